From an optimization exercise on the open Yosys and OpenROAD flow, aimed at small area, a short achievable clock period and few clock cycles per item; shortcuts taken in it are not production practice. At most, simulation tests tie the RTL to the original design; equivalence was not proved. The runs stand in the order in which they began. Some may have run side by side, so a run need not build on the results above it, and the first need not be the original design. Some runs may be left out. An edit can pass the tests and still lose a function that they never use. Function not checked in runs 2 to 4, 9 to 16, 18, 19, 21, 24, 25, 27, 28, 30 to 32, 39, 43 to 46, 56, 57, 62, 63, 76 to 78, 81, 83 and 84: the RTL went through the layout flow alone.

`flow/design.v`:
```
package stt_pkg;
  localparam int unsigned LineBits   = 16;
  localparam int unsigned ColBits    = 16;
  localparam int unsigned OffsetBits = 32;
  localparam int unsigned LengthBits = 16;
  localparam int unsigned KindBits   = 5;
  typedef logic [LineBits-1:0]   line_t;
  typedef logic [ColBits-1:0]    col_t;
  typedef logic [OffsetBits-1:0] offset_t;
  typedef logic [LengthBits-1:0] length_t;
  localparam logic [7:0] ChNul   = 8'h00;
  localparam logic [7:0] ChTab   = 8'h09;
  localparam logic [7:0] ChLf    = 8'h0A;
  localparam logic [7:0] ChCr    = 8'h0D;
  localparam logic [7:0] ChSpace = 8'h20;
  localparam logic [7:0] ChBang  = 8'h21;
  localparam logic [7:0] ChDot   = 8'h2E;
  localparam logic [7:0] ChEq    = 8'h3D;
  localparam logic [7:0] ChUnder = 8'h5F;
  typedef enum logic [KindBits-1:0] {
    TK_ILLEGAL  = 5'd0,
    TK_EOF      = 5'd1,
    TK_IDENT    = 5'd2,
    TK_INT      = 5'd3,
    TK_DOUBLE   = 5'd4,
    TK_ASSIGN   = 5'd5,
    TK_EQ       = 5'd6,
    TK_BANG     = 5'd7,
    TK_NOT_EQ   = 5'd8,
    TK_PLUS     = 5'd9,
    TK_MINUS    = 5'd10,
    TK_ASTERISK = 5'd11,
    TK_SLASH    = 5'd12,
    TK_MODULO   = 5'd13,
    TK_SEMI     = 5'd14,
    TK_LPAREN   = 5'd15,
    TK_RPAREN   = 5'd16,
    TK_COMMA    = 5'd17,
    TK_LBRACE   = 5'd18,
    TK_RBRACE   = 5'd19,
    TK_LT       = 5'd20,
    TK_GT       = 5'd21
  } token_kind_e;
  typedef enum logic [2:0] {
    MODE_IDLE   = 3'd0,
    MODE_IDENT  = 3'd1,
    MODE_NUM    = 3'd2,
    MODE_NUMDOT = 3'd3,
    MODE_EQ     = 3'd4,
    MODE_BANG   = 3'd5
  } scan_mode_e;
  typedef struct packed {
    token_kind_e kind;
    line_t       line;
    col_t        col;
    offset_t     offset;
    length_t     len;
    logic        last;
  } tok_t;
  function automatic logic is_alpha(input logic [7:0] c);
    is_alpha = ((c >= 8'h61 && c <= 8'h7A) || (c >= 8'h41 && c <= 8'h5A) || (c == stt_pkg::ChUnder));
  endfunction
  function automatic logic is_digit(input logic [7:0] c);
    is_digit = (c >= 8'h30 && c <= 8'h39);
  endfunction
  function automatic logic is_space(input logic [7:0] c);
    is_space = ((c == stt_pkg::ChSpace) || (c == stt_pkg::ChTab) || (c == stt_pkg::ChLf) || (c == stt_pkg::ChCr));
  endfunction
  function automatic token_kind_e single_kind(input logic [7:0] c);
    token_kind_e k;
    unique case (c)
      8'h2B:   k = stt_pkg::TK_PLUS;
      8'h2D:   k = stt_pkg::TK_MINUS;
      8'h2A:   k = stt_pkg::TK_ASTERISK;
      8'h2F:   k = stt_pkg::TK_SLASH;
      8'h25:   k = stt_pkg::TK_MODULO;
      8'h3B:   k = stt_pkg::TK_SEMI;
      8'h28:   k = stt_pkg::TK_LPAREN;
      8'h29:   k = stt_pkg::TK_RPAREN;
      8'h2C:   k = stt_pkg::TK_COMMA;
      8'h7B:   k = stt_pkg::TK_LBRACE;
      8'h7D:   k = stt_pkg::TK_RBRACE;
      8'h3C:   k = stt_pkg::TK_LT;
      8'h3E:   k = stt_pkg::TK_GT;
      default: k = stt_pkg::TK_ILLEGAL;
    endcase
    single_kind = k;
  endfunction
  localparam int unsigned TokBits = KindBits + LineBits + ColBits + OffsetBits + LengthBits + 1;
  function automatic logic [TokBits-1:0] mk_tok(input token_kind_e kind, input line_t line,
                                                input col_t col, input offset_t offset,
                                                input length_t len);
    mk_tok = {kind, line, col, offset, len, 1'b0};
  endfunction
endpackage
module source_text_tokenizer (
  input  logic                             clk_i,
  input  logic                             rst_ni,
  input  logic                             txt_valid_i,
  output logic                             txt_ready_o,
  input  logic [7:0]                       txt_char_i,
  input  logic                             txt_end_i,
  output logic                             tok_valid_o,
  input  logic                             tok_ready_i,
  output logic [stt_pkg::KindBits-1:0]     tok_kind_o,
  output logic [stt_pkg::LineBits-1:0]     tok_line_o,
  output logic [stt_pkg::ColBits-1:0]      tok_col_o,
  output logic [stt_pkg::OffsetBits-1:0]   tok_offset_o,
  output logic [stt_pkg::LengthBits-1:0]   tok_length_o,
  output logic                             tok_last_o
);
  logic       in_vld_q, in_vld_d;
  logic [7:0] in_char_q;
  logic       in_end_q;
  stt_pkg::scan_mode_e mode_q, mode_d;
  stt_pkg::line_t      line_q, line_d, tsl_q, tsl_d;
  stt_pkg::col_t       col_q, col_d, tsc_q, tsc_d;
  stt_pkg::offset_t    off_q, off_d, tso_q, tso_d;
  stt_pkg::length_t    run_q, run_d;
  logic                seen_q, seen_d;
  stt_pkg::tok_t slot0_q, slot1_q, slot2_q;
  stt_pkg::tok_t slot0_d, slot1_d, slot2_d;
  logic [1:0]    cnt_q, cnt_d;
  logic          in_xfer, out_xfer, buf_free, proc;
  logic          is_end, absorbed;
  logic [7:0]    ce;
  logic          v_a, v_b, v_c;
  stt_pkg::tok_t tok_a, tok_b, tok_c;
  stt_pkg::length_t run_inc, run_inc2;
  stt_pkg::col_t    col_back;
  stt_pkg::offset_t off_back;
  assign out_xfer    = tok_valid_o && tok_ready_i;
  assign buf_free    = (cnt_q == 2'd0) || ((cnt_q == 2'd1) && out_xfer);
  assign proc        = in_vld_q && buf_free;
  assign txt_ready_o = !in_vld_q || proc;
  assign in_xfer     = txt_valid_i && txt_ready_o;
  always_comb begin
    in_vld_d = in_vld_q;
    if (in_xfer) begin
      in_vld_d = 1'b1;
    end else if (proc) begin
      in_vld_d = 1'b0;
    end
  end
  assign is_end   = in_end_q || (in_char_q == stt_pkg::ChNul);
  assign ce       = is_end ? stt_pkg::ChNul : in_char_q;
  assign run_inc  = (run_q == '1) ? run_q : run_q + 1'b1;
  assign run_inc2 = (run_inc == '1) ? run_inc : run_inc + 1'b1;
  assign col_back = ((col_q == '1) || (col_q == '0)) ? col_q : col_q - 1'b1;
  assign off_back = ((off_q == '1) || (off_q == '0)) ? off_q : off_q - 1'b1;
  always_comb begin
    mode_d   = stt_pkg::MODE_IDLE;
    run_d    = run_q;
    seen_d   = seen_q;
    tsl_d    = tsl_q;
    tsc_d    = tsc_q;
    tso_d    = tso_q;
    absorbed = 1'b0;
    v_a      = 1'b0;
    v_b      = 1'b0;
    v_c      = 1'b0;
    tok_a    = '0;
    tok_b    = '0;
    tok_c    = '0;
    unique case (mode_q)
      stt_pkg::MODE_IDENT: begin
        if (stt_pkg::is_alpha(ce)) begin
          mode_d   = stt_pkg::MODE_IDENT;
          run_d    = run_inc;
          absorbed = 1'b1;
        end else begin
          v_a   = 1'b1;
          tok_a = stt_pkg::mk_tok(stt_pkg::TK_IDENT, tsl_q, tsc_q, tso_q, run_q);
        end
      end
      stt_pkg::MODE_NUM: begin
        if (stt_pkg::is_digit(ce)) begin
          mode_d   = stt_pkg::MODE_NUM;
          run_d    = run_inc;
          absorbed = 1'b1;
        end else if ((ce == stt_pkg::ChDot) && !seen_q) begin
          mode_d   = stt_pkg::MODE_NUMDOT;
          absorbed = 1'b1;
        end else begin
          v_a   = 1'b1;
          tok_a = stt_pkg::mk_tok(seen_q ? stt_pkg::TK_DOUBLE : stt_pkg::TK_INT,
                                  tsl_q, tsc_q, tso_q, run_q);
        end
      end
      stt_pkg::MODE_NUMDOT: begin
        if (stt_pkg::is_digit(ce)) begin
          mode_d   = stt_pkg::MODE_NUM;
          seen_d   = 1'b1;
          run_d    = run_inc2;
          absorbed = 1'b1;
        end else begin
          v_a   = 1'b1;
          tok_a = stt_pkg::mk_tok(stt_pkg::TK_INT, tsl_q, tsc_q, tso_q, run_q);
          v_b   = 1'b1;
          tok_b = stt_pkg::mk_tok(stt_pkg::TK_ILLEGAL, line_q, col_back, off_back,
                                  stt_pkg::length_t'(1));
        end
      end
      stt_pkg::MODE_EQ: begin
        v_a = 1'b1;
        if (ce == stt_pkg::ChEq) begin
          absorbed = 1'b1;
          tok_a = stt_pkg::mk_tok(stt_pkg::TK_EQ, tsl_q, tsc_q, tso_q,
                                  stt_pkg::length_t'(2));
        end else begin
          tok_a = stt_pkg::mk_tok(stt_pkg::TK_ASSIGN, tsl_q, tsc_q, tso_q,
                                  stt_pkg::length_t'(1));
        end
      end
      stt_pkg::MODE_BANG: begin
        v_a = 1'b1;
        if (ce == stt_pkg::ChEq) begin
          absorbed = 1'b1;
          tok_a = stt_pkg::mk_tok(stt_pkg::TK_NOT_EQ, tsl_q, tsc_q, tso_q,
                                  stt_pkg::length_t'(2));
        end else begin
          tok_a = stt_pkg::mk_tok(stt_pkg::TK_BANG, tsl_q, tsc_q, tso_q,
                                  stt_pkg::length_t'(1));
        end
      end
      default: begin
      end
    endcase
    if (is_end) begin
      v_c    = 1'b1;
      tok_c  = stt_pkg::mk_tok(stt_pkg::TK_EOF, line_q, col_q, off_q, '0);
      mode_d = stt_pkg::MODE_IDLE;
      run_d  = '0;
      seen_d = 1'b0;
    end else if (!absorbed) begin
      priority if (stt_pkg::is_space(ce)) begin
      end else if (stt_pkg::is_alpha(ce) || stt_pkg::is_digit(ce) ||
                   (ce == stt_pkg::ChEq) || (ce == stt_pkg::ChBang)) begin
        tsl_d  = line_q;
        tsc_d  = col_q;
        tso_d  = off_q;
        run_d  = stt_pkg::length_t'(1);
        seen_d = 1'b0;
        priority if (stt_pkg::is_alpha(ce)) begin
          mode_d = stt_pkg::MODE_IDENT;
        end else if (stt_pkg::is_digit(ce)) begin
          mode_d = stt_pkg::MODE_NUM;
        end else if (ce == stt_pkg::ChEq) begin
          mode_d = stt_pkg::MODE_EQ;
        end else begin
          mode_d = stt_pkg::MODE_BANG;
        end
      end else begin
        v_c   = 1'b1;
        tok_c = stt_pkg::mk_tok(stt_pkg::single_kind(ce), line_q, col_q, off_q,
                                stt_pkg::length_t'(1));
      end
    end
  end
  always_comb begin
    line_d = line_q;
    col_d  = col_q;
    off_d  = off_q;
    if (!is_end) begin
      if (ce == stt_pkg::ChLf) begin
        line_d = (line_q == '1) ? line_q : line_q + 1'b1;
        col_d  = stt_pkg::col_t'(1);
      end else begin
        col_d  = (col_q == '1) ? col_q : col_q + 1'b1;
      end
      off_d = (off_q == '1) ? off_q : off_q + 1'b1;
    end
  end
  always_comb begin
    slot0_d = slot0_q;
    slot1_d = slot1_q;
    slot2_d = slot2_q;
    cnt_d   = cnt_q;
    if (proc) begin
      cnt_d        = 2'(v_a) + 2'(v_b) + 2'(v_c);
      slot0_d      = v_a ? tok_a : tok_c;
      slot1_d      = v_b ? tok_b : tok_c;
      slot2_d      = tok_c;
      slot0_d.last = (cnt_d == 2'd1);
      slot1_d.last = (cnt_d == 2'd2);
      slot2_d.last = (cnt_d == 2'd3);
    end else if (out_xfer) begin
      cnt_d   = cnt_q - 2'd1;
      slot0_d = slot1_q;
      slot1_d = slot2_q;
    end
  end
  always_ff @(posedge clk_i or negedge rst_ni) begin
    if (!rst_ni) begin
      in_vld_q <= 1'b0;
      cnt_q    <= 2'd0;
      mode_q   <= stt_pkg::MODE_IDLE;
      line_q   <= stt_pkg::line_t'(1);
      col_q    <= stt_pkg::col_t'(1);
      off_q    <= '0;
      tsl_q    <= stt_pkg::line_t'(1);
      tsc_q    <= stt_pkg::col_t'(1);
      tso_q    <= '0;
      run_q    <= '0;
      seen_q   <= 1'b0;
    end else begin
      in_vld_q <= in_vld_d;
      cnt_q    <= cnt_d;
      if (proc) begin
        mode_q <= mode_d;
        line_q <= line_d;
        col_q  <= col_d;
        off_q  <= off_d;
        tsl_q  <= tsl_d;
        tsc_q  <= tsc_d;
        tso_q  <= tso_d;
        run_q  <= run_d;
        seen_q <= seen_d;
      end
    end
  end
  always_ff @(posedge clk_i) begin
    if (in_xfer) begin
      in_char_q <= txt_char_i;
      in_end_q  <= txt_end_i;
    end
    slot0_q <= slot0_d;
    slot1_q <= slot1_d;
    slot2_q <= slot2_d;
  end
  assign tok_valid_o        = (cnt_q != 2'd0);
  assign tok_kind_o   = slot0_q.kind;
  assign tok_line_o   = slot0_q.line;
  assign tok_col_o    = slot0_q.col;
  assign tok_offset_o = slot0_q.offset;
  assign tok_length_o = slot0_q.len;
  assign tok_last_o  = slot0_q.last;
endmodule
```
`flow/run.sh`:
```
#!/bin/bash
# synth_recipe.tcl (not shown) runs the flow's synth.tcl, then flattens the netlist and writes it again
# the make line also repeats each setting of config.mk as NAME=value (left out here)
make -C /OpenROAD-flow-scripts/flow DESIGN_CONFIG=/design/flow/config.mk WORK_HOME=/design/flow/orfs CLKGATE_MAP_FILE= SYNTH_SCRIPT=/design/flow/synth_recipe.tcl finish
```
`flow/config.mk`:
```
export PLATFORM = sky130hd
export DESIGN_NAME = source_text_tokenizer
export DESIGN_NICKNAME = source_text_tokenizer
export VERILOG_FILES = /design/flow/design.v
export SDC_FILE = /design/flow/constraint.sdc
export NUM_CORES = 4
export LEC_CHECK = 0
export CAP_MARGIN = 20
export CORE_MARGIN = 2
export CORE_UTILIZATION = 40
export SLEW_MARGIN = 20
```
`flow/constraint.sdc`:
```
create_clock -name core_clock -period 5.0 [get_ports {clk_i}]
set_input_delay 1.0000 -clock core_clock [delete_from_list [all_inputs] [get_ports {clk_i}]]
set_output_delay 1.0000 -clock core_clock [all_outputs]
set_load 0.01 [all_outputs]
```
==> results of run 1 <==
state kept, by name (all words and copies together) (netlist names):
name,cells
slot0_q,86
slot1_q,71
slot2_q,71
off_q,32
tso_q,32
col_q,16
line_q,16
run_q,16
tsc_q,16
tsl_q,16
in_char_q,8
mode_q,3
cnt_q,2
in_end_q,1
in_vld_q,1
seen_q,1
layout by cell type, fill, tap and decap left out, types with 16 or more instances in the layout:
| cell | count |
|---|---|
| clkbuf_16 | 46 |
| nor2_1 | 124 |
| nand3_1 | 59 |
| a21oi_1 | 60 |
| a31oi_1 | 20 |
| and2_1 | 90 |
| mux2_2 | 41 |
| buf_4 | 24 |
| xnor2_1 | 48 |
| clkdlybuf4s50_1 | 99 |
| nand4_1 | 32 |
| nor3_1 | 40 |
| dfrtp_1 | 147 |
| o211ai_1 | 16 |
| edfxtp_1 | 237 |
| inv_1 | 99 |
| xor2_1 | 24 |
| nand2_1 | 196 |
| a222oi_1 | 61 |
| o21ai_0 | 126 |
through the flow:
step	instance area, sq um	util	setup slack [ns]	hold slack (ns)	instances
detailed placement	21300	0.435	0.968	0.472	2509
finish	22800	0.466	0.962	0.488	2591
floorplan	19800	-	0.0278	0.450	1861
global placement	21300	0.435	0.997	0.463	2509
global route	22800	0.466	0.692	0.508	2591
CTS	22800	0.466	0.994	0.485	2591
layer usage:
metal  vias to the layer above  track usage  wire, um
met3                        74       0.0319      2720
li1                       6879            -         -
met4                         0       0.0571      1050
met5                         -            0         0
met2                       448        0.309     23100
met1                      7317        0.287     23700
cell type report:
type                            count  area [sq um]  area share
Clock inverter                     19           279      0.0122
Clock buffer                       63          1250      0.0550
Sequential cell                   388         10900       0.478
Timing Repair Buffer              128          1260      0.0553
Multi-Input combinational cell   1229          7920       0.347
Tap cell                          664           831      0.0364
Inverter                          100           378      0.0166
cells by family after synthesis:
| logic type | Yosys count | synth area share |
|---|---|---|
| flip-flops | 388 | 0.549 |
| buffers and inverters | 244 | 0.0537 |
| adder cells (fa/ha/maj) | 13 | 0.00858 |
| AND/OR/NAND/NOR | 680 | 0.180 |
| XOR/XNOR | 73 | 0.0326 |
| multiplexers | 62 | 0.0351 |
| AO/OA/AOI/OAI | 401 | 0.141 |
worst min path at each step:
stage	from	to	cells past startpoint
floorplan	tsc_q[10]	tsc_q[10]	2
global placement	tso_q[5]	tso_q[5]	2
detailed placement	tso_q[30]	tso_q[30]	2
CTS	tso_q[30]	tso_q[30]	2
global route	tso_q[30]	tso_q[30]	2
finish	tsc_q[0]	tsc_q[0]	2
tightest hold or removal path, delay by kind of cell, from the launching register on:
| family | cells | cell delay (ns) |
|---|---|---|
| compound gates | 1 | 0.07 |
| flops | 1 | 0.37 |
| simple gates | 1 | 0.05 |
==> run summary, run 1 <==
In the finished design, the share of the clock period the worst path needs comes to 0.808. For this run, the number of Yosys warnings is 1. The clock sink count came out at 388. The global-route usage over all layers is 0.199. The number of cells upsized or downsized after cts is 0. Setup violations remaining at the end of the flow were counted as 0. The number of buffers inserted by hold repair at cts is 0. The part of the Yosys area used for sequential elements is 0.549. The signal on the critical path passes through buf_4, ha_1, and4_1, and4_1, xnor2_1, ha_1, and2_1, o31ai_1, a211oi_2, nand3b_4, or2_4, a221oi_2, o21a_1, o32ai_1.

The floorplan die height is 227 um. The startpoint identified for the worst register-to-register timing path is run_q[1]. In the post-synthesis netlist, the cell with the most instances is edfxtp_1. The category of the critical setup timing path is reg -> reg. The final number of hold-violating endpoints is 0. The routed wirelength normalized by instance count is 19.5 um. Row generation in the floorplan step produced 81 rows. The floorplan step defined a die boundary enclosing 0.0514 sq mm. The largest stage delay on the critical path is 0.43 ns. The portion of synthesized cell area occupied by the leading cell type came out at 0.359. The count of flip-flops with a built-in enable after synthesis came out at 237. The detailed router's first-iteration violation count came out at 1461.

The worst setup path is launched from a register. Based on the critical path, the design can be clocked at up to 248 MHz. The global-route wire length before repair is 80700 um. The net total in the final layout is 1917. The post-CTS repair timing setup buffer count came out at 0. The placer congestion estimate is 0.906.

The number of remaining DRC errors came out at 0. The cell type with the highest aggregate area in the netlist is edfxtp_1. The slowest stage of the critical path is the ha_1 cell. The initial core utilization is 0.405. The max capacitance violation total is 0. In this run the worst hold path is classified as reg -> reg.

The clock skew after layout came out at 0.0157 ns. The arrival time at the worst endpoint came out at 4.45 ns. The number of cells produced by synthesis is 1861.

The final antenna-violating net count came out at 0. The clock insertion delay at the later pin of the skew report came out at 0.58 ns. The prevailing post-synth register cell is edfxtp_1. Sorting the synthesized cells by area gives the leading types as edfxtp_1, dfrtp_1, nand2_1.

The cell sitting at the root of the clock tree is a clkbuf_16. The number of global-route vias before repair came out at 14.4k. The number of antenna violations at the first check in global routing came to 0.

The pin slew with the least headroom to its limit is 1.04 ns. The CTS tree is done. Dividing the detail-routed via count by the number of cells gives 5.68. The H-tree was split into 2 levels.

The total of fill cells in the finished design came out at 4541. After synthesis the netlist holds a flip-flop and latch count of 388. The total half-perimeter wirelength after legalization and detailed placement came out at 32000 um. Setup repair after global routing left no endpoint under its margin. The worst relative slew slack came out at 0.304. The pin count of the biggest net entering global routing came out at 98. The total negative slack came out at 0 ns. The number of antenna diodes is 0. The data required time of the critical path is 5.41 ns. The worst register-to-register path ends at run_q[4].

Measured along the x axis, the die boundary spans 227 um. The capturing element of the worst setup path is run_q[4]. The first-pass detailed-route iteration total is 9. The run finished with no timing, DRC or antenna violations.

The number of clock buffers inserted by TritonCTS came out at 44. The final number of max-transition violations came out at 0. The share of post-route cells with drive strength above 1 came out at 0.102. Counting every net in the synthesized netlist gives 1887. The detailed-route via count came out at 14.7k.

The cell depth of the worst flop-to-flop path is 14. The mapped netlist covers 0.0198 sq mm. Broken down by cell family, the worst path's largest delay share belongs to simple AND/OR/NAND/NOR gates.

The count of unique library cells instantiated by Yosys came out at 100. In this run the number of cells on the critical path is 14. The worst setup path is captured at a register.

The share of synthesized registers carrying an async set or reset came out at 0.389. In this run the worst setup path begins at run_q[1]. The area added between synthesis and finish came out at 15.0%.

The count of input and output buffers is 100. The buffers plus inverters on the worst setup path is 1. The final routed wirelength across all metal layers came out at 50600 um. The setup slack on the worst flop-to-flop path came out at 0.96 ns.

The peak fanout along the critical path is 14. The total area inside the core boundary comes to 0.0490 sq mm. The clock passes through at most 3 buffers. The CTS clock-pin slew for the worst setup and hold paths is 0.06 ns.

The final critical path time including I/O delays and setup is 4.04 ns. The commonest cells after synthesis are edfxtp_1, nand2_1, dfrtp_1. The total I/O pin count is 101.

For this run the aggregate overflow at the end of global routing stands at 0. In this run the mean area of a mapped cell was 10.7 sq um.
Testbench counts, summed over its fixed seeds: cycles 24,824, bytes 24,017.
Power of run 1 is not shown: the default activity estimate is doubtful for this run.
==> run 2: changes to the inputs <==
==> flow/design.v (replaced) <==
package stt_pkg;
  localparam int unsigned LineBits   = 16;
  localparam int unsigned ColBits    = 16;
  localparam int unsigned OffsetBits = 32;
  localparam int unsigned LengthBits = 16;
  localparam int unsigned KindBits   = 5;
  typedef logic [LineBits-1:0]   line_t;
  typedef logic [ColBits-1:0]    col_t;
  typedef logic [OffsetBits-1:0] offset_t;
  typedef logic [LengthBits-1:0] length_t;
  localparam logic [7:0] ChNul   = 8'h00;
  localparam logic [7:0] ChTab   = 8'h09;
  localparam logic [7:0] ChLf    = 8'h0A;
  localparam logic [7:0] ChCr    = 8'h0D;
  localparam logic [7:0] ChSpace = 8'h20;
  localparam logic [7:0] ChBang  = 8'h21;
  localparam logic [7:0] ChDot   = 8'h2E;
  localparam logic [7:0] ChEq    = 8'h3D;
  localparam logic [7:0] ChUnder = 8'h5F;
  typedef enum logic [KindBits-1:0] {
    TK_ILLEGAL  = 5'd0,
    TK_EOF      = 5'd1,
    TK_IDENT    = 5'd2,
    TK_INT      = 5'd3,
    TK_DOUBLE   = 5'd4,
    TK_ASSIGN   = 5'd5,
    TK_EQ       = 5'd6,
    TK_BANG     = 5'd7,
    TK_NOT_EQ   = 5'd8,
    TK_PLUS     = 5'd9,
    TK_MINUS    = 5'd10,
    TK_ASTERISK = 5'd11,
    TK_SLASH    = 5'd12,
    TK_MODULO   = 5'd13,
    TK_SEMI     = 5'd14,
    TK_LPAREN   = 5'd15,
    TK_RPAREN   = 5'd16,
    TK_COMMA    = 5'd17,
    TK_LBRACE   = 5'd18,
    TK_RBRACE   = 5'd19,
    TK_LT       = 5'd20,
    TK_GT       = 5'd21
  } token_kind_e;
  typedef enum logic [2:0] {
    MODE_IDLE   = 3'd0,
    MODE_IDENT  = 3'd1,
    MODE_NUM    = 3'd2,
    MODE_NUMDOT = 3'd3,
    MODE_EQ     = 3'd4,
    MODE_BANG   = 3'd5
  } scan_mode_e;
  typedef struct packed {
    token_kind_e kind;
    line_t       line;
    col_t        col;
    offset_t     offset;
    length_t     len;
    logic        last;
  } tok_t;
  function automatic logic is_alpha(input logic [7:0] c);
    is_alpha = ((c >= 8'h61 && c <= 8'h7A) || (c >= 8'h41 && c <= 8'h5A) || (c == stt_pkg::ChUnder));
  endfunction
  function automatic logic is_digit(input logic [7:0] c);
    is_digit = (c >= 8'h30 && c <= 8'h39);
  endfunction
  function automatic logic is_space(input logic [7:0] c);
    is_space = ((c == stt_pkg::ChSpace) || (c == stt_pkg::ChTab) || (c == stt_pkg::ChLf) || (c == stt_pkg::ChCr));
  endfunction
  function automatic token_kind_e single_kind(input logic [7:0] c);
    token_kind_e k;
    unique case (c)
      8'h2B:   k = stt_pkg::TK_PLUS;
      8'h2D:   k = stt_pkg::TK_MINUS;
      8'h2A:   k = stt_pkg::TK_ASTERISK;
      8'h2F:   k = stt_pkg::TK_SLASH;
      8'h25:   k = stt_pkg::TK_MODULO;
      8'h3B:   k = stt_pkg::TK_SEMI;
      8'h28:   k = stt_pkg::TK_LPAREN;
      8'h29:   k = stt_pkg::TK_RPAREN;
      8'h2C:   k = stt_pkg::TK_COMMA;
      8'h7B:   k = stt_pkg::TK_LBRACE;
      8'h7D:   k = stt_pkg::TK_RBRACE;
      8'h3C:   k = stt_pkg::TK_LT;
      8'h3E:   k = stt_pkg::TK_GT;
      default: k = stt_pkg::TK_ILLEGAL;
    endcase
    single_kind = k;
  endfunction
  localparam int unsigned TokBits = KindBits + LineBits + ColBits + OffsetBits + LengthBits + 1;
  function automatic logic [TokBits-1:0] mk_tok(input token_kind_e kind, input line_t line,
                                                input col_t col, input offset_t offset,
                                                input length_t len);
    mk_tok = {kind, line, col, offset, len, 1'b0};
  endfunction
endpackage
module source_text_tokenizer (
  input  logic                             clk_i,
  input  logic                             rst_ni,
  input  logic                             txt_valid_i,
  output logic                             txt_ready_o,
  input  logic [7:0]                       txt_char_i,
  input  logic                             txt_end_i,
  output logic                             tok_valid_o,
  input  logic                             tok_ready_i,
  output logic [stt_pkg::KindBits-1:0]     tok_kind_o,
  output logic [stt_pkg::LineBits-1:0]     tok_line_o,
  output logic [stt_pkg::ColBits-1:0]      tok_col_o,
  output logic [stt_pkg::OffsetBits-1:0]   tok_offset_o,
  output logic [stt_pkg::LengthBits-1:0]   tok_length_o,
  output logic                             tok_last_o
);
  typedef struct packed {
    logic       e;
    logic       al;
    logic       dg;
    logic       dt;
    logic       eq;
    logic       bg;
    logic       lf;
    logic       sg;
    logic [4:0] sk;
  } cls_t;
  function automatic cls_t classify(input logic [7:0] c, input logic end_i);
    cls_t r;
    logic e;
    e    = end_i || (c == stt_pkg::ChNul);
    r.e  = e;
    r.al = !e && stt_pkg::is_alpha(c);
    r.dg = !e && stt_pkg::is_digit(c);
    r.dt = !e && (c == stt_pkg::ChDot);
    r.eq = !e && (c == stt_pkg::ChEq);
    r.bg = !e && (c == stt_pkg::ChBang);
    r.lf = !e && (c == stt_pkg::ChLf);
    r.sg = !e && !stt_pkg::is_alpha(c) && !stt_pkg::is_digit(c) && !stt_pkg::is_space(c) &&
           (c != stt_pkg::ChEq) && (c != stt_pkg::ChBang);
    r.sk = stt_pkg::single_kind(c);
    classify = r;
  endfunction
  logic cur_vld_q, skd_vld_q;
  cls_t cur_q, skd_q, in_cls;
  stt_pkg::scan_mode_e mode_q;
  stt_pkg::line_t      line_q;
  stt_pkg::col_t       col_q, tsc_q;
  stt_pkg::offset_t    off_q, tso_q;
  stt_pkg::length_t    run_q;
  logic                seen_q;
  logic                ph_q;      
  logic m_ident, m_num, m_numdot, m_eq, m_bang;
  logic absorbed, a_ex, c_ex, c_idle, special;
  logic sp_x, take, last, consume, step, cur_free, in_xfer;
  logic adv, two, lf_adv;
  assign m_ident  = (mode_q == stt_pkg::MODE_IDENT);
  assign m_num    = (mode_q == stt_pkg::MODE_NUM);
  assign m_numdot = (mode_q == stt_pkg::MODE_NUMDOT);
  assign m_eq     = (mode_q == stt_pkg::MODE_EQ);
  assign m_bang   = (mode_q == stt_pkg::MODE_BANG);
  assign absorbed = (m_ident && cur_q.al) || (m_num && (cur_q.dg || (cur_q.dt && !seen_q))) ||
                    (m_numdot && cur_q.dg) || ((m_eq || m_bang) && cur_q.eq);
  assign a_ex    = (m_ident && !cur_q.al) || (m_num && !absorbed) || (m_numdot && !cur_q.dg) ||
                   m_eq || m_bang;
  assign c_idle  = cur_q.e || cur_q.sg;
  assign c_ex    = cur_q.e || (cur_q.sg && !absorbed);
  assign special = m_numdot && !cur_q.dg;
  always_comb begin
    tok_valid_o  = 1'b0;
    tok_kind_o   = stt_pkg::TK_ILLEGAL;
    tok_line_o   = line_q;
    tok_col_o    = col_q;
    tok_offset_o = off_q;
    tok_length_o = cur_q.e ? stt_pkg::length_t'(0) : stt_pkg::length_t'(1);
    tok_last_o   = 1'b1;
    if (special) begin
      tok_valid_o = cur_vld_q;
      if (!ph_q) begin
        tok_kind_o   = stt_pkg::TK_INT;
        tok_col_o    = tsc_q;
        tok_offset_o = tso_q;
        tok_length_o = run_q;
        tok_last_o   = 1'b0;
      end else begin
        tok_kind_o   = stt_pkg::TK_ILLEGAL;
        tok_col_o    = (col_q == 16'hFFFE) ? 16'hFFFF : col_q;
        tok_offset_o = (off_q == 32'hFFFF_FFFE) ? 32'hFFFF_FFFF : off_q;
        tok_length_o = stt_pkg::length_t'(1);
        tok_last_o   = !c_idle;
      end
    end else if (a_ex && !ph_q) begin
      tok_valid_o  = cur_vld_q;
      tok_col_o    = tsc_q;
      tok_offset_o = tso_q;
      tok_length_o = run_q;
      tok_last_o   = !c_ex;
      unique case (mode_q)
        stt_pkg::MODE_IDENT: tok_kind_o = stt_pkg::TK_IDENT;
        stt_pkg::MODE_NUM:   tok_kind_o = seen_q ? stt_pkg::TK_DOUBLE : stt_pkg::TK_INT;
        stt_pkg::MODE_EQ: begin
          tok_kind_o   = cur_q.eq ? stt_pkg::TK_EQ : stt_pkg::TK_ASSIGN;
          tok_length_o = cur_q.eq ? stt_pkg::length_t'(2) : stt_pkg::length_t'(1);
        end
        default: begin
          tok_kind_o   = cur_q.eq ? stt_pkg::TK_NOT_EQ : stt_pkg::TK_BANG;
          tok_length_o = cur_q.eq ? stt_pkg::length_t'(2) : stt_pkg::length_t'(1);
        end
      endcase
    end else if (c_ex) begin
      tok_valid_o = cur_vld_q;
      tok_kind_o  = cur_q.e ? stt_pkg::TK_EOF : stt_pkg::token_kind_e'(cur_q.sk);
    end
  end
  assign take     = tok_valid_o && tok_ready_i;
  assign last     = tok_last_o;
  assign sp_x     = !(cur_q.e || cur_q.al || cur_q.dg || cur_q.eq || cur_q.bg || cur_q.sg);
  assign step     = special && ph_q && take && !sp_x;
  assign consume  = cur_vld_q && (special ? (ph_q && take && sp_x) : (!tok_valid_o || (take && last)));
  assign cur_free = !cur_vld_q || consume;
  assign txt_ready_o = !skd_vld_q;
  assign in_xfer     = txt_valid_i && !skd_vld_q;
  assign in_cls      = classify(txt_char_i, txt_end_i);
  assign adv    = step || (consume && !cur_q.e && !(m_num && cur_q.dt && !seen_q));
  assign two    = consume && m_numdot;
  assign lf_adv = consume && cur_q.lf;
  always_ff @(posedge clk_i or negedge rst_ni) begin
    if (!rst_ni) begin
      cur_vld_q <= 1'b0;
      skd_vld_q <= 1'b0;
      ph_q      <= 1'b0;
      mode_q    <= stt_pkg::MODE_IDLE;
      line_q    <= stt_pkg::line_t'(1);
      col_q     <= stt_pkg::col_t'(1);
      off_q     <= '0;
      tsc_q     <= stt_pkg::col_t'(1);
      tso_q     <= '0;
      run_q     <= '0;
      seen_q    <= 1'b0;
    end else begin
      if (cur_free) begin
        if (skd_vld_q) begin
          cur_vld_q <= 1'b1;
          skd_vld_q <= 1'b0;
        end else begin
          cur_vld_q <= in_xfer;
        end
      end else if (in_xfer) begin
        skd_vld_q <= 1'b1;
      end
      if (consume || step) begin
        ph_q <= 1'b0;
      end else if (take) begin
        ph_q <= 1'b1;
      end
      if (adv) begin
        off_q <= (off_q == '1) ? off_q :
                 (two && off_q == 32'hFFFF_FFFE) ? 32'hFFFF_FFFF : off_q + (two ? 32'd2 : 32'd1);
        if (lf_adv) begin
          line_q <= (line_q == '1) ? line_q : line_q + 1'b1;
          col_q  <= stt_pkg::col_t'(1);
        end else begin
          col_q <= (col_q == '1) ? col_q :
                   (two && col_q == 16'hFFFE) ? 16'hFFFF : col_q + (two ? 16'd2 : 16'd1);
        end
      end
      if (step) begin
        mode_q <= stt_pkg::MODE_IDLE;
      end else if (consume) begin
        if (cur_q.e) begin
          mode_q <= stt_pkg::MODE_IDLE;
          seen_q <= 1'b0;
        end else if (absorbed) begin
          if (m_ident || (m_num && cur_q.dg)) begin
            run_q <= (run_q == '1) ? run_q : run_q + 1'b1;
          end else if (m_num) begin
            mode_q <= stt_pkg::MODE_NUMDOT;
          end else if (m_numdot) begin
            mode_q <= stt_pkg::MODE_NUM;
            seen_q <= 1'b1;
            run_q  <= (run_q == '1) ? run_q :
                      (run_q == 16'hFFFE) ? 16'hFFFF : run_q + 16'd2;
          end else begin
            mode_q <= stt_pkg::MODE_IDLE;
          end
        end else if (cur_q.al || cur_q.dg || cur_q.eq || cur_q.bg) begin
          tsc_q  <= col_q;
          tso_q  <= off_q;
          run_q  <= stt_pkg::length_t'(1);
          seen_q <= 1'b0;
          mode_q <= cur_q.al ? stt_pkg::MODE_IDENT :
                    cur_q.dg ? stt_pkg::MODE_NUM :
                    cur_q.eq ? stt_pkg::MODE_EQ : stt_pkg::MODE_BANG;
        end else begin
          mode_q <= stt_pkg::MODE_IDLE;
        end
      end
    end
  end
  always_ff @(posedge clk_i) begin
    if (cur_free) begin
      cur_q <= skd_vld_q ? skd_q : in_cls;
    end
    if (in_xfer && !cur_free) begin
      skd_q <= in_cls;
    end
  end
endmodule
==> run summary, run 2 <==
Result of the run: complete, no violations (unchanged). The clock insertion delay at the later pin of the skew report came out at 0.43 ns (was 0.58 ns). The count of unique library cells instantiated by Yosys came out at 85 (was 100). The final antenna-violating net count is 0 (unchanged). The share of post-route cells with drive strength above 1 was 0.126 (was 0.102). RSZ-0062 raised after global routing: no (unchanged). The type of origin of the critical path is a register (unchanged). The global-route wire length before repair is 42500 um (was 80700 um). The total half-perimeter wirelength after legalization and detailed placement is 18200 um (was 32000 um). The detailed-route via count came to 8415 (was 14.7k). The global-route usage over all layers came out at 0.202 (was 0.199). The highest attainable clock frequency came to 213 MHz (was 248 MHz). The launch instance of the worst register-to-register path is mode_q[0] (was run_q[1]).

The cell family with the largest share of critical-path delay was simple AND/OR/NAND/NOR gates (unchanged). The met1 routing resource usage after global routing was 0.279 (was 0.287). The final number of max-transition violations is 0 (unchanged). The width of the die is 161 um (was 227 um).

The placement row count came out at 57 (was 81). The total number of H-tree levels came to 4 (was 2). The largest stage delay on the critical path is 0.78 ns (was 0.43 ns). The number of antenna violations at the first check in global routing came to 0 (unchanged). The worst setup path startpoint is mode_q[0] (was run_q[1]).

The setup slack of the critical path after layout came out at 0.313 ns (was 0.962 ns). The category of the critical setup timing path is reg -> out (was reg -> reg). The pin count of the biggest net entering global routing is 68 (was 98). The number of global-route vias before repair is 7910 (was 14.4k). The final number of hold-violating endpoints is 0 (unchanged).

The worst-case clock buffer depth came out at 2 (was 3). The CTS tree is done (unchanged). The placer congestion estimate is 0.927 (was 0.906). The global-route met3 utilization is 0.0308 (was 0.0319). The floorplan die height is 161 um (was 227 um). Top area cells in the synthesized netlist: dfrtp_1, nand2_1, edfxtp_1 (was edfxtp_1, dfrtp_1, nand2_1). The met2 routing resource usage after global routing was 0.330 (was 0.309).
[run 2: cell type report]
| class | count | area (sq um) |
|---|---|---|
| timing repair buffer | 119 | 1160 |
| multi-input combinational | 838 | 5300 |
| fill | 2318 | 12500 |
| sequential | 161 | 4160 |
| clock inverter | 13 | 158 |
| tap | 324 | 405 |
| clock buffer | 19 | 464 |
| inverter | 23 | 86.3 |
[run 2: worst paths after layout]
kind / depth (start not counted) / end / slack [ns]
setup / recovery: 8 / tok_kind_o[2] / 0.31
hold / removal: 1 / line_q[5] / 0.49
min in group asynchronous: 1 / tsc_q[10] / 0.57
setup reg to reg: 12 / off_q[12] / 0.66
hold reg to reg: 1 / line_q[5] / 0.49
max in group asynchronous: 2 / ph_q / 3.43
[run 2: logic make-up (layout without fill, tap and decap cells)]
| family | after synthesis | in the layout | synth area share |
|---|---|---|---|
| xor+xnor | 27 | 27 | 0.0240 |
| compound gates | 235 | 235 | 0.158 |
| simple gates | 499 | 499 | 0.255 |
| mux | 66 | 66 | 0.0826 |
| buf+inv | 92 | 174 | 0.0427 |
| flops | 161 | 161 | 0.422 |
| fa+ha+maj | 11 | 11 | 0.0152 |
Power of run 2 is not shown: the default activity estimate is doubtful for this run.
==> run 3: changes to the inputs <==
--- a/flow/config.mk
+++ b/flow/config.mk
@@ -5,7 +5,9 @@
 export SDC_FILE = /design/flow/constraint.sdc
 export NUM_CORES = 4
 export LEC_CHECK = 0
+export ABC_CLOCK_PERIOD_IN_PS = 2500
 export CAP_MARGIN = 20
 export CORE_MARGIN = 2
 export CORE_UTILIZATION = 40
+export SETUP_SLACK_MARGIN = 2
 export SLEW_MARGIN = 20
==> run summary, run 3 <==
The final number of hold-violating endpoints is 0 (unchanged). The endpoint kind of the worst setup timing path was a register (was output port). The placement row count is 57 (unchanged). Result of the run: complete, no violations (unchanged). The most frequent cell after synthesis is nand2_1 (unchanged). The worst reg2reg path endpoint was off_q[12] (unchanged).

Most used standard cells in the synthesized netlist: nand2_1, dfrtp_1, a21oi_1 (unchanged). The worst hold path cell count is 1 (unchanged). The final routed wirelength across all metal layers came out at 33600 um (was 26000 um).

The final number of max-transition violations was 0 (unchanged). The most congested layer reported by global routing is met2 (unchanged). The area of the multi-input gates came out at 0.00667 sq mm (was 0.00530 sq mm).

The number of clock buffers inserted by TritonCTS came to 17 (unchanged). The setup slack after placement came out at 0.697 ns (was 0.488 ns). The count of flip-flops with a built-in enable after synthesis came out at 26 (unchanged). The path category of the worst min-delay check is reg -> reg (unchanged).

The capturing element of the worst setup path is off_q[12] (was tok_kind_o[2]). The worst setup path startpoint is mode_q[1] (was mode_q[0]). The yosys synthesis warning count came out at 1 (unchanged). The total negative slack is 0 ns (unchanged). The share of post-route cells with drive strength above 1 came out at 0.471 (was 0.126).

The portion of synthesized cell area occupied by the leading cell type came out at 0.335 (unchanged). The initial core utilization came out at 0.407 (unchanged). The worst-case clock buffer depth was 2 (unchanged). The type of origin of the critical path was a register (unchanged). The final antenna-violating net count came to 0 (unchanged). The via density per instance came out at 5.94 (was 5.62). RSZ-0062 raised after global routing: yes (was no). The share of the core filled with cells is 0.610 (was 0.484).

The number of antenna violations at the first check in global routing came out at 1 (was 0). The CTS clock-pin slew for the worst setup and hold paths is 0.07 ns (was 0.06 ns). The launch instance of the worst register-to-register path is mode_q[1] (was mode_q[0]). The arrival time at the worst endpoint is 3.93 ns (was 3.69 ns). The met2 routing resource usage after global routing came to 0.384 (was 0.330).
run 3: cell counts after synthesis:
Identical to the previous run, type by type.
run 3: logic make-up after synthesis:
| logic type | share of synthesized area |
|---|---|
| buffers and inverters | 0.0427 |
| AND/OR/NAND/NOR | 0.255 |
| multiplexers | 0.0826 |
| adder cells (fa/ha/maj) | 0.0152 |
| flip-flops | 0.422 |
| AO/OA/AOI/OAI | 0.158 |
| XOR/XNOR | 0.0240 |
run 3: worst max-delay path: stages, from the launching register on:
cell	delay [ns]
dfrtp_2	0.47
buf_6	0.14
buf_4	0.13
nor4b_4	0.25
nand3_2	0.14
buf_6	0.16
a31oi_4	0.16
o31a_4	0.21
nor2_4	0.06
inv_4	0.09
ha_4	0.15
inv_2	0.04
fa_2	0.39
nor2_4	0.11
o211ai_1	0.16
or3_4	0.44
or3_1	0.32
nand3_1	0.09
run 3: layout make-up:
cell class	instances	share of cell area
multi-input cells	838	0.451
inverters	23	0.00643
flip-flops and latches	161	0.283
well taps	324	0.0274
clock buffers	19	0.0293
repair buffers	279	0.192
clock inverters	13	0.0109
Power of run 3 is not shown: the default activity estimate is doubtful for this run.
==> run 4: changes to the inputs <==
--- a/flow/config.mk
+++ b/flow/config.mk
@@ -9,5 +9,5 @@
 export CAP_MARGIN = 20
 export CORE_MARGIN = 2
 export CORE_UTILIZATION = 40
-export SETUP_SLACK_MARGIN = 2
+export SETUP_SLACK_MARGIN = 2.5
 export SLEW_MARGIN = 20
==> run summary, run 4 <==
The most frequent cell after synthesis was nand2_1 (unchanged). The number of cells produced by synthesis came out at 1091 (unchanged). The launch instance of the worst register-to-register path is mode_q[0] (was mode_q[1]). The CTS tree is done (unchanged). The count of flip-flops with a built-in enable after synthesis is 26 (unchanged). The total number of H-tree levels is 4 (unchanged).

Result of the run: complete, no violations (unchanged). The number of antenna diodes is 0 (unchanged). The endpoint kind of the worst setup timing path is a register (unchanged).

The via density per instance was 5.93 (was 5.94). The area added between synthesis and finish is 61.6% (was 49.9%). The total setup violations reported at the end of the flow is 0 (unchanged).

The share of the core filled with cells came out at 0.657 (was 0.610). The most prevalent standard cell on the critical path is nor2_4. The clock skew after layout is 0.0102 ns (was 0.0113 ns).

The initial core utilization is 0.407 (unchanged). The global-route congestion overflow total came out at 0 (unchanged). The final routed wirelength across all metal layers is 35100 um (was 33600 um). The worst hold path cell count was 1 (unchanged). The post-layout instance count excluding filler cells is 1698 (was 1657). The worst setup path startpoint is mode_q[0] (was mode_q[1]).

The detailed-route via count came out at 10.1k (was 9843). The global-route usage over all layers is 0.249 (was 0.239). The final-layout worst hold slack is 0.490 ns (was 0.491 ns). The beginning of the worst hold path is line_q[5] (unchanged). The path category of the worst min-delay check is reg -> reg (unchanged). The width of the die was 161 um (unchanged). The largest stage delay on the critical path is 0.52 ns (was 0.47 ns). Most used standard cells in the synthesized netlist: nand2_1, dfrtp_1, a21oi_1 (unchanged).

The most common cell after layout, fill and taps aside is buf_4 (was nand2_1). The capturing element of the worst setup path was off_q[12] (unchanged). Biggest regs: off_q x32, tso_q x32 (unchanged).

The floorplan die height came out at 161 um (unchanged). The data required time of the critical path is 5.36 ns (was 5.37 ns).
## run 4: per-layer routing
metal	track usage	part of all wire	wire, um	vias up
met5	0	0	0	-
met4	0.0897	0.030	1060	0
met3	0.0449	0.061	2150	105
met2	0.414	0.49	17300	450
met1	0.326	0.41	14500	4994
li1	-	-	-	4522
## run 4: worst max-delay path: cells and delay by family, from the launching register on
kind,cells,cell delay [ns]
AO/OA/AOI/OAI,3,0.80
adder cells (fa/ha/maj),1,0.37
buffers and inverters,2,0.23
flip-flops,1,0.52
AND/OR/NAND/NOR,7,1.56
## run 4: cells by family (layout without fill, tap and decap cells)
logic type      after synthesis  after routing  share of synthesized area
xor+xnor                     27             27                     0.0240
fa+ha+maj                    11             11                     0.0152
compound gates              235            235                      0.158
flops                       161            161                      0.422
mux                          66             66                     0.0826
buf+inv                      92            375                     0.0427
simple gates                499            499                      0.255
## run 4: cell type report
class	count	area (sq um)	area share
multi-input cells	838	7130	0.447
flip-flops and latches	161	4200	0.263
repair buffers	322	3560	0.224
clock buffers	24	472	0.0296
well taps	324	405	0.0254
inverters	23	92.6	0.00581
clock inverters	6	85.1	0.00534
Power of run 4 is not shown: the default activity estimate is doubtful for this run.
==> run 5: changes to the inputs <==
==> flow/design.v (replaced) <==
package stt_pkg;
  localparam int unsigned LineBits   = 16;
  localparam int unsigned ColBits    = 16;
  localparam int unsigned OffsetBits = 32;
  localparam int unsigned LengthBits = 16;
  localparam int unsigned KindBits   = 5;
  typedef logic [LineBits-1:0]   line_t;
  typedef logic [ColBits-1:0]    col_t;
  typedef logic [OffsetBits-1:0] offset_t;
  typedef logic [LengthBits-1:0] length_t;
  localparam logic [7:0] ChNul   = 8'h00;
  localparam logic [7:0] ChTab   = 8'h09;
  localparam logic [7:0] ChLf    = 8'h0A;
  localparam logic [7:0] ChCr    = 8'h0D;
  localparam logic [7:0] ChSpace = 8'h20;
  localparam logic [7:0] ChBang  = 8'h21;
  localparam logic [7:0] ChDot   = 8'h2E;
  localparam logic [7:0] ChEq    = 8'h3D;
  localparam logic [7:0] ChUnder = 8'h5F;
  typedef enum logic [KindBits-1:0] {
    TK_ILLEGAL  = 5'd0,
    TK_EOF      = 5'd1,
    TK_IDENT    = 5'd2,
    TK_INT      = 5'd3,
    TK_DOUBLE   = 5'd4,
    TK_ASSIGN   = 5'd5,
    TK_EQ       = 5'd6,
    TK_BANG     = 5'd7,
    TK_NOT_EQ   = 5'd8,
    TK_PLUS     = 5'd9,
    TK_MINUS    = 5'd10,
    TK_ASTERISK = 5'd11,
    TK_SLASH    = 5'd12,
    TK_MODULO   = 5'd13,
    TK_SEMI     = 5'd14,
    TK_LPAREN   = 5'd15,
    TK_RPAREN   = 5'd16,
    TK_COMMA    = 5'd17,
    TK_LBRACE   = 5'd18,
    TK_RBRACE   = 5'd19,
    TK_LT       = 5'd20,
    TK_GT       = 5'd21
  } token_kind_e;
  typedef enum logic [2:0] {
    MODE_IDLE   = 3'd0,
    MODE_IDENT  = 3'd1,
    MODE_NUM    = 3'd2,
    MODE_NUMDOT = 3'd3,
    MODE_EQ     = 3'd4,
    MODE_BANG   = 3'd5
  } scan_mode_e;
  typedef struct packed {
    token_kind_e kind;
    line_t       line;
    col_t        col;
    offset_t     offset;
    length_t     len;
    logic        last;
  } tok_t;
  function automatic logic is_alpha(input logic [7:0] c);
    is_alpha = ((c >= 8'h61 && c <= 8'h7A) || (c >= 8'h41 && c <= 8'h5A) || (c == stt_pkg::ChUnder));
  endfunction
  function automatic logic is_digit(input logic [7:0] c);
    is_digit = (c >= 8'h30 && c <= 8'h39);
  endfunction
  function automatic logic is_space(input logic [7:0] c);
    is_space = ((c == stt_pkg::ChSpace) || (c == stt_pkg::ChTab) || (c == stt_pkg::ChLf) || (c == stt_pkg::ChCr));
  endfunction
  function automatic token_kind_e single_kind(input logic [7:0] c);
    token_kind_e k;
    unique case (c)
      8'h2B:   k = stt_pkg::TK_PLUS;
      8'h2D:   k = stt_pkg::TK_MINUS;
      8'h2A:   k = stt_pkg::TK_ASTERISK;
      8'h2F:   k = stt_pkg::TK_SLASH;
      8'h25:   k = stt_pkg::TK_MODULO;
      8'h3B:   k = stt_pkg::TK_SEMI;
      8'h28:   k = stt_pkg::TK_LPAREN;
      8'h29:   k = stt_pkg::TK_RPAREN;
      8'h2C:   k = stt_pkg::TK_COMMA;
      8'h7B:   k = stt_pkg::TK_LBRACE;
      8'h7D:   k = stt_pkg::TK_RBRACE;
      8'h3C:   k = stt_pkg::TK_LT;
      8'h3E:   k = stt_pkg::TK_GT;
      default: k = stt_pkg::TK_ILLEGAL;
    endcase
    single_kind = k;
  endfunction
  localparam int unsigned TokBits = KindBits + LineBits + ColBits + OffsetBits + LengthBits + 1;
  function automatic logic [TokBits-1:0] mk_tok(input token_kind_e kind, input line_t line,
                                                input col_t col, input offset_t offset,
                                                input length_t len);
    mk_tok = {kind, line, col, offset, len, 1'b0};
  endfunction
endpackage
module source_text_tokenizer (
  input  logic                             clk_i,
  input  logic                             rst_ni,
  input  logic                             txt_valid_i,
  output logic                             txt_ready_o,
  input  logic [7:0]                       txt_char_i,
  input  logic                             txt_end_i,
  output logic                             tok_valid_o,
  input  logic                             tok_ready_i,
  output logic [stt_pkg::KindBits-1:0]     tok_kind_o,
  output logic [stt_pkg::LineBits-1:0]     tok_line_o,
  output logic [stt_pkg::ColBits-1:0]      tok_col_o,
  output logic [stt_pkg::OffsetBits-1:0]   tok_offset_o,
  output logic [stt_pkg::LengthBits-1:0]   tok_length_o,
  output logic                             tok_last_o
);
  typedef struct packed {
    logic       e;
    logic       al;
    logic       dg;
    logic       dt;
    logic       eq;
    logic       bg;
    logic       lf;
    logic       sg;
    logic [4:0] sk;
  } cls_t;
  function automatic cls_t classify(input logic [7:0] c, input logic end_i);
    cls_t r;
    logic e;
    e    = end_i || (c == stt_pkg::ChNul);
    r.e  = e;
    r.al = !e && stt_pkg::is_alpha(c);
    r.dg = !e && stt_pkg::is_digit(c);
    r.dt = !e && (c == stt_pkg::ChDot);
    r.eq = !e && (c == stt_pkg::ChEq);
    r.bg = !e && (c == stt_pkg::ChBang);
    r.lf = !e && (c == stt_pkg::ChLf);
    r.sg = !e && !stt_pkg::is_alpha(c) && !stt_pkg::is_digit(c) && !stt_pkg::is_space(c) &&
           (c != stt_pkg::ChEq) && (c != stt_pkg::ChBang);
    r.sk = stt_pkg::single_kind(c);
    classify = r;
  endfunction
  logic cur_vld_q, skd_vld_q;
  cls_t cur_q, skd_q, in_cls;
  logic             m_id_q, m_num_q, m_dot_q, m_op_q;
  logic             bang_q;    
  logic             seen_q;    
  stt_pkg::line_t   line_q;
  stt_pkg::col_t    col_q, tsc_q;
  stt_pkg::offset_t off_q, tso_q;
  stt_pkg::length_t run_q;
  logic             ph_q;      
  logic hold_dot, absorbed, a_ex, c_ex, c_idle, special, sp_x, start;
  logic sel_a, sel_b;
  logic take, consume, step, cur_free, in_xfer;
  logic adv, two, lf_adv, radv;
  logic off_top, col_top, run_top;
  assign hold_dot = m_num_q && cur_q.dt && !seen_q;
  assign absorbed = (m_id_q && cur_q.al) || (m_num_q && cur_q.dg) || hold_dot ||
                    (m_dot_q && cur_q.dg) || (m_op_q && cur_q.eq);
  assign a_ex    = (m_id_q && !cur_q.al) || (m_num_q && !cur_q.dg && !hold_dot) ||
                   (m_dot_q && !cur_q.dg) || m_op_q;
  assign c_idle  = cur_q.e || cur_q.sg;
  assign c_ex    = cur_q.e || (cur_q.sg && !hold_dot);
  assign special = m_dot_q && !cur_q.dg;
  assign sp_x    = !(cur_q.e || cur_q.al || cur_q.dg || cur_q.eq || cur_q.bg || cur_q.sg);
  assign start   = !cur_q.e && !absorbed && (cur_q.al || cur_q.dg || cur_q.eq || cur_q.bg);
  assign sel_a   = a_ex && !ph_q;
  assign sel_b   = special && ph_q;
  assign off_top = &off_q[31:1];
  assign col_top = &col_q[15:1];
  assign run_top = &run_q[15:1];
  always_comb begin
    tok_valid_o  = cur_vld_q && (a_ex || c_ex);
    tok_line_o   = line_q;
    tok_col_o    = sel_a ? tsc_q : {col_q[15:1], col_q[0] || (sel_b && col_top)};
    tok_offset_o = sel_a ? tso_q : {off_q[31:1], off_q[0] || (sel_b && off_top)};
    if (sel_a) begin
      tok_length_o = m_op_q ? {14'd0, cur_q.eq, !cur_q.eq} : run_q;
      tok_last_o   = !special && !c_ex;
    end else begin
      tok_length_o = {15'd0, !cur_q.e || sel_b};
      tok_last_o   = !sel_b || !c_idle;
    end
    if (sel_a) begin
      if (m_id_q)       tok_kind_o = stt_pkg::TK_IDENT;
      else if (m_op_q)  tok_kind_o = bang_q ? (cur_q.eq ? stt_pkg::TK_NOT_EQ : stt_pkg::TK_BANG)
                                            : (cur_q.eq ? stt_pkg::TK_EQ : stt_pkg::TK_ASSIGN);
      else              tok_kind_o = (m_num_q && seen_q) ? stt_pkg::TK_DOUBLE : stt_pkg::TK_INT;
    end else if (sel_b) begin
      tok_kind_o = stt_pkg::TK_ILLEGAL;
    end else begin
      tok_kind_o = cur_q.e ? stt_pkg::TK_EOF : cur_q.sk;
    end
  end
  assign take     = tok_valid_o && tok_ready_i;
  assign step     = sel_b && take && !sp_x;
  assign consume  = cur_vld_q && (special ? (sel_b && take && sp_x)
                                          : (!tok_valid_o || (take && tok_last_o)));
  assign cur_free = !cur_vld_q || consume;
  assign txt_ready_o = !skd_vld_q;
  assign in_xfer     = txt_valid_i && !skd_vld_q;
  assign in_cls      = classify(txt_char_i, txt_end_i);
  assign adv    = step || (consume && !cur_q.e && !hold_dot);
  assign two    = consume && m_dot_q;
  assign lf_adv = consume && cur_q.lf;
  assign radv   = consume && (m_id_q || m_num_q || m_dot_q) && absorbed && !hold_dot;
  always_ff @(posedge clk_i or negedge rst_ni) begin
    if (!rst_ni) begin
      cur_vld_q <= 1'b0;
      skd_vld_q <= 1'b0;
      ph_q      <= 1'b0;
      m_id_q    <= 1'b0;
      m_num_q   <= 1'b0;
      m_dot_q   <= 1'b0;
      m_op_q    <= 1'b0;
      line_q    <= stt_pkg::line_t'(1);
      col_q     <= stt_pkg::col_t'(1);
      off_q     <= '0;
    end else begin
      if (cur_free) begin
        cur_vld_q <= skd_vld_q || in_xfer;
        skd_vld_q <= 1'b0;
      end else if (in_xfer) begin
        skd_vld_q <= 1'b1;
      end
      if (consume || step) begin
        ph_q <= 1'b0;
      end else if (take) begin
        ph_q <= 1'b1;
      end
      off_q[0]    <= adv ? (off_top || (off_q[0] ^ !two)) : off_q[0];
      off_q[31:1] <= off_q[31:1] + 31'(adv && !off_top && (two || off_q[0]));
      line_q      <= line_q + 16'(lf_adv && !(&line_q));
      if (lf_adv) begin
        col_q <= stt_pkg::col_t'(1);
      end else begin
        col_q[0]    <= adv ? (col_top || (col_q[0] ^ !two)) : col_q[0];
        col_q[15:1] <= col_q[15:1] + 15'(adv && !col_top && (two || col_q[0]));
      end
      if (step) begin
        m_dot_q <= 1'b0;
      end else if (consume) begin
        m_id_q  <= start ? cur_q.al : (m_id_q && cur_q.al);
        m_num_q <= start ? cur_q.dg : (m_num_q && cur_q.dg) || (m_dot_q && cur_q.dg);
        m_dot_q <= hold_dot;
        m_op_q  <= start && (cur_q.eq || cur_q.bg);
      end
    end
  end
  always_ff @(posedge clk_i) begin
    if (cur_free) begin
      cur_q <= skd_vld_q ? skd_q : in_cls;
    end
    if (!skd_vld_q) begin
      skd_q <= in_cls;
    end
    if (consume && start) begin
      tsc_q  <= col_q;
      tso_q  <= off_q;
      bang_q <= cur_q.bg;
      seen_q <= 1'b0;
      run_q  <= stt_pkg::length_t'(1);
    end else begin
      if (consume && m_dot_q && cur_q.dg) begin
        seen_q <= 1'b1;
      end
      run_q[0]    <= radv ? (run_top || (run_q[0] ^ !m_dot_q)) : run_q[0];
      run_q[15:1] <= run_q[15:1] + 15'(radv && !run_top && (m_dot_q || run_q[0]));
    end
  end
endmodule
--- a/flow/config.mk
+++ b/flow/config.mk
@@ -5,9 +5,7 @@
 export SDC_FILE = /design/flow/constraint.sdc
 export NUM_CORES = 4
 export LEC_CHECK = 0
-export ABC_CLOCK_PERIOD_IN_PS = 2500
 export CAP_MARGIN = 20
 export CORE_MARGIN = 2
 export CORE_UTILIZATION = 40
-export SETUP_SLACK_MARGIN = 2.5
 export SLEW_MARGIN = 20
==> run summary, run 5 <==
The yosys synthesis warning count is 1 (unchanged). The area of the mapped netlist came out at 0.00766 sq mm (was 0.00986 sq mm). The placer congestion estimate came out at 0.889 (was 0.873).

The setup slack after placement came out at 0.451 ns (was 0.666 ns). The cell type of the slowest stage on the worst timing path is clkdlybuf4s50_1 (was dfrtp_4). The relative area of clock buffers and inverters in the final design is 0.0646 (was 0.0349).

The dominant combinational cell family by area after synthesis is simple AND/OR/NAND/NOR gates (unchanged). The net total in the final layout came out at 905 (was 1386). The footprint of the flip-flops and latches came out at 0.00424 sq mm (was 0.00420 sq mm). The clock root buffer is clkbuf_16 (unchanged). The capturing element of the worst setup path is tok_offset_o[1] (was off_q[12]). The width of the die came out at 142 um (was 161 um). The total negative slack is 0 ns (unchanged).

The area of the core region is 0.0188 sq mm (was 0.0242 sq mm). The worst reg2reg path endpoint is off_q[31] (was off_q[12]). The cell depth of the worst flop-to-flop path came out at 14 (was 13).

The share of the final layout cell area in multi-input gates came out at 0.339 (was 0.447). The detailed-route via count is 5794 (was 10.1k). The type of origin of the critical path was a register (unchanged). The final critical path time including I/O delays and setup was 4.27 ns (was 3.56 ns). The most frequent cell after synthesis is nand2_1 (unchanged). The synthesized area per cell is 9.71 sq um (was 9.04 sq um). The via density per instance is 5.14 (was 5.93).

The fraction of area in registers came out at 0.446 (was 0.263). The clock insertion delay at the later pin of the skew report came out at 0.42 ns (was 0.43 ns). The global-route wire length before repair came to 27700 um (was 51300 um).

The clock sink count came out at 163 (was 161). The number of global-route vias before repair is 5439 (was 9387). The number of clock-tree buffers in the layout was 22 (was 24). The number of cells upsized or downsized after cts is 0 (was 589). Result of the run: complete, no violations (unchanged). The count of flip-flops with a built-in enable after synthesis came out at 62 (was 26). Sequence of cells on the critical path: nor2b_1, a311oi_4, nand2_1, nand2_2, buf_4, nand2_1, nand2_1, clkdlybuf4s50_1 (was nor3b_4, buf_6, nor4b_4, a211o_4, o31a_4, nor2_4, inv_4, fa_2, nor2_4, o211ai_1, or3_4, or3_1, nand3_1). The arrival time at the worst endpoint came out at 3.27 ns (was 3.92 ns).
-- run 5: cell types whose count changed in the layout (fill, tap and decap cells not counted), moves of 26 or more --
cell / change
dfrtp_1: -38
dfxtp_1: +30
nand2_1: +95
edfxtp_1: +36
mux2_2: -38
nor2_1: +26
xor2_1: +26
buf_6: -108
nand2_4: -69
buf_4: -116
a21oi_1: -36
clkdlybuf4s50_1: +82
nand2_2: -48
-- run 5: how the worst min path moves through the flow --
stage | startpoint | to | slack [ns]
floorplan | skd_q[2] | skd_q[2] | 0.42
detailed placement | off_q[30] | tso_q[30] | 0.44
CTS | off_q[30] | tso_q[30] | 0.45
global route | off_q[30] | tso_q[30] | 0.47
finish | off_q[30] | tso_q[30] | 0.46
global placement | off_q[30] | tso_q[30] | 0.43
-- run 5: metal layers --
| layer | part of all wire | global-route usage | up-vias | routed length, um |
|---|---|---|---|---|
| li1 | - | - | 2922 | - |
| met1 | 0.50 | 0.241 | 2726 | 8330 |
| met2 | 0.46 | 0.266 | 128 | 7640 |
| met3 | 0.036 | 0.0333 | 18 | 608 |
| met4 | 0.013 | 0.0594 | 0 | 218 |
| met5 | 0 | 0 | - | 0 |
Testbench counts for the RTL of run 5, summed over its fixed seeds: cycles 24,838, bytes 24,017.
Power of run 5 is not shown: the default activity estimate is doubtful for this run.
==> run 6: changes to the inputs <==
--- a/flow/design.v
+++ b/flow/design.v
@@ -120,6 +120,23 @@
     logic       sg;
     logic [4:0] sk;
   } cls_t;
+  typedef struct packed {
+    logic id;
+    logic num;
+    logic dot;    
+    logic op;     
+  } mode_t;
+  typedef struct packed {
+    logic       v;       
+    logic       sa;      
+    logic       sb;      
+    logic       last;
+    logic       fin;     
+    logic       stp;     
+    logic       lrun;    
+    logic [1:0] lsm;     
+    logic [4:0] kind;
+  } pres_t;
   function automatic cls_t classify(input logic [7:0] c, input logic end_i);
     cls_t r;
     logic e;
@@ -136,133 +153,178 @@
     r.sk = stt_pkg::single_kind(c);
     classify = r;
   endfunction
-  logic cur_vld_q, skd_vld_q;
-  cls_t cur_q, skd_q, in_cls;
-  logic             m_id_q, m_num_q, m_dot_q, m_op_q;
-  logic             bang_q;    
-  logic             seen_q;    
-  stt_pkg::line_t   line_q;
-  stt_pkg::col_t    col_q, tsc_q;
-  stt_pkg::offset_t off_q, tso_q;
-  stt_pkg::length_t run_q;
-  logic             ph_q;      
-  logic hold_dot, absorbed, a_ex, c_ex, c_idle, special, sp_x, start;
-  logic sel_a, sel_b;
+  function automatic pres_t present(input cls_t x, input logic vld, input mode_t m,
+                                    input logic bang, input logic seen, input logic ph);
+    pres_t r;
+    logic hold_dot, a_ex, c_ex, c_idle, special, sp_x;
+    hold_dot = m.num && x.dt && !seen;
+    a_ex     = (m.id && !x.al) || (m.num && !x.dg && !hold_dot) || (m.dot && !x.dg) || m.op;
+    c_ex     = x.e || (x.sg && !hold_dot);
+    c_idle   = x.e || x.sg;
+    special  = m.dot && !x.dg;
+    sp_x     = !(x.e || x.al || x.dg || x.eq || x.bg || x.sg);
+    r.sa     = a_ex && !ph;
+    r.sb     = special && ph;
+    r.v      = vld && (a_ex || c_ex);
+    if (r.sa) begin
+      r.last = !special && !c_ex;
+      r.fin  = !special && !c_ex;
+      r.stp  = 1'b0;
+      r.lrun = !m.op;
+      r.lsm  = {x.eq, !x.eq};
+      if (m.id)       r.kind = stt_pkg::TK_IDENT;
+      else if (m.op)  r.kind = bang ? (x.eq ? stt_pkg::TK_NOT_EQ : stt_pkg::TK_BANG)
+                                    : (x.eq ? stt_pkg::TK_EQ : stt_pkg::TK_ASSIGN);
+      else            r.kind = (m.num && seen) ? stt_pkg::TK_DOUBLE : stt_pkg::TK_INT;
+    end else if (r.sb) begin
+      r.last = !c_idle;
+      r.fin  = sp_x;
+      r.stp  = !sp_x;
+      r.lrun = 1'b0;
+      r.lsm  = 2'd1;
+      r.kind = stt_pkg::TK_ILLEGAL;
+    end else begin
+      r.last = 1'b1;
+      r.fin  = 1'b1;
+      r.stp  = 1'b0;
+      r.lrun = 1'b0;
+      r.lsm  = {1'b0, !x.e};
+      r.kind = x.e ? stt_pkg::TK_EOF : x.sk;
+    end
+    present = r;
+  endfunction
+  logic cur_vld_q, skd_vld_q, cur_vld_d;
+  cls_t cur_q, skd_q, in_cls, cur_d;
+  mode_t            mode_q, mode_d;
+  logic             bang_q, bang_d;    
+  logic             seen_q, seen_d;    
+  stt_pkg::line_t   line_q, line_d;
+  stt_pkg::col_t    col_q, col_d, tsc_q;
+  stt_pkg::offset_t off_q, off_d, tso_q;
+  stt_pkg::length_t run_q, run_d;
+  logic             ph_q, ph_d;        
+  logic             ctop_q, otop_q;    
+  pres_t            pr_q, pr_d;
+  logic hold_dot, absorbed, start;
   logic take, consume, step, cur_free, in_xfer;
   logic adv, two, lf_adv, radv;
-  logic off_top, col_top, run_top;
-  assign hold_dot = m_num_q && cur_q.dt && !seen_q;
-  assign absorbed = (m_id_q && cur_q.al) || (m_num_q && cur_q.dg) || hold_dot ||
-                    (m_dot_q && cur_q.dg) || (m_op_q && cur_q.eq);
-  assign a_ex    = (m_id_q && !cur_q.al) || (m_num_q && !cur_q.dg && !hold_dot) ||
-                   (m_dot_q && !cur_q.dg) || m_op_q;
-  assign c_idle  = cur_q.e || cur_q.sg;
-  assign c_ex    = cur_q.e || (cur_q.sg && !hold_dot);
-  assign special = m_dot_q && !cur_q.dg;
-  assign sp_x    = !(cur_q.e || cur_q.al || cur_q.dg || cur_q.eq || cur_q.bg || cur_q.sg);
-  assign start   = !cur_q.e && !absorbed && (cur_q.al || cur_q.dg || cur_q.eq || cur_q.bg);
-  assign sel_a   = a_ex && !ph_q;
-  assign sel_b   = special && ph_q;
-  assign off_top = &off_q[31:1];
-  assign col_top = &col_q[15:1];
-  assign run_top = &run_q[15:1];
-  always_comb begin
-    tok_valid_o  = cur_vld_q && (a_ex || c_ex);
-    tok_line_o   = line_q;
-    tok_col_o    = sel_a ? tsc_q : {col_q[15:1], col_q[0] || (sel_b && col_top)};
-    tok_offset_o = sel_a ? tso_q : {off_q[31:1], off_q[0] || (sel_b && off_top)};
-    if (sel_a) begin
-      tok_length_o = m_op_q ? {14'd0, cur_q.eq, !cur_q.eq} : run_q;
-      tok_last_o   = !special && !c_ex;
-    end else begin
-      tok_length_o = {15'd0, !cur_q.e || sel_b};
-      tok_last_o   = !sel_b || !c_idle;
-    end
-    if (sel_a) begin
-      if (m_id_q)       tok_kind_o = stt_pkg::TK_IDENT;
-      else if (m_op_q)  tok_kind_o = bang_q ? (cur_q.eq ? stt_pkg::TK_NOT_EQ : stt_pkg::TK_BANG)
-                                            : (cur_q.eq ? stt_pkg::TK_EQ : stt_pkg::TK_ASSIGN);
-      else              tok_kind_o = (m_num_q && seen_q) ? stt_pkg::TK_DOUBLE : stt_pkg::TK_INT;
-    end else if (sel_b) begin
-      tok_kind_o = stt_pkg::TK_ILLEGAL;
-    end else begin
-      tok_kind_o = cur_q.e ? stt_pkg::TK_EOF : cur_q.sk;
-    end
-  end
-  assign take     = tok_valid_o && tok_ready_i;
-  assign step     = sel_b && take && !sp_x;
-  assign consume  = cur_vld_q && (special ? (sel_b && take && sp_x)
-                                          : (!tok_valid_o || (take && tok_last_o)));
+  logic off_top, col_top, run_top, oc1, cc1, rc1;
+  assign hold_dot = mode_q.num && cur_q.dt && !seen_q;
+  assign absorbed = (mode_q.id && cur_q.al) || (mode_q.num && cur_q.dg) || hold_dot ||
+                    (mode_q.dot && cur_q.dg) || (mode_q.op && cur_q.eq);
+  assign start    = !cur_q.e && !absorbed && (cur_q.al || cur_q.dg || cur_q.eq || cur_q.bg);
+  assign tok_valid_o  = pr_q.v;
+  assign tok_kind_o   = pr_q.kind;
+  assign tok_last_o   = pr_q.last;
+  assign tok_line_o   = line_q;
+  assign tok_col_o    = pr_q.sa ? tsc_q : {col_q[15:1], col_q[0] || (pr_q.sb && ctop_q)};
+  assign tok_offset_o = pr_q.sa ? tso_q : {off_q[31:1], off_q[0] || (pr_q.sb && otop_q)};
+  assign tok_length_o = pr_q.lrun ? run_q : {14'd0, pr_q.lsm};
+  assign take     = pr_q.v && tok_ready_i;
+  assign step     = take && pr_q.stp;
+  assign consume  = (cur_vld_q && !pr_q.v) || (take && pr_q.fin);
   assign cur_free = !cur_vld_q || consume;
   assign txt_ready_o = !skd_vld_q;
   assign in_xfer     = txt_valid_i && !skd_vld_q;
   assign in_cls      = classify(txt_char_i, txt_end_i);
   assign adv    = step || (consume && !cur_q.e && !hold_dot);
-  assign two    = consume && m_dot_q;
+  assign two    = consume && mode_q.dot;
   assign lf_adv = consume && cur_q.lf;
-  assign radv   = consume && (m_id_q || m_num_q || m_dot_q) && absorbed && !hold_dot;
+  assign radv   = consume && (mode_q.id || mode_q.num || mode_q.dot) && absorbed && !hold_dot;
+  assign off_top = &off_q[31:1];
+  assign col_top = &col_q[15:1];
+  assign run_top = &run_q[15:1];
+  assign oc1     = adv && !off_top && (two || off_q[0]);
+  assign cc1     = adv && !col_top && (two || col_q[0]);
+  assign rc1     = radv && !run_top && (mode_q.dot || run_q[0]);
+  always_comb begin
+    cur_vld_d = cur_vld_q;
+    cur_d     = cur_q;
+    if (cur_free) begin
+      cur_vld_d = skd_vld_q || in_xfer;
+      cur_d     = skd_vld_q ? skd_q : in_cls;
+    end
+    ph_d = ph_q;
+    if (consume || step) begin
+      ph_d = 1'b0;
+    end else if (take) begin
+      ph_d = 1'b1;
+    end
+    off_d[0] = adv ? (off_top || (off_q[0] ^ !two)) : off_q[0];
+    for (int i = 1; i < 32; i++) begin
+      off_d[i] = off_q[i] ^ (oc1 && (&(off_q | ~((32'd1 << i) - 32'd2))));
+    end
+    line_d[0] = line_q[0] ^ (lf_adv && !(&line_q));
+    for (int i = 1; i < 16; i++) begin
+      line_d[i] = line_q[i] ^ (lf_adv && !(&line_q) && (&(line_q | ~((16'd1 << i) - 16'd1))));
+    end
+    col_d[0] = lf_adv || (adv ? (col_top || (col_q[0] ^ !two)) : col_q[0]);
+    for (int i = 1; i < 16; i++) begin
+      col_d[i] = !lf_adv && (col_q[i] ^ (cc1 && (&(col_q | ~((16'd1 << i) - 16'd2)))));
+    end
+    if (consume && start) begin
+      run_d = stt_pkg::length_t'(1);
+    end else begin
+      run_d[0] = radv ? (run_top || (run_q[0] ^ !mode_q.dot)) : run_q[0];
+      for (int i = 1; i < 16; i++) begin
+        run_d[i] = run_q[i] ^ (rc1 && (&(run_q | ~((16'd1 << i) - 16'd2))));
+      end
+    end
+    mode_d = mode_q;
+    bang_d = bang_q;
+    seen_d = seen_q;
+    if (step) begin
+      mode_d.dot = 1'b0;
+    end else if (consume) begin
+      mode_d.id  = start ? cur_q.al : (mode_q.id && cur_q.al);
+      mode_d.num = start ? cur_q.dg : (mode_q.num && cur_q.dg) || (mode_q.dot && cur_q.dg);
+      mode_d.dot = hold_dot;
+      mode_d.op  = start && (cur_q.eq || cur_q.bg);
+      if (start) begin
+        bang_d = cur_q.bg;
+        seen_d = 1'b0;
+      end else if (mode_q.dot && cur_q.dg) begin
+        seen_d = 1'b1;
+      end
+    end
+    pr_d = present(cur_d, cur_vld_d, mode_d, bang_d, seen_d, ph_d);
+  end
   always_ff @(posedge clk_i or negedge rst_ni) begin
     if (!rst_ni) begin
       cur_vld_q <= 1'b0;
       skd_vld_q <= 1'b0;
       ph_q      <= 1'b0;
-      m_id_q    <= 1'b0;
-      m_num_q   <= 1'b0;
-      m_dot_q   <= 1'b0;
-      m_op_q    <= 1'b0;
+      mode_q    <= '0;
       line_q    <= stt_pkg::line_t'(1);
       col_q     <= stt_pkg::col_t'(1);
       off_q     <= '0;
+      pr_q.v    <= 1'b0;
     end else begin
-      if (cur_free) begin
-        cur_vld_q <= skd_vld_q || in_xfer;
-        skd_vld_q <= 1'b0;
-      end else if (in_xfer) begin
-        skd_vld_q <= 1'b1;
-      end
-      if (consume || step) begin
-        ph_q <= 1'b0;
-      end else if (take) begin
-        ph_q <= 1'b1;
-      end
-      off_q[0]    <= adv ? (off_top || (off_q[0] ^ !two)) : off_q[0];
-      off_q[31:1] <= off_q[31:1] + 31'(adv && !off_top && (two || off_q[0]));
-      line_q      <= line_q + 16'(lf_adv && !(&line_q));
-      if (lf_adv) begin
-        col_q <= stt_pkg::col_t'(1);
-      end else begin
-        col_q[0]    <= adv ? (col_top || (col_q[0] ^ !two)) : col_q[0];
-        col_q[15:1] <= col_q[15:1] + 15'(adv && !col_top && (two || col_q[0]));
-      end
-      if (step) begin
-        m_dot_q <= 1'b0;
-      end else if (consume) begin
-        m_id_q  <= start ? cur_q.al : (m_id_q && cur_q.al);
-        m_num_q <= start ? cur_q.dg : (m_num_q && cur_q.dg) || (m_dot_q && cur_q.dg);
-        m_dot_q <= hold_dot;
-        m_op_q  <= start && (cur_q.eq || cur_q.bg);
-      end
+      cur_vld_q <= cur_vld_d;
+      skd_vld_q <= cur_free ? 1'b0 : (skd_vld_q || in_xfer);
+      ph_q      <= ph_d;
+      mode_q    <= mode_d;
+      line_q    <= line_d;
+      col_q     <= col_d;
+      off_q     <= off_d;
+      pr_q.v    <= pr_d.v;
     end
   end
   always_ff @(posedge clk_i) begin
-    if (cur_free) begin
-      cur_q <= skd_vld_q ? skd_q : in_cls;
-    end
+    cur_q  <= cur_d;
     if (!skd_vld_q) begin
       skd_q <= in_cls;
     end
     if (consume && start) begin
-      tsc_q  <= col_q;
-      tso_q  <= off_q;
-      bang_q <= cur_q.bg;
-      seen_q <= 1'b0;
-      run_q  <= stt_pkg::length_t'(1);
-    end else begin
-      if (consume && m_dot_q && cur_q.dg) begin
-        seen_q <= 1'b1;
-      end
-      run_q[0]    <= radv ? (run_top || (run_q[0] ^ !m_dot_q)) : run_q[0];
-      run_q[15:1] <= run_q[15:1] + 15'(radv && !run_top && (m_dot_q || run_q[0]));
-    end
+      tsc_q <= col_q;
+      tso_q <= off_q;
+    end
+    run_q  <= run_d;
+    bang_q <= bang_d;
+    seen_q <= seen_d;
+    ctop_q <= col_top;
+    otop_q <= off_top;
+    {pr_q.sa, pr_q.sb, pr_q.last, pr_q.fin, pr_q.stp, pr_q.lrun, pr_q.lsm, pr_q.kind} <=
+      {pr_d.sa, pr_d.sb, pr_d.last, pr_d.fin, pr_d.stp, pr_d.lrun, pr_d.lsm, pr_d.kind};
   end
 endmodule
--- a/flow/config.mk
+++ b/flow/config.mk
@@ -8,4 +8,5 @@
 export CAP_MARGIN = 20
 export CORE_MARGIN = 2
 export CORE_UTILIZATION = 40
+export SETUP_SLACK_MARGIN = 2
 export SLEW_MARGIN = 20
==> run summary, run 6 <==
Result of the run: complete, no violations (unchanged). The number of cells after detailed placement is 1066 (was 1095). The pin count of the biggest net entering global routing came out at 73 (was 72). The most prevalent standard cell on the critical path is a31oi_4 (was nand2_1). The launch instance of the worst register-to-register path is pr_q[13] (was m_id_q). The pin slew with the least headroom to its limit is 1.00 ns (was 0.928 ns). The number of antenna violations at the first check in global routing came out at 0 (unchanged). The global-route congestion overflow total came out at 0 (unchanged). The synthesis-stage register bit count was 179 (was 163). The full die area came out at 0.0214 sq mm (was 0.0203 sq mm).

The CTS clock-pin slew for the worst setup and hold paths came out at 0.07 ns (was 0.06 ns). The final-layout worst hold slack was 0.444 ns (was 0.459 ns). The width of the die was 146 um (was 142 um).

The clock insertion delay at the later pin of the skew report came out at 0.42 ns (about the same). The number of cells produced by synthesis came out at 724 (was 789). The first-pass detailed-route iteration total came to 4 (was 5). The type of origin of the critical path is an input pin (was register). The post-layout instance count excluding filler cells was 1107 (was 1127).

The arrival time at the worst endpoint is 3.19 ns (was 3.27 ns). Biggest regs: off_q x32, tso_q x32 (unchanged). The global-route wire length before repair came out at 29300 um (was 27700 um). The CTS tree is done (unchanged). The final worst-path cycle share was 0.575 (was 0.854). The largest stage delay on the critical path came out at 0.56 ns (was 0.54 ns). The final number of hold-violating endpoints is 0 (unchanged).

The placer congestion estimate was 0.891 (was 0.889). The count of cell instances traversed by the critical path came to 7 (was 8). The worst reg2reg path endpoint is off_q[20] (was off_q[31]). The number of buffers inserted by hold repair at cts came out at 0 (unchanged).

The dominant combinational cell family by area after synthesis is simple AND/OR/NAND/NOR gates (unchanged). The most common cell after layout, fill and taps aside is clkdlybuf4s50_1 (was nand2_1). The total number of H-tree levels is 4 (unchanged). The placement row count came out at 52 (was 50). The number of global-route vias before repair came to 5733 (was 5439).
-- run 6: per-stage QoR --
step / util / cell area, sq um
finish: 0.505 / 10100
global route: 0.505 / 10100
detailed placement: 0.464 / 9300
CTS: 0.502 / 10100
global placement: 0.464 / 9290
floorplan: - / 8090
-- run 6: metal layers --
| layer | global-route usage | up-vias | part of all wire |
|---|---|---|---|
| li1 | - | 2793 | - |
| met1 | 0.212 | 2838 | 0.44 |
| met2 | 0.288 | 123 | 0.50 |
| met3 | 0.0350 | 27 | 0.033 |
| met4 | 0.0762 | 0 | 0.026 |
| met5 | 0 | - | 0 |
-- run 6: final cells by class --
cell class / instances / area [sq um]
Clock buffer: 17 / 425
Inverter: 20 / 83.8
Tap cell: 270 / 338
Sequential cell: 179 / 4440
Clock inverter: 15 / 180
Fill cell: 1831 / 9930
Timing Repair Buffer: 110 / 1100
Multi-Input combinational cell: 496 / 3540
-- run 6: tightest hold or removal path, cell delays in order (launching register included) --
cell	delay, ns
dfxtp_1	0.31
nand2_1	0.06
nand2_1	0.05
-- run 6: what timing repair did --
item	4_1_cts	5_1_grt
gates cloned	1	0
gates resized for setup	27	15
setup endpoints to repair	81	24
pin swaps	2	4
setup buffers	8	0
Testbench counts for the RTL of run 6, summed over its fixed seeds: cycles 24,838, bytes 24,017.
Power of run 6 is not shown: the default activity estimate is doubtful for this run.
==> run 7: changes to the inputs <==
--- a/flow/config.mk
+++ b/flow/config.mk
@@ -8,5 +8,5 @@
 export CAP_MARGIN = 20
 export CORE_MARGIN = 2
 export CORE_UTILIZATION = 40
-export SETUP_SLACK_MARGIN = 2
+export SETUP_SLACK_MARGIN = 2.5
 export SLEW_MARGIN = 20
==> run summary, run 7 <==
The total setup violations reported at the end of the flow came out at 0 (unchanged). Result of the run: complete, no violations (unchanged). The largest stage delay on the critical path is 0.44 ns (was 0.56 ns). The number of cells upsized or downsized after cts came out at 291 (was 27). The data required time of the critical path is 4.00 ns (was 5.31 ns). The routed wirelength normalized by instance count came to 16.7 um (was 16.2 um). The via density per instance came out at 5.19 (was 5.22). The number of remaining DRC errors was 0 (unchanged). The cell group occupying the most layout area is registers (unchanged). The final number of hold-violating endpoints is 0 (unchanged). The clock skew after layout came out at 0.00835 ns (was 0.00753 ns).

The relative area of clock buffers and inverters in the final design came out at 0.0534 (was 0.0599). The portion of synthesized cell area occupied by the leading cell type came out at 0.217 (unchanged). The initial core utilization is 0.404 (unchanged). The clock root buffer is clkbuf_16 (unchanged). The area of the mapped netlist came out at 0.00809 sq mm (unchanged). The share of post-route cells with drive strength above 1 was 0.294 (was 0.166).

The pin slew with the least headroom to its limit was 0.921 ns (was 1.00 ns). The number of sequential storage elements is 179 (unchanged). The tap cell count came to 270 (unchanged). The fraction of area in registers came out at 0.406 (was 0.439). The global-route met3 utilization came out at 0.0397 (was 0.0350). The number of clock buffers inserted by TritonCTS came to 17 (unchanged). The share of synthesized registers carrying an async set or reset is 0.402 (unchanged).

The synthesis-stage register bit count is 179 (unchanged). The global-route wire length before repair was 31000 um (was 29300 um). The full die area is 0.0214 sq mm (unchanged). The footprint of the flip-flops and latches is 0.00445 sq mm (was 0.00444 sq mm). The most congested layer reported by global routing was met2 (unchanged). The portion of netlist area occupied by mux cells came out at 0.0777 (unchanged).

The clock insertion delay at the later pin of the skew report came out at 0.42 ns (about the same). The final number of max-transition violations is 0 (unchanged). The first-pass detailed-route iteration total was 4 (unchanged). The count of flip-flops with a built-in enable after synthesis came to 49 (unchanged).
run 7: cell counts after synthesis:
Identical to the previous run, type by type.
run 7: stage by stage:
stage | hold slack (ns) | cells | util | cell area (sq um)
after floorplan | 0.404 | 724 | - | 8260
after CTS | 0.451 | 1133 | 0.527 | 10600
after global placement | 0.429 | 1066 | 0.470 | 9420
after global routing | 0.478 | 1152 | 0.547 | 11000
after detailed placement | 0.437 | 1066 | 0.470 | 9420
final | 0.448 | 1152 | 0.547 | 11000
run 7: final timing paths:
path	from	end	slack, ns	cells past startpoint
max in group asynchronous	rst_ni	skd_vld_q	3.63	1
min in group asynchronous	rst_ni	col_q[15]	0.72	1
setup / recovery	pr_q[12]	tok_offset_o[12]	2.34	5
setup reg to reg	mode_q[3]	pr_q[1]	2.55	7
hold reg to reg	skd_q[7]	skd_q[7]	0.45	2
hold / removal	skd_q[7]	skd_q[7]	0.45	2
run 7: worst reg2reg max path, cell delays in order, from the launching register on:
cell and delay (ns):
dfrtp_1 0.41, a221o_1 0.38, or3_4 0.38, o32ai_4 0.36, a211o_4 0.23, a31oi_4 0.14
buf_4 0.19, o31ai_2 0.26
Power of run 7 is not shown: the default activity estimate is doubtful for this run.
==> run 8: changes to the inputs <==
--- a/flow/config.mk
+++ b/flow/config.mk
@@ -8,5 +8,5 @@
 export CAP_MARGIN = 20
 export CORE_MARGIN = 2
 export CORE_UTILIZATION = 40
-export SETUP_SLACK_MARGIN = 2.5
+export SETUP_SLACK_MARGIN = 3
 export SLEW_MARGIN = 20
==> run summary, run 8 <==
Result of the run: complete, no violations (unchanged). The number of antenna violations at the first check in global routing is 0 (unchanged). The share of post-route cells with drive strength above 1 is 0.521 (was 0.294). The setup slack after placement came out at 1.15 ns (was 1.09 ns).

The portion of synthesized cell area occupied by the leading cell type was 0.217 (unchanged). Most used standard cells in the synthesized netlist: dfrtp_1, nor2_1, dfxtp_1 (unchanged). The arrival time at the worst endpoint is 1.62 ns (was 1.66 ns). The synthesized netlist net count came out at 745 (unchanged). Commonest cells after routing, fill and taps aside: buf_6, buf_4, dfrtp_1, nor2_1, mux2_4 (was dfrtp_1, nor2_1, dfxtp_1, nand2_1, edfxtp_1).

The met2 routing resource usage after global routing is 0.341 (was 0.322). The total half-perimeter wirelength after legalization and detailed placement came out at 12200 um (was 12400 um). The capturing element of the worst setup path is tok_offset_o[30] (was tok_offset_o[12]).

The most congested layer reported by global routing is met2 (unchanged). The total negative slack was 0 ns (unchanged). The via density per instance is 5.22 (was 5.19). The adder and majority cell fraction of the synthesized area came out at 0.0124 (unchanged). The total I/O pin count is 101 (unchanged). The final routed wirelength across all metal layers came to 21900 um (was 19300 um). The simple-gate share of the synthesized area is 0.172 (unchanged). The final number of max-transition violations is 0 (unchanged). The highest attainable clock frequency is 381 MHz (was 376 MHz). The top routing layer in use is met4 (unchanged). The clock root buffer is clkbuf_16 (unchanged). The synthesized-area fraction occupied by ao, oa, aoi and oai cells is 0.0871 (unchanged). The worst hold path endpoint is skd_q[7] (unchanged). The initial core utilization came out at 0.404 (unchanged). The routed wirelength normalized by instance count came out at 17.7 um (was 16.7 um). The category of the critical setup timing path is reg -> out (unchanged). The cell type with the highest aggregate area in the netlist was dfrtp_1 (unchanged).

The total number of H-tree levels is 4 (unchanged). The global-route met3 utilization was 0.0356 (was 0.0397). Top area cells in the synthesized netlist: dfrtp_1, edfxtp_1, dfxtp_1 (unchanged). The endpoint kind of the worst setup timing path is an output port (unchanged). The net total in the final layout came to 978 (was 890).
-- run 8: area by class of cell --
cell class                      instances  area, sq um  area share
Clock buffer                           17          425      0.0339
Inverter                               20         86.3     0.00688
Clock inverter                         15          145      0.0116
Tap cell                              270          338      0.0269
Timing Repair Buffer                  242         2560       0.204
Sequential cell                       179         4470       0.356
Multi-Input combinational cell        497         4530       0.361
-- run 8: through the flow --
step / std cells / hold slack (ns) / cell area, sq um / utilization
global placement: 1065 / 0.426 / 9600 / 0.479
global route: 1240 / 0.474 / 12600 / 0.626
CTS: 1200 / 0.449 / 11700 / 0.584
detailed placement: 1066 / 0.429 / 9620 / 0.480
floorplan: 724 / 0.404 / 8580 / -
finish: 1240 / 0.446 / 12600 / 0.626
-- run 8: tightest hold or removal path: cells and delay by family (launching register included) --
| kind | cells | cell delay [ns] |
|---|---|---|
| flip-flops | 1 | 0.31 |
| AND/OR/NAND/NOR | 2 | 0.11 |
-- run 8: what timing repair did --
item	4_1_cts	5_1_grt
setup buffers	93	35
gates resized for setup	648	106
endpoints found under the setup margin	261	202
pin swaps	59	59
gates cloned	9	5
Power of run 8 is not shown: the default activity estimate is doubtful for this run.
==> run 9: too many edits to list; what changed since run 8 <==
flow/design.v: 330 -> 370 lines; modules unchanged: 0
  source_text_tokenizer: edited, 235 -> 275 lines, shown in part
==> module source_text_tokenizer, changes in run 9, first 50 of 375 lines <==
@@ -33,15 +33,18 @@
   } mode_t;
   typedef struct packed {
     logic       v;       
-    logic       sa;      
-    logic       sb;      
     logic       last;
     logic       fin;     
     logic       stp;     
-    logic       lrun;    
-    logic [1:0] lsm;     
     logic [4:0] kind;
   } pres_t;
+  typedef struct packed {
+    pres_t      p;
+    logic       sa;      
+    logic       sb;      
+    logic       lrun;    
+    logic [1:0] lsm;
+  } pinfo_t;
   function automatic cls_t classify(input logic [7:0] c, input logic end_i);
     cls_t r;
     logic e;
@@ -58,9 +61,9 @@
     r.sk = stt_pkg::single_kind(c);
     classify = r;
   endfunction
-  function automatic pres_t present(input cls_t x, input logic vld, input mode_t m,
-                                    input logic bang, input logic seen, input logic ph);
-    pres_t r;
+  function automatic pinfo_t present(input cls_t x, input logic vld, input mode_t m,
+                                     input logic bang, input logic seen, input logic ph);
+    pinfo_t r;
     logic hold_dot, a_ex, c_ex, c_idle, special, sp_x;
     hold_dot = m.num && x.dt && !seen;
     a_ex     = (m.id && !x.al) || (m.num && !x.dg && !hold_dot) || (m.dot && !x.dg) || m.op;
@@ -70,166 +73,203 @@
     sp_x     = !(x.e || x.al || x.dg || x.eq || x.bg || x.sg);
     r.sa     = a_ex && !ph;
     r.sb     = special && ph;
-    r.v      = vld && (a_ex || c_ex);
+    r.p.v    = vld && (a_ex || c_ex);
     if (r.sa) begin
-      r.last = !special && !c_ex;
-      r.fin  = !special && !c_ex;
-      r.stp  = 1'b0;
-      r.lrun = !m.op;
-      r.lsm  = {x.eq, !x.eq};
-      if (m.id)       r.kind = stt_pkg::TK_IDENT;
-      else if (m.op)  r.kind = bang ? (x.eq ? stt_pkg::TK_NOT_EQ : stt_pkg::TK_BANG)
--- a/flow/config.mk
+++ b/flow/config.mk
@@ -8,5 +8,5 @@
 export CAP_MARGIN = 20
 export CORE_MARGIN = 2
 export CORE_UTILIZATION = 40
-export SETUP_SLACK_MARGIN = 3
+export SETUP_SLACK_MARGIN = 2.5
 export SLEW_MARGIN = 20
==> run summary, run 9 <==
The adder and majority cell fraction of the synthesized area is 0.0123 (was 0.0124). The detailed router's first-iteration violation count is 497 (was 338). The most congested layer reported by global routing is met2 (unchanged).

The final worst-path cycle share is 0.600 (was 0.525). The worst relative slew slack came out at 0.331 (was 0.356). The clock root buffer was clkbuf_16 (unchanged). The clock skew after layout is 0.0128 ns (was 0.0122 ns). The global-route congestion overflow total is 0 (unchanged). The endpoint kind of the worst setup timing path is a register (was output port). The via density per instance is 5.51 (was 5.22). The setup slack after placement came out at 1.16 ns (was 1.15 ns). The dominant combinational cell family by area after synthesis was simple AND/OR/NAND/NOR gates (unchanged). The net total in the final layout is 1076 (was 978). The synthesized area per cell came to 10.4 sq um (was 11.2 sq um). The placed standard-cell area came out at 0.0104 sq mm (was 0.00962 sq mm). The routed length on met3 is 984 um (was 682 um).

Result of the run: complete, no violations (unchanged). The total negative slack is 0 ns (unchanged). The peak fanout along the critical path came to 8 (was 7).

Top area cells in the synthesized netlist: edfxtp_1, dfrtp_1, xnor2_1 (was dfrtp_1, edfxtp_1, dfxtp_1). The synthesized netlist net count is 897 (was 745). The total setup violations reported at the end of the flow is 0 (unchanged). The pin slew with the least headroom to its limit came to 1.00 ns (was 0.965 ns). The area of the core region was 0.0225 sq mm (was 0.0200 sq mm). The initial core utilization is 0.406 (was 0.404). The met1 routing resource usage after global routing came out at 0.253 (was 0.245). The count of input and output buffers came to 100 (unchanged). The placement row count came out at 55 (was 52). The most common cell after layout, fill and taps aside is edfxtp_1 (was buf_6). The routed wirelength normalized by instance count is 17.9 um (was 17.7 um). The met2 routing resource usage after global routing is 0.337 (was 0.341).

The number of global-route vias before repair came to 7009 (was 6386). The total met2 wirelength after detailed routing came to 12300 um (was 11600 um). Biggest regs: off_q x32, ooff_q x32 (was off_q x32, tso_q x32).
[run 9: area by class of cell]
class                   instances  area (sq um)
inverters                      23          92.6
clock inverters                14           166
well taps                     285           357
flip-flops and latches        177          4970
multi-input cells             632          4550
fillers                      1869          9850
repair buffers                203          2070
clock buffers                  18           439
[run 9: final timing paths]
check                           from         to  slack, ns  cells after the start
setup / recovery           cur_q[11]  ocol_q[4]       2.00                     11
hold / removal             line_q[0]  line_q[0]       0.49                      2
setup reg to reg           cur_q[11]  ocol_q[4]       2.00                     11
hold reg to reg            line_q[0]  line_q[0]       0.49                      2
max in group asynchronous     rst_ni  line_q[2]       3.54                      1
min in group asynchronous     rst_ni  off_q[22]       0.74                      1
[run 9: timing repair]
item                       CTS  global route
pin swaps                   43            32
gates resized for setup    120            72
setup endpoints to repair  211           146
gates cloned                 4             5
setup buffers               62            24
[run 9: through the flow]
stage               utilization  cells
finish                    0.562   1352
global route              0.562   1352
CTS                       0.536   1323
detailed placement        0.463   1225
global placement          0.463   1225
floorplan                     -    875
Power of run 9 is not shown: the default activity estimate is doubtful for this run.
==> run 10: changes to the inputs <==
--- a/flow/config.mk
+++ b/flow/config.mk
@@ -8,5 +8,5 @@
 export CAP_MARGIN = 20
 export CORE_MARGIN = 2
 export CORE_UTILIZATION = 40
-export SETUP_SLACK_MARGIN = 2.5
+export SETUP_SLACK_MARGIN = 3
 export SLEW_MARGIN = 20
==> run summary, run 10 <==
Result of the run: complete, no violations (unchanged). Top area cells in the synthesized netlist: edfxtp_1, dfrtp_1, xnor2_1 (unchanged). The number of clock-tree buffers in the layout is 19 (was 18). The placer congestion estimate came out at 0.833 (was 0.874). The setup slack of the critical path after layout came out at 1.93 ns (was 2.00 ns). The area added between synthesis and finish came to 47.0% (was 38.5%).

Biggest regs: off_q x32, ooff_q x32 (unchanged). The width of the die is 155 um (unchanged). The met1 layer wirelength in the final routing was 11700 um (was 10300 um). The total negative slack came to 0 ns (unchanged). The final worst-path cycle share is 0.614 (was 0.600). The cell type with the highest aggregate area in the netlist is edfxtp_1 (unchanged).

The highest attainable clock frequency came out at 326 MHz (was 333 MHz). The clock skew after layout was 0.0156 ns (was 0.0128 ns). The cell group occupying the most layout area is registers (unchanged). The full die area is 0.0241 sq mm (unchanged). The max capacitance violation total came out at 0 (unchanged). The pin count of the biggest net entering global routing is 73 (unchanged).

The global-route wire length before repair is 40200 um (was 37200 um). The area of the core region is 0.0225 sq mm (unchanged). The relative area of clock buffers and inverters in the final design came out at 0.0467 (was 0.0479). The area of the mapped netlist came out at 0.00914 sq mm (unchanged).

The category of the critical setup timing path is reg -> reg (unchanged). The synthesized area per cell was 10.4 sq um (unchanged). The final antenna-violating net count is 0 (unchanged). Commonest cells after routing, fill and taps aside: buf_4, edfxtp_1, buf_2, nand2_1, nor2_1 (was edfxtp_1, clkdlybuf4s50_1, nand2_1, buf_4, nor2_1). The total of fill cells in the finished design was 1836 (was 1869). The floorplan die height is 155 um (unchanged).

The CTS clock-pin slew for the worst setup and hold paths came out at 0.07 ns (about the same). The type of origin of the critical path is a register (unchanged). The final-layout worst hold slack is 0.511 ns (was 0.487 ns). The number of cells upsized or downsized after cts is 504 (was 120). The setup slack after placement came out at 1.17 ns (was 1.16 ns).

The number of global-route vias before repair was 7717 (was 7009).
## run 10: cell counts after synthesis
Identical to the previous run, type by type.
## run 10: kinds of logic (layout without fill, tap and decap cells)
group,Yosys count,count (layout),share of synthesized area
AOI/OAI and AO/OA,181,181,0.125
DFF,177,177,0.541
buffers and inverters,66,334,0.0345
and+or+nand+nor,348,349,0.194
xor gates and xnor gates,83,83,0.0796
adders and majority gates,9,9,0.0123
muxes,11,11,0.0133
## run 10: worst max-delay path, cell delays in order (launching register included)
cell,delay [ns]
edfxtp_1,0.50
buf_6,0.19
o41ai_4,0.36
nor2_1,0.07
or4_4,0.56
o21ai_4,0.17
buf_12,0.15
buf_6,0.10
a41oi_4,0.17
buf_6,0.22
o21ai_0,0.21
o31ai_1,0.11
## run 10: worst paths after layout
path                                start   endpoint  slack (ns)  cells past startpoint
worst max-delay path             fq0_q[0]  ocol_q[7]        1.93                     11
worst min-delay path            off_q[27]  off_q[27]        0.51                      1
worst max register to register   fq0_q[0]  ocol_q[7]        1.93                     11
worst min register to register  off_q[27]  off_q[27]        0.51                      1
max in group asynchronous          rst_ni  off_q[12]        3.85                      1
min in group asynchronous          rst_ni   col_q[5]        0.56                      1
Power of run 10 is not shown: the default activity estimate is doubtful for this run.
==> run 11: changes to the inputs <==
--- a/flow/design.v
+++ b/flow/design.v
@@ -196,19 +196,42 @@
     end
     present = r;
   endfunction
+  typedef struct packed {
+    mode_t m;
+    logic  bang;
+    logic  seen;
+    logic  hold;     
+    logic  start;    
+    logic  radv;     
+  } scan_t;
+  function automatic scan_t scan(input cls_t x, input mode_t m, input logic bang,
+                                 input logic seen);
+    scan_t r;
+    logic absorbed;
+    r.hold   = m.num && x.dt && !seen;
+    absorbed = (m.id && x.al) || (m.num && x.dg) || r.hold || (m.dot && x.dg) || (m.op && x.eq);
+    r.start  = !x.e && !absorbed && (x.al || x.dg || x.eq || x.bg);
+    r.radv   = (m.id || m.num || m.dot) && absorbed && !r.hold;
+    r.m.id   = r.start ? x.al : (m.id && x.al);
+    r.m.num  = r.start ? x.dg : (m.num && x.dg) || (m.dot && x.dg);
+    r.m.dot  = r.hold;
+    r.m.op   = r.start && (x.eq || x.bg);
+    r.bang   = r.start ? x.bg : bang;
+    r.seen   = r.start ? 1'b0 : (m.dot && x.dg) || seen;
+    scan = r;
+  endfunction
   logic       fv0_q, fv1_q, cur_vld_q;
-  logic [8:0] fq0_q, fq1_q, in_byte;
-  cls_t       cur_q, nxt_byte;
-  mode_t            mode_q;
-  logic             bang_q, seen_q, ph_q;
+  cls_t       fq0_q, fq1_q, in_byte, cur_q;
+  mode_t            mode_q, nmode_q;
+  logic             bang_q, seen_q, nbang_q, nseen_q, ph_q;
+  logic             x_hold_q, x_start_q, x_radv_q;
+  scan_t            nscan;
   stt_pkg::line_t   line_q;
   stt_pkg::col_t    col_q, ocol_q;
   stt_pkg::offset_t off_q, ooff_q;
   stt_pkg::length_t olen_q;
   pres_t            pr_q;
-  logic             hold_dot, absorbed, start, radv, run_top;
-  mode_t            fin_mode;
-  logic             fin_bang, fin_seen;
+  logic             run_top;
   stt_pkg::length_t fin_run;
   pinfo_t           fin_p, stp_p, nxt_p;
   mode_t            stp_mode;
@@ -226,47 +249,26 @@
   assign tok_length_o = olen_q;
   assign txt_ready_o = !fv1_q;
   assign push        = txt_valid_i && !fv1_q;
-  assign in_byte     = {txt_end_i, txt_char_i};
-  assign nxt_byte    = classify(fq0_q[7:0], fq0_q[8]);
-  assign hold_dot = mode_q.num && cur_q.dt && !seen_q;
-  assign absorbed = (mode_q.id && cur_q.al) || (mode_q.num && cur_q.dg) || hold_dot ||
-                    (mode_q.dot && cur_q.dg) || (mode_q.op && cur_q.eq);
-  assign start    = cur_vld_q && !cur_q.e && !absorbed &&
-                    (cur_q.al || cur_q.dg || cur_q.eq || cur_q.bg);
-  assign radv     = cur_vld_q && (mode_q.id || mode_q.num || mode_q.dot) && absorbed && !hold_dot;
+  assign in_byte     = classify(txt_char_i, txt_end_i);
   assign run_top  = &olen_q[15:1];
+  assign nscan    = scan(fq0_q, nmode_q, nbang_q, nseen_q);
   always_comb begin
-    fin_mode = mode_q;
-    fin_bang = bang_q;
-    fin_seen = seen_q;
-    if (cur_vld_q) begin
-      fin_mode.id  = start ? cur_q.al : (mode_q.id && cur_q.al);
-      fin_mode.num = start ? cur_q.dg : (mode_q.num && cur_q.dg) || (mode_q.dot && cur_q.dg);
-      fin_mode.dot = hold_dot;
-      fin_mode.op  = start && (cur_q.eq || cur_q.bg);
-      if (start) begin
-        fin_bang = cur_q.bg;
-        fin_seen = 1'b0;
-      end else if (mode_q.dot && cur_q.dg) begin
-        fin_seen = 1'b1;
-      end
-    end
-    if (start) begin
+    if (x_start_q) begin
       fin_run = stt_pkg::length_t'(1);
     end else begin
-      fin_run[0] = radv ? (run_top || (olen_q[0] ^ !mode_q.dot)) : olen_q[0];
+      fin_run[0] = x_radv_q ? (run_top || (olen_q[0] ^ !mode_q.dot)) : olen_q[0];
       for (int i = 1; i < 16; i++) begin
-        fin_run[i] = olen_q[i] ^ (radv && !run_top && (mode_q.dot || olen_q[0]) &&
+        fin_run[i] = olen_q[i] ^ (x_radv_q && !run_top && (mode_q.dot || olen_q[0]) &&
                                   (&(olen_q | ~((16'd1 << i) - 16'd2))));
       end
     end
     stp_mode     = mode_q;
     stp_mode.dot = 1'b0;
   end
-  assign fin_p = present(nxt_byte, fv0_q, fin_mode, fin_bang, fin_seen, 1'b0);
+  assign fin_p = present(fq0_q, fv0_q, nmode_q, nbang_q, nseen_q, 1'b0);
   assign stp_p = present(cur_q, 1'b1, stp_mode, bang_q, seen_q, 1'b0);
   assign nxt_p = present(cur_q, 1'b1, mode_q, bang_q, seen_q, 1'b1);
-  assign a1      = pr_q.stp || (cur_vld_q && !cur_q.e && !hold_dot);
+  assign a1      = pr_q.stp || (cur_vld_q && !cur_q.e && !x_hold_q);
   assign t1      = !pr_q.stp && mode_q.dot;
   assign l1      = !pr_q.stp && cur_vld_q && cur_q.lf;
   assign off_top = &off_q[31:1];
@@ -298,6 +300,7 @@
       fv1_q     <= 1'b0;
       cur_vld_q <= 1'b0;
       mode_q    <= '0;
+      nmode_q   <= '0;
       ph_q      <= 1'b0;
       line_q    <= stt_pkg::line_t'(1);
       col_q     <= stt_pkg::col_t'(1);
@@ -312,7 +315,8 @@
       end
       if (do_fin) begin
         cur_vld_q <= fv0_q;
-        mode_q    <= fin_mode;
+        mode_q    <= nmode_q;
+        if (fv0_q) nmode_q <= nscan.m;
         ph_q      <= 1'b0;
         pr_q.v    <= fin_p.p.v;
       end else if (do_stp) begin
@@ -338,15 +342,22 @@
       else               fq1_q <= in_byte;
     end
     if (do_fin) begin
-      cur_q    <= nxt_byte;
-      bang_q   <= fin_bang;
-      seen_q   <= fin_seen;
+      cur_q     <= fq0_q;
+      bang_q    <= nbang_q;
+      seen_q    <= nseen_q;
+      x_hold_q  <= fv0_q && nscan.hold;
+      x_start_q <= fv0_q && nscan.start;
+      x_radv_q  <= fv0_q && nscan.radv;
+      if (fv0_q) begin
+        nbang_q <= nscan.bang;
+        nseen_q <= nscan.seen;
+      end
       {pr_q.last, pr_q.fin, pr_q.stp, pr_q.kind} <=
         {fin_p.p.last, fin_p.p.fin, fin_p.p.stp, fin_p.p.kind};
       if (fin_p.p.v && !fin_p.sa) begin
         ocol_q <= col_inc;
         ooff_q <= off_inc;
-      end else if (start) begin
+      end else if (x_start_q) begin
         ocol_q <= col_q;
         ooff_q <= off_q;
       end
--- a/flow/config.mk
+++ b/flow/config.mk
@@ -8,5 +8,5 @@
 export CAP_MARGIN = 20
 export CORE_MARGIN = 2
 export CORE_UTILIZATION = 40
-export SETUP_SLACK_MARGIN = 3
+export SETUP_SLACK_MARGIN = 2.5
 export SLEW_MARGIN = 20
==> run summary, run 11 <==
The part of the Yosys area used for sequential elements came out at 0.544 (was 0.541). The cell type of the slowest stage on the worst timing path is dlygate4sd2_1 (was or4_4). The number of cells produced by synthesis came to 924 (was 875). The CTS clock-pin slew for the worst setup and hold paths was 0.07 ns (about the same).

The detailed-route via count is 7475 (was 7810). The total negative slack came to 0 ns (unchanged). The placement row count came out at 57 (was 55). The number of sequential storage elements came out at 194 (was 177).

The clock insertion delay at the later pin of the skew report is 0.43 ns (was 0.44 ns). The launch instance of the worst register-to-register path is mode_q[1] (was fq0_q[0]). The synthesis-stage register bit count is 194 (was 177). The placed standard-cell area came out at 0.0113 sq mm (was 0.0106 sq mm). The total setup violations reported at the end of the flow is 0 (unchanged). The setup slack on the worst flop-to-flop path is 2.68 ns (was 1.93 ns). The synthesized netlist net count was 946 (was 897). The final-layout worst hold slack is 0.443 ns (was 0.511 ns). The footprint of the flip-flops and latches came to 0.00544 sq mm (was 0.00497 sq mm). The initial core utilization came out at 0.410 (was 0.406). The share of the core filled with cells came out at 0.500 (was 0.597). The largest stage delay on the critical path is 0.44 ns (was 0.56 ns). The peak fanout along the critical path came out at 20 (was 10). Top area cells in the synthesized netlist: edfxtp_1, dfrtp_1, xnor2_1 (unchanged).

The highest attainable clock frequency came out at 405 MHz (was 326 MHz). The worst hold path endpoint is cur_q[6] (was off_q[27]). The most prevalent standard cell on the critical path is mux2_2 (was buf_6). The count of unique library cells instantiated by Yosys came out at 84 (was 71). The clock root buffer is clkbuf_16 (unchanged). The pin slew with the least headroom to its limit came out at 0.913 ns (was 0.926 ns).

The endpoint kind of the worst setup timing path was a register (unchanged). The floorplan die height is 162 um (was 155 um). The yosys synthesis warning count came out at 1 (unchanged). The worst relative slew slack is 0.387 (was 0.365). The number of cells after detailed placement came out at 1300 (was 1223). Result of the run: complete, no violations (unchanged).
==> run 11: cells by family (layout without fill, tap and decap cells) <==
family	count (synthesis)	after routing	synth area share
AO/OA/AOI/OAI	189	190	0.127
XOR/XNOR	84	84	0.0736
adder cells (fa/ha/maj)	9	9	0.0113
buffers and inverters	83	192	0.0372
flip-flops	194	194	0.544
multiplexers	13	13	0.0145
AND/OR/NAND/NOR	352	352	0.193
==> run 11: how the worst max path moves through the flow <==
stage,start,end,slack [ns],cells after the start
floorplan,tok_ready_i,ocol_q[0],2.24,7
detailed placement,tok_ready_i,ooff_q[26],1.16,5
global route,txt_char_i[1],fq0_q[0],2.41,5
CTS,txt_char_i[7],fq0_q[10],2.49,6
finish,txt_char_i[1],fq0_q[0],2.53,5
global placement,tok_ready_i,ooff_q[26],1.23,5
==> run 11: metal layers <==
metal  global-route usage  routed length [um]  vias to the layer above
met1                0.262               11100                     3656
met2                0.281               10900                      171
met4               0.0559                 276                        0
met5                    0                   0                        -
li1                     -                   -                     3628
met3               0.0286                1020                       20
==> run 11: timing repair <==
action / CTS / global route
resized for setup: 30 / 20
gates cloned: 2 / 0
pin swaps: 4 / 3
setup endpoints to repair: 221 / 104
setup buffers: 11 / 13
Power of run 11 is not shown: the default activity estimate is doubtful for this run.
==> run 12: changes to the inputs <==
--- a/flow/config.mk
+++ b/flow/config.mk
@@ -8,5 +8,5 @@
 export CAP_MARGIN = 20
 export CORE_MARGIN = 2
 export CORE_UTILIZATION = 40
-export SETUP_SLACK_MARGIN = 2.5
+export SETUP_SLACK_MARGIN = 3
 export SLEW_MARGIN = 20
==> run summary, run 12 <==
Commonest cells after routing, fill and taps aside: edfxtp_1, buf_4, buf_2, dfrtp_1, nand2_1 (was edfxtp_1, clkdlybuf4s50_1, nand2_1, dfrtp_1, xnor2_1). Result of the run: complete, no violations (unchanged). The area of the mapped netlist came out at 0.00999 sq mm (unchanged). The detailed router's first-iteration violation count is 718 (was 462).

The floorplan die height came out at 162 um (unchanged). The count of unique library cells instantiated by Yosys is 84 (unchanged). The type of origin of the critical path is a register (was input pin).

The synthesis-stage register bit count is 194 (unchanged). The global-route congestion overflow total is 0 (unchanged). The total of fill cells in the finished design came out at 2051 (was 2253).

The initial core utilization is 0.410 (unchanged). The placement row count came to 57 (unchanged). The launch instance of the worst register-to-register path was fq0_q[10] (was mode_q[1]). The clock insertion delay at the later pin of the skew report is 0.44 ns (was 0.43 ns).

The data required time of the critical path came to 5.19 ns (was 5.31 ns). The peak fanout along the critical path is 6 (was 20). The global-route usage over all layers is 0.221 (was 0.181). The number of cells after detailed placement was 1297 (was 1300). The design area was 0.0142 sq mm (was 0.0122 sq mm). The count of cell instances traversed by the critical path was 9 (was 5).

The worst setup path startpoint was fq0_q[10] (was txt_char_i[1]). The category of the critical setup timing path was reg -> reg (was in -> reg). The largest stage delay on the critical path came out at 0.48 ns (was 0.44 ns).

The max capacitance violation total is 0 (unchanged). The area of the multi-input gates was 0.00539 sq mm (was 0.00436 sq mm). The share of the core filled with cells came out at 0.582 (was 0.500).

The prevailing post-synth register cell is edfxtp_1 (unchanged). The final number of hold-violating endpoints came to 0 (unchanged). The final worst-path cycle share came out at 0.443 (was 0.494). The first-pass detailed-route iteration total is 5 (was 7). The total number of H-tree levels is 4 (unchanged). The pin slew with the least headroom to its limit was 0.869 ns (was 0.913 ns).

The number of cells produced by synthesis came out at 924 (unchanged). The clock sink count is 194 (unchanged).
==> run 12: layer usage <==
| layer | track usage | up-vias | share of wire |
|---|---|---|---|
| li1 | - | 3929 | - |
| met2 | 0.335 | 349 | 0.47 |
| met3 | 0.0434 | 57 | 0.071 |
| met5 | 0 | - | 0 |
| met4 | 0.0728 | 0 | 0.021 |
| met1 | 0.318 | 4242 | 0.44 |
==> run 12: cell families after synthesis <==
group                      synth area share
and+or+nand+nor                       0.193
DFF                                   0.544
AOI/OAI and AO/OA                     0.127
xor gates and xnor gates             0.0736
buffers and inverters                0.0372
muxes                                0.0145
adders and majority gates            0.0113
==> run 12: timing repair <==
item                                    CTS  global route
cloned                                   20             1
hold buffers                              0             0
setup buffers                           105            33
pin swaps                                60            55
endpoints found under the setup margin  380           262
resized for setup                       564            98
==> run 12: final cells by class <==
cell class / count / area share
Tap cell: 324 / 0.0286
Timing Repair Buffer: 256 / 0.161
Inverter: 25 / 0.00794
Multi-Input combinational cell: 655 / 0.380
Clock inverter: 13 / 0.00723
Sequential cell: 194 / 0.384
Timing Repair inverter: 2 / 0.000882
Clock buffer: 19 / 0.0305
Power of run 12 is not shown: the default activity estimate is doubtful for this run.
==> run 13: changes to the inputs <==
==> flow/flow/run.sh (new file) <==
#!/bin/bash
# Standard layout, with the port buffers made from buf_2 cells instead of the
# default delay buffer. Make's full output goes to make.log here.
set -euo pipefail
export BUFFER_PORTS_ARGS="-buffer_cell sky130_fd_sc_hd__buf_2"
bash standard.sh > make.log 2>&1
==> flow/standard.sh (new file) <==
#!/bin/bash
# synth_recipe.tcl (not shown) runs the flow's synth.tcl, then flattens the netlist and writes it again
# the make line also repeats each setting of config.mk as NAME=value (left out here)
make -C /OpenROAD-flow-scripts/flow DESIGN_CONFIG=/design/flow/config.mk WORK_HOME=/design/flow/orfs CLKGATE_MAP_FILE= SYNTH_SCRIPT=/design/flow/synth_recipe.tcl "${@:-finish}"
--- a/flow/config.mk
+++ b/flow/config.mk
@@ -8,5 +8,6 @@
 export CAP_MARGIN = 20
 export CORE_MARGIN = 2
 export CORE_UTILIZATION = 40
-export SETUP_SLACK_MARGIN = 3
+export CTS_BUF_LIST = sky130_fd_sc_hd__clkbuf_8
+export SETUP_SLACK_MARGIN = 2.5
 export SLEW_MARGIN = 20
removed: flow/run.sh
==> run summary, run 13 <==
The most frequent cell after synthesis was edfxtp_1 (unchanged). The area of the core region came out at 0.0244 sq mm (unchanged). The fraction of area in registers is 0.477 (was 0.384).

The footprint of the flip-flops and latches is 0.00544 sq mm (was 0.00545 sq mm). The pin slew with the least headroom to its limit is 0.887 ns (was 0.869 ns). The area added between synthesis and finish is 14.1% (was 42.0%). The yosys synthesis warning count came out at 1 (unchanged). The number of clock-tree buffers in the layout came to 17 (was 19). The width of the die is 162 um (unchanged). The worst-case clock buffer depth is 2 (unchanged).

The share of post-route cells with drive strength above 1 came out at 0.202 (was 0.414). The category of the critical setup timing path is in -> reg (was reg -> reg). The worst relative slew slack came out at 0.393 (was 0.420).

The global-route met3 utilization is 0.0378 (was 0.0434). Result of the run: complete, no violations (unchanged). The number of cells upsized or downsized after cts is 11 (was 564). The max capacitance violation total is 0 (unchanged). The part of the Yosys area used for sequential elements was 0.544 (unchanged).

The post-CTS repair timing setup buffer count came to 8 (was 105). The share of synthesized registers carrying an async set or reset came out at 0.392 (unchanged). The number of buffers inserted by hold repair at cts came out at 0 (unchanged). The synthesized area per cell came to 10.8 sq um (unchanged). The worst hold path cell count was 0 (unchanged).

The number of cells produced by synthesis came out at 924 (unchanged). The count of unique library cells instantiated by Yosys came out at 84 (unchanged). The area of the mapped netlist is 0.00999 sq mm (unchanged). The total of fill cells in the finished design is 2298 (was 2051). The clock root buffer is clkbuf_8 (was clkbuf_16). The setup slack on the worst flop-to-flop path came out at 2.64 ns (was 2.79 ns).

The CTS tree is done (unchanged). The post-layout instance count excluding filler cells is 1347 (was 1488). The capturing element of the worst setup path is ocol_q[4] (was ooff_q[20]).

The placer congestion estimate is 0.850 (was 0.824). The met1 routing resource usage after global routing came to 0.251 (was 0.318).
run 13: cell counts after synthesis:
No cell type changed its count.
run 13: critical path, stage by stage:
cell and delay [ns]:
buf_2 0.20, nand3_1 0.22, nor3b_4 0.45, a41o_1 0.20, buf_12 0.24, nand2_2 0.14
o31ai_1 0.27
run 13: kinds of logic (layout without fill, tap and decap cells):
family                   Yosys count  count (layout)  synth area share
AND/OR/NAND/NOR                  352             352             0.193
AO/OA/AOI/OAI                    189             190             0.127
adder cells (fa/ha/maj)            9               9            0.0113
multiplexers                      13              13            0.0145
XOR/XNOR                          84              84            0.0736
buffers and inverters             83             181            0.0372
flip-flops                       194             194             0.544
run 13: metal layers:
layer,vias to the layer above,wire length [um]
met4,0,503
met1,3526,10700
met3,32,980
li1,3596,-
met2,164,10300
met5,-,0
run 13: stage by stage:
stage | hold WS (ns) | instance area [sq um] | util
global route | 0.464 | 11400 | 0.467
floorplan | 0.400 | 10100 | -
global placement | 0.412 | 10800 | 0.441
detailed placement | 0.414 | 10800 | 0.441
CTS | 0.439 | 11300 | 0.462
finish | 0.437 | 11400 | 0.467
Power of run 13 is not shown: the default activity estimate is doubtful for this run.
==> run 14: changes to the inputs <==
==> flow/run.sh (new file) <==
#!/bin/bash
# synth_recipe.tcl (not shown) runs the flow's synth.tcl, then flattens the netlist and writes it again
# the make line also repeats each setting of config.mk as NAME=value (left out here)
make -C /OpenROAD-flow-scripts/flow DESIGN_CONFIG=/design/flow/config.mk WORK_HOME=/design/flow/orfs CLKGATE_MAP_FILE= SYNTH_SCRIPT=/design/flow/synth_recipe.tcl finish
removed: flow/flow/run.sh
removed: flow/standard.sh
==> run summary, run 14 <==
Result of the run: complete, no violations (unchanged). The number of cells produced by synthesis came out at 924 (unchanged). The prevailing post-synth register cell is edfxtp_1 (unchanged). The met2 routing resource usage after global routing is 0.279 (was 0.265). The area of the mapped netlist is 0.00999 sq mm (unchanged).

The simple-gate share of the synthesized area is 0.193 (unchanged). The number of cells after detailed placement came to 1300 (was 1298). The path category of the worst min-delay check is reg -> reg (unchanged).

The net total in the final layout was 1060 (was 1032). The first-pass detailed-route iteration total came out at 7 (was 4). The type of origin of the critical path is a register (was input pin). The pin slew with the least headroom to its limit was 0.913 ns (was 0.887 ns). The worst relative slew slack came to 0.387 (was 0.393). The portion of synthesized cell area occupied by the leading cell type came out at 0.352 (unchanged). The top routing layer in use is met4 (unchanged). The post-CTS repair timing setup buffer count came out at 21 (was 8). The synthesized-area fraction occupied by ao, oa, aoi and oai cells came out at 0.127 (unchanged). Most used standard cells in the synthesized netlist: edfxtp_1, nand2_1, dfrtp_1 (unchanged). The floorplan die height is 162 um (unchanged).

The cell type of the slowest stage on the worst timing path is clkdlybuf4s50_1 (was nor3b_4). The dominant combinational cell family by area after synthesis is simple AND/OR/NAND/NOR gates (unchanged). The detailed router's first-iteration violation count is 550 (was 518). The setup slack on the worst flop-to-flop path came out at 2.65 ns (was 2.64 ns).

The share of synthesized registers carrying an async set or reset came out at 0.392 (unchanged). The total of fill cells in the finished design came out at 2264 (was 2298). The peak fanout along the critical path is 3 (was 47). The post-layout instance count excluding filler cells is 1375 (was 1347). The count of unique library cells instantiated by Yosys is 84 (unchanged).

The adder and majority cell fraction of the synthesized area came to 0.0113 (unchanged). The launch instance of the worst register-to-register path was cur_q[12] (was pr_q[5]). The total negative slack came out at 0 ns (unchanged). The category of the critical setup timing path is reg -> out (was in -> reg). The area added between synthesis and finish came to 21.0% (was 14.1%). The number of clock buffers inserted by TritonCTS came out at 17 (unchanged).
[run 14: cell count changes in the layout (fill, tap and decap cells not counted), moves of 2 or more]
| cell | previous run | this run |
|---|---|---|
| nor4_2 | 0 | 2 |
| buf_2 | 99 | 0 |
| clkinvlp_4 | 6 | 4 |
| clkdlybuf4s50_1 | 0 | 84 |
| clkbuf_2 | 0 | 2 |
| buf_12 | 4 | 1 |
| dlygate4sd2_1 | 0 | 8 |
| buf_4 | 20 | 52 |
| dlymetal6s2s_1 | 0 | 4 |
| nor4_1 | 6 | 3 |
[run 14: per-stage QoR]
step                      hold WS (ns)  setup slack [ns]
final                            0.458              2.56
after global routing             0.468              2.50
after CTS                        0.461              2.50
after detailed placement         0.426              1.16
after global placement           0.425              1.23
after floorplan                  0.400              2.24
[run 14: area by class of cell]
class | instances | area (sq um) | area share
Clock inverter | 15 | 159 | 0.0131
Inverter | 25 | 101 | 0.00838
Tap cell | 324 | 405 | 0.0335
Sequential cell | 194 | 5440 | 0.450
Clock buffer | 17 | 234 | 0.0194
Timing Repair Buffer | 152 | 1390 | 0.115
Multi-Input combinational cell | 648 | 4360 | 0.360
Power of run 14 is not shown: the default activity estimate is doubtful for this run.
==> run 15: changes to the inputs <==
==> flow/flow/run.sh (new file) <==
#!/bin/bash
# The standard layout (standard.sh, the standard flow's own ORFS run) with these ORFS
# settings changed; make's full output goes to make.log here, each ORFS step's
# log to orfs/logs.
set -euo pipefail
export BUFFER_PORTS_ARGS="-buffer_cell sky130_fd_sc_hd__buf_1"
bash standard.sh > make.log 2>&1
==> flow/standard.sh (new file) <==
#!/bin/bash
# synth_recipe.tcl (not shown) runs the flow's synth.tcl, then flattens the netlist and writes it again
# the make line also repeats each setting of config.mk as NAME=value (left out here)
make -C /OpenROAD-flow-scripts/flow DESIGN_CONFIG=/design/flow/config.mk WORK_HOME=/design/flow/orfs CLKGATE_MAP_FILE= SYNTH_SCRIPT=/design/flow/synth_recipe.tcl "${@:-finish}"
removed: flow/run.sh
==> run summary, run 15 <==
The initial core utilization was 0.410 (unchanged). The global-route wire length before repair is 37300 um (about the same). The highest attainable clock frequency came to 419 MHz (was 410 MHz).

The count of input and output buffers is 100 (unchanged). RSZ-0062 raised after global routing: yes (was no). The final number of max-transition violations is 0 (unchanged). The setup slack of the critical path after layout came out at 2.61 ns (was 2.56 ns). The number of clock buffers inserted by TritonCTS is 17 (unchanged). The final routed wirelength across all metal layers came out at 23000 um (was 23500 um).

The final worst-path cycle share is 0.478 (was 0.488). The peak fanout along the critical path is 24 (was 3). The global-route met3 utilization came out at 0.0278 (was 0.0322). The placement row count came out at 57 (unchanged).

The setup slack on the worst flop-to-flop path came out at 2.61 ns (was 2.65 ns). Result of the run: complete, no violations (unchanged). The synthesized area per cell came out at 10.8 sq um (unchanged). The met1 layer wirelength in the final routing came to 11100 um (was 10900 um).

The max capacitance violation total is 0 (unchanged). The post-layout instance count excluding filler cells is 1348 (was 1375). The detailed-route via count came to 7454 (was 7526).

The area of the mapped netlist was 0.00999 sq mm (unchanged). The part of the Yosys area used for sequential elements is 0.544 (unchanged). The final-layout worst hold slack came out at 0.443 ns (was 0.458 ns). The global-route congestion overflow total came out at 0 (unchanged).

The met2 routing resource usage after global routing is 0.273 (was 0.279). The yosys synthesis warning count is 1 (unchanged). The design area came out at 0.0113 sq mm (was 0.0121 sq mm). The pin slew with the least headroom to its limit came out at 0.935 ns (was 0.913 ns). The category of the critical setup timing path is reg -> reg (was reg -> out). The share of post-route cells with drive strength above 1 is 0.110 (was 0.140). The total met2 wirelength after detailed routing came out at 10400 um (was 11200 um). The number of cells produced by synthesis is 924 (unchanged). The worst relative slew slack was 0.372 (was 0.387). The post-CTS repair timing setup buffer count came to 9 (was 21).
run 15: final cells by class:
| type | instances | area, sq um |
|---|---|---|
| timing repair inverter | 1 | 5.00 |
| clock inverter | 12 | 163 |
| inverter | 25 | 101 |
| sequential | 194 | 5440 |
| tap | 324 | 405 |
| timing repair buffer | 124 | 589 |
| multi-input combinational | 648 | 4340 |
| fill | 2325 | 13100 |
| clock buffer | 20 | 275 |
run 15: path summary, 6_finish.rpt:
path / to / startpoint / depth (start not counted)
setup / recovery: ooff_q[20] / nmode_q[2] / 5
setup reg to reg: ooff_q[20] / nmode_q[2] / 5
min in group asynchronous: col_q[13] / rst_ni / 1
hold / removal: cur_q[6] / fq0_q[6] / 0
hold reg to reg: cur_q[6] / fq0_q[6] / 0
max in group asynchronous: line_q[0] / rst_ni / 2
run 15: logic make-up (layout without fill, tap and decap cells):
group	count (synthesis)	count (layout)	share of synthesized area
AND/OR/NAND/NOR	352	352	0.193
flip-flops	194	194	0.544
AO/OA/AOI/OAI	189	190	0.127
XOR/XNOR	84	84	0.0736
buffers and inverters	83	182	0.0372
multiplexers	13	13	0.0145
adder cells (fa/ha/maj)	9	9	0.0113
Power of run 15 is not shown: the default activity estimate is doubtful for this run.
==> run 16: changes to the inputs <==
==> flow/flow/run.sh (replaced) <==
#!/bin/bash
# The standard layout (standard.sh, the standard flow's own ORFS run) with these ORFS
# settings changed; make's full output goes to make.log here, each ORFS step's
# log to orfs/logs.
set -euo pipefail
export BUFFER_PORTS_ARGS="-buffer_cell sky130_fd_sc_hd__buf_2"
export RECOVER_POWER=100
bash standard.sh > make.log 2>&1
==> run summary, run 16 <==
The layout checks failed on capacitance limit, slew limit. The routed wirelength normalized by instance count is 16.7 um (was 17.1 um). The fraction of area in registers was 0.490 (was 0.481). The global-route wire length before repair came out at 37100 um (was 37300 um). The cell type with the highest aggregate area in the netlist is edfxtp_1 (unchanged).

The final critical path time including I/O delays and setup is 3.43 ns (was 2.39 ns). The post-layout instance count excluding filler cells is 1347 (was 1348). The most common cell after layout, fill and taps aside was edfxtp_1 (unchanged). The synthesized netlist net count came to 946 (unchanged).

The max capacitance violation total is 1 (was 0). The portion of netlist area occupied by mux cells came out at 0.0145 (unchanged). The clock skew after layout came out at 0.0190 ns (was 0.0135 ns). The most frequent cell after synthesis is edfxtp_1 (unchanged). The detailed-route via count is 7365 (was 7454). The setup slack after placement came out at 1.71 ns (was 1.53 ns). The width of the die came to 162 um (unchanged). The count of flip-flops with a built-in enable after synthesis was 117 (unchanged). The met1 layer wirelength in the final routing came out at 10700 um (was 11100 um). The total met2 wirelength after detailed routing came out at 10500 um (was 10400 um).

The via density per instance came to 5.47 (was 5.53). Result of the run: complete, but fails checks (was complete, no violations). The final number of max-transition violations came out at 17 (was 0).

The setup slack of the critical path after layout came out at 1.57 ns (was 2.61 ns). The number of cells produced by synthesis is 924 (unchanged). The number of non-clock buffers came out at 124 (unchanged). The tap cell count is 324 (unchanged). The cell family with the largest share of critical-path delay is compound AO/OA/AOI/OAI gates (unchanged).

The part of the Yosys area used for sequential elements came out at 0.544 (unchanged). The number of remaining DRC errors was 0 (unchanged). The post-synthesis xor/xnor area fraction is 0.0736 (unchanged). The full die area came to 0.0263 sq mm (unchanged). The total of fill cells in the finished design is 2366 (was 2325).

The pin slew with the least headroom to its limit is 1.91 ns (was 0.935 ns). The area added between synthesis and finish came out at 11.1% (was 13.3%).
==> run 16: changes by cell type in the layout (fill, tap and decap cells not counted), moves of 3 or more <==
cell        before  now
buf_4           21   15
clkbuf_1         0   96
clkbuf_8        20   17
clkinvlp_4       2    6
buf_1           98    0
buf_2            1   10
inv_6            0    3
==> run 16: layer usage <==
metal	vias to the layer above	GRT usage
li1	3593	-
met1	3581	0.251
met2	169	0.265
met3	22	0.0378
met4	0	0.0599
met5	-	0
==> run 16: final timing paths <==
| kind | slack [ns] | depth (start not counted) | end |
|---|---|---|---|
| min | 0.44 | 0 | cur_q[6] |
| max reg2reg | 1.70 | 6 | fq1_q[8] |
| max | 1.57 | 6 | ocol_q[11] |
| min in group asynchronous | 0.57 | 1 | col_q[14] |
| max in group asynchronous | 3.91 | 1 | line_q[9] |
| min reg2reg | 0.44 | 0 | cur_q[6] |
==> run 16: cells by family (layout without fill, tap and decap cells) <==
| family | count (synthesis) | after routing |
|---|---|---|
| AO/OA/AOI/OAI | 189 | 190 |
| XOR/XNOR | 84 | 84 |
| adder cells (fa/ha/maj) | 9 | 9 |
| buffers and inverters | 83 | 181 |
| flip-flops | 194 | 194 |
| multiplexers | 13 | 13 |
| AND/OR/NAND/NOR | 352 | 352 |
Power of run 16 is not shown: the default activity estimate is doubtful for this run.
==> run 17: changes to the inputs <==
==> flow/design.v: back to that of run 6 <==
--- a/flow/flow/run.sh
+++ b/flow/flow/run.sh
@@ -4,5 +4,4 @@
 # log to orfs/logs.
 set -euo pipefail
 export BUFFER_PORTS_ARGS="-buffer_cell sky130_fd_sc_hd__buf_2"
-export RECOVER_POWER=100
 bash standard.sh > make.log 2>&1
==> run summary, run 17 <==
The number of antenna violations at the first check in global routing is 0 (unchanged). The cell family with the largest share of critical-path delay is flip-flops (was compound AO/OA/AOI/OAI gates). Most used standard cells in the synthesized netlist: dfrtp_1, nor2_1, dfxtp_1 (was edfxtp_1, nand2_1, dfrtp_1). The CTS clock-pin slew for the worst setup and hold paths is 0.08 ns (was 0.09 ns).

The total setup violations reported at the end of the flow was 0 (unchanged). The peak fanout along the critical path is 6 (was 24). The total negative slack came out at 0 ns (unchanged). The number of buffers inserted by hold repair at cts is 0 (unchanged). The number of remaining DRC errors came out at 0 (unchanged). Result of the run: complete, no violations (was complete, but fails checks). The data required time of the critical path is 4.00 ns (was 5.08 ns). The most frequent cell after synthesis is dfrtp_1 (was edfxtp_1). The setup slack after placement is 1.83 ns (was 1.71 ns).

The pin slew with the least headroom to its limit came to 0.974 ns (was 1.91 ns). The number of cells after detailed placement is 1066 (was 1298). The part of the Yosys area used for sequential elements was 0.549 (was 0.544). The cell type of the slowest stage on the worst timing path is dfxtp_4 (was o31a_1). The global-route met3 utilization is 0.0422 (was 0.0378). The detailed-route via count is 5784 (was 7365). The worst relative slew slack is 0.351 (was -0.285). The post-CTS repair timing setup buffer count is 11 (was 8). The worst-case clock buffer depth came out at 2 (unchanged). The number of cells upsized or downsized after cts is 40 (was 11). The synthesized area per cell came to 11.2 sq um (was 10.8 sq um).

The endpoint kind of the worst setup timing path is an output port (was register). The CTS tree is done (unchanged). The area added between synthesis and finish is 25.1% (was 11.1%). The max capacitance violation total came out at 0 (was 1). The cell type with the highest aggregate area in the netlist is dfrtp_1 (was edfxtp_1). Commonest cells after routing, fill and taps aside: buf_2, dfrtp_1, nor2_1, dfxtp_1, nand2_1 (was edfxtp_1, clkbuf_1, nand2_1, dfrtp_1, xnor2_1). The final number of hold-violating endpoints is 0 (unchanged).

The via density per instance came out at 5.11 (was 5.47). The most congested layer reported by global routing was met2 (unchanged). The global-route usage over all layers was 0.162 (was 0.176).
[run 17: changes by cell type in the layout (fill, tap and decap cells not counted), moves of 25 or more]
cell,before,now
mux2_4,0,26
buf_6,1,28
nand2_1,80,53
o21ai_0,42,17
a21oi_1,57,19
clkbuf_1,96,0
edfxtp_1,117,49
dfxtp_1,1,55
buf_2,10,70
xnor2_1,66,32
[run 17: final timing paths]
path                               endpoint  slack (ns)  startpoint  depth (start not counted)
hold / removal                     cur_q[4]        0.44    cur_q[4]                          2
setup reg to reg                    pr_q[1]        2.56   cur_q[11]                          9
setup / recovery           tok_offset_o[21]        2.44    pr_q[12]                          4
max in group asynchronous         skd_vld_q        3.59      rst_ni                          1
min in group asynchronous          off_q[4]        0.68      rst_ni                          1
hold reg to reg                    cur_q[4]        0.44    cur_q[4]                          2
[run 17: cell families after synthesis]
family	after synthesis
AND/OR/NAND/NOR	268
flip-flops	179
AO/OA/AOI/OAI	95
XOR/XNOR	68
multiplexers	56
buffers and inverters	50
adder cells (fa/ha/maj)	8
[run 17: area by class of cell]
cell class	instances	area, sq um
well taps	270	338
clock inverters	14	115
multi-input cells	496	3790
clock buffers	18	248
flip-flops and latches	179	4450
repair buffers	135	1080
fillers	1824	9930
inverters	20	88.8
Testbench counts for the RTL of run 17, summed over its fixed seeds: cycles 24,838, bytes 24,017.
Power of run 17 is not shown: the default activity estimate is doubtful for this run.
==> run 18: changes to the inputs <==
==> flow/design.v: back to that of run 11 <==
==> flow/flow/run.sh (replaced) <==
#!/bin/bash
# The standard layout (standard.sh, the standard flow's own ORFS run) with these ORFS
# settings changed; make's full output goes to make.log here, each ORFS step's
# log to orfs/logs.
set -euo pipefail
export BUFFER_PORTS_ARGS="-buffer_cell sky130_fd_sc_hd__buf_1"
bash standard.sh > make.log 2>&1
--- a/flow/config.mk
+++ b/flow/config.mk
@@ -9,5 +9,5 @@
 export CORE_MARGIN = 2
 export CORE_UTILIZATION = 40
 export CTS_BUF_LIST = sky130_fd_sc_hd__clkbuf_8
-export SETUP_SLACK_MARGIN = 2.5
+export SETUP_SLACK_MARGIN = 2.75
 export SLEW_MARGIN = 20
==> run summary, run 18 <==
Result of the run: complete, no violations (unchanged). The number of remaining DRC errors is 0 (unchanged). The total I/O pin count came out at 101 (unchanged). The clock sink count is 194 (was 179). The highest attainable clock frequency was 447 MHz (was 390 MHz). The type of origin of the critical path was an input pin (was register).

The number of buffers inserted by hold repair at cts came out at 0 (unchanged). The pin slew with the least headroom to its limit was 0.797 ns (was 0.974 ns). The number of global-route vias before repair is 7148 (was 5404). The category of the critical setup timing path was in -> reg (was reg -> out). The worst-case clock buffer depth came out at 2 (unchanged). The share of synthesized registers carrying an async set or reset came out at 0.392 (was 0.402). The met1 routing resource usage after global routing is 0.267 (was 0.211). Most used standard cells in the synthesized netlist: edfxtp_1, nand2_1, dfrtp_1 (was dfrtp_1, nor2_1, dfxtp_1). The footprint of the flip-flops and latches was 0.00545 sq mm (was 0.00445 sq mm). The adder and majority cell fraction of the synthesized area came out at 0.0113 (was 0.0124).

The final-layout worst hold slack came out at 0.442 ns (was 0.439 ns). The number of antenna diodes came out at 0 (unchanged). The detailed router's first-iteration violation count came out at 511 (was 417). The most common cell after layout, fill and taps aside is edfxtp_1 (was buf_2).

Top area cells in the synthesized netlist: edfxtp_1, dfrtp_1, xnor2_1 (was dfrtp_1, edfxtp_1, dfxtp_1). The total number of H-tree levels was 4 (unchanged). The peak fanout along the critical path came out at 8 (was 6). The CTS tree was done (unchanged). The endpoint kind of the worst setup timing path is a register (was output port). The post-layout instance count excluding filler cells came out at 1377 (was 1132). The count of flip-flops with a built-in enable after synthesis is 117 (was 49). The share of the core filled with cells is 0.483 (was 0.505).

The synthesis-stage register bit count is 194 (was 179). The share of post-route cells with drive strength above 1 came out at 0.171 (was 0.327). RSZ-0062 raised after global routing: yes (unchanged).

The first-pass detailed-route iteration total is 5 (unchanged). The total half-perimeter wirelength after legalization and detailed placement came to 15000 um (was 11500 um). The routed length on met3 came out at 1190 um (was 590 um).
## run 18: what timing repair did
action / in CTS / in global routing
setup buffers: 27 / 13
gates resized for setup: 33 / 31
pin swaps: 9 / 7
endpoints found under the setup margin: 217 / 144
gates cloned: 4 / 3
hold endpoints to repair: 0 / 0
## run 18: area by class of cell
type                    count  area share
inverters                  25     0.00860
clock inverters            15      0.0169
multi-input cells         653       0.388
flip-flops and latches    194       0.462
well taps                 324      0.0344
clock buffers              17      0.0199
repair buffers            149      0.0704
## run 18: worst paths after layout
path	start	to	slack, ns	cells past startpoint
worst max-delay path	tok_ready_i	ocol_q[5]	2.76	8
worst min-delay path	fq0_q[6]	cur_q[6]	0.44	0
worst max register to register	nmode_q[2]	ocol_q[5]	2.78	7
worst min register to register	fq0_q[6]	cur_q[6]	0.44	0
max in group asynchronous	rst_ni	line_q[5]	3.50	2
min in group asynchronous	rst_ni	col_q[13]	0.64	1
## run 18: worst max-delay path, stage by stage
cell and delay [ns]:
buf_4 0.17, nand3_4 0.12, nor3b_4 0.28, buf_4 0.17, a41oi_1 0.04, buf_4 0.17
or4_1 0.49, nand3_1 0.11
Power of run 18 is not shown: the default activity estimate is doubtful for this run.
==> run 19: changes to the inputs <==
--- a/flow/config.mk
+++ b/flow/config.mk
@@ -9,5 +9,5 @@
 export CORE_MARGIN = 2
 export CORE_UTILIZATION = 40
 export CTS_BUF_LIST = sky130_fd_sc_hd__clkbuf_8
-export SETUP_SLACK_MARGIN = 2.75
+export SETUP_SLACK_MARGIN = 2.25
 export SLEW_MARGIN = 20
==> run summary, run 19 <==
Result of the run: complete, no violations (unchanged). The final number of max-transition violations came out at 0 (unchanged). The worst setup path startpoint is tok_ready_i (unchanged). The simple-gate share of the synthesized area is 0.193 (unchanged). The final antenna-violating net count is 0 (unchanged). The path category of the worst min-delay check is reg -> reg (unchanged). The category of the critical setup timing path is in -> reg (unchanged). The routed wirelength normalized by instance count is 16.8 um (was 17.7 um). The data required time of the critical path is 5.10 ns (was 5.32 ns). The count of unique library cells instantiated by Yosys is 84 (unchanged). The design area was 0.0112 sq mm (was 0.0118 sq mm). The setup slack on the worst flop-to-flop path came to 2.28 ns (was 2.78 ns). The portion of netlist area occupied by mux cells is 0.0145 (unchanged). The final critical path time including I/O delays and setup is 2.78 ns (was 2.24 ns). The area added between synthesis and finish is 12.6% (was 17.9%). The share of synthesized registers carrying an async set or reset is 0.392 (unchanged). Top area cells in the synthesized netlist: edfxtp_1, dfrtp_1, xnor2_1 (unchanged). The number of buffers inserted by hold repair at cts came out at 0 (unchanged). The synthesized area per cell is 10.8 sq um (unchanged). The total I/O pin count came out at 101 (unchanged). The number of clock buffers inserted by TritonCTS is 17 (unchanged). The detailed router's first-iteration violation count is 473 (was 511). The number of antenna violations at the first check in global routing came out at 0 (unchanged).

The endpoint kind of the worst setup timing path was a register (unchanged). The via density per instance came out at 5.47 (was 5.51). The most frequent cell after synthesis is edfxtp_1 (unchanged). The clock insertion delay at the later pin of the skew report came to 0.46 ns (was 0.47 ns). The count of flip-flops with a built-in enable after synthesis is 117 (unchanged). The floorplan die height was 162 um (unchanged). The adder and majority cell fraction of the synthesized area is 0.0113 (unchanged). The placed standard-cell area came out at 0.0106 sq mm (was 0.0107 sq mm). The net total in the final layout is 1033 (was 1062).

The post-synthesis xor/xnor area fraction came out at 0.0736 (unchanged). The total setup violations reported at the end of the flow came out at 0 (unchanged).
-- run 19: per-layer routing --
layer,up-vias,track usage,wire length [um]
li1,3601,-,-
met1,3562,0.254,10900
met2,186,0.269,10400
met3,22,0.0340,1070
met4,0,0.0438,286
met5,-,0,0
-- run 19: kinds of logic (layout without fill, tap and decap cells) --
| group | count (synthesis) | after routing |
|---|---|---|
| flip-flops | 194 | 194 |
| multiplexers | 13 | 13 |
| buffers and inverters | 83 | 182 |
| AO/OA/AOI/OAI | 189 | 190 |
| XOR/XNOR | 84 | 84 |
| AND/OR/NAND/NOR | 352 | 352 |
| adder cells (fa/ha/maj) | 9 | 9 |
-- run 19: what timing repair did --
action                     CTS  global route
setup buffers                3            12
setup endpoints to repair  109            40
cloned                       1             0
resized for setup            8             4
pin swaps                    2             2
-- run 19: area by class of cell --
class / count / area share
Clock buffer: 18 / 0.0220
Clock inverter: 14 / 0.0145
Inverter: 25 / 0.00901
Multi-Input combinational cell: 648 / 0.384
Sequential cell: 194 / 0.483
Tap cell: 324 / 0.0360
Timing Repair Buffer: 125 / 0.0508
-- run 19: critical path, cell delays in order --
cell and delay, ns:
clkbuf_2 0.17, a21oi_2 0.63, inv_2 0.16, buf_4 0.32, nor3_4 0.58
Power of run 19 is not shown: the default activity estimate is doubtful for this run.
==> run 20: changes to the inputs <==
==> flow/design.v (replaced) <==
package stt_pkg;
  localparam int unsigned LineBits   = 16;
  localparam int unsigned ColBits    = 16;
  localparam int unsigned OffsetBits = 32;
  localparam int unsigned LengthBits = 16;
  localparam int unsigned KindBits   = 5;
  typedef logic [LineBits-1:0]   line_t;
  typedef logic [ColBits-1:0]    col_t;
  typedef logic [OffsetBits-1:0] offset_t;
  typedef logic [LengthBits-1:0] length_t;
  localparam logic [7:0] ChNul   = 8'h00;
  localparam logic [7:0] ChTab   = 8'h09;
  localparam logic [7:0] ChLf    = 8'h0A;
  localparam logic [7:0] ChCr    = 8'h0D;
  localparam logic [7:0] ChSpace = 8'h20;
  localparam logic [7:0] ChBang  = 8'h21;
  localparam logic [7:0] ChDot   = 8'h2E;
  localparam logic [7:0] ChEq    = 8'h3D;
  localparam logic [7:0] ChUnder = 8'h5F;
  typedef enum logic [KindBits-1:0] {
    TK_ILLEGAL  = 5'd0,
    TK_EOF      = 5'd1,
    TK_IDENT    = 5'd2,
    TK_INT      = 5'd3,
    TK_DOUBLE   = 5'd4,
    TK_ASSIGN   = 5'd5,
    TK_EQ       = 5'd6,
    TK_BANG     = 5'd7,
    TK_NOT_EQ   = 5'd8,
    TK_PLUS     = 5'd9,
    TK_MINUS    = 5'd10,
    TK_ASTERISK = 5'd11,
    TK_SLASH    = 5'd12,
    TK_MODULO   = 5'd13,
    TK_SEMI     = 5'd14,
    TK_LPAREN   = 5'd15,
    TK_RPAREN   = 5'd16,
    TK_COMMA    = 5'd17,
    TK_LBRACE   = 5'd18,
    TK_RBRACE   = 5'd19,
    TK_LT       = 5'd20,
    TK_GT       = 5'd21
  } token_kind_e;
  typedef enum logic [2:0] {
    MODE_IDLE   = 3'd0,
    MODE_IDENT  = 3'd1,
    MODE_NUM    = 3'd2,
    MODE_NUMDOT = 3'd3,
    MODE_EQ     = 3'd4,
    MODE_BANG   = 3'd5
  } scan_mode_e;
  typedef struct packed {
    token_kind_e kind;
    line_t       line;
    col_t        col;
    offset_t     offset;
    length_t     len;
    logic        last;
  } tok_t;
  function automatic logic is_alpha(input logic [7:0] c);
    is_alpha = ((c >= 8'h61 && c <= 8'h7A) || (c >= 8'h41 && c <= 8'h5A) || (c == stt_pkg::ChUnder));
  endfunction
  function automatic logic is_digit(input logic [7:0] c);
    is_digit = (c >= 8'h30 && c <= 8'h39);
  endfunction
  function automatic logic is_space(input logic [7:0] c);
    is_space = ((c == stt_pkg::ChSpace) || (c == stt_pkg::ChTab) || (c == stt_pkg::ChLf) || (c == stt_pkg::ChCr));
  endfunction
  function automatic token_kind_e single_kind(input logic [7:0] c);
    token_kind_e k;
    unique case (c)
      8'h2B:   k = stt_pkg::TK_PLUS;
      8'h2D:   k = stt_pkg::TK_MINUS;
      8'h2A:   k = stt_pkg::TK_ASTERISK;
      8'h2F:   k = stt_pkg::TK_SLASH;
      8'h25:   k = stt_pkg::TK_MODULO;
      8'h3B:   k = stt_pkg::TK_SEMI;
      8'h28:   k = stt_pkg::TK_LPAREN;
      8'h29:   k = stt_pkg::TK_RPAREN;
      8'h2C:   k = stt_pkg::TK_COMMA;
      8'h7B:   k = stt_pkg::TK_LBRACE;
      8'h7D:   k = stt_pkg::TK_RBRACE;
      8'h3C:   k = stt_pkg::TK_LT;
      8'h3E:   k = stt_pkg::TK_GT;
      default: k = stt_pkg::TK_ILLEGAL;
    endcase
    single_kind = k;
  endfunction
  localparam int unsigned TokBits = KindBits + LineBits + ColBits + OffsetBits + LengthBits + 1;
  function automatic logic [TokBits-1:0] mk_tok(input token_kind_e kind, input line_t line,
                                                input col_t col, input offset_t offset,
                                                input length_t len);
    mk_tok = {kind, line, col, offset, len, 1'b0};
  endfunction
endpackage
module source_text_tokenizer (
  input  logic                             clk_i,
  input  logic                             rst_ni,
  input  logic                             txt_valid_i,
  output logic                             txt_ready_o,
  input  logic [7:0]                       txt_char_i,
  input  logic                             txt_end_i,
  output logic                             tok_valid_o,
  input  logic                             tok_ready_i,
  output logic [stt_pkg::KindBits-1:0]     tok_kind_o,
  output logic [stt_pkg::LineBits-1:0]     tok_line_o,
  output logic [stt_pkg::ColBits-1:0]      tok_col_o,
  output logic [stt_pkg::OffsetBits-1:0]   tok_offset_o,
  output logic [stt_pkg::LengthBits-1:0]   tok_length_o,
  output logic                             tok_last_o
);
  typedef struct packed {
    logic       e;
    logic       al;
    logic       dg;
    logic       dt;
    logic       eq;
    logic       bg;
    logic       lf;
    logic       sg;
    logic [4:0] sk;
  } cls_t;
  typedef struct packed {
    logic id;
    logic num;
    logic dot;    
    logic op;     
  } mode_t;
  typedef struct packed {
    logic       v;       
    logic       sa;      
    logic       sb;      
    logic       last;
    logic       fin;     
    logic       stp;     
    logic       lrun;    
    logic [1:0] lsm;     
    logic [4:0] kind;
  } pres_t;
  function automatic cls_t classify(input logic [7:0] c, input logic end_i);
    cls_t r;
    logic e;
    e    = end_i || (c == stt_pkg::ChNul);
    r.e  = e;
    r.al = !e && stt_pkg::is_alpha(c);
    r.dg = !e && stt_pkg::is_digit(c);
    r.dt = !e && (c == stt_pkg::ChDot);
    r.eq = !e && (c == stt_pkg::ChEq);
    r.bg = !e && (c == stt_pkg::ChBang);
    r.lf = !e && (c == stt_pkg::ChLf);
    r.sg = !e && !stt_pkg::is_alpha(c) && !stt_pkg::is_digit(c) && !stt_pkg::is_space(c) &&
           (c != stt_pkg::ChEq) && (c != stt_pkg::ChBang);
    r.sk = stt_pkg::single_kind(c);
    classify = r;
  endfunction
  function automatic pres_t present(input cls_t x, input logic vld, input mode_t m,
                                    input logic bang, input logic seen, input logic ph);
    pres_t r;
    logic hold_dot, a_ex, c_ex, c_idle, special, sp_x;
    hold_dot = m.num && x.dt && !seen;
    a_ex     = (m.id && !x.al) || (m.num && !x.dg && !hold_dot) || (m.dot && !x.dg) || m.op;
    c_ex     = x.e || (x.sg && !hold_dot);
    c_idle   = x.e || x.sg;
    special  = m.dot && !x.dg;
    sp_x     = !(x.e || x.al || x.dg || x.eq || x.bg || x.sg);
    r.sa     = a_ex && !ph;
    r.sb     = special && ph;
    r.v      = vld && (a_ex || c_ex);
    if (r.sa) begin
      r.last = !special && !c_ex;
      r.fin  = !special && !c_ex;
      r.stp  = 1'b0;
      r.lrun = !m.op;
      r.lsm  = {x.eq, !x.eq};
      if (m.id)       r.kind = stt_pkg::TK_IDENT;
      else if (m.op)  r.kind = bang ? (x.eq ? stt_pkg::TK_NOT_EQ : stt_pkg::TK_BANG)
                                    : (x.eq ? stt_pkg::TK_EQ : stt_pkg::TK_ASSIGN);
      else            r.kind = (m.num && seen) ? stt_pkg::TK_DOUBLE : stt_pkg::TK_INT;
    end else if (r.sb) begin
      r.last = !c_idle;
      r.fin  = sp_x;
      r.stp  = !sp_x;
      r.lrun = 1'b0;
      r.lsm  = 2'd1;
      r.kind = stt_pkg::TK_ILLEGAL;
    end else begin
      r.last = 1'b1;
      r.fin  = 1'b1;
      r.stp  = 1'b0;
      r.lrun = 1'b0;
      r.lsm  = {1'b0, !x.e};
      r.kind = x.e ? stt_pkg::TK_EOF : x.sk;
    end
    present = r;
  endfunction
  logic cur_vld_q, cur_vld_d;
  cls_t cur_q, in_cls, cur_d;
  mode_t            mode_q, mode_d;
  logic             bang_q, bang_d;    
  logic             seen_q, seen_d;    
  stt_pkg::line_t   line_q, line_d;
  stt_pkg::col_t    col_q, col_d, tsc_q;
  stt_pkg::offset_t off_q, off_d, tso_q;
  stt_pkg::length_t run_q, run_d;
  logic             ph_q, ph_d;        
  logic             ctop_q, otop_q;    
  pres_t            pr_q, pr_d;
  logic hold_dot, absorbed, start;
  logic take, consume, step, cur_free, in_xfer;
  logic adv, two, lf_adv, radv;
  logic off_top, col_top, run_top, oc1, cc1, rc1;
  assign hold_dot = mode_q.num && cur_q.dt && !seen_q;
  assign absorbed = (mode_q.id && cur_q.al) || (mode_q.num && cur_q.dg) || hold_dot ||
                    (mode_q.dot && cur_q.dg) || (mode_q.op && cur_q.eq);
  assign start    = !cur_q.e && !absorbed && (cur_q.al || cur_q.dg || cur_q.eq || cur_q.bg);
  assign tok_valid_o  = pr_q.v;
  assign tok_kind_o   = pr_q.kind;
  assign tok_last_o   = pr_q.last;
  assign tok_line_o   = line_q;
  assign tok_col_o    = pr_q.sa ? tsc_q : {col_q[15:1], col_q[0] || (pr_q.sb && ctop_q)};
  assign tok_offset_o = pr_q.sa ? tso_q : {off_q[31:1], off_q[0] || (pr_q.sb && otop_q)};
  assign tok_length_o = pr_q.lrun ? run_q : {14'd0, pr_q.lsm};
  assign take     = pr_q.v && tok_ready_i;
  assign step     = take && pr_q.stp;
  assign consume  = (cur_vld_q && !pr_q.v) || (take && pr_q.fin);
  assign cur_free = !cur_vld_q || consume;
  assign txt_ready_o = cur_free;
  assign in_xfer     = txt_valid_i && cur_free;
  assign in_cls      = classify(txt_char_i, txt_end_i);
  assign adv    = step || (consume && !cur_q.e && !hold_dot);
  assign two    = consume && mode_q.dot;
  assign lf_adv = consume && cur_q.lf;
  assign radv   = consume && (mode_q.id || mode_q.num || mode_q.dot) && absorbed && !hold_dot;
  assign off_top = &off_q[31:1];
  assign col_top = &col_q[15:1];
  assign run_top = &run_q[15:1];
  assign oc1     = adv && !off_top && (two || off_q[0]);
  assign cc1     = adv && !col_top && (two || col_q[0]);
  assign rc1     = radv && !run_top && (mode_q.dot || run_q[0]);
  always_comb begin
    cur_vld_d = cur_vld_q;
    cur_d     = cur_q;
    if (cur_free) begin
      cur_vld_d = txt_valid_i;
      cur_d     = in_cls;
    end
    ph_d = ph_q;
    if (consume || step) begin
      ph_d = 1'b0;
    end else if (take) begin
      ph_d = 1'b1;
    end
    off_d[0] = adv ? (off_top || (off_q[0] ^ !two)) : off_q[0];
    for (int i = 1; i < 32; i++) begin
      off_d[i] = off_q[i] ^ (oc1 && (&(off_q | ~((32'd1 << i) - 32'd2))));
    end
    line_d[0] = line_q[0] ^ (lf_adv && !(&line_q));
    for (int i = 1; i < 16; i++) begin
      line_d[i] = line_q[i] ^ (lf_adv && !(&line_q) && (&(line_q | ~((16'd1 << i) - 16'd1))));
    end
    col_d[0] = lf_adv || (adv ? (col_top || (col_q[0] ^ !two)) : col_q[0]);
    for (int i = 1; i < 16; i++) begin
      col_d[i] = !lf_adv && (col_q[i] ^ (cc1 && (&(col_q | ~((16'd1 << i) - 16'd2)))));
    end
    if (consume && start) begin
      run_d = stt_pkg::length_t'(1);
    end else begin
      run_d[0] = radv ? (run_top || (run_q[0] ^ !mode_q.dot)) : run_q[0];
      for (int i = 1; i < 16; i++) begin
        run_d[i] = run_q[i] ^ (rc1 && (&(run_q | ~((16'd1 << i) - 16'd2))));
      end
    end
    mode_d = mode_q;
    bang_d = bang_q;
    seen_d = seen_q;
    if (step) begin
      mode_d.dot = 1'b0;
    end else if (consume) begin
      mode_d.id  = start ? cur_q.al : (mode_q.id && cur_q.al);
      mode_d.num = start ? cur_q.dg : (mode_q.num && cur_q.dg) || (mode_q.dot && cur_q.dg);
      mode_d.dot = hold_dot;
      mode_d.op  = start && (cur_q.eq || cur_q.bg);
      if (start) begin
        bang_d = cur_q.bg;
        seen_d = 1'b0;
      end else if (mode_q.dot && cur_q.dg) begin
        seen_d = 1'b1;
      end
    end
    pr_d = present(cur_d, cur_vld_d, mode_d, bang_d, seen_d, ph_d);
  end
  always_ff @(posedge clk_i or negedge rst_ni) begin
    if (!rst_ni) begin
      cur_vld_q <= 1'b0;
      ph_q      <= 1'b0;
      mode_q    <= '0;
      line_q    <= stt_pkg::line_t'(1);
      col_q     <= stt_pkg::col_t'(1);
      off_q     <= '0;
      pr_q.v    <= 1'b0;
    end else begin
      cur_vld_q <= cur_vld_d;
      ph_q      <= ph_d;
      mode_q    <= mode_d;
      line_q    <= line_d;
      col_q     <= col_d;
      off_q     <= off_d;
      pr_q.v    <= pr_d.v;
    end
  end
  always_ff @(posedge clk_i) begin
    cur_q  <= cur_d;
    if (consume && start) begin
      tsc_q <= col_q;
      tso_q <= off_q;
    end
    run_q  <= run_d;
    bang_q <= bang_d;
    seen_q <= seen_d;
    ctop_q <= col_top;
    otop_q <= off_top;
    {pr_q.sa, pr_q.sb, pr_q.last, pr_q.fin, pr_q.stp, pr_q.lrun, pr_q.lsm, pr_q.kind} <=
      {pr_d.sa, pr_d.sb, pr_d.last, pr_d.fin, pr_d.stp, pr_d.lrun, pr_d.lsm, pr_d.kind};
  end
endmodule
--- a/flow/config.mk
+++ b/flow/config.mk
@@ -9,5 +9,5 @@
 export CORE_MARGIN = 2
 export CORE_UTILIZATION = 40
 export CTS_BUF_LIST = sky130_fd_sc_hd__clkbuf_8
-export SETUP_SLACK_MARGIN = 2.25
+export SETUP_SLACK_MARGIN = 2.5
 export SLEW_MARGIN = 20
==> run summary, run 20 <==
The category of the critical setup timing path is reg -> out (was in -> reg). The final routed wirelength across all metal layers came out at 18100 um (was 22600 um). The total number of H-tree levels is 4 (unchanged). The buffers plus inverters on the worst setup path came out at 3 (unchanged). The final worst-path cycle share is 0.525 (was 0.555).

The number of antenna violations at the first check in global routing was 0 (unchanged). The CTS clock-pin slew for the worst setup and hold paths came out at 0.09 ns (was 0.10 ns). The synthesized netlist net count is 733 (was 946). The floorplan die height was 144 um (was 162 um).

The synthesized area per cell is 11.0 sq um (was 10.8 sq um). The net total in the final layout was 860 (was 1033). The path category of the worst min-delay check is reg -> reg (unchanged).

The arrival time at the worst endpoint is 1.63 ns (was 2.88 ns). The count of unique library cells instantiated by Yosys was 79 (was 84). The highest attainable clock frequency came out at 381 MHz (was 360 MHz). The count of flip-flops with a built-in enable after synthesis is 49 (was 117).

The post-layout instance count excluding filler cells came out at 1117 (was 1348). The placer congestion estimate came out at 0.836 (was 0.843). Result of the run: complete, no violations (unchanged).

The area of the mapped netlist is 0.00781 sq mm (was 0.00999 sq mm). The global-route met3 utilization is 0.0363 (was 0.0340). The total negative slack came out at 0 ns (unchanged). The number of global-route vias before repair is 5483 (was 6933). The most common cell after layout, fill and taps aside is buf_1 (was edfxtp_1).

Most used standard cells in the synthesized netlist: dfrtp_1, nand2_1, edfxtp_1 (was edfxtp_1, nand2_1, dfrtp_1). The total I/O pin count is 101 (unchanged). The type of origin of the critical path is a register (was input pin). The share of post-route cells with drive strength above 1 was 0.255 (was 0.104).

Top area cells in the synthesized netlist: dfrtp_1, edfxtp_1, dfxtp_1 (was edfxtp_1, dfrtp_1, xnor2_1). The pin slew with the least headroom to its limit came to 0.936 ns (was 0.983 ns). The clock sink count came to 165 (was 194). The yosys synthesis warning count came to 1 (unchanged). The clock skew after layout came out at 0.0144 ns (was 0.0145 ns). The number of buffers inserted by hold repair at cts came out at 0 (unchanged).
## run 20: metal layers
layer	vias up	routed length [um]
li1	2822	-
met1	2834	8260
met2	93	8920
met3	22	689
met4	0	250
met5	-	0
## run 20: cell families (layout without fill, tap and decap cells)
group           count (synthesis)  in the layout  share of synthesized area
flops                         165            165                      0.532
fa+ha+maj                       8              8                     0.0128
simple gates                  264            264                      0.186
compound gates                 93             93                     0.0854
mux                            53             53                     0.0761
xor+xnor                       66             66                     0.0740
buf+inv                        63            203                     0.0341
## run 20: worst paths after layout
path	startpoint	to	slack, ns	depth (start not counted)
setup / recovery	pr_q[12]	tok_offset_o[20]	2.37	4
hold / removal	cur_q[4]	cur_q[4]	0.46	1
setup reg to reg	mode_q[3]	pr_q[13]	2.49	7
hold reg to reg	cur_q[4]	cur_q[4]	0.46	1
max in group asynchronous	rst_ni	pr_q[13]	3.68	1
min in group asynchronous	rst_ni	off_q[9]	0.67	1
## run 20: cell type report
type	count	share of cell area
inverters	30	0.0119
flip-flops and latches	165	0.421
repair buffers	141	0.108
multi-input cells	484	0.383
clock inverters	15	0.0196
clock buffers	17	0.0237
well taps	265	0.0335
Testbench counts for the RTL of run 20, summed over its fixed seeds: cycles 24,838, bytes 24,017.
Power of run 20 is not shown: the default activity estimate is doubtful for this run.
==> run 21: changes to the inputs <==
==> flow/design.v: back to that of run 11 <==
--- a/flow/config.mk
+++ b/flow/config.mk
@@ -9,5 +9,5 @@
 export CORE_MARGIN = 2
 export CORE_UTILIZATION = 40
 export CTS_BUF_LIST = sky130_fd_sc_hd__clkbuf_8
-export SETUP_SLACK_MARGIN = 2.5
+export SETUP_SLACK_MARGIN = 3
 export SLEW_MARGIN = 20
==> run summary, run 21 <==
Result of the run: complete, no violations (unchanged). The synthesis-stage register bit count came out at 194 (was 165). The post-layout instance count excluding filler cells came out at 1469 (was 1117). The final antenna-violating net count came out at 0 (unchanged). The share of post-route cells with drive strength above 1 came to 0.387 (was 0.255).

The number of buffers inserted by hold repair at cts came out at 0 (unchanged). The highest attainable clock frequency came to 454 MHz (was 381 MHz). The global-route wire length before repair is 41800 um (was 28700 um). The routed wirelength normalized by instance count came to 18.5 um (was 16.2 um). The count of unique library cells instantiated by Yosys is 84 (was 79). The post-CTS repair timing setup buffer count came out at 97 (was 14). The net total in the final layout came out at 1154 (was 860). The initial core utilization came out at 0.410 (was 0.404).

The share of synthesized registers carrying an async set or reset was 0.392 (was 0.430). The clock sink count is 194 (was 165). The final number of hold-violating endpoints came to 0 (unchanged).

The number of cells after detailed placement is 1296 (was 1047). The total setup violations reported at the end of the flow was 0 (unchanged). The dominant combinational cell family by area after synthesis is simple AND/OR/NAND/NOR gates (unchanged). The max capacitance violation total is 0 (unchanged). The cell type with the highest aggregate area in the netlist is edfxtp_1 (was dfrtp_1). The setup slack of the critical path after layout is 2.80 ns (was 2.37 ns). The detailed router's first-iteration violation count came to 650 (was 287).

The width of the die was 162 um (was 144 um). The total met2 wirelength after detailed routing is 12700 um (was 8920 um). The number of remaining DRC errors is 0 (unchanged). The global-route met3 utilization is 0.0406 (was 0.0363). The clock insertion delay at the later pin of the skew report came out at 0.49 ns (was 0.47 ns).

The clock skew after layout is 0.0210 ns (was 0.0144 ns). The floorplan die height is 162 um (was 144 um). The placer congestion estimate came to 0.822 (was 0.836). The design area came out at 0.0134 sq mm (was 0.00989 sq mm). The path category of the worst min-delay check was reg -> reg (unchanged). The area added between synthesis and finish was 34.2% (was 26.6%).
-- run 21: cell types whose count changed after synthesis, moves of 19 or more --
cell / before / now
and3_1: 14 / 33
mux2_2: 47 / 12
o21ai_0: 20 / 41
a21oi_1: 23 / 56
nand4_1: 17 / 37
edfxtp_1: 49 / 117
dfxtp_1: 45 / 1
xnor2_1: 44 / 66
nand2_1: 52 / 83
-- run 21: layout make-up --
cell class	count	area, sq um	share of cell area
well taps	324	405	0.0302
repair buffers	242	1980	0.148
repair inverters	2	17.5	0.00131
flip-flops and latches	194	5460	0.407
inverters	25	131	0.00979
clock inverters	14	131	0.00979
multi-input cells	650	5030	0.375
clock buffers	18	248	0.0185
-- run 21: final timing paths --
check / to / slack, ns / cells past startpoint
hold / removal: cur_q[6] / 0.43 / 0
setup reg to reg: off_q[11] / 2.80 / 6
setup / recovery: off_q[11] / 2.80 / 6
max in group asynchronous: nmode_q[3] / 3.46 / 2
min in group asynchronous: off_q[27] / 0.55 / 1
hold reg to reg: cur_q[6] / 0.43 / 0
-- run 21: worst max-delay path, cell delays in order (launching register included) --
cell and delay (ns):
edfxtp_1 0.45, or3b_4 0.49, a221oi_4 0.44, a21boi_4 0.27, buf_12 0.18, nand4_1 0.12, xnor2_1 0.15
Power of run 21 is not shown: the default activity estimate is doubtful for this run.
==> run 22: changes to the inputs <==
==> flow/design.v: back to that of run 6 <==
==> run summary, run 22 <==
The synthesized netlist net count came out at 745 (was 946). The worst relative slew slack is 0.479 (was 0.529). The clock root buffer is clkbuf_8 (unchanged).

The share of post-route cells with drive strength above 1 came out at 0.475 (was 0.387). The number of remaining DRC errors was 0 (unchanged). The number of clock-tree buffers in the layout is 17 (was 18). Result of the run: complete, no violations (unchanged). The buffer share of cell area is 0.172 (was 0.148). The count of multi-input gates came out at 497 (was 650).

The total I/O pin count came out at 101 (unchanged). The met1 layer wirelength in the final routing is 9080 um (was 12500 um). The part of the Yosys area used for sequential elements is 0.549 (was 0.544). The routed length on met3 is 599 um (was 1350 um). The number of clock buffers inserted by TritonCTS is 17 (unchanged). The CTS clock-pin slew for the worst setup and hold paths is 0.09 ns (was 0.10 ns).

The total of fill cells in the finished design came out at 1677 (was 2124). The global-route wire length before repair is 31100 um (was 41800 um). The capturing element of the worst setup path is tok_offset_o[31] (was off_q[11]). The number of non-clock buffers came out at 227 (was 242). The final worst-path cycle share came out at 0.514 (was 0.440). The endpoint kind of the worst setup timing path was an output port (was register). The tap cell count came out at 270 (was 324). The count of cell instances traversed by the critical path came out at 3 (was 6). The path category of the worst min-delay check was reg -> reg (unchanged).

The synthesis-stage register bit count is 179 (was 194). The clock skew after layout came to 0.0130 ns (was 0.0210 ns). The first-pass detailed-route iteration total is 5 (unchanged). The cell depth of the worst flop-to-flop path came out at 8 (was 6). The count of input and output buffers came out at 100 (unchanged).

The final critical path time including I/O delays and setup was 2.57 ns (was 2.20 ns). The portion of synthesized cell area occupied by the leading cell type came out at 0.217 (was 0.352). Sequence of cells on the critical path: buf_12, mux2_2, buf_1 (was or3b_4, a221oi_4, a21boi_4, buf_12, nand4_1, xnor2_1). The routed wirelength normalized by instance count came to 16.5 um (was 18.5 um). The total half-perimeter wirelength after legalization and detailed placement was 11600 um (was 15200 um).
==> run 22: cell count changes after synthesis, moves of 13 or more <==
cell / before / now
edfxtp_1: 117 / 49
xnor2_1: 66 / 32
dfxtp_1: 1 / 58
xor2_1: 18 / 36
mux2_2: 12 / 54
clkbuf_1: 32 / 17
nand4_1: 37 / 18
nand2_1: 83 / 57
a21oi_1: 56 / 20
and3_1: 33 / 8
o21ai_0: 41 / 20
o31ai_1: 15 / 2
==> run 22: per-stage QoR <==
step | area, sq um | hold slack (ns) | util
after detailed placement | 9000 | 0.422 | 0.449
after global routing | 11800 | 0.472 | 0.586
after CTS | 10800 | 0.448 | 0.539
final | 11800 | 0.447 | 0.586
after global placement | 9000 | 0.426 | 0.449
after floorplan | 8580 | 0.404 | -
==> run 22: cells by family (layout without fill, tap and decap cells) <==
family | count (synthesis) | after routing | synth area share
flip-flops | 179 | 179 | 0.549
XOR/XNOR | 68 | 68 | 0.0736
buffers and inverters | 50 | 279 | 0.0282
AND/OR/NAND/NOR | 268 | 269 | 0.172
AO/OA/AOI/OAI | 95 | 96 | 0.0871
adder cells (fa/ha/maj) | 8 | 8 | 0.0124
multiplexers | 56 | 56 | 0.0777
Testbench counts for the RTL of run 22, summed over its fixed seeds: cycles 24,838, bytes 24,017.
Power of run 22 is not shown: the default activity estimate is doubtful for this run.
==> run 23: changes to the inputs <==
--- a/flow/design.v
+++ b/flow/design.v
@@ -193,8 +193,8 @@
     end
     present = r;
   endfunction
-  logic cur_vld_q, skd_vld_q, cur_vld_d;
-  cls_t cur_q, skd_q, in_cls, cur_d;
+  logic cur_vld_q, cur_vld_d;
+  cls_t cur_q, in_cls, cur_d;
   mode_t            mode_q, mode_d;
   logic             bang_q, bang_d;    
   logic             seen_q, seen_d;    
@@ -224,8 +224,8 @@
   assign step     = take && pr_q.stp;
   assign consume  = (cur_vld_q && !pr_q.v) || (take && pr_q.fin);
   assign cur_free = !cur_vld_q || consume;
-  assign txt_ready_o = !skd_vld_q;
-  assign in_xfer     = txt_valid_i && !skd_vld_q;
+  assign txt_ready_o = cur_free;
+  assign in_xfer     = txt_valid_i && cur_free;
   assign in_cls      = classify(txt_char_i, txt_end_i);
   assign adv    = step || (consume && !cur_q.e && !hold_dot);
   assign two    = consume && mode_q.dot;
@@ -241,8 +241,8 @@
     cur_vld_d = cur_vld_q;
     cur_d     = cur_q;
     if (cur_free) begin
-      cur_vld_d = skd_vld_q || in_xfer;
-      cur_d     = skd_vld_q ? skd_q : in_cls;
+      cur_vld_d = txt_valid_i;
+      cur_d     = in_cls;
     end
     ph_d = ph_q;
     if (consume || step) begin
@@ -292,7 +292,6 @@
   always_ff @(posedge clk_i or negedge rst_ni) begin
     if (!rst_ni) begin
       cur_vld_q <= 1'b0;
-      skd_vld_q <= 1'b0;
       ph_q      <= 1'b0;
       mode_q    <= '0;
       line_q    <= stt_pkg::line_t'(1);
@@ -301,7 +300,6 @@
       pr_q.v    <= 1'b0;
     end else begin
       cur_vld_q <= cur_vld_d;
-      skd_vld_q <= cur_free ? 1'b0 : (skd_vld_q || in_xfer);
       ph_q      <= ph_d;
       mode_q    <= mode_d;
       line_q    <= line_d;
@@ -312,9 +310,6 @@
   end
   always_ff @(posedge clk_i) begin
     cur_q  <= cur_d;
-    if (!skd_vld_q) begin
-      skd_q <= in_cls;
-    end
     if (consume && start) begin
       tsc_q <= col_q;
       tso_q <= off_q;
==> run summary, run 23 <==
The capturing element of the worst setup path was tok_offset_o[29] (was tok_offset_o[31]). The arrival time at the worst endpoint came out at 1.62 ns (was 1.57 ns). The global-route wire length before repair came to 31900 um (was 31100 um). The cell depth of the worst flop-to-flop path is 7 (was 8).

The final routed wirelength across all metal layers is 21400 um (was 20200 um). The prevailing post-synth register cell is dfrtp_1 (unchanged). The max capacitance violation total came out at 0 (unchanged). Sequence of cells on the critical path: clkbuf_16, mux2_2, buf_1 (was buf_12, mux2_2, buf_1). The share of post-route cells with drive strength above 1 is 0.436 (was 0.475). The largest stage delay on the critical path is 0.45 ns (was 0.46 ns). Result of the run: complete, no violations (unchanged).

The number of clock buffers inserted by TritonCTS is 17 (unchanged). The clock root buffer is clkbuf_8 (unchanged). The global-route congestion overflow total came out at 0 (unchanged). The number of global-route vias before repair came to 6271 (was 5934).

The data required time of the critical path came to 4.00 ns (about the same). The worst-case clock buffer depth came out at 2 (unchanged). The via density per instance was 5.32 (was 5.09). The cell type of the slowest stage on the worst timing path is dfxtp_4 (unchanged). The placed standard-cell area came to 0.00879 sq mm (was 0.00900 sq mm). The count of unique library cells instantiated by Yosys is 79 (was 75).

The synthesized area per cell came out at 11.0 sq um (was 11.2 sq um). The total negative slack came out at 0 ns (unchanged). Top area cells in the synthesized netlist: dfrtp_1, edfxtp_1, dfxtp_1 (unchanged). The endpoint kind of the worst setup timing path is an output port (unchanged).

The CTS tree is done (unchanged). The final antenna-violating net count came to 0 (unchanged). The clock insertion delay at the later pin of the skew report came out at 0.46 ns (about the same).

The total number of H-tree levels is 4 (unchanged). The synthesized-area fraction occupied by ao, oa, aoi and oai cells came out at 0.0854 (was 0.0871). The first-pass detailed-route iteration total was 5 (unchanged).

The post-synthesis xor/xnor area fraction came out at 0.0740 (was 0.0737). The yosys synthesis warning count came to 1 (unchanged). The full die area came out at 0.0207 sq mm (was 0.0214 sq mm).
-- run 23: final cells by class --
type                            instances  area [sq um]
Clock buffer                           18           248
Clock inverter                         14           151
Fill cell                            1585          8070
Inverter                               30           130
Multi-Input combinational cell        492          4410
Sequential cell                       165          4170
Tap cell                              265           332
Timing Repair Buffer                  215          1820
-- run 23: worst min path at each step --
stage                     startpoint        to  slack (ns)
after global placement      cur_q[4]  cur_q[4]        0.45
after detailed placement    cur_q[4]  cur_q[4]        0.44
after CTS                   cur_q[4]  cur_q[4]        0.47
after floorplan             cur_q[4]  cur_q[4]        0.42
final                       cur_q[4]  cur_q[4]        0.46
after global routing        cur_q[4]  cur_q[4]        0.48
-- run 23: layer usage --
layer | wire length (um) | vias to the layer above | share of wire | GRT usage
li1 | - | 2997 | - | -
met1 | 9320 | 3174 | 0.43 | 0.252
met2 | 10700 | 167 | 0.50 | 0.335
met3 | 817 | 45 | 0.038 | 0.0387
met4 | 606 | 0 | 0.028 | 0.0774
met5 | 0 | - | 0 | 0
-- run 23: per-stage QoR --
stage	std cells	setup WS [ns]
after floorplan	712	2.21
after global placement	1046	1.34
after detailed placement	1046	1.23
after CTS	1160	2.33
after global routing	1199	2.32
final	1199	2.38
Testbench counts for the RTL of run 23, summed over its fixed seeds: cycles 24,838, bytes 24,017.
Power of run 23 is not shown: the default activity estimate is doubtful for this run.
## Run 24: large edit since run 23, in outline
flow/design.v: 325 -> 352 lines; modules unchanged: 0
  source_text_tokenizer: edited, 230 -> 257 lines, shown in part
==> module source_text_tokenizer, changes in run 24, first 50 of 357 lines <==
@@ -33,15 +33,16 @@
   } mode_t;
   typedef struct packed {
     logic       v;       
-    logic       sa;      
-    logic       sb;      
     logic       last;
     logic       fin;     
     logic       stp;     
-    logic       lrun;    
-    logic [1:0] lsm;     
     logic [4:0] kind;
   } pres_t;
+  typedef struct packed {
+    pres_t      p;
+    logic       sb;      
+    logic [1:0] lsm;     
+  } pinfo_t;
   function automatic cls_t classify(input logic [7:0] c, input logic end_i);
     cls_t r;
     logic e;
@@ -58,173 +59,199 @@
     r.sk = stt_pkg::single_kind(c);
     classify = r;
   endfunction
-  function automatic pres_t present(input cls_t x, input logic vld, input mode_t m,
-                                    input logic bang, input logic seen, input logic ph);
-    pres_t r;
-    logic hold_dot, a_ex, c_ex, c_idle, special, sp_x;
+  function automatic pinfo_t present(input cls_t x, input logic vld, input mode_t m,
+                                     input logic bang, input logic seen, input logic ph);
+    pinfo_t r;
+    logic hold_dot, a_ex, c_ex, c_idle, special, sp_x, sa;
     hold_dot = m.num && x.dt && !seen;
     a_ex     = (m.id && !x.al) || (m.num && !x.dg && !hold_dot) || (m.dot && !x.dg) || m.op;
     c_ex     = x.e || (x.sg && !hold_dot);
     c_idle   = x.e || x.sg;
     special  = m.dot && !x.dg;
     sp_x     = !(x.e || x.al || x.dg || x.eq || x.bg || x.sg);
-    r.sa     = a_ex && !ph;
+    sa       = a_ex && !ph;
     r.sb     = special && ph;
-    r.v      = vld && (a_ex || c_ex);
-    if (r.sa) begin
-      r.last = !special && !c_ex;
-      r.fin  = !special && !c_ex;
-      r.stp  = 1'b0;
-      r.lrun = !m.op;
-      r.lsm  = {x.eq, !x.eq};
-      if (m.id)       r.kind = stt_pkg::TK_IDENT;
--- a/flow/config.mk
+++ b/flow/config.mk
@@ -9,5 +9,5 @@
 export CORE_MARGIN = 2
 export CORE_UTILIZATION = 40
 export CTS_BUF_LIST = sky130_fd_sc_hd__clkbuf_8
-export SETUP_SLACK_MARGIN = 3
+export SETUP_SLACK_MARGIN = 2.75
 export SLEW_MARGIN = 20
==> run summary, run 24 <==
The worst relative slew slack is 0.402 (was 0.360). The final number of max-transition violations is 0 (unchanged). The number of cells after detailed placement came out at 1151 (was 1046). The number of antenna violations at the first check in global routing came out at 0 (unchanged). Top area cells in the synthesized netlist: edfxtp_1, dfrtp_1, xnor2_1 (was dfrtp_1, edfxtp_1, dfxtp_1). The relative area of clock buffers and inverters in the final design is 0.0319 (was 0.0354). The simple-gate share of the synthesized area is 0.218 (was 0.186). The number of non-clock buffers was 247 (was 215). The full die area was 0.0221 sq mm (was 0.0207 sq mm). The type of origin of the critical path is an input pin (was register). The design area came out at 0.0123 sq mm (was 0.0113 sq mm). The portion of synthesized cell area occupied by the leading cell type is 0.309 (was 0.221). The total number of H-tree levels came out at 4 (unchanged). The cell type of the slowest stage on the worst timing path was a21oi_4 (was dfxtp_4). The buffer share of cell area is 0.162 (about the same). The net total in the final layout is 1073 (was 942).

The floorplan die height came out at 149 um (was 144 um). Biggest regs: off_q x32, ooff_q x32 (was off_q x32, tso_q x32). The routed wirelength normalized by instance count came out at 18.4 um (was 17.9 um). The cell group occupying the most layout area is multi-input combinational cells (unchanged). The most common cell after layout, fill and taps aside is buf_1 (was buf_4). Most used standard cells in the synthesized netlist: edfxtp_1, nand2_1, nor2_1 (was dfrtp_1, nand2_1, edfxtp_1). The final-layout worst hold slack came out at 0.486 ns (was 0.459 ns).

The global-route usage over all layers is 0.198 (was 0.199). The number of clock-tree buffers in the layout is 19 (was 18). The number of global-route vias before repair is 6516 (was 6271). Result of the run: complete, no violations (unchanged). The cell type with the highest aggregate area in the netlist is edfxtp_1 (was dfrtp_1). The arrival time at the worst endpoint is 1.60 ns (was 1.62 ns). The fraction of area in registers is 0.356 (was 0.370).

The cell family with the largest share of critical-path delay is buffers and inverters (was flip-flops). The number of buffers inserted by hold repair at cts came out at 0 (unchanged). The area of the multi-input gates is 0.00512 sq mm (was 0.00441 sq mm). The area of the core region is 0.0204 sq mm (was 0.0193 sq mm).
-- run 24: cell types whose count changed after synthesis, moves of 14 or more --
cell      previous run  this run
mux2_2              47         2
dfxtp_1             45         1
edfxtp_1            49        86
o21ai_0             20        56
nor2_1              44        79
nand2_1             52        80
nand3_1             35        52
xor2_1              22        36
-- run 24: what timing repair did --
item	CTS	global route
pin swaps	35	91
setup buffers	79	58
cloned	6	7
setup endpoints to repair	190	170
resized for setup	135	209
-- run 24: path summary, 6_finish.rpt --
| check | from | endpoint | slack [ns] | cells after the start |
|---|---|---|---|---|
| setup / recovery | tok_ready_i | txt_ready_o | 2.40 | 5 |
| hold / removal | rst_ni | off_q[29] | 0.49 | 1 |
| setup reg to reg | cur_q[11] | ocol_q[6] | 2.49 | 10 |
| hold reg to reg | line_q[0] | line_q[0] | 0.49 | 2 |
| max in group asynchronous | rst_ni | mode_q[0] | 3.50 | 2 |
| min in group core_clock | line_q[0] | line_q[0] | 0.49 | 2 |
-- run 24: metal layers --
metal,vias to the layer above,global-route usage
met5,-,0
met4,0,0.0643
met3,68,0.0383
met2,250,0.334
met1,3569,0.257
li1,3422,-
Power of run 24 is not shown: the default activity estimate is doubtful for this run.
==> run 25: changes to the inputs <==
--- a/flow/config.mk
+++ b/flow/config.mk
@@ -9,5 +9,5 @@
 export CORE_MARGIN = 2
 export CORE_UTILIZATION = 40
 export CTS_BUF_LIST = sky130_fd_sc_hd__clkbuf_8
-export SETUP_SLACK_MARGIN = 2.75
+export SETUP_SLACK_MARGIN = 3
 export SLEW_MARGIN = 20
==> run summary, run 25 <==
The final critical path time including I/O delays and setup was 2.55 ns (was 2.60 ns). The cell type of the slowest stage on the worst timing path is edfxtp_1 (was a21oi_4). The launch instance of the worst register-to-register path was cur_q[8] (was cur_q[11]). The total setup violations reported at the end of the flow was 0 (unchanged).

The floorplan die height came to 149 um (unchanged). The highest attainable clock frequency came out at 392 MHz (was 384 MHz). The clock skew after layout came out at 0.0160 ns (was 0.0134 ns). The net total in the final layout is 1140 (was 1073).

The relative area of clock buffers and inverters in the final design is 0.0312 (was 0.0319). The count of inverters other than clock inverters in the layout is 20 (was 18). Top area cells in the synthesized netlist: edfxtp_1, dfrtp_1, xnor2_1 (unchanged). The most common cell after layout, fill and taps aside is buf_4 (was buf_1). The final routed wirelength across all metal layers was 26400 um (was 24600 um). The cell group occupying the most layout area is multi-input combinational cells (unchanged). The clock insertion delay at the later pin of the skew report came out at 0.48 ns (was 0.47 ns). The final number of hold-violating endpoints was 0 (unchanged). The share of post-route cells with drive strength above 1 was 0.537 (was 0.381).

The area of the core region came out at 0.0204 sq mm (unchanged). The footprint of the flip-flops and latches came to 0.00438 sq mm (about the same). The width of the die is 149 um (unchanged). The final number of max-transition violations was 0 (unchanged). The number of cells after detailed placement was 1151 (unchanged).

The type of origin of the critical path is a register (was input pin). Result of the run: complete, no violations (unchanged). The prevailing post-synth register cell is edfxtp_1 (unchanged). The number of clock buffers inserted by TritonCTS came to 17 (unchanged). The total of fill cells in the finished design was 1505 (was 1600). The category of the critical setup timing path was reg -> reg (was in -> out). The total I/O pin count came to 101 (unchanged). The initial core utilization came out at 0.410 (unchanged). The placed standard-cell area was 0.00941 sq mm (was 0.00919 sq mm).

The number of clock-tree buffers in the layout came out at 18 (was 19). The number of cells upsized or downsized after cts came out at 253 (was 135). The setup slack of the critical path after layout came out at 2.45 ns (was 2.40 ns).
[run 25: cell count changes in the layout (fill, tap and decap cells not counted), sizes merged]
cell	previous run	this run
clkinvlp	2	4
a21oi	38	37
inv	22	27
bufbuf	1	0
buf	243	254
bufinv	1	2
clkbuf	22	78
clkinv	6	1
nand2	84	83
[run 25: worst max-delay path by stage]
stage	start	end	slack, ns	depth (start not counted)
4_1_cts	tok_ready_i	txt_ready_o	2.45	4
2_1_floorplan	txt_char_i[4]	pr_q[8]	2.17	7
6_report	cur_q[8]	ooff_q[26]	2.45	12
5_1_grt	cur_q[11]	ooff_q[16]	2.39	11
3_3_place_gp	tok_ready_i	ocol_q[11]	1.57	7
3_5_place_dp	tok_ready_i	ocol_q[11]	1.47	7
[run 25: cells by family after synthesis]
| group | share of synthesized area |
|---|---|
| fa+ha+maj | 0.0150 |
| flops | 0.522 |
| mux | 0.00509 |
| xor+xnor | 0.0902 |
| simple gates | 0.218 |
| buf+inv | 0.0315 |
| compound gates | 0.119 |
[run 25: layer usage]
layer	wire length, um	track usage
met1	11000	0.304
met2	13000	0.363
met3	1560	0.0472
met4	820	0.0795
met5	0	0
Power of run 25 is not shown: the default activity estimate is doubtful for this run.
==> run 26: changes to the inputs <==
==> flow/design.v: back to that of run 6 <==
--- a/flow/config.mk
+++ b/flow/config.mk
@@ -9,5 +9,5 @@
 export CORE_MARGIN = 2
 export CORE_UTILIZATION = 40
 export CTS_BUF_LIST = sky130_fd_sc_hd__clkbuf_8
-export SETUP_SLACK_MARGIN = 3
+export SETUP_SLACK_MARGIN = 2.5
 export SLEW_MARGIN = 20
==> run summary, run 26 <==
Result of the run: complete, no violations (unchanged). The cell family with the largest share of critical-path delay was flip-flops (was buffers and inverters). The most common cell after layout, fill and taps aside is buf_1 (was buf_4). The floorplan die height came out at 146 um (was 149 um). The pin count of the biggest net entering global routing is 43 (was 40). The routed length on met3 came out at 596 um (was 1560 um).

The full die area came out at 0.0214 sq mm (was 0.0221 sq mm). Commonest cells after routing, fill and taps aside: buf_1, dfrtp_1, nor2_1, dfxtp_1, nand2_1 (was buf_4, edfxtp_1, buf_6, clkbuf_2, dfrtp_1). The share of synthesized registers carrying an async set or reset is 0.402 (was 0.446). The endpoint kind of the worst setup timing path is an output port (was register). The net total in the final layout came to 871 (was 1140). The met1 layer wirelength in the final routing came to 7860 um (was 11000 um). The footprint of the flip-flops and latches was 0.00445 sq mm (was 0.00438 sq mm).

The via density per instance is 5.04 (was 5.51). The clock skew after layout is 0.0140 ns (was 0.0160 ns). The category of the critical setup timing path is reg -> out (was reg -> reg).

The routed wirelength normalized by instance count came out at 15.4 um (was 18.9 um). The share of post-route cells with drive strength above 1 came out at 0.243 (was 0.537). The first-pass detailed-route iteration total came out at 4 (was 5).

The count of unique library cells instantiated by Yosys came out at 75 (was 77). The buffers plus inverters on the worst setup path came out at 3 (was 7). The clock root buffer is clkbuf_8 (unchanged). The pin slew with the least headroom to its limit came to 0.791 ns (was 0.640 ns). The total negative slack is 0 ns (unchanged). The global-route usage over all layers is 0.160 (was 0.226). Sequence of cells on the critical path: buf_4, buf_16, mux2_4, buf_6 (was buf_4, buf_6, a22o_4, buf_6, o31ai_4, buf_12, nor2_4, nor2_4, a21oi_4, buf_12, buf_8, clkbuf_16). The number of cells upsized or downsized after cts is 44 (was 253). The type of origin of the critical path is a register (unchanged).

RSZ-0062 raised after global routing: yes (unchanged). The final-layout worst hold slack is 0.448 ns (was 0.496 ns). The total half-perimeter wirelength after legalization and detailed placement is 11600 um (was 13500 um). The number of cells after detailed placement came out at 1068 (was 1151). The setup slack of the critical path after layout came out at 2.42 ns (was 2.45 ns). The most frequent cell after synthesis is dfrtp_1 (was edfxtp_1).
==> run 26: changes by cell type in the layout (fill, tap and decap cells not counted), moves of 51 or more <==
cell	delta
buf_1	+60
buf_4	-106
buf_6	-51
clkbuf_2	-55
dfxtp_1	+55
==> run 26: worst paths after layout <==
path,depth (start not counted),start,endpoint
worst max-delay path,4,pr_q[12],tok_col_o[11]
min in group asynchronous,1,rst_ni,off_q[14]
worst max register to register,5,mode_q[3],tso_q[8]
max in group asynchronous,2,rst_ni,line_q[0]
worst min-delay path,2,skd_q[7],skd_q[7]
worst min register to register,2,skd_q[7],skd_q[7]
==> run 26: cell families (layout without fill, tap and decap cells) <==
| kind of cell | Yosys count | count (layout) | share of synthesized area |
|---|---|---|---|
| XOR/XNOR | 68 | 68 | 0.0736 |
| buffers and inverters | 50 | 189 | 0.0282 |
| AO/OA/AOI/OAI | 95 | 95 | 0.0871 |
| AND/OR/NAND/NOR | 268 | 268 | 0.172 |
| multiplexers | 56 | 56 | 0.0777 |
| adder cells (fa/ha/maj) | 8 | 8 | 0.0124 |
| flip-flops | 179 | 179 | 0.549 |
Testbench counts for the RTL of run 26, summed over its fixed seeds: cycles 24,838, bytes 24,017.
Power of run 26 is not shown: the default activity estimate is doubtful for this run.
==> run 27: too many edits to list; what changed since run 26 <==
flow/design.v: 330 -> 387 lines; modules unchanged: 0
  source_text_tokenizer: edited, 235 -> 292 lines, shown in part
==> module source_text_tokenizer, changes in run 27, first 50 of 392 lines <==
@@ -33,15 +33,18 @@
   } mode_t;
   typedef struct packed {
     logic       v;       
-    logic       sa;      
-    logic       sb;      
     logic       last;
     logic       fin;     
     logic       stp;     
-    logic       lrun;    
-    logic [1:0] lsm;     
     logic [4:0] kind;
   } pres_t;
+  typedef struct packed {
+    pres_t      p;
+    logic       sa;      
+    logic       sb;      
+    logic       lrun;    
+    logic [1:0] lsm;
+  } pinfo_t;
   function automatic cls_t classify(input logic [7:0] c, input logic end_i);
     cls_t r;
     logic e;
@@ -58,9 +61,9 @@
     r.sk = stt_pkg::single_kind(c);
     classify = r;
   endfunction
-  function automatic pres_t present(input cls_t x, input logic vld, input mode_t m,
-                                    input logic bang, input logic seen, input logic ph);
-    pres_t r;
+  function automatic pinfo_t present(input cls_t x, input logic vld, input mode_t m,
+                                     input logic bang, input logic seen, input logic ph);
+    pinfo_t r;
     logic hold_dot, a_ex, c_ex, c_idle, special, sp_x;
     hold_dot = m.num && x.dt && !seen;
     a_ex     = (m.id && !x.al) || (m.num && !x.dg && !hold_dot) || (m.dot && !x.dg) || m.op;
@@ -70,166 +73,220 @@
     sp_x     = !(x.e || x.al || x.dg || x.eq || x.bg || x.sg);
     r.sa     = a_ex && !ph;
     r.sb     = special && ph;
-    r.v      = vld && (a_ex || c_ex);
+    r.p.v    = vld && (a_ex || c_ex);
     if (r.sa) begin
-      r.last = !special && !c_ex;
-      r.fin  = !special && !c_ex;
-      r.stp  = 1'b0;
-      r.lrun = !m.op;
-      r.lsm  = {x.eq, !x.eq};
-      if (m.id)       r.kind = stt_pkg::TK_IDENT;
-      else if (m.op)  r.kind = bang ? (x.eq ? stt_pkg::TK_NOT_EQ : stt_pkg::TK_BANG)
--- a/flow/config.mk
+++ b/flow/config.mk
@@ -9,5 +9,5 @@
 export CORE_MARGIN = 2
 export CORE_UTILIZATION = 40
 export CTS_BUF_LIST = sky130_fd_sc_hd__clkbuf_8
-export SETUP_SLACK_MARGIN = 2.5
+export SETUP_SLACK_MARGIN = 2.75
 export SLEW_MARGIN = 20
==> run summary, run 27 <==
The number of remaining DRC errors came out at 0 (unchanged). The number of clock buffers inserted by TritonCTS is 17 (unchanged). The cell group occupying the most layout area is registers (unchanged).

The total setup violations reported at the end of the flow is 0 (unchanged). The area of the core region came out at 0.0242 sq mm (was 0.0200 sq mm). The global-route congestion overflow total came out at 0 (unchanged). The pin count of the biggest net entering global routing is 42 (was 43). The cell depth of the worst flop-to-flop path is 6 (was 5). The detailed-route via count is 7599 (was 5711). The total negative slack came out at 0 ns (unchanged). The area of the multi-input gates came out at 0.00451 sq mm (was 0.00382 sq mm). The most frequent cell after synthesis is edfxtp_1 (was dfrtp_1).

The CTS tree is done (unchanged). The count of inverters other than clock inverters in the layout is 25 (was 20). The type of origin of the critical path is a register (unchanged). Result of the run: complete, no violations (unchanged).

The number of antenna violations at the first check in global routing was 0 (was 1). The met2 routing resource usage after global routing came out at 0.291 (was 0.272). The setup slack of the critical path after layout was 2.73 ns (was 2.42 ns). The total I/O pin count was 101 (unchanged). The data required time of the critical path is 5.22 ns (was 4.00 ns).

The most congested layer reported by global routing is met2 (unchanged). The share of post-route cells with drive strength above 1 came out at 0.167 (was 0.243). The prevailing post-synth register cell was edfxtp_1 (was dfrtp_1).

The total of fill cells in the finished design is 2295 (was 1875). The synthesized-area fraction occupied by ao, oa, aoi and oai cells is 0.119 (was 0.0871). The relative area of clock buffers and inverters in the final design is 0.0294 (was 0.0445). The synthesis-stage register bit count was 194 (was 179). The worst hold path endpoint is cur_q[6] (was skd_q[7]).

The post-layout instance count excluding filler cells came out at 1382 (was 1133). The count of multi-input gates came to 664 (was 495). The worst reg2reg path endpoint is ooff_q[27] (was tso_q[8]). The final number of max-transition violations is 0 (unchanged). The fraction of area in registers came out at 0.472 (was 0.446).
==> run 27: cell count changes after synthesis, moves of 20 or more <==
| cell | previous run | this run |
|---|---|---|
| a21oi_1 | 20 | 48 |
| clkbuf_1 | 17 | 37 |
| dfxtp_1 | 58 | 1 |
| edfxtp_1 | 49 | 117 |
| mux2_2 | 54 | 9 |
| nand2_1 | 57 | 97 |
| nor3_1 | 15 | 35 |
==> run 27: repair_timing <==
| action | in CTS | in global routing |
|---|---|---|
| endpoints found under the setup margin | 198 | 83 |
| pin swaps | 12 | 9 |
| setup buffers | 30 | 11 |
| gates resized for setup | 48 | 30 |
| cloned | 3 | 0 |
==> run 27: through the flow <==
step | cell area, sq um | hold WS, ns | util
after floorplan | 10100 | 0.400 | -
after global placement | 10600 | 0.416 | 0.437
after detailed placement | 10600 | 0.434 | 0.437
after CTS | 11400 | 0.459 | 0.470
after global routing | 11600 | 0.477 | 0.477
final | 11600 | 0.465 | 0.477
==> run 27: worst max-delay path: stages (launching register included) <==
cell	delay (ns)
edfxtp_1	0.40
or3b_4	0.42
a21o_4	0.22
or4_4	0.48
buf_4	0.17
nor4_4	0.23
xor2_1	0.09
Power of run 27 is not shown: the default activity estimate is doubtful for this run.
==> run 28: changes to the inputs <==
--- a/flow/config.mk
+++ b/flow/config.mk
@@ -9,5 +9,5 @@
 export CORE_MARGIN = 2
 export CORE_UTILIZATION = 40
 export CTS_BUF_LIST = sky130_fd_sc_hd__clkbuf_8
-export SETUP_SLACK_MARGIN = 2.75
+export SETUP_SLACK_MARGIN = 3
 export SLEW_MARGIN = 20
==> run summary, run 28 <==
The buffer share of cell area was 0.145 (was 0.0654). The number of global-route vias before repair came out at 7728 (was 7118). The global-route congestion overflow total is 0 (unchanged). The total half-perimeter wirelength after legalization and detailed placement is 14900 um (was 15000 um). The most common cell after layout, fill and taps aside is buf_4 (was edfxtp_1). The count of flip-flops with a built-in enable after synthesis was 117 (unchanged). The routed wirelength normalized by instance count is 17.5 um (was 16.9 um). Sequence of cells on the critical path: or3b_4, buf_12, a21o_4, or4_4, nor3_2, mux2_4 (was or3b_4, a21o_4, or4_4, buf_4, nor4_4, xor2_1). The total setup violations reported at the end of the flow was 0 (unchanged).

The part of the Yosys area used for sequential elements is 0.552 (unchanged). Biggest regs: off_q x32, ooff_q x32 (unchanged). The number of cells produced by synthesis was 928 (unchanged). The category of the critical setup timing path is reg -> reg (unchanged). The number of antenna violations at the first check in global routing is 0 (unchanged). The setup slack on the worst flop-to-flop path is 2.48 ns (was 2.73 ns). The global-route usage over all layers came to 0.198 (was 0.181). The setup slack of the critical path after layout came to 2.48 ns (was 2.73 ns). The number of non-clock buffers was 264 (was 143).

The final antenna-violating net count came out at 0 (unchanged). The setup slack after placement is 1.55 ns (was 1.58 ns). The max capacitance violation total came out at 0 (unchanged).

The area of the multi-input gates was 0.00536 sq mm (was 0.00451 sq mm). The final number of hold-violating endpoints was 0 (unchanged). The number of buffers inserted by hold repair at cts came to 0 (unchanged). The final number of max-transition violations was 0 (unchanged).

The type of origin of the critical path is a register (unchanged). The clock root buffer is clkbuf_8 (unchanged). The arrival time at the worst endpoint came out at 2.76 ns (was 2.49 ns). The detailed router's first-iteration violation count is 600 (was 473).

The CTS tree is done (unchanged). The synthesized netlist net count is 950 (unchanged). Commonest cells after routing, fill and taps aside: buf_4, edfxtp_1, nand2_1, clkbuf_2, dfrtp_1 (was edfxtp_1, nand2_1, buf_1, dfrtp_1, nor2_1). Result of the run: complete, no violations (unchanged).

The buffers plus inverters on the worst setup path came to 1 (unchanged).
[run 28: cell counts after synthesis]
No cell type changed its count.
[run 28: cells by family (layout without fill, tap and decap cells)]
group / Yosys count / count (layout) / share of synthesized area
AO/OA/AOI/OAI: 178 / 181 / 0.119
XOR/XNOR: 78 / 78 / 0.0693
adder cells (fa/ha/maj): 9 / 9 / 0.0114
buffers and inverters: 73 / 321 / 0.0310
flip-flops: 194 / 194 / 0.552
multiplexers: 10 / 10 / 0.0113
AND/OR/NAND/NOR: 386 / 390 / 0.206
[run 28: timing repair]
action                                  CTS  global route
cloned                                    7             2
endpoints found under the setup margin  329           208
pin swaps                                44            92
setup buffers                           101            60
gates resized for setup                 127           200
[run 28: how the worst max path moves through the flow]
stage	cells past startpoint	endpoint	from
after CTS	5	ooff_q[30]	cur_q[12]
after global routing	6	ooff_q[30]	cur_q[12]
after global placement	6	ooff_q[30]	tok_ready_i
after floorplan	7	ooff_q[26]	cur_q[12]
after detailed placement	6	ooff_q[30]	tok_ready_i
final	6	ooff_q[30]	cur_q[12]
[run 28: layer usage]
layer,track usage,routed length [um],vias up
li1,-,-,3947
met1,0.283,12100,4066
met2,0.319,12700,239
met3,0.0367,1290,23
met4,0.0402,278,0
met5,0,0,-
Power of run 28 is not shown: the default activity estimate is doubtful for this run.
==> run 29: changes to the inputs <==
==> flow/design.v: back to that of run 6 <==
--- a/flow/flow/run.sh
+++ b/flow/flow/run.sh
@@ -4,4 +4,5 @@
 # log to orfs/logs.
 set -euo pipefail
 export BUFFER_PORTS_ARGS="-buffer_cell sky130_fd_sc_hd__buf_1"
+export SKIP_GATE_CLONING=1
 bash standard.sh > make.log 2>&1
--- a/flow/config.mk
+++ b/flow/config.mk
@@ -9,5 +9,5 @@
 export CORE_MARGIN = 2
 export CORE_UTILIZATION = 40
 export CTS_BUF_LIST = sky130_fd_sc_hd__clkbuf_8
-export SETUP_SLACK_MARGIN = 3
+export SETUP_SLACK_MARGIN = 2.5
 export SLEW_MARGIN = 20
==> run summary, run 29 <==
Result of the run: complete, no violations (unchanged). Top area cells in the synthesized netlist: dfrtp_1, edfxtp_1, dfxtp_1 (was edfxtp_1, dfrtp_1, nand2_1). The number of remaining DRC errors is 0 (unchanged). The setup slack on the worst flop-to-flop path is 2.54 ns (was 2.48 ns).

The width of the die is 146 um (was 161 um). The total number of H-tree levels came out at 4 (unchanged). The detailed-route via count is 5693 (was 8275). The worst relative slew slack came out at 0.463 (was 0.498). The arrival time at the worst endpoint came out at 1.56 ns (was 2.76 ns). The fraction of area in registers is 0.454 (was 0.398).

The synthesis-stage register bit count is 179 (was 194). The pin slew with the least headroom to its limit was 0.799 ns (was 0.747 ns). The dominant combinational cell family by area after synthesis was simple AND/OR/NAND/NOR gates (unchanged).

The prevailing post-synth register cell was dfrtp_1 (was edfxtp_1). The tap cell count came out at 270 (was 324). The cell group occupying the most layout area was registers (unchanged).

The total I/O pin count came to 101 (unchanged). The simple-gate share of the synthesized area came to 0.172 (was 0.206). The total negative slack came out at 0 ns (unchanged). The most common cell after layout, fill and taps aside is buf_1 (was buf_4). The initial core utilization is 0.404 (was 0.407).

The number of clock buffers inserted by TritonCTS came out at 17 (unchanged). The area added between synthesis and finish came out at 21.3% (was 39.1%). The post-synthesis xor/xnor area fraction is 0.0737 (was 0.0693). The part of the Yosys area used for sequential elements came out at 0.549 (was 0.552).

The buffer share of cell area came to 0.0742 (was 0.145). The clock root buffer is clkbuf_8 (unchanged). The synthesized area per cell came out at 11.2 sq um (was 10.6 sq um). The number of buffers inserted by hold repair at cts is 0 (unchanged). The placement row count came out at 52 (was 57).

The number of clock-tree buffers in the layout was 18 (was 17). The worst hold path cell count came out at 2 (was 0). The number of global-route vias before repair is 5469 (was 7728). The cell type with the highest aggregate area in the netlist is dfrtp_1 (was edfxtp_1). The count of flip-flops with a built-in enable after synthesis came out at 49 (was 117).

The clock insertion delay at the later pin of the skew report is 0.45 ns (was 0.48 ns). The final number of hold-violating endpoints came out at 0 (unchanged). The number of antenna violations at the first check in global routing was 1 (was 0). The cell depth of the worst flop-to-flop path is 5 (was 6). The setup slack after placement came to 1.41 ns (was 1.55 ns). The number of cells produced by synthesis came out at 724 (was 928). The endpoint kind of the worst setup timing path was an output port (was register). The final number of max-transition violations is 0 (unchanged).

The placed standard-cell area is 0.00880 sq mm (was 0.0108 sq mm). The total half-perimeter wirelength after legalization and detailed placement was 11600 um (was 14900 um). The net total in the final layout is 867 (was 1192). The count of multi-input gates came to 495 (was 668). The share of the core filled with cells is 0.490 (was 0.565). The floorplan die height is 146 um (was 161 um).
[run 29: changes by cell type after synthesis, sizes merged, moves of 9 or more]
cell    previous run  this run
a21oi             48        20
o31ai             17         2
mux2               9        54
o21ai             32        20
nor3              37        15
a31oi             15         6
edfxtp           117        49
nand3             53        38
and2              11        25
nand2             97        57
clkbuf            37        18
nor4              20         6
dfxtp              1        58
[run 29: cells by family after synthesis]
kind of cell	after synthesis
compound gates	95
fa+ha+maj	8
xor+xnor	68
mux	56
buf+inv	50
simple gates	268
flops	179
[run 29: timing repair]
item,4_1_cts,5_1_grt
setup endpoints to repair,86,88
cloned,0,0
setup buffers,10,19
gates resized for setup,40,55
pin swaps,4,22
[run 29: worst max-delay path: stages, from the launching register on]
cell     delay, ns
dfxtp_4       0.42
buf_12        0.18
mux2_2        0.36
buf_1         0.14
[run 29: routing by layer]
metal  wire, um  share of wire
met1       7760           0.45
met2       8490           0.49
met3        646          0.038
met4        314          0.018
met5         13        0.00075
Testbench counts for the RTL of run 29, summed over its fixed seeds: cycles 24,838, bytes 24,017.
Power of run 29 is not shown: the default activity estimate is doubtful for this run.
==> run 30: changes to the inputs <==
==> flow/design.v: back to that of run 27 <==
--- a/flow/config.mk
+++ b/flow/config.mk
@@ -9,5 +9,5 @@
 export CORE_MARGIN = 2
 export CORE_UTILIZATION = 40
 export CTS_BUF_LIST = sky130_fd_sc_hd__clkbuf_8
-export SETUP_SLACK_MARGIN = 2.5
+export SETUP_SLACK_MARGIN = 2.75
 export SLEW_MARGIN = 20
==> run summary, run 30 <==
The number of remaining DRC errors is 0 (unchanged). The total half-perimeter wirelength after legalization and detailed placement is 15000 um (was 11600 um). The full die area was 0.0259 sq mm (was 0.0214 sq mm). The synthesized-area fraction occupied by ao, oa, aoi and oai cells came out at 0.119 (was 0.0871). The worst relative slew slack came to 0.570 (was 0.463). The setup slack after placement is 1.58 ns (was 1.41 ns).

The peak fanout along the critical path is 6 (was 23). The number of global-route vias before repair came out at 7058 (was 5469). Result of the run: complete, no violations (unchanged). RSZ-0062 raised after global routing: yes (unchanged). The count of flip-flops with a built-in enable after synthesis is 117 (was 49). The CTS tree is done (unchanged).

The synthesized area per cell came to 10.6 sq um (was 11.2 sq um). The portion of synthesized cell area occupied by the leading cell type is 0.356 (was 0.217). The highest attainable clock frequency is 432 MHz (was 391 MHz). The net total in the final layout came to 1061 (was 867). The total negative slack came out at 0 ns (unchanged).

The type of origin of the critical path is a register (unchanged). The portion of netlist area occupied by mux cells is 0.0113 (was 0.0777). The number of antenna violations at the first check in global routing is 0 (was 1). The synthesized netlist net count is 950 (was 745). The initial core utilization is 0.407 (was 0.404). The count of input and output buffers is 100 (unchanged). The pin count of the biggest net entering global routing came out at 42 (was 43). The worst-case clock buffer depth is 2 (unchanged). The share of the core filled with cells came out at 0.473 (was 0.490). The final number of max-transition violations is 0 (unchanged).

The global-route wire length before repair came out at 37300 um (was 27400 um). The area of the mapped netlist is 0.00986 sq mm (was 0.00809 sq mm). The post-layout instance count excluding filler cells is 1376 (was 1129). The final antenna-violating net count is 0 (unchanged). The clock sink count is 194 (was 179).

The post-synthesis xor/xnor area fraction is 0.0693 (was 0.0737). The routed wirelength normalized by instance count came out at 16.8 um (was 15.3 um).
==> run 30: cell types whose count changed after synthesis, moves of 20 or more <==
cell,before,now
edfxtp_1,49,117
dfxtp_1,58,1
nor3_1,15,35
clkbuf_1,17,37
nand2_1,57,97
a21oi_1,20,48
mux2_2,54,9
==> run 30: layout make-up <==
class | instances | share of cell area
inverters | 25 | 0.00916
multi-input cells | 661 | 0.385
well taps | 324 | 0.0353
clock inverters | 14 | 0.00807
clock buffers | 18 | 0.0216
repair buffers | 140 | 0.0654
flip-flops and latches | 194 | 0.475
==> run 30: final timing paths <==
kind	start	endpoint	slack [ns]
hold reg to reg	fq0_q[0]	cur_q[0]	0.46
hold / removal	fq0_q[0]	cur_q[0]	0.46
setup / recovery	off_q[13]	ooff_q[30]	2.69
max in group asynchronous	rst_ni	off_q[10]	3.45
setup reg to reg	off_q[13]	ooff_q[30]	2.69
min in group asynchronous	rst_ni	col_q[11]	0.55
==> run 30: metal layers <==
metal | global-route usage | vias to the layer above
met1 | 0.257 | 3684
met2 | 0.283 | 201
met3 | 0.0308 | 20
li1 | - | 3675
met5 | 0 | -
met4 | 0.0442 | 0
Power of run 30 is not shown: the default activity estimate is doubtful for this run.
==> run 31: changes to the inputs <==
--- a/flow/design.v
+++ b/flow/design.v
@@ -135,10 +135,8 @@
   } pres_t;
   typedef struct packed {
     pres_t      p;
-    logic       sa;      
     logic       sb;      
-    logic       lrun;    
-    logic [1:0] lsm;
+    logic [1:0] lsm;     
   } pinfo_t;
   function automatic cls_t classify(input logic [7:0] c, input logic end_i);
     cls_t r;
@@ -159,22 +157,21 @@
   function automatic pinfo_t present(input cls_t x, input logic vld, input mode_t m,
                                      input logic bang, input logic seen, input logic ph);
     pinfo_t r;
-    logic hold_dot, a_ex, c_ex, c_idle, special, sp_x;
+    logic hold_dot, a_ex, c_ex, c_idle, special, sp_x, sa;
     hold_dot = m.num && x.dt && !seen;
     a_ex     = (m.id && !x.al) || (m.num && !x.dg && !hold_dot) || (m.dot && !x.dg) || m.op;
     c_ex     = x.e || (x.sg && !hold_dot);
     c_idle   = x.e || x.sg;
     special  = m.dot && !x.dg;
     sp_x     = !(x.e || x.al || x.dg || x.eq || x.bg || x.sg);
-    r.sa     = a_ex && !ph;
+    sa       = a_ex && !ph;
     r.sb     = special && ph;
     r.p.v    = vld && (a_ex || c_ex);
-    if (r.sa) begin
+    if (sa) begin
       r.p.last = !special && !c_ex;
       r.p.fin  = !special && !c_ex;
       r.p.stp  = 1'b0;
-      r.lrun   = !m.op;
-      r.lsm    = {x.eq, !x.eq};
+      r.lsm    = 2'd1;
       if (m.id)       r.p.kind = stt_pkg::TK_IDENT;
       else if (m.op)  r.p.kind = bang ? (x.eq ? stt_pkg::TK_NOT_EQ : stt_pkg::TK_BANG)
                                       : (x.eq ? stt_pkg::TK_EQ : stt_pkg::TK_ASSIGN);
@@ -183,58 +180,31 @@
       r.p.last = !c_idle;
       r.p.fin  = sp_x;
       r.p.stp  = !sp_x;
-      r.lrun   = 1'b0;
       r.lsm    = 2'd1;
       r.p.kind = stt_pkg::TK_ILLEGAL;
     end else begin
       r.p.last = 1'b1;
       r.p.fin  = 1'b1;
       r.p.stp  = 1'b0;
-      r.lrun   = 1'b0;
       r.lsm    = {1'b0, !x.e};
       r.p.kind = x.e ? stt_pkg::TK_EOF : x.sk;
     end
     present = r;
   endfunction
-  typedef struct packed {
-    mode_t m;
-    logic  bang;
-    logic  seen;
-    logic  hold;     
-    logic  start;    
-    logic  radv;     
-  } scan_t;
-  function automatic scan_t scan(input cls_t x, input mode_t m, input logic bang,
-                                 input logic seen);
-    scan_t r;
-    logic absorbed;
-    r.hold   = m.num && x.dt && !seen;
-    absorbed = (m.id && x.al) || (m.num && x.dg) || r.hold || (m.dot && x.dg) || (m.op && x.eq);
-    r.start  = !x.e && !absorbed && (x.al || x.dg || x.eq || x.bg);
-    r.radv   = (m.id || m.num || m.dot) && absorbed && !r.hold;
-    r.m.id   = r.start ? x.al : (m.id && x.al);
-    r.m.num  = r.start ? x.dg : (m.num && x.dg) || (m.dot && x.dg);
-    r.m.dot  = r.hold;
-    r.m.op   = r.start && (x.eq || x.bg);
-    r.bang   = r.start ? x.bg : bang;
-    r.seen   = r.start ? 1'b0 : (m.dot && x.dg) || seen;
-    scan = r;
-  endfunction
-  logic       fv0_q, fv1_q, cur_vld_q;
-  cls_t       fq0_q, fq1_q, in_byte, cur_q;
-  mode_t            mode_q, nmode_q;
-  logic             bang_q, seen_q, nbang_q, nseen_q, ph_q;
-  logic             x_hold_q, x_start_q, x_radv_q;
-  scan_t            nscan;
+  logic fv0_q, fv1_q, cur_vld_q;
+  cls_t fq0_q, fq1_q, in_cls, cur_q;
+  mode_t            mode_q;
+  logic             bang_q, seen_q, ph_q;
   stt_pkg::line_t   line_q;
   stt_pkg::col_t    col_q, ocol_q;
   stt_pkg::offset_t off_q, ooff_q;
   stt_pkg::length_t olen_q;
   pres_t            pr_q;
-  logic             run_top, fin_idle;
+  logic             hold_dot, absorbed, start, radv, run_top, fin_idle;
+  mode_t            fin_mode, stp_mode;
+  logic             fin_bang, fin_seen;
   stt_pkg::length_t fin_run, fin_len;
   pinfo_t           fin_p, stp_p, nxt_p;
-  mode_t            stp_mode;
   logic             a1, t1, l1, off_top, col_top, oc1, cc1, lc1;
   stt_pkg::line_t   line_inc;
   stt_pkg::col_t    col_inc;
@@ -247,25 +217,43 @@
   assign tok_col_o    = ocol_q;
   assign tok_offset_o = ooff_q;
   assign tok_length_o = olen_q;
-  assign txt_ready_o = !fv1_q;
-  assign push        = txt_valid_i && !fv1_q;
-  assign in_byte     = classify(txt_char_i, txt_end_i);
+  assign in_cls = classify(txt_char_i, txt_end_i);
+  assign hold_dot = mode_q.num && cur_q.dt && !seen_q;
+  assign absorbed = (mode_q.id && cur_q.al) || (mode_q.num && cur_q.dg) || hold_dot ||
+                    (mode_q.dot && cur_q.dg) || (mode_q.op && cur_q.eq);
+  assign start    = cur_vld_q && !cur_q.e && !absorbed &&
+                    (cur_q.al || cur_q.dg || cur_q.eq || cur_q.bg);
+  assign radv     = cur_vld_q && (mode_q.id || mode_q.num || mode_q.dot) && absorbed && !hold_dot;
   assign run_top  = &olen_q[15:1];
-  assign nscan    = scan(fq0_q, nmode_q, nbang_q, nseen_q);
-  assign fin_idle = !(nmode_q.id || nmode_q.num || nmode_q.dot || nmode_q.op);
   always_comb begin
-    if (x_start_q) begin
+    fin_mode = mode_q;
+    fin_bang = bang_q;
+    fin_seen = seen_q;
+    if (cur_vld_q) begin
+      fin_mode.id  = start ? cur_q.al : (mode_q.id && cur_q.al);
+      fin_mode.num = start ? cur_q.dg : (mode_q.num && cur_q.dg) || (mode_q.dot && cur_q.dg);
+      fin_mode.dot = hold_dot;
+      fin_mode.op  = start && (cur_q.eq || cur_q.bg);
+      if (start) begin
+        fin_bang = cur_q.bg;
+        fin_seen = 1'b0;
+      end else if (mode_q.dot && cur_q.dg) begin
+        fin_seen = 1'b1;
+      end
+    end
+    fin_idle = !(fin_mode.id || fin_mode.num || fin_mode.dot || fin_mode.op);
+    if (start) begin
       fin_run = stt_pkg::length_t'(1);
     end else begin
-      fin_run[0] = x_radv_q ? (run_top || (olen_q[0] ^ !mode_q.dot)) : olen_q[0];
+      fin_run[0] = radv ? (run_top || (olen_q[0] ^ !mode_q.dot)) : olen_q[0];
       for (int i = 1; i < 16; i++) begin
-        fin_run[i] = olen_q[i] ^ (x_radv_q && !run_top && (mode_q.dot || olen_q[0]) &&
+        fin_run[i] = olen_q[i] ^ (radv && !run_top && (mode_q.dot || olen_q[0]) &&
                                   (&(olen_q | ~((16'd1 << i) - 16'd2))));
       end
     end
     if (fin_idle) begin
       fin_len = {15'd0, !fq0_q.e};
-    end else if (nmode_q.op) begin
+    end else if (fin_mode.op) begin
       fin_len = {14'd0, fq0_q.eq, !fq0_q.eq};
     end else begin
       fin_len = fin_run;
@@ -273,10 +261,10 @@
     stp_mode     = mode_q;
     stp_mode.dot = 1'b0;
   end
-  assign fin_p = present(fq0_q, fv0_q, nmode_q, nbang_q, nseen_q, 1'b0);
+  assign fin_p = present(fq0_q, fv0_q, fin_mode, fin_bang, fin_seen, 1'b0);
   assign stp_p = present(cur_q, 1'b1, stp_mode, bang_q, seen_q, 1'b0);
   assign nxt_p = present(cur_q, 1'b1, mode_q, bang_q, seen_q, 1'b1);
-  assign a1      = pr_q.stp || (cur_vld_q && !cur_q.e && !x_hold_q);
+  assign a1      = pr_q.stp || (cur_vld_q && !cur_q.e && !hold_dot);
   assign t1      = !pr_q.stp && mode_q.dot;
   assign l1      = !pr_q.stp && cur_vld_q && cur_q.lf;
   assign off_top = &off_q[31:1];
@@ -302,13 +290,14 @@
   assign do_stp = take && pr_q.stp;
   assign do_nxt = take && !pr_q.fin && !pr_q.stp;
   assign pop    = do_fin && fv0_q;
+  assign txt_ready_o = !fv1_q;
+  assign push        = txt_valid_i && !fv1_q;
   always_ff @(posedge clk_i or negedge rst_ni) begin
     if (!rst_ni) begin
       fv0_q     <= 1'b0;
       fv1_q     <= 1'b0;
       cur_vld_q <= 1'b0;
       mode_q    <= '0;
-      nmode_q   <= '0;
       ph_q      <= 1'b0;
       line_q    <= stt_pkg::line_t'(1);
       col_q     <= stt_pkg::col_t'(1);
@@ -323,8 +312,7 @@
       end
       if (do_fin) begin
         cur_vld_q <= fv0_q;
-        mode_q    <= nmode_q;
-        if (fv0_q) nmode_q <= nscan.m;
+        mode_q    <= fin_mode;
         ph_q      <= 1'b0;
         pr_q.v    <= fin_p.p.v;
       end else if (do_stp) begin
@@ -346,26 +334,19 @@
     if (fv1_q) begin
       if (pop) fq0_q <= fq1_q;
     end else begin
-      if (!fv0_q || pop) fq0_q <= in_byte;
-      else               fq1_q <= in_byte;
+      if (!fv0_q || pop) fq0_q <= in_cls;
+      else               fq1_q <= in_cls;
     end
     if (do_fin) begin
-      cur_q     <= fq0_q;
-      bang_q    <= nbang_q;
-      seen_q    <= nseen_q;
-      x_hold_q  <= fv0_q && nscan.hold;
-      x_start_q <= fv0_q && nscan.start;
-      x_radv_q  <= fv0_q && nscan.radv;
-      if (fv0_q) begin
-        nbang_q <= nscan.bang;
-        nseen_q <= nscan.seen;
-      end
+      cur_q    <= fq0_q;
+      bang_q   <= fin_bang;
+      seen_q   <= fin_seen;
       {pr_q.last, pr_q.fin, pr_q.stp, pr_q.kind} <=
         {fin_p.p.last, fin_p.p.fin, fin_p.p.stp, fin_p.p.kind};
       if (fin_idle) begin
         ocol_q <= col_inc;
         ooff_q <= off_inc;
-      end else if (x_start_q) begin
+      end else if (start) begin
         ocol_q <= col_q;
         ooff_q <= off_q;
       end
--- a/flow/flow/run.sh
+++ b/flow/flow/run.sh
@@ -4,5 +4,4 @@
 # log to orfs/logs.
 set -euo pipefail
 export BUFFER_PORTS_ARGS="-buffer_cell sky130_fd_sc_hd__buf_1"
-export SKIP_GATE_CLONING=1
 bash standard.sh > make.log 2>&1
==> run summary, run 31 <==
Result of the run: complete, no violations (unchanged). The cell group occupying the most layout area was registers (unchanged). The final antenna-violating net count came to 0 (unchanged). Most used standard cells in the synthesized netlist: edfxtp_1, nand2_1, dfrtp_1 (unchanged). The count of multi-input gates is 643 (was 661). The most common cell after layout, fill and taps aside is edfxtp_1 (unchanged). The path category of the worst min-delay check is reg -> reg (unchanged).

The placed standard-cell area is 0.0105 sq mm (was 0.0106 sq mm). The buffers plus inverters on the worst setup path came out at 0 (unchanged). The part of the Yosys area used for sequential elements was 0.541 (was 0.552). The fraction of area in registers is 0.422 (was 0.475).

Biggest regs: off_q x32, ooff_q x32 (unchanged). The routed wirelength normalized by instance count is 18.1 um (was 16.8 um). The arrival time at the worst endpoint came out at 2.64 ns (was 2.54 ns). Top area cells in the synthesized netlist: edfxtp_1, dfrtp_1, xnor2_1 (was edfxtp_1, dfrtp_1, nand2_1). The portion of synthesized cell area occupied by the leading cell type is 0.350 (was 0.356). The share of the final layout cell area in multi-input gates is 0.400 (was 0.385). The worst hold path endpoint was cur_q[6] (was cur_q[0]). The detailed-route via count came to 7777 (was 7580). The clock sink count came out at 185 (was 194). The final worst-path cycle share came out at 0.492 (was 0.463). The worst-case clock buffer depth came out at 2 (unchanged). The placement row count came out at 56 (was 57).

The number of cells produced by synthesis was 895 (was 928). The cell depth of the worst flop-to-flop path came out at 5 (unchanged). The placer congestion estimate was 0.851 (was 0.818). The launch instance of the worst register-to-register path was cur_q[11] (was off_q[13]).

The setup slack after placement was 1.37 ns (was 1.58 ns). The count of unique library cells instantiated by Yosys is 78 (unchanged). The number of buffers inserted by hold repair at cts came out at 0 (unchanged).

The synthesis-stage register bit count is 185 (was 194). The final critical path time including I/O delays and setup came to 2.46 ns (was 2.31 ns). The number of cells upsized or downsized after cts came out at 78 (was 33). The final number of max-transition violations came out at 0 (unchanged).
## run 31: cell types whose count changed after synthesis, sizes merged, moves of 6 or more
| cell | delta |
|---|---|
| nor2b | +6 |
| o21ai | +31 |
| nand3 | -11 |
| nor3 | -11 |
| xnor2 | +10 |
| and2 | -8 |
| nor4 | -12 |
| nand2 | -14 |
| and3 | +8 |
| buf | +10 |
| a21oi | -16 |
| nand4b | +7 |
## run 31: routing by layer
| layer | part of all wire | vias to the layer above | global-route usage |
|---|---|---|---|
| li1 | - | 3674 | - |
| met1 | 0.45 | 3786 | 0.277 |
| met2 | 0.46 | 280 | 0.302 |
| met3 | 0.064 | 37 | 0.0434 |
| met4 | 0.025 | 0 | 0.0682 |
| met5 | 0 | - | 0 |
## run 31: worst max path at each step
stage | start | to | slack (ns) | cells past startpoint
2_1_floorplan | tok_ready_i | ocol_q[0] | 2.63 | 4
3_3_place_gp | tok_ready_i | ooff_q[18] | 1.44 | 7
3_5_place_dp | tok_ready_i | ooff_q[18] | 1.37 | 7
4_1_cts | cur_q[11] | pr_q[1] | 2.58 | 8
5_1_grt | cur_q[11] | pr_q[1] | 2.43 | 8
6_report | cur_q[11] | ocol_q[5] | 2.54 | 5
Power of run 31 is not shown: the default activity estimate is doubtful for this run.
==> run 32: changes to the inputs <==
==> flow/design.v: back to that of run 27 <==
--- a/flow/flow/run.sh
+++ b/flow/flow/run.sh
@@ -4,4 +4,5 @@
 # log to orfs/logs.
 set -euo pipefail
 export BUFFER_PORTS_ARGS="-buffer_cell sky130_fd_sc_hd__buf_1"
+export SKIP_GATE_CLONING=1
 bash standard.sh > make.log 2>&1
--- a/flow/config.mk
+++ b/flow/config.mk
@@ -9,5 +9,5 @@
 export CORE_MARGIN = 2
 export CORE_UTILIZATION = 40
 export CTS_BUF_LIST = sky130_fd_sc_hd__clkbuf_8
-export SETUP_SLACK_MARGIN = 2.75
+export SETUP_SLACK_MARGIN = 2.5
 export SLEW_MARGIN = 20
==> run summary, run 32 <==
Result of the run: complete, no violations (unchanged). The most congested layer reported by global routing is met2 (unchanged). The placed standard-cell area was 0.0105 sq mm (about the same). The share of the core filled with cells came out at 0.468 (was 0.524). The met1 routing resource usage after global routing came out at 0.249 (was 0.277).

The global-route wire length before repair came to 36500 um (was 40000 um). The share of post-route cells with drive strength above 1 is 0.120 (was 0.270). Commonest cells after routing, fill and taps aside: edfxtp_1, buf_1, nand2_1, dfrtp_1, nor2_1 (was edfxtp_1, buf_1, buf_4, nand2_1, dfrtp_1). The placement row count is 57 (was 56). The CTS tree is done (unchanged). The placer congestion estimate is 0.855 (was 0.851). The final number of hold-violating endpoints was 0 (unchanged). The worst relative slew slack is 0.437 (was 0.524). The final critical path time including I/O delays and setup came to 2.57 ns (was 2.46 ns). The full die area came out at 0.0259 sq mm (was 0.0252 sq mm).

The global-route met3 utilization is 0.0347 (was 0.0434). The share of synthesized registers carrying an async set or reset came out at 0.392 (was 0.389). The floorplan die height came out at 161 um (was 159 um). The pin count of the biggest net entering global routing is 49 (was 46). The total setup violations reported at the end of the flow is 0 (unchanged).

The number of antenna violations at the first check in global routing is 0 (unchanged). The worst-case clock buffer depth came out at 2 (unchanged). The total half-perimeter wirelength after legalization and detailed placement came to 14900 um (was 15100 um).

The data required time of the critical path came to 5.35 ns (was 5.18 ns). The initial core utilization is 0.407 (was 0.408). The area of the core region is 0.0242 sq mm (was 0.0235 sq mm). The total negative slack came out at 0 ns (unchanged).

The number of antenna diodes is 0 (unchanged). The first-pass detailed-route iteration total is 5 (unchanged). The area of the mapped netlist came to 0.00986 sq mm (was 0.00960 sq mm). The post-synthesis xor/xnor area fraction came out at 0.0693 (was 0.0767). The global-route usage over all layers came out at 0.173 (was 0.197).

The count of flip-flops with a built-in enable after synthesis was 117 (was 112). The dominant combinational cell family by area after synthesis is simple AND/OR/NAND/NOR gates (unchanged).
[run 32: final timing paths]
path | from | endpoint | slack (ns) | cells after the start
max | tok_ready_i | olen_q[3] | 2.43 | 6
min | fq0_q[6] | cur_q[6] | 0.46 | 0
max reg2reg | nmode_q[0] | ocol_q[6] | 2.49 | 6
min reg2reg | fq0_q[6] | cur_q[6] | 0.46 | 0
max in group asynchronous | rst_ni | off_q[1] | 3.48 | 2
min in group asynchronous | rst_ni | col_q[10] | 0.51 | 1
[run 32: worst max-delay path, stage by stage]
cell and delay (ns):
buf_1 0.23, nand2_1 0.19, a21bo_2 0.30, or3_1 0.54, or4_1 0.56, nand2_1 0.08
[run 32: what timing repair did]
action | 4_1_cts | 5_1_grt
resized for setup | 12 | 16
pin swaps | 3 | 4
hold buffers | 0 | 0
setup endpoints to repair | 126 | 112
setup buffers | 11 | 20
[run 32: final cells by class]
type,count,area share
inverter,25,0.00892
multi-input combinational,661,0.375
clock inverter,15,0.0199
clock buffer,17,0.0206
sequential,194,0.479
tap,324,0.0357
timing repair buffer,137,0.0604
[run 32: metal layers]
metal	up-vias	part of all wire
met1	3541	0.48
met4	0	0.012
li1	3654	-
met5	-	0
met2	158	0.46
met3	19	0.041
Power of run 32 is not shown: the default activity estimate is doubtful for this run.
==> run 33: changes to the inputs <==
==> flow/design.v: back to that of run 6 <==
--- a/flow/config.mk
+++ b/flow/config.mk
@@ -7,7 +7,8 @@
 export LEC_CHECK = 0
 export CAP_MARGIN = 20
 export CORE_MARGIN = 2
-export CORE_UTILIZATION = 40
+export CORE_UTILIZATION = 60
 export CTS_BUF_LIST = sky130_fd_sc_hd__clkbuf_8
+export PLACE_DENSITY = 0.75
 export SETUP_SLACK_MARGIN = 2.5
 export SLEW_MARGIN = 20
==> run summary, run 33 <==
The setup slack after placement came to 1.46 ns (was 1.86 ns). The count of cell instances traversed by the critical path came out at 6 (unchanged). The clock sink count came out at 179 (was 194). The portion of netlist area occupied by mux cells came out at 0.0777 (was 0.0113). The final routed wirelength across all metal layers came out at 18700 um (was 22600 um). The largest stage delay on the critical path came out at 0.37 ns (was 0.56 ns).

The final-layout worst hold slack is 0.454 ns (was 0.456 ns). The worst-case clock buffer depth is 2 (unchanged). The area of the core region is 0.0132 sq mm (was 0.0242 sq mm). The capturing element of the worst setup path is tok_offset_o[0] (was olen_q[3]). The yosys synthesis warning count is 1 (unchanged). The met1 routing resource usage after global routing came out at 0.321 (was 0.249).

The beginning of the worst hold path was cur_q[4] (was fq0_q[6]). The clock root buffer is clkbuf_8 (unchanged). The count of unique library cells instantiated by Yosys was 75 (was 78). The total number of H-tree levels came out at 4 (unchanged). The area of the mapped netlist was 0.00809 sq mm (was 0.00986 sq mm).

The worst setup path startpoint is pr_q[12] (was tok_ready_i). The full die area is 0.0144 sq mm (was 0.0259 sq mm). The buffers plus inverters on the worst setup path came out at 5 (was 1). The global-route congestion overflow total is 0 (unchanged). The number of remaining DRC errors came out at 0 (unchanged). The share of the core filled with cells came out at 0.754 (was 0.468). The max capacitance violation total was 0 (unchanged). The category of the critical setup timing path was reg -> out (was in -> reg).

The placer congestion estimate is 0.871 (was 0.855). The final number of max-transition violations came out at 0 (unchanged). The final critical path time including I/O delays and setup came out at 2.66 ns (was 2.57 ns). The number of cells produced by synthesis was 724 (was 928).

Result of the run: complete, no violations (unchanged). The post-synthesis xor/xnor area fraction came out at 0.0737 (was 0.0693). The most congested layer reported by global routing is met2 (unchanged). The number of global-route vias before repair is 5757 (was 6962). The top routing layer in use is met4 (unchanged).
==> run 33: cell count changes after synthesis, moves of 28 or more <==
cell,previous run,this run
a21oi_1,48,20
dfxtp_1,1,58
edfxtp_1,117,49
mux2_2,9,54
nand2_1,97,57
==> run 33: tightest hold or removal path, cell delays in order (launching register included) <==
cell and delay [ns]:
dfxtp_1 0.31, nand2_1 0.05, nand2_1 0.05
==> run 33: what timing repair did <==
| action | 4_1_cts | 5_1_grt |
|---|---|---|
| setup buffers | 23 | 15 |
| cloned | 0 | 0 |
| hold endpoints to repair | 0 | 0 |
| pin swaps | 9 | 20 |
| resized for setup | 66 | 102 |
| endpoints found under the setup margin | 128 | 85 |
==> run 33: cell type report <==
| class | instances | area, sq um |
|---|---|---|
| tap | 176 | 220 |
| clock inverter | 15 | 179 |
| multi-input combinational | 495 | 3800 |
| inverter | 20 | 81.3 |
| fill | 900 | 3250 |
| sequential | 179 | 4450 |
| timing repair buffer | 141 | 983 |
| clock buffer | 17 | 234 |
Testbench counts for the RTL of run 33, summed over its fixed seeds: cycles 24,838, bytes 24,017.
Power of run 33 is not shown: the default activity estimate is doubtful for this run.
==> run 34: changes to the inputs <==
--- a/flow/config.mk
+++ b/flow/config.mk
@@ -7,8 +7,7 @@
 export LEC_CHECK = 0
 export CAP_MARGIN = 20
 export CORE_MARGIN = 2
-export CORE_UTILIZATION = 60
+export CORE_UTILIZATION = 40
 export CTS_BUF_LIST = sky130_fd_sc_hd__clkbuf_8
-export PLACE_DENSITY = 0.75
-export SETUP_SLACK_MARGIN = 2.5
+export SETUP_SLACK_MARGIN = 2.0
 export SLEW_MARGIN = 20
==> run summary, run 34 <==
The number of cells produced by synthesis came out at 724 (unchanged). The worst relative slew slack came out at 0.299 (was 0.497). The total number of H-tree levels is 4 (unchanged).

The worst hold path cell count came out at 2 (unchanged). The number of cells upsized or downsized after cts is 4 (was 66). The setup slack after placement is 1.45 ns (was 1.46 ns).

The number of antenna violations at the first check in global routing came out at 0 (unchanged). The clock skew after layout is 0.0137 ns (was 0.0153 ns). The clock insertion delay at the later pin of the skew report is 0.47 ns (about the same). The category of the critical setup timing path is reg -> out (unchanged). The highest attainable clock frequency came out at 351 MHz (was 376 MHz).

The number of buffers inserted by hold repair at cts is 0 (unchanged). The worst setup path startpoint is pr_q[12] (unchanged). The width of the die came out at 146 um (was 120 um). The placer congestion estimate is 0.877 (was 0.871). Most used standard cells in the synthesized netlist: dfrtp_1, nor2_1, dfxtp_1 (unchanged). The pin count of the biggest net entering global routing came out at 73 (was 48).

The number of global-route vias before repair is 5165 (was 5757). RSZ-0062 raised after global routing: yes (unchanged). The share of the core filled with cells is 0.454 (was 0.754). The setup slack on the worst flop-to-flop path was 2.30 ns (was 2.55 ns). The cell family with the largest share of critical-path delay is flip-flops (was buffers and inverters). The max capacitance violation total is 0 (unchanged). The full die area was 0.0214 sq mm (was 0.0144 sq mm). The post-layout instance count excluding filler cells is 1099 (was 1043).

Result of the run: complete, no violations (unchanged). The beginning of the worst hold path was skd_q[7] (was cur_q[4]). The adder and majority cell fraction of the synthesized area is 0.0124 (unchanged). The library cell used most frequently in the layout, excluding fill and tap cells, is buf_1. The endpoint kind of the worst setup timing path is an output port (unchanged). The via density per instance came out at 5.01 (was 5.77). The final worst-path cycle share is 0.570 (was 0.532). The CTS clock-pin slew for the worst setup and hold paths is 0.10 ns (was 0.09 ns). The design area is 0.00909 sq mm (was 0.00994 sq mm).
[run 34: logic make-up (layout without fill, tap and decap cells)]
family | count (synthesis) | in the layout
AO/OA/AOI/OAI | 95 | 95
multiplexers | 56 | 56
AND/OR/NAND/NOR | 268 | 268
flip-flops | 179 | 179
XOR/XNOR | 68 | 68
buffers and inverters | 50 | 155
adder cells (fa/ha/maj) | 8 | 8
[run 34: layout make-up]
cell class | instances | area, sq um | share of cell area
flip-flops and latches | 179 | 4440 | 0.489
multi-input cells | 495 | 3440 | 0.378
repair buffers | 103 | 412 | 0.0453
well taps | 270 | 338 | 0.0372
clock buffers | 17 | 234 | 0.0257
clock inverters | 15 | 154 | 0.0169
inverters | 20 | 76.3 | 0.00840
[run 34: layer usage]
| layer | track usage | vias up | wire length (um) |
|---|---|---|---|
| li1 | - | 2774 | - |
| met5 | 0 | - | 0 |
| met3 | 0.0353 | 24 | 582 |
| met1 | 0.209 | 2607 | 7590 |
| met4 | 0.0670 | 0 | 403 |
| met2 | 0.240 | 104 | 7470 |
[run 34: worst min-delay path, cell delays in order (launching register included)]
cell	delay, ns
dfxtp_1	0.32
nand2_1	0.06
nand2_1	0.05
Power of run 34 is not shown: the default activity estimate is doubtful for this run.
==> run 35: changes to the inputs <==
--- a/flow/config.mk
+++ b/flow/config.mk
@@ -9,5 +9,5 @@
 export CORE_MARGIN = 2
 export CORE_UTILIZATION = 40
 export CTS_BUF_LIST = sky130_fd_sc_hd__clkbuf_8
-export SETUP_SLACK_MARGIN = 2.0
+export SETUP_SLACK_MARGIN = 2.1
 export SLEW_MARGIN = 20
==> run summary, run 35 <==
Biggest regs: off_q x32, tso_q x32 (unchanged). The global-route met3 utilization is 0.0353 (unchanged). The total of fill cells in the finished design came out at 1941 (was 1945).

RSZ-0062 raised after global routing: no (was yes). The met1 routing resource usage after global routing was 0.209 (unchanged). The total number of H-tree levels came out at 4 (unchanged).

The clock insertion delay at the later pin of the skew report came to 0.46 ns (was 0.47 ns). The footprint of the flip-flops and latches is 0.00444 sq mm (unchanged). The clock skew after layout came out at 0.0161 ns (was 0.0137 ns). The number of sequential storage elements is 179 (unchanged). The number of non-clock buffers came out at 106 (was 103). The area of the multi-input gates came out at 0.00346 sq mm (was 0.00344 sq mm). The global-route wire length before repair came to 26500 um (unchanged). The portion of synthesized cell area occupied by the leading cell type came out at 0.217 (unchanged). The total half-perimeter wirelength after legalization and detailed placement is 11200 um (unchanged).

The buffers plus inverters on the worst setup path is 2 (unchanged). The largest stage delay on the critical path came out at 0.42 ns (was 0.51 ns). The worst relative slew slack is 0.294 (was 0.299). The global-route usage over all layers was 0.155 (unchanged). The number of antenna diodes came to 0 (unchanged). The cell type with the highest aggregate area in the netlist is dfrtp_1 (unchanged). The number of clock buffers inserted by TritonCTS came to 17 (unchanged). The area added between synthesis and finish came to 13.1% (was 12.4%).

The placement row count was 52 (unchanged). Result of the run: complete, no violations (unchanged). The number of buffers inserted by hold repair at cts came out at 0 (unchanged).

The count of multi-input gates was 495 (unchanged). The number of clock-tree buffers in the layout came out at 17 (unchanged). The cell type of the slowest stage on the worst timing path is mux2_2 (was dfxtp_4). The beginning of the worst hold path is skd_q[7] (unchanged). The via density per instance is 4.97 (was 5.01). The most congested layer reported by global routing is met2 (unchanged). The CTS clock-pin slew for the worst setup and hold paths came out at 0.10 ns (about the same).

The synthesized area per cell is 11.2 sq um (unchanged).
[run 35: cell counts after synthesis]
No cell type changed its count.
[run 35: path summary, 6_finish.rpt]
check                       endpoint  depth (start not counted)  slack, ns
setup / recovery             pr_q[5]                          9       2.22
hold / removal              skd_q[7]                          2       0.45
setup reg to reg           off_q[20]                          9       2.35
hold reg to reg             skd_q[7]                          2       0.45
max in group asynchronous  cur_vld_q                          1       3.72
min in group asynchronous  col_q[10]                          1       0.68
[run 35: kinds of logic (layout without fill, tap and decap cells)]
kind of cell | count (synthesis) | in the layout | share of synthesized area
muxes | 56 | 56 | 0.0777
adders and majority gates | 8 | 8 | 0.0124
and+or+nand+nor | 268 | 268 | 0.172
AOI/OAI and AO/OA | 95 | 95 | 0.0871
DFF | 179 | 179 | 0.549
xor gates and xnor gates | 68 | 68 | 0.0736
buffers and inverters | 50 | 158 | 0.0282
[run 35: through the flow]
step,hold WS [ns],util
after floorplan,0.404,-
after global placement,0.423,0.433
after detailed placement,0.434,0.433
after CTS,0.459,0.453
after global routing,0.487,0.456
final,0.453,0.456
Power of run 35 is not shown: the default activity estimate is doubtful for this run.
==> run 36: changes to the inputs <==
--- a/flow/design.v
+++ b/flow/design.v
@@ -193,8 +193,8 @@
     end
     present = r;
   endfunction
-  logic cur_vld_q, skd_vld_q, cur_vld_d;
-  cls_t cur_q, skd_q, in_cls, cur_d;
+  logic cur_vld_q, cur_vld_d;
+  cls_t cur_q, in_cls, cur_d;
   mode_t            mode_q, mode_d;
   logic             bang_q, bang_d;    
   logic             seen_q, seen_d;    
@@ -224,8 +224,8 @@
   assign step     = take && pr_q.stp;
   assign consume  = (cur_vld_q && !pr_q.v) || (take && pr_q.fin);
   assign cur_free = !cur_vld_q || consume;
-  assign txt_ready_o = !skd_vld_q;
-  assign in_xfer     = txt_valid_i && !skd_vld_q;
+  assign txt_ready_o = cur_free;
+  assign in_xfer     = txt_valid_i && cur_free;
   assign in_cls      = classify(txt_char_i, txt_end_i);
   assign adv    = step || (consume && !cur_q.e && !hold_dot);
   assign two    = consume && mode_q.dot;
@@ -241,8 +241,8 @@
     cur_vld_d = cur_vld_q;
     cur_d     = cur_q;
     if (cur_free) begin
-      cur_vld_d = skd_vld_q || in_xfer;
-      cur_d     = skd_vld_q ? skd_q : in_cls;
+      cur_vld_d = txt_valid_i;
+      cur_d     = in_cls;
     end
     ph_d = ph_q;
     if (consume || step) begin
@@ -292,7 +292,6 @@
   always_ff @(posedge clk_i or negedge rst_ni) begin
     if (!rst_ni) begin
       cur_vld_q <= 1'b0;
-      skd_vld_q <= 1'b0;
       ph_q      <= 1'b0;
       mode_q    <= '0;
       line_q    <= stt_pkg::line_t'(1);
@@ -301,7 +300,6 @@
       pr_q.v    <= 1'b0;
     end else begin
       cur_vld_q <= cur_vld_d;
-      skd_vld_q <= cur_free ? 1'b0 : (skd_vld_q || in_xfer);
       ph_q      <= ph_d;
       mode_q    <= mode_d;
       line_q    <= line_d;
@@ -312,9 +310,6 @@
   end
   always_ff @(posedge clk_i) begin
     cur_q  <= cur_d;
-    if (!skd_vld_q) begin
-      skd_q <= in_cls;
-    end
     if (consume && start) begin
       tsc_q <= col_q;
       tso_q <= off_q;
--- a/flow/config.mk
+++ b/flow/config.mk
@@ -9,5 +9,5 @@
 export CORE_MARGIN = 2
 export CORE_UTILIZATION = 40
 export CTS_BUF_LIST = sky130_fd_sc_hd__clkbuf_8
-export SETUP_SLACK_MARGIN = 2.1
+export SETUP_SLACK_MARGIN = 2.25
 export SLEW_MARGIN = 20
==> run summary, run 36 <==
The total number of H-tree levels came out at 4 (unchanged). The CTS tree is done (unchanged). The prevailing post-synth register cell was dfrtp_1 (unchanged). Result of the run: complete, no violations (unchanged). The most frequent cell after synthesis is dfrtp_1 (unchanged).

The category of the critical setup timing path is in -> reg (unchanged). The part of the Yosys area used for sequential elements came out at 0.532 (was 0.549). The arrival time at the worst endpoint came out at 3.06 ns (was 3.13 ns).

The worst relative slew slack is 0.375 (was 0.294). The post-layout instance count excluding filler cells came out at 1093 (was 1102). Most used standard cells in the synthesized netlist: dfrtp_1, nand2_1, edfxtp_1 (was dfrtp_1, nor2_1, dfxtp_1).

The number of clock buffers inserted by TritonCTS came to 17 (unchanged). The share of post-route cells with drive strength above 1 came out at 0.168 (was 0.155). The yosys synthesis warning count came out at 1 (unchanged). The simple-gate share of the synthesized area came out at 0.186 (was 0.172).

Commonest cells after routing, fill and taps aside: buf_1, dfrtp_1, nand2_1, edfxtp_1, mux2_2 (was buf_1, dfrtp_1, nor2_1, nand2_1, dfxtp_1). The floorplan die height was 144 um (was 146 um). The clock skew after layout came out at 0.0177 ns (was 0.0161 ns). The peak fanout along the critical path came to 8 (was 17). The final worst-path cycle share came out at 0.545 (was 0.556).

The data required time of the critical path is 5.33 ns (was 5.35 ns). The global-route wire length before repair was 26600 um (was 26500 um). The clock insertion delay at the later pin of the skew report is 0.45 ns (was 0.46 ns). The final antenna-violating net count is 0 (unchanged). The final number of max-transition violations is 0 (unchanged).

The highest attainable clock frequency is 367 MHz (was 360 MHz). The pin count of the biggest net entering global routing is 72 (was 73). Biggest regs: off_q x32, tso_q x32 (unchanged). The number of cells produced by synthesis is 712 (was 724). The adder and majority cell fraction of the synthesized area came out at 0.0128 (was 0.0124). The portion of synthesized cell area occupied by the leading cell type is 0.221 (was 0.217). The count of unique library cells instantiated by Yosys came out at 79 (was 75). The type of origin of the critical path is an input pin (unchanged). The synthesized-area fraction occupied by ao, oa, aoi and oai cells was 0.0854 (was 0.0871).
[run 36: layer usage]
layer,track usage,routed length [um],up-vias
li1,-,-,2773
met1,0.214,7800,2706
met2,0.264,7640,108
met3,0.0397,654,13
met4,0.0552,180,0
met5,0,0,-
[run 36: area by class of cell]
class | instances | area [sq um]
clock buffers | 18 | 248
repair buffers | 117 | 539
clock inverters | 14 | 174
fillers | 1791 | 10300
flip-flops and latches | 165 | 4160
inverters | 30 | 118
multi-input cells | 484 | 3490
well taps | 265 | 332
[run 36: path summary, 6_finish.rpt]
path / from / end / slack [ns] / cells after the start
max: tok_ready_i / pr_q[13] / 2.28 / 8
min: cur_q[4] / cur_q[4] / 0.47 / 1
max reg2reg: pr_q[13] / pr_q[13] / 2.42 / 7
min reg2reg: cur_q[4] / cur_q[4] / 0.47 / 1
max in group asynchronous: rst_ni / line_q[3] / 3.71 / 1
min in group asynchronous: rst_ni / off_q[9] / 0.69 / 1
[run 36: cells by family after synthesis]
group | Yosys count
mux | 53
flops | 165
fa+ha+maj | 8
buf+inv | 63
compound gates | 93
simple gates | 264
xor+xnor | 66
Testbench counts for the RTL of run 36, summed over its fixed seeds: cycles 24,838, bytes 24,017.
Power of run 36 is not shown: the default activity estimate is doubtful for this run.
==> run 37: changes to the inputs <==
--- a/flow/design.v
+++ b/flow/design.v
@@ -193,8 +193,8 @@
     end
     present = r;
   endfunction
-  logic cur_vld_q, cur_vld_d;
-  cls_t cur_q, in_cls, cur_d;
+  logic cur_vld_q, skd_vld_q, cur_vld_d;
+  cls_t cur_q, skd_q, in_cls, cur_d;
   mode_t            mode_q, mode_d;
   logic             bang_q, bang_d;    
   logic             seen_q, seen_d;    
@@ -224,8 +224,8 @@
   assign step     = take && pr_q.stp;
   assign consume  = (cur_vld_q && !pr_q.v) || (take && pr_q.fin);
   assign cur_free = !cur_vld_q || consume;
-  assign txt_ready_o = cur_free;
-  assign in_xfer     = txt_valid_i && cur_free;
+  assign txt_ready_o = !skd_vld_q;
+  assign in_xfer     = txt_valid_i && !skd_vld_q;
   assign in_cls      = classify(txt_char_i, txt_end_i);
   assign adv    = step || (consume && !cur_q.e && !hold_dot);
   assign two    = consume && mode_q.dot;
@@ -241,8 +241,8 @@
     cur_vld_d = cur_vld_q;
     cur_d     = cur_q;
     if (cur_free) begin
-      cur_vld_d = txt_valid_i;
-      cur_d     = in_cls;
+      cur_vld_d = skd_vld_q || in_xfer;
+      cur_d     = skd_vld_q ? skd_q : in_cls;
     end
     ph_d = ph_q;
     if (consume || step) begin
@@ -292,6 +292,7 @@
   always_ff @(posedge clk_i or negedge rst_ni) begin
     if (!rst_ni) begin
       cur_vld_q <= 1'b0;
+      skd_vld_q <= 1'b0;
       ph_q      <= 1'b0;
       mode_q    <= '0;
       line_q    <= stt_pkg::line_t'(1);
@@ -300,6 +301,7 @@
       pr_q.v    <= 1'b0;
     end else begin
       cur_vld_q <= cur_vld_d;
+      skd_vld_q <= cur_free ? 1'b0 : (skd_vld_q || in_xfer);
       ph_q      <= ph_d;
       mode_q    <= mode_d;
       line_q    <= line_d;
@@ -310,6 +312,9 @@
   end
   always_ff @(posedge clk_i) begin
     cur_q  <= cur_d;
+    if (!skd_vld_q) begin
+      skd_q <= in_cls;
+    end
     if (consume && start) begin
       tsc_q <= col_q;
       tso_q <= off_q;
--- a/flow/config.mk
+++ b/flow/config.mk
@@ -9,5 +9,5 @@
 export CORE_MARGIN = 2
 export CORE_UTILIZATION = 40
 export CTS_BUF_LIST = sky130_fd_sc_hd__clkbuf_8
-export SETUP_SLACK_MARGIN = 2.25
+export SETUP_SLACK_MARGIN = 2.35
 export SLEW_MARGIN = 20
==> run summary, run 37 <==
The cell family with the largest share of critical-path delay is compound AO/OA/AOI/OAI gates (unchanged). The worst reg2reg path endpoint is pr_q[1] (was pr_q[13]). The most common cell after layout, fill and taps aside is buf_1 (unchanged). The max capacitance violation total came out at 0 (unchanged). Sequence of cells on the critical path: buf_1, nand3b_1, a41oi_2, or4bb_4, a31oi_4, a31oi_4, clkbuf_4, o41ai_1 (was buf_2, nand4b_1, and2_1, a221o_1, inv_1, nand3_1, a211o_1, o41a_2). The worst hold path cell count came out at 2 (was 1). The net total in the final layout is 851 (was 836). The CTS clock-pin slew for the worst setup and hold paths is 0.11 ns (was 0.10 ns). The number of non-clock buffers is 117 (unchanged). The number of remaining DRC errors came to 0 (unchanged). The yosys synthesis warning count came out at 1 (unchanged). The cell depth of the worst flop-to-flop path is 9 (was 7). The global-route usage over all layers is 0.159 (was 0.163). RSZ-0062 raised after global routing: yes (unchanged). The number of buffers inserted by hold repair at cts came out at 0 (unchanged). The number of clock buffers inserted by TritonCTS is 17 (unchanged). The cell type with the highest aggregate area in the netlist was dfrtp_1 (unchanged). The area of the core region came out at 0.0200 sq mm (was 0.0193 sq mm). Biggest regs: off_q x32, tso_q x32 (unchanged). The total of fill cells in the finished design came out at 1936 (was 1791). The cell type of the slowest stage on the worst timing path is or4bb_4 (was o41a_2). The placement row count came out at 52 (was 51). The worst setup path startpoint is txt_char_i[5] (was tok_ready_i). Commonest cells after routing, fill and taps aside: buf_1, dfrtp_1, nor2_1, nand2_1, dfxtp_1 (was buf_1, dfrtp_1, nand2_1, edfxtp_1, mux2_2). The synthesized netlist net count came out at 745 (was 733). The capturing element of the worst setup path was pr_q[3] (was pr_q[13]). Result of the run: complete, no violations (unchanged). The final routed wirelength across all metal layers came out at 16600 um (was 16300 um). The peak fanout along the critical path is 7 (was 8). The number of antenna violations at the first check in global routing came out at 1 (was 0). The share of post-route cells with drive strength above 1 is 0.187 (was 0.168). The first-pass detailed-route iteration total is 5 (was 4). The adder and majority cell fraction of the synthesized area came out at 0.0124 (was 0.0128).

The via density per instance is 5.07 (was 5.12).
[run 37: changes by cell type after synthesis, sizes merged, moves of 6 or more]
cell / delta
and4: -6
or3: -6
xnor2: -12
nor2: +16
dfxtp: +13
inv: -10
xor2: +14
mux2: +6
[run 37: how the worst min path moves through the flow]
| stage | to |
|---|---|
| finish | cur_q[4] |
| global route | skd_q[8] |
| CTS | cur_q[4] |
| detailed placement | cur_q[4] |
| global placement | skd_q[7] |
| floorplan | cur_q[4] |
[run 37: what timing repair did]
action	4_1_cts	5_1_grt
gates resized for setup	21	27
pin swaps	2	7
endpoints found under the setup margin	75	40
setup buffers	7	7
[run 37: stage by stage]
stage / instances / utilization / hold slack [ns] / instance area [sq um] / setup WS [ns]
after floorplan: 724 / - / 0.404 / 8170 / 2.34
after global placement: 1067 / 0.436 / 0.424 / 8730 / 1.45
after detailed placement: 1067 / 0.436 / 0.428 / 8730 / 1.37
after CTS: 1106 / 0.464 / 0.450 / 9290 / 2.29
after global routing: 1113 / 0.471 / 0.473 / 9440 / 2.24
final: 1113 / 0.471 / 0.450 / 9440 / 2.42
Testbench counts for the RTL of run 37, summed over its fixed seeds: cycles 24,838, bytes 24,017.
Power of run 37 is not shown: the default activity estimate is doubtful for this run.
==> run 38: changes to the inputs <==
--- a/flow/config.mk
+++ b/flow/config.mk
@@ -9,5 +9,5 @@
 export CORE_MARGIN = 2
 export CORE_UTILIZATION = 40
 export CTS_BUF_LIST = sky130_fd_sc_hd__clkbuf_8
-export SETUP_SLACK_MARGIN = 2.35
+export SETUP_SLACK_MARGIN = 2.25
 export SLEW_MARGIN = 20
==> run summary, run 38 <==
The peak fanout along the critical path came out at 20 (was 7). The most frequent cell after synthesis was dfrtp_1 (unchanged). The adder and majority cell fraction of the synthesized area was 0.0124 (unchanged).

The global-route wire length before repair is 26500 um (was 27000 um). The buffer share of cell area came out at 0.0552 (was 0.0576). The clock skew after layout is 0.0225 ns (was 0.0137 ns). The share of the final layout cell area in multi-input gates was 0.378 (was 0.379). The worst reg2reg path endpoint was pr_q[3] (was pr_q[1]). The number of sequential storage elements was 179 (unchanged). Result of the run: complete, no violations (unchanged). The routed length on met3 came out at 585 um (was 662 um). The synthesis-stage register bit count is 179 (unchanged). The number of non-clock buffers came out at 110 (was 117). The synthesized netlist net count came to 745 (unchanged). The post-layout instance count excluding filler cells is 1106 (was 1113). The clock root buffer is clkbuf_8 (unchanged).

The total I/O pin count is 101 (unchanged). The worst hold path endpoint was skd_q[7] (was cur_q[4]). The largest stage delay on the critical path is 0.38 ns (was 0.57 ns). The total of fill cells in the finished design is 1912 (was 1936).

The global-route usage over all layers is 0.154 (was 0.159). The number of antenna violations at the first check in global routing came out at 1 (unchanged). The final worst-path cycle share came out at 0.531 (was 0.516).

The number of clock-tree buffers in the layout was 17 (was 18). The launch instance of the worst register-to-register path is mode_q[3] (unchanged). The post-synthesis xor/xnor area fraction came to 0.0737 (unchanged). The number of buffers inserted by hold repair at cts is 0 (unchanged). The floorplan die height was 146 um (unchanged). The area of the multi-input gates came out at 0.00350 sq mm (was 0.00358 sq mm). RSZ-0062 raised after global routing: no (was yes).

The simple-gate share of the synthesized area is 0.172 (unchanged). The share of the core filled with cells came out at 0.462 (was 0.471). The count of flip-flops with a built-in enable after synthesis is 49 (unchanged).

The worst relative slew slack is 0.288 (was 0.456).
## run 38: changes by cell type in the layout (fill, tap and decap cells not counted), sizes merged
cell | before | now
buf | 109 | 104
bufinv | 2 | 1
clkbuf | 26 | 23
clkinv | 4 | 9
clkinvlp | 0 | 1
inv | 28 | 24
## run 38: cells by family (layout without fill, tap and decap cells)
group | after synthesis | after routing
xor gates and xnor gates | 68 | 68
and+or+nand+nor | 268 | 268
muxes | 56 | 56
buffers and inverters | 50 | 162
DFF | 179 | 179
adders and majority gates | 8 | 8
AOI/OAI and AO/OA | 95 | 95
## run 38: what timing repair did
action | 4_1_cts | 5_1_grt
setup buffers | 3 | 5
setup endpoints to repair | 50 | 48
pin swaps | 1 | 3
resized for setup | 17 | 22
## run 38: how the worst max path moves through the flow
stage | to | slack, ns | start
CTS | tok_offset_o[12] | 2.26 | pr_q[12]
floorplan | pr_q[3] | 2.27 | txt_char_i[0]
detailed placement | pr_q[5] | 1.40 | txt_char_i[2]
finish | tok_offset_o[6] | 2.35 | pr_q[12]
global placement | pr_q[5] | 1.43 | txt_char_i[2]
global route | tok_length_o[1] | 2.25 | pr_q[7]
Power of run 38 is not shown: the default activity estimate is doubtful for this run.
==> run 39: changes to the inputs <==
--- a/flow/design.v
+++ b/flow/design.v
@@ -133,6 +133,7 @@
     logic       last;
     logic       fin;     
     logic       stp;     
+    logic       spl;     
     logic       lrun;    
     logic [1:0] lsm;     
     logic [4:0] kind;
@@ -166,9 +167,11 @@
     r.sa     = a_ex && !ph;
     r.sb     = special && ph;
     r.v      = vld && (a_ex || c_ex);
+    r.spl    = 1'b0;
     if (r.sa) begin
       r.last = !special && !c_ex;
       r.fin  = !special && !c_ex;
+      r.spl  = !special && c_ex;
       r.stp  = 1'b0;
       r.lrun = !m.op;
       r.lsm  = {x.eq, !x.eq};
@@ -203,6 +206,9 @@
   stt_pkg::offset_t off_q, off_d, tso_q;
   stt_pkg::length_t run_q, run_d;
   logic             ph_q, ph_d;        
+  logic             pend_q;            
+  logic             y_none;            
+  pres_t            spl_tok;
   logic             ctop_q, otop_q;    
   pres_t            pr_q, pr_d;
   logic hold_dot, absorbed, start;
@@ -221,8 +227,10 @@
   assign tok_offset_o = pr_q.sa ? tso_q : {off_q[31:1], off_q[0] || (pr_q.sb && otop_q)};
   assign tok_length_o = pr_q.lrun ? run_q : {14'd0, pr_q.lsm};
   assign take     = pr_q.v && tok_ready_i;
+  assign y_none   = !(cur_q.e || cur_q.sg);
   assign step     = take && pr_q.stp;
-  assign consume  = (cur_vld_q && !pr_q.v) || (take && pr_q.fin);
+  assign consume  = cur_vld_q && (!pr_q.v || (take && pr_q.fin && (!pend_q || y_none)) ||
+                                  (take && pr_q.spl));
   assign cur_free = !cur_vld_q || consume;
   assign txt_ready_o = !skd_vld_q;
   assign in_xfer     = txt_valid_i && !skd_vld_q;
@@ -245,7 +253,7 @@
       cur_d     = skd_vld_q ? skd_q : in_cls;
     end
     ph_d = ph_q;
-    if (consume || step) begin
+    if (consume || step || (pend_q && take)) begin
       ph_d = 1'b0;
     end else if (take) begin
       ph_d = 1'b1;
@@ -287,13 +295,27 @@
         seen_d = 1'b1;
       end
     end
-    pr_d = present(cur_d, cur_vld_d, mode_d, bang_d, seen_d, ph_d);
+    spl_tok      = '0;
+    spl_tok.v    = 1'b1;
+    spl_tok.sa   = 1'b1;
+    spl_tok.last = 1'b1;
+    spl_tok.fin  = 1'b1;
+    spl_tok.lsm  = {1'b0, !cur_q.e};
+    spl_tok.kind = cur_q.e ? stt_pkg::TK_EOF : cur_q.sk;
+    if (take && pr_q.spl) begin
+      pr_d = spl_tok;
+    end else if (pend_q && !take) begin
+      pr_d = pr_q;
+    end else begin
+      pr_d = present(cur_d, cur_vld_d, mode_d, bang_d, seen_d, ph_d);
+    end
   end
   always_ff @(posedge clk_i or negedge rst_ni) begin
     if (!rst_ni) begin
       cur_vld_q <= 1'b0;
       skd_vld_q <= 1'b0;
       ph_q      <= 1'b0;
+      pend_q    <= 1'b0;
       mode_q    <= '0;
       line_q    <= stt_pkg::line_t'(1);
       col_q     <= stt_pkg::col_t'(1);
@@ -303,6 +325,7 @@
       cur_vld_q <= cur_vld_d;
       skd_vld_q <= cur_free ? 1'b0 : (skd_vld_q || in_xfer);
       ph_q      <= ph_d;
+      pend_q    <= take ? pr_q.spl : pend_q;
       mode_q    <= mode_d;
       line_q    <= line_d;
       col_q     <= col_d;
@@ -315,7 +338,7 @@
     if (!skd_vld_q) begin
       skd_q <= in_cls;
     end
-    if (consume && start) begin
+    if ((consume && start) || (take && pr_q.spl)) begin
       tsc_q <= col_q;
       tso_q <= off_q;
     end
@@ -324,7 +347,7 @@
     seen_q <= seen_d;
     ctop_q <= col_top;
     otop_q <= off_top;
-    {pr_q.sa, pr_q.sb, pr_q.last, pr_q.fin, pr_q.stp, pr_q.lrun, pr_q.lsm, pr_q.kind} <=
-      {pr_d.sa, pr_d.sb, pr_d.last, pr_d.fin, pr_d.stp, pr_d.lrun, pr_d.lsm, pr_d.kind};
+    {pr_q.sa, pr_q.sb, pr_q.last, pr_q.fin, pr_q.stp, pr_q.spl, pr_q.lrun, pr_q.lsm, pr_q.kind} <=
+      {pr_d.sa, pr_d.sb, pr_d.last, pr_d.fin, pr_d.stp, pr_d.spl, pr_d.lrun, pr_d.lsm, pr_d.kind};
   end
 endmodule
==> run summary, run 39 <==
The final worst-path cycle share came out at 0.561 (was 0.531). The area of the multi-input gates was 0.00397 sq mm (was 0.00350 sq mm). The arrival time at the worst endpoint came out at 3.01 ns (was 1.65 ns). The portion of synthesized cell area occupied by the leading cell type is 0.208 (was 0.217).

The count of multi-input gates is 525 (was 495). The pin slew with the least headroom to its limit came out at 0.779 ns (was 1.06 ns). The number of cells produced by synthesis came out at 767 (was 724).

The synthesized netlist net count came out at 788 (was 745). The share of post-route cells with drive strength above 1 is 0.219 (was 0.165). Result of the run: complete, no violations (unchanged). Sequence of cells on the critical path: buf_8, nand3_4, o22a_4, nor4_4, mux2_4, ha_4, o21a_1, o211a_1, a221o_1 (was buf_12, buf_12, mux2_2, buf_1). The worst relative slew slack came out at 0.476 (was 0.288). The area added between synthesis and finish is 18.2% (was 14.4%). The CTS tree is done (unchanged). The global-route usage over all layers is 0.167 (was 0.154).

The max capacitance violation total is 0 (unchanged). The clock skew after layout came out at 0.0157 ns (was 0.0225 ns). The cell group occupying the most layout area is registers (unchanged). The final critical path time including I/O delays and setup came out at 2.81 ns (was 2.65 ns). The post-synthesis xor/xnor area fraction is 0.0717 (was 0.0737). The total of fill cells in the finished design came out at 1958 (was 1912).

The placed standard-cell area came out at 0.00929 sq mm (was 0.00867 sq mm). The yosys synthesis warning count is 1 (unchanged). The tap cell count is 275 (was 270). The most common cell after layout, fill and taps aside is buf_1 (unchanged). The count of input and output buffers came out at 100 (unchanged). The CTS clock-pin slew for the worst setup and hold paths is 0.09 ns (about the same). The floorplan die height was 150 um (was 146 um).

The detailed router's first-iteration violation count came out at 285 (was 290). The buffer share of cell area came to 0.0758 (was 0.0552). The worst-case clock buffer depth was 2 (unchanged). The total met2 wirelength after detailed routing came out at 8650 um (was 7890 um). The met1 routing resource usage after global routing is 0.234 (was 0.206).

The number of buffers inserted by hold repair at cts was 0 (unchanged).
run 39: changes by cell type in the layout (fill, tap and decap cells not counted), sizes merged, moves of 5 or more:
cell,change
dfxtp,-5
and2,-10
o21ai,+5
buf,+33
edfxtp,+6
nand2,+8
and3,+11
run 39: repair_timing:
item,in CTS,in global routing
cloned,0,0
setup buffers,28,6
gates resized for setup,39,17
setup endpoints to repair,68,88
pin swaps,16,4
run 39: final timing paths:
kind                                   from        to  slack, ns  depth (start not counted)
worst max-delay path            tok_ready_i   pr_q[1]       2.19                          9
worst min-delay path               skd_q[4]  skd_q[4]       0.46                          2
worst max register to register    cur_q[12]   pr_q[1]       2.23                          8
worst min register to register     skd_q[4]  skd_q[4]       0.46                          2
max in group asynchronous            rst_ni  pr_q[14]       3.48                          2
min in group asynchronous            rst_ni  off_q[5]       0.51                          1
run 39: metrics by stage:
stage / util / cells
2_1_floorplan: - / 767
3_3_place_gp: 0.442 / 1110
3_5_place_dp: 0.442 / 1110
4_1_cts: 0.476 / 1170
5_1_grt: 0.481 / 1176
6_report: 0.481 / 1176
Power of run 39 is not shown: the default activity estimate is doubtful for this run.
==> run 40: changes to the inputs <==
==> flow/design.v: back to that of run 6 <==
--- a/flow/config.mk
+++ b/flow/config.mk
@@ -9,5 +9,6 @@
 export CORE_MARGIN = 2
 export CORE_UTILIZATION = 40
 export CTS_BUF_LIST = sky130_fd_sc_hd__clkbuf_8
+export GPL_TIMING_DRIVEN = 1
 export SETUP_SLACK_MARGIN = 2.25
 export SLEW_MARGIN = 20
==> run summary, run 40 <==
Result of the run: complete, no violations (unchanged). The number of cells after detailed placement is 1066 (was 1110). The area of the mapped netlist is 0.00809 sq mm (was 0.00855 sq mm). The most common cell after layout, fill and taps aside is buf_1 (unchanged). The setup slack on the worst flop-to-flop path came out at 2.40 ns (was 2.23 ns). The count of inverters other than clock inverters in the layout is 20 (was 23).

The relative area of clock buffers and inverters in the final design is 0.0416 (was 0.0381). The number of antenna diodes is 0 (unchanged). RSZ-0062 raised after global routing: no (was yes). The cell type of the slowest stage on the worst timing path is dfxtp_4 (was mux2_4). The final routed wirelength across all metal layers is 16500 um (was 18500 um). The number of clock buffers inserted by TritonCTS was 17 (unchanged). The beginning of the worst hold path was skd_q[7] (was skd_q[4]).

The arrival time at the worst endpoint is 1.65 ns (was 3.01 ns). The synthesized netlist net count is 745 (was 788). The floorplan die height is 146 um (was 150 um).

The placement row count came out at 52 (was 53). The buffer share of cell area is 0.0552 (was 0.0758). The post-layout instance count excluding filler cells came out at 1106 (was 1176). The portion of synthesized cell area occupied by the leading cell type came to 0.217 (was 0.208). The category of the critical setup timing path is reg -> out (was in -> reg). The data required time of the critical path came out at 4.00 ns (was 5.20 ns). The width of the die came to 146 um (was 150 um). The detailed-route via count is 5601 (was 6077). The clock root buffer is clkbuf_8 (unchanged). The first-pass detailed-route iteration total came to 4 (was 5).

The area of the multi-input gates came out at 0.00350 sq mm (was 0.00397 sq mm). The number of remaining DRC errors came out at 0 (unchanged). The number of cells produced by synthesis came out at 724 (was 767). The synthesized area per cell came out at 11.2 sq um (was 11.1 sq um).

The tap cell count is 270 (was 275). The area added between synthesis and finish came out at 14.4% (was 18.2%). The setup slack after placement is 1.40 ns (was 0.983 ns).

The cell depth of the worst flop-to-flop path came out at 7 (was 8).
-- run 40: cell types whose count changed after synthesis, sizes merged, moves of 4 or more --
cell,delta
dfxtp,+5
buf,-6
nand3,+4
and3,-11
o22a,-4
inv,-4
o31ai,-4
nand2,-8
edfxtp,-6
and2,+10
o21ai,-5
a21oi,-4
-- run 40: timing repair --
item	in CTS	in global routing
pin swaps	1	3
endpoints found under the setup margin	50	48
setup buffers	3	5
gates resized for setup	17	22
hold buffers	0	0
-- run 40: cell families (layout without fill, tap and decap cells) --
group | count (synthesis) | after routing | synth area share
flops | 179 | 179 | 0.549
simple gates | 268 | 268 | 0.172
compound gates | 95 | 95 | 0.0871
mux | 56 | 56 | 0.0777
buf+inv | 50 | 162 | 0.0282
fa+ha+maj | 8 | 8 | 0.0124
xor+xnor | 68 | 68 | 0.0736
-- run 40: per-layer routing --
metal  routed length [um]  vias to the layer above  global-route usage
met5                   11                        -                   0
met4                  208                        2              0.0539
met3                  585                       17              0.0347
met2                 7890                      102               0.249
met1                 7760                     2696               0.206
li1                     -                     2784                   -
-- run 40: critical path, delay by kind of cell, from the launching register on --
family / cells / cell delay, ns
buffers and inverters: 3 / 0.46
DFF: 1 / 0.38
muxes: 1 / 0.34
Testbench counts for the RTL of run 40, summed over its fixed seeds: cycles 24,838, bytes 24,017.
Power of run 40 is not shown: the default activity estimate is doubtful for this run.
==> run 41: changes to the inputs <==
--- a/flow/config.mk
+++ b/flow/config.mk
@@ -9,6 +9,7 @@
 export CORE_MARGIN = 2
 export CORE_UTILIZATION = 40
 export CTS_BUF_LIST = sky130_fd_sc_hd__clkbuf_8
-export GPL_TIMING_DRIVEN = 1
+export CTS_CLUSTER_DIAMETER = 100
+export CTS_CLUSTER_SIZE = 30
 export SETUP_SLACK_MARGIN = 2.25
 export SLEW_MARGIN = 20
==> run summary, run 41 <==
Result of the run: complete, no violations (unchanged). The global-route usage over all layers is 0.154 (unchanged). The initial core utilization came to 0.404 (unchanged). The synthesized area per cell came out at 11.2 sq um (unchanged). The pin slew with the least headroom to its limit is 1.06 ns (unchanged). The final-layout worst hold slack came out at 0.445 ns (unchanged). The most frequent cell after synthesis is dfrtp_1 (unchanged). The detailed-route via count is 5601 (unchanged). The post-CTS repair timing setup buffer count was 3 (unchanged). The share of synthesized registers carrying an async set or reset came out at 0.402 (unchanged). The top routing layer in use is met5 (unchanged). The final number of max-transition violations came out at 0 (unchanged). The total setup violations reported at the end of the flow came out at 0 (unchanged).

The number of cells produced by synthesis is 724 (unchanged). RSZ-0062 raised after global routing: no (unchanged). The via density per instance is 5.06 (unchanged). The data required time of the critical path is 4.00 ns (about the same). The placer congestion estimate is 0.844 (unchanged). The routed wirelength normalized by instance count is 14.9 um (unchanged). The synthesized netlist net count came out at 745 (unchanged).

The clock sink count was 179 (unchanged). The clock skew after layout came out at 0.0225 ns (unchanged). The synthesis-stage register bit count came out at 179 (unchanged).

The number of remaining DRC errors came to 0 (unchanged). The post-layout instance count excluding filler cells was 1106 (unchanged). The total half-perimeter wirelength after legalization and detailed placement is 11000 um (unchanged).

The width of the die was 146 um (unchanged). The total number of H-tree levels was 4 (unchanged). The CTS clock-pin slew for the worst setup and hold paths was 0.09 ns (about the same). The number of clock buffers inserted by TritonCTS came out at 17 (unchanged). The arrival time at the worst endpoint is 1.65 ns (about the same). The number of buffers inserted by hold repair at cts came out at 0 (unchanged). The setup slack of the critical path after layout is 2.35 ns (unchanged). The most common cell after layout, fill and taps aside is buf_1 (unchanged).
==> run 41: cell counts in the layout (fill, tap and decap cells not counted) <==
Identical to the previous run, type by type.
==> run 41: cells by family after synthesis <==
kind of cell / Yosys count
XOR/XNOR: 68
buffers and inverters: 50
AO/OA/AOI/OAI: 95
flip-flops: 179
adder cells (fa/ha/maj): 8
multiplexers: 56
AND/OR/NAND/NOR: 268
==> run 41: worst max-delay path, cell delays in order, from the launching register on <==
cell,delay [ns]
dfxtp_4,0.38
buf_12,0.17
buf_12,0.17
mux2_2,0.34
buf_1,0.12
==> run 41: worst min-delay path by stage <==
stage | endpoint | slack (ns) | cells after the start
finish | skd_q[7] | 0.44 | 2
global route | skd_q[7] | 0.47 | 2
CTS | skd_q[7] | 0.45 | 2
detailed placement | skd_q[7] | 0.43 | 2
global placement | skd_q[7] | 0.43 | 2
floorplan | cur_q[4] | 0.40 | 2
==> run 41: cell type report <==
type,instances,area share
Clock buffer,17,0.0253
Clock inverter,15,0.0164
Inverter,20,0.00879
Multi-Input combinational cell,495,0.378
Sequential cell,179,0.480
Tap cell,270,0.0365
Timing Repair Buffer,110,0.0552
Power of run 41 is not shown: the default activity estimate is doubtful for this run.
==> run 42: changes to the inputs <==
--- a/flow/config.mk
+++ b/flow/config.mk
@@ -9,7 +9,6 @@
 export CORE_MARGIN = 2
 export CORE_UTILIZATION = 40
 export CTS_BUF_LIST = sky130_fd_sc_hd__clkbuf_8
-export CTS_CLUSTER_DIAMETER = 100
-export CTS_CLUSTER_SIZE = 30
+export PLACE_DENSITY = 0.8
 export SETUP_SLACK_MARGIN = 2.25
 export SLEW_MARGIN = 20
==> run summary, run 42 <==
Result of the run: complete, no violations (unchanged). The cell type with the highest aggregate area in the netlist is dfrtp_1 (unchanged). The post-layout instance count excluding filler cells came out at 1110 (was 1106). The yosys synthesis warning count is 1 (unchanged).

The placement row count is 52 (unchanged). The worst reg2reg path endpoint is pr_q[3] (unchanged). The worst relative slew slack is 0.248 (was 0.288). The share of post-route cells with drive strength above 1 came to 0.178 (was 0.165).

The met1 layer wirelength in the final routing came to 7910 um (was 7760 um). The setup slack after placement is 1.40 ns (about the same). The share of synthesized registers carrying an async set or reset came out at 0.402 (unchanged). The count of unique library cells instantiated by Yosys is 75 (unchanged). The met1 routing resource usage after global routing is 0.214 (was 0.206).

The routed length on met3 is 773 um (was 585 um). The most frequent cell after synthesis is dfrtp_1 (unchanged). The post-CTS repair timing setup buffer count came out at 1 (was 3). The type of origin of the critical path was a register (unchanged). The count of input and output buffers is 100 (unchanged). The prevailing post-synth register cell is dfrtp_1 (unchanged). The floorplan die height came out at 146 um (unchanged). The CTS clock-pin slew for the worst setup and hold paths is 0.10 ns (was 0.09 ns).

The width of the die came out at 146 um (unchanged). The synthesized netlist net count is 745 (unchanged). The total met2 wirelength after detailed routing was 8050 um (was 7890 um). The area added between synthesis and finish came out at 15.9% (was 14.4%). Commonest cells after routing, fill and taps aside: buf_1, dfrtp_1, nor2_1, nand2_1, dfxtp_1 (was buf_1, dfrtp_1, nor2_1, dfxtp_1, nand2_1). The arrival time at the worst endpoint is 1.71 ns (was 1.65 ns).

The pin count of the biggest net entering global routing is 73 (unchanged). The final antenna-violating net count is 0 (unchanged). The setup slack on the worst flop-to-flop path came out at 2.42 ns (was 2.40 ns).

The number of clock buffers inserted by TritonCTS is 17 (unchanged). The total I/O pin count is 101 (unchanged). The clock insertion delay at the later pin of the skew report is 0.47 ns (about the same). The setup slack of the critical path after layout came out at 2.29 ns (was 2.35 ns).
==> run 42: final cells by class <==
class / instances / area (sq um)
Sequential cell: 179 / 4440
Fill cell: 1875 / 10700
Multi-Input combinational cell: 495 / 3530
Inverter: 20 / 81.3
Clock inverter: 15 / 201
Timing Repair Buffer: 113 / 546
Tap cell: 270 / 338
Antenna cell: 1 / 2.50
Clock buffer: 17 / 234
==> run 42: kinds of logic (layout without fill, tap and decap cells) <==
kind of cell             after synthesis  after routing  share of synthesized area
AND/OR/NAND/NOR                      268            268                      0.172
other                                  0              1                          0
AO/OA/AOI/OAI                         95             95                     0.0871
flip-flops                           179            179                      0.549
XOR/XNOR                              68             68                     0.0736
adder cells (fa/ha/maj)                8              8                     0.0124
buffers and inverters                 50            165                     0.0282
multiplexers                          56             56                     0.0777
==> run 42: worst min-delay path by stage <==
stage / startpoint / end / slack, ns / depth (start not counted)
finish: skd_q[7] / skd_q[7] / 0.45 / 2
global route: skd_q[7] / skd_q[7] / 0.50 / 2
CTS: skd_q[7] / skd_q[7] / 0.45 / 2
detailed placement: cur_q[4] / cur_q[4] / 0.42 / 2
global placement: skd_q[7] / skd_q[7] / 0.42 / 2
floorplan: cur_q[4] / cur_q[4] / 0.40 / 2
Power of run 42 is not shown: the default activity estimate is doubtful for this run.
==> run 43: changes to the inputs <==
--- a/flow/design.v
+++ b/flow/design.v
@@ -128,15 +128,16 @@
   } mode_t;
   typedef struct packed {
     logic       v;       
-    logic       sa;      
-    logic       sb;      
     logic       last;
     logic       fin;     
     logic       stp;     
-    logic       lrun;    
-    logic [1:0] lsm;     
     logic [4:0] kind;
   } pres_t;
+  typedef struct packed {
+    pres_t      p;
+    logic       sb;      
+    logic [1:0] lsm;     
+  } pinfo_t;
   function automatic cls_t classify(input logic [7:0] c, input logic end_i);
     cls_t r;
     logic e;
@@ -153,43 +154,40 @@
     r.sk = stt_pkg::single_kind(c);
     classify = r;
   endfunction
-  function automatic pres_t present(input cls_t x, input logic vld, input mode_t m,
+  function automatic pinfo_t present(input cls_t x, input logic vld, input mode_t m,
                                     input logic bang, input logic seen, input logic ph);
-    pres_t r;
-    logic hold_dot, a_ex, c_ex, c_idle, special, sp_x;
+    pinfo_t r;
+    logic hold_dot, a_ex, c_ex, c_idle, special, sp_x, sa;
     hold_dot = m.num && x.dt && !seen;
     a_ex     = (m.id && !x.al) || (m.num && !x.dg && !hold_dot) || (m.dot && !x.dg) || m.op;
     c_ex     = x.e || (x.sg && !hold_dot);
     c_idle   = x.e || x.sg;
     special  = m.dot && !x.dg;
     sp_x     = !(x.e || x.al || x.dg || x.eq || x.bg || x.sg);
-    r.sa     = a_ex && !ph;
+    sa       = a_ex && !ph;
     r.sb     = special && ph;
-    r.v      = vld && (a_ex || c_ex);
-    if (r.sa) begin
-      r.last = !special && !c_ex;
-      r.fin  = !special && !c_ex;
-      r.stp  = 1'b0;
-      r.lrun = !m.op;
-      r.lsm  = {x.eq, !x.eq};
-      if (m.id)       r.kind = stt_pkg::TK_IDENT;
-      else if (m.op)  r.kind = bang ? (x.eq ? stt_pkg::TK_NOT_EQ : stt_pkg::TK_BANG)
-                                    : (x.eq ? stt_pkg::TK_EQ : stt_pkg::TK_ASSIGN);
-      else            r.kind = (m.num && seen) ? stt_pkg::TK_DOUBLE : stt_pkg::TK_INT;
+    r.p.v    = vld && (a_ex || c_ex);
+    if (sa) begin
+      r.p.last = !special && !c_ex;
+      r.p.fin  = !special && !c_ex;
+      r.p.stp  = 1'b0;
+      r.lsm    = 2'd1;
+      if (m.id)       r.p.kind = stt_pkg::TK_IDENT;
+      else if (m.op)  r.p.kind = bang ? (x.eq ? stt_pkg::TK_NOT_EQ : stt_pkg::TK_BANG)
+                                      : (x.eq ? stt_pkg::TK_EQ : stt_pkg::TK_ASSIGN);
+      else            r.p.kind = (m.num && seen) ? stt_pkg::TK_DOUBLE : stt_pkg::TK_INT;
     end else if (r.sb) begin
-      r.last = !c_idle;
-      r.fin  = sp_x;
-      r.stp  = !sp_x;
-      r.lrun = 1'b0;
-      r.lsm  = 2'd1;
-      r.kind = stt_pkg::TK_ILLEGAL;
+      r.p.last = !c_idle;
+      r.p.fin  = sp_x;
+      r.p.stp  = !sp_x;
+      r.lsm    = 2'd1;
+      r.p.kind = stt_pkg::TK_ILLEGAL;
     end else begin
-      r.last = 1'b1;
-      r.fin  = 1'b1;
-      r.stp  = 1'b0;
-      r.lrun = 1'b0;
-      r.lsm  = {1'b0, !x.e};
-      r.kind = x.e ? stt_pkg::TK_EOF : x.sk;
+      r.p.last = 1'b1;
+      r.p.fin  = 1'b1;
+      r.p.stp  = 1'b0;
+      r.lsm    = {1'b0, !x.e};
+      r.p.kind = x.e ? stt_pkg::TK_EOF : x.sk;
     end
     present = r;
   endfunction
@@ -199,12 +197,13 @@
   logic             bang_q, bang_d;    
   logic             seen_q, seen_d;    
   stt_pkg::line_t   line_q, line_d;
-  stt_pkg::col_t    col_q, col_d, tsc_q;
-  stt_pkg::offset_t off_q, off_d, tso_q;
-  stt_pkg::length_t run_q, run_d;
+  stt_pkg::col_t    col_q, col_d, ocol_q;
+  stt_pkg::offset_t off_q, off_d, ooff_q;
+  stt_pkg::length_t olen_q, run_d, len_d;
   logic             ph_q, ph_d;        
-  logic             ctop_q, otop_q;    
-  pres_t            pr_q, pr_d;
+  pres_t            pr_q;
+  pinfo_t           pr_d;
+  logic             idle_d;
   logic hold_dot, absorbed, start;
   logic take, consume, step, cur_free, in_xfer;
   logic adv, two, lf_adv, radv;
@@ -217,9 +216,9 @@
   assign tok_kind_o   = pr_q.kind;
   assign tok_last_o   = pr_q.last;
   assign tok_line_o   = line_q;
-  assign tok_col_o    = pr_q.sa ? tsc_q : {col_q[15:1], col_q[0] || (pr_q.sb && ctop_q)};
-  assign tok_offset_o = pr_q.sa ? tso_q : {off_q[31:1], off_q[0] || (pr_q.sb && otop_q)};
-  assign tok_length_o = pr_q.lrun ? run_q : {14'd0, pr_q.lsm};
+  assign tok_col_o    = ocol_q;
+  assign tok_offset_o = ooff_q;
+  assign tok_length_o = olen_q;
   assign take     = pr_q.v && tok_ready_i;
   assign step     = take && pr_q.stp;
   assign consume  = (cur_vld_q && !pr_q.v) || (take && pr_q.fin);
@@ -233,10 +232,10 @@
   assign radv   = consume && (mode_q.id || mode_q.num || mode_q.dot) && absorbed && !hold_dot;
   assign off_top = &off_q[31:1];
   assign col_top = &col_q[15:1];
-  assign run_top = &run_q[15:1];
+  assign run_top = &olen_q[15:1];
   assign oc1     = adv && !off_top && (two || off_q[0]);
   assign cc1     = adv && !col_top && (two || col_q[0]);
-  assign rc1     = radv && !run_top && (mode_q.dot || run_q[0]);
+  assign rc1     = radv && !run_top && (mode_q.dot || olen_q[0]);
   always_comb begin
     cur_vld_d = cur_vld_q;
     cur_d     = cur_q;
@@ -265,9 +264,9 @@
     if (consume && start) begin
       run_d = stt_pkg::length_t'(1);
     end else begin
-      run_d[0] = radv ? (run_top || (run_q[0] ^ !mode_q.dot)) : run_q[0];
+      run_d[0] = radv ? (run_top || (olen_q[0] ^ !mode_q.dot)) : olen_q[0];
       for (int i = 1; i < 16; i++) begin
-        run_d[i] = run_q[i] ^ (rc1 && (&(run_q | ~((16'd1 << i) - 16'd2))));
+        run_d[i] = olen_q[i] ^ (rc1 && (&(olen_q | ~((16'd1 << i) - 16'd2))));
       end
     end
     mode_d = mode_q;
@@ -287,7 +286,17 @@
         seen_d = 1'b1;
       end
     end
-    pr_d = present(cur_d, cur_vld_d, mode_d, bang_d, seen_d, ph_d);
+    pr_d   = present(cur_d, cur_vld_d, mode_d, bang_d, seen_d, ph_d);
+    idle_d = !(mode_d.id || mode_d.num || mode_d.dot || mode_d.op);
+    if (cur_free) begin
+      if (idle_d)         len_d = {15'd0, !cur_d.e};
+      else if (mode_d.op) len_d = {14'd0, cur_d.eq, !cur_d.eq};
+      else                len_d = run_d;
+    end else if (take) begin
+      len_d = {14'd0, pr_d.lsm};
+    end else begin
+      len_d = olen_q;
+    end
   end
   always_ff @(posedge clk_i or negedge rst_ni) begin
     if (!rst_ni) begin
@@ -307,7 +316,7 @@
       line_q    <= line_d;
       col_q     <= col_d;
       off_q     <= off_d;
-      pr_q.v    <= pr_d.v;
+      pr_q.v    <= pr_d.p.v;
     end
   end
   always_ff @(posedge clk_i) begin
@@ -315,16 +324,17 @@
     if (!skd_vld_q) begin
       skd_q <= in_cls;
     end
-    if (consume && start) begin
-      tsc_q <= col_q;
-      tso_q <= off_q;
+    if ((cur_free && idle_d) || step) begin
+      ocol_q <= col_d;
+      ooff_q <= off_d;
+    end else if (cur_free ? (consume && start) : take) begin
+      ocol_q <= {col_q[15:1], col_q[0] || (pr_d.sb && col_top)};
+      ooff_q <= {off_q[31:1], off_q[0] || (pr_d.sb && off_top)};
     end
-    run_q  <= run_d;
+    olen_q <= len_d;
     bang_q <= bang_d;
     seen_q <= seen_d;
-    ctop_q <= col_top;
-    otop_q <= off_top;
-    {pr_q.sa, pr_q.sb, pr_q.last, pr_q.fin, pr_q.stp, pr_q.lrun, pr_q.lsm, pr_q.kind} <=
-      {pr_d.sa, pr_d.sb, pr_d.last, pr_d.fin, pr_d.stp, pr_d.lrun, pr_d.lsm, pr_d.kind};
+    {pr_q.last, pr_q.fin, pr_q.stp, pr_q.kind} <=
+      {pr_d.p.last, pr_d.p.fin, pr_d.p.stp, pr_d.p.kind};
   end
 endmodule
--- a/flow/config.mk
+++ b/flow/config.mk
@@ -9,6 +9,5 @@
 export CORE_MARGIN = 2
 export CORE_UTILIZATION = 40
 export CTS_BUF_LIST = sky130_fd_sc_hd__clkbuf_8
-export PLACE_DENSITY = 0.8
-export SETUP_SLACK_MARGIN = 2.25
+export SETUP_SLACK_MARGIN = 2.5
 export SLEW_MARGIN = 20
==> run summary, run 43 <==
The detailed router's first-iteration violation count came out at 359 (was 384). The number of cells produced by synthesis is 785 (was 724). Result of the run: complete, no violations (unchanged). The post-synthesis xor/xnor area fraction is 0.0982 (was 0.0737). The detailed-route via count was 6323 (was 5707). The portion of netlist area occupied by mux cells is 0.0246 (was 0.0777).

The cell depth of the worst flop-to-flop path is 10 (was 7). The full die area is 0.0221 sq mm (was 0.0214 sq mm). Commonest cells after routing, fill and taps aside: buf_1, nor2_1, nand2_1, edfxtp_1, dfrtp_1 (was buf_1, dfrtp_1, nor2_1, nand2_1, dfxtp_1). The yosys synthesis warning count came out at 1 (unchanged). The count of inverters other than clock inverters in the layout came out at 25 (was 20). The first-pass detailed-route iteration total is 4 (unchanged). The post-layout instance count excluding filler cells is 1214 (was 1110). The area of the core region is 0.0204 sq mm (was 0.0200 sq mm). The number of remaining DRC errors came to 0 (unchanged). The final routed wirelength across all metal layers is 19900 um (was 16900 um). The setup slack after placement is 0.992 ns (was 1.40 ns).

The final number of max-transition violations came out at 0 (unchanged). The area of the mapped netlist came to 0.00838 sq mm (was 0.00809 sq mm). The buffer share of cell area is 0.0968 (was 0.0582).

The net total in the final layout came out at 953 (was 847). The number of clock-tree buffers in the layout was 17 (unchanged). The category of the critical setup timing path is in -> reg (was reg -> out). The worst-case clock buffer depth came out at 2 (unchanged). The total number of H-tree levels came to 4 (unchanged).

The synthesized area per cell is 10.7 sq um (was 11.2 sq um). The final antenna-violating net count came out at 0 (unchanged). The final number of hold-violating endpoints came out at 0 (unchanged). The relative area of clock buffers and inverters in the final design is 0.0357 (was 0.0465).

The launch instance of the worst register-to-register path is pr_q[8] (was mode_q[3]). The most common cell after layout, fill and taps aside is buf_1 (unchanged). The worst hold path cell count came out at 2 (unchanged). The type of origin of the critical path is an input pin (was register). The prevailing post-synth register cell is dfrtp_1 (unchanged).
run 43: changes by cell type after synthesis, moves of 6 or more:
cell	previous run	this run
xor2_1	36	47
mux2_2	54	13
edfxtp_1	49	65
nand2_1	57	85
o21ai_0	20	26
nor2b_1	8	1
nand4_1	18	11
inv_1	18	24
nor2_1	60	84
dfxtp_1	58	35
and2_1	21	6
a31oi_1	4	11
o31ai_1	2	13
xnor2_1	32	47
run 43: repair_timing:
item | 4_1_cts | 5_1_grt
pin swaps | 25 | 22
gates cloned | 0 | 0
endpoints found under the setup margin | 160 | 125
hold buffers | 0 | 0
endpoints found under the hold margin | 0 | 0
setup buffers | 32 | 23
resized for setup | 91 | 77
run 43: critical path, cell delays in order:
cell and delay, ns:
buf_12 0.13, and4b_4 0.23, nor2_4 0.15, o31ai_4 0.12, or4_4 0.57, o21ai_4 0.17, buf_12 0.17, buf_12 0.14
buf_12 0.13, a31oi_2 0.08
run 43: routing by layer:
metal / track usage / share of wire
met5: 0 / 0
met2: 0.281 / 0.47
met3: 0.0401 / 0.045
met4: 0.0448 / 0.0088
met1: 0.252 / 0.48
Power of run 43 is not shown: the default activity estimate is doubtful for this run.
==> run 44: changes to the inputs <==
--- a/flow/config.mk
+++ b/flow/config.mk
@@ -9,5 +9,5 @@
 export CORE_MARGIN = 2
 export CORE_UTILIZATION = 40
 export CTS_BUF_LIST = sky130_fd_sc_hd__clkbuf_8
-export SETUP_SLACK_MARGIN = 2.5
+export SETUP_SLACK_MARGIN = 2.25
 export SLEW_MARGIN = 20
==> run summary, run 44 <==
The prevailing post-synth register cell is dfrtp_1 (unchanged). The global-route met3 utilization came out at 0.0336 (was 0.0401). The capturing element of the worst setup path is ooff_q[9] (was ocol_q[0]). The worst setup path startpoint was tok_ready_i (unchanged). The category of the critical setup timing path was in -> reg (unchanged). The full die area came out at 0.0221 sq mm (unchanged). The number of cells produced by synthesis is 785 (unchanged). The cell depth of the worst flop-to-flop path is 9 (was 10). The global-route wire length before repair came to 30000 um (was 31400 um). The number of cells after detailed placement came to 1127 (unchanged). The global-route congestion overflow total is 0 (unchanged). The count of flip-flops with a built-in enable after synthesis is 65 (unchanged).

The global-route usage over all layers came out at 0.172 (was 0.179). The count of cell instances traversed by the critical path came out at 10 (unchanged). The part of the Yosys area used for sequential elements came to 0.532 (unchanged). The synthesized netlist net count came to 807 (unchanged). The pin slew with the least headroom to its limit is 0.864 ns (was 0.641 ns).

The data required time of the critical path is 5.24 ns (was 5.21 ns). The synthesized area per cell is 10.7 sq um (unchanged). The yosys synthesis warning count is 1 (unchanged).

RSZ-0062 raised after global routing: yes (unchanged). The cell family with the largest share of critical-path delay is simple AND/OR/NAND/NOR gates (unchanged). Result of the run: complete, no violations (unchanged). The clock sink count is 172 (unchanged). The count of unique library cells instantiated by Yosys came out at 88 (unchanged). Most used standard cells in the synthesized netlist: nand2_1, nor2_1, dfrtp_1 (unchanged). The share of the core filled with cells came out at 0.489 (was 0.527). The pin count of the biggest net entering global routing came to 66 (was 49).

The first-pass detailed-route iteration total is 5 (was 4). The net total in the final layout is 926 (was 953). The final routed wirelength across all metal layers is 18900 um (was 19900 um). The final number of max-transition violations is 0 (unchanged). The total setup violations reported at the end of the flow is 0 (unchanged). The met1 routing resource usage after global routing is 0.253 (was 0.252).
-- run 44: cell counts after synthesis --
Identical to the previous run, type by type.
-- run 44: timing repair --
| action | 4_1_cts | 5_1_grt |
|---|---|---|
| gates resized for setup | 28 | 39 |
| hold buffers | 0 | 0 |
| pin swaps | 5 | 5 |
| endpoints found under the setup margin | 131 | 105 |
| setup buffers | 9 | 19 |
-- run 44: cell type report --
type | count | area (sq um)
Clock buffer | 17 | 234
Clock inverter | 15 | 153
Fill cell | 1970 | 10400
Inverter | 25 | 97.6
Multi-Input combinational cell | 553 | 4000
Sequential cell | 172 | 4460
Tap cell | 270 | 338
Timing Repair Buffer | 135 | 721
-- run 44: cell families (layout without fill, tap and decap cells) --
family,Yosys count,after routing,synth area share
simple gates,315,315,0.194
flops,172,172,0.532
compound gates,116,116,0.103
xor+xnor,94,94,0.0982
buf+inv,60,192,0.0346
mux,19,19,0.0246
fa+ha+maj,9,9,0.0134
-- run 44: routing by layer --
metal	share of wire	vias to the layer above
met5	0	-
met4	0.018	0
met3	0.040	29
met2	0.45	140
met1	0.49	2980
li1	-	3036
Power of run 44 is not shown: the default activity estimate is doubtful for this run.
==> run 45: changes to the inputs <==
--- a/flow/design.v
+++ b/flow/design.v
@@ -128,16 +128,16 @@
   } mode_t;
   typedef struct packed {
     logic       v;       
+    logic       sa;      
+    logic       sp;      
+    logic       sb;      
     logic       last;
     logic       fin;     
     logic       stp;     
+    logic       lrun;    
+    logic [1:0] lsm;     
     logic [4:0] kind;
   } pres_t;
-  typedef struct packed {
-    pres_t      p;
-    logic       sb;      
-    logic [1:0] lsm;     
-  } pinfo_t;
   function automatic cls_t classify(input logic [7:0] c, input logic end_i);
     cls_t r;
     logic e;
@@ -154,40 +154,44 @@
     r.sk = stt_pkg::single_kind(c);
     classify = r;
   endfunction
-  function automatic pinfo_t present(input cls_t x, input logic vld, input mode_t m,
+  function automatic pres_t present(input cls_t x, input logic vld, input mode_t m,
                                     input logic bang, input logic seen, input logic ph);
-    pinfo_t r;
-    logic hold_dot, a_ex, c_ex, c_idle, special, sp_x, sa;
+    pres_t r;
+    logic hold_dot, a_ex, c_ex, c_idle, special, sp_x;
     hold_dot = m.num && x.dt && !seen;
     a_ex     = (m.id && !x.al) || (m.num && !x.dg && !hold_dot) || (m.dot && !x.dg) || m.op;
     c_ex     = x.e || (x.sg && !hold_dot);
     c_idle   = x.e || x.sg;
     special  = m.dot && !x.dg;
     sp_x     = !(x.e || x.al || x.dg || x.eq || x.bg || x.sg);
-    sa       = a_ex && !ph;
+    r.sa     = a_ex && !ph;
+    r.sp     = !r.sa;
     r.sb     = special && ph;
-    r.p.v    = vld && (a_ex || c_ex);
-    if (sa) begin
-      r.p.last = !special && !c_ex;
-      r.p.fin  = !special && !c_ex;
-      r.p.stp  = 1'b0;
-      r.lsm    = 2'd1;
-      if (m.id)       r.p.kind = stt_pkg::TK_IDENT;
-      else if (m.op)  r.p.kind = bang ? (x.eq ? stt_pkg::TK_NOT_EQ : stt_pkg::TK_BANG)
-                                      : (x.eq ? stt_pkg::TK_EQ : stt_pkg::TK_ASSIGN);
-      else            r.p.kind = (m.num && seen) ? stt_pkg::TK_DOUBLE : stt_pkg::TK_INT;
+    r.v      = vld && (a_ex || c_ex);
+    if (r.sa) begin
+      r.last = !special && !c_ex;
+      r.fin  = !special && !c_ex;
+      r.stp  = 1'b0;
+      r.lrun = !m.op;
+      r.lsm  = {x.eq, !x.eq};
+      if (m.id)       r.kind = stt_pkg::TK_IDENT;
+      else if (m.op)  r.kind = bang ? (x.eq ? stt_pkg::TK_NOT_EQ : stt_pkg::TK_BANG)
+                                    : (x.eq ? stt_pkg::TK_EQ : stt_pkg::TK_ASSIGN);
+      else            r.kind = (m.num && seen) ? stt_pkg::TK_DOUBLE : stt_pkg::TK_INT;
     end else if (r.sb) begin
-      r.p.last = !c_idle;
-      r.p.fin  = sp_x;
-      r.p.stp  = !sp_x;
-      r.lsm    = 2'd1;
-      r.p.kind = stt_pkg::TK_ILLEGAL;
+      r.last = !c_idle;
+      r.fin  = sp_x;
+      r.stp  = !sp_x;
+      r.lrun = 1'b0;
+      r.lsm  = 2'd1;
+      r.kind = stt_pkg::TK_ILLEGAL;
     end else begin
-      r.p.last = 1'b1;
-      r.p.fin  = 1'b1;
-      r.p.stp  = 1'b0;
-      r.lsm    = {1'b0, !x.e};
-      r.p.kind = x.e ? stt_pkg::TK_EOF : x.sk;
+      r.last = 1'b1;
+      r.fin  = 1'b1;
+      r.stp  = 1'b0;
+      r.lrun = 1'b0;
+      r.lsm  = {1'b0, !x.e};
+      r.kind = x.e ? stt_pkg::TK_EOF : x.sk;
     end
     present = r;
   endfunction
@@ -197,13 +201,14 @@
   logic             bang_q, bang_d;    
   logic             seen_q, seen_d;    
   stt_pkg::line_t   line_q, line_d;
-  stt_pkg::col_t    col_q, col_d, ocol_q;
-  stt_pkg::offset_t off_q, off_d, ooff_q;
-  stt_pkg::length_t olen_q, run_d, len_d;
+  stt_pkg::col_t    col_q, col_d, tsc_q;
+  stt_pkg::offset_t off_q, off_d, tso_q;
+  stt_pkg::length_t run_q, run_d;
   logic             ph_q, ph_d;        
-  pres_t            pr_q;
-  pinfo_t           pr_d;
-  logic             idle_d;
+  logic             ctop_q, otop_q;    
+  pres_t            pr_q, pr_d, pr_skd, pr_in, pr_stp, pr_nxt;
+  mode_t            fin_mode, stp_mode;
+  logic             fin_bang, fin_seen;
   logic hold_dot, absorbed, start;
   logic take, consume, step, cur_free, in_xfer;
   logic adv, two, lf_adv, radv;
@@ -216,9 +221,11 @@
   assign tok_kind_o   = pr_q.kind;
   assign tok_last_o   = pr_q.last;
   assign tok_line_o   = line_q;
-  assign tok_col_o    = ocol_q;
-  assign tok_offset_o = ooff_q;
-  assign tok_length_o = olen_q;
+  assign tok_col_o    = ({16{pr_q.sa}} & tsc_q) |
+                        ({16{pr_q.sp}} & {col_q[15:1], col_q[0] || (pr_q.sb && ctop_q)});
+  assign tok_offset_o = ({32{pr_q.sa}} & tso_q) |
+                        ({32{pr_q.sp}} & {off_q[31:1], off_q[0] || (pr_q.sb && otop_q)});
+  assign tok_length_o = pr_q.lrun ? run_q : {14'd0, pr_q.lsm};
   assign take     = pr_q.v && tok_ready_i;
   assign step     = take && pr_q.stp;
   assign consume  = (cur_vld_q && !pr_q.v) || (take && pr_q.fin);
@@ -232,10 +239,10 @@
   assign radv   = consume && (mode_q.id || mode_q.num || mode_q.dot) && absorbed && !hold_dot;
   assign off_top = &off_q[31:1];
   assign col_top = &col_q[15:1];
-  assign run_top = &olen_q[15:1];
+  assign run_top = &run_q[15:1];
   assign oc1     = adv && !off_top && (two || off_q[0]);
   assign cc1     = adv && !col_top && (two || col_q[0]);
-  assign rc1     = radv && !run_top && (mode_q.dot || olen_q[0]);
+  assign rc1     = radv && !run_top && (mode_q.dot || run_q[0]);
   always_comb begin
     cur_vld_d = cur_vld_q;
     cur_d     = cur_q;
@@ -264,9 +271,9 @@
     if (consume && start) begin
       run_d = stt_pkg::length_t'(1);
     end else begin
-      run_d[0] = radv ? (run_top || (olen_q[0] ^ !mode_q.dot)) : olen_q[0];
+      run_d[0] = radv ? (run_top || (run_q[0] ^ !mode_q.dot)) : run_q[0];
       for (int i = 1; i < 16; i++) begin
-        run_d[i] = olen_q[i] ^ (rc1 && (&(olen_q | ~((16'd1 << i) - 16'd2))));
+        run_d[i] = run_q[i] ^ (rc1 && (&(run_q | ~((16'd1 << i) - 16'd2))));
       end
     end
     mode_d = mode_q;
@@ -286,17 +293,31 @@
         seen_d = 1'b1;
       end
     end
-    pr_d   = present(cur_d, cur_vld_d, mode_d, bang_d, seen_d, ph_d);
-    idle_d = !(mode_d.id || mode_d.num || mode_d.dot || mode_d.op);
-    if (cur_free) begin
-      if (idle_d)         len_d = {15'd0, !cur_d.e};
-      else if (mode_d.op) len_d = {14'd0, cur_d.eq, !cur_d.eq};
-      else                len_d = run_d;
-    end else if (take) begin
-      len_d = {14'd0, pr_d.lsm};
-    end else begin
-      len_d = olen_q;
+    fin_mode = mode_q;
+    fin_bang = bang_q;
+    fin_seen = seen_q;
+    if (cur_vld_q) begin
+      fin_mode.id  = start ? cur_q.al : (mode_q.id && cur_q.al);
+      fin_mode.num = start ? cur_q.dg : (mode_q.num && cur_q.dg) || (mode_q.dot && cur_q.dg);
+      fin_mode.dot = hold_dot;
+      fin_mode.op  = start && (cur_q.eq || cur_q.bg);
+      if (start) begin
+        fin_bang = cur_q.bg;
+        fin_seen = 1'b0;
+      end else if (mode_q.dot && cur_q.dg) begin
+        fin_seen = 1'b1;
+      end
     end
+    stp_mode     = mode_q;
+    stp_mode.dot = 1'b0;
+    pr_skd = present(skd_q, 1'b1, fin_mode, fin_bang, fin_seen, 1'b0);
+    pr_in  = present(in_cls, txt_valid_i, fin_mode, fin_bang, fin_seen, 1'b0);
+    pr_stp = present(cur_q, 1'b1, stp_mode, bang_q, seen_q, 1'b0);
+    pr_nxt = present(cur_q, 1'b1, mode_q, bang_q, seen_q, 1'b1);
+    if (cur_free)  pr_d = skd_vld_q ? pr_skd : pr_in;
+    else if (step) pr_d = pr_stp;
+    else if (take) pr_d = pr_nxt;
+    else           pr_d = pr_q;
   end
   always_ff @(posedge clk_i or negedge rst_ni) begin
     if (!rst_ni) begin
@@ -316,7 +337,7 @@
       line_q    <= line_d;
       col_q     <= col_d;
       off_q     <= off_d;
-      pr_q.v    <= pr_d.p.v;
+      pr_q.v    <= pr_d.v;
     end
   end
   always_ff @(posedge clk_i) begin
@@ -324,17 +345,16 @@
     if (!skd_vld_q) begin
       skd_q <= in_cls;
     end
-    if ((cur_free && idle_d) || step) begin
-      ocol_q <= col_d;
-      ooff_q <= off_d;
-    end else if (cur_free ? (consume && start) : take) begin
-      ocol_q <= {col_q[15:1], col_q[0] || (pr_d.sb && col_top)};
-      ooff_q <= {off_q[31:1], off_q[0] || (pr_d.sb && off_top)};
+    if (consume && start) begin
+      tsc_q <= col_q;
+      tso_q <= off_q;
     end
-    olen_q <= len_d;
+    run_q  <= run_d;
     bang_q <= bang_d;
     seen_q <= seen_d;
-    {pr_q.last, pr_q.fin, pr_q.stp, pr_q.kind} <=
-      {pr_d.p.last, pr_d.p.fin, pr_d.p.stp, pr_d.p.kind};
+    ctop_q <= col_top;
+    otop_q <= off_top;
+    {pr_q.sa, pr_q.sp, pr_q.sb, pr_q.last, pr_q.fin, pr_q.stp, pr_q.lrun, pr_q.lsm, pr_q.kind} <=
+      {pr_d.sa, pr_d.sp, pr_d.sb, pr_d.last, pr_d.fin, pr_d.stp, pr_d.lrun, pr_d.lsm, pr_d.kind};
   end
 endmodule
--- a/flow/config.mk
+++ b/flow/config.mk
@@ -9,5 +9,5 @@
 export CORE_MARGIN = 2
 export CORE_UTILIZATION = 40
 export CTS_BUF_LIST = sky130_fd_sc_hd__clkbuf_8
-export SETUP_SLACK_MARGIN = 2.25
+export SETUP_SLACK_MARGIN = 2.5
 export SLEW_MARGIN = 20
==> run summary, run 45 <==
Result of the run: complete, no violations (unchanged). The pin slew with the least headroom to its limit is 0.889 ns (was 0.864 ns). The part of the Yosys area used for sequential elements is 0.535 (was 0.532). The share of synthesized registers carrying an async set or reset is 0.397 (was 0.419). The simple-gate share of the synthesized area is 0.189 (was 0.194).

The number of cells upsized or downsized after cts came to 62 (was 28). The endpoint kind of the worst setup timing path was an output port (was register). The number of antenna diodes was 0 (unchanged). The footprint of the flip-flops and latches came out at 0.00472 sq mm (was 0.00446 sq mm).

The most frequent cell after synthesis is nand2_1 (unchanged). The final routed wirelength across all metal layers is 22300 um (was 18900 um). Biggest regs: off_q x32, tso_q x32 (was off_q x32, ooff_q x32). The count of input and output buffers came out at 100 (unchanged). The cell family with the largest share of critical-path delay is buffers and inverters (was simple AND/OR/NAND/NOR gates). The design area is 0.0109 sq mm (was 0.0100 sq mm).

The first-pass detailed-route iteration total came out at 5 (unchanged). The number of buffers inserted by hold repair at cts came out at 0 (unchanged). The yosys synthesis warning count came out at 1 (unchanged).

The width of the die came out at 152 um (was 149 um). The floorplan die height came out at 152 um (was 149 um). The area added between synthesis and finish came out at 24.1% (was 19.3%). The clock skew after layout is 0.0228 ns (was 0.0155 ns). The synthesized netlist net count came out at 849 (was 807). The dominant combinational cell family by area after synthesis is simple AND/OR/NAND/NOR gates (unchanged).

The largest stage delay on the critical path is 0.43 ns (was 0.56 ns). The CTS clock-pin slew for the worst setup and hold paths came out at 0.10 ns (was 0.11 ns). The clock sink count came out at 179 (was 172). The CTS tree was done (unchanged). The post-layout instance count excluding filler cells came to 1254 (was 1187). The synthesized area per cell is 10.7 sq um (about the same). The beginning of the worst hold path is off_q[0].

The number of clock buffers inserted by TritonCTS came out at 17 (unchanged). The cell type with the highest aggregate area in the netlist was edfxtp_1 (unchanged). The count of cell instances traversed by the critical path came out at 5 (was 10).
## run 45: changes by cell type in the layout (fill, tap and decap cells not counted), moves of 9 or more
cell and delta:
buf_1 -53, a22o_1 +52, nor2_1 -33, clkbuf_2 +30, xor2_1 -23, buf_2 +16, and2_1 +14, a21oi_1 +12
buf_4 +12, edfxtp_1 +12, xnor2_1 -12, nor2b_1 +10, buf_12 +9, buf_6 +9
## run 45: logic make-up (layout without fill, tap and decap cells)
family / count (synthesis) / count (layout)
flops: 179 / 179
mux: 11 / 11
buf+inv: 69 / 217
xor+xnor: 61 / 61
compound gates: 185 / 185
simple gates: 311 / 311
fa+ha+maj: 10 / 10
## run 45: final cells by class
class | count | area share
well taps | 280 | 0.0321
clock inverters | 15 | 0.0137
multi-input cells | 578 | 0.381
flip-flops and latches | 179 | 0.432
repair buffers | 163 | 0.112
clock buffers | 17 | 0.0214
inverters | 22 | 0.00790
## run 45: per-layer routing
layer | global-route usage | vias to the layer above | share of wire
met2 | 0.302 | 219 | 0.46
met5 | 0 | - | 0
li1 | - | 3320 | -
met3 | 0.0367 | 24 | 0.050
met4 | 0.0498 | 0 | 0.013
met1 | 0.264 | 3340 | 0.47
Power of run 45 is not shown: the default activity estimate is doubtful for this run.
==> run 46: changes to the inputs <==
--- a/flow/config.mk
+++ b/flow/config.mk
@@ -9,5 +9,5 @@
 export CORE_MARGIN = 2
 export CORE_UTILIZATION = 40
 export CTS_BUF_LIST = sky130_fd_sc_hd__clkbuf_8
-export SETUP_SLACK_MARGIN = 2.5
+export SETUP_SLACK_MARGIN = 2.75
 export SLEW_MARGIN = 20
==> run summary, run 46 <==
Result of the run: complete, no violations (unchanged). The width of the die came out at 152 um (unchanged). The most congested layer reported by global routing is met2 (unchanged). Most used standard cells in the synthesized netlist: nand2_1, edfxtp_1, dfrtp_1 (unchanged). The most common cell after layout, fill and taps aside is edfxtp_1 (unchanged). The area of the mapped netlist is 0.00881 sq mm (unchanged). RSZ-0062 raised after global routing: yes (unchanged). The number of antenna violations at the first check in global routing is 0 (unchanged). The worst hold path endpoint is tso_q[0] (unchanged). The clock skew after layout is 0.0159 ns (was 0.0228 ns). The total negative slack was 0 ns (unchanged). The share of synthesized registers carrying an async set or reset was 0.397 (unchanged). The clock root buffer is clkbuf_8 (unchanged). The final worst-path cycle share came out at 0.508 (was 0.533). The count of unique library cells instantiated by Yosys came to 79 (unchanged). The portion of synthesized cell area occupied by the leading cell type came out at 0.263 (unchanged).

The design area was 0.0117 sq mm (was 0.0109 sq mm). The beginning of the worst hold path is off_q[0] (unchanged). The placer congestion estimate is 0.877 (was 0.896).

The yosys synthesis warning count is 1 (unchanged). The total number of H-tree levels came out at 4 (unchanged). The worst-case clock buffer depth came out at 2 (unchanged). The final-layout worst hold slack came out at 0.456 ns (was 0.460 ns).

The synthesized area per cell came out at 10.7 sq um (unchanged). The final routed wirelength across all metal layers came out at 22700 um (was 22300 um). The path category of the worst min-delay check is reg -> reg (unchanged).

The global-route usage over all layers came to 0.193 (was 0.189). The final number of max-transition violations came out at 0 (unchanged). The detailed router's first-iteration violation count was 471 (was 383).

The area of the core region came out at 0.0217 sq mm (unchanged). The worst hold path cell count is 0 (unchanged). The floorplan die height came to 152 um (unchanged). The worst setup path startpoint is cur_q[8] (was pr_q[13]).

The met2 routing resource usage after global routing came out at 0.299 (was 0.302).
[run 46: cell type report]
cell class                      count  area (sq um)
Sequential cell                   179          4720
Clock inverter                     15           164
Tap cell                          280           350
Fill cell                        1931         10000
Inverter                           22          88.8
Multi-Input combinational cell    578          4580
Clock buffer                       17           234
Timing Repair Buffer              192          1520
[run 46: layer usage]
layer  share of wire  vias up  wire length [um]
met4           0.022        0               492
li1                -     3383                 -
met1            0.46     3443             10400
met2            0.47      203             10600
met3           0.053       42              1210
met5               0        -                 0
[run 46: cells by family after synthesis]
family | after synthesis | synth area share
simple gates | 311 | 0.189
flops | 179 | 0.535
buf+inv | 69 | 0.0347
xor+xnor | 61 | 0.0607
mux | 11 | 0.0132
compound gates | 185 | 0.153
fa+ha+maj | 10 | 0.0142
[run 46: critical path, stage by stage, from the launching register on]
cell,delay [ns]
edfxtp_1,0.46
buf_4,0.17
or4_4,0.47
nand2_2,0.13
nand2_2,0.06
nand2_2,0.07
mux2_4,0.18
ha_4,0.19
o2111a_1,0.24
a211oi_2,0.15
a32oi_1,0.13
[run 46: timing repair]
action	CTS	global route
endpoints found under the setup margin	194	163
resized for setup	151	82
setup buffers	53	32
pin swaps	30	37
Power of run 46 is not shown: the default activity estimate is doubtful for this run.
==> run 47: changes to the inputs <==
==> flow/design.v: back to that of run 6 <==
--- a/flow/config.mk
+++ b/flow/config.mk
@@ -5,9 +5,9 @@
 export SDC_FILE = /design/flow/constraint.sdc
 export NUM_CORES = 4
 export LEC_CHECK = 0
-export CAP_MARGIN = 20
+export CAP_MARGIN = 5
 export CORE_MARGIN = 2
 export CORE_UTILIZATION = 40
 export CTS_BUF_LIST = sky130_fd_sc_hd__clkbuf_8
-export SETUP_SLACK_MARGIN = 2.75
-export SLEW_MARGIN = 20
+export SETUP_SLACK_MARGIN = 2.25
+export SLEW_MARGIN = 5
==> run summary, run 47 <==
The number of buffers inserted by hold repair at cts came out at 0 (unchanged). The global-route congestion overflow total is 0 (unchanged). The capturing element of the worst setup path is tok_offset_o[6] (was pr_q[1]). The count of unique library cells instantiated by Yosys is 75 (was 79). The placer congestion estimate is 0.844 (was 0.877). The final antenna-violating net count is 0 (unchanged). The CTS tree was done (unchanged).

The cell type with the highest aggregate area in the netlist is dfrtp_1 (was edfxtp_1). The final worst-path cycle share is 0.531 (was 0.508). The count of input and output buffers came out at 100 (unchanged). The type of origin of the critical path was a register (unchanged). The via density per instance came out at 5.06 (was 5.51).

The endpoint kind of the worst setup timing path is an output port (was register). The area added between synthesis and finish came out at 14.4% (was 32.3%). Sequence of cells on the critical path: buf_12, buf_12, mux2_2, buf_1 (was buf_4, or4_4, nand2_2, nand2_2, nand2_2, mux2_4, ha_4, o2111a_1, a211oi_2, a32oi_1). The share of the core filled with cells came out at 0.462 (was 0.537). The synthesized area per cell came to 11.2 sq um (was 10.7 sq um). The total setup violations reported at the end of the flow came to 0 (unchanged). The worst hold path endpoint is skd_q[7] (was tso_q[0]). The number of cells after detailed placement is 1066 (was 1166). The share of synthesized registers carrying an async set or reset was 0.402 (was 0.397). The total half-perimeter wirelength after legalization and detailed placement came out at 11000 um (was 13700 um). The part of the Yosys area used for sequential elements is 0.549 (was 0.535). The worst reg2reg path endpoint is pr_q[3] (was pr_q[1]). The total negative slack is 0 ns (unchanged). The cell type of the slowest stage on the worst timing path was dfxtp_4 (was or4_4). Most used standard cells in the synthesized netlist: dfrtp_1, nor2_1, dfxtp_1 (was nand2_1, edfxtp_1, dfrtp_1).

The clock root buffer is clkbuf_8 (unchanged). The routed wirelength normalized by instance count is 14.9 um (was 17.7 um). Result of the run: complete, no violations (unchanged). The clock insertion delay at the later pin of the skew report came out at 0.47 ns (was 0.48 ns). The peak fanout along the critical path was 20 (was 4). The setup slack of the critical path after layout is 2.35 ns (was 2.46 ns). The clock sink count came to 179 (unchanged).
==> run 47: per-layer routing <==
metal,track usage,up-vias,share of wire
met4,0.0539,2,0.013
met3,0.0347,17,0.035
li1,-,2784,-
met2,0.249,102,0.48
met5,0,-,0.00067
met1,0.206,2696,0.47
==> run 47: cell type report <==
class	instances	share of cell area
tap	270	0.0365
inverter	20	0.00879
clock buffer	17	0.0253
multi-input combinational	495	0.378
sequential	179	0.480
timing repair buffer	110	0.0552
clock inverter	15	0.0164
==> run 47: cell families after synthesis <==
| logic type | count (synthesis) | synth area share |
|---|---|---|
| buffers and inverters | 50 | 0.0282 |
| muxes | 56 | 0.0777 |
| xor gates and xnor gates | 68 | 0.0736 |
| AOI/OAI and AO/OA | 95 | 0.0871 |
| and+or+nand+nor | 268 | 0.172 |
| adders and majority gates | 8 | 0.0124 |
| DFF | 179 | 0.549 |
==> run 47: what timing repair did <==
| action | in CTS | in global routing |
|---|---|---|
| setup buffers | 3 | 5 |
| hold endpoints to repair | 0 | 0 |
| gates cloned | 0 | 0 |
| pin swaps | 1 | 3 |
| endpoints found under the setup margin | 50 | 48 |
| gates resized for setup | 17 | 22 |
Testbench counts for the RTL of run 47, summed over its fixed seeds: cycles 24,838, bytes 24,017.
Power of run 47 is not shown: the default activity estimate is doubtful for this run.
==> run 48: changes to the inputs <==
--- a/flow/config.mk
+++ b/flow/config.mk
@@ -5,9 +5,9 @@
 export SDC_FILE = /design/flow/constraint.sdc
 export NUM_CORES = 4
 export LEC_CHECK = 0
-export CAP_MARGIN = 5
+export CAP_MARGIN = 20
 export CORE_MARGIN = 2
-export CORE_UTILIZATION = 40
+export CORE_UTILIZATION = 30
 export CTS_BUF_LIST = sky130_fd_sc_hd__clkbuf_8
 export SETUP_SLACK_MARGIN = 2.25
-export SLEW_MARGIN = 5
+export SLEW_MARGIN = 20
==> run summary, run 48 <==
The number of antenna violations at the first check in global routing came to 1 (unchanged). The net total in the final layout came out at 850 (was 844). The floorplan die height is 168 um (was 146 um). The total I/O pin count was 101 (unchanged). The count of unique library cells instantiated by Yosys came out at 75 (unchanged). The max capacitance violation total is 0 (unchanged). The share of post-route cells with drive strength above 1 is 0.177 (was 0.165). The area added between synthesis and finish came to 16.0% (was 14.4%). The prevailing post-synth register cell is dfrtp_1 (unchanged). The most frequent cell after synthesis is dfrtp_1 (unchanged). Commonest cells after routing, fill and taps aside: buf_1, dfrtp_1, nor2_1, dfxtp_1, nand2_1 (unchanged). The number of clock buffers inserted by TritonCTS came to 17 (unchanged). The number of cells produced by synthesis came out at 724 (unchanged).

The final antenna-violating net count is 0 (unchanged). The top routing layer in use is met5 (unchanged). Top area cells in the synthesized netlist: dfrtp_1, edfxtp_1, dfxtp_1 (unchanged). The highest attainable clock frequency is 374 MHz (was 377 MHz). The worst hold path cell count came out at 2 (unchanged).

The count of input and output buffers is 100 (unchanged). RSZ-0062 raised after global routing: yes (was no). The setup slack on the worst flop-to-flop path came out at 2.45 ns (was 2.40 ns). Most used standard cells in the synthesized netlist: dfrtp_1, nor2_1, dfxtp_1 (unchanged). The count of flip-flops with a built-in enable after synthesis came out at 49 (unchanged). The capturing element of the worst setup path is pr_q[2] (was tok_offset_o[6]).

The category of the critical setup timing path was in -> reg (was reg -> out). Result of the run: complete, no violations (unchanged). The worst setup path startpoint is tok_ready_i (was pr_q[12]). The met1 layer wirelength in the final routing came out at 8520 um (was 7760 um). The number of remaining DRC errors was 0 (unchanged). The synthesized area per cell is 11.2 sq um (unchanged). The detailed router's first-iteration violation count came to 332 (was 290). The CTS tree is done (unchanged). The total setup violations reported at the end of the flow is 0 (unchanged). The routed length on met3 came out at 673 um (was 584 um).
run 48: final cells by class:
cell class                      count  area [sq um]  share of cell area
Inverter                           20          81.3             0.00867
Clock inverter                     15           146              0.0156
Sequential cell                   179          4440               0.473
Multi-Input combinational cell    495          3510               0.374
Clock buffer                       17           234              0.0249
Tap cell                          341           427              0.0455
Timing Repair Buffer              116           546              0.0581
run 48: layer usage:
layer / up-vias / track usage
met4: 2 / 0.0446
li1: 2794 / -
met1: 2674 / 0.174
met3: 22 / 0.0270
met2: 115 / 0.186
met5: - / 0
run 48: worst max-delay path: cells and delay by family:
kind,cells,cell delay [ns]
mux,1,0.41
compound gates,3,0.41
buf+inv,4,0.55
simple gates,3,0.67
run 48: kinds of logic (layout without fill, tap and decap cells):
group | Yosys count | count (layout) | synth area share
xor+xnor | 68 | 68 | 0.0736
buf+inv | 50 | 168 | 0.0282
compound gates | 95 | 95 | 0.0871
flops | 179 | 179 | 0.549
mux | 56 | 56 | 0.0777
fa+ha+maj | 8 | 8 | 0.0124
simple gates | 268 | 268 | 0.172
run 48: timing repair:
item / in CTS / in global routing
pin swaps: 2 / 3
endpoints found under the setup margin: 65 / 84
gates resized for setup: 15 / 27
setup buffers: 7 / 6
hold endpoints to repair: 0 / 0
Power of run 48 is not shown: the default activity estimate is doubtful for this run.
==> run 49: changes to the inputs <==
--- a/flow/config.mk
+++ b/flow/config.mk
@@ -7,7 +7,7 @@
 export LEC_CHECK = 0
 export CAP_MARGIN = 20
 export CORE_MARGIN = 2
-export CORE_UTILIZATION = 30
+export CORE_UTILIZATION = 50
 export CTS_BUF_LIST = sky130_fd_sc_hd__clkbuf_8
 export SETUP_SLACK_MARGIN = 2.25
 export SLEW_MARGIN = 20
==> run summary, run 49 <==
The routed wirelength normalized by instance count came to 15.9 um (was 14.6 um). The total half-perimeter wirelength after legalization and detailed placement is 11600 um (was 11700 um). The clock sink count is 179 (unchanged). The highest attainable clock frequency is 374 MHz (about the same).

The endpoint kind of the worst setup timing path is a register (unchanged). The area of the core region is 0.0158 sq mm (was 0.0267 sq mm). The global-route wire length before repair came out at 27900 um (was 27800 um). The count of unique library cells instantiated by Yosys is 75 (unchanged).

The CTS clock-pin slew for the worst setup and hold paths is 0.09 ns (was 0.10 ns). The total I/O pin count came out at 101 (unchanged). The worst-case clock buffer depth is 2 (unchanged). The setup slack of the critical path after layout came to 2.32 ns (was 2.33 ns).

The area added between synthesis and finish is 13.2% (was 16.0%). The design area came out at 0.00915 sq mm (was 0.00938 sq mm). The category of the critical setup timing path is in -> reg (unchanged). The synthesized area per cell is 11.2 sq um (unchanged). The detailed router's first-iteration violation count came to 297 (was 332).

Result of the run: complete, no violations (unchanged). The largest stage delay on the critical path is 0.53 ns (was 0.41 ns). The share of post-route cells with drive strength above 1 is 0.166 (was 0.177). The final-layout worst hold slack was 0.446 ns (was 0.452 ns). The part of the Yosys area used for sequential elements is 0.549 (unchanged). The footprint of the flip-flops and latches is 0.00444 sq mm (about the same).

Among the stages of the critical path, the cell type that occurs most often is buf_2. Commonest cells after routing, fill and taps aside: buf_1, dfrtp_1, nor2_1, nand2_1, dfxtp_1 (was buf_1, dfrtp_1, nor2_1, dfxtp_1, nand2_1). The share of synthesized registers carrying an async set or reset came out at 0.402 (unchanged). The synthesized netlist net count came out at 745 (unchanged).

RSZ-0062 raised after global routing: no (was yes). The cell type with the highest aggregate area in the netlist is dfrtp_1 (unchanged). The width of the die is 131 um (was 168 um). The final antenna-violating net count is 0 (unchanged). The post-CTS repair timing setup buffer count is 1 (was 7). The net total in the final layout came out at 846 (was 850). The number of antenna violations at the first check in global routing came to 0 (was 1).
[run 49: cell type report]
cell class              instances  share of cell area
clock buffers                  18              0.0271
clock inverters                14              0.0134
inverters                      20             0.00888
multi-input cells             495               0.382
flip-flops and latches        179               0.485
well taps                     216              0.0295
repair buffers                112              0.0544
[run 49: per-layer routing]
| metal | global-route usage | wire (um) | up-vias | share of wire |
|---|---|---|---|---|
| li1 | - | - | 2787 | - |
| met1 | 0.266 | 7770 | 2753 | 0.47 |
| met2 | 0.325 | 8110 | 113 | 0.49 |
| met3 | 0.0409 | 565 | 18 | 0.034 |
| met4 | 0.0707 | 265 | 0 | 0.016 |
| met5 | 0 | 0 | - | 0 |
[run 49: worst max-delay path, delay by kind of cell]
kind	cells	cell delay, ns
compound gates	4	0.95
buf+inv	2	0.42
simple gates	2	0.65
[run 49: path summary, 6_finish.rpt]
check,start,endpoint,slack (ns),cells after the start
max,txt_char_i[3],pr_q[3],2.32,8
min,skd_q[7],skd_q[7],0.45,2
max reg2reg,mode_q[3],pr_q[1],2.43,9
min reg2reg,skd_q[7],skd_q[7],0.45,2
max in group asynchronous,rst_ni,off_q[31],3.57,2
min in group asynchronous,rst_ni,col_q[12],0.49,1
Power of run 49 is not shown: the default activity estimate is doubtful for this run.
==> run 50: changes to the inputs <==
--- a/flow/config.mk
+++ b/flow/config.mk
@@ -7,7 +7,8 @@
 export LEC_CHECK = 0
 export CAP_MARGIN = 20
 export CORE_MARGIN = 2
-export CORE_UTILIZATION = 50
+export CORE_UTILIZATION = 40
 export CTS_BUF_LIST = sky130_fd_sc_hd__clkbuf_8
+export PLACE_DENSITY = 0.5
 export SETUP_SLACK_MARGIN = 2.25
 export SLEW_MARGIN = 20
==> run summary, run 50 <==
The prevailing post-synth register cell is dfrtp_1 (unchanged). The buffer share of cell area was 0.0552 (was 0.0544). The type of origin of the critical path is an input pin (unchanged). The total negative slack came out at 0 ns (unchanged). The pin count of the biggest net entering global routing came out at 73 (was 53). Result of the run: complete, no violations (unchanged). The global-route usage over all layers is 0.165 (was 0.199). Commonest cells after routing, fill and taps aside: buf_1, dfrtp_1, nor2_1, nand2_1, dfxtp_1 (unchanged). The number of cells after detailed placement is 1068 (was 1014). The global-route met3 utilization is 0.0338 (was 0.0409).

The full die area is 0.0214 sq mm (was 0.0172 sq mm). The number of non-clock buffers came out at 112 (unchanged). The pin slew with the least headroom to its limit came to 1.14 ns (was 1.03 ns). The total setup violations reported at the end of the flow came out at 0 (unchanged).

The setup slack of the critical path after layout is 2.33 ns (was 2.32 ns). Sequence of cells on the critical path: clkbuf_2, nand2_1, and3_2, inv_6, mux2_2, or2b_2, a31oi_4, clkbuf_4, o21ai_0 (was buf_2, nor4_1, a21boi_2, or4bb_1, a31oi_2, a31oi_4, buf_2, o41ai_1). The worst reg2reg path endpoint is pr_q[10] (was pr_q[1]).

The category of the critical setup timing path is in -> reg (unchanged). The floorplan die height came to 146 um (was 131 um). The final antenna-violating net count is 0 (unchanged).

The peak fanout along the critical path came out at 17 (was 16). The most frequent cell after synthesis is dfrtp_1 (unchanged). The design area came out at 0.00929 sq mm (was 0.00915 sq mm). The fraction of area in registers came out at 0.479 (was 0.485).

The buffers plus inverters on the worst setup path is 3 (was 2). The synthesis-stage register bit count is 179 (unchanged). The number of global-route vias before repair is 5420 (was 5551). The number of clock-tree buffers in the layout came out at 17 (was 18). The number of sequential storage elements came to 179 (unchanged). The data required time of the critical path is 5.34 ns (was 5.35 ns). The total of fill cells in the finished design was 1938 (was 1400). The number of remaining DRC errors was 0 (unchanged).

The final routed wirelength across all metal layers is 17200 um (was 16700 um). The endpoint kind of the worst setup timing path was a register (unchanged).
## run 50: worst max-delay path by stage
stage          cells after the start               end           from  slack, ns
2_1_floorplan                      9           pr_q[3]  txt_char_i[0]       2.27
3_3_place_gp                       8           pr_q[5]  txt_char_i[2]       1.48
3_5_place_dp                       8           pr_q[5]  txt_char_i[2]       1.37
4_1_cts                            3  tok_offset_o[30]       pr_q[12]       2.25
5_1_grt                            8           pr_q[3]  txt_char_i[1]       2.25
6_report                           9          pr_q[10]    tok_ready_i       2.33
## run 50: metal layers
metal  up-vias  wire length (um)  share of wire
li1       2776                 -              -
met1      2757              8020           0.47
met2       121              8280           0.48
met3        22               617          0.036
met4         0               322          0.019
met5         -                 0              0
## run 50: timing repair
| item | CTS | global route |
|---|---|---|
| resized for setup | 16 | 28 |
| pin swaps | 1 | 3 |
| setup endpoints to repair | 47 | 56 |
| setup buffers | 2 | 6 |
## run 50: cells by family (layout without fill, tap and decap cells)
family	count (synthesis)	in the layout
XOR/XNOR	68	68
multiplexers	56	56
AO/OA/AOI/OAI	95	95
buffers and inverters	50	164
AND/OR/NAND/NOR	268	268
flip-flops	179	179
adder cells (fa/ha/maj)	8	8
Power of run 50 is not shown: the default activity estimate is doubtful for this run.
==> run 51: changes to the inputs <==
--- a/flow/config.mk
+++ b/flow/config.mk
@@ -9,6 +9,6 @@
 export CORE_MARGIN = 2
 export CORE_UTILIZATION = 40
 export CTS_BUF_LIST = sky130_fd_sc_hd__clkbuf_8
-export PLACE_DENSITY = 0.5
-export SETUP_SLACK_MARGIN = 2.25
+export SETUP_SLACK_MARGIN = 2.5
 export SLEW_MARGIN = 20
+export TNS_END_PERCENT = 10
==> run summary, run 51 <==
The full die area is 0.0214 sq mm (unchanged). The share of post-route cells with drive strength above 1 is 0.221 (was 0.173). The clock skew after layout came out at 0.0129 ns (was 0.0135 ns). The detailed-route via count came out at 5697 (was 5676).

The tap cell count is 270 (unchanged). The global-route usage over all layers was 0.162 (was 0.165). Result of the run: complete, no violations (unchanged). The launch instance of the worst register-to-register path is cur_q[11] (unchanged). The final routed wirelength across all metal layers came to 17100 um (was 17200 um). Most used standard cells in the synthesized netlist: dfrtp_1, nor2_1, dfxtp_1 (unchanged). The synthesis-stage register bit count came to 179 (unchanged). The buffers plus inverters on the worst setup path is 4 (was 3). The final critical path time including I/O delays and setup came out at 2.63 ns (was 2.67 ns). The count of multi-input gates came out at 495 (unchanged). The total setup violations reported at the end of the flow came out at 0 (unchanged). The initial core utilization came to 0.404 (unchanged). The worst hold path endpoint was skd_q[7] (unchanged). Biggest regs: off_q x32, tso_q x32 (unchanged).

The setup slack on the worst flop-to-flop path was 2.52 ns (was 2.37 ns). The cell group occupying the most layout area is registers (unchanged). The number of global-route vias before repair came out at 5494 (was 5420). The global-route congestion overflow total came to 0 (unchanged). The worst hold path cell count is 2 (unchanged). The final number of max-transition violations is 0 (unchanged). The most common cell after layout, fill and taps aside is buf_1 (unchanged). The portion of synthesized cell area occupied by the leading cell type was 0.217 (unchanged). The via density per instance came to 5.09 (was 5.12). The area of the mapped netlist came to 0.00809 sq mm (unchanged).

The synthesized area per cell is 11.2 sq um (unchanged). The fraction of area in registers is 0.457 (was 0.479). The number of antenna diodes came to 1 (was 0). The met1 layer wirelength in the final routing came out at 8070 um (was 8020 um).

The CTS tree is done (unchanged). The worst setup path startpoint is pr_q[12] (was tok_ready_i). The worst relative slew slack is 0.436 (was 0.235). The synthesized netlist net count was 745 (unchanged).

Commonest cells after routing, fill and taps aside: buf_1, dfrtp_1, nor2_1, dfxtp_1, nand2_1 (was buf_1, dfrtp_1, nor2_1, nand2_1, dfxtp_1). The highest attainable clock frequency came out at 380 MHz (was 374 MHz). The net total in the final layout came out at 856 (was 846). The most frequent cell after synthesis was dfrtp_1 (unchanged). The number of clock buffers inserted by TritonCTS is 17 (unchanged). The width of the die is 146 um (unchanged).

The met2 routing resource usage after global routing is 0.263 (unchanged). The number of antenna violations at the first check in global routing is 1 (was 0). By instance count, the cell type seen most on the critical path is buf_12.

The count of unique library cells instantiated by Yosys was 75 (unchanged). The routed length on met3 came to 571 um (was 617 um). The number of non-clock buffers is 122 (was 112).

The number of sequential storage elements came to 179 (unchanged).
## run 51: changes by cell type in the layout (fill, tap and decap cells not counted), moves of 15 or more
cell	before	now
buf_6	2	17
mux2_4	0	16
buf_1	90	75
mux2_2	54	38
## run 51: what timing repair did
action,in CTS,in global routing
endpoints found under the hold margin,0,0
gates cloned,0,0
resized for setup,71,53
setup buffers,17,2
setup endpoints to repair,100,146
pin swaps,6,6
## run 51: logic make-up after synthesis
logic type | after synthesis | synth area share
AND/OR/NAND/NOR | 268 | 0.172
AO/OA/AOI/OAI | 95 | 0.0871
buffers and inverters | 50 | 0.0282
XOR/XNOR | 68 | 0.0736
adder cells (fa/ha/maj) | 8 | 0.0124
flip-flops | 179 | 0.549
multiplexers | 56 | 0.0777
## run 51: per-stage QoR
step	area, sq um	hold slack [ns]	cells	worst slack (ns)
2_1_floorplan	8160	0.404	724	2.34
3_3_place_gp	8720	0.421	1067	1.45
3_5_place_dp	8720	0.425	1067	1.43
4_1_cts	9510	0.451	1116	2.34
5_1_grt	9710	0.464	1118	2.31
6_report	9710	0.447	1119	2.37
Power of run 51 is not shown: the default activity estimate is doubtful for this run.
==> run 52: changes to the inputs <==
--- a/flow/config.mk
+++ b/flow/config.mk
@@ -9,6 +9,6 @@
 export CORE_MARGIN = 2
 export CORE_UTILIZATION = 40
 export CTS_BUF_LIST = sky130_fd_sc_hd__clkbuf_8
-export SETUP_SLACK_MARGIN = 2.5
+export SETUP_SLACK_MARGIN = 2.25
 export SLEW_MARGIN = 20
 export TNS_END_PERCENT = 10
==> run summary, run 52 <==
Result of the run: complete, no violations (unchanged). The total number of H-tree levels is 4 (unchanged). Most used standard cells in the synthesized netlist: dfrtp_1, nor2_1, dfxtp_1 (unchanged). The share of post-route cells with drive strength above 1 is 0.155 (was 0.221). The first-pass detailed-route iteration total was 4 (was 5). The category of the critical setup timing path was in -> reg (was reg -> out). The full die area came out at 0.0214 sq mm (unchanged).

The global-route met3 utilization is 0.0372 (was 0.0338). The peak fanout along the critical path came to 17 (was 8). The final critical path time including I/O delays and setup is 2.74 ns (was 2.63 ns). The number of cells after detailed placement came to 1067 (unchanged). The global-route usage over all layers is 0.158 (was 0.162). The number of global-route vias before repair is 5327 (was 5494). Commonest cells after routing, fill and taps aside: buf_1, dfrtp_1, nor2_1, nand2_1, dfxtp_1 (was buf_1, dfrtp_1, nor2_1, dfxtp_1, nand2_1).

The final number of hold-violating endpoints came out at 0 (unchanged). The largest stage delay on the critical path came out at 0.42 ns (was 0.35 ns). The setup slack after placement is 1.43 ns (about the same). The beginning of the worst hold path is skd_q[7] (unchanged).

The worst hold path cell count came to 2 (unchanged). The cell type of the slowest stage on the worst timing path is mux2_2 (was dfxtp_2). The design area is 0.00920 sq mm (was 0.00971 sq mm). The total setup violations reported at the end of the flow is 0 (unchanged). The width of the die came out at 146 um (unchanged). The CTS tree is done (unchanged). Sequence of cells on the critical path: buf_1, nand2_1, and3_2, clkinv_2, mux2_2, or2b_2, a31oi_4, buf_2, o21ai_0 (was buf_12, buf_16, buf_12, mux2_4, buf_6).

The clock skew after layout is 0.0168 ns (was 0.0129 ns). The share of the core filled with cells was 0.459 (was 0.485). The cell type with the highest aggregate area in the netlist is dfrtp_1 (unchanged). The detailed router's first-iteration violation count came out at 342 (was 399). The number of antenna diodes came out at 0 (was 1). The arrival time at the worst endpoint was 3.11 ns (was 1.63 ns). The CTS clock-pin slew for the worst setup and hold paths came out at 0.11 ns (was 0.10 ns). The synthesized netlist net count is 745 (unchanged).

The routed length on met3 came to 587 um (was 571 um).
run 52: cell count changes in the layout (fill, tap and decap cells not counted), moves of 4 or more:
cell     change
buf_4       -15
mux2_2      +16
buf_12       -4
mux2_4      -16
o21ai_0      +4
buf_1       +18
buf_6       -17
run 52: cell type report:
type                    count  share of cell area
well taps                 270              0.0367
clock buffers              17              0.0254
multi-input cells         495               0.379
clock inverters            15              0.0199
inverters                  20             0.00844
flip-flops and latches    179               0.483
repair buffers            104              0.0483
run 52: worst max-delay path by stage:
| stage | cells past startpoint | startpoint | end |
|---|---|---|---|
| floorplan | 9 | txt_char_i[0] | pr_q[3] |
| global placement | 8 | txt_char_i[2] | pr_q[5] |
| detailed placement | 10 | txt_char_i[0] | pr_q[1] |
| CTS | 8 | tok_ready_i | line_q[14] |
| global route | 10 | tok_ready_i | off_q[14] |
| finish | 9 | tok_ready_i | pr_q[10] |
run 52: logic make-up after synthesis:
kind of cell | Yosys count | synth area share
mux | 56 | 0.0777
xor+xnor | 68 | 0.0736
flops | 179 | 0.549
simple gates | 268 | 0.172
buf+inv | 50 | 0.0282
fa+ha+maj | 8 | 0.0124
compound gates | 95 | 0.0871
Power of run 52 is not shown: the default activity estimate is doubtful for this run.
==> run 53: changes to the inputs <==
--- a/flow/config.mk
+++ b/flow/config.mk
@@ -11,4 +11,4 @@
 export CTS_BUF_LIST = sky130_fd_sc_hd__clkbuf_8
 export SETUP_SLACK_MARGIN = 2.25
 export SLEW_MARGIN = 20
-export TNS_END_PERCENT = 10
+export TNS_END_PERCENT = 50
==> run summary, run 53 <==
Result of the run: complete, no violations (unchanged). The CTS clock-pin slew for the worst setup and hold paths was 0.11 ns (about the same). The number of remaining DRC errors is 0 (unchanged). The synthesized netlist net count is 745 (unchanged). The launch instance of the worst register-to-register path is mode_q[3] (was pr_q[13]). The count of cell instances traversed by the critical path came out at 3 (was 9).

The simple-gate share of the synthesized area is 0.172 (unchanged). The cell family with the largest share of critical-path delay is buffers and inverters (was simple AND/OR/NAND/NOR gates). The net total in the final layout is 843 (was 838).

The worst hold path cell count is 2 (unchanged). The max capacitance violation total came out at 0 (unchanged). The cell type with the highest aggregate area in the netlist was dfrtp_1 (unchanged). The most frequent cell after synthesis is dfrtp_1 (unchanged). The number of antenna diodes is 0 (unchanged). The setup slack on the worst flop-to-flop path came to 2.44 ns (was 2.33 ns).

The width of the die is 146 um (unchanged). The area of the mapped netlist came to 0.00809 sq mm (unchanged). The cell type of the slowest stage on the worst timing path was mux2_2 (unchanged). The buffers plus inverters on the worst setup path came to 2 (was 3). The highest attainable clock frequency is 374 MHz (was 365 MHz). The detailed router's first-iteration violation count came out at 339 (was 342).

The total of fill cells in the finished design came to 1933 (was 1942). The clock insertion delay at the later pin of the skew report is 0.48 ns (about the same). The clock skew after layout came out at 0.0165 ns (was 0.0168 ns).

The first-pass detailed-route iteration total is 5 (was 4). The area of the core region is 0.0200 sq mm (unchanged). The beginning of the worst hold path is skd_q[7] (unchanged).

The clock sink count is 179 (unchanged). The most common cell after layout, fill and taps aside is buf_1 (unchanged). The number of buffers inserted by hold repair at cts was 0 (unchanged).

The placer congestion estimate came out at 0.853 (unchanged). The portion of netlist area occupied by mux cells is 0.0777 (unchanged). Commonest cells after routing, fill and taps aside: buf_1, dfrtp_1, nor2_1, dfxtp_1, nand2_1 (was buf_1, dfrtp_1, nor2_1, nand2_1, dfxtp_1). Top area cells in the synthesized netlist: dfrtp_1, edfxtp_1, dfxtp_1 (unchanged).
## run 53: cell counts after synthesis
Identical to the previous run, type by type.
## run 53: through the flow
| stage | setup WS (ns) | hold WS (ns) | utilization | instance area (sq um) | instances |
|---|---|---|---|---|---|
| 2_1_floorplan | 2.24 | 0.404 | - | 8090 | 724 |
| 3_3_place_gp | 1.45 | 0.421 | 0.434 | 8690 | 1067 |
| 3_5_place_dp | 1.43 | 0.432 | 0.434 | 8690 | 1067 |
| 4_1_cts | 2.21 | 0.437 | 0.456 | 9140 | 1099 |
| 5_1_grt | 2.19 | 0.450 | 0.463 | 9270 | 1105 |
| 6_report | 2.33 | 0.449 | 0.463 | 9270 | 1105 |
## run 53: per-layer routing
metal	vias up	GRT usage	routed length, um
met2	99	0.250	7770
met3	29	0.0372	620
li1	2787	-	-
met1	2661	0.211	7740
met4	2	0.0631	386
met5	-	0	16
## run 53: area by class of cell
class / instances / area, sq um / area share
Tap cell: 270 / 338 / 0.0364
Clock inverter: 15 / 183 / 0.0197
Sequential cell: 179 / 4440 / 0.479
Inverter: 20 / 81.3 / 0.00877
Clock buffer: 17 / 234 / 0.0252
Timing Repair Buffer: 109 / 490 / 0.0529
Multi-Input combinational cell: 495 / 3510 / 0.378
Power of run 53 is not shown: the default activity estimate is doubtful for this run.
==> run 54: changes to the inputs <==
--- a/flow/flow/run.sh
+++ b/flow/flow/run.sh
@@ -5,4 +5,5 @@
 set -euo pipefail
 export BUFFER_PORTS_ARGS="-buffer_cell sky130_fd_sc_hd__buf_1"
 export SKIP_GATE_CLONING=1
+export SETUP_REPAIR_SEQUENCE="unbuffer,sizedown,sizeup,swap"
 bash standard.sh > make.log 2>&1
--- a/flow/config.mk
+++ b/flow/config.mk
@@ -11,4 +11,3 @@
 export CTS_BUF_LIST = sky130_fd_sc_hd__clkbuf_8
 export SETUP_SLACK_MARGIN = 2.25
 export SLEW_MARGIN = 20
-export TNS_END_PERCENT = 50
==> run summary, run 54 <==
Result of the run: complete, no violations (unchanged). The final worst-path cycle share came out at 0.531 (was 0.535). The number of clock buffers inserted by TritonCTS is 17 (unchanged).

The met2 routing resource usage after global routing came out at 0.249 (was 0.250). The most prevalent standard cell on the critical path is buf_12. The final number of max-transition violations is 0 (unchanged).

The total number of H-tree levels came out at 4 (unchanged). The type of origin of the critical path is a register (unchanged). The clock skew after layout came out at 0.0225 ns (was 0.0165 ns). Most used standard cells in the synthesized netlist: dfrtp_1, nor2_1, dfxtp_1 (unchanged). The highest attainable clock frequency came out at 377 MHz (was 374 MHz). The floorplan die height is 146 um (unchanged). The cell type of the slowest stage on the worst timing path is dfxtp_4 (was mux2_2). The share of post-route cells with drive strength above 1 is 0.165 (was 0.166). The area of the core region came to 0.0200 sq mm (unchanged). The global-route wire length before repair came out at 26500 um (was 27200 um). The number of remaining DRC errors came out at 0 (unchanged). The total I/O pin count is 101 (unchanged).

The clock sink count is 179 (unchanged). The clock insertion delay at the later pin of the skew report came out at 0.47 ns (was 0.48 ns). The setup slack after placement is 1.40 ns (was 1.43 ns). The number of antenna diodes came out at 0 (unchanged). The endpoint kind of the worst setup timing path is an output port (unchanged). The part of the Yosys area used for sequential elements is 0.549 (unchanged). Sequence of cells on the critical path: buf_12, buf_12, mux2_2, buf_1 (was buf_12, mux2_2, buf_1). The worst relative slew slack came to 0.288 (was 0.310). The CTS clock-pin slew for the worst setup and hold paths came out at 0.09 ns (was 0.11 ns). The routed length on met3 came out at 585 um (was 620 um). The worst-case clock buffer depth is 2 (unchanged). The post-layout instance count excluding filler cells came out at 1106 (was 1105). The number of global-route vias before repair came to 5149 (was 5327). The final number of hold-violating endpoints came to 0 (unchanged). The count of flip-flops with a built-in enable after synthesis came out at 49 (unchanged). The placer congestion estimate came out at 0.844 (was 0.853).
run 54: cell count changes in the layout (fill, tap and decap cells not counted), moves of 2 or more:
cell and change:
inv_8 -6, inv_6 +2, clkinv_1 +2, clkinv_4 +4
run 54: logic make-up after synthesis:
group                      synth area share
and+or+nand+nor                       0.172
DFF                                   0.549
AOI/OAI and AO/OA                    0.0871
xor gates and xnor gates             0.0736
muxes                                0.0777
buffers and inverters                0.0282
adders and majority gates            0.0124
run 54: what timing repair did:
action	4_1_cts	5_1_grt
endpoints found under the setup margin	50	48
resized for setup	17	22
setup buffers	3	5
pin swaps	1	3
hold buffers	0	0
hold endpoints to repair	0	0
run 54: worst paths after layout:
kind                                start              end
worst max-delay path             pr_q[12]  tok_offset_o[6]
worst min-delay path             skd_q[7]         skd_q[7]
worst max register to register  mode_q[3]          pr_q[3]
worst min register to register   skd_q[7]         skd_q[7]
max in group asynchronous          rst_ni        skd_vld_q
min in group asynchronous          rst_ni        col_q[10]
run 54: layout make-up:
class                   instances  area (sq um)
inverters                      20          81.3
fillers                      1912         10800
multi-input cells             495          3500
clock buffers                  17           234
well taps                     270           338
repair buffers                110           510
clock inverters                15           151
flip-flops and latches        179          4440
Power of run 54 is not shown: the default activity estimate is doubtful for this run.
==> run 55: changes to the inputs <==
--- a/flow/flow/run.sh
+++ b/flow/flow/run.sh
@@ -5,5 +5,4 @@
 set -euo pipefail
 export BUFFER_PORTS_ARGS="-buffer_cell sky130_fd_sc_hd__buf_1"
 export SKIP_GATE_CLONING=1
-export SETUP_REPAIR_SEQUENCE="unbuffer,sizedown,sizeup,swap"
 bash standard.sh > make.log 2>&1
--- a/flow/config.mk
+++ b/flow/config.mk
@@ -9,5 +9,5 @@
 export CORE_MARGIN = 2
 export CORE_UTILIZATION = 40
 export CTS_BUF_LIST = sky130_fd_sc_hd__clkbuf_8
-export SETUP_SLACK_MARGIN = 2.25
+export SETUP_SLACK_MARGIN = 2.2
 export SLEW_MARGIN = 20
==> run summary, run 55 <==
Result of the run: complete, no violations (unchanged). The share of the final layout cell area in multi-input gates is 0.379 (was 0.378). The buffer share of cell area came out at 0.0485 (was 0.0552). The post-layout instance count excluding filler cells came to 1100 (was 1106). The global-route usage over all layers is 0.158 (was 0.154).

The endpoint kind of the worst setup timing path is a register (was output port). The fraction of area in registers is 0.482 (was 0.480). The width of the die is 146 um (unchanged). The count of flip-flops with a built-in enable after synthesis is 49 (unchanged). The number of clock-tree buffers in the layout was 17 (unchanged). The global-route wire length before repair came out at 27200 um (was 26500 um). The number of global-route vias before repair came out at 5317 (was 5149). The number of cells upsized or downsized after cts came out at 8 (was 17).

The pin count of the biggest net entering global routing is 53 (was 73). The cell depth of the worst flop-to-flop path is 9 (was 7). The number of clock buffers inserted by TritonCTS came out at 17 (unchanged). The number of antenna diodes came out at 0 (unchanged).

The placement row count is 52 (unchanged). The number of cells produced by synthesis was 724 (unchanged). The area of the multi-input gates is 0.00349 sq mm (was 0.00350 sq mm). The number of non-clock buffers was 104 (was 110). The placed standard-cell area is 0.00869 sq mm (was 0.00867 sq mm).

The setup slack on the worst flop-to-flop path is 2.38 ns (was 2.40 ns). The final number of max-transition violations is 0 (unchanged). The number of buffers inserted by hold repair at cts is 0 (unchanged). The total setup violations reported at the end of the flow was 0 (unchanged).

The post-CTS repair timing setup buffer count was 0 (was 3). The routed wirelength normalized by instance count came out at 15.0 um (was 14.9 um). The category of the critical setup timing path is in -> reg (was reg -> out). The total negative slack is 0 ns (unchanged).

The CTS clock-pin slew for the worst setup and hold paths is 0.11 ns (was 0.09 ns). The final-layout worst hold slack came out at 0.449 ns (was 0.445 ns). The launch instance of the worst register-to-register path was pr_q[13] (was mode_q[3]). The footprint of the flip-flops and latches came to 0.00444 sq mm (about the same).
run 55: worst max path at each step:
stage                  startpoint          to  depth (start not counted)
global route          tok_ready_i     pr_q[3]                          9
CTS                   tok_ready_i  line_q[14]                          8
global placement    txt_char_i[2]     pr_q[5]                          8
finish                tok_ready_i     pr_q[3]                          9
floorplan           txt_char_i[0]     pr_q[3]                          9
detailed placement  txt_char_i[0]     pr_q[1]                         10
run 55: logic make-up after synthesis:
kind of cell	count (synthesis)	share of synthesized area
DFF	179	0.549
muxes	56	0.0777
and+or+nand+nor	268	0.172
buffers and inverters	50	0.0282
AOI/OAI and AO/OA	95	0.0871
adders and majority gates	8	0.0124
xor gates and xnor gates	68	0.0736
run 55: critical path, cell delays in order:
cell,delay [ns]
buf_1,0.17
nand4b_1,0.27
and2_2,0.35
o22ai_2,0.25
inv_1,0.14
a31oi_2,0.22
a31oi_4,0.18
buf_2,0.20
o41ai_1,0.32
run 55: layer usage:
metal | GRT usage | wire, um | up-vias
li1 | - | - | 2778
met1 | 0.212 | 7720 | 2643
met2 | 0.249 | 7780 | 94
met3 | 0.0372 | 587 | 28
met4 | 0.0631 | 360 | 2
met5 | 0 | 16 | -
Power of run 55 is not shown: the default activity estimate is doubtful for this run.
==> run 56: changes to the inputs <==
--- a/flow/design.v
+++ b/flow/design.v
@@ -129,6 +129,7 @@
   typedef struct packed {
     logic       v;       
     logic       sa;      
+    logic       sp;      
     logic       sb;      
     logic       last;
     logic       fin;     
@@ -164,6 +165,7 @@
     special  = m.dot && !x.dg;
     sp_x     = !(x.e || x.al || x.dg || x.eq || x.bg || x.sg);
     r.sa     = a_ex && !ph;
+    r.sp     = !r.sa;
     r.sb     = special && ph;
     r.v      = vld && (a_ex || c_ex);
     if (r.sa) begin
@@ -217,8 +219,10 @@
   assign tok_kind_o   = pr_q.kind;
   assign tok_last_o   = pr_q.last;
   assign tok_line_o   = line_q;
-  assign tok_col_o    = pr_q.sa ? tsc_q : {col_q[15:1], col_q[0] || (pr_q.sb && ctop_q)};
-  assign tok_offset_o = pr_q.sa ? tso_q : {off_q[31:1], off_q[0] || (pr_q.sb && otop_q)};
+  assign tok_col_o    = ({16{pr_q.sa}} & tsc_q) |
+                        ({16{pr_q.sp}} & {col_q[15:1], col_q[0] || (pr_q.sb && ctop_q)});
+  assign tok_offset_o = ({32{pr_q.sa}} & tso_q) |
+                        ({32{pr_q.sp}} & {off_q[31:1], off_q[0] || (pr_q.sb && otop_q)});
   assign tok_length_o = pr_q.lrun ? run_q : {14'd0, pr_q.lsm};
   assign take     = pr_q.v && tok_ready_i;
   assign step     = take && pr_q.stp;
@@ -324,7 +328,7 @@
     seen_q <= seen_d;
     ctop_q <= col_top;
     otop_q <= off_top;
-    {pr_q.sa, pr_q.sb, pr_q.last, pr_q.fin, pr_q.stp, pr_q.lrun, pr_q.lsm, pr_q.kind} <=
-      {pr_d.sa, pr_d.sb, pr_d.last, pr_d.fin, pr_d.stp, pr_d.lrun, pr_d.lsm, pr_d.kind};
+    {pr_q.sa, pr_q.sp, pr_q.sb, pr_q.last, pr_q.fin, pr_q.stp, pr_q.lrun, pr_q.lsm, pr_q.kind} <=
+      {pr_d.sa, pr_d.sp, pr_d.sb, pr_d.last, pr_d.fin, pr_d.stp, pr_d.lrun, pr_d.lsm, pr_d.kind};
   end
 endmodule
--- a/flow/config.mk
+++ b/flow/config.mk
@@ -9,5 +9,5 @@
 export CORE_MARGIN = 2
 export CORE_UTILIZATION = 40
 export CTS_BUF_LIST = sky130_fd_sc_hd__clkbuf_8
-export SETUP_SLACK_MARGIN = 2.2
+export SETUP_SLACK_MARGIN = 2.25
 export SLEW_MARGIN = 20
==> run summary, run 56 <==
The final number of hold-violating endpoints was 0 (unchanged). The prevailing post-synth register cell was dfrtp_1 (unchanged). RSZ-0062 raised after global routing: no (was yes). The placer congestion estimate came to 0.876 (was 0.853).

The final antenna-violating net count came out at 0 (unchanged). The placement row count is 51 (was 52). Result of the run: complete, no violations (unchanged).

Biggest regs: off_q x32, tso_q x32 (unchanged). The final number of max-transition violations came out at 0 (unchanged). The buffer share of cell area is 0.0526 (was 0.0485). The area of the multi-input gates is 0.00344 sq mm (was 0.00349 sq mm). The share of post-route cells with drive strength above 1 came out at 0.123 (was 0.158). The final critical path time including I/O delays and setup is 2.69 ns (was 2.71 ns). The area added between synthesis and finish came to 15.0% (was 13.9%). The number of global-route vias before repair came out at 5197 (was 5317).

Top area cells in the synthesized netlist: dfrtp_1, edfxtp_1, dfxtp_1 (unchanged). The type of origin of the critical path is an input pin (unchanged). The synthesized netlist net count is 747 (was 745). The count of input and output buffers came out at 100 (unchanged). The data required time of the critical path came out at 5.35 ns (was 5.39 ns). The clock insertion delay at the later pin of the skew report is 0.46 ns (was 0.49 ns). The endpoint kind of the worst setup timing path is a register (unchanged). The path category of the worst min-delay check was reg -> reg (unchanged). The relative area of clock buffers and inverters in the final design came out at 0.0465 (was 0.0452). The CTS clock-pin slew for the worst setup and hold paths is 0.09 ns (was 0.11 ns). The area of the mapped netlist came to 0.00804 sq mm (was 0.00809 sq mm). The number of remaining DRC errors is 0 (unchanged). The total I/O pin count came to 101 (unchanged).

The net total in the final layout came to 836 (was 838). The number of antenna diodes came out at 0 (unchanged). The total negative slack is 0 ns (unchanged).

The total half-perimeter wirelength after legalization and detailed placement is 11200 um (was 11400 um). The pin count of the biggest net entering global routing is 73 (was 53). The number of antenna violations at the first check in global routing is 0 (was 1).
run 56: critical path: stages:
cell,delay (ns)
clkbuf_4,0.23
or4_4,0.16
a21oi_2,0.05
or4b_1,0.58
o31ai_2,0.32
o2111a_2,0.30
or2_4,0.20
inv_2,0.05
a21o_1,0.15
run 56: through the flow:
step                       util  worst slack [ns]  cells  hold slack (ns)
after floorplan               -              2.12    726            0.405
after global placement    0.440              1.35   1055            0.426
after detailed placement  0.440              1.28   1055            0.440
after CTS                 0.464              2.25   1088            0.463
after global routing      0.472              2.23   1093            0.477
final                     0.472              2.31   1093            0.458
run 56: cell families after synthesis:
group	Yosys count	share of synthesized area
buf+inv	62	0.0344
xor+xnor	67	0.0730
flops	180	0.554
simple gates	257	0.170
mux	14	0.0195
fa+ha+maj	9	0.0137
compound gates	137	0.135
run 56: final timing paths:
check                               from         to  slack, ns  cells after the start
min                             off_q[0]   tso_q[0]       0.46                      0
min reg2reg                     off_q[0]   tso_q[0]       0.46                      0
min in group asynchronous         rst_ni   off_q[9]       0.65                      2
max                        txt_char_i[1]    pr_q[0]       2.31                      9
max reg2reg                     pr_q[14]    pr_q[2]       2.41                      8
max in group asynchronous         rst_ni  col_q[15]       3.83                      2
Power of run 56 is not shown: the default activity estimate is doubtful for this run.
==> run 57: changes to the inputs <==
--- a/flow/config.mk
+++ b/flow/config.mk
@@ -9,5 +9,5 @@
 export CORE_MARGIN = 2
 export CORE_UTILIZATION = 40
 export CTS_BUF_LIST = sky130_fd_sc_hd__clkbuf_8
-export SETUP_SLACK_MARGIN = 2.25
+export SETUP_SLACK_MARGIN = 2.4
 export SLEW_MARGIN = 20
==> run summary, run 57 <==
Result of the run: complete, no violations (unchanged). The number of remaining DRC errors is 0 (unchanged). The width of the die is 146 um (unchanged).

The yosys synthesis warning count is 1 (unchanged). The global-route congestion overflow total came out at 0 (unchanged). The endpoint kind of the worst setup timing path was a register (unchanged). The number of sequential storage elements is 180 (unchanged). The highest attainable clock frequency is 380 MHz (was 371 MHz). The total met2 wirelength after detailed routing is 7850 um (unchanged). The count of flip-flops with a built-in enable after synthesis came to 49 (unchanged). The cell group occupying the most layout area was registers (unchanged). The final critical path time including I/O delays and setup is 2.63 ns (was 2.69 ns). The final number of max-transition violations came out at 0 (unchanged).

The number of global-route vias before repair came out at 5291 (was 5197). The post-layout instance count excluding filler cells was 1108 (was 1093). The full die area came out at 0.0213 sq mm (unchanged). The met2 routing resource usage after global routing is 0.247 (was 0.248). The total negative slack is 0 ns (unchanged). The cell type with the highest aggregate area in the netlist is dfrtp_1 (unchanged).

The category of the critical setup timing path is in -> reg (unchanged). RSZ-0062 raised after global routing: yes (was no). The most frequent cell after synthesis was dfrtp_1 (unchanged). The met1 layer wirelength in the final routing is 8260 um (was 8180 um). The count of input and output buffers is 100 (unchanged). The pin count of the biggest net entering global routing came out at 64 (was 73).

The synthesized area per cell is 11.1 sq um (unchanged). The relative area of clock buffers and inverters in the final design was 0.0371 (was 0.0465). The clock sink count is 180 (unchanged). The first-pass detailed-route iteration total came out at 5 (was 4).

The most common cell after layout, fill and taps aside is buf_1 (unchanged). The global-route wire length before repair is 27600 um (was 27100 um). The footprint of the flip-flops and latches is 0.00447 sq mm (was 0.00446 sq mm). The count of unique library cells instantiated by Yosys came out at 74 (unchanged). The final routed wirelength across all metal layers is 17100 um (was 16800 um).
-- run 57: cell counts after synthesis --
No cell type changed its count.
-- run 57: cells by family (layout without fill, tap and decap cells) --
logic type / Yosys count / in the layout / synth area share
AO/OA/AOI/OAI: 137 / 137 / 0.135
XOR/XNOR: 67 / 67 / 0.0730
adder cells (fa/ha/maj): 9 / 9 / 0.0137
buffers and inverters: 62 / 179 / 0.0344
flip-flops: 180 / 180 / 0.554
multiplexers: 14 / 14 / 0.0195
AND/OR/NAND/NOR: 257 / 257 / 0.170
-- run 57: what timing repair did --
action / in CTS / in global routing
setup buffers: 9 / 12
pin swaps: 3 / 5
cloned: 0 / 0
resized for setup: 25 / 38
endpoints found under the setup margin: 76 / 40
-- run 57: path summary, 6_finish.rpt --
kind	to	slack, ns	depth (start not counted)
worst max-delay path	pr_q[10]	2.37	9
worst min-delay path	cur_q[4]	0.45	2
worst max register to register	pr_q[10]	2.39	8
worst min register to register	cur_q[4]	0.45	2
max in group asynchronous	line_q[0]	3.55	2
min in group asynchronous	off_q[10]	0.55	1
-- run 57: tightest hold or removal path, delay by kind of cell (launching register included) --
kind          cells  cell delay (ns)
simple gates      2             0.11
flops             1             0.31
Power of run 57 is not shown: the default activity estimate is doubtful for this run.
==> run 58: changes to the inputs <==
--- a/flow/design.v
+++ b/flow/design.v
@@ -129,7 +129,6 @@
   typedef struct packed {
     logic       v;       
     logic       sa;      
-    logic       sp;      
     logic       sb;      
     logic       last;
     logic       fin;     
@@ -165,7 +164,6 @@
     special  = m.dot && !x.dg;
     sp_x     = !(x.e || x.al || x.dg || x.eq || x.bg || x.sg);
     r.sa     = a_ex && !ph;
-    r.sp     = !r.sa;
     r.sb     = special && ph;
     r.v      = vld && (a_ex || c_ex);
     if (r.sa) begin
@@ -219,10 +217,8 @@
   assign tok_kind_o   = pr_q.kind;
   assign tok_last_o   = pr_q.last;
   assign tok_line_o   = line_q;
-  assign tok_col_o    = ({16{pr_q.sa}} & tsc_q) |
-                        ({16{pr_q.sp}} & {col_q[15:1], col_q[0] || (pr_q.sb && ctop_q)});
-  assign tok_offset_o = ({32{pr_q.sa}} & tso_q) |
-                        ({32{pr_q.sp}} & {off_q[31:1], off_q[0] || (pr_q.sb && otop_q)});
+  assign tok_col_o    = pr_q.sa ? tsc_q : {col_q[15:1], col_q[0] || (pr_q.sb && ctop_q)};
+  assign tok_offset_o = pr_q.sa ? tso_q : {off_q[31:1], off_q[0] || (pr_q.sb && otop_q)};
   assign tok_length_o = pr_q.lrun ? run_q : {14'd0, pr_q.lsm};
   assign take     = pr_q.v && tok_ready_i;
   assign step     = take && pr_q.stp;
@@ -328,7 +324,7 @@
     seen_q <= seen_d;
     ctop_q <= col_top;
     otop_q <= off_top;
-    {pr_q.sa, pr_q.sp, pr_q.sb, pr_q.last, pr_q.fin, pr_q.stp, pr_q.lrun, pr_q.lsm, pr_q.kind} <=
-      {pr_d.sa, pr_d.sp, pr_d.sb, pr_d.last, pr_d.fin, pr_d.stp, pr_d.lrun, pr_d.lsm, pr_d.kind};
+    {pr_q.sa, pr_q.sb, pr_q.last, pr_q.fin, pr_q.stp, pr_q.lrun, pr_q.lsm, pr_q.kind} <=
+      {pr_d.sa, pr_d.sb, pr_d.last, pr_d.fin, pr_d.stp, pr_d.lrun, pr_d.lsm, pr_d.kind};
   end
 endmodule
--- a/flow/config.mk
+++ b/flow/config.mk
@@ -9,5 +9,5 @@
 export CORE_MARGIN = 2
 export CORE_UTILIZATION = 40
 export CTS_BUF_LIST = sky130_fd_sc_hd__clkbuf_8
-export SETUP_SLACK_MARGIN = 2.4
+export SETUP_SLACK_MARGIN = 2.3
 export SLEW_MARGIN = 20
==> run summary, run 58 <==
The cell type with the highest aggregate area in the netlist is dfrtp_1 (unchanged). The count of unique library cells instantiated by Yosys came out at 75 (was 74). The most common cell after layout, fill and taps aside is buf_1 (unchanged). Top area cells in the synthesized netlist: dfrtp_1, edfxtp_1, dfxtp_1 (unchanged). The total half-perimeter wirelength after legalization and detailed placement came out at 11400 um (was 11100 um). The detailed router's first-iteration violation count came out at 321 (was 303). Result of the run: complete, no violations (unchanged). The beginning of the worst hold path is skd_q[7] (was cur_q[4]). The path category of the worst min-delay check is reg -> reg (unchanged). The global-route congestion overflow total is 0 (unchanged). The data required time of the critical path is 4.00 ns (was 5.34 ns).

The setup slack of the critical path after layout came out at 2.35 ns (was 2.37 ns). The number of global-route vias before repair was 5318 (was 5291). The global-route wire length before repair came out at 27400 um (was 27600 um).

The max capacitance violation total is 0 (unchanged). The clock sink count was 179 (was 180). The synthesis-stage register bit count came to 179 (was 180). The area added between synthesis and finish came out at 15.0% (was 17.5%). The final routed wirelength across all metal layers is 16800 um (was 17100 um). The worst setup path startpoint is pr_q[12] (was txt_char_i[0]). The met1 routing resource usage after global routing is 0.212 (was 0.229).

The met2 routing resource usage after global routing is 0.260 (was 0.247). The placement row count came to 52 (was 51). The placed standard-cell area was 0.00870 sq mm (was 0.00863 sq mm). The detailed-route via count is 5632 (was 5729). The pin count of the biggest net entering global routing came out at 65 (was 64). The CTS clock-pin slew for the worst setup and hold paths is 0.10 ns (was 0.09 ns). The design area is 0.00930 sq mm (was 0.00944 sq mm).

The total setup violations reported at the end of the flow is 0 (unchanged). The cell depth of the worst flop-to-flop path came out at 9 (was 8). The net total in the final layout is 850 (was 851). The clock skew after layout was 0.0179 ns (was 0.0103 ns). The full die area is 0.0214 sq mm (was 0.0213 sq mm). The worst-case clock buffer depth is 2 (unchanged).
## run 58: changes by cell type after synthesis, moves of 4 or more
cell      previous run  this run
a22o_1              48         3
a41oi_1              0         4
and2_2               0         4
and3_1              20         8
buf_2                8         3
mux2_2               9        54
nor2_1              46        60
o211ai_1             7         3
o21ai_0             15        20
or2_1                4         0
xnor2_1             41        32
xor2_1              26        36
## run 58: timing repair
item,4_1_cts,5_1_grt
pin swaps,2,4
resized for setup,20,23
setup buffers,4,9
setup endpoints to repair,73,52
## run 58: logic make-up after synthesis
kind of cell             after synthesis  synth area share
AO/OA/AOI/OAI                         95            0.0871
AND/OR/NAND/NOR                      268             0.172
multiplexers                          56            0.0777
buffers and inverters                 50            0.0282
adder cells (fa/ha/maj)                8            0.0124
XOR/XNOR                              68            0.0736
flip-flops                           179             0.549
## run 58: area by class of cell
class	instances	area share
Clock buffer	19	0.0281
Clock inverter	13	0.0130
Inverter	20	0.00874
Multi-Input combinational cell	495	0.379
Sequential cell	179	0.478
Tap cell	270	0.0363
Timing Repair Buffer	116	0.0568
## run 58: worst max-delay path, delay by kind of cell, from the launching register on
family,cells,cell delay (ns)
buffers and inverters,2,0.41
flip-flops,1,0.35
multiplexers,1,0.41
Testbench counts for the RTL of run 58, summed over its fixed seeds: cycles 24,838, bytes 24,017.
Power of run 58 is not shown: the default activity estimate is doubtful for this run.
==> run 59: changes to the inputs <==
--- a/flow/config.mk
+++ b/flow/config.mk
@@ -9,5 +9,6 @@
 export CORE_MARGIN = 2
 export CORE_UTILIZATION = 40
 export CTS_BUF_LIST = sky130_fd_sc_hd__clkbuf_8
+export PLACE_DENSITY_LB_ADDON = 0.2
 export SETUP_SLACK_MARGIN = 2.3
 export SLEW_MARGIN = 20
==> run summary, run 59 <==
Result of the run: complete, no violations (unchanged). The largest stage delay on the critical path was 0.52 ns (was 0.41 ns). The placed standard-cell area came to 0.00871 sq mm (was 0.00870 sq mm). RSZ-0062 raised after global routing: yes (unchanged). Commonest cells after routing, fill and taps aside: buf_1, dfrtp_1, nor2_1, nand2_1, dfxtp_1 (unchanged). The clock root buffer was clkbuf_8 (unchanged).

The cell type of the slowest stage on the worst timing path is or4_1 (was mux2_2). The placer congestion estimate is 0.814 (was 0.853). The number of clock buffers inserted by TritonCTS is 17 (unchanged). The data required time of the critical path came out at 5.39 ns (was 4.00 ns). The most common cell after layout, fill and taps aside is buf_1 (unchanged).

The global-route wire length before repair is 27700 um (was 27400 um). Top area cells in the synthesized netlist: dfrtp_1, edfxtp_1, dfxtp_1 (unchanged). The number of global-route vias before repair came to 5303 (was 5318). The net total in the final layout came to 850 (unchanged). The CTS tree is done (unchanged). The routed wirelength normalized by instance count came to 15.3 um (was 15.1 um). The relative area of clock buffers and inverters in the final design is 0.0403 (was 0.0412). The tap cell count is 270 (unchanged). The number of buffers inserted by hold repair at cts is 0 (unchanged). The max capacitance violation total is 0 (unchanged). The full die area is 0.0214 sq mm (unchanged). The buffers plus inverters on the worst setup path came out at 2 (unchanged). The footprint of the flip-flops and latches is 0.00444 sq mm (about the same). The floorplan die height was 146 um (unchanged). The adder and majority cell fraction of the synthesized area was 0.0124 (unchanged). The final-layout worst hold slack came out at 0.446 ns (about the same).

The simple-gate share of the synthesized area came out at 0.172 (unchanged). The highest attainable clock frequency is 385 MHz (was 378 MHz). The clock skew after layout came to 0.0151 ns (was 0.0179 ns).

The portion of synthesized cell area occupied by the leading cell type is 0.217 (unchanged). The part of the Yosys area used for sequential elements came to 0.549 (unchanged). The final number of hold-violating endpoints was 0 (unchanged).

The type of origin of the critical path is an input pin (was register).
==> run 59: cell types whose count changed in the layout (fill, tap and decap cells not counted), moves of 2 or more <==
| cell | previous run | this run |
|---|---|---|
| buf_1 | 92 | 90 |
| buf_12 | 1 | 4 |
| clkbuf_4 | 5 | 2 |
| clkbuf_8 | 19 | 17 |
| clkinv_8 | 0 | 2 |
| clkinvlp_4 | 0 | 3 |
==> run 59: what timing repair did <==
item | in CTS | in global routing
pin swaps | 2 | 5
gates resized for setup | 23 | 29
setup buffers | 6 | 6
setup endpoints to repair | 64 | 63
==> run 59: per-layer routing <==
layer	up-vias	GRT usage	share of wire	wire, um
met3	20	0.0381	0.040	688
met2	109	0.253	0.47	7940
li1	2785	-	-	-
met5	-	0	0	0
met4	0	0.0490	0.013	218
met1	2671	0.224	0.48	8210
==> run 59: how the worst max path moves through the flow <==
stage                             start           end  cells past startpoint
after global routing          off_q[11]     off_q[30]                      7
after floorplan           txt_char_i[4]       pr_q[9]                      8
after global placement    txt_char_i[2]       pr_q[5]                      8
after CTS                      pr_q[12]  tok_col_o[2]                      4
final                       tok_ready_i       pr_q[9]                      8
after detailed placement  txt_char_i[2]       pr_q[5]                      8
Power of run 59 is not shown: the default activity estimate is doubtful for this run.
==> run 60: changes to the inputs <==
--- a/flow/config.mk
+++ b/flow/config.mk
@@ -6,9 +6,9 @@
 export NUM_CORES = 4
 export LEC_CHECK = 0
 export CAP_MARGIN = 20
+export CORE_ASPECT_RATIO = 0.5
 export CORE_MARGIN = 2
 export CORE_UTILIZATION = 40
 export CTS_BUF_LIST = sky130_fd_sc_hd__clkbuf_8
-export PLACE_DENSITY_LB_ADDON = 0.2
 export SETUP_SLACK_MARGIN = 2.3
 export SLEW_MARGIN = 20
==> run summary, run 60 <==
The type of origin of the critical path is an input pin (unchanged). The clock sink count is 179 (unchanged). The data required time of the critical path is 5.34 ns (was 5.39 ns).

The CTS clock-pin slew for the worst setup and hold paths is 0.09 ns (about the same). The yosys synthesis warning count is 1 (unchanged). The setup slack of the critical path after layout is 2.28 ns (was 2.40 ns). The beginning of the worst hold path is skd_q[7] (was cur_q[4]).

The cell type of the slowest stage on the worst timing path is o41ai_2 (was or4_1). The CTS tree is done (unchanged). The category of the critical setup timing path is in -> reg (unchanged).

The synthesized netlist net count is 745 (unchanged). The synthesized area per cell came out at 11.2 sq um (unchanged). The number of buffers inserted by hold repair at cts was 0 (unchanged).

The clock skew after layout came to 0.0163 ns (was 0.0151 ns). The setup slack after placement came out at 1.43 ns (was 1.37 ns). The clock root buffer was clkbuf_8 (unchanged). The placement row count is 36 (was 52). Result of the run: complete, no violations (unchanged). The share of post-route cells with drive strength above 1 came to 0.182 (was 0.183). The largest stage delay on the critical path came out at 0.41 ns (was 0.52 ns). The path category of the worst min-delay check is reg -> reg (unchanged). RSZ-0062 raised after global routing: yes (unchanged). The final antenna-violating net count was 0 (unchanged). Commonest cells after routing, fill and taps aside: buf_1, dfrtp_1, nor2_1, nand2_1, dfxtp_1 (unchanged).

The count of unique library cells instantiated by Yosys came out at 75 (unchanged). The detailed router's first-iteration violation count is 304 (was 311). The area added between synthesis and finish came out at 15.7% (was 15.9%).

The share of synthesized registers carrying an async set or reset came out at 0.402 (unchanged). The final number of max-transition violations came to 0 (unchanged). The count of flip-flops with a built-in enable after synthesis was 49 (unchanged). The final-layout worst hold slack came out at 0.455 ns (was 0.446 ns). The post-layout instance count excluding filler cells is 1107 (was 1112).

The net total in the final layout is 849 (was 850). The total number of H-tree levels is 4 (unchanged).
==> run 60: cell counts after synthesis <==
No cell type changed its count.
==> run 60: layout make-up <==
class	count	area share
tap	266	0.0356
timing repair buffer	115	0.0563
clock buffer	17	0.0250
clock inverter	15	0.0195
inverter	20	0.00896
multi-input combinational	495	0.380
sequential	179	0.475
==> run 60: logic make-up after synthesis <==
| family | after synthesis | synth area share |
|---|---|---|
| adder cells (fa/ha/maj) | 8 | 0.0124 |
| multiplexers | 56 | 0.0777 |
| flip-flops | 179 | 0.549 |
| buffers and inverters | 50 | 0.0282 |
| XOR/XNOR | 68 | 0.0736 |
| AND/OR/NAND/NOR | 268 | 0.172 |
| AO/OA/AOI/OAI | 95 | 0.0871 |
==> run 60: repair_timing <==
item                       4_1_cts  5_1_grt
cloned                           0        0
resized for setup               20       22
setup endpoints to repair       79       70
setup buffers                    4        8
pin swaps                        1        2
==> run 60: per-layer routing <==
metal,up-vias,part of all wire,wire length [um],GRT usage
li1,2794,-,-,-
met1,2756,0.48,8250,0.219
met2,91,0.48,8220,0.267
met3,10,0.030,518,0.0349
met4,0,0.0082,140,0.0411
met5,-,0,0,0
Power of run 60 is not shown: the default activity estimate is doubtful for this run.
==> run 61: changes to the inputs <==
--- a/flow/config.mk
+++ b/flow/config.mk
@@ -6,7 +6,7 @@
 export NUM_CORES = 4
 export LEC_CHECK = 0
 export CAP_MARGIN = 20
-export CORE_ASPECT_RATIO = 0.5
+export CORE_ASPECT_RATIO = 2.0
 export CORE_MARGIN = 2
 export CORE_UTILIZATION = 40
 export CTS_BUF_LIST = sky130_fd_sc_hd__clkbuf_8
==> run summary, run 61 <==
Result of the run: complete, no violations (unchanged). The CTS tree is done (unchanged). The number of remaining DRC errors is 0 (unchanged). The global-route usage over all layers came out at 0.171 (was 0.163). The first-pass detailed-route iteration total came out at 4 (unchanged). The initial core utilization came out at 0.408 (was 0.412). The part of the Yosys area used for sequential elements is 0.549 (unchanged). The final antenna-violating net count came out at 0 (unchanged). The floorplan die height came out at 205 um (was 105 um). The type of origin of the critical path is an input pin (unchanged). The count of flip-flops with a built-in enable after synthesis came out at 49 (unchanged). The via density per instance came out at 5.20 (was 5.10). RSZ-0062 raised after global routing: yes (unchanged). The count of multi-input gates is 495 (unchanged).

The count of input and output buffers was 100 (unchanged). The total half-perimeter wirelength after legalization and detailed placement is 12600 um (was 11500 um). The area of the core region is 0.0198 sq mm (was 0.0196 sq mm). The number of non-clock buffers came out at 115 (unchanged). The total of fill cells in the finished design was 1920 (was 1857).

The number of cells after detailed placement came to 1060 (was 1063). The tap cell count came to 262 (was 266). The full die area came out at 0.0214 sq mm (unchanged). The post-synthesis xor/xnor area fraction is 0.0737 (unchanged). The number of antenna diodes came out at 0 (unchanged). The clock skew after layout came out at 0.0147 ns (was 0.0163 ns). Commonest cells after routing, fill and taps aside: buf_1, dfrtp_1, nor2_1, nand2_1, dfxtp_1 (unchanged). The width of the die was 105 um (was 205 um). The total number of H-tree levels came out at 4 (unchanged).

The number of global-route vias before repair came out at 5656 (was 5385). The share of post-route cells with drive strength above 1 was 0.178 (was 0.182). The cell type of the slowest stage on the worst timing path is nor4_1 (was o41ai_2). Most used standard cells in the synthesized netlist: dfrtp_1, nor2_1, dfxtp_1 (unchanged).

The placed standard-cell area came out at 0.00870 sq mm (was 0.00869 sq mm). The endpoint kind of the worst setup timing path was a register (unchanged).
[run 61: changes by cell type in the layout (fill, tap and decap cells not counted), sizes merged]
cell / change
clkinv: -1
bufinv: -1
clkinvlp: -3
buf: +1
inv: +4
[run 61: path summary, 6_finish.rpt]
kind / to / slack (ns) / cells past startpoint
max in group asynchronous: skd_vld_q / 3.55 / 2
min: cur_q[4] / 0.44 / 2
min in group asynchronous: off_q[4] / 0.48 / 1
max reg2reg: pr_q[1] / 2.42 / 9
max: pr_q[9] / 2.37 / 8
min reg2reg: cur_q[4] / 0.44 / 2
[run 61: logic make-up (layout without fill, tap and decap cells)]
logic type / count (synthesis) / count (layout)
and+or+nand+nor: 268 / 268
AOI/OAI and AO/OA: 95 / 95
muxes: 56 / 56
adders and majority gates: 8 / 8
buffers and inverters: 50 / 167
xor gates and xnor gates: 68 / 68
DFF: 179 / 179
[run 61: what timing repair did]
action	CTS	global route
pin swaps	2	3
setup buffers	4	7
gates resized for setup	28	21
endpoints found under the setup margin	125	79
[run 61: layer usage]
layer	wire length, um	GRT usage
met1	6900	0.187
met2	9740	0.306
met5	0	0
met4	810	0.106
met3	553	0.0274
Power of run 61 is not shown: the default activity estimate is doubtful for this run.
==> run 62: changes to the inputs <==
--- a/flow/design.v
+++ b/flow/design.v
@@ -206,7 +206,7 @@
   logic             ctop_q, otop_q;    
   pres_t            pr_q, pr_d;
   logic hold_dot, absorbed, start;
-  logic take, consume, step, cur_free, in_xfer;
+  logic take, consume, step, cur_free, in_xfer, skd_sp, dbl_ok, dbl;
   logic adv, two, lf_adv, radv;
   logic off_top, col_top, run_top, oc1, cc1, rc1;
   assign hold_dot = mode_q.num && cur_q.dt && !seen_q;
@@ -224,12 +224,15 @@
   assign step     = take && pr_q.stp;
   assign consume  = (cur_vld_q && !pr_q.v) || (take && pr_q.fin);
   assign cur_free = !cur_vld_q || consume;
-  assign txt_ready_o = !skd_vld_q;
-  assign in_xfer     = txt_valid_i && !skd_vld_q;
+  assign skd_sp      = !(skd_q.e || skd_q.al || skd_q.dg || skd_q.eq || skd_q.bg || skd_q.sg);
+  assign dbl_ok      = ph_q && !mode_q.dot && cur_q.sg && skd_vld_q && skd_sp;
+  assign dbl         = dbl_ok && take;
+  assign txt_ready_o = !skd_vld_q || (dbl_ok && tok_ready_i);
+  assign in_xfer     = txt_valid_i && txt_ready_o;
   assign in_cls      = classify(txt_char_i, txt_end_i);
   assign adv    = step || (consume && !cur_q.e && !hold_dot);
-  assign two    = consume && mode_q.dot;
-  assign lf_adv = consume && cur_q.lf;
+  assign two    = consume && (mode_q.dot || dbl);
+  assign lf_adv = consume && (cur_q.lf || (dbl && skd_q.lf));
   assign radv   = consume && (mode_q.id || mode_q.num || mode_q.dot) && absorbed && !hold_dot;
   assign off_top = &off_q[31:1];
   assign col_top = &col_q[15:1];
@@ -241,8 +244,8 @@
     cur_vld_d = cur_vld_q;
     cur_d     = cur_q;
     if (cur_free) begin
-      cur_vld_d = skd_vld_q || in_xfer;
-      cur_d     = skd_vld_q ? skd_q : in_cls;
+      cur_vld_d = (skd_vld_q && !dbl) || in_xfer;
+      cur_d     = (skd_vld_q && !dbl) ? skd_q : in_cls;
     end
     ph_d = ph_q;
     if (consume || step) begin
--- a/flow/config.mk
+++ b/flow/config.mk
@@ -6,9 +6,8 @@
 export NUM_CORES = 4
 export LEC_CHECK = 0
 export CAP_MARGIN = 20
-export CORE_ASPECT_RATIO = 2.0
 export CORE_MARGIN = 2
 export CORE_UTILIZATION = 40
 export CTS_BUF_LIST = sky130_fd_sc_hd__clkbuf_8
-export SETUP_SLACK_MARGIN = 2.3
+export SETUP_SLACK_MARGIN = 2.25
 export SLEW_MARGIN = 20
==> run summary, run 62 <==
The launch instance of the worst register-to-register path was skd_q[10] (was mode_q[3]). RSZ-0062 raised after global routing: yes (unchanged). The setup slack after placement is 1.28 ns (was 1.42 ns).

Result of the run: complete, no violations (unchanged). The final number of hold-violating endpoints is 0 (unchanged). The final antenna-violating net count came to 0 (unchanged). The total half-perimeter wirelength after legalization and detailed placement is 12400 um (was 12600 um).

The net total in the final layout came out at 893 (was 849). The global-route usage over all layers was 0.168 (was 0.171). The area of the mapped netlist came out at 0.00835 sq mm (was 0.00809 sq mm).

Top area cells in the synthesized netlist: edfxtp_1, dfrtp_1, dfxtp_1 (was dfrtp_1, edfxtp_1, dfxtp_1). The area added between synthesis and finish is 18.0% (was 15.3%). The count of unique library cells instantiated by Yosys came out at 82 (was 75).

The placer congestion estimate is 0.844 (was 0.871). The total number of H-tree levels came out at 4 (unchanged). The total I/O pin count was 101 (unchanged). The full die area came out at 0.0221 sq mm (was 0.0214 sq mm). The peak fanout along the critical path is 4 (was 18). The capturing element of the worst setup path is txt_ready_o (was pr_q[9]). The synthesis-stage register bit count came out at 179 (unchanged). The width of the die came out at 148 um (was 105 um). The prevailing post-synth register cell is dfrtp_1 (unchanged).

The clock root buffer is clkbuf_8 (unchanged). The share of the core filled with cells came out at 0.484 (was 0.470). The cell type with the highest aggregate area in the netlist is edfxtp_1 (was dfrtp_1).

The synthesized netlist net count came out at 777 (was 745). The placement row count came out at 52 (was 73). The number of remaining DRC errors was 0 (unchanged).

The final routed wirelength across all metal layers came out at 18000 um (about the same). The CTS tree was done (unchanged). The placed standard-cell area is 0.00906 sq mm (was 0.00870 sq mm).

The number of clock buffers inserted by TritonCTS is 17 (unchanged). The global-route congestion overflow total came out at 0 (unchanged). The first-pass detailed-route iteration total came out at 4 (unchanged).
[run 62: area by class of cell]
type	instances	area, sq um	area share
Tap cell	270	338	0.0343
Sequential cell	179	4570	0.464
Multi-Input combinational cell	516	3760	0.382
Inverter	26	97.6	0.00990
Clock buffer	17	234	0.0237
Timing Repair Buffer	132	674	0.0684
Clock inverter	14	176	0.0179
[run 62: cell families (layout without fill, tap and decap cells)]
logic type                 after synthesis  count (layout)  share of synthesized area
and+or+nand+nor                        284             284                      0.183
DFF                                    179             179                      0.547
AOI/OAI and AO/OA                      105             105                     0.0863
xor gates and xnor gates                67              67                     0.0703
buffers and inverters                   61             189                     0.0318
muxes                                   52              52                     0.0700
adders and majority gates                8               8                     0.0120
[run 62: routing by layer]
metal / global-route usage / share of wire
met1: 0.234 / 0.48
met4: 0.0538 / 0.010
met3: 0.0319 / 0.036
met2: 0.266 / 0.48
met5: 0 / 0
[run 62: repair_timing]
item	CTS	global route
endpoints found under the setup margin	115	85
gates cloned	0	0
setup buffers	10	16
gates resized for setup	30	13
pin swaps	5	12
[run 62: critical path, cell delays in order]
cell      delay [ns]
buf_8           0.06
or4b_4          0.49
nor3_4          0.15
nand2b_4        0.16
buf_6           0.11
Power of run 62 is not shown: the default activity estimate is doubtful for this run.
==> run 63: changes to the inputs <==
--- a/flow/config.mk
+++ b/flow/config.mk
@@ -9,5 +9,5 @@
 export CORE_MARGIN = 2
 export CORE_UTILIZATION = 40
 export CTS_BUF_LIST = sky130_fd_sc_hd__clkbuf_8
-export SETUP_SLACK_MARGIN = 2.25
+export SETUP_SLACK_MARGIN = 2.35
 export SLEW_MARGIN = 20
==> run summary, run 63 <==
The highest attainable clock frequency is 335 MHz (was 337 MHz). The detailed-route via count is 6142 (was 5974). The width of the die is 148 um (unchanged).

The final worst-path cycle share is 0.597 (was 0.594). The CTS tree is done (unchanged). The full die area is 0.0221 sq mm (unchanged). The type of origin of the critical path was an input pin (unchanged). The pin count of the biggest net entering global routing came out at 73 (was 61). The setup slack on the worst flop-to-flop path was 2.11 ns (was 2.13 ns). The met1 routing resource usage after global routing came out at 0.244 (was 0.234). The total setup violations reported at the end of the flow is 0 (unchanged).

Most used standard cells in the synthesized netlist: dfrtp_1, edfxtp_1, nor2_1 (unchanged). The setup slack of the critical path after layout is 2.01 ns (was 2.03 ns). The prevailing post-synth register cell is dfrtp_1 (unchanged). The routed wirelength normalized by instance count is 16.4 um (was 15.6 um).

The part of the Yosys area used for sequential elements is 0.547 (unchanged). The share of synthesized registers carrying an async set or reset came out at 0.402 (unchanged). The post-layout instance count excluding filler cells is 1183 (was 1154). The initial core utilization is 0.410 (unchanged). The most congested layer reported by global routing is met2 (unchanged).

RSZ-0062 raised after global routing: yes (unchanged). The placed standard-cell area was 0.00907 sq mm (was 0.00906 sq mm). The number of cells after detailed placement is 1097 (unchanged). The area of the core region is 0.0204 sq mm (unchanged).

The first-pass detailed-route iteration total is 5 (was 4). Result of the run: complete, no violations (unchanged). The total negative slack is 0 ns (unchanged).

The data required time of the critical path came to 5.38 ns (was 4.00 ns). The clock sink count came out at 179 (unchanged). The routed length on met3 is 790 um (was 647 um).

The clock skew after layout is 0.0148 ns (was 0.00994 ns). The worst setup path startpoint is tok_ready_i (unchanged). The max capacitance violation total is 0 (unchanged). The final critical path time including I/O delays and setup is 2.99 ns (was 2.97 ns). The final number of hold-violating endpoints is 0 (unchanged).

The clock insertion delay at the later pin of the skew report came out at 0.46 ns (about the same). The final antenna-violating net count came out at 0 (unchanged). The most frequent cell after synthesis is dfrtp_1 (unchanged).

The category of the critical setup timing path is in -> reg (was in -> out). The launch instance of the worst register-to-register path is skd_q[8] (was skd_q[10]). The peak fanout along the critical path is 6 (was 4). The number of cells produced by synthesis is 756 (unchanged). The number of antenna diodes came out at 0 (unchanged).

The worst relative slew slack is 0.370 (was 0.459). The floorplan die height is 148 um (unchanged). The number of global-route vias before repair came out at 5858 (was 5674). The design area is 0.0107 sq mm (was 0.00985 sq mm). The total number of H-tree levels came to 4 (unchanged). The worst-case clock buffer depth is 2 (unchanged).
==> run 63: cell counts after synthesis <==
Identical to the previous run, type by type.
==> run 63: critical path: stages <==
cell	delay (ns)
buf_8	0.07
or4b_4	0.49
buf_6	0.14
buf_6	0.11
o31a_4	0.37
nor4_4	0.23
o22ai_2	0.17
a21oi_2	0.26
o2bb2ai_4	0.15
buf_6	0.17
o31ai_2	0.22
==> run 63: cells by family (layout without fill, tap and decap cells) <==
group           count (synthesis)  after routing  synth area share
fa+ha+maj                       8              8            0.0120
buf+inv                        61            218            0.0318
xor+xnor                       67             67            0.0703
simple gates                  284            284             0.183
flops                         179            179             0.547
mux                            52             52            0.0700
compound gates                105            105            0.0863
==> run 63: area by class of cell <==
type	instances	area [sq um]
Inverter	26	97.6
Fill cell	1830	9640
Clock inverter	14	184
Timing Repair Buffer	160	1300
Clock buffer	18	248
Tap cell	270	338
Multi-Input combinational cell	516	3980
Sequential cell	179	4570
==> run 63: timing repair <==
item,4_1_cts,5_1_grt
endpoints found under the setup margin,119,124
setup buffers,35,19
gates resized for setup,68,167
pin swaps,14,20
Power of run 63 is not shown: the default activity estimate is doubtful for this run.
==> run 64: changes to the inputs <==
--- a/flow/design.v
+++ b/flow/design.v
@@ -206,7 +206,7 @@
   logic             ctop_q, otop_q;    
   pres_t            pr_q, pr_d;
   logic hold_dot, absorbed, start;
-  logic take, consume, step, cur_free, in_xfer, skd_sp, dbl_ok, dbl;
+  logic take, consume, step, cur_free, in_xfer;
   logic adv, two, lf_adv, radv;
   logic off_top, col_top, run_top, oc1, cc1, rc1;
   assign hold_dot = mode_q.num && cur_q.dt && !seen_q;
@@ -224,15 +224,12 @@
   assign step     = take && pr_q.stp;
   assign consume  = (cur_vld_q && !pr_q.v) || (take && pr_q.fin);
   assign cur_free = !cur_vld_q || consume;
-  assign skd_sp      = !(skd_q.e || skd_q.al || skd_q.dg || skd_q.eq || skd_q.bg || skd_q.sg);
-  assign dbl_ok      = ph_q && !mode_q.dot && cur_q.sg && skd_vld_q && skd_sp;
-  assign dbl         = dbl_ok && take;
-  assign txt_ready_o = !skd_vld_q || (dbl_ok && tok_ready_i);
-  assign in_xfer     = txt_valid_i && txt_ready_o;
+  assign txt_ready_o = !skd_vld_q;
+  assign in_xfer     = txt_valid_i && !skd_vld_q;
   assign in_cls      = classify(txt_char_i, txt_end_i);
   assign adv    = step || (consume && !cur_q.e && !hold_dot);
-  assign two    = consume && (mode_q.dot || dbl);
-  assign lf_adv = consume && (cur_q.lf || (dbl && skd_q.lf));
+  assign two    = consume && mode_q.dot;
+  assign lf_adv = consume && cur_q.lf;
   assign radv   = consume && (mode_q.id || mode_q.num || mode_q.dot) && absorbed && !hold_dot;
   assign off_top = &off_q[31:1];
   assign col_top = &col_q[15:1];
@@ -244,8 +241,8 @@
     cur_vld_d = cur_vld_q;
     cur_d     = cur_q;
     if (cur_free) begin
-      cur_vld_d = (skd_vld_q && !dbl) || in_xfer;
-      cur_d     = (skd_vld_q && !dbl) ? skd_q : in_cls;
+      cur_vld_d = skd_vld_q || in_xfer;
+      cur_d     = skd_vld_q ? skd_q : in_cls;
     end
     ph_d = ph_q;
     if (consume || step) begin
--- a/flow/flow/run.sh
+++ b/flow/flow/run.sh
@@ -5,4 +5,5 @@
 set -euo pipefail
 export BUFFER_PORTS_ARGS="-buffer_cell sky130_fd_sc_hd__buf_1"
 export SKIP_GATE_CLONING=1
+export SKIP_LAST_GASP=1
 bash standard.sh > make.log 2>&1
--- a/flow/config.mk
+++ b/flow/config.mk
@@ -9,5 +9,5 @@
 export CORE_MARGIN = 2
 export CORE_UTILIZATION = 40
 export CTS_BUF_LIST = sky130_fd_sc_hd__clkbuf_8
-export SETUP_SLACK_MARGIN = 2.35
+export SETUP_SLACK_MARGIN = 2.3
 export SLEW_MARGIN = 20
==> run summary, run 64 <==
Result of the run: complete, no violations (unchanged). The count of cell instances traversed by the critical path is 3 (was 11). The synthesized area per cell is 11.2 sq um (was 11.0 sq um). The pin slew with the least headroom to its limit came out at 1.09 ns (was 0.946 ns).

The launch instance of the worst register-to-register path is cur_q[11] (was skd_q[8]). The CTS clock-pin slew for the worst setup and hold paths came out at 0.10 ns (about the same). The total setup violations reported at the end of the flow came out at 0 (unchanged).

The width of the die is 146 um (was 148 um). The area of the core region came out at 0.0200 sq mm (was 0.0204 sq mm). The global-route wire length before repair is 27400 um (was 30300 um). The final number of hold-violating endpoints is 0 (unchanged). The worst setup path startpoint is pr_q[12] (was tok_ready_i). The yosys synthesis warning count is 1 (unchanged).

The routed length on met3 is 572 um (was 790 um). The total met2 wirelength after detailed routing came out at 8170 um (was 9340 um). The area of the mapped netlist was 0.00809 sq mm (was 0.00835 sq mm). The placer congestion estimate came out at 0.853 (was 0.800). The detailed-route via count came out at 5632 (was 6142). The most frequent cell after synthesis is dfrtp_1 (unchanged). The total negative slack came out at 0 ns (unchanged). The full die area is 0.0214 sq mm (was 0.0221 sq mm).

The via density per instance is 5.06 (was 5.19). The worst relative slew slack came out at 0.267 (was 0.370). The global-route met3 utilization came out at 0.0325 (was 0.0365).

The simple-gate share of the synthesized area is 0.172 (was 0.183). The final number of max-transition violations is 0 (unchanged). The met1 routing resource usage after global routing was 0.212 (was 0.244). The most common cell after layout, fill and taps aside was buf_1 (was dfrtp_1). The final routed wirelength across all metal layers came out at 16800 um (was 19400 um). The portion of synthesized cell area occupied by the leading cell type came out at 0.217 (was 0.223). The synthesized-area fraction occupied by ao, oa, aoi and oai cells came out at 0.0871 (was 0.0863). Most used standard cells in the synthesized netlist: dfrtp_1, nor2_1, dfxtp_1 (was dfrtp_1, edfxtp_1, nor2_1). The path category of the worst min-delay check is reg -> reg (unchanged). The setup slack on the worst flop-to-flop path was 2.45 ns (was 2.11 ns).
run 64: metrics by stage:
stage / setup slack [ns] / cell area (sq um) / cells / hold slack [ns] / util
after floorplan: 2.30 / 8120 / 724 / 0.404 / -
after global placement: 1.47 / 8700 / 1067 / 0.422 / 0.434
after detailed placement: 1.40 / 8700 / 1067 / 0.427 / 0.434
after CTS: 2.30 / 9160 / 1103 / 0.451 / 0.457
after global routing: 2.28 / 9300 / 1112 / 0.486 / 0.464
final: 2.35 / 9300 / 1112 / 0.446 / 0.464
run 64: worst reg2reg max path: stages, from the launching register on:
cell     delay (ns)
dfxtp_1        0.38
a221o_1        0.42
or3_4          0.46
nor3_1         0.21
mux2_2         0.40
ha_1           0.29
nor2_1         0.09
o21ai_0        0.07
nand2_1        0.08
o31ai_1        0.06
run 64: cell type report:
class / instances / area, sq um
Fill cell: 1948 / 10700
Inverter: 20 / 81.3
Clock buffer: 19 / 262
Multi-Input combinational cell: 495 / 3530
Timing Repair Buffer: 116 / 528
Clock inverter: 13 / 121
Sequential cell: 179 / 4440
Tap cell: 270 / 338
run 64: what timing repair did:
action	4_1_cts	5_1_grt
endpoints found under the setup margin	73	52
setup buffers	4	9
gates resized for setup	20	23
cloned	0	0
pin swaps	2	4
Testbench counts for the RTL of run 64, summed over its fixed seeds: cycles 24,838, bytes 24,017.
Power of run 64 is not shown: the default activity estimate is doubtful for this run.
==> run 65: changes to the inputs <==
--- a/flow/flow/run.sh
+++ b/flow/flow/run.sh
@@ -5,5 +5,4 @@
 set -euo pipefail
 export BUFFER_PORTS_ARGS="-buffer_cell sky130_fd_sc_hd__buf_1"
 export SKIP_GATE_CLONING=1
-export SKIP_LAST_GASP=1
 bash standard.sh > make.log 2>&1
--- a/flow/config.mk
+++ b/flow/config.mk
@@ -7,7 +7,7 @@
 export LEC_CHECK = 0
 export CAP_MARGIN = 20
 export CORE_MARGIN = 2
-export CORE_UTILIZATION = 40
+export CORE_UTILIZATION = 45
 export CTS_BUF_LIST = sky130_fd_sc_hd__clkbuf_8
 export SETUP_SLACK_MARGIN = 2.3
 export SLEW_MARGIN = 20
==> run summary, run 65 <==
Result of the run: complete, no violations (unchanged). Sequence of cells on the critical path: buf_12, buf_6, mux2_2, buf_1 (was buf_12, mux2_2, buf_1). The total of fill cells in the finished design is 1606 (was 1948). The count of input and output buffers is 100 (unchanged).

The first-pass detailed-route iteration total is 4 (unchanged). The cell type with the highest aggregate area in the netlist is dfrtp_1 (unchanged). The detailed-route via count came out at 5713 (was 5632). The prevailing post-synth register cell is dfrtp_1 (unchanged).

The count of inverters other than clock inverters in the layout came out at 20 (unchanged). The design area is 0.00927 sq mm (was 0.00930 sq mm). The worst-case clock buffer depth came out at 2 (unchanged).

The clock sink count is 179 (unchanged). Biggest regs: off_q x32, tso_q x32 (unchanged). The CTS tree is done (unchanged). The width of the die is 138 um (was 146 um). The number of remaining DRC errors was 0 (unchanged).

The total negative slack is 0 ns (unchanged). The count of flip-flops with a built-in enable after synthesis came out at 49 (unchanged). The area of the multi-input gates was 0.00351 sq mm (was 0.00353 sq mm). The final routed wirelength across all metal layers is 17200 um (was 16800 um). The most common cell after layout, fill and taps aside is buf_1 (unchanged). The total setup violations reported at the end of the flow came out at 0 (unchanged). The setup slack of the critical path after layout came out at 2.36 ns (was 2.35 ns). The peak fanout along the critical path came out at 12 (was 52). The final worst-path cycle share came out at 0.529 (was 0.530). The count of unique library cells instantiated by Yosys came out at 75 (unchanged). The global-route congestion overflow total came out at 0 (unchanged). The global-route usage over all layers is 0.180 (was 0.160). The final-layout worst hold slack is 0.440 ns (was 0.446 ns). The CTS clock-pin slew for the worst setup and hold paths came out at 0.08 ns (was 0.10 ns). The cell type of the slowest stage on the worst timing path is dfxtp_4 (was mux2_2). The global-route wire length before repair came to 28200 um (was 27400 um). The area of the mapped netlist is 0.00809 sq mm (unchanged). The post-layout instance count excluding filler cells came out at 1072 (was 1112).
## run 65: critical path, delay by kind of cell, from the launching register on
family	cells	cell delay [ns]
buf+inv	3	0.46
flops	1	0.38
mux	1	0.35
## run 65: metal layers
layer / GRT usage / vias up / wire length [um]
met3: 0.0391 / 20 / 628
met2: 0.291 / 133 / 8440
li1: - / 2789 / -
met4: 0.0618 / 0 / 272
met5: 0 / - / 0
met1: 0.244 / 2771 / 7810
## run 65: worst paths after layout
kind                            from      endpoint  slack (ns)  cells past startpoint
min reg2reg                 cur_q[4]      cur_q[4]        0.44                      2
max in group asynchronous     rst_ni     skd_vld_q        3.63                      1
max                         pr_q[12]  tok_col_o[2]        2.36                      4
min in group asynchronous     rst_ni     col_q[12]        0.68                      1
min                         cur_q[4]      cur_q[4]        0.44                      2
max reg2reg                mode_q[3]       pr_q[1]        2.39                      9
## run 65: cells by family after synthesis
kind of cell,synth area share
buf+inv,0.0282
xor+xnor,0.0736
fa+ha+maj,0.0124
mux,0.0777
flops,0.549
compound gates,0.0871
simple gates,0.172
## run 65: what timing repair did
item,in CTS,in global routing
gates resized for setup,19,28
setup buffers,4,9
setup endpoints to repair,61,51
pin swaps,1,2
Power of run 65 is not shown: the default activity estimate is doubtful for this run.
==> run 66: changes to the inputs <==
--- a/flow/design.v
+++ b/flow/design.v
@@ -193,8 +193,8 @@
     end
     present = r;
   endfunction
-  logic cur_vld_q, skd_vld_q, cur_vld_d;
-  cls_t cur_q, skd_q, in_cls, cur_d;
+  logic cur_vld_q, cur_vld_d;
+  cls_t cur_q, in_cls, cur_d;
   mode_t            mode_q, mode_d;
   logic             bang_q, bang_d;    
   logic             seen_q, seen_d;    
@@ -224,8 +224,8 @@
   assign step     = take && pr_q.stp;
   assign consume  = (cur_vld_q && !pr_q.v) || (take && pr_q.fin);
   assign cur_free = !cur_vld_q || consume;
-  assign txt_ready_o = !skd_vld_q;
-  assign in_xfer     = txt_valid_i && !skd_vld_q;
+  assign txt_ready_o = cur_free;
+  assign in_xfer     = txt_valid_i && cur_free;
   assign in_cls      = classify(txt_char_i, txt_end_i);
   assign adv    = step || (consume && !cur_q.e && !hold_dot);
   assign two    = consume && mode_q.dot;
@@ -241,8 +241,8 @@
     cur_vld_d = cur_vld_q;
     cur_d     = cur_q;
     if (cur_free) begin
-      cur_vld_d = skd_vld_q || in_xfer;
-      cur_d     = skd_vld_q ? skd_q : in_cls;
+      cur_vld_d = txt_valid_i;
+      cur_d     = in_cls;
     end
     ph_d = ph_q;
     if (consume || step) begin
@@ -292,7 +292,6 @@
   always_ff @(posedge clk_i or negedge rst_ni) begin
     if (!rst_ni) begin
       cur_vld_q <= 1'b0;
-      skd_vld_q <= 1'b0;
       ph_q      <= 1'b0;
       mode_q    <= '0;
       line_q    <= stt_pkg::line_t'(1);
@@ -301,7 +300,6 @@
       pr_q.v    <= 1'b0;
     end else begin
       cur_vld_q <= cur_vld_d;
-      skd_vld_q <= cur_free ? 1'b0 : (skd_vld_q || in_xfer);
       ph_q      <= ph_d;
       mode_q    <= mode_d;
       line_q    <= line_d;
@@ -312,9 +310,6 @@
   end
   always_ff @(posedge clk_i) begin
     cur_q  <= cur_d;
-    if (!skd_vld_q) begin
-      skd_q <= in_cls;
-    end
     if (consume && start) begin
       tsc_q <= col_q;
       tso_q <= off_q;
--- a/flow/config.mk
+++ b/flow/config.mk
@@ -7,7 +7,7 @@
 export LEC_CHECK = 0
 export CAP_MARGIN = 20
 export CORE_MARGIN = 2
-export CORE_UTILIZATION = 45
+export CORE_UTILIZATION = 40
 export CTS_BUF_LIST = sky130_fd_sc_hd__clkbuf_8
 export SETUP_SLACK_MARGIN = 2.3
 export SLEW_MARGIN = 20
==> run summary, run 66 <==
The number of remaining DRC errors came to 0 (unchanged). The synthesized netlist net count is 733 (was 745). Sequence of cells on the critical path: buf_2, and2_4, nor2_4, clkinv_4, buf_1 (was buf_12, buf_6, mux2_2, buf_1). The total met2 wirelength after detailed routing came out at 7930 um (was 8440 um). The share of post-route cells with drive strength above 1 came out at 0.178 (was 0.181).

The final worst-path cycle share came out at 0.529 (about the same). The total negative slack was 0 ns (unchanged). The share of the final layout cell area in multi-input gates came out at 0.391 (was 0.379). The area of the multi-input gates was 0.00357 sq mm (was 0.00351 sq mm). The pin slew with the least headroom to its limit was 0.951 ns (was 1.02 ns). The total I/O pin count is 101 (unchanged). The relative area of clock buffers and inverters in the final design is 0.0459 (was 0.0408). The total of fill cells in the finished design was 1809 (was 1606). The global-route congestion overflow total came out at 0 (unchanged). The net total in the final layout came out at 836 (was 851). The count of multi-input gates came out at 484 (was 495). The cell group occupying the most layout area is registers (unchanged). Most used standard cells in the synthesized netlist: dfrtp_1, nand2_1, edfxtp_1 (was dfrtp_1, nor2_1, dfxtp_1). The number of cells after detailed placement came out at 1048 (was 1027).

Result of the run: complete, no violations (unchanged). The initial core utilization came out at 0.404 (was 0.455). The top routing layer in use is met4 (unchanged).

The final number of max-transition violations is 0 (unchanged). RSZ-0062 raised after global routing: yes (unchanged). The detailed-route via count was 5614 (was 5713).

The setup slack on the worst flop-to-flop path was 2.43 ns (was 2.39 ns). The category of the critical setup timing path is in -> out (was reg -> out). The footprint of the flip-flops and latches is 0.00416 sq mm (was 0.00444 sq mm). The area of the core region came out at 0.0193 sq mm (was 0.0178 sq mm).

The area of the mapped netlist is 0.00781 sq mm (was 0.00809 sq mm). The number of global-route vias before repair came to 5166 (was 5557). The count of flip-flops with a built-in enable after synthesis came out at 49 (unchanged). The final critical path time including I/O delays and setup is 2.64 ns (about the same). The width of the die is 144 um (was 138 um).
[run 66: changes by cell type after synthesis, moves of 6 or more]
cell,change
mux2_2,-7
xnor2_1,+12
and3_1,+6
xor2_1,-14
or3_1,+6
inv_1,+10
and4_1,+6
dfxtp_1,-13
nor2_1,-16
[run 66: cell families after synthesis]
kind of cell / share of synthesized area
flip-flops: 0.532
multiplexers: 0.0761
buffers and inverters: 0.0341
XOR/XNOR: 0.0740
adder cells (fa/ha/maj): 0.0128
AO/OA/AOI/OAI: 0.0854
AND/OR/NAND/NOR: 0.186
[run 66: timing repair]
item                                    in CTS  in global routing
endpoints found under the hold margin        0                  0
pin swaps                                    2                  3
cloned                                       0                  0
setup buffers                                8                  5
endpoints found under the setup margin      69                 60
gates resized for setup                     18                 22
[run 66: final timing paths]
path,from,end,cells after the start
max,tok_ready_i,txt_ready_o,5
min,cur_q[4],cur_q[4],1
max reg2reg,mode_q[3],pr_q[5],7
min reg2reg,cur_q[4],cur_q[4],1
max in group asynchronous,rst_ni,pr_q[13],1
min in group asynchronous,rst_ni,off_q[14],1
Testbench counts for the RTL of run 66, summed over its fixed seeds: cycles 24,838, bytes 24,017.
Power of run 66 is not shown: the default activity estimate is doubtful for this run.
==> run 67: changes to the inputs <==
--- a/flow/config.mk
+++ b/flow/config.mk
@@ -9,5 +9,5 @@
 export CORE_MARGIN = 2
 export CORE_UTILIZATION = 40
 export CTS_BUF_LIST = sky130_fd_sc_hd__clkbuf_8
-export SETUP_SLACK_MARGIN = 2.3
+export SETUP_SLACK_MARGIN = 2.4
 export SLEW_MARGIN = 20
==> run summary, run 67 <==
The number of buffers inserted by hold repair at cts is 0 (unchanged). The via density per instance is 5.21 (was 5.14). The clock sink count was 165 (unchanged). The dominant combinational cell family by area after synthesis is simple AND/OR/NAND/NOR gates (unchanged). The share of post-route cells with drive strength above 1 is 0.186 (was 0.178). The most frequent cell after synthesis was dfrtp_1 (unchanged). The CTS clock-pin slew for the worst setup and hold paths came out at 0.09 ns (about the same).

The count of input and output buffers is 100 (unchanged). The total number of H-tree levels is 4 (unchanged). The count of unique library cells instantiated by Yosys is 79 (unchanged). The fraction of area in registers is 0.454 (was 0.455).

The yosys synthesis warning count came out at 1 (unchanged). The total setup violations reported at the end of the flow came out at 0 (unchanged). The global-route congestion overflow total came out at 0 (unchanged). The arrival time at the worst endpoint was 1.61 ns (was 1.64 ns). The number of cells after detailed placement is 1048 (unchanged). The category of the critical setup timing path is reg -> out (was in -> out). The global-route wire length before repair came out at 27100 um (was 26500 um).

Result of the run: complete, no violations (unchanged). The worst setup path startpoint is pr_q[12] (was tok_ready_i). The tap cell count is 265 (unchanged). The initial core utilization came out at 0.404 (unchanged).

The beginning of the worst hold path is cur_q[4] (unchanged). The simple-gate share of the synthesized area was 0.186 (unchanged). The count of multi-input gates came to 484 (unchanged). The synthesized netlist net count is 733 (unchanged).

The most congested layer reported by global routing is met2 (unchanged). The net total in the final layout is 837 (was 836). The total of fill cells in the finished design is 1816 (was 1809). The adder and majority cell fraction of the synthesized area is 0.0128 (unchanged). The first-pass detailed-route iteration total came out at 5 (was 4). The type of origin of the critical path is a register (was input pin). The final routed wirelength across all metal layers is 16700 um (about the same). The number of clock-tree buffers in the layout came to 18 (was 19).
[run 67: cell counts after synthesis]
Identical to the previous run, type by type.
[run 67: cells by family after synthesis]
| kind of cell | count (synthesis) |
|---|---|
| AND/OR/NAND/NOR | 264 |
| buffers and inverters | 63 |
| AO/OA/AOI/OAI | 93 |
| XOR/XNOR | 66 |
| adder cells (fa/ha/maj) | 8 |
| flip-flops | 165 |
| multiplexers | 53 |
[run 67: worst max path at each step]
| stage | to | cells after the start |
|---|---|---|
| 2_1_floorplan | pr_q[5] | 7 |
| 3_3_place_gp | pr_q[5] | 7 |
| 3_5_place_dp | pr_q[5] | 7 |
| 4_1_cts | tok_col_o[13] | 3 |
| 5_1_grt | tok_col_o[13] | 3 |
| 6_report | tok_col_o[13] | 3 |
[run 67: worst reg2reg max path: stages, from the launching register on]
cell     delay [ns]
dfxtp_1        0.38
a221o_1        0.46
nor4b_4        0.43
and2_2         0.47
buf_6          0.35
[run 67: repair_timing]
action	in CTS	in global routing
cloned	0	0
setup buffers	10	4
pin swaps	4	5
resized for setup	34	19
setup endpoints to repair	102	105
[run 67: layer usage]
metal	wire [um]	up-vias
li1	-	2773
met1	7810	2775
met2	8040	133
met3	642	19
met4	235	0
met5	0	-
Power of run 67 is not shown: the default activity estimate is doubtful for this run.
==> run 68: changes to the inputs <==
--- a/flow/config.mk
+++ b/flow/config.mk
@@ -9,5 +9,5 @@
 export CORE_MARGIN = 2
 export CORE_UTILIZATION = 40
 export CTS_BUF_LIST = sky130_fd_sc_hd__clkbuf_8
-export SETUP_SLACK_MARGIN = 2.4
+export SETUP_SLACK_MARGIN = 2.45
 export SLEW_MARGIN = 20
==> run summary, run 68 <==
Result of the run: complete, no violations (unchanged). The setup slack of the critical path after layout is 2.35 ns (was 2.39 ns). The simple-gate share of the synthesized area is 0.186 (unchanged).

Most used standard cells in the synthesized netlist: dfrtp_1, nand2_1, edfxtp_1 (unchanged). The endpoint kind of the worst setup timing path is an output port (unchanged). The portion of netlist area occupied by mux cells came out at 0.0761 (unchanged).

The total half-perimeter wirelength after legalization and detailed placement is 11200 um (about the same). Commonest cells after routing, fill and taps aside: dfrtp_1, buf_1, nand2_1, edfxtp_1, xnor2_1 (was buf_1, dfrtp_1, nand2_1, edfxtp_1, mux2_2). The post-synthesis xor/xnor area fraction is 0.0740 (unchanged). The total of fill cells in the finished design is 1769 (was 1816). The global-route usage over all layers came out at 0.165 (was 0.167). The met2 routing resource usage after global routing is 0.263 (was 0.269). The area of the core region is 0.0193 sq mm (unchanged).

The clock sink count came out at 165 (unchanged). The pin slew with the least headroom to its limit is 0.937 ns (was 0.970 ns). The final-layout worst hold slack is 0.465 ns (was 0.467 ns). The pin count of the biggest net entering global routing was 72 (unchanged). The final critical path time including I/O delays and setup is 2.65 ns (was 2.61 ns). The highest attainable clock frequency was 378 MHz (was 383 MHz). The number of sequential storage elements came out at 165 (unchanged).

The most congested layer reported by global routing is met2 (unchanged). The path category of the worst min-delay check was reg -> reg (unchanged). The global-route wire length before repair came out at 26900 um (was 27100 um). The tap cell count came to 265 (unchanged). The final number of max-transition violations is 0 (unchanged).

The CTS tree is done (unchanged). The data required time of the critical path came out at 4.00 ns (about the same). The part of the Yosys area used for sequential elements is 0.532 (unchanged).

The fraction of area in registers was 0.435 (was 0.454). The share of synthesized registers carrying an async set or reset is 0.430 (unchanged). The total setup violations reported at the end of the flow was 0 (unchanged). The count of flip-flops with a built-in enable after synthesis is 49 (unchanged).

The total I/O pin count is 101 (unchanged). The total number of H-tree levels came out at 4 (unchanged).
-- run 68: cell count changes in the layout (fill, tap and decap cells not counted), sizes merged --
cell and change:
clkinvlp +1, clkinv +1, buf +9, bufinv -2
inv +1
-- run 68: cell families after synthesis --
| kind of cell | after synthesis |
|---|---|
| muxes | 53 |
| xor gates and xnor gates | 66 |
| adders and majority gates | 8 |
| buffers and inverters | 63 |
| and+or+nand+nor | 264 |
| AOI/OAI and AO/OA | 93 |
| DFF | 165 |
-- run 68: worst max-delay path: stages (launching register included) --
cell     delay (ns)
dfxtp_2        0.36
buf_12         0.12
buf_16         0.13
buf_12         0.16
mux2_4         0.31
buf_6          0.12
-- run 68: worst max path at each step --
stage	end	slack (ns)	depth (start not counted)
2_1_floorplan	pr_q[5]	2.20	7
3_3_place_gp	pr_q[5]	1.35	7
3_5_place_dp	pr_q[5]	1.29	7
4_1_cts	tok_col_o[13]	2.32	3
5_1_grt	tok_offset_o[10]	2.26	5
6_report	tok_col_o[2]	2.35	5
-- run 68: timing repair --
action / in CTS / in global routing
setup endpoints to repair: 119 / 97
cloned: 0 / 0
setup buffers: 7 / 17
pin swaps: 4 / 14
hold buffers: 0 / 0
resized for setup: 31 / 127
Power of run 68 is not shown: the default activity estimate is doubtful for this run.
==> run 69: changes to the inputs <==
--- a/flow/config.mk
+++ b/flow/config.mk
@@ -9,5 +9,5 @@
 export CORE_MARGIN = 2
 export CORE_UTILIZATION = 40
 export CTS_BUF_LIST = sky130_fd_sc_hd__clkbuf_8
-export SETUP_SLACK_MARGIN = 2.45
+export SETUP_SLACK_MARGIN = 2.5
 export SLEW_MARGIN = 20
==> run summary, run 69 <==
The area of the core region is 0.0193 sq mm (unchanged). The synthesis-stage register bit count is 165 (unchanged). The path category of the worst min-delay check is reg -> reg (unchanged). The synthesized netlist net count is 733 (unchanged). The area of the mapped netlist came to 0.00781 sq mm (unchanged). The count of flip-flops with a built-in enable after synthesis is 49 (unchanged). The cell family with the largest share of critical-path delay is buffers and inverters (unchanged).

The routed wirelength normalized by instance count came out at 15.8 um (was 16.0 um). The arrival time at the worst endpoint came out at 1.61 ns (was 1.65 ns). The final routed wirelength across all metal layers came out at 17500 um (was 17700 um). The final worst-path cycle share is 0.523 (was 0.529). The full die area came out at 0.0207 sq mm (unchanged). The synthesized area per cell is 11.0 sq um (unchanged). Result of the run: complete, no violations (unchanged).

The portion of netlist area occupied by mux cells is 0.0761 (unchanged). The share of the core filled with cells came out at 0.489 (was 0.494). The clock sink count is 165 (unchanged).

The clock root buffer is clkbuf_8 (unchanged). Sequence of cells on the critical path: buf_12, buf_16, mux2_2, buf_1 (was buf_12, buf_16, buf_12, mux2_4, buf_6). The detailed router's first-iteration violation count was 316 (was 274).

The number of buffers inserted by hold repair at cts came to 0 (unchanged). Biggest regs: off_q x32, tso_q x32 (unchanged). The pin count of the biggest net entering global routing came out at 72 (unchanged). The final-layout worst hold slack is 0.462 ns (was 0.465 ns). The synthesized-area fraction occupied by ao, oa, aoi and oai cells is 0.0854 (unchanged). The data required time of the critical path is 4.00 ns (about the same).

The setup slack on the worst flop-to-flop path is 2.55 ns (was 2.51 ns). The portion of synthesized cell area occupied by the leading cell type is 0.221 (unchanged). The pin slew with the least headroom to its limit is 0.939 ns (was 0.937 ns). The beginning of the worst hold path is cur_q[4] (unchanged). The number of remaining DRC errors was 0 (unchanged).

The most frequent cell after synthesis is dfrtp_1 (unchanged). The worst hold path endpoint was cur_q[4] (unchanged). The count of unique library cells instantiated by Yosys came to 79 (unchanged).
-- run 69: how the worst max path moves through the flow --
stage	endpoint	slack (ns)	cells after the start
after floorplan	pr_q[5]	2.20	7
after global placement	pr_q[5]	1.35	7
after detailed placement	pr_q[5]	1.28	7
after CTS	tok_offset_o[19]	2.35	4
after global routing	tok_offset_o[12]	2.31	4
final	tok_offset_o[19]	2.39	4
-- run 69: area by class of cell --
type                    count  area (sq um)
clock buffers              17           234
well taps                 265           332
flip-flops and latches    165          4160
multi-input cells         484          3630
clock inverters            15           194
fillers                  1801          9880
inverters                  30           118
repair buffers            132           781
-- run 69: repair_timing --
| item | in CTS | in global routing |
|---|---|---|
| setup buffers | 16 | 13 |
| pin swaps | 8 | 10 |
| gates resized for setup | 61 | 18 |
| setup endpoints to repair | 158 | 131 |
-- run 69: through the flow --
stage | instances | worst slack (ns)
after floorplan | 712 | 2.20
after global placement | 1047 | 1.35
after detailed placement | 1047 | 1.28
after CTS | 1095 | 2.35
after global routing | 1108 | 2.31
final | 1108 | 2.39
-- run 69: routing by layer --
metal	global-route usage	vias to the layer above	wire (um)
met1	0.239	2799	8200
met2	0.277	111	8400
met3	0.0353	25	565
li1	-	2803	-
met4	0.0645	0	319
met5	0	-	0
Power of run 69 is not shown: the default activity estimate is doubtful for this run.
==> run 70: changes to the inputs <==
--- a/flow/config.mk
+++ b/flow/config.mk
@@ -9,5 +9,5 @@
 export CORE_MARGIN = 2
 export CORE_UTILIZATION = 40
 export CTS_BUF_LIST = sky130_fd_sc_hd__clkbuf_8
-export SETUP_SLACK_MARGIN = 2.5
+export SETUP_SLACK_MARGIN = 2.35
 export SLEW_MARGIN = 20
==> run summary, run 70 <==
Top area cells in the synthesized netlist: dfrtp_1, edfxtp_1, dfxtp_1 (unchanged). The worst-case clock buffer depth is 2 (unchanged). The initial core utilization is 0.404 (unchanged). The simple-gate share of the synthesized area was 0.186 (unchanged). The largest stage delay on the critical path is 0.39 ns (was 0.36 ns). The count of input and output buffers was 100 (unchanged). Result of the run: complete, no violations (unchanged). The count of cell instances traversed by the critical path is 3 (was 4).

The synthesized netlist net count is 733 (unchanged). The global-route congestion overflow total came to 0 (unchanged). The number of clock buffers inserted by TritonCTS is 17 (unchanged). The number of remaining DRC errors is 0 (unchanged).

The clock skew after layout is 0.0125 ns (was 0.0142 ns). The setup slack on the worst flop-to-flop path is 2.44 ns (was 2.55 ns). The CTS clock-pin slew for the worst setup and hold paths came to 0.09 ns (about the same). The path category of the worst min-delay check is reg -> reg (unchanged). The clock insertion delay at the later pin of the skew report came out at 0.44 ns (was 0.47 ns). The placement row count was 51 (unchanged). The total number of H-tree levels is 4 (unchanged). The total negative slack came out at 0 ns (unchanged).

The global-route wire length before repair came out at 26700 um (was 28400 um). The buffers plus inverters on the worst setup path came out at 2 (was 3). The worst relative slew slack came to 0.392 (was 0.374). The number of antenna diodes came to 0 (unchanged). The synthesized-area fraction occupied by ao, oa, aoi and oai cells came out at 0.0854 (unchanged). The placer congestion estimate is 0.809 (was 0.836). The final-layout worst hold slack came out at 0.471 ns (was 0.462 ns).

Most used standard cells in the synthesized netlist: dfrtp_1, nand2_1, edfxtp_1 (unchanged). The number of antenna violations at the first check in global routing came out at 0 (unchanged). The routed wirelength normalized by instance count came out at 15.0 um (was 15.8 um). The portion of synthesized cell area occupied by the leading cell type was 0.221 (unchanged). The worst setup path startpoint is pr_q[12] (unchanged). The cell family with the largest share of critical-path delay is multiplexers (was buffers and inverters). The full die area was 0.0207 sq mm (unchanged).
-- run 70: changes by cell type in the layout (fill, tap and decap cells not counted), sizes merged --
cell / previous run / this run
buf: 130 / 111
clkbuf: 19 / 23
clkinv: 5 / 1
inv: 34 / 37
clkinvlp: 3 / 1
-- run 70: metal layers --
metal  global-route usage  wire length [um]  share of wire
met1                0.218              7770           0.47
met2                0.261              7730           0.47
met3               0.0377               607          0.037
met4               0.0573               252          0.015
met5                    0                 0              0
-- run 70: worst min path at each step --
stage / to / slack, ns
after CTS: cur_q[4] / 0.47
after detailed placement: cur_q[4] / 0.45
final: cur_q[4] / 0.47
after global routing: cur_q[4] / 0.50
after global placement: cur_q[4] / 0.45
after floorplan: cur_q[4] / 0.42
-- run 70: what timing repair did --
item,CTS,global route
hold endpoints to repair,0,0
hold buffers,0,0
setup endpoints to repair,103,74
gates resized for setup,22,30
pin swaps,4,6
setup buffers,5,5
-- run 70: final cells by class --
class                           instances  area [sq um]  share of cell area
Sequential cell                       165          4160               0.455
Multi-Input combinational cell        484          3580               0.392
Timing Repair Buffer                  114           538              0.0589
Tap cell                              265           332              0.0363
Clock buffer                           20           275              0.0301
Clock inverter                         12           138              0.0151
Inverter                               30           118              0.0129
Power of run 70 is not shown: the default activity estimate is doubtful for this run.
==> run 71: changes to the inputs <==
--- a/flow/design.v
+++ b/flow/design.v
@@ -129,6 +129,7 @@
   typedef struct packed {
     logic       v;       
     logic       sa;      
+    logic       sp;      
     logic       sb;      
     logic       last;
     logic       fin;     
@@ -164,6 +165,7 @@
     special  = m.dot && !x.dg;
     sp_x     = !(x.e || x.al || x.dg || x.eq || x.bg || x.sg);
     r.sa     = a_ex && !ph;
+    r.sp     = !r.sa;
     r.sb     = special && ph;
     r.v      = vld && (a_ex || c_ex);
     if (r.sa) begin
@@ -217,8 +219,10 @@
   assign tok_kind_o   = pr_q.kind;
   assign tok_last_o   = pr_q.last;
   assign tok_line_o   = line_q;
-  assign tok_col_o    = pr_q.sa ? tsc_q : {col_q[15:1], col_q[0] || (pr_q.sb && ctop_q)};
-  assign tok_offset_o = pr_q.sa ? tso_q : {off_q[31:1], off_q[0] || (pr_q.sb && otop_q)};
+  assign tok_col_o    = ({16{pr_q.sa}} & tsc_q) |
+                        ({16{pr_q.sp}} & {col_q[15:1], col_q[0] || (pr_q.sb && ctop_q)});
+  assign tok_offset_o = ({32{pr_q.sa}} & tso_q) |
+                        ({32{pr_q.sp}} & {off_q[31:1], off_q[0] || (pr_q.sb && otop_q)});
   assign tok_length_o = pr_q.lrun ? run_q : {14'd0, pr_q.lsm};
   assign take     = pr_q.v && tok_ready_i;
   assign step     = take && pr_q.stp;
@@ -319,7 +323,7 @@
     seen_q <= seen_d;
     ctop_q <= col_top;
     otop_q <= off_top;
-    {pr_q.sa, pr_q.sb, pr_q.last, pr_q.fin, pr_q.stp, pr_q.lrun, pr_q.lsm, pr_q.kind} <=
-      {pr_d.sa, pr_d.sb, pr_d.last, pr_d.fin, pr_d.stp, pr_d.lrun, pr_d.lsm, pr_d.kind};
+    {pr_q.sa, pr_q.sp, pr_q.sb, pr_q.last, pr_q.fin, pr_q.stp, pr_q.lrun, pr_q.lsm, pr_q.kind} <=
+      {pr_d.sa, pr_d.sp, pr_d.sb, pr_d.last, pr_d.fin, pr_d.stp, pr_d.lrun, pr_d.lsm, pr_d.kind};
   end
 endmodule
==> run summary, run 71 <==
The final antenna-violating net count came out at 0 (unchanged). The capturing element of the worst setup path was txt_ready_o (was tok_offset_o[28]). The final number of hold-violating endpoints is 0 (unchanged). The net total in the final layout came out at 810 (was 833).

The clock root buffer is clkbuf_8 (unchanged). The total number of H-tree levels came out at 4 (unchanged). RSZ-0062 raised after global routing: yes (unchanged).

The met1 layer wirelength in the final routing is 7630 um (was 7770 um). The number of remaining DRC errors came to 0 (unchanged). The final routed wirelength across all metal layers is 16400 um (about the same). The placer congestion estimate came out at 0.860 (was 0.809). The worst hold path cell count is 0 (was 1). The endpoint kind of the worst setup timing path is an output port (unchanged).

The clock insertion delay at the later pin of the skew report was 0.46 ns (was 0.44 ns). The prevailing post-synth register cell is dfrtp_1 (unchanged). The total I/O pin count came out at 101 (unchanged). The arrival time at the worst endpoint was 1.60 ns (was 1.62 ns).

The worst relative slew slack is 0.392 (about the same). The most frequent cell after synthesis was dfrtp_1 (unchanged). Result of the run: complete, no violations (unchanged). The total setup violations reported at the end of the flow came to 0 (unchanged).

The cell depth of the worst flop-to-flop path came out at 7 (was 6). The final-layout worst hold slack came to 0.488 ns (was 0.471 ns). The detailed-route via count came out at 5548 (was 5532).

The global-route congestion overflow total is 0 (unchanged). The clock sink count came to 166 (was 165). The pin count of the biggest net entering global routing is 72 (unchanged). The synthesized area per cell is 10.9 sq um (was 11.0 sq um). The total half-perimeter wirelength after legalization and detailed placement was 11200 um (about the same).

The path category of the worst min-delay check is reg -> reg (unchanged). The peak fanout along the critical path came out at 5 (was 52). Commonest cells after routing, fill and taps aside: buf_1, dfrtp_1, nand2_1, a22o_1, edfxtp_1 (was buf_1, dfrtp_1, nand2_1, edfxtp_1, mux2_2). The number of buffers inserted by hold repair at cts came to 0 (unchanged). The type of origin of the critical path is an input pin (was register).
==> run 71: kinds of logic (layout without fill, tap and decap cells) <==
family          count (synthesis)  after routing  synth area share
mux                             7              7           0.00972
flops                         166            166             0.549
buf+inv                        57            164            0.0349
compound gates                135            135             0.135
xor+xnor                       65             65            0.0749
fa+ha+maj                       8              8            0.0132
simple gates                  257            257             0.183
==> run 71: worst max-delay path, cell delays in order <==
cell     delay, ns
buf_4         0.14
nand2_1       0.06
and3_4        0.23
inv_8         0.03
buf_4         0.13
==> run 71: cell type report <==
class	count	area [sq um]
Multi-Input combinational cell	472	3280
Timing Repair Buffer	108	473
Clock inverter	14	186
Fill cell	1742	9890
Inverter	24	103
Sequential cell	166	4180
Clock buffer	18	248
Tap cell	234	293
==> run 71: through the flow <==
step / std cells / setup WS (ns) / instance area (sq um) / utilization
3_3_place_gp: 999 / 1.76 / 8190 / 0.439
3_5_place_dp: 999 / 1.59 / 8190 / 0.439
5_1_grt: 1036 / 2.32 / 8760 / 0.470
2_1_floorplan: 695 / 2.33 / 7670 / -
4_1_cts: 1033 / 2.36 / 8680 / 0.466
6_report: 1036 / 2.40 / 8760 / 0.470
Testbench counts for the RTL of run 71, summed over its fixed seeds: cycles 24,838, bytes 24,017.
Power of run 71 is not shown: the default activity estimate is doubtful for this run.
==> run 72: changes to the inputs <==
--- a/flow/config.mk
+++ b/flow/config.mk
@@ -9,5 +9,5 @@
 export CORE_MARGIN = 2
 export CORE_UTILIZATION = 40
 export CTS_BUF_LIST = sky130_fd_sc_hd__clkbuf_8
-export SETUP_SLACK_MARGIN = 2.35
+export SETUP_SLACK_MARGIN = 2.55
 export SLEW_MARGIN = 20
==> run summary, run 72 <==
The final antenna-violating net count came out at 0 (unchanged). The beginning of the worst hold path was line_q[15] (was off_q[15]). The fraction of area in registers came out at 0.466 (was 0.477).

The endpoint kind of the worst setup timing path was an output port (unchanged). The design area came out at 0.00899 sq mm (was 0.00876 sq mm). The detailed router's first-iteration violation count came out at 312 (was 330). The cell type with the highest aggregate area in the netlist is dfrtp_1 (unchanged). The synthesis-stage register bit count is 166 (unchanged). The arrival time at the worst endpoint is 1.53 ns (was 1.60 ns).

The floorplan die height is 142 um (unchanged). The via density per instance came to 5.31 (was 5.36). The count of inverters other than clock inverters in the layout is 24 (unchanged).

The buffer share of cell area came out at 0.0717 (was 0.0540). The part of the Yosys area used for sequential elements came out at 0.549 (unchanged). The final number of max-transition violations came out at 0 (unchanged). The area added between synthesis and finish came out at 18.3% (was 15.2%). The final number of hold-violating endpoints is 0 (unchanged). The placement row count is 50 (unchanged).

The placed standard-cell area is 0.00823 sq mm (was 0.00819 sq mm). The total I/O pin count is 101 (unchanged). The count of flip-flops with a built-in enable after synthesis is 49 (unchanged). The count of multi-input gates came out at 472 (unchanged). The global-route congestion overflow total is 0 (unchanged).

The share of synthesized registers carrying an async set or reset is 0.428 (unchanged). The routed wirelength normalized by instance count came out at 16.3 um (was 15.8 um). The worst relative slew slack came out at 0.382 (was 0.392). The number of cells after detailed placement is 999 (unchanged).

The synthesized area per cell came to 10.9 sq um (unchanged). The clock skew after layout is 0.0134 ns (was 0.0118 ns). The full die area was 0.0201 sq mm (unchanged). The clock sink count is 166 (unchanged). The initial core utilization is 0.408 (unchanged).

Result of the run: complete, no violations (unchanged). The yosys synthesis warning count was 1 (unchanged).
run 72: stage by stage:
stage	hold WS [ns]	worst slack [ns]	util
2_1_floorplan	0.433	2.33	-
3_3_place_gp	0.459	1.70	0.441
3_5_place_dp	0.461	1.55	0.441
4_1_cts	0.480	2.48	0.471
5_1_grt	0.495	2.46	0.482
6_report	0.480	2.47	0.482
run 72: routing by layer:
metal  GRT usage  wire (um)  vias up  share of wire
li1            -          -     2719              -
met1       0.232       7970     2698           0.47
met2       0.281       8070      115           0.47
met3      0.0375        683       23          0.040
met4      0.0600        295        0          0.017
met5           0          0        -              0
run 72: cells by family after synthesis:
| kind of cell | count (synthesis) | share of synthesized area |
|---|---|---|
| muxes | 7 | 0.00972 |
| adders and majority gates | 8 | 0.0132 |
| and+or+nand+nor | 257 | 0.183 |
| DFF | 166 | 0.549 |
| xor gates and xnor gates | 65 | 0.0749 |
| AOI/OAI and AO/OA | 135 | 0.135 |
| buffers and inverters | 57 | 0.0349 |
run 72: tightest hold or removal path, cell delays in order (launching register included):
cell	delay (ns)
dfrtp_1	0.35
inv_1	0.05
nand2_1	0.05
Power of run 72 is not shown: the default activity estimate is doubtful for this run.
==> run 73: changes to the inputs <==
--- a/flow/config.mk
+++ b/flow/config.mk
@@ -9,5 +9,5 @@
 export CORE_MARGIN = 2
 export CORE_UTILIZATION = 40
 export CTS_BUF_LIST = sky130_fd_sc_hd__clkbuf_8
-export SETUP_SLACK_MARGIN = 2.55
+export SETUP_SLACK_MARGIN = 2.75
 export SLEW_MARGIN = 20
==> run summary, run 73 <==
The share of the core filled with cells is 0.542 (was 0.482). The data required time of the critical path is 4.00 ns (about the same). The final routed wirelength across all metal layers came out at 19000 um (was 17000 um).

The number of clock buffers inserted by TritonCTS came out at 17 (unchanged). The cell depth of the worst flop-to-flop path came to 7 (unchanged). The final worst-path cycle share is 0.504 (was 0.506). Biggest regs: off_q x32, tso_q x32 (unchanged). The cell type with the highest aggregate area in the netlist was dfrtp_1 (unchanged). The area of the core region is 0.0186 sq mm (unchanged). The setup slack after placement came out at 1.51 ns (was 1.55 ns).

The total half-perimeter wirelength after legalization and detailed placement is 11500 um (was 11300 um). Result of the run: complete, no violations (unchanged). The category of the critical setup timing path is in -> out (unchanged).

Most used standard cells in the synthesized netlist: dfrtp_1, nand2_1, a22o_1 (unchanged). The launch instance of the worst register-to-register path was off_q[1] (was mode_q[3]). The routed length on met3 is 822 um (was 683 um).

The synthesis-stage register bit count is 166 (unchanged). The number of antenna diodes came to 0 (unchanged). The area of the mapped netlist came out at 0.00760 sq mm (unchanged).

The global-route usage over all layers came out at 0.185 (was 0.174). The width of the die came out at 142 um (unchanged). The detailed router's first-iteration violation count is 260 (was 312). The final-layout worst hold slack came out at 0.485 ns (was 0.480 ns).

The placement row count came out at 50 (unchanged). The most frequent cell after synthesis is dfrtp_1 (unchanged). The number of global-route vias before repair is 5785 (was 5393). The final antenna-violating net count is 0 (unchanged). The clock insertion delay at the later pin of the skew report came out at 0.45 ns (about the same). The max capacitance violation total came out at 0 (unchanged). The path category of the worst min-delay check is reg -> reg (unchanged). The top routing layer in use is met4 (unchanged). The part of the Yosys area used for sequential elements came out at 0.549 (unchanged). The placer congestion estimate came to 0.871 (was 0.901). The global-route met3 utilization was 0.0395 (was 0.0375). The clock root buffer is clkbuf_8 (unchanged). The global-route congestion overflow total is 0 (unchanged). The total number of H-tree levels came to 4 (unchanged). The worst hold path endpoint is bang_q (was line_q[15]). The most congested layer reported by global routing is met2 (unchanged). Top area cells in the synthesized netlist: dfrtp_1, edfxtp_1, dfxtp_1 (unchanged). The pin count of the biggest net entering global routing came to 65 (was 72). The area added between synthesis and finish is 32.9% (was 18.3%). The worst relative slew slack came out at 0.398 (was 0.382).

The number of cells after detailed placement came out at 1000 (was 999). The final number of max-transition violations came out at 0 (unchanged). The arrival time at the worst endpoint came out at 1.52 ns (was 1.53 ns). The number of remaining DRC errors is 0 (unchanged). The global-route wire length before repair came out at 29600 um (was 27700 um). The met2 routing resource usage after global routing is 0.311 (was 0.281).
[run 73: cell counts after synthesis]
Identical to the previous run, type by type.
[run 73: timing repair]
| item | 4_1_cts | 5_1_grt |
|---|---|---|
| hold buffers | 0 | 0 |
| setup buffers | 39 | 19 |
| resized for setup | 134 | 147 |
| endpoints found under the setup margin | 138 | 132 |
| pin swaps | 35 | 40 |
[run 73: layout make-up]
type / count / area (sq um)
clock buffer: 19 / 262
clock inverter: 13 / 156
fill: 1617 / 8540
inverter: 24 / 103
multi-input combinational: 472 / 3800
sequential: 166 / 4180
tap: 234 / 293
timing repair buffer: 162 / 1300
[run 73: critical path, stage by stage]
cell	delay [ns]
buf_8	0.10
nand2_2	0.04
and3_4	0.23
inv_8	0.03
buf_6	0.11
[run 73: cell families (layout without fill, tap and decap cells)]
kind of cell	after synthesis	in the layout	share of synthesized area
AND/OR/NAND/NOR	257	257	0.183
flip-flops	166	166	0.549
AO/OA/AOI/OAI	135	135	0.135
XOR/XNOR	65	65	0.0749
buffers and inverters	57	218	0.0349
adder cells (fa/ha/maj)	8	8	0.0132
multiplexers	7	7	0.00972
Power of run 73 is not shown: the default activity estimate is doubtful for this run.
==> run 74: changes to the inputs <==
--- a/flow/config.mk
+++ b/flow/config.mk
@@ -9,5 +9,5 @@
 export CORE_MARGIN = 2
 export CORE_UTILIZATION = 40
 export CTS_BUF_LIST = sky130_fd_sc_hd__clkbuf_8
-export SETUP_SLACK_MARGIN = 2.75
+export SETUP_SLACK_MARGIN = 2.65
 export SLEW_MARGIN = 20
==> run summary, run 74 <==
The dominant combinational cell family by area after synthesis is simple AND/OR/NAND/NOR gates (unchanged). The setup slack on the worst flop-to-flop path was 2.69 ns (was 2.67 ns). The setup slack of the critical path after layout is 2.46 ns (was 2.48 ns). The total met2 wirelength after detailed routing came out at 8630 um (was 9500 um). The worst-case clock buffer depth is 2 (unchanged). The worst setup path startpoint is tok_ready_i (unchanged).

The arrival time at the worst endpoint came out at 1.54 ns (was 1.52 ns). The area added between synthesis and finish is 23.4% (was 32.9%). The number of clock buffers inserted by TritonCTS was 17 (unchanged). The category of the critical setup timing path was in -> out (unchanged).

The worst relative slew slack came to 0.573 (was 0.398). RSZ-0062 raised after global routing: yes (unchanged). The routed length on met3 came out at 770 um (was 822 um). The highest attainable clock frequency is 393 MHz (was 397 MHz). The global-route congestion overflow total came out at 0 (unchanged). The data required time of the critical path is 4.00 ns (about the same). The detailed-route via count came to 5758 (was 5960). Result of the run: complete, no violations (unchanged). The number of antenna diodes is 0 (unchanged). The area of the mapped netlist was 0.00760 sq mm (unchanged). The total I/O pin count is 101 (unchanged).

The count of unique library cells instantiated by Yosys came out at 73 (unchanged). Commonest cells after routing, fill and taps aside: dfrtp_1, nand2_1, a22o_1, edfxtp_1, nor2_1 (was dfrtp_1, a22o_1, edfxtp_1, nand2_1, buf_6). The net total in the final layout came to 844 (was 864).

The placed standard-cell area came out at 0.00826 sq mm (was 0.00825 sq mm). The portion of netlist area occupied by mux cells is 0.00972 (unchanged). The count of flip-flops with a built-in enable after synthesis is 49 (unchanged). The design area is 0.00938 sq mm (was 0.0101 sq mm). The synthesized area per cell is 10.9 sq um (unchanged). The total half-perimeter wirelength after legalization and detailed placement is 11300 um (was 11500 um). The final critical path time including I/O delays and setup is 2.54 ns (was 2.52 ns). The post-layout instance count excluding filler cells came out at 1070 (was 1090).

Top area cells in the synthesized netlist: dfrtp_1, edfxtp_1, dfxtp_1 (unchanged). The top routing layer in use is met4 (unchanged).
run 74: cell counts after synthesis:
Identical to the previous run, type by type.
run 74: worst max-delay path, stage by stage:
cell     delay [ns]
buf_8          0.10
nand2_2        0.05
and3_4         0.24
inv_8          0.04
buf_6          0.11
run 74: cell families (layout without fill, tap and decap cells):
family                     after synthesis  count (layout)
and+or+nand+nor                        257             257
DFF                                    166             166
AOI/OAI and AO/OA                      135             135
muxes                                    7               7
buffers and inverters                   57             198
xor gates and xnor gates                65              65
adders and majority gates                8               8
run 74: cell type report:
cell class | instances | area [sq um] | area share
Tap cell | 234 | 293 | 0.0312
Sequential cell | 166 | 4180 | 0.446
Multi-Input combinational cell | 472 | 3500 | 0.373
Inverter | 24 | 103 | 0.0109
Timing Repair Buffer | 142 | 966 | 0.103
Clock inverter | 13 | 71.3 | 0.00761
Clock buffer | 19 | 262 | 0.0279
run 74: worst min path at each step:
stage / endpoint / slack (ns) / cells past startpoint
after floorplan: cur_q[2] / 0.43 / 2
after global placement: run_q[15] / 0.46 / 2
after detailed placement: cur_q[2] / 0.47 / 2
after CTS: tso_q[0] / 0.49 / 0
after global routing: tso_q[0] / 0.52 / 0
final: cur_q[2] / 0.48 / 2
Power of run 74 is not shown: the default activity estimate is doubtful for this run.
==> run 75: changes to the inputs <==
--- a/flow/config.mk
+++ b/flow/config.mk
@@ -9,5 +9,5 @@
 export CORE_MARGIN = 2
 export CORE_UTILIZATION = 40
 export CTS_BUF_LIST = sky130_fd_sc_hd__clkbuf_8
-export SETUP_SLACK_MARGIN = 2.65
+export SETUP_SLACK_MARGIN = 2.45
 export SLEW_MARGIN = 20
==> run summary, run 75 <==
The CTS tree is done (unchanged). The pin count of the biggest net entering global routing came out at 72 (was 65). The net total in the final layout came out at 817 (was 844). Most used standard cells in the synthesized netlist: dfrtp_1, nand2_1, a22o_1 (unchanged). The pin slew with the least headroom to its limit is 0.922 ns (was 0.640 ns). The path category of the worst min-delay check is reg -> reg (unchanged).

The first-pass detailed-route iteration total came out at 4 (was 5). Sequence of cells on the critical path: buf_12, nand2_4, and3_4, inv_8, buf_6 (was buf_8, nand2_2, and3_4, inv_8, buf_6). The detailed-route via count is 5510 (was 5758). Result of the run: complete, no violations (unchanged). The highest attainable clock frequency came out at 395 MHz (was 393 MHz).

The buffers plus inverters on the worst setup path is 3 (unchanged). The part of the Yosys area used for sequential elements came to 0.549 (unchanged). The number of antenna diodes came out at 0 (unchanged). The total of fill cells in the finished design is 1714 (was 1708). The cell type with the highest aggregate area in the netlist is dfrtp_1 (unchanged). The cell type of the slowest stage on the worst timing path is and3_4 (unchanged). The share of synthesized registers carrying an async set or reset is 0.428 (unchanged). The post-layout instance count excluding filler cells is 1043 (was 1070). Top area cells in the synthesized netlist: dfrtp_1, edfxtp_1, dfxtp_1 (unchanged). The clock insertion delay at the later pin of the skew report is 0.46 ns (was 0.44 ns).

The count of flip-flops with a built-in enable after synthesis is 49 (unchanged). The data required time of the critical path came out at 4.00 ns (about the same). The largest stage delay on the critical path is 0.23 ns (was 0.24 ns). The placement row count came to 50 (unchanged). The simple-gate share of the synthesized area came to 0.183 (unchanged). The met1 layer wirelength in the final routing came out at 7960 um (was 8080 um). The detailed router's first-iteration violation count came out at 327 (was 219). The dominant combinational cell family by area after synthesis is simple AND/OR/NAND/NOR gates (unchanged). The global-route wire length before repair is 27700 um (was 28000 um).

The number of antenna violations at the first check in global routing came out at 0 (unchanged). The number of cells upsized or downsized after cts is 28 (was 56). The post-CTS repair timing setup buffer count was 8 (was 16).

The final-layout worst hold slack came out at 0.482 ns (about the same).
-- run 75: cell counts after synthesis --
No cell type changed its count.
-- run 75: worst reg2reg max path, stage by stage, from the launching register on --
cell and delay [ns]:
dfxtp_1 0.39, a221oi_2 0.39, o31ai_2 0.20, o32a_1 0.45
o211ai_2 0.22, o2111ai_4 0.17, and2_4 0.22, inv_6 0.07
mux2i_1 0.19
-- run 75: cell type report --
| cell class | count | area (sq um) | area share |
|---|---|---|---|
| multi-input combinational | 472 | 3320 | 0.373 |
| inverter | 24 | 103 | 0.0116 |
| tap | 234 | 293 | 0.0330 |
| clock inverter | 15 | 178 | 0.0200 |
| clock buffer | 17 | 234 | 0.0264 |
| timing repair buffer | 115 | 576 | 0.0648 |
| sequential | 166 | 4180 | 0.471 |
-- run 75: path summary, 6_finish.rpt --
kind | startpoint | end | slack (ns) | depth (start not counted)
hold / removal | bang_q | bang_q | 0.48 | 1
max in group asynchronous | rst_ni | mode_q[3] | 3.73 | 1
setup reg to reg | cur_q[11] | pr_q[2] | 2.63 | 8
setup / recovery | tok_ready_i | txt_ready_o | 2.47 | 5
min in group asynchronous | rst_ni | off_q[4] | 0.66 | 1
hold reg to reg | bang_q | bang_q | 0.48 | 1
Power of run 75 is not shown: the default activity estimate is doubtful for this run.
==> run 76: changes to the inputs <==
--- a/flow/design.v
+++ b/flow/design.v
@@ -209,6 +209,7 @@
   pres_t            pr_q, pr_d;
   logic hold_dot, absorbed, start;
   logic take, consume, step, cur_free, in_xfer;
+  logic idle_q;    
   logic adv, two, lf_adv, radv;
   logic off_top, col_top, run_top, oc1, cc1, rc1;
   assign hold_dot = mode_q.num && cur_q.dt && !seen_q;
@@ -227,7 +228,7 @@
   assign take     = pr_q.v && tok_ready_i;
   assign step     = take && pr_q.stp;
   assign consume  = (cur_vld_q && !pr_q.v) || (take && pr_q.fin);
-  assign cur_free = !cur_vld_q || consume;
+  assign cur_free = idle_q || (tok_ready_i && pr_q.fin);
   assign txt_ready_o = cur_free;
   assign in_xfer     = txt_valid_i && cur_free;
   assign in_cls      = classify(txt_char_i, txt_end_i);
@@ -302,6 +303,7 @@
       col_q     <= stt_pkg::col_t'(1);
       off_q     <= '0;
       pr_q.v    <= 1'b0;
+      idle_q    <= 1'b1;
     end else begin
       cur_vld_q <= cur_vld_d;
       ph_q      <= ph_d;
@@ -310,6 +312,7 @@
       col_q     <= col_d;
       off_q     <= off_d;
       pr_q.v    <= pr_d.v;
+      idle_q    <= !cur_vld_d || !pr_d.v;
     end
   end
   always_ff @(posedge clk_i) begin
==> run summary, run 76 <==
Top area cells in the synthesized netlist: dfrtp_1, edfxtp_1, dfxtp_1 (unchanged). The peak fanout along the critical path came to 7 (was 5). By instance count, the cell type seen most on the critical path is a31oi_4. The setup slack of the critical path after layout was 2.45 ns (was 2.47 ns).

The share of synthesized registers carrying an async set or reset is 0.431 (was 0.428). The final antenna-violating net count is 0 (unchanged). The worst-case clock buffer depth came out at 2 (unchanged).

The met2 routing resource usage after global routing is 0.264 (was 0.279). The arrival time at the worst endpoint is 2.89 ns (was 1.53 ns). The number of antenna violations at the first check in global routing was 0 (unchanged). The area of the core region came to 0.0193 sq mm (was 0.0186 sq mm). The clock root buffer is clkbuf_8 (unchanged). The synthesized area per cell is 10.9 sq um (about the same).

The placement row count was 51 (was 50). The type of origin of the critical path is an input pin (unchanged). The number of global-route vias before repair came out at 5329 (was 5425).

The share of the core filled with cells is 0.479 (was 0.476). The cell type with the highest aggregate area in the netlist is dfrtp_1 (unchanged). The number of remaining DRC errors is 0 (unchanged). The count of flip-flops with a built-in enable after synthesis came to 49 (unchanged). The most frequent cell after synthesis is dfrtp_1 (unchanged).

Result of the run: complete, no violations (unchanged). The final-layout worst hold slack is 0.456 ns (was 0.482 ns). The setup slack after placement is 1.53 ns (was 1.61 ns). The category of the critical setup timing path is in -> reg (was in -> out). The area added between synthesis and finish is 18.4% (was 16.8%). The total setup violations reported at the end of the flow is 0 (unchanged). The via density per instance is 5.28 (about the same). The final number of max-transition violations came out at 0 (unchanged). The global-route congestion overflow total is 0 (unchanged).

The footprint of the flip-flops and latches is 0.00421 sq mm (was 0.00418 sq mm). The number of clock buffers inserted by TritonCTS is 17 (unchanged). The portion of synthesized cell area occupied by the leading cell type came out at 0.222 (was 0.227). The clock skew after layout came to 0.0138 ns (was 0.0240 ns).
## run 76: path summary, 6_finish.rpt
kind	to	slack (ns)	cells after the start
setup / recovery	pr_q[0]	2.45	8
hold / removal	off_q[9]	0.46	1
setup reg to reg	off_q[29]	2.63	8
hold reg to reg	tso_q[0]	0.46	0
max in group asynchronous	line_q[12]	3.58	2
min in group core_clock	tso_q[0]	0.46	0
## run 76: layer usage
layer,up-vias,routed length (um),part of all wire
li1,2855,-,-
met1,2848,8920,0.50
met2,111,7940,0.45
met3,16,717,0.040
met4,0,217,0.012
met5,-,0,0
## run 76: worst max-delay path, delay by kind of cell
family                 cells  cell delay, ns
AO/OA/AOI/OAI              4            0.84
AND/OR/NAND/NOR            1            0.57
multiplexers               1            0.30
buffers and inverters      2            0.18
## run 76: cell type report
class,instances,share of cell area
multi-input combinational,488,0.376
inverter,30,0.0133
sequential,167,0.456
clock inverter,15,0.0167
tap,265,0.0360
clock buffer,17,0.0254
timing repair buffer,123,0.0769
## run 76: cell families after synthesis
kind of cell | after synthesis | synth area share
simple gates | 258 | 0.184
xor+xnor | 61 | 0.0686
mux | 11 | 0.0154
buf+inv | 62 | 0.0342
compound gates | 150 | 0.147
flops | 167 | 0.539
fa+ha+maj | 8 | 0.0128
Power of run 76 is not shown: the default activity estimate is doubtful for this run.
==> run 77: changes to the inputs <==
--- a/flow/config.mk
+++ b/flow/config.mk
@@ -9,5 +9,5 @@
 export CORE_MARGIN = 2
 export CORE_UTILIZATION = 40
 export CTS_BUF_LIST = sky130_fd_sc_hd__clkbuf_8
-export SETUP_SLACK_MARGIN = 2.45
+export SETUP_SLACK_MARGIN = 2.6
 export SLEW_MARGIN = 20
==> run summary, run 77 <==
The area of the core region is 0.0193 sq mm (unchanged). The category of the critical setup timing path was in -> out (was in -> reg). The detailed router's first-iteration violation count came out at 308 (was 304).

The count of flip-flops with a built-in enable after synthesis is 49 (unchanged). The largest stage delay on the critical path came out at 0.17 ns (was 0.57 ns). The peak fanout along the critical path is 11 (was 7). RSZ-0062 raised after global routing: yes (unchanged). The setup slack after placement is 1.51 ns (was 1.53 ns). The clock sink count is 167 (unchanged). The global-route wire length before repair came out at 28500 um (was 28000 um). Biggest regs: off_q x32, tso_q x32 (unchanged).

The clock skew after layout is 0.0133 ns (was 0.0138 ns). The count of unique library cells instantiated by Yosys came out at 83 (unchanged). The share of the core filled with cells is 0.493 (was 0.479). The count of input and output buffers is 100 (unchanged). The share of synthesized registers carrying an async set or reset came out at 0.431 (unchanged). The final routed wirelength across all metal layers came out at 17900 um (was 17800 um). The final worst-path cycle share is 0.513 (was 0.510). The global-route usage over all layers came out at 0.176 (was 0.175). The number of antenna diodes came out at 0 (unchanged). The max capacitance violation total was 0 (unchanged). The placed standard-cell area was 0.00847 sq mm (was 0.00842 sq mm).

Result of the run: complete, no violations (unchanged). The number of antenna violations at the first check in global routing is 0 (unchanged). The final critical path time including I/O delays and setup is 2.56 ns (was 2.55 ns).

Top area cells in the synthesized netlist: dfrtp_1, edfxtp_1, dfxtp_1 (unchanged). The pin count of the biggest net entering global routing came out at 51 (was 61). The total I/O pin count was 101 (unchanged).

The yosys synthesis warning count is 1 (unchanged). The part of the Yosys area used for sequential elements is 0.539 (unchanged). The cell type with the highest aggregate area in the netlist is dfrtp_1 (unchanged). The number of cells produced by synthesis is 717 (unchanged).

Most used standard cells in the synthesized netlist: dfrtp_1, nand2_1, a22o_1, edfxtp_1, dfxtp_1 (unchanged). The data required time of the critical path is 4.00 ns (was 5.34 ns).
[run 77: cell counts after synthesis]
No cell type changed its count.
[run 77: kinds of logic after synthesis]
family / Yosys count / synth area share
flip-flops: 167 / 0.539
multiplexers: 11 / 0.0154
AO/OA/AOI/OAI: 150 / 0.147
XOR/XNOR: 61 / 0.0686
adder cells (fa/ha/maj): 8 / 0.0128
buffers and inverters: 62 / 0.0342
AND/OR/NAND/NOR: 258 / 0.184
[run 77: cell type report]
cell class	instances	area, sq um	share of cell area
sequential	167	4210	0.443
multi-input combinational	488	3580	0.377
inverter	30	118	0.0124
clock buffer	19	262	0.0275
tap	265	332	0.0349
timing repair buffer	134	851	0.0895
clock inverter	13	155	0.0163
[run 77: final timing paths]
path,from,endpoint,slack [ns],depth (start not counted)
min in group core_clock,off_q[0],tso_q[0],0.48,0
min reg2reg,off_q[0],tso_q[0],0.48,0
max in group asynchronous,rst_ni,off_q[11],3.54,2
max,tok_ready_i,txt_ready_o,2.44,4
min,rst_ni,line_q[11],0.46,1
max reg2reg,pr_q[14],pr_q[0],2.64,8
[run 77: routing by layer]
metal  vias up  wire length, um
li1       2884                -
met1      2883             8700
met2       104             8320
met3        21              582
met4         0              318
met5         -                0
Power of run 77 is not shown: the default activity estimate is doubtful for this run.
==> run 78: changes to the inputs <==
--- a/flow/design.v
+++ b/flow/design.v
@@ -205,11 +205,9 @@
   stt_pkg::offset_t off_q, off_d, tso_q;
   stt_pkg::length_t run_q, run_d;
   logic             ph_q, ph_d;        
-  logic             ctop_q, otop_q;    
   pres_t            pr_q, pr_d;
   logic hold_dot, absorbed, start;
   logic take, consume, step, cur_free, in_xfer;
-  logic idle_q;    
   logic adv, two, lf_adv, radv;
   logic off_top, col_top, run_top, oc1, cc1, rc1;
   assign hold_dot = mode_q.num && cur_q.dt && !seen_q;
@@ -221,14 +219,14 @@
   assign tok_last_o   = pr_q.last;
   assign tok_line_o   = line_q;
   assign tok_col_o    = ({16{pr_q.sa}} & tsc_q) |
-                        ({16{pr_q.sp}} & {col_q[15:1], col_q[0] || (pr_q.sb && ctop_q)});
+                        ({16{pr_q.sp}} & {col_q[15:1], col_q[0] || (pr_q.sb && col_top)});
   assign tok_offset_o = ({32{pr_q.sa}} & tso_q) |
-                        ({32{pr_q.sp}} & {off_q[31:1], off_q[0] || (pr_q.sb && otop_q)});
+                        ({32{pr_q.sp}} & {off_q[31:1], off_q[0] || (pr_q.sb && off_top)});
   assign tok_length_o = pr_q.lrun ? run_q : {14'd0, pr_q.lsm};
   assign take     = pr_q.v && tok_ready_i;
   assign step     = take && pr_q.stp;
   assign consume  = (cur_vld_q && !pr_q.v) || (take && pr_q.fin);
-  assign cur_free = idle_q || (tok_ready_i && pr_q.fin);
+  assign cur_free = !cur_vld_q || consume;
   assign txt_ready_o = cur_free;
   assign in_xfer     = txt_valid_i && cur_free;
   assign in_cls      = classify(txt_char_i, txt_end_i);
@@ -303,7 +301,6 @@
       col_q     <= stt_pkg::col_t'(1);
       off_q     <= '0;
       pr_q.v    <= 1'b0;
-      idle_q    <= 1'b1;
     end else begin
       cur_vld_q <= cur_vld_d;
       ph_q      <= ph_d;
@@ -312,7 +309,6 @@
       col_q     <= col_d;
       off_q     <= off_d;
       pr_q.v    <= pr_d.v;
-      idle_q    <= !cur_vld_d || !pr_d.v;
     end
   end
   always_ff @(posedge clk_i) begin
@@ -324,8 +320,6 @@
     run_q  <= run_d;
     bang_q <= bang_d;
     seen_q <= seen_d;
-    ctop_q <= col_top;
-    otop_q <= off_top;
     {pr_q.sa, pr_q.sp, pr_q.sb, pr_q.last, pr_q.fin, pr_q.stp, pr_q.lrun, pr_q.lsm, pr_q.kind} <=
       {pr_d.sa, pr_d.sp, pr_d.sb, pr_d.last, pr_d.fin, pr_d.stp, pr_d.lrun, pr_d.lsm, pr_d.kind};
   end
--- a/flow/config.mk
+++ b/flow/config.mk
@@ -9,5 +9,5 @@
 export CORE_MARGIN = 2
 export CORE_UTILIZATION = 40
 export CTS_BUF_LIST = sky130_fd_sc_hd__clkbuf_8
-export SETUP_SLACK_MARGIN = 2.6
+export SETUP_SLACK_MARGIN = 2.45
 export SLEW_MARGIN = 20
==> run summary, run 78 <==
The pin count of the biggest net entering global routing is 72 (was 51). The worst-case clock buffer depth came out at 2 (unchanged). The max capacitance violation total was 0 (unchanged).

The total negative slack came to 0 ns (unchanged). The count of input and output buffers is 100 (unchanged). The portion of netlist area occupied by mux cells came out at 0.0125 (was 0.0154). The peak fanout along the critical path is 2 (was 11). The clock root buffer is clkbuf_8 (unchanged). The total setup violations reported at the end of the flow is 0 (unchanged). The final worst-path cycle share is 0.624 (was 0.513). The total met2 wirelength after detailed routing is 8830 um (was 8320 um). The post-layout instance count excluding filler cells is 1081 (was 1116). The yosys synthesis warning count is 1 (unchanged). The data required time of the critical path is 4.00 ns (about the same). The routed wirelength normalized by instance count came out at 16.6 um (was 16.0 um). The area of the core region came out at 0.0188 sq mm (was 0.0193 sq mm).

The final-layout worst hold slack came to 0.477 ns (was 0.462 ns). Sequence of cells on the critical path: and4_4, and4_4, and4_4, and2_4, nand2_2, nand2_2, a22o_1, buf_2 (was buf_2, a21oi_4, inv_4, clkbuf_2). The CTS clock-pin slew for the worst setup and hold paths came out at 0.10 ns (was 0.09 ns). The total of fill cells in the finished design came out at 1766 (was 1851).

The number of buffers inserted by hold repair at cts came out at 0 (unchanged). The part of the Yosys area used for sequential elements is 0.538 (was 0.539). The worst reg2reg path endpoint is off_q[16] (was pr_q[0]). The clock sink count is 164 (was 167).

Result of the run: complete, no violations (unchanged). The routed length on met3 came out at 496 um (was 582 um). The detailed router's first-iteration violation count is 288 (was 308). The number of cells after detailed placement came out at 1009 (was 1054). The synthesized netlist net count came out at 725 (was 738). The area added between synthesis and finish came out at 21.9% (was 22.0%).

RSZ-0062 raised after global routing: yes (unchanged). The number of remaining DRC errors is 0 (unchanged). The net total in the final layout is 855 (was 859). The launch instance of the worst register-to-register path was pr_q[14] (unchanged).
run 78: changes by cell type in the layout (fill, tap and decap cells not counted), sizes merged, moves of 4 or more:
cell    delta
clkbuf    -32
inv        +8
buf       +40
and2       -5
or4        -5
nor3       +4
nand4      -7
or3        +4
nand2      -7
clkinv     -6
nor2      +15
a21oi      +5
a31oi      -7
run 78: how the worst max path moves through the flow:
stage,from,end,slack [ns]
after floorplan,txt_char_i[7],pr_q[1],2.14
after global routing,off_q[20],tok_offset_o[0],1.79
after CTS,off_q[27],tok_offset_o[0],1.82
final,off_q[25],tok_offset_o[0],1.88
after detailed placement,txt_char_i[1],pr_q[5],1.47
after global placement,txt_char_i[1],pr_q[5],1.57
run 78: area by class of cell:
class                   instances  area share
clock buffers                  17      0.0250
inverters                      32      0.0134
clock inverters                15      0.0203
multi-input cells             475       0.375
well taps                     234      0.0313
flip-flops and latches        164       0.443
repair buffers                144      0.0919
run 78: what timing repair did:
item                                    CTS  global route
setup buffers                            20            20
pin swaps                                 9            12
endpoints found under the setup margin   80            43
hold endpoints to repair                  0             0
resized for setup                        44            57
Power of run 78 is not shown: the default activity estimate is doubtful for this run.
==> run 79: changes to the inputs <==
--- a/flow/design.v
+++ b/flow/design.v
@@ -205,6 +205,7 @@
   stt_pkg::offset_t off_q, off_d, tso_q;
   stt_pkg::length_t run_q, run_d;
   logic             ph_q, ph_d;        
+  logic             ctop_q, otop_q;    
   pres_t            pr_q, pr_d;
   logic hold_dot, absorbed, start;
   logic take, consume, step, cur_free, in_xfer;
@@ -219,9 +220,9 @@
   assign tok_last_o   = pr_q.last;
   assign tok_line_o   = line_q;
   assign tok_col_o    = ({16{pr_q.sa}} & tsc_q) |
-                        ({16{pr_q.sp}} & {col_q[15:1], col_q[0] || (pr_q.sb && col_top)});
+                        ({16{pr_q.sp}} & {col_q[15:1], col_q[0] || (pr_q.sb && ctop_q)});
   assign tok_offset_o = ({32{pr_q.sa}} & tso_q) |
-                        ({32{pr_q.sp}} & {off_q[31:1], off_q[0] || (pr_q.sb && off_top)});
+                        ({32{pr_q.sp}} & {off_q[31:1], off_q[0] || (pr_q.sb && otop_q)});
   assign tok_length_o = pr_q.lrun ? run_q : {14'd0, pr_q.lsm};
   assign take     = pr_q.v && tok_ready_i;
   assign step     = take && pr_q.stp;
@@ -320,6 +321,8 @@
     run_q  <= run_d;
     bang_q <= bang_d;
     seen_q <= seen_d;
+    ctop_q <= col_top;
+    otop_q <= off_top;
     {pr_q.sa, pr_q.sp, pr_q.sb, pr_q.last, pr_q.fin, pr_q.stp, pr_q.lrun, pr_q.lsm, pr_q.kind} <=
       {pr_d.sa, pr_d.sp, pr_d.sb, pr_d.last, pr_d.fin, pr_d.stp, pr_d.lrun, pr_d.lsm, pr_d.kind};
   end
--- a/flow/config.mk
+++ b/flow/config.mk
@@ -7,7 +7,7 @@
 export LEC_CHECK = 0
 export CAP_MARGIN = 20
 export CORE_MARGIN = 2
-export CORE_UTILIZATION = 40
+export CORE_UTILIZATION = 35
 export CTS_BUF_LIST = sky130_fd_sc_hd__clkbuf_8
 export SETUP_SLACK_MARGIN = 2.45
 export SLEW_MARGIN = 20
==> run summary, run 79 <==
The cell family with the largest share of critical-path delay is buffers and inverters (was simple AND/OR/NAND/NOR gates). The clock sink count is 166 (was 164). The pin count of the biggest net entering global routing came out at 57 (was 72). The placer congestion estimate is 0.822 (was 0.841).

The largest stage delay on the critical path is 0.23 ns (was 0.38 ns). The peak fanout along the critical path came out at 6 (was 2). The detailed-route via count is 5486 (was 5776). The simple-gate share of the synthesized area was 0.183 (was 0.185). The setup slack on the worst flop-to-flop path is 2.60 ns (was 2.61 ns). The routed wirelength normalized by instance count is 15.5 um (was 16.6 um). The count of unique library cells instantiated by Yosys came out at 73 (was 81). The number of remaining DRC errors came out at 0 (unchanged). Result of the run: complete, no violations (unchanged). The width of the die is 151 um (was 143 um). The post-CTS repair timing setup buffer count came to 5 (was 20). The data required time of the critical path came out at 4.00 ns (about the same). The full die area is 0.0229 sq mm (was 0.0203 sq mm). The final routed wirelength across all metal layers is 16900 um (was 17900 um). The final number of max-transition violations came out at 0 (unchanged). The most frequent cell after synthesis is dfrtp_1 (unchanged).

The worst relative slew slack is 0.547 (was 0.351). The total half-perimeter wirelength after legalization and detailed placement is 11200 um (was 11400 um). The number of cells produced by synthesis was 695 (was 704). The worst hold path cell count came out at 0 (was 2). The global-route wire length before repair is 27000 um (was 28300 um). RSZ-0062 raised after global routing: yes (unchanged).

The detailed router's first-iteration violation count is 357 (was 288). The area of the mapped netlist is 0.00760 sq mm (was 0.00768 sq mm). The setup slack after placement came to 1.60 ns (was 1.47 ns).

The arrival time at the worst endpoint is 1.62 ns (was 2.12 ns). The total met2 wirelength after detailed routing is 7900 um (was 8830 um). The count of flip-flops with a built-in enable after synthesis came out at 49 (unchanged). The endpoint kind of the worst setup timing path was an output port (unchanged).

The number of buffers inserted by hold repair at cts came out at 0 (unchanged).
[run 79: layout make-up]
cell class                 instances  area share
inverter                          24      0.0114
tap                              275      0.0384
timing repair buffer             118      0.0681
clock inverter                    13      0.0146
multi-input combinational        472       0.372
clock buffer                      19      0.0292
sequential                       166       0.466
[run 79: stage by stage]
step	hold slack, ns	utilization
final	0.487	0.424
after global routing	0.512	0.424
after CTS	0.491	0.415
after detailed placement	0.469	0.391
after global placement	0.463	0.391
after floorplan	0.433	-
[run 79: how the worst max path moves through the flow]
| stage | from | cells past startpoint | end | slack [ns] |
|---|---|---|---|---|
| floorplan | tok_ready_i | 7 | col_q[8] | 2.33 |
| finish | tok_ready_i | 5 | txt_ready_o | 2.38 |
| global route | tok_ready_i | 5 | txt_ready_o | 2.34 |
| CTS | tok_ready_i | 5 | txt_ready_o | 2.33 |
| global placement | txt_char_i[2] | 9 | pr_q[2] | 1.69 |
| detailed placement | txt_char_i[2] | 9 | pr_q[0] | 1.60 |
[run 79: routing by layer]
metal  vias to the layer above  global-route usage
met3                        19              0.0322
met5                         -                   0
met4                         0              0.0477
met2                       103               0.240
li1                       2710                   -
met1                      2654               0.208
Testbench counts for the RTL of run 79, summed over its fixed seeds: cycles 24,838, bytes 24,017.
Power of run 79 is not shown: the default activity estimate is doubtful for this run.
==> run 80: changes to the inputs <==
--- a/flow/config.mk
+++ b/flow/config.mk
@@ -7,7 +7,7 @@
 export LEC_CHECK = 0
 export CAP_MARGIN = 20
 export CORE_MARGIN = 2
-export CORE_UTILIZATION = 35
+export CORE_UTILIZATION = 45
 export CTS_BUF_LIST = sky130_fd_sc_hd__clkbuf_8
 export SETUP_SLACK_MARGIN = 2.45
 export SLEW_MARGIN = 20
==> run summary, run 80 <==
The number of global-route vias before repair came to 5248 (was 5171). The footprint of the flip-flops and latches is 0.00418 sq mm (about the same). The clock skew after layout came out at 0.0171 ns (was 0.0128 ns). The adder and majority cell fraction of the synthesized area is 0.0132 (unchanged).

The number of non-clock buffers was 116 (was 118). The count of multi-input gates came out at 472 (unchanged). The number of cells after detailed placement came to 988 (was 1040). The number of remaining DRC errors came out at 0 (unchanged). The clock root buffer is clkbuf_8 (unchanged). The total number of H-tree levels is 4 (unchanged).

The count of flip-flops with a built-in enable after synthesis is 49 (unchanged). The number of antenna violations at the first check in global routing was 0 (unchanged). The full die area is 0.0179 sq mm (was 0.0229 sq mm). The global-route usage over all layers is 0.183 (was 0.151).

The portion of synthesized cell area occupied by the leading cell type is 0.227 (unchanged). The path category of the worst min-delay check is in -> async (was reg -> reg). The global-route congestion overflow total is 0 (unchanged). The tap cell count came out at 220 (was 275). The area of the core region is 0.0165 sq mm (was 0.0212 sq mm).

Sequence of cells on the critical path: buf_2, or3_4, nor2_4, a211oi_2, a22o_1, o2111ai_2, and2_4, inv_6, and3_1 (was clkbuf_4, nand2_2, and3_4, inv_8, buf_4). The floorplan die height was 134 um (was 151 um). The clock sink count is 166 (unchanged). The endpoint kind of the worst setup timing path is a register (was output port).

The largest stage delay on the critical path came out at 0.45 ns (was 0.23 ns). The total setup violations reported at the end of the flow is 0 (unchanged). The global-route wire length before repair came out at 26400 um (was 27000 um). The post-layout instance count excluding filler cells came to 1030 (was 1087).

The type of origin of the critical path was an input pin (unchanged). Top area cells in the synthesized netlist: dfrtp_1, edfxtp_1, dfxtp_1 (unchanged). Result of the run: complete, no violations (unchanged). The first-pass detailed-route iteration total is 4 (was 5). The arrival time at the worst endpoint is 2.87 ns (was 1.62 ns). The total negative slack is 0 ns (unchanged).

The number of buffers inserted by hold repair at cts is 0 (unchanged).
run 80: final timing paths:
| check | slack [ns] | cells after the start | startpoint | to |
|---|---|---|---|---|
| max | 2.48 | 9 | txt_char_i[4] | pr_q[4] |
| min | 0.48 | 1 | rst_ni | line_q[4] |
| max reg2reg | 2.63 | 7 | off_q[2] | off_q[25] |
| min reg2reg | 0.48 | 0 | off_q[0] | tso_q[0] |
| max in group asynchronous | 3.46 | 2 | rst_ni | off_q[24] |
| min in group core_clock | 0.48 | 0 | off_q[0] | tso_q[0] |
run 80: layer usage:
layer  vias to the layer above  track usage
met5                         -            0
met4                         0       0.0544
met3                        12       0.0469
met2                       116        0.302
met1                      2714        0.239
li1                       2709            -
run 80: through the flow:
stage                     instance area (sq um)  utilization  setup WS [ns]  hold WS, ns
after floorplan                            7700            -           2.33        0.433
after global placement                     8210        0.497           1.72        0.457
after detailed placement                   8210        0.497           1.61        0.463
after CTS                                  8680        0.525           2.46        0.459
after global routing                       8820        0.534           2.42        0.465
final                                      8820        0.534           2.48        0.480
run 80: what timing repair did:
item | 4_1_cts | 5_1_grt
endpoints found under the setup margin | 74 | 55
resized for setup | 27 | 14
setup buffers | 3 | 7
Power of run 80 is not shown: the default activity estimate is doubtful for this run.
==> run 81: changes to the inputs <==
--- a/flow/design.v
+++ b/flow/design.v
@@ -209,6 +209,7 @@
   pres_t            pr_q, pr_d;
   logic hold_dot, absorbed, start;
   logic take, consume, step, cur_free, in_xfer;
+  logic idle_q;    
   logic adv, two, lf_adv, radv;
   logic off_top, col_top, run_top, oc1, cc1, rc1;
   assign hold_dot = mode_q.num && cur_q.dt && !seen_q;
@@ -228,7 +229,7 @@
   assign step     = take && pr_q.stp;
   assign consume  = (cur_vld_q && !pr_q.v) || (take && pr_q.fin);
   assign cur_free = !cur_vld_q || consume;
-  assign txt_ready_o = cur_free;
+  assign txt_ready_o = idle_q || (tok_ready_i && pr_q.fin);
   assign in_xfer     = txt_valid_i && cur_free;
   assign in_cls      = classify(txt_char_i, txt_end_i);
   assign adv    = step || (consume && !cur_q.e && !hold_dot);
@@ -302,6 +303,7 @@
       col_q     <= stt_pkg::col_t'(1);
       off_q     <= '0;
       pr_q.v    <= 1'b0;
+      idle_q    <= 1'b1;
     end else begin
       cur_vld_q <= cur_vld_d;
       ph_q      <= ph_d;
@@ -310,6 +312,7 @@
       col_q     <= col_d;
       off_q     <= off_d;
       pr_q.v    <= pr_d.v;
+      idle_q    <= !cur_vld_d || !pr_d.v;
     end
   end
   always_ff @(posedge clk_i) begin
--- a/flow/config.mk
+++ b/flow/config.mk
@@ -7,7 +7,7 @@
 export LEC_CHECK = 0
 export CAP_MARGIN = 20
 export CORE_MARGIN = 2
-export CORE_UTILIZATION = 45
+export CORE_UTILIZATION = 40
 export CTS_BUF_LIST = sky130_fd_sc_hd__clkbuf_8
 export SETUP_SLACK_MARGIN = 2.45
 export SLEW_MARGIN = 20
==> run summary, run 81 <==
The area added between synthesis and finish came out at 15.8% (was 16.0%). Commonest cells after routing, fill and taps aside: buf_1, dfrtp_1, nor2_1, nand2_1, a22o_1 (was buf_1, dfrtp_1, nand2_1, a22o_1, edfxtp_1). The cell depth of the worst flop-to-flop path came out at 7 (unchanged).

Biggest regs: off_q x32, tso_q x32 (unchanged). The final critical path time including I/O delays and setup was 2.53 ns (was 2.52 ns). The endpoint kind of the worst setup timing path is a register (unchanged).

Result of the run: complete, no violations (unchanged). The clock insertion delay at the later pin of the skew report came to 0.45 ns (about the same). The final number of max-transition violations is 0 (unchanged). The synthesized area per cell is 10.7 sq um (was 10.9 sq um). The number of cells after detailed placement is 1065 (was 988). The pin slew with the least headroom to its limit is 0.823 ns (was 0.722 ns). The floorplan die height came to 144 um (was 134 um).

The count of input and output buffers came to 100 (unchanged). The portion of synthesized cell area occupied by the leading cell type came to 0.219 (was 0.227). The CTS clock-pin slew for the worst setup and hold paths came out at 0.08 ns (was 0.09 ns). The post-layout instance count excluding filler cells is 1112 (was 1030). The cell type with the highest aggregate area in the netlist is dfrtp_1 (unchanged). The global-route usage over all layers is 0.169 (was 0.183). The number of global-route vias before repair is 5284 (was 5248). The largest stage delay on the critical path was 0.57 ns (was 0.45 ns). The total number of H-tree levels is 4 (unchanged). The worst relative slew slack is 0.452 (was 0.515). The worst reg2reg path endpoint is pr_q[5] (was off_q[25]). The peak fanout along the critical path is 15 (was 17). The clock skew after layout was 0.0117 ns (was 0.0171 ns). The launch instance of the worst register-to-register path is pr_q[14] (was off_q[2]).

The number of antenna diodes was 0 (unchanged). The final number of hold-violating endpoints was 0 (unchanged). The design area came out at 0.00914 sq mm (was 0.00882 sq mm). The max capacitance violation total is 0 (unchanged). The most frequent cell after synthesis was dfrtp_1 (unchanged).

The setup slack after placement came out at 1.65 ns (was 1.61 ns). The number of buffers inserted by hold repair at cts is 0 (unchanged).
[run 81: cell types whose count changed after synthesis, sizes merged, moves of 5 or more]
cell,delta
nor2,+14
nor4,+14
clkbuf,+10
nor2b,-8
o21ai,-8
and4,+6
a21oi,-5
and3,-5
nand3,+5
[run 81: worst register-to-register path, stage by stage, from the launching register on]
cell and delay, ns:
dfrtp_1 0.49, nand2b_1 0.33, nand2_1 0.18, or3_1 0.43
inv_1 0.18, nand3_1 0.29, and2_1 0.28, mux2i_1 0.13
[run 81: metal layers]
metal | GRT usage | share of wire
met5 | 0 | 0
met4 | 0.0455 | 0.010
met3 | 0.0381 | 0.040
met2 | 0.269 | 0.47
met1 | 0.232 | 0.48
[run 81: area by class of cell]
cell class	count	area (sq um)	area share
Tap cell	265	332	0.0363
Timing Repair Buffer	117	608	0.0665
Sequential cell	167	4210	0.460
Clock inverter	15	185	0.0203
Multi-Input combinational cell	504	3470	0.380
Inverter	27	105	0.0115
Clock buffer	17	234	0.0256
[run 81: repair_timing]
action                     CTS  global route
resized for setup           12             5
setup buffers                9             6
pin swaps                    2             5
setup endpoints to repair   90            64
Power of run 81 is not shown: the default activity estimate is doubtful for this run.
==> run 82: changes to the inputs <==
--- a/flow/design.v
+++ b/flow/design.v
@@ -209,7 +209,6 @@
   pres_t            pr_q, pr_d;
   logic hold_dot, absorbed, start;
   logic take, consume, step, cur_free, in_xfer;
-  logic idle_q;    
   logic adv, two, lf_adv, radv;
   logic off_top, col_top, run_top, oc1, cc1, rc1;
   assign hold_dot = mode_q.num && cur_q.dt && !seen_q;
@@ -229,7 +228,7 @@
   assign step     = take && pr_q.stp;
   assign consume  = (cur_vld_q && !pr_q.v) || (take && pr_q.fin);
   assign cur_free = !cur_vld_q || consume;
-  assign txt_ready_o = idle_q || (tok_ready_i && pr_q.fin);
+  assign txt_ready_o = cur_free;
   assign in_xfer     = txt_valid_i && cur_free;
   assign in_cls      = classify(txt_char_i, txt_end_i);
   assign adv    = step || (consume && !cur_q.e && !hold_dot);
@@ -303,7 +302,6 @@
       col_q     <= stt_pkg::col_t'(1);
       off_q     <= '0;
       pr_q.v    <= 1'b0;
-      idle_q    <= 1'b1;
     end else begin
       cur_vld_q <= cur_vld_d;
       ph_q      <= ph_d;
@@ -312,7 +310,6 @@
       col_q     <= col_d;
       off_q     <= off_d;
       pr_q.v    <= pr_d.v;
-      idle_q    <= !cur_vld_d || !pr_d.v;
     end
   end
   always_ff @(posedge clk_i) begin
--- a/flow/config.mk
+++ b/flow/config.mk
@@ -9,5 +9,5 @@
 export CORE_MARGIN = 2
 export CORE_UTILIZATION = 40
 export CTS_BUF_LIST = sky130_fd_sc_hd__clkbuf_8
-export SETUP_SLACK_MARGIN = 2.45
+export SETUP_SLACK_MARGIN = 2.42
 export SLEW_MARGIN = 20
==> run summary, run 82 <==
Result of the run: complete, no violations (unchanged). The cell type with the highest aggregate area in the netlist is dfrtp_1 (unchanged). The synthesized-area fraction occupied by ao, oa, aoi and oai cells was 0.135 (was 0.137). The dominant combinational cell family by area after synthesis is simple AND/OR/NAND/NOR gates (unchanged). The final worst-path cycle share came out at 0.510 (was 0.506).

The share of post-route cells with drive strength above 1 is 0.122 (was 0.107). The total half-perimeter wirelength after legalization and detailed placement came out at 11300 um (about the same). The area of the core region is 0.0186 sq mm (was 0.0194 sq mm). The synthesis-stage register bit count is 166 (was 167). The count of unique library cells instantiated by Yosys is 73 (was 79). The post-synthesis xor/xnor area fraction is 0.0749 (was 0.0744). The pin count of the biggest net entering global routing is 65 (unchanged). The arrival time at the worst endpoint is 1.55 ns (was 2.87 ns).

The endpoint kind of the worst setup timing path is an output port (was register). Biggest regs: off_q x32, tso_q x32 (unchanged). The share of the core filled with cells came out at 0.469 (was 0.471). The placer congestion estimate came out at 0.841 (was 0.840). The top routing layer in use is met4 (unchanged). The initial core utilization came to 0.408 (was 0.407). The worst-case clock buffer depth is 2 (unchanged).

The clock skew after layout came to 0.0169 ns (was 0.0117 ns). The portion of netlist area occupied by mux cells came out at 0.00972 (was 0.0140). The area of the mapped netlist came out at 0.00760 sq mm (was 0.00789 sq mm). The adder and majority cell fraction of the synthesized area is 0.0132 (was 0.0127). The prevailing post-synth register cell is dfrtp_1 (unchanged). The CTS tree is done (unchanged). The pin slew with the least headroom to its limit is 0.826 ns (was 0.823 ns). The area added between synthesis and finish is 15.2% (was 15.8%). The placement row count was 50 (was 51). The number of cells produced by synthesis is 695 (was 737). The clock sink count came to 166 (was 167).

The number of global-route vias before repair came to 5527 (was 5284). The synthesized netlist net count is 716 (was 758). By instance count, the cell type seen most on the critical path is buf_6.
## run 82: worst min-delay path, delay by kind of cell (launching register included)
kind / cells / cell delay (ns)
and+or+nand+nor: 1 / 0.04
AOI/OAI and AO/OA: 1 / 0.10
DFF: 1 / 0.32
## run 82: final timing paths
path / startpoint / to / slack [ns] / cells after the start
worst max-delay path: tok_ready_i / txt_ready_o / 2.45 / 5
worst min-delay path: cur_q[2] / cur_q[2] / 0.49 / 2
worst max register to register: pr_q[14] / line_q[11] / 2.61 / 7
worst min register to register: cur_q[2] / cur_q[2] / 0.49 / 2
max in group asynchronous: rst_ni / line_q[0] / 3.63 / 2
min in group asynchronous: rst_ni / off_q[6] / 0.52 / 1
## run 82: timing repair
action,4_1_cts,5_1_grt
resized for setup,21,20
endpoints found under the setup margin,79,29
setup buffers,1,5
hold buffers,0,0
## run 82: final cells by class
class	count	area (sq um)	area share
multi-input combinational	472	3300	0.377
tap	234	293	0.0335
clock inverter	15	143	0.0163
timing repair buffer	110	510	0.0583
sequential	166	4170	0.477
clock buffer	17	234	0.0267
inverter	24	103	0.0117
## run 82: routing by layer
metal	track usage	up-vias
li1	-	2702
met1	0.215	2706
met2	0.282	132
met3	0.0378	23
met4	0.0589	0
met5	0	-
Testbench counts for the RTL of run 82, summed over its fixed seeds: cycles 24,838, bytes 24,017.
Power of run 82 is not shown: the default activity estimate is doubtful for this run.
==> run 83: changes to the inputs <==
--- a/flow/design.v
+++ b/flow/design.v
@@ -157,7 +157,8 @@
   function automatic pres_t present(input cls_t x, input logic vld, input mode_t m,
                                     input logic bang, input logic seen, input logic ph);
     pres_t r;
-    logic hold_dot, a_ex, c_ex, c_idle, special, sp_x;
+    logic hold_dot, a_ex, c_ex, c_idle, special, sp_x, sc, a_only;
+    logic [4:0] ka, kc;
     hold_dot = m.num && x.dt && !seen;
     a_ex     = (m.id && !x.al) || (m.num && !x.dg && !hold_dot) || (m.dot && !x.dg) || m.op;
     c_ex     = x.e || (x.sg && !hold_dot);
@@ -168,31 +169,22 @@
     r.sp     = !r.sa;
     r.sb     = special && ph;
     r.v      = vld && (a_ex || c_ex);
-    if (r.sa) begin
-      r.last = !special && !c_ex;
-      r.fin  = !special && !c_ex;
-      r.stp  = 1'b0;
-      r.lrun = !m.op;
-      r.lsm  = {x.eq, !x.eq};
-      if (m.id)       r.kind = stt_pkg::TK_IDENT;
-      else if (m.op)  r.kind = bang ? (x.eq ? stt_pkg::TK_NOT_EQ : stt_pkg::TK_BANG)
-                                    : (x.eq ? stt_pkg::TK_EQ : stt_pkg::TK_ASSIGN);
-      else            r.kind = (m.num && seen) ? stt_pkg::TK_DOUBLE : stt_pkg::TK_INT;
-    end else if (r.sb) begin
-      r.last = !c_idle;
-      r.fin  = sp_x;
-      r.stp  = !sp_x;
-      r.lrun = 1'b0;
-      r.lsm  = 2'd1;
-      r.kind = stt_pkg::TK_ILLEGAL;
-    end else begin
-      r.last = 1'b1;
-      r.fin  = 1'b1;
-      r.stp  = 1'b0;
-      r.lrun = 1'b0;
-      r.lsm  = {1'b0, !x.e};
-      r.kind = x.e ? stt_pkg::TK_EOF : x.sk;
-    end
+    sc     = !r.sa && !r.sb;
+    a_only = r.sa && !special && !c_ex;
+    r.last = a_only || (r.sb && !c_idle) || sc;
+    r.fin  = a_only || (r.sb && sp_x) || sc;
+    r.stp  = r.sb && !sp_x;
+    r.lrun = r.sa && !m.op;
+    r.lsm  = {r.sa && x.eq, (r.sa && !x.eq) || r.sb || (sc && !x.e)};
+    ka     = ({5{m.id}} & stt_pkg::TK_IDENT) |
+             ({5{m.op && !bang && !x.eq}} & stt_pkg::TK_ASSIGN) |
+             ({5{m.op && !bang && x.eq}} & stt_pkg::TK_EQ) |
+             ({5{m.op && bang && !x.eq}} & stt_pkg::TK_BANG) |
+             ({5{m.op && bang && x.eq}} & stt_pkg::TK_NOT_EQ) |
+             ({5{m.num && seen}} & stt_pkg::TK_DOUBLE) |
+             ({5{(m.num && !seen) || m.dot}} & stt_pkg::TK_INT);
+    kc     = x.e ? stt_pkg::TK_EOF : x.sk;
+    r.kind = ({5{r.sa}} & ka) | ({5{sc}} & kc);
     present = r;
   endfunction
   logic cur_vld_q, cur_vld_d;
--- a/flow/config.mk
+++ b/flow/config.mk
@@ -9,5 +9,5 @@
 export CORE_MARGIN = 2
 export CORE_UTILIZATION = 40
 export CTS_BUF_LIST = sky130_fd_sc_hd__clkbuf_8
-export SETUP_SLACK_MARGIN = 2.42
+export SETUP_SLACK_MARGIN = 2.5
 export SLEW_MARGIN = 20
==> run summary, run 83 <==
The buffers plus inverters on the worst setup path is 1 (was 3). The final antenna-violating net count is 0 (unchanged). The placement row count was 50 (unchanged). The final-layout worst hold slack came out at 0.465 ns (was 0.490 ns). The design area came out at 0.00911 sq mm (was 0.00875 sq mm). The total half-perimeter wirelength after legalization and detailed placement came out at 11700 um (was 11300 um).

The number of global-route vias before repair is 5511 (was 5527). The met1 layer wirelength in the final routing is 7990 um (was 7480 um). The placer congestion estimate is 0.821 (was 0.841). Result of the run: complete, no violations (unchanged).

The share of post-route cells with drive strength above 1 is 0.159 (was 0.122). The synthesized netlist net count came out at 718 (was 716). The first-pass detailed-route iteration total came out at 5 (unchanged).

The routed length on met3 came out at 622 um (was 800 um). Commonest cells after routing, fill and taps aside: buf_1, dfrtp_1, nor2_1 (was buf_1, dfrtp_1, nand2_1, a22o_1, edfxtp_1). The initial core utilization is 0.407 (was 0.408). The category of the critical setup timing path is in -> reg (was in -> out).

The final number of max-transition violations was 0 (unchanged). The max capacitance violation total came to 0 (unchanged). RSZ-0062 raised after global routing: yes (unchanged). The share of the core filled with cells came out at 0.487 (was 0.469). The net total in the final layout is 831 (was 812). The setup slack of the critical path after layout is 2.43 ns (was 2.45 ns).

The cell type of the slowest stage on the worst timing path is a2111oi_4 (was and3_4). The number of clock buffers inserted by TritonCTS came out at 17 (unchanged). The routed wirelength normalized by instance count is 16.4 um (was 15.9 um).

The full die area came out at 0.0201 sq mm (about the same). The detailed router's first-iteration violation count came out at 376 (was 290). The pin count of the biggest net entering global routing came out at 65 (unchanged). The placed standard-cell area is 0.00827 sq mm (was 0.00820 sq mm). The number of cells produced by synthesis came out at 698 (was 695). The final worst-path cycle share is 0.514 (was 0.510).

The most frequent cell after synthesis is dfrtp_1 (unchanged). The clock root buffer is clkbuf_8 (unchanged).
[run 83: path summary, 6_finish.rpt]
| check | start | to | slack (ns) | cells past startpoint |
|---|---|---|---|---|
| min in group asynchronous | rst_ni | off_q[10] | 0.62 | 1 |
| min reg2reg | off_q[0] | tso_q[0] | 0.47 | 0 |
| max in group asynchronous | rst_ni | pr_q[14] | 3.35 | 2 |
| max | tok_ready_i | pr_q[2] | 2.43 | 8 |
| max reg2reg | mode_q[3] | pr_q[2] | 2.43 | 8 |
| min | off_q[0] | tso_q[0] | 0.47 | 0 |
[run 83: logic make-up after synthesis]
| logic type | synth area share |
|---|---|
| fa+ha+maj | 0.0115 |
| buf+inv | 0.0321 |
| flops | 0.548 |
| mux | 0.00559 |
| xor+xnor | 0.0794 |
| simple gates | 0.183 |
| compound gates | 0.140 |
[run 83: layout make-up]
type                            instances  area, sq um
Fill cell                            1732         9600
Sequential cell                       166         4180
Multi-Input combinational cell        476         3470
Timing Repair Buffer                  127          681
Tap cell                              234          293
Clock buffer                           17          234
Clock inverter                         15          161
Inverter                               23         93.8
[run 83: repair_timing]
item	CTS	global route
hold endpoints to repair	0	0
setup buffers	11	12
endpoints found under the setup margin	154	59
pin swaps	5	13
gates resized for setup	42	35
Power of run 83 is not shown: the default activity estimate is doubtful for this run.
==> run 84: changes to the inputs <==
--- a/flow/config.mk
+++ b/flow/config.mk
@@ -9,5 +9,5 @@
 export CORE_MARGIN = 2
 export CORE_UTILIZATION = 40
 export CTS_BUF_LIST = sky130_fd_sc_hd__clkbuf_8
-export SETUP_SLACK_MARGIN = 2.5
+export SETUP_SLACK_MARGIN = 2.42
 export SLEW_MARGIN = 20
==> run summary, run 84 <==
The number of non-clock buffers came out at 121 (was 127). The number of clock buffers inserted by TritonCTS is 17 (unchanged). The max capacitance violation total is 0 (unchanged). The clock sink count came out at 166 (unchanged).

The most frequent cell after synthesis is dfrtp_1 (unchanged). The count of input and output buffers came out at 100 (unchanged). The count of unique library cells instantiated by Yosys came out at 83 (unchanged).

The count of inverters other than clock inverters in the layout is 23 (unchanged). The launch instance of the worst register-to-register path is cur_q[11] (was mode_q[3]). The worst reg2reg path endpoint is pr_q[5] (was pr_q[2]). The number of remaining DRC errors came to 0 (unchanged). The peak fanout along the critical path came out at 18 (was 8). The count of multi-input gates came out at 476 (unchanged). The beginning of the worst hold path is off_q[0] (unchanged).

The relative area of clock buffers and inverters in the final design came to 0.0404 (was 0.0434). The synthesized netlist net count is 718 (unchanged). The width of the die came out at 142 um (unchanged). The worst setup path startpoint is txt_char_i[3] (was tok_ready_i). The placer congestion estimate was 0.839 (was 0.821). The number of cells upsized or downsized after cts was 25 (was 42). The endpoint kind of the worst setup timing path is a register (unchanged). The yosys synthesis warning count is 1 (unchanged). The clock insertion delay at the later pin of the skew report was 0.46 ns (was 0.45 ns). The count of flip-flops with a built-in enable after synthesis came out at 49 (unchanged). The data required time of the critical path is 5.31 ns (was 5.34 ns). Commonest cells after routing, fill and taps aside: buf_1, dfrtp_1, nor2_1 (unchanged). The area added between synthesis and finish is 17.3% (was 19.7%). The area of the mapped netlist is 0.00761 sq mm (unchanged). The final antenna-violating net count came to 0 (unchanged). The total I/O pin count was 101 (unchanged).

Most used standard cells in the synthesized netlist: dfrtp_1, nor2_1, nand2_1 (unchanged). The number of cells produced by synthesis came out at 698 (unchanged). Result of the run: complete, no violations (unchanged).

The share of post-route cells with drive strength above 1 is 0.143 (was 0.159).
-- run 84: cell types whose count changed in the layout (fill, tap and decap cells not counted), moves of 2 or more --
cell        delta
and2_4         -2
buf_12         -2
buf_4          -6
bufinv_16      -2
clkbuf_2       +3
clkinvlp_4     +3
dfxtp_4        -2
inv_4          -2
-- run 84: per-stage QoR --
stage | instance area (sq um) | utilization | worst slack, ns
3_3_place_gp | 8230 | 0.440 | 1.65
5_1_grt | 8930 | 0.477 | 2.34
4_1_cts | 8680 | 0.464 | 2.36
3_5_place_dp | 8230 | 0.440 | 1.52
6_report | 8930 | 0.477 | 2.45
2_1_floorplan | 7710 | - | 2.25
-- run 84: layer usage --
layer | GRT usage | share of wire | vias up
li1 | - | - | 2744
met1 | 0.226 | 0.46 | 2798
met2 | 0.285 | 0.49 | 114
met3 | 0.0391 | 0.036 | 13
met4 | 0.0458 | 0.0089 | 0
met5 | 0 | 0 | -
-- run 84: logic make-up after synthesis --
group                    count (synthesis)  share of synthesized area
XOR/XNOR                                69                     0.0794
flip-flops                             166                      0.548
multiplexers                             4                    0.00559
buffers and inverters                   56                     0.0321
AND/OR/NAND/NOR                        263                      0.183
AO/OA/AOI/OAI                          133                      0.140
adder cells (fa/ha/maj)                  7                     0.0115
Power of run 84 is not shown: the default activity estimate is doubtful for this run.
==> run 85: changes to the inputs <==
--- a/flow/design.v
+++ b/flow/design.v
@@ -157,8 +157,7 @@
   function automatic pres_t present(input cls_t x, input logic vld, input mode_t m,
                                     input logic bang, input logic seen, input logic ph);
     pres_t r;
-    logic hold_dot, a_ex, c_ex, c_idle, special, sp_x, sc, a_only;
-    logic [4:0] ka, kc;
+    logic hold_dot, a_ex, c_ex, c_idle, special, sp_x;
     hold_dot = m.num && x.dt && !seen;
     a_ex     = (m.id && !x.al) || (m.num && !x.dg && !hold_dot) || (m.dot && !x.dg) || m.op;
     c_ex     = x.e || (x.sg && !hold_dot);
@@ -169,22 +168,31 @@
     r.sp     = !r.sa;
     r.sb     = special && ph;
     r.v      = vld && (a_ex || c_ex);
-    sc     = !r.sa && !r.sb;
-    a_only = r.sa && !special && !c_ex;
-    r.last = a_only || (r.sb && !c_idle) || sc;
-    r.fin  = a_only || (r.sb && sp_x) || sc;
-    r.stp  = r.sb && !sp_x;
-    r.lrun = r.sa && !m.op;
-    r.lsm  = {r.sa && x.eq, (r.sa && !x.eq) || r.sb || (sc && !x.e)};
-    ka     = ({5{m.id}} & stt_pkg::TK_IDENT) |
-             ({5{m.op && !bang && !x.eq}} & stt_pkg::TK_ASSIGN) |
-             ({5{m.op && !bang && x.eq}} & stt_pkg::TK_EQ) |
-             ({5{m.op && bang && !x.eq}} & stt_pkg::TK_BANG) |
-             ({5{m.op && bang && x.eq}} & stt_pkg::TK_NOT_EQ) |
-             ({5{m.num && seen}} & stt_pkg::TK_DOUBLE) |
-             ({5{(m.num && !seen) || m.dot}} & stt_pkg::TK_INT);
-    kc     = x.e ? stt_pkg::TK_EOF : x.sk;
-    r.kind = ({5{r.sa}} & ka) | ({5{sc}} & kc);
+    if (r.sa) begin
+      r.last = !special && !c_ex;
+      r.fin  = !special && !c_ex;
+      r.stp  = 1'b0;
+      r.lrun = !m.op;
+      r.lsm  = {x.eq, !x.eq};
+      if (m.id)       r.kind = stt_pkg::TK_IDENT;
+      else if (m.op)  r.kind = bang ? (x.eq ? stt_pkg::TK_NOT_EQ : stt_pkg::TK_BANG)
+                                    : (x.eq ? stt_pkg::TK_EQ : stt_pkg::TK_ASSIGN);
+      else            r.kind = (m.num && seen) ? stt_pkg::TK_DOUBLE : stt_pkg::TK_INT;
+    end else if (r.sb) begin
+      r.last = !c_idle;
+      r.fin  = sp_x;
+      r.stp  = !sp_x;
+      r.lrun = 1'b0;
+      r.lsm  = 2'd1;
+      r.kind = stt_pkg::TK_ILLEGAL;
+    end else begin
+      r.last = 1'b1;
+      r.fin  = 1'b1;
+      r.stp  = 1'b0;
+      r.lrun = 1'b0;
+      r.lsm  = {1'b0, !x.e};
+      r.kind = x.e ? stt_pkg::TK_EOF : x.sk;
+    end
     present = r;
   endfunction
   logic cur_vld_q, cur_vld_d;
--- a/flow/config.mk
+++ b/flow/config.mk
@@ -9,5 +9,5 @@
 export CORE_MARGIN = 2
 export CORE_UTILIZATION = 40
 export CTS_BUF_LIST = sky130_fd_sc_hd__clkbuf_8
-export SETUP_SLACK_MARGIN = 2.42
+export SETUP_SLACK_MARGIN = 2.44
 export SLEW_MARGIN = 20
==> run summary, run 85 <==
The number of buffers inserted by hold repair at cts is 0 (unchanged). The placer congestion estimate is 0.864 (was 0.839). The data required time of the critical path is 4.00 ns (was 5.31 ns). The worst hold path cell count came out at 1 (was 0).

The final number of max-transition violations is 0 (unchanged). The cell family with the largest share of critical-path delay was simple AND/OR/NAND/NOR gates (was compound AO/OA/AOI/OAI gates). The total I/O pin count was 101 (unchanged). The clock skew after layout is 0.0164 ns (was 0.0173 ns). The endpoint kind of the worst setup timing path is an output port (was register). The number of global-route vias before repair is 5479 (was 5604). The path category of the worst min-delay check was reg -> reg (unchanged). The largest stage delay on the critical path is 0.23 ns (was 0.40 ns). The via density per instance was 5.38 (was 5.39). The pin count of the biggest net entering global routing is 72 (unchanged). By instance count, the cell type seen most on the critical path is buf_6. The detailed router's first-iteration violation count is 429 (was 382). The buffers plus inverters on the worst setup path is 3 (was 2). The final antenna-violating net count is 0 (unchanged).

The total number of H-tree levels came out at 4 (unchanged). The count of flip-flops with a built-in enable after synthesis came out at 49 (unchanged). The share of post-route cells with drive strength above 1 is 0.129 (was 0.143). The placement row count came out at 50 (unchanged).

The detailed-route via count is 5597 (was 5669). The cell type of the slowest stage on the worst timing path was and3_4 (was a221o_1). Result of the run: complete, no violations (unchanged). The area added between synthesis and finish was 16.4% (was 17.3%). The peak fanout along the critical path is 5 (was 18). The category of the critical setup timing path is in -> out (was in -> reg). The share of synthesized registers carrying an async set or reset came out at 0.428 (unchanged). The number of clock buffers inserted by TritonCTS came to 17 (unchanged).

The number of antenna diodes is 0 (unchanged). The total negative slack came out at 0 ns (unchanged). The worst-case clock buffer depth is 2 (unchanged). The count of input and output buffers came out at 100 (unchanged).
-- run 85: logic make-up (layout without fill, tap and decap cells) --
family                   Yosys count  after routing  share of synthesized area
buffers and inverters             57            169                     0.0349
multiplexers                       7              7                    0.00972
adder cells (fa/ha/maj)            8              8                     0.0132
AO/OA/AOI/OAI                    135            135                      0.135
AND/OR/NAND/NOR                  257            257                      0.183
XOR/XNOR                          65             65                     0.0749
flip-flops                       166            166                      0.549
-- run 85: area by class of cell --
class                      instances  area [sq um]  share of cell area
multi-input combinational        472          3300               0.373
inverter                          24           103              0.0116
clock buffer                      17           234              0.0265
tap                              234           293              0.0331
clock inverter                    15           185              0.0209
timing repair buffer             113           552              0.0624
sequential                       166          4180               0.473
-- run 85: per-layer routing --
metal  share of wire  GRT usage
met1            0.46      0.226
met5               0          0
met3           0.055     0.0462
met2            0.48      0.288
met4          0.0099     0.0505
-- run 85: per-stage QoR --
step                instances   util  area [sq um]  hold WS, ns  setup slack [ns]
floorplan                 695      -          7700        0.433              2.33
global placement         1000  0.441          8220        0.465              1.74
detailed placement       1000  0.441          8220        0.468              1.60
CTS                      1039  0.471          8780        0.491              2.45
global route             1041  0.474          8840        0.516              2.36
finish                   1041  0.474          8840        0.490              2.47
Testbench counts for the RTL of run 85, summed over its fixed seeds: cycles 24,838, bytes 24,017.
Power of run 85 is not shown: the default activity estimate is doubtful for this run.
==> run 86: changes to the inputs <==
--- a/flow/config.mk
+++ b/flow/config.mk
@@ -9,5 +9,5 @@
 export CORE_MARGIN = 2
 export CORE_UTILIZATION = 40
 export CTS_BUF_LIST = sky130_fd_sc_hd__clkbuf_8
-export SETUP_SLACK_MARGIN = 2.44
+export SETUP_SLACK_MARGIN = 2.4
 export SLEW_MARGIN = 20
==> run summary, run 86 <==
Result of the run: complete, no violations (unchanged). The number of global-route vias before repair is 5434 (was 5479). The placer congestion estimate is 0.843 (was 0.864). The total half-perimeter wirelength after legalization and detailed placement came out at 11200 um (was 11400 um). The synthesized netlist net count came to 716 (unchanged). The count of inverters other than clock inverters in the layout is 24 (unchanged). The via density per instance came to 5.32 (was 5.38). The clock skew after layout came to 0.0131 ns (was 0.0164 ns). The capturing element of the worst setup path is txt_ready_o (unchanged). The area of the core region came out at 0.0186 sq mm (unchanged). The beginning of the worst hold path is off_q[0] (was bang_q). The total negative slack is 0 ns (unchanged). Commonest cells after routing, fill and taps aside: buf_1, dfrtp_1, nand2_1, a22o_1, edfxtp_1 (unchanged).

The tap cell count was 234 (unchanged). The initial core utilization came out at 0.408 (unchanged). The share of the core filled with cells is 0.471 (was 0.474). The yosys synthesis warning count came out at 1 (unchanged).

The number of clock buffers inserted by TritonCTS is 17 (unchanged). The number of non-clock buffers is 116 (was 113). The number of clock-tree buffers in the layout came out at 17 (unchanged). The CTS tree is done (unchanged). The category of the critical setup timing path was in -> out (unchanged). The synthesized-area fraction occupied by ao, oa, aoi and oai cells was 0.135 (unchanged). The buffers plus inverters on the worst setup path is 3 (unchanged). The clock insertion delay at the later pin of the skew report came out at 0.45 ns (was 0.46 ns).

The first-pass detailed-route iteration total was 4 (was 6). The simple-gate share of the synthesized area came to 0.183 (unchanged). The count of multi-input gates came out at 472 (unchanged). The buffer share of cell area came to 0.0610 (was 0.0624). The number of antenna diodes came out at 0 (unchanged). The peak fanout along the critical path is 6 (was 5). The final-layout worst hold slack is 0.481 ns (was 0.490 ns). The number of sequential storage elements is 166 (unchanged). The setup slack after placement came out at 1.60 ns (about the same).
-- run 86: cell counts after synthesis --
Identical to the previous run, type by type.
-- run 86: metal layers --
metal	track usage	up-vias	share of wire
met2	0.270	117	0.47
li1	-	2706	-
met5	0	-	0
met3	0.0418	20	0.040
met1	0.221	2714	0.47
met4	0.0563	0	0.015
-- run 86: worst min path at each step --
| stage | end | slack [ns] | cells after the start |
|---|---|---|---|
| after floorplan | cur_q[2] | 0.43 | 2 |
| after global placement | tso_q[0] | 0.46 | 0 |
| after detailed placement | cur_q[1] | 0.47 | 1 |
| after CTS | tso_q[0] | 0.48 | 0 |
| after global routing | tso_q[0] | 0.50 | 0 |
| final | tso_q[0] | 0.48 | 0 |
-- run 86: logic make-up (layout without fill, tap and decap cells) --
kind of cell / after synthesis / count (layout)
mux: 7 / 7
fa+ha+maj: 8 / 8
compound gates: 135 / 135
xor+xnor: 65 / 65
flops: 166 / 166
buf+inv: 57 / 172
simple gates: 257 / 257
-- run 86: worst reg2reg max path: cells and delay by family, from the launching register on --
family,cells,cell delay [ns]
flops,1,0.48
xor+xnor,1,0.14
simple gates,5,1.02
fa+ha+maj,1,0.25
compound gates,1,0.45
Power of run 86 is not shown: the default activity estimate is doubtful for this run.

==> re-timing with driven ports <==
How much do the figures lean on ideal ports? The routed layouts below were timed once more, with nothing changed but the port constraints.
Step 1: set_driving_cell puts a clkbuf_16 on clk_i and a buf_2 on each other input, an assumption about the parent block.
Step 2 also shifts input and output timing later by t, the mid clock arrival at the registers, as if the neighbouring blocks saw the same clock.
Slacks: ideal / step 1 / step 2; pairs: ideal / step 1.
run | t, ns | setup slack, ns | clock arrival spread, ns
run 1 | 0.621 | 0.962 / 0.962 / 0.962 | 0.016 / 0.016
run 2 | 0.471 | 0.313 / 0.266 / 0.419 | 0.010 / 0.010
run 3 | 0.481 | 1.437 / 1.426 / 1.055 | 0.011 / 0.012
run 4 | 0.475 | 1.439 / 1.439 / 1.243 | 0.013 / 0.013
run 5 | 0.462 | 0.732 / 0.687 / 0.414 | 0.007 / 0.008
run 6 | 0.464 | 2.125 / 2.109 / 1.685 | 0.008 / 0.008
run 7 | 0.466 | 2.340 / 2.296 / 1.979 | 0.011 / 0.011
run 8 | 0.476 | 2.377 / 2.331 / 1.965 | 0.013 / 0.013
run 9 | 0.472 | 1.999 / 1.999 / 1.978 | 0.013 / 0.013
run 10 | 0.479 | 1.931 / 1.931 / 1.931 | 0.016 / 0.016
run 11 | 0.476 | 2.531 / 2.508 / 2.088 | 0.011 / 0.012
run 12 | 0.487 | 2.787 / 2.776 / 2.289 | 0.015 / 0.014
run 13 | 0.502 | 2.562 / 2.538 / 2.036 | 0.020 / 0.020
run 14 | 0.504 | 2.559 / 2.515 / 2.049 | 0.015 / 0.015
run 15 | 0.504 | 2.611 / 2.611 / 2.133 | 0.015 / 0.015
run 16 | 0.501 | 1.572 / 1.550 / 1.049 | 0.020 / 0.020
run 17 | 0.484 | 2.438 / 2.400 / 1.990 | 0.017 / 0.016
run 18 | 0.501 | 2.765 / 2.756 / 2.255 | 0.016 / 0.016
run 19 | 0.499 | 2.223 / 2.212 / 1.712 | 0.015 / 0.015
run 20 | 0.502 | 2.373 / 2.335 / 1.924 | 0.015 / 0.015
run 21 | 0.529 | 2.799 / 2.778 / 2.302 | 0.022 / 0.022
run 22 | 0.497 | 2.431 / 2.389 / 1.983 | 0.014 / 0.013
run 23 | 0.493 | 2.384 / 2.345 / 1.900 | 0.014 / 0.014
run 24 | 0.504 | 2.396 / 2.324 / 1.922 | 0.014 / 0.013
run 25 | 0.512 | 2.447 / 2.443 / 1.974 | 0.016 / 0.016
run 26 | 0.482 | 2.424 / 2.389 / 1.977 | 0.014 / 0.014
run 27 | 0.499 | 2.734 / 2.734 / 2.306 | 0.017 / 0.018
run 28 | 0.514 | 2.479 / 2.479 / 2.354 | 0.020 / 0.021
run 29 | 0.481 | 2.443 / 2.408 / 1.966 | 0.013 / 0.012
run 30 | 0.495 | 2.687 / 2.687 / 2.280 | 0.017 / 0.017
run 31 | 0.506 | 2.541 / 2.541 / 2.236 | 0.011 / 0.010
run 32 | 0.506 | 2.434 / 2.407 / 1.900 | 0.017 / 0.017
run 33 | 0.495 | 2.339 / 2.304 / 1.903 | 0.015 / 0.015
run 34 | 0.500 | 2.150 / 2.112 / 1.640 | 0.018 / 0.018
run 35 | 0.490 | 2.222 / 2.199 / 1.709 | 0.017 / 0.017
run 36 | 0.480 | 2.277 / 2.258 / 1.797 | 0.019 / 0.019
run 37 | 0.511 | 2.418 / 2.390 / 1.926 | 0.016 / 0.016
run 38 | 0.495 | 2.346 / 2.306 / 1.847 | 0.022 / 0.022
run 39 | 0.486 | 2.194 / 2.185 / 1.699 | 0.017 / 0.017
run 40 | 0.495 | 2.346 / 2.306 / 1.847 | 0.022 / 0.022
run 41 | 0.495 | 2.346 / 2.306 / 1.847 | 0.022 / 0.022
run 42 | 0.499 | 2.291 / 2.254 / 1.778 | 0.019 / 0.020
run 43 | 0.499 | 2.308 / 2.282 / 1.783 | 0.017 / 0.017
run 44 | 0.510 | 2.292 / 2.274 / 1.764 | 0.016 / 0.015
run 45 | 0.500 | 2.337 / 2.302 / 1.908 | 0.023 / 0.023
run 46 | 0.508 | 2.462 / 2.424 / 1.996 | 0.019 / 0.019
run 47 | 0.495 | 2.346 / 2.306 / 1.847 | 0.022 / 0.022
run 48 | 0.496 | 2.327 / 2.292 / 1.796 | 0.016 / 0.016
run 49 | 0.482 | 2.324 / 2.337 / 1.855 | 0.010 / 0.010
run 50 | 0.496 | 2.326 / 2.326 / 1.830 | 0.014 / 0.014
run 51 | 0.496 | 2.366 / 2.326 / 1.955 | 0.018 / 0.018
run 52 | 0.512 | 2.258 / 2.221 / 1.710 | 0.017 / 0.017
run 53 | 0.512 | 2.326 / 2.291 / 1.859 | 0.017 / 0.017
run 54 | 0.495 | 2.346 / 2.306 / 1.847 | 0.022 / 0.022
run 55 | 0.513 | 2.287 / 2.252 / 1.739 | 0.018 / 0.018
run 56 | 0.490 | 2.306 / 2.321 / 1.831 | 0.012 / 0.012
run 57 | 0.484 | 2.369 / 2.384 / 1.900 | 0.011 / 0.011
run 58 | 0.502 | 2.352 / 2.312 / 1.906 | 0.019 / 0.019
run 59 | 0.489 | 2.404 / 2.373 / 1.884 | 0.019 / 0.018
run 60 | 0.481 | 2.280 / 2.295 / 1.814 | 0.016 / 0.017
run 61 | 0.494 | 2.366 / 2.350 / 1.889 | 0.015 / 0.015
run 62 | 0.491 | 2.032 / 1.961 / 1.529 | 0.011 / 0.011
run 63 | 0.491 | 2.014 / 1.952 / 1.498 | 0.015 / 0.015
run 64 | 0.502 | 2.352 / 2.312 / 1.906 | 0.019 / 0.019
run 65 | 0.476 | 2.357 / 2.320 / 1.914 | 0.015 / 0.015
run 66 | 0.502 | 2.356 / 2.336 / 1.878 | 0.018 / 0.019
run 67 | 0.489 | 2.389 / 2.351 / 1.916 | 0.016 / 0.016
run 68 | 0.475 | 2.354 / 2.315 / 1.950 | 0.017 / 0.018
run 69 | 0.498 | 2.386 / 2.348 / 1.987 | 0.015 / 0.014
run 70 | 0.474 | 2.380 / 2.344 / 1.938 | 0.013 / 0.013
run 71 | 0.486 | 2.397 / 2.361 / 1.982 | 0.013 / 0.012
run 72 | 0.482 | 2.471 / 2.425 / 2.111 | 0.014 / 0.013
run 73 | 0.480 | 2.479 / 2.428 / 1.983 | 0.013 / 0.013
run 74 | 0.475 | 2.457 / 2.411 / 2.147 | 0.014 / 0.014
run 75 | 0.485 | 2.469 / 2.408 / 2.062 | 0.024 / 0.024
run 76 | 0.489 | 2.449 / 2.427 / 1.967 | 0.017 / 0.017
run 77 | 0.487 | 2.435 / 2.402 / 1.985 | 0.014 / 0.014
run 78 | 0.493 | 1.879 / 1.842 / 1.981 | 0.017 / 0.018
run 79 | 0.480 | 2.375 / 2.344 / 2.034 | 0.014 / 0.013
run 80 | 0.478 | 2.475 / 2.422 / 2.018 | 0.017 / 0.017
run 81 | 0.485 | 2.472 / 2.464 / 2.008 | 0.013 / 0.014
run 82 | 0.491 | 2.448 / 2.400 / 2.039 | 0.017 / 0.017
run 83 | 0.477 | 2.429 / 2.384 / 1.907 | 0.021 / 0.020
run 84 | 0.485 | 2.447 / 2.403 / 1.940 | 0.018 / 0.017
run 85 | 0.489 | 2.466 / 2.422 / 2.020 | 0.017 / 0.017
run 86 | 0.479 | 2.418 / 2.371 / 1.971 | 0.013 / 0.013
